This design comes from an exercise in tuning for small area, a short achievable clock period and few clock cycles per item on the open sky130 flow, not from production work.
RTL that was checked went through simulation tests only; none was proved equivalent to the original.
The runs stand in the order in which they began. Some may have run side by side, so a run need not build on the results above it, and the first need not be the original design.
The series may have gaps, and a smaller design here may also do less where the tests do not look.
Function not checked in runs 5 to 9, 13, 17, 19, 29, 30, 35 to 37 and 39: the RTL went through the layout flow alone.
Power and IR drop assume default switching activity.

<file path="flow/run.sh">
#!/bin/bash
# synth_recipe.tcl (not shown) runs the flow's synth.tcl, then flattens the netlist and writes it again
# the make line also repeats each setting of config.mk as NAME=value (left out here)
make -C /OpenROAD-flow-scripts/flow DESIGN_CONFIG=/design/flow/config.mk WORK_HOME=/design/flow/orfs CLKGATE_MAP_FILE= SYNTH_SCRIPT=/design/flow/synth_recipe.tcl finish
</file>
<file path="flow/config.mk">
export PLATFORM = sky130hd
export DESIGN_NAME = rsa_top
export DESIGN_NICKNAME = rsa_top
export VERILOG_FILES = /design/flow/design.v
export SDC_FILE = /design/flow/constraint.sdc
export NUM_CORES = 4
export LEC_CHECK = 0
export CAP_MARGIN = 20
export CORE_MARGIN = 2
export CORE_UTILIZATION = 40
export SLEW_MARGIN = 20
</file>
<file path="flow/constraint.sdc">
create_clock -name core_clock -period 8.0 [get_ports {clk}]
set_input_delay 1.6000 -clock core_clock [delete_from_list [all_inputs] [get_ports {clk}]]
set_output_delay 1.6000 -clock core_clock [all_outputs]
set_load 0.01 [all_outputs]
</file>
<file path="flow/design.v">
package rsa_pkg;
  localparam int OPERAND_WIDTH = 32;
  localparam int EXP_BITS = 16;
  localparam int EXP_CNT_WIDTH = 4;
  localparam int MONT_CNT_WIDTH = 6;
  localparam logic [1:0] OP_NOP = 2'd0;
  localparam logic [1:0] OP_EXP = 2'd1;
  localparam logic [2:0] PARAM_MODULUS = 3'd0;
  localparam logic [2:0] PARAM_R_MOD_N = 3'd1;
  localparam logic [2:0] PARAM_BASE = 3'd2;
  localparam logic [2:0] PARAM_R2_MOD_N = 3'd3;
  localparam logic [2:0] PARAM_EXPONENT = 3'd4;
  localparam logic [1:0] ME_IDLE = 2'd0;
  localparam logic [1:0] ME_TO_MONT = 2'd1;
  localparam logic [1:0] ME_LADDER = 2'd2;
  localparam logic [1:0] ME_FROM_MONT = 2'd3;
  localparam logic [1:0] MM_IDLE = 2'd0;
  localparam logic [1:0] MM_ITER = 2'd1;
  localparam logic [1:0] MM_SUB = 2'd2;
endpackage
`timescale 1ns/1ps
import rsa_pkg::*;
module montgomery_mult (
  input  logic                     clk,
  input  logic                     resetn,
  input  logic                     start,
  input  logic [OPERAND_WIDTH-1:0] a,
  input  logic [OPERAND_WIDTH-1:0] b,
  input  logic [OPERAND_WIDTH-1:0] modulus,
  output logic                     done,
  output logic [OPERAND_WIDTH-1:0] product
);
  logic [1:0]               state;
  logic [MONT_CNT_WIDTH-1:0] iter_cnt;
  logic [OPERAND_WIDTH:0]    acc;
  logic [OPERAND_WIDTH:0]    acc_red;
  logic [OPERAND_WIDTH-1:0]  a_sh;
  logic [OPERAND_WIDTH-1:0]  b_q;
  logic [OPERAND_WIDTH-1:0]  n_q;
  function automatic logic [OPERAND_WIDTH:0] mont_step(
    input logic [OPERAND_WIDTH:0]   acc_in,
    input logic                     a_bit,
    input logic [OPERAND_WIDTH-1:0] b_in,
    input logic [OPERAND_WIDTH-1:0] n_in
  );
    logic [OPERAND_WIDTH+1:0] sum;
    sum = {1'b0, acc_in} + (a_bit ? {2'b00, b_in} : '0);
    if (sum[0]) begin
      sum = sum + {2'b00, n_in};
    end
    mont_step = sum[OPERAND_WIDTH+1:1];
  endfunction
  assign acc_red = acc - {1'b0, n_q};
  always_ff @(posedge clk) begin
    if (!resetn) begin
      state    <= MM_IDLE;
      iter_cnt <= '0;
      done     <= 1'b0;
    end else begin
      done <= 1'b0;
      case (state)
        MM_IDLE: begin
          if (start) begin
            state    <= MM_ITER;
            iter_cnt <= MONT_CNT_WIDTH'(1);
          end
        end
        MM_ITER: begin
          iter_cnt <= iter_cnt + 1'b1;
          if (iter_cnt == MONT_CNT_WIDTH'(OPERAND_WIDTH - 1)) begin
            state <= MM_SUB;
          end
        end
        MM_SUB: begin
          state <= MM_IDLE;
          done  <= 1'b1;
        end
        default: state <= MM_IDLE;
      endcase
    end
  end
  always_ff @(posedge clk) begin
    if (state == MM_IDLE && start) begin
      acc  <= mont_step('0, a[0], b, modulus);
      a_sh <= a >> 1;
      b_q  <= b;
      n_q  <= modulus;
    end else if (state == MM_ITER) begin
      acc  <= mont_step(acc, a_sh[0], b_q, n_q);
      a_sh <= a_sh >> 1;
    end else if (state == MM_SUB) begin
      product <= (acc >= {1'b0, n_q}) ? acc_red[OPERAND_WIDTH-1:0]
                                      : acc[OPERAND_WIDTH-1:0];
    end
  end
endmodule
`timescale 1ns/1ps
import rsa_pkg::*;
module rsa_cmd_decode (
  input  logic                     clk,
  input  logic                     resetn,
  input  logic                     param_valid,
  input  logic [2:0]               param_sel,
  input  logic [OPERAND_WIDTH-1:0] param_data,
  output logic                     param_ready,
  input  logic                     cmd_valid,
  input  logic [1:0]                  cmd_op,
  output logic                     cmd_ready,
  input  logic                     result_free,
  output logic                     busy,
  output logic                     exp_start,
  output logic [OPERAND_WIDTH-1:0] modulus,
  output logic [OPERAND_WIDTH-1:0] r_mod_n,
  output logic [OPERAND_WIDTH-1:0] base,
  output logic [OPERAND_WIDTH-1:0] r2_mod_n,
  output logic [EXP_BITS-1:0]      exponent
);
  logic in_flight;
  logic param_fire;
  logic cmd_fire;
  logic exp_fire;
  assign busy        = in_flight | ~result_free;
  assign param_ready = ~busy;
  assign cmd_ready   = ~busy;
  assign param_fire = param_valid & param_ready;
  assign cmd_fire   = cmd_valid & cmd_ready;
  always_comb begin
    case (cmd_op)
      OP_EXP:  exp_fire = cmd_fire;
      default: exp_fire = 1'b0;
    endcase
  end
  always_ff @(posedge clk) begin
    if (!resetn) begin
      in_flight <= 1'b0;
      exp_start <= 1'b0;
    end else begin
      exp_start <= exp_fire;
      if (!result_free) begin
        in_flight <= 1'b0;
      end else if (exp_fire) begin
        in_flight <= 1'b1;
      end
    end
  end
  always_ff @(posedge clk) begin
    if (param_fire) begin
      case (param_sel)
        PARAM_MODULUS:  modulus  <= param_data;
        PARAM_R_MOD_N:  r_mod_n  <= param_data;
        PARAM_BASE:     base     <= param_data;
        PARAM_R2_MOD_N: r2_mod_n <= param_data;
        PARAM_EXPONENT: exponent <= param_data[EXP_BITS-1:0];
        default: begin
        end
      endcase
    end
  end
endmodule
`timescale 1ns/1ps
import rsa_pkg::*;
module rsa_modexp (
  input  logic                     clk,
  input  logic                     resetn,
  input  logic                     exp_start,
  input  logic [OPERAND_WIDTH-1:0] modulus,
  input  logic [OPERAND_WIDTH-1:0] r_mod_n,
  input  logic [OPERAND_WIDTH-1:0] base,
  input  logic [OPERAND_WIDTH-1:0] r2_mod_n,
  input  logic [EXP_BITS-1:0]      exponent,
  output logic                     exp_done,
  output logic [OPERAND_WIDTH-1:0] exp_result
);
  logic [1:0]            state;
  logic [EXP_CNT_WIDTH-1:0] bit_cnt;
  logic [OPERAND_WIDTH-1:0] acc;
  logic [OPERAND_WIDTH-1:0] xm;
  logic                     mont_start_sq;
  logic                     mont_start_mul;
  logic                     sq_pend;
  logic                     mul_pend;
  logic                     sq_done;
  logic                     mul_done;
  logic [OPERAND_WIDTH-1:0] sq_product;
  logic [OPERAND_WIDTH-1:0] mul_product;
  logic [OPERAND_WIDTH-1:0] sq_a;
  logic [OPERAND_WIDTH-1:0] sq_b;
  logic [OPERAND_WIDTH-1:0] mul_a;
  logic [OPERAND_WIDTH-1:0] mul_b;
  logic                     cur_bit;
  logic                     last_bit;
  logic                     step_done;
  assign cur_bit  = exponent[bit_cnt];
  assign last_bit = (bit_cnt == '0);
  assign step_done = (sq_pend | mul_pend) &
                     (!sq_pend | sq_done) &
                     (!mul_pend | mul_done);
  always_comb begin
    if (state == ME_TO_MONT) begin
      sq_a = base;
      sq_b = r2_mod_n;
    end else if (cur_bit) begin
      sq_a = xm;
      sq_b = xm;
    end else begin
      sq_a = acc;
      sq_b = acc;
    end
  end
  assign mul_a = acc;
  assign mul_b = (state == ME_FROM_MONT) ? OPERAND_WIDTH'(1) : xm;
  always_ff @(posedge clk) begin
    if (!resetn) begin
      state          <= ME_IDLE;
      bit_cnt        <= '0;
      mont_start_sq  <= 1'b0;
      mont_start_mul <= 1'b0;
      sq_pend        <= 1'b0;
      mul_pend       <= 1'b0;
      exp_done       <= 1'b0;
    end else begin
      mont_start_sq  <= 1'b0;
      mont_start_mul <= 1'b0;
      exp_done       <= 1'b0;
      if (sq_done) begin
        sq_pend <= 1'b0;
      end
      if (mul_done) begin
        mul_pend <= 1'b0;
      end
      case (state)
        ME_IDLE: begin
          if (exp_start) begin
            state         <= ME_TO_MONT;
            bit_cnt       <= EXP_CNT_WIDTH'(EXP_BITS - 1);
            mont_start_sq <= 1'b1;
            sq_pend       <= 1'b1;
          end
        end
        ME_TO_MONT: begin
          if (step_done) begin
            state          <= ME_LADDER;
            mont_start_sq  <= 1'b1;
            mont_start_mul <= 1'b1;
            sq_pend        <= 1'b1;
            mul_pend       <= 1'b1;
          end
        end
        ME_LADDER: begin
          if (step_done) begin
            mont_start_mul <= 1'b1;
            mul_pend       <= 1'b1;
            if (last_bit) begin
              state <= ME_FROM_MONT;
            end else begin
              bit_cnt       <= bit_cnt - 1'b1;
              mont_start_sq <= 1'b1;
              sq_pend       <= 1'b1;
            end
          end
        end
        ME_FROM_MONT: begin
          if (step_done) begin
            state    <= ME_IDLE;
            exp_done <= 1'b1;
          end
        end
        default: state <= ME_IDLE;
      endcase
    end
  end
  always_ff @(posedge clk) begin
    if (state == ME_IDLE && exp_start) begin
      acc <= r_mod_n;
    end else if (step_done) begin
      case (state)
        ME_TO_MONT: xm <= sq_product;
        ME_LADDER: begin
          if (cur_bit) begin
            acc <= mul_product;
            xm  <= sq_product;
          end else begin
            acc <= sq_product;
            xm  <= mul_product;
          end
        end
        ME_FROM_MONT: acc <= mul_product;
        default: begin
        end
      endcase
    end
  end
  assign exp_result = acc;
  montgomery_mult mont_sq (
    .clk     (clk),
    .resetn  (resetn),
    .start   (mont_start_sq),
    .a       (sq_a),
    .b       (sq_b),
    .modulus (modulus),
    .done    (sq_done),
    .product (sq_product)
  );
  montgomery_mult mont_mul (
    .clk     (clk),
    .resetn  (resetn),
    .start   (mont_start_mul),
    .a       (mul_a),
    .b       (mul_b),
    .modulus (modulus),
    .done    (mul_done),
    .product (mul_product)
  );
endmodule
`timescale 1ns/1ps
import rsa_pkg::*;
module rsa_result (
  input  logic                     clk,
  input  logic                     resetn,
  input  logic                     exp_done,
  input  logic [OPERAND_WIDTH-1:0] exp_result,
  output logic                     result_valid,
  output logic [OPERAND_WIDTH-1:0] result_data,
  input  logic                     result_ready,
  output logic                     result_free
);
  assign result_free = ~result_valid;
  always_ff @(posedge clk) begin
    if (!resetn) begin
      result_valid <= 1'b0;
    end else if (exp_done) begin
      result_valid <= 1'b1;
    end else if (result_valid && result_ready) begin
      result_valid <= 1'b0;
    end
  end
  always_ff @(posedge clk) begin
    if (exp_done) begin
      result_data <= exp_result;
    end
  end
endmodule
`timescale 1ns/1ps
import rsa_pkg::*;
module rsa_top (
  input  logic                     clk,
  input  logic                     resetn,
  input  logic                     param_valid,
  input  logic [2:0]               param_sel,
  input  logic [OPERAND_WIDTH-1:0] param_data,
  output logic                     param_ready,
  input  logic                     cmd_valid,
  input  logic [1:0]                  cmd_op,
  output logic                     cmd_ready,
  output logic                     result_valid,
  output logic [OPERAND_WIDTH-1:0] result_data,
  input  logic                     result_ready,
  output logic                     busy
);
  logic                     exp_start;
  logic [OPERAND_WIDTH-1:0] modulus;
  logic [OPERAND_WIDTH-1:0] r_mod_n;
  logic [OPERAND_WIDTH-1:0] base;
  logic [OPERAND_WIDTH-1:0] r2_mod_n;
  logic [EXP_BITS-1:0]      exponent;
  logic                     exp_done;
  logic [OPERAND_WIDTH-1:0] exp_result;
  logic                     result_free;
  rsa_cmd_decode rsa_cmd_decode_inst (
    .clk         (clk),
    .resetn      (resetn),
    .param_valid (param_valid),
    .param_sel   (param_sel),
    .param_data  (param_data),
    .param_ready (param_ready),
    .cmd_valid   (cmd_valid),
    .cmd_op      (cmd_op),
    .cmd_ready   (cmd_ready),
    .result_free (result_free),
    .busy        (busy),
    .exp_start   (exp_start),
    .modulus     (modulus),
    .r_mod_n     (r_mod_n),
    .base        (base),
    .r2_mod_n    (r2_mod_n),
    .exponent    (exponent)
  );
  rsa_modexp rsa_modexp_inst (
    .clk        (clk),
    .resetn     (resetn),
    .exp_start  (exp_start),
    .modulus    (modulus),
    .r_mod_n    (r_mod_n),
    .base       (base),
    .r2_mod_n   (r2_mod_n),
    .exponent   (exponent),
    .exp_done   (exp_done),
    .exp_result (exp_result)
  );
  rsa_result rsa_result_inst (
    .clk          (clk),
    .resetn       (resetn),
    .exp_done     (exp_done),
    .exp_result   (exp_result),
    .result_valid (result_valid),
    .result_data  (result_data),
    .result_ready (result_ready),
    .result_free  (result_free)
  );
endmodule
</file>
==> results_dict.tcl, run 1 <==
set metrics [dict create \
    status "no timing/DRC/antenna violations" \
    drive_gt1_frac 0.0749 \
    dp_hpwl_microns 82400 \
    wl_per_cell_microns 21.9 \
    num_antenna_cells 0 \
    core.rowCount 112 \
    async_flop_share 0 \
    io_buffers 77 \
    hold_path_end "rsa_modexp_inst.mont_sq.iter_cnt[5]$_SDFFE_PN0P_" \
    vias_per_cell 5.65 \
    startpoint_type "flop" \
    yosysWarningCount 4 \
    multi_input_area_sq_mm 0.0189 \
    critPathKind "flop to flop" \
    p_int_mw 6.90 \
    maxSlewViolCount 0 \
    clock_power_share 0.312 \
    die_h_microns 310 \
    design_area_sq_mm 0.0420 \
    core_area_sq_mm 0.0930 \
    yosysSeqAreaShare 0.467 \
    grt_pass1_vias 27000 \
    r2r_end "rsa_modexp_inst.mont_sq.acc[32]$_SDFFCE_PP0P_" \
    die_area_sq_mm 0.0960 \
    syn_to_final_growth_pct 12.4 \
    grt_setup_unrepaired "no" \
    total_power_mw 10.6 \
    rrSetupSlack_ns 1.40 \
    die-width_microns 310 \
    dpl_cell_area_sq_mm 0.0397 \
    synth-seq-cells 592 \
    cts_hold_buf 0 \
    met3_length_microns 8050 \
    cts_tree "built" \
    netlist_area_sq_mm 0.0374 \
    synth_area_per_cell_sq_um 10.2 \
    setup_viol 0 \
    pwr-share-seq 0.344 \
    antenna_found_initial 2 \
    slew_headroom 0.333 \
    grt_util_all_layers 0.228 \
    cp_max_fo 32 \
    worstPathRequired_ns 8.50 \
    wl_met2_microns 47000 \
    hold_class "flop to flop" \
    p_sw_frac 0.351 \
    worst_pin_slew_ns 1.00 \
    top_layer "met5" \
    ios 78 \
    synth-edff-count 560 \
    cts-htree-levels 3 \
    wl_met1_microns 52800 \
    max_freq_ghz 0.152 \
    p_sw_mw 3.73 \
    drv_cap 0 \
    cts_num_sinks 592 \
    r2r_start "rsa_modexp_inst.mont_sq.a_sh[0]$_DFFE_PP_" \
    drtIter0Drc 2681 \
    postCtsSetupBuffers 0 \
    place_inst 4901 \
    clockRootBuffer "clkbuf_16" \
    worstPathArrival_ns 7.09 \
    finalWeightedCongestion 0.971 \
    vdd_ir_drop_max_v 0.000165 \
    grt_max_degree 71 \
    cts_buffer_depth 3 \
    combPwrFrac 0.343 \
    start_util 0.402 \
    postCtsResizedCells 0 \
    path_clk_slew_ns 0.06 \
    n_fill_cell 8800 \
    r2r_cells 23 \
    syn-instance-count 3657 \
    hp-start "rsa_modexp_inst.mont_sq.iter_cnt[5]$_SDFFE_PN0P_" \
    grt_first_pass_wirelength_microns 165000 \
    clk_latency_ns 0.65 \
    min_period_ns 6.60 \
    grt-ovfl-total 0 \
    fin_nets 4033 \
    synth_ff_type "edfxtp_1" \
    clock_skew_ns 0.0339 \
    route.detailed.drc 0 \
    drt-total-wl_microns 110000 \
    numCtsBuffers 70 \
    synth.distinct_cells 83 \
    final-seq-area_sq_mm 0.0175 \
    layout.cells.non_filler 5030 \
    totalNegativeSetupSlack_ns 0 \
    fin_crit_sh 0.824 \
    vias 28400 \
    leakage_nw 16.6 \
    ant_nets 0 \
    power_density_mw_per_mm2 253 \
    final-hold-violation-count 0 \
    hold_depth 1 \
    drt-pass1-iter-count 7 \
    crit_path_end_kind "flop" \
]
[cell usage in the layout, fill, tap and decap left out, types with 73 or more instances in the layout]
| master | instances |
|---|---|
| a21o_1 | 127 |
| a21oi_1 | 305 |
| and2_1 | 115 |
| clkbuf_16 | 73 |
| clkdlybuf4s50_1 | 77 |
| edfxtp_1 | 560 |
| ha_1 | 261 |
| inv_1 | 186 |
| mux2i_1 | 80 |
| nand2_1 | 375 |
| nor2_1 | 242 |
| o21ai_0 | 179 |
| xnor2_1 | 150 |
[synthesized netlist by cell type, drive strengths merged, types with 6 or more instances]
| master | count | area (sq um) |
|---|---|---|
| nand2b | 39 | 244 |
| a22o | 6 | 52.6 |
| nand3 | 71 | 355 |
| o41ai | 6 | 67.6 |
| o21bai | 28 | 210 |
| fa | 8 | 160 |
| a21boi | 10 | 75.1 |
| buf | 23 | 103 |
| o21a | 31 | 233 |
| o22ai | 24 | 150 |
| dfxtp | 32 | 641 |
| a211oi | 54 | 410 |
| or2 | 16 | 100 |
| o31ai | 45 | 338 |
| a22oi | 9 | 67.6 |
| nor4 | 10 | 62.6 |
| and4 | 9 | 78.8 |
| o211ai | 18 | 140 |
| a31o | 11 | 96.3 |
| clkbuf | 100 | 375 |
| a211o | 9 | 78.8 |
| a31oi | 29 | 181 |
| nor2b | 61 | 382 |
| edfxtp | 560 | 16800 |
| xor2 | 64 | 561 |
| a21oi | 305 | 1530 |
| or3 | 12 | 75.1 |
| inv | 189 | 709 |
| nor3 | 47 | 235 |
| ha | 263 | 3290 |
| mux2i | 83 | 838 |
| and3 | 60 | 375 |
| a21o | 127 | 953 |
| a311oi | 6 | 52.6 |
| nor2 | 247 | 930 |
| nand4 | 29 | 181 |
| xnor2 | 150 | 1310 |
| a221o | 8 | 80.1 |
| nand2 | 377 | 1420 |
| a2111oi | 9 | 78.8 |
| and2 | 117 | 732 |
| o221ai | 7 | 61.3 |
| mux2 | 70 | 788 |
| o21ai | 185 | 926 |
| a221oi | 30 | 263 |
[routing by layer]
layer | vias up | global-route usage
li1 | 13700 | -
met1 | 13700 | 0.343
met2 | 939 | 0.342
met3 | 105 | 0.0319
met4 | 2 | 0.0595
met5 | - | 0
[power groups by stage]
stage                     combinational (mW)  clock [mW]  sequential, mW
after global routing                    4.00        3.49            3.67
after floorplan                         2.62           0            3.67
after detailed placement                3.56           0            3.72
after global placement                  3.54           0            3.72
final                                   3.65        3.32            3.66
after CTS                               3.59        3.38            3.66
[registers in the layout, summed over array words and instances, names as in the netlist, 4 cells and up]
name and count:
rsa_modexp_inst.mont_mul.acc 33, rsa_modexp_inst.mont_sq.acc 33, rsa_cmd_decode_inst.base 32, rsa_cmd_decode_inst.modulus 32
rsa_cmd_decode_inst.r2_mod_n 32, rsa_cmd_decode_inst.r_mod_n 32, rsa_modexp_inst.acc 32, rsa_modexp_inst.mont_mul.b_q 32
rsa_modexp_inst.mont_mul.n_q 32, rsa_modexp_inst.mont_mul.product 32, rsa_modexp_inst.mont_sq.b_q 32, rsa_modexp_inst.mont_sq.n_q 32
rsa_modexp_inst.mont_sq.product 32, rsa_modexp_inst.xm 32, rsa_result_inst.result_data 32, rsa_modexp_inst.mont_mul.a_sh 31
rsa_modexp_inst.mont_sq.a_sh 31, rsa_cmd_decode_inst.exponent 16, rsa_modexp_inst.mont_mul.iter_cnt 6, rsa_modexp_inst.mont_sq.iter_cnt 6
rsa_modexp_inst.bit_cnt 4
[cell families after synthesis]
group | share of synthesized area
adder cells (fa/ha/maj) | 0.0923
multiplexers | 0.0447
buffers and inverters | 0.0318
AND/OR/NAND/NOR | 0.142
XOR/XNOR | 0.0501
flip-flops | 0.467
AO/OA/AOI/OAI | 0.172
[worst max-delay path, stage by stage (launching register included)]
cell and delay [ns]:
edfxtp_1 0.95, nand2_1 0.20, inv_1 0.10, ha_1 0.22, a21o_1 0.15, a21oi_1 0.23
o21ai_1 0.12, o31a_1 0.27, o41ai_2 0.50, o21bai_1 0.12, a21o_1 0.23, a41o_1 0.25
or2_2 0.29, ha_1 0.39, o21ai_0 0.13, a211oi_1 0.26, o22ai_1 0.10, a31oi_1 0.46
a31oi_1 0.28, o21ai_1 0.32, a221o_1 0.22, o21ai_0 0.09, or4_1 0.49, nand2_1 0.07
[through the flow]
stage	util	worst slack, ns	hold WS, ns
4_1_cts	0.451	1.47	0.477
6_report	0.452	1.40	0.472
5_1_grt	0.452	0.726	0.493
2_1_floorplan	-	2.68	0.440
3_3_place_gp	0.426	1.58	0.464
3_5_place_dp	0.426	1.52	0.467
[worst max-delay path by stage]
stage / endpoint / slack (ns) / from / depth (start not counted)
after floorplan: rsa_modexp_inst.mont_sq.acc[32]$_SDFFCE_PP0P_ / 2.68 / rsa_modexp_inst.mont_sq.a_sh[0]$_DFFE_PP_ / 25
after global placement: rsa_modexp_inst.mont_sq.acc[25]$_DFFE_PP_ / 1.58 / rsa_modexp_inst.mont_sq.a_sh[0]$_DFFE_PP_ / 25
after detailed placement: rsa_modexp_inst.mont_sq.acc[32]$_SDFFCE_PP0P_ / 1.52 / rsa_modexp_inst.mont_sq.a_sh[0]$_DFFE_PP_ / 23
after CTS: rsa_modexp_inst.mont_sq.acc[32]$_SDFFCE_PP0P_ / 1.47 / rsa_modexp_inst.mont_sq.a_sh[0]$_DFFE_PP_ / 23
after global routing: rsa_modexp_inst.mont_sq.acc[30]$_DFFE_PP_ / 0.73 / rsa_modexp_inst.mont_sq.a_sh[0]$_DFFE_PP_ / 22
final: rsa_modexp_inst.mont_sq.acc[32]$_SDFFCE_PP0P_ / 1.40 / rsa_modexp_inst.mont_sq.a_sh[0]$_DFFE_PP_ / 23
[layout make-up]
cell class | count | share of cell area
Sequential cell | 592 | 0.415
Multi-Input combinational cell | 2752 | 0.449
Tap cell | 1254 | 0.0373
Clock buffer | 86 | 0.0451
Timing Repair Buffer | 114 | 0.0254
Inverter | 190 | 0.0171
Clock inverter | 42 | 0.0106
Testbench counts, summed over its fixed seeds: cycles 79,488, items 128.
==> run 2: changes to the inputs <==
==> flow/design.v (replaced) <==
package rsa_pkg;
  localparam int OPERAND_WIDTH = 32;
  localparam int EXP_BITS = 16;
  localparam int ACC_WIDTH = OPERAND_WIDTH + 2;
  localparam logic [1:0] OP_NOP = 2'd0;
  localparam logic [1:0] OP_EXP = 2'd1;
  localparam logic [2:0] PARAM_MODULUS = 3'd0;
  localparam logic [2:0] PARAM_R_MOD_N = 3'd1;
  localparam logic [2:0] PARAM_BASE = 3'd2;
  localparam logic [2:0] PARAM_R2_MOD_N = 3'd3;
  localparam logic [2:0] PARAM_EXPONENT = 3'd4;
endpackage
`timescale 1ns/1ps
import rsa_pkg::*;
module montgomery_mult (
  input  logic                     clk,
  input  logic                     clear,
  input  logic                     iterate,
  input  logic                     load_sub,
  input  logic [1:0]               a_bits,
  input  logic [OPERAND_WIDTH-1:0] b,
  input  logic [OPERAND_WIDTH-1:0] modulus,
  output logic [ACC_WIDTH-1:0]     sum,
  output logic [OPERAND_WIDTH-1:0] held
);
  logic [ACC_WIDTH-1:0] s_q;
  logic [ACC_WIDTH-1:0] c_q;
  logic [ACC_WIDTH-1:0] s_mid;
  logic [ACC_WIDTH-1:0] c_mid;
  logic [ACC_WIDTH-1:0] s_nxt;
  logic [ACC_WIDTH-1:0] c_nxt;
  logic [ACC_WIDTH-1:0] neg_n;
  function automatic logic [2*ACC_WIDTH-1:0] mont_step(
    input logic [ACC_WIDTH-1:0]     s_in,
    input logic [ACC_WIDTH-1:0]     c_in,
    input logic                     a_bit,
    input logic [OPERAND_WIDTH-1:0] b_in,
    input logic [OPERAND_WIDTH-1:0] n_in
  );
    logic [ACC_WIDTH-1:0] p;
    logic [ACC_WIDTH-1:0] m;
    logic [ACC_WIDTH-1:0] s1;
    logic [ACC_WIDTH-1:0] c1;
    logic [ACC_WIDTH-1:0] s2;
    logic [ACC_WIDTH-1:0] c2;
    logic                 q;
    p  = a_bit ? {2'b00, b_in} : '0;
    q  = s_in[0] ^ c_in[0] ^ p[0];
    m  = q ? {2'b00, n_in} : '0;
    s1 = s_in ^ c_in ^ p;
    c1 = {(s_in[ACC_WIDTH-2:0] & c_in[ACC_WIDTH-2:0]) |
          (s_in[ACC_WIDTH-2:0] & p[ACC_WIDTH-2:0]) |
          (c_in[ACC_WIDTH-2:0] & p[ACC_WIDTH-2:0]), 1'b0};
    s2 = s1 ^ c1 ^ m;
    c2 = {(s1[ACC_WIDTH-2:0] & c1[ACC_WIDTH-2:0]) |
          (s1[ACC_WIDTH-2:0] & m[ACC_WIDTH-2:0]) |
          (c1[ACC_WIDTH-2:0] & m[ACC_WIDTH-2:0]), 1'b0};
    mont_step = {1'b0, s2[ACC_WIDTH-1:1], 1'b0, c2[ACC_WIDTH-1:1]};
  endfunction
  assign {s_mid, c_mid} = mont_step(s_q, c_q, a_bits[0], b, modulus);
  assign {s_nxt, c_nxt} = mont_step(s_mid, c_mid, a_bits[1], b, modulus);
  assign neg_n = {2'b11, ~modulus[OPERAND_WIDTH-1:1], 1'b1};
  assign sum  = s_q + c_q;
  assign held = s_q[OPERAND_WIDTH-1:0];
  always_ff @(posedge clk) begin
    if (clear) begin
      s_q <= '0;
      c_q <= '0;
    end else if (load_sub) begin
      s_q <= sum;
      c_q <= neg_n;
    end else if (iterate) begin
      s_q <= s_nxt;
      c_q <= c_nxt;
    end
  end
endmodule
`timescale 1ns/1ps
import rsa_pkg::*;
module rsa_cmd_decode (
  input  logic                     clk,
  input  logic                     param_valid,
  input  logic [2:0]               param_sel,
  input  logic [OPERAND_WIDTH-1:0] param_data,
  input  logic                     cmd_valid,
  input  logic [1:0]               cmd_op,
  input  logic                     busy,
  output logic                     exp_fire,
  output logic [OPERAND_WIDTH-1:0] modulus,
  output logic [OPERAND_WIDTH-1:0] base,
  output logic [OPERAND_WIDTH-1:0] r2_mod_n,
  output logic [EXP_BITS-1:0]      exponent
);
  logic param_fire;
  assign param_fire = param_valid & ~busy;
  assign exp_fire   = cmd_valid & ~busy & (cmd_op == OP_EXP);
  always_ff @(posedge clk) begin
    if (param_fire) begin
      case (param_sel)
        PARAM_MODULUS:  modulus  <= param_data;
        PARAM_BASE:     base     <= param_data;
        PARAM_R2_MOD_N: r2_mod_n <= param_data;
        PARAM_EXPONENT: exponent <= param_data[EXP_BITS-1:0];
        default: begin
        end
      endcase
    end
  end
endmodule
`timescale 1ns/1ps
import rsa_pkg::*;
module rsa_modexp (
  input  logic                     clk,
  input  logic                     resetn,
  input  logic                     exp_fire,
  input  logic [OPERAND_WIDTH-1:0] modulus,
  input  logic [OPERAND_WIDTH-1:0] base,
  input  logic [OPERAND_WIDTH-1:0] r2_mod_n,
  input  logic [EXP_BITS-1:0]      exponent,
  output logic                     exp_done,
  output logic [OPERAND_WIDTH-1:0] exp_result
);
  logic                     ph_init;
  logic                     ph_iter;
  logic                     ph_res;
  logic                     ph_sub;
  logic [3:0]               it_cnt;
  logic [4:0]               rnd;
  logic                     last_rnd;
  logic                     conv_rnd;
  logic                     e_bit;
  logic [OPERAND_WIDTH-1:0] sq;
  logic [OPERAND_WIDTH-1:0] acc;
  logic [1:0]               a_bits;
  logic [1:0]               a_next;
  logic [OPERAND_WIDTH-1:0] a_src;
  logic [ACC_WIDTH-1:0]     sq_sum;
  logic [ACC_WIDTH-1:0]     acc_sum;
  logic [OPERAND_WIDTH-1:0] sq_red;
  logic [OPERAND_WIDTH-1:0] acc_red;
  logic                     mm_clear;
  logic [OPERAND_WIDTH-1:0] sq_held;
  logic [OPERAND_WIDTH-1:0] acc_held;
  assign conv_rnd = (rnd == 5'd0);
  assign last_rnd = (rnd == 5'd16);
  assign e_bit    = exponent[rnd[3:0] - 4'd1];
  always_ff @(posedge clk) begin
    if (!resetn) begin
      ph_init  <= 1'b0;
      ph_iter  <= 1'b0;
      ph_res   <= 1'b0;
      ph_sub   <= 1'b0;
    end else begin
      ph_init  <= exp_fire;
      ph_res   <= ph_iter & (it_cnt == 4'd15);
      ph_sub   <= ph_res;
      if (ph_init | (ph_sub & ~last_rnd)) begin
        ph_iter <= 1'b1;
      end else if (it_cnt == 4'd15) begin
        ph_iter <= 1'b0;
      end
    end
  end
  always_ff @(posedge clk) begin
    if (ph_init) begin
      rnd <= '0;
    end else if (ph_sub) begin
      rnd <= rnd + 5'd1;
    end
    if (ph_iter) begin
      it_cnt <= it_cnt + 4'd1;
    end else begin
      it_cnt <= '0;
    end
  end
  assign a_src  = conv_rnd ? base : sq;
  assign a_next = a_src[{it_cnt + 4'd1, 1'b0} +: 2];
  assign sq_red  = sq_sum[ACC_WIDTH-1]  ? sq_held  : sq_sum[OPERAND_WIDTH-1:0];
  assign acc_red = acc_sum[ACC_WIDTH-1] ? acc_held : acc_sum[OPERAND_WIDTH-1:0];
  always_ff @(posedge clk) begin
    if (ph_init) begin
      a_bits <= base[1:0];
    end else if (ph_sub) begin
      a_bits <= sq_red[1:0];
    end else begin
      a_bits <= a_next;
    end
  end
  always_ff @(posedge clk) begin
    if (ph_init) begin
      sq  <= r2_mod_n;
      acc <= {{(OPERAND_WIDTH-1){1'b0}}, |modulus[OPERAND_WIDTH-1:1]};
    end else if (ph_sub) begin
      sq <= sq_red;
      if (!conv_rnd && e_bit) begin
        acc <= acc_red;
      end
    end
  end
  assign exp_result = acc;
  assign exp_done   = ph_sub & last_rnd;
  assign mm_clear   = ph_init | ph_sub;
  montgomery_mult mult_sq (
    .clk      (clk),
    .clear    (mm_clear),
    .iterate  (ph_iter),
    .load_sub (ph_res),
    .a_bits   (a_bits),
    .b        (sq),
    .modulus  (modulus),
    .sum      (sq_sum),
    .held     (sq_held)
  );
  montgomery_mult mult_acc (
    .clk      (clk),
    .clear    (mm_clear),
    .iterate  (ph_iter),
    .load_sub (ph_res),
    .a_bits   (a_bits),
    .b        (acc),
    .modulus  (modulus),
    .sum      (acc_sum),
    .held     (acc_held)
  );
endmodule
`timescale 1ns/1ps
import rsa_pkg::*;
module rsa_result (
  input  logic clk,
  input  logic resetn,
  input  logic exp_fire,
  input  logic exp_done,
  input  logic result_ready,
  output logic result_valid,
  output logic busy
);
  always_ff @(posedge clk) begin
    if (!resetn) begin
      busy         <= 1'b0;
      result_valid <= 1'b0;
    end else begin
      if (exp_fire) begin
        busy <= 1'b1;
      end else if (result_valid && result_ready) begin
        busy <= 1'b0;
      end
      if (exp_done) begin
        result_valid <= 1'b1;
      end else if (result_ready) begin
        result_valid <= 1'b0;
      end
    end
  end
endmodule
`timescale 1ns/1ps
import rsa_pkg::*;
module rsa_top (
  input  logic                     clk,
  input  logic                     resetn,
  input  logic                     param_valid,
  input  logic [2:0]               param_sel,
  input  logic [OPERAND_WIDTH-1:0] param_data,
  output logic                     param_ready,
  input  logic                     cmd_valid,
  input  logic [1:0]               cmd_op,
  output logic                     cmd_ready,
  output logic                     result_valid,
  output logic [OPERAND_WIDTH-1:0] result_data,
  input  logic                     result_ready,
  output logic                     busy
);
  logic                     exp_fire;
  logic [OPERAND_WIDTH-1:0] modulus;
  logic [OPERAND_WIDTH-1:0] base;
  logic [OPERAND_WIDTH-1:0] r2_mod_n;
  logic [EXP_BITS-1:0]      exponent;
  logic                     exp_done;
  assign param_ready = ~busy;
  assign cmd_ready   = ~busy;
  rsa_cmd_decode rsa_cmd_decode_inst (
    .clk         (clk),
    .param_valid (param_valid),
    .param_sel   (param_sel),
    .param_data  (param_data),
    .cmd_valid   (cmd_valid),
    .cmd_op      (cmd_op),
    .busy        (busy),
    .exp_fire    (exp_fire),
    .modulus     (modulus),
    .base        (base),
    .r2_mod_n    (r2_mod_n),
    .exponent    (exponent)
  );
  rsa_modexp rsa_modexp_inst (
    .clk        (clk),
    .resetn     (resetn),
    .exp_fire   (exp_fire),
    .modulus    (modulus),
    .base       (base),
    .r2_mod_n   (r2_mod_n),
    .exponent   (exponent),
    .exp_done   (exp_done),
    .exp_result (result_data)
  );
  rsa_result rsa_result_inst (
    .clk          (clk),
    .resetn       (resetn),
    .exp_fire     (exp_fire),
    .exp_done     (exp_done),
    .result_ready (result_ready),
    .result_valid (result_valid),
    .busy         (busy)
  );
endmodule
==> run 2 against run 1 <==
Against the previous run: still clean; flip-flop and latch count down 264; fmax grew 35%; first-iteration DRC count shrank 50%; via count fell by 36%.
==> results_dict.tcl, run 2 <==
set metrics [dict create \
    die-width_microns 254 \
    critPathKind "flop to flop" \
    totalNegativeSetupSlack_ns 0 \
    vdd_ir_drop_max_v 0.000343 \
    netlist_area_sq_mm 0.0250 \
    cts-htree-levels 2 \
    grt-ovfl-total 0 \
    clock_skew_ns 0.0256 \
    core_area_sq_mm 0.0617 \
    synth-edff-count 145 \
    layout_common_cells "312 x inv_1, 252 x fa_1, 198 x nand2_1" \
    worst_pin_slew_ns 1.06 \
    async_flop_share 0 \
    fin_nets 2857 \
    crit_buf_inv 1 \
    crit_chain "nand2_1 > fa_1 > buf_4 > nand2b_1 > fa_1 > fa_2 > nor2b_1 > fa_1 > nand2_1 > o211a_1 > a211oi_1" \
    drtIter0Drc 1353 \
    worstPathArrival_ns 5.37 \
    vias_per_cell 5.42 \
    wl_per_cell_microns 21.0 \
    drv_cap 0 \
    final_common_cell "inv_1" \
    cp_num_cells 11 \
    postCtsResizedCells 0 \
    cts_hold_buf 0 \
    path_delay_family "adder cells" \
    yosys-top-cells-count "314 x inv_1, 254 x fa_1, 198 x nand2_1, 183 x dfxtp_1, 145 x edfxtp_1" \
    p_int_mw 5.77 \
    syn-instance-count 2481 \
    io_buffers 77 \
    drt-total-wl_microns 70600 \
    path_clk_slew_ns 0.06 \
    worstPathRequired_ns 8.49 \
    cts_num_sinks 328 \
    hold_slack_ns 0.488 \
    combPwrFrac 0.571 \
    min_period_ns 4.88 \
    postCtsSetupBuffers 0 \
    synth-seq-cells 328 \
    dp_hpwl_microns 51100 \
    syn_to_final_growth_pct 11.6 \
    synthTopCellsByArea "fa_1 20%, edfxtp_1 17%, dfxtp_1 15%" \
    setup_viol 0 \
    clock_power_share 0.191 \
    max_freq_ghz 0.205 \
    yosys.area.top_type "fa_1" \
    vias 18200 \
    synth_area_per_cell_sq_um 10.1 \
    route.detailed.drc 0 \
    largestRegisters "rsa_modexp_inst.mult_acc.s_q: 34 flops, rsa_modexp_inst.mult_sq.c_q: 34 flops, rsa_modexp_inst.mult_sq.s_q: 34 flops" \
    die_h_microns 254 \
    layout.cells.non_filler 3357 \
    hold_class "flop to flop" \
    r2r_cells 11 \
    cp_slowest_cell "fa_2" \
    slew_headroom 0.294 \
    synth_top_area_share 0.203 \
    p_sw_mw 4.64 \
    pwr-share-seq 0.238 \
    drt-pass1-iter-count 6 \
    clockRootBuffer "clkbuf_16" \
    grt_util_all_layers 0.224 \
    status "no timing/DRC/antenna violations" \
    crit_path_end_kind "flop" \
    synth.distinct_cells 76 \
    place_inst 3281 \
    power_density_mw_per_mm2 373 \
    synth_ff_type "dfxtp_1" \
    die_area_sq_mm 0.0645 \
    yosysWarningCount 4 \
    yosysMostFrequentCell "inv_1" \
    grt_pass1_vias 19000 \
    yosysSeqAreaShare 0.321 \
    leakage_nw 11.2 \
    fin_crit_sh 0.610 \
    layout_setup_ws_ns 3.12 \
    cts_tree "built" \
    final-hold-violation-count 0 \
    clk_latency_ns 0.58 \
    grt_setup_unrepaired "no" \
    start_util 0.405 \
    cts_buffer_depth 3 \
    cp_max_fo 32 \
    numCtsBuffers 40 \
    finalWeightedCongestion 0.978 \
    grt_first_pass_wirelength_microns 110000 \
    p_sw_frac 0.446 \
    core.rowCount 91 \
    ios 78 \
    slowest_delay_ns 1.21 \
    drive_gt1_frac 0.0628 \
    maxSlewViolCount 0 \
    antenna_found_initial 2 \
    grt_max_degree 143 \
    total_power_mw 10.4 \
    crit_top_cell "fa_1" \
    ant_nets 0 \
    hold_depth 2 \
    pre_cts_slack_ns 3.16 \
    startpoint_type "flop" \
]
## run 2: cell count changes in the layout (fill, tap and decap cells not counted), moves of 55 or more
cell / delta
edfxtp_1: -415
fa_1: +244
ha_1: -186
a21oi_1: -183
nand2_1: -177
dfxtp_1: +147
nor2_1: -141
inv_1: +126
xnor2_1: -112
a21o_1: -102
o21ai_0: -95
mux2_2: -62
a21boi_0: +55
## run 2: per-layer routing
layer  track usage  share of wire  vias up
li1              -              -     8440
met1         0.313           0.46     9176
met2         0.365           0.46      497
met3        0.0337          0.060       98
met4        0.0546          0.021        0
met5             0              0        -
## run 2: final cells by class
type,instances,area (sq um)
Multi-Input combinational cell,1703,15300
Clock inverter,20,277
Clock buffer,53,1140
Fill cell,5855,33800
Inverter,315,1190
Antenna cell,3,7.51
Tap cell,837,1050
Sequential cell,328,8030
Timing Repair Buffer,98,953
## run 2: stage by stage
step | cell area [sq um] | utilization
6_report | 27900 | 0.452
5_1_grt | 27900 | 0.452
4_1_cts | 27900 | 0.452
3_5_place_dp | 26500 | 0.429
3_3_place_gp | 26500 | 0.429
2_1_floorplan | 25000 | -
## run 2: tightest hold or removal path, stage by stage, from the launching register on
cell	delay, ns
dfxtp_1	0.32
nand3_1	0.06
a21oi_1	0.06
## run 2: path summary, 6_finish.rpt
check                                          startpoint                                      endpoint  slack, ns
max reg2reg             rsa_modexp_inst.a_bits[0]$_DFF_P_  rsa_modexp_inst.mult_sq.s_q[27]$_SDFFE_PP0P_       3.12
max                     rsa_modexp_inst.a_bits[0]$_DFF_P_  rsa_modexp_inst.mult_sq.s_q[27]$_SDFFE_PP0P_       3.12
min          rsa_modexp_inst.mult_sq.s_q[33]$_SDFFE_PP0P_  rsa_modexp_inst.mult_sq.s_q[33]$_SDFFE_PP0P_       0.49
min reg2reg  rsa_modexp_inst.mult_sq.s_q[33]$_SDFFE_PP0P_  rsa_modexp_inst.mult_sq.s_q[33]$_SDFFE_PP0P_       0.49
## run 2: power by group through the flow
stage | Combinational [mW] | Clock [mW] | Sequential, mW
global placement | 5.75 | 0 | 2.51
floorplan | 4.51 | 0 | 2.38
global route | 6.88 | 2.08 | 2.53
CTS | 5.99 | 2.03 | 2.48
detailed placement | 5.94 | 0 | 2.51
finish | 5.95 | 1.99 | 2.48
## run 2: logic make-up (layout without fill, tap and decap cells)
logic type / after synthesis / count (layout) / share of synthesized area
and+or+nand+nor: 624 / 624 / 0.125
AOI/OAI and AO/OA: 527 / 527 / 0.145
buffers and inverters: 450 / 486 / 0.0706
adders and majority gates: 329 / 329 / 0.241
DFF: 328 / 328 / 0.321
muxes: 155 / 155 / 0.0735
xor gates and xnor gates: 68 / 68 / 0.0241
other: 0 / 3 / 0
Testbench counts for the RTL of run 2, summed over its fixed seeds: cycles 40,192, items 128.
==> run 3: changes to the inputs <==
--- a/flow/config.mk
+++ b/flow/config.mk
@@ -6,6 +6,10 @@
 export NUM_CORES = 4
 export LEC_CHECK = 0
+export ABC_CLOCK_PERIOD_IN_PS = 3000
 export CAP_MARGIN = 20
 export CORE_MARGIN = 2
-export CORE_UTILIZATION = 40
+export CORE_UTILIZATION = 60
+export CTS_BUF_LIST = sky130_fd_sc_hd__clkbuf_8
+export CTS_CLUSTER_SIZE = 30
+export SETUP_SLACK_MARGIN = 5
 export SLEW_MARGIN = 20
==> run 3 against run 2 <==
Against the previous run: design area rose by 8.5%; clock power fell by about 20%; non-clock buffer count rose by 87; combinational power rose by 49%; sequential share of layout area fell by 2.1 points; sequential power rose by 2%; via count rose by 8.3%; critical path depth rose by 2; critical endpoint is now rsa_modexp_inst.mult_acc.s_q[22]$_SDFFE_PP0P_; highest routed layer unchanged.
==> results_dict.tcl, run 3 <==
set metrics [dict create \
    status "no timing/DRC/antenna violations" \
    synth-seq-cells 328 \
    yosysSeqAreaShare 0.321 \
    netlist_area_sq_mm 0.0250 \
    cts_num_sinks 328 \
    wl_per_cell_microns 24.4 \
    grt_max_degree 88 \
    cts_buffer_depth 3 \
    setup_viol 0 \
    path_clk_slew_ns 0.07 \
    worstPathArrival_ns 4.55 \
    grt-ovfl-total 0 \
    clk_latency_ns 0.70 \
    place_inst 2975 \
    io_buffers 77 \
    final-seq-area_sq_mm 0.00808 \
    finalWeightedCongestion 0.907 \
    startpoint_type "flop" \
    critPathKind "flop to flop" \
    crit_path_end_kind "flop" \
    route.detailed.drc 0 \
    drt-total-wl_microns 77600 \
    fin_crit_sh 0.493 \
    synth_area_per_cell_sq_um 10.1 \
    grt.met2_usage 0.563 \
    die-width_microns 208 \
    syn-instance-count 2481 \
    layout.cells.non_filler 3173 \
    met3_usage 0.0555 \
    fin_nets 2961 \
    final-hold-violation-count 0 \
    layout_common_cells "330 x inv_1, 190 x nand2_1, 185 x fa_1" \
    numCtsBuffers 57 \
    min_period_ns 3.94 \
    totalNegativeSetupSlack_ns 0 \
    ios 78 \
    top_usage_layer "met2" \
    multi_input_area_sq_mm 0.0170 \
    grtUsageMet1 0.490 \
    dp_hpwl_microns 48900 \
    synth_top_area_share 0.203 \
    grt_first_pass_wirelength_microns 116000 \
    maxSlewViolCount 0 \
    clockRootBuffer "clkbuf_8" \
    yosys.area.top_type "fa_1" \
    die_area_sq_mm 0.0433 \
    grt_util_all_layers 0.352 \
    vias 19700 \
    drive_gt1_frac 0.219 \
    drtIter0Drc 2030 \
    n_fill_cell 2926 \
    synthTopCellsByArea "fa_1 20%, edfxtp_1 17%, dfxtp_1 15%" \
    yosysWarningCount 4 \
    syn_to_final_growth_pct 21.1 \
    power_density_mw_per_mm2 429 \
    yosys-top-cells-count "314 x inv_1, 254 x fa_1, 198 x nand2_1, 183 x dfxtp_1, 145 x edfxtp_1" \
    yosysMostFrequentCell "inv_1" \
    total_power_mw 13.0 \
    start_util 0.609 \
    grt_setup_unrepaired "yes" \
    ant_nets 0 \
    async_flop_share 0 \
    synth_ff_type "dfxtp_1" \
    drt-pass1-iter-count 5 \
    drv_cap 0 \
    antenna_found_initial 3 \
    worst_pin_slew_ns 1.05 \
    die_h_microns 208 \
    hold_class "flop to flop" \
    hold_slack_ns 0.497 \
    design_area_sq_mm 0.0303 \
    leakage_nw 12.4 \
    vias_per_cell 6.22 \
    synth.distinct_cells 76 \
    cts_tree "built" \
    final_common_cell "inv_1" \
    vdd_ir_drop_max_v 0.000368 \
    worstPathRequired_ns 8.61 \
    cp_max_fo 8 \
    core_area_sq_mm 0.0410 \
    synth-edff-count 145 \
    slew_headroom 0.299 \
    cts-htree-levels 2 \
    max_freq_ghz 0.254 \
    grt_pass1_vias 19800 \
    clock_skew_ns 0.0382 \
    core.rowCount 74 \
    largestRegisters "rsa_modexp_inst.mult_acc.s_q: 34 flops, rsa_modexp_inst.mult_sq.c_q: 34 flops, rsa_modexp_inst.mult_sq.s_q: 34 flops" \
    dpl_cell_area_sq_mm 0.0262 \
]
==> run 3: cell counts after synthesis <==
No cell type changed its count.
==> run 3: timing repair <==
action,in CTS,in global routing
pin swaps,114,99
gates cloned,9,4
hold buffers,0,0
resized for setup,355,226
setup buffers,41,34
hold endpoints to repair,0,0
endpoints found under the setup margin,242,199
==> run 3: critical path, cell delays in order (launching register included) <==
cell      delay (ns)
dfxtp_4         0.37
buf_6           0.13
nand2_4         0.05
fa_1            0.55
nand2b_4        0.14
fa_1            0.44
fa_4            0.84
buf_6           0.12
buf_12          0.17
nor2b_4         0.06
fa_2            0.55
nand2_1         0.05
o211a_1         0.18
a211oi_2        0.18
==> run 3: final cells by class <==
type,instances,area share
Multi-Input combinational cell,1703,0.560
Sequential cell,328,0.267
Timing Repair Buffer,185,0.0725
Inverter,315,0.0394
Clock buffer,70,0.0318
Tap cell,532,0.0220
Clock inverter,38,0.00695
Antenna cell,2,0.000165
==> run 3: path summary, 6_finish.rpt <==
path | startpoint | end | slack (ns) | cells past startpoint
worst max register to register | rsa_modexp_inst.a_bits[0]$_DFF_P_ | rsa_modexp_inst.mult_acc.s_q[22]$_SDFFE_PP0P_ | 4.06 | 13
worst min-delay path | rsa_modexp_inst.mult_sq.s_q[33]$_SDFFE_PP0P_ | rsa_modexp_inst.mult_sq.s_q[33]$_SDFFE_PP0P_ | 0.50 | 2
worst max-delay path | rsa_modexp_inst.a_bits[0]$_DFF_P_ | rsa_modexp_inst.mult_acc.s_q[22]$_SDFFE_PP0P_ | 4.06 | 13
worst min register to register | rsa_modexp_inst.mult_sq.s_q[33]$_SDFFE_PP0P_ | rsa_modexp_inst.mult_sq.s_q[33]$_SDFFE_PP0P_ | 0.50 | 2
==> run 3: logic make-up after synthesis <==
| kind of cell | count (synthesis) | share of synthesized area |
|---|---|---|
| compound gates | 527 | 0.145 |
| flops | 328 | 0.321 |
| xor+xnor | 68 | 0.0241 |
| simple gates | 624 | 0.125 |
| mux | 155 | 0.0735 |
| buf+inv | 450 | 0.0706 |
| fa+ha+maj | 329 | 0.241 |
==> run 3: stage by stage <==
stage	utilization	setup slack (ns)
2_1_floorplan	-	4.34
3_3_place_gp	0.638	3.01
3_5_place_dp	0.638	2.94
4_1_cts	0.706	4.09
5_1_grt	0.738	3.96
6_report	0.738	4.06
==> run 3: report_power, final <==
part	switching (mW)	internal (mW)
combinational	4.67	4.18
sequential	0.437	2.10
clock	0.760	0.827
total	5.87	7.11
==> run 3: layer usage <==
metal / routed length [microns] / vias up
met1: 31800 / 9948
met4: 2850 / 0
met2: 36100 / 935
met5: 0 / -
li1: - / 8671
met3: 6810 / 174
==> run 4: changes to the inputs <==
==> flow/config.mk (replaced) <==
export PLATFORM = sky130hd
export DESIGN_NAME = rsa_top
export DESIGN_NICKNAME = rsa_top
export VERILOG_FILES = /design/flow/design.v
export SDC_FILE = /design/flow/constraint.sdc
export NUM_CORES = 4
export LEC_CHECK = 0
export CAP_MARGIN = 20
export CORE_MARGIN = 2
export CORE_UTILIZATION = 40
export SETUP_SLACK_MARGIN = 5
export SLEW_MARGIN = 20
==> run 4 against run 3 <==
Against the previous run: combinational power decreased by 1%; design area increased by 0.95%; register-to-register slack got worse by 0.09 ns; sequential power about the same; sequential share of layout area decreased by 0.29 points; largest power group unchanged; via count decreased by 2.4%; still clean.
==> results_dict.tcl, run 4 <==
set metrics [dict create \
    start_util 0.405 \
    total_power_mw 13.1 \
    clock_skew_ns 0.0231 \
    cts_buffer_depth 3 \
    layout.cells.non_filler 3443 \
    netlist_area_sq_mm 0.0250 \
    power_density_mw_per_mm2 428 \
    largestRegisters "rsa_modexp_inst.mult_acc.s_q: 34 flops, rsa_modexp_inst.mult_sq.c_q: 34 flops, rsa_modexp_inst.mult_sq.s_q: 34 flops" \
    hold_path_end "rsa_modexp_inst.mult_sq.s_q[33]$_SDFFE_PP0P_" \
    worstPathRequired_ns 8.48 \
    synth_top_area_share 0.203 \
    vias 19200 \
    setup_viol 0 \
    vias_per_cell 5.59 \
    synth-edff-count 145 \
    worst_pin_slew_ns 1.15 \
    maxSlewViolCount 0 \
    ios 78 \
    layout_common_cells "309 x inv_1, 195 x nand2_1, 181 x fa_1" \
    cts_tree "built" \
    synth_area_per_cell_sq_um 10.1 \
    core_area_sq_mm 0.0617 \
    die_area_sq_mm 0.0645 \
    hold_slack_ns 0.487 \
    hp-start "rsa_modexp_inst.mult_sq.s_q[33]$_SDFFE_PP0P_" \
    yosys-top-cells-count "314 x inv_1, 254 x fa_1, 198 x nand2_1, 183 x dfxtp_1, 145 x edfxtp_1" \
    slowest_delay_ns 0.85 \
    crit_chain "nand2_2 > fa_2 > buf_12 > nand2b_4 > fa_1 > fa_4 > buf_6 > buf_12 > buf_12 > nor2b_4 > fa_2 > mux2i_1 > a211oi_1" \
    clockRootBuffer "clkbuf_16" \
    final_common_cell "inv_1" \
    drt-total-wl_microns 79300 \
    path_clk_slew_ns 0.06 \
    fin_nets 2944 \
    yosys.area.top_type "fa_1" \
    die-width_microns 254 \
    hold_depth 2 \
    place_inst 3281 \
    drive_gt1_frac 0.201 \
    async_flop_share 0 \
    antenna_found_initial 4 \
    syn-instance-count 2481 \
    drt-pass1-iter-count 5 \
    die_h_microns 254 \
    grt_pass1_vias 19900 \
    leakage_nw 12.3 \
    synth-seq-cells 328 \
    layout_setup_ws_ns 3.97 \
    cp_max_fo 7 \
    numCtsBuffers 40 \
    cts_num_sinks 328 \
    wl_per_cell_microns 23.0 \
    n_fill_cell 5636 \
    dpl_cell_area_sq_mm 0.0266 \
    dp_hpwl_microns 51400 \
    yosysSeqAreaShare 0.321 \
    fin_crit_sh 0.504 \
    r2r_start "rsa_modexp_inst.sq[0]$_DFFE_PP_" \
    r2r_cells 13 \
    drv_cap 0 \
    yosysMostFrequentCell "inv_1" \
    r2r_end "rsa_modexp_inst.mult_sq.s_q[20]$_SDFFE_PP0P_" \
    crit_top_cell "buf_12" \
    yosysWarningCount 4 \
    post-route-util 0.495 \
    startpoint_type "flop" \
    grt_max_degree 156 \
    synthTopCellsByArea "fa_1 20%, edfxtp_1 17%, dfxtp_1 15%" \
    max_freq_ghz 0.248 \
    design_area_sq_mm 0.0306 \
    pre_cts_slack_ns 2.74 \
    drtIter0Drc 1450 \
    clk_latency_ns 0.58 \
    worstPathArrival_ns 4.52 \
    critPathKind "flop to flop" \
    cts_hold_buf 0 \
    io_buffers 77 \
    vdd_ir_drop_max_v 0.000389 \
    slew_headroom 0.234 \
    grt_setup_unrepaired "yes" \
    synth_ff_type "dfxtp_1" \
    route.detailed.drc 0 \
    ant_nets 0 \
    grt_first_pass_wirelength_microns 120000 \
    syn_to_final_growth_pct 22.2 \
    cts-htree-levels 2 \
    status "no timing/DRC/antenna violations" \
    hold_class "flop to flop" \
    cp_slowest_cell "fa_4" \
    rrSetupSlack_ns 3.97 \
    crit_path_end_kind "flop" \
    grt_util_all_layers 0.248 \
    core.rowCount 91 \
    synth.distinct_cells 76 \
    finalWeightedCongestion 0.944 \
    final-hold-violation-count 0 \
    min_period_ns 4.03 \
    grt-ovfl-total 0 \
    totalNegativeSetupSlack_ns 0 \
]
==> run 4: cell types whose count changed in the layout (fill, tap and decap cells not counted), moves of 7 or more <==
cell / change
a211oi_1: +10
a211oi_2: -7
clkbuf_16: +38
clkbuf_8: -67
dfxtp_1: +10
dfxtp_2: -10
ha_2: +7
ha_4: -9
inv_1: -21
==> run 4: cells by family after synthesis <==
kind of cell	synth area share
buffers and inverters	0.0706
adder cells (fa/ha/maj)	0.241
AO/OA/AOI/OAI	0.145
flip-flops	0.321
AND/OR/NAND/NOR	0.125
multiplexers	0.0735
XOR/XNOR	0.0241
==> run 4: repair_timing <==
| item | in CTS | in global routing |
|---|---|---|
| cloned | 12 | 2 |
| setup endpoints to repair | 241 | 212 |
| setup buffers | 47 | 26 |
| resized for setup | 377 | 146 |
| pin swaps | 130 | 73 |
==> run 4: worst max-delay path by stage <==
| stage | start | endpoint | slack (ns) |
|---|---|---|---|
| 6_report | rsa_modexp_inst.sq[0]$_DFFE_PP_ | rsa_modexp_inst.mult_sq.s_q[20]$_SDFFE_PP0P_ | 3.97 |
| 5_1_grt | rsa_modexp_inst.a_bits[0]$_DFF_P_ | rsa_modexp_inst.mult_acc.s_q[3]$_SDFFE_PP0P_ | 3.87 |
| 4_1_cts | rsa_modexp_inst.sq[0]$_DFFE_PP_ | rsa_modexp_inst.mult_sq.s_q[27]$_SDFFE_PP0P_ | 3.98 |
| 3_5_place_dp | rsa_modexp_inst.a_bits[0]$_DFF_P_ | rsa_modexp_inst.mult_acc.s_q[22]$_SDFFE_PP0P_ | 2.74 |
| 3_3_place_gp | rsa_modexp_inst.a_bits[0]$_DFF_P_ | rsa_modexp_inst.mult_acc.s_q[0]$_SDFFE_PP0P_ | 2.85 |
| 2_1_floorplan | rsa_modexp_inst.a_bits[0]$_DFF_P_ | rsa_modexp_inst.mult_acc.s_q[28]$_SDFFE_PP0P_ | 4.34 |
==> run 4: area by class of cell <==
| class | instances | area, sq um | share of cell area |
|---|---|---|---|
| antenna | 2 | 5.00 | 0.000164 |
| clock buffer | 47 | 1060 | 0.0346 |
| clock inverter | 26 | 221 | 0.00725 |
| inverter | 315 | 1190 | 0.0390 |
| multi-input combinational | 1703 | 16700 | 0.548 |
| sequential | 328 | 8070 | 0.264 |
| tap | 837 | 1050 | 0.0343 |
| timing repair buffer | 185 | 2220 | 0.0727 |
==> run 4: metal layers <==
metal,global-route usage,up-vias,routed length [microns]
met2,0.403,720,36800
met1,0.335,9737,34200
met4,0.0882,0,2820
li1,-,8625,-
met3,0.0408,167,5510
met5,0,-,0
==> run 4: where the power goes <==
group | internal [mW] | switching [mW]
registers | 2.10 | 0.414
clock network | 1.02 | 0.787
logic | 4.09 | 4.65
total | 7.21 | 5.85
==> run 4: worst max-delay path, delay by kind of cell, from the launching register on <==
| kind | cells | cell delay (ns) |
|---|---|---|
| simple gates | 3 | 0.28 |
| mux | 1 | 0.07 |
| buf+inv | 4 | 0.58 |
| flops | 1 | 0.46 |
| compound gates | 1 | 0.22 |
| fa+ha+maj | 4 | 2.32 |
==> run 5: changes to the inputs <==
--- a/flow/design.v
+++ b/flow/design.v
@@ -15,8 +15,10 @@
 module montgomery_mult (
   input  logic                     clk,
-  input  logic                     clear,
-  input  logic                     iterate,
-  input  logic                     load_sub,
-  input  logic [1:0]               a_bits,
+  input  logic                     clear,      
+  input  logic                     load_sub,   
+  input  logic [1:0]               a_bits,     
+  input  logic [1:0]               a_next,     
+  input  logic [1:0]               b_first,    
+  input  logic [1:0]               a_first,    
   input  logic [OPERAND_WIDTH-1:0] b,
   input  logic [OPERAND_WIDTH-1:0] modulus,
@@ -24,53 +26,63 @@
   output logic [OPERAND_WIDTH-1:0] held
 );
+  localparam int TW = ACC_WIDTH + 2;   
   logic [ACC_WIDTH-1:0] s_q;
   logic [ACC_WIDTH-1:0] c_q;
-  logic [ACC_WIDTH-1:0] s_mid;
-  logic [ACC_WIDTH-1:0] c_mid;
-  logic [ACC_WIDTH-1:0] s_nxt;
-  logic [ACC_WIDTH-1:0] c_nxt;
+  logic                 cin_q;
+  logic [1:0]           q_q;
+  logic [TW-1:0]        pp0;
+  logic [TW-1:0]        pp1;
+  logic [TW-1:0]        mm0;
+  logic [TW-1:0]        mm1;
+  logic [TW-1:0]        xs1, xc1, xs2, xc2, xs3, xc3, xs4, xc4;
   logic [ACC_WIDTH-1:0] neg_n;
-  function automatic logic [2*ACC_WIDTH-1:0] mont_step(
-    input logic [ACC_WIDTH-1:0]     s_in,
-    input logic [ACC_WIDTH-1:0]     c_in,
-    input logic                     a_bit,
-    input logic [OPERAND_WIDTH-1:0] b_in,
-    input logic [OPERAND_WIDTH-1:0] n_in
-  );
-    logic [ACC_WIDTH-1:0] p;
-    logic [ACC_WIDTH-1:0] m;
-    logic [ACC_WIDTH-1:0] s1;
-    logic [ACC_WIDTH-1:0] c1;
-    logic [ACC_WIDTH-1:0] s2;
-    logic [ACC_WIDTH-1:0] c2;
-    logic                 q;
-    p  = a_bit ? {2'b00, b_in} : '0;
-    q  = s_in[0] ^ c_in[0] ^ p[0];
-    m  = q ? {2'b00, n_in} : '0;
-    s1 = s_in ^ c_in ^ p;
-    c1 = {(s_in[ACC_WIDTH-2:0] & c_in[ACC_WIDTH-2:0]) |
-          (s_in[ACC_WIDTH-2:0] & p[ACC_WIDTH-2:0]) |
-          (c_in[ACC_WIDTH-2:0] & p[ACC_WIDTH-2:0]), 1'b0};
-    s2 = s1 ^ c1 ^ m;
-    c2 = {(s1[ACC_WIDTH-2:0] & c1[ACC_WIDTH-2:0]) |
-          (s1[ACC_WIDTH-2:0] & m[ACC_WIDTH-2:0]) |
-          (c1[ACC_WIDTH-2:0] & m[ACC_WIDTH-2:0]), 1'b0};
-    mont_step = {1'b0, s2[ACC_WIDTH-1:1], 1'b0, c2[ACC_WIDTH-1:1]};
+  logic [3:0]           low_t;
+  logic [1:0]           q_pred;
+  logic [1:0]           q_init;
+  function automatic logic [TW-1:0] maj3(input logic [TW-1:0] x, input logic [TW-1:0] y,
+                                         input logic [TW-1:0] z);
+    maj3 = (x & y) | (x & z) | (y & z);
+  endfunction
+  function automatic logic [1:0] q_digit(input logic [1:0] t, input logic [1:0] a,
+                                         input logic [1:0] bl, input logic [1:0] nl);
+    logic [1:0] u;
+    u = t + (a[0] ? bl : 2'b00) + (a[1] ? {bl[0], 1'b0} : 2'b00);
+    q_digit = {u[1] ^ (u[0] & ~nl[1]), u[0]};
   endfunction
-  assign {s_mid, c_mid} = mont_step(s_q, c_q, a_bits[0], b, modulus);
-  assign {s_nxt, c_nxt} = mont_step(s_mid, c_mid, a_bits[1], b, modulus);
+  assign pp0 = a_bits[0] ? TW'(b)               : '0;
+  assign pp1 = a_bits[1] ? TW'({b, 1'b0})       : '0;
+  assign mm0 = q_q[0]    ? TW'(modulus)         : '0;
+  assign mm1 = q_q[1]    ? TW'({modulus, 1'b0}) : '0;
+  assign xs1 = TW'(s_q) ^ TW'(c_q) ^ pp0;
+  assign xc1 = {maj3(TW'(s_q), TW'(c_q), pp0), cin_q};
+  assign xs2 = pp1 ^ mm0 ^ mm1;
+  assign xc2 = {maj3(pp1, mm0, mm1), 1'b0};
+  assign xs3 = xs1 ^ xc1 ^ xs2;
+  assign xc3 = {maj3(xs1, xc1, xs2), 1'b0};
+  assign xs4 = xs3 ^ xc3 ^ xc2;
+  assign xc4 = {maj3(xs3, xc3, xc2), 1'b0};
+  assign low_t  = s_q[3:0] + c_q[3:0] + {3'b000, cin_q} + pp0[3:0] + pp1[3:0]
+                + mm0[3:0] + mm1[3:0];
+  assign q_pred = q_digit(low_t[3:2], a_next, b[1:0], modulus[1:0]);
+  assign q_init = q_digit(2'b00, a_first, b_first, modulus[1:0]);
   assign neg_n = {2'b11, ~modulus[OPERAND_WIDTH-1:1], 1'b1};
-  assign sum  = s_q + c_q;
+  assign sum  = s_q + c_q + {{(ACC_WIDTH-1){1'b0}}, cin_q};
   assign held = s_q[OPERAND_WIDTH-1:0];
   always_ff @(posedge clk) begin
     if (clear) begin
-      s_q <= '0;
-      c_q <= '0;
+      s_q   <= '0;
+      c_q   <= '0;
+      cin_q <= 1'b0;
+      q_q   <= q_init;
     end else if (load_sub) begin
-      s_q <= sum;
-      c_q <= neg_n;
-    end else if (iterate) begin
-      s_q <= s_nxt;
-      c_q <= c_nxt;
+      s_q   <= sum;
+      c_q   <= neg_n;
+      cin_q <= 1'b0;
+      q_q   <= q_pred;
+    end else begin
+      s_q   <= xs4[TW-1:2];
+      c_q   <= xc4[TW-1:2];
+      cin_q <= xs4[1];
+      q_q   <= q_pred;
     end
   end
@@ -140,4 +152,8 @@
   logic [OPERAND_WIDTH-1:0] acc_red;
   logic                     mm_clear;
+  logic                     acc_take;
+  logic [1:0]               a_first;
+  logic [1:0]               sq_first;
+  logic [1:0]               acc_first;
   logic [OPERAND_WIDTH-1:0] sq_held;
   logic [OPERAND_WIDTH-1:0] acc_held;
@@ -178,9 +194,11 @@
   assign sq_red  = sq_sum[ACC_WIDTH-1]  ? sq_held  : sq_sum[OPERAND_WIDTH-1:0];
   assign acc_red = acc_sum[ACC_WIDTH-1] ? acc_held : acc_sum[OPERAND_WIDTH-1:0];
+  assign acc_take  = !conv_rnd && e_bit;
+  assign a_first   = ph_init ? base[1:0] : sq_red[1:0];
+  assign sq_first  = ph_init ? r2_mod_n[1:0] : sq_red[1:0];
+  assign acc_first = acc_take ? acc_red[1:0] : acc[1:0];
   always_ff @(posedge clk) begin
-    if (ph_init) begin
-      a_bits <= base[1:0];
-    end else if (ph_sub) begin
-      a_bits <= sq_red[1:0];
+    if (ph_init | ph_sub) begin
+      a_bits <= a_first;
     end else begin
       a_bits <= a_next;
@@ -193,5 +211,5 @@
     end else if (ph_sub) begin
       sq <= sq_red;
-      if (!conv_rnd && e_bit) begin
+      if (acc_take) begin
         acc <= acc_red;
       end
@@ -204,7 +222,9 @@
     .clk      (clk),
     .clear    (mm_clear),
-    .iterate  (ph_iter),
     .load_sub (ph_res),
     .a_bits   (a_bits),
+    .a_next   (a_next),
+    .b_first  (sq_first),
+    .a_first  (a_first),
     .b        (sq),
     .modulus  (modulus),
@@ -215,7 +235,9 @@
     .clk      (clk),
     .clear    (mm_clear),
-    .iterate  (ph_iter),
     .load_sub (ph_res),
     .a_bits   (a_bits),
+    .a_next   (a_next),
+    .b_first  (acc_first),
+    .a_first  (a_first),
     .b        (acc),
     .modulus  (modulus),
--- a/flow/config.mk
+++ b/flow/config.mk
@@ -9,4 +9,3 @@
 export CORE_MARGIN = 2
 export CORE_UTILIZATION = 40
-export SETUP_SLACK_MARGIN = 5
 export SLEW_MARGIN = 20
==> run 5 against run 4 <==
Against the previous run: still clean on timing, DRC and antenna; worst hold slack better by 0.011 ns; routed wire length down 14%; sequential power up 2%; largest cell class unchanged.
==> results_dict.tcl, run 5 <==
set metrics [dict create \
    vdd_ir_drop_max_v 0.000240 \
    ant_nets 0 \
    grt_util_all_layers 0.219 \
    totalNegativeSetupSlack_ns 0 \
    design_area_sq_mm 0.0274 \
    yosysWarningCount 4 \
    antenna_found_initial 5 \
    vias 17700 \
    netlist_area_sq_mm 0.0246 \
    fin_nets 2886 \
    drt-total-wl_microns 68000 \
    die-width_microns 252 \
    pre_cts_slack_ns 3.47 \
    drv_cap 0 \
    worst_pin_slew_ns 1.04 \
    synth_area_per_cell_sq_um 10.0 \
    async_flop_share 0 \
    die_h_microns 252 \
    cts_tree "built" \
    layout_setup_ws_ns 3.47 \
    synth.distinct_cells 88 \
    cts_buffer_depth 3 \
    maxSlewViolCount 0 \
    crit_path_end_kind "flop" \
    cts-htree-levels 2 \
    clk_latency_ns 0.57 \
    synth_top_area_share 0.217 \
    core.rowCount 90 \
    grt_first_pass_wirelength_microns 107000 \
    startpoint_type "flop" \
    syn_to_final_growth_pct 11.5 \
    final_common_cell "inv_1" \
    hold_class "flop to flop" \
    grt_setup_unrepaired "no" \
    clock_skew_ns 0.0153 \
    grt_pass1_vias 18800 \
    fin_crit_sh 0.566 \
    wl_per_cell_microns 20.5 \
    layout_common_cells "348 x inv_1, 266 x fa_1, 204 x nand2_1" \
    yosys-top-cells-count "350 x inv_1, 266 x fa_1, 204 x nand2_1, 201 x and2_1, 190 x dfxtp_1" \
    io_buffers 77 \
    worstPathRequired_ns 8.43 \
    start_util 0.406 \
    leakage_nw 11.4 \
    grt-ovfl-total 0 \
    min_period_ns 4.53 \
    max_freq_ghz 0.221 \
    syn-instance-count 2455 \
    hold_slack_ns 0.497 \
    postCtsResizedCells 0 \
    final-hold-violation-count 0 \
    cts_num_sinks 335 \
    route.detailed.drc 0 \
    path_clk_slew_ns 0.06 \
    numCtsBuffers 40 \
    vias_per_cell 5.34 \
    yosysSeqAreaShare 0.332 \
    slew_headroom 0.307 \
    ios 78 \
    yosysMostFrequentCell "inv_1" \
    postCtsSetupBuffers 0 \
    synth_ff_type "dfxtp_1" \
    drtIter0Drc 1198 \
    clockRootBuffer "clkbuf_16" \
    setup_viol 0 \
    n_fill_cell 5688 \
    drive_gt1_frac 0.0626 \
    synth-edff-count 145 \
    critPathKind "flop to flop" \
    die_area_sq_mm 0.0635 \
    worstPathArrival_ns 4.95 \
    finalWeightedCongestion 0.853 \
    synthTopCellsByArea "fa_1 22%, edfxtp_1 18%, dfxtp_1 15%" \
    core_area_sq_mm 0.0606 \
    cp_max_fo 17 \
    cts_hold_buf 0 \
    post-route-util 0.453 \
    yosys.area.top_type "fa_1" \
    drt-pass1-iter-count 5 \
    synth-seq-cells 335 \
    dpl_cell_area_sq_mm 0.0261 \
    grt_max_degree 103 \
    power_density_mw_per_mm2 433 \
    dp_hpwl_microns 48800 \
    status "no timing/DRC/antenna violations" \
]
==> run 5: cell count changes in the layout (fill, tap and decap cells not counted), moves of 36 or more <==
cell and change:
a21boi_1 -57, and2_1 +136, clkdlybuf4s50_1 +36, fa_1 +85, fa_2 -71, ha_1 +45, inv_1 +39, nor2_1 +85
nor2b_4 -59
==> run 5: final cells by class <==
class,instances,area [sq um],share of cell area
multi-input combinational,1666,14700,0.536
sequential,335,8170,0.298
inverter,352,1330,0.0484
clock buffer,54,1130,0.0414
tap,782,978,0.0357
timing repair buffer,98,928,0.0338
clock inverter,20,190,0.00693
antenna,3,7.51,0.000274
==> run 5: through the flow <==
stage          cells  power [mW]
3_5_place_dp    3233        10.0
4_1_cts         3307        12.0
6_report        3310        11.9
3_3_place_gp    3233        9.77
5_1_grt         3307        13.1
2_1_floorplan   2455        8.24
==> run 5: metal layers <==
metal / part of all wire / up-vias / global-route usage
li1: - / 8147 / -
met1: 0.44 / 8886 / 0.300
met5: 0 / - / 0
met4: 0.026 / 0 / 0.0659
met2: 0.47 / 523 / 0.358
met3: 0.063 / 110 / 0.0369
==> run 5: final timing paths <==
path                                            end  depth (start not counted)                                 start  slack [ns]
max          rsa_modexp_inst.mult_sq.q_q[1]$_DFF_P_                         18   rsa_modexp_inst.rnd[0]$_SDFFE_PP0P_        3.47
min               rsa_modexp_inst.ph_res$_SDFF_PN0_                          2  rsa_modexp_inst.ph_iter$_SDFFE_PN0P_        0.50
max reg2reg  rsa_modexp_inst.mult_sq.q_q[1]$_DFF_P_                         18   rsa_modexp_inst.rnd[0]$_SDFFE_PP0P_        3.47
min reg2reg       rsa_modexp_inst.ph_res$_SDFF_PN0_                          2  rsa_modexp_inst.ph_iter$_SDFFE_PN0P_        0.50
==> run 5: kinds of logic after synthesis <==
kind of cell	after synthesis	synth area share
buf+inv	454	0.0720
simple gates	752	0.151
compound gates	367	0.0966
flops	335	0.332
mux	119	0.0614
fa+ha+maj	353	0.261
xor+xnor	75	0.0267
==> run 5: power by group <==
group | internal [mW] | switching (mW)
Sequential | 2.29 | 0.290
Combinational | 3.28 | 4.15
Clock | 1.07 | 0.795
==> run 5: worst max-delay path, cell delays in order (launching register included) <==
cell and delay [ns]:
dfxtp_1 0.43, inv_1 0.10, ha_1 0.23, nand2_1 0.08
nor2_2 0.07, buf_4 0.29, mux4_2 0.56, mux4_2 0.56
mux2i_1 0.53, nor2b_1 0.12, ha_1 0.24, xor2_1 0.15
xnor2_1 0.20, xnor2_1 0.15, xnor2_1 0.15, xnor2_1 0.16
xnor2_1 0.09, a32oi_1 0.13, o311ai_0 0.14
==> run 6: changes to the inputs <==
--- a/flow/config.mk
+++ b/flow/config.mk
@@ -8,4 +8,7 @@
 export CAP_MARGIN = 20
 export CORE_MARGIN = 2
-export CORE_UTILIZATION = 40
+export CORE_UTILIZATION = 60
+export CTS_BUF_LIST = sky130_fd_sc_hd__clkbuf_8
+export CTS_CLUSTER_SIZE = 30
+export SETUP_SLACK_MARGIN = 5
 export SLEW_MARGIN = 20
==> run 6 against run 5 <==
Against the previous run: still clean; flip-flop and latch count unchanged; clock skew increased by 0.017 ns; register-to-register slack improved by 0.55 ns; critical path depth decreased by 3; first-iteration DRC count increased by 32%; non-clock buffer count increased by 119; via count increased by 7.6%; sequential share of layout area decreased by 2.1 points; worst hold slack got worse by 0.011 ns; largest cell class unchanged; highest routed layer unchanged.
==> results_dict.tcl, run 6 <==
set metrics [dict create \
    yosys-top-cells-count "350 x inv_1, 266 x fa_1, 204 x nand2_1, 201 x and2_1, 190 x dfxtp_1" \
    cp_max_fo 4 \
    fin_crit_sh 0.497 \
    r2r_cells 15 \
    cts_buffer_depth 3 \
    slowest_delay_ns 0.58 \
    final_common_cell "inv_1" \
    route.detailed.drc 0 \
    min_period_ns 3.98 \
    path_clk_slew_ns 0.06 \
    synth_area_per_cell_sq_um 10.0 \
    crit_chain "buf_12 > and2_1 > fa_1 > fa_1 > fa_1 > ha_1 > ha_2 > xor2_2 > xnor2_1 > xnor2_1 > xnor2_1 > xnor2_1 > xnor2_1 > a32oi_1 > o311ai_1" \
    slew_headroom 0.293 \
    vias 19000 \
    synth.distinct_cells 88 \
    totalNegativeSetupSlack_ns 0 \
    yosysMostFrequentCell "inv_1" \
    synth-seq-cells 335 \
    path_delay_family "adder cells" \
    wl_per_cell_microns 22.9 \
    rrSetupSlack_ns 4.02 \
    yosysSeqAreaShare 0.332 \
    grt-ovfl-total 0 \
    die_area_sq_mm 0.0426 \
    cp_slowest_cell "fa_1" \
    netlist_area_sq_mm 0.0246 \
    dpl_cell_area_sq_mm 0.0258 \
    clock_skew_ns 0.0327 \
    vias_per_cell 5.91 \
    hold_path_end "rsa_modexp_inst.ph_res$_SDFF_PN0_" \
    maxSlewViolCount 0 \
    die_h_microns 206 \
    worstPathArrival_ns 4.52 \
    core_area_sq_mm 0.0406 \
    r2r_start "rsa_modexp_inst.mult_sq.q_q[1]$_DFF_P_" \
    cts-htree-levels 2 \
    max_freq_ghz 0.251 \
    design_area_sq_mm 0.0297 \
    start_util 0.605 \
    finalWeightedCongestion 0.915 \
    drv_cap 0 \
    grt_util_all_layers 0.355 \
    grt_setup_unrepaired "yes" \
    cts_num_sinks 335 \
    worstPathRequired_ns 8.54 \
    yosys.area.top_type "fa_1" \
    hp-start "rsa_modexp_inst.ph_iter$_SDFFE_PN0P_" \
    drt-pass1-iter-count 5 \
    r2r_end "rsa_modexp_inst.mult_sq.q_q[1]$_DFF_P_" \
    worst_pin_slew_ns 1.06 \
    grt_first_pass_wirelength_microns 113000 \
    final-hold-violation-count 0 \
    io_buffers 77 \
    clk_latency_ns 0.70 \
    grt_max_degree 91 \
    ios 78 \
    dp_hpwl_microns 47200 \
    syn-instance-count 2455 \
    synthTopCellsByArea "fa_1 22%, edfxtp_1 18%, dfxtp_1 15%" \
    setup_viol 0 \
    clockRootBuffer "clkbuf_8" \
    synth-edff-count 145 \
    antenna_found_initial 2 \
    async_flop_share 0 \
    crit_path_end_kind "flop" \
    crit_top_cell "xnor2_1" \
    status "no timing/DRC/antenna violations" \
    core.rowCount 74 \
    synth_top_area_share 0.217 \
    cts_hold_buf 0 \
    critPathKind "flop to flop" \
    hold_depth 2 \
    syn_to_final_growth_pct 20.8 \
    hold_slack_ns 0.486 \
    ant_nets 0 \
    drt-total-wl_microns 73600 \
    synth_ff_type "dfxtp_1" \
    numCtsBuffers 60 \
    die-width_microns 206 \
    cts_tree "built" \
    layout_common_cells "363 x inv_1, 260 x fa_1, 200 x nand2_1" \
    drtIter0Drc 1580 \
    drive_gt1_frac 0.192 \
    fin_nets 3031 \
    grt_pass1_vias 19500 \
    yosysWarningCount 4 \
    hold_class "flop to flop" \
    startpoint_type "flop" \
    crit_buf_inv 1 \
]
-- run 6: cell count changes in the layout (fill, tap and decap cells not counted), moves of 18 or more --
| cell | before | now |
|---|---|---|
| buf_4 | 21 | 91 |
| clkbuf_8 | 6 | 73 |
| clkbuf_16 | 41 | 0 |
| dfxtp_1 | 186 | 146 |
| clkdlybuf4s50_1 | 77 | 41 |
| dfxtp_2 | 1 | 32 |
| buf_6 | 0 | 29 |
| dlygate4sd2_1 | 0 | 28 |
| ha_1 | 85 | 60 |
| a21oi_1 | 133 | 109 |
| nor2_1 | 183 | 159 |
| o21ai_0 | 69 | 47 |
| a21oi_2 | 1 | 22 |
| nor2_4 | 0 | 18 |
-- run 6: kinds of logic after synthesis --
group	after synthesis	synth area share
compound gates	367	0.0966
xor+xnor	75	0.0267
fa+ha+maj	353	0.261
buf+inv	454	0.0720
flops	335	0.332
mux	119	0.0614
simple gates	752	0.151
-- run 6: layout make-up --
type	instances	area, sq um
Fill cell	2971	10900
Clock buffer	73	1000
Timing Repair inverter	6	126
Clock inverter	36	225
Timing Repair Buffer	217	2170
Tap cell	532	666
Antenna cell	2	5.00
Multi-Input combinational cell	1666	15900
Sequential cell	335	8240
Inverter	352	1360
-- run 6: metal layers --
metal / GRT usage / vias up / wire, microns
met5: 0 / - / 0
met4: 0.132 / 0 / 2590
met3: 0.0621 / 174 / 5990
met2: 0.567 / 767 / 34300
met1: 0.487 / 9659 / 30700
li1: - / 8417 / -
-- run 6: repair_timing --
item / in CTS / in global routing
setup buffers: 86 / 33
endpoints found under the setup margin: 255 / 130
gates cloned: 10 / 0
pin swaps: 96 / 55
resized for setup: 315 / 110
-- run 6: worst reg2reg max path: stages, from the launching register on --
cell	delay (ns)
dfxtp_2	0.35
buf_12	0.13
and2_1	0.15
fa_1	0.58
fa_1	0.44
fa_1	0.46
ha_1	0.29
ha_2	0.19
xor2_2	0.18
xnor2_1	0.16
xnor2_1	0.16
xnor2_1	0.16
xnor2_1	0.17
xnor2_1	0.10
a32oi_1	0.19
o311ai_1	0.13
-- run 6: metrics by stage --
| stage | worst slack, ns | utilization | instances |
|---|---|---|---|
| floorplan | 4.20 | - | 2455 |
| global placement | 3.46 | 0.636 | 2979 |
| detailed placement | 3.27 | 0.636 | 2979 |
| CTS | 4.10 | 0.713 | 3184 |
| global route | 3.88 | 0.731 | 3217 |
| finish | 4.02 | 0.731 | 3219 |
-- run 6: worst max path at each step --
stage | from | endpoint | slack [ns] | depth (start not counted)
final | rsa_modexp_inst.mult_sq.q_q[1]$_DFF_P_ | rsa_modexp_inst.mult_sq.q_q[1]$_DFF_P_ | 4.02 | 15
after global placement | rsa_modexp_inst.mult_acc.q_q[1]$_DFF_P_ | rsa_modexp_inst.mult_acc.q_q[1]$_DFF_P_ | 3.46 | 16
after detailed placement | rsa_modexp_inst.mult_acc.q_q[1]$_DFF_P_ | rsa_modexp_inst.mult_acc.q_q[1]$_DFF_P_ | 3.27 | 16
after floorplan | rsa_modexp_inst.a_bits[1]$_DFF_P_ | rsa_modexp_inst.mult_sq.q_q[1]$_DFF_P_ | 4.20 | 16
after CTS | rsa_modexp_inst.sq[1]$_DFFE_PN_ | rsa_modexp_inst.mult_sq.q_q[1]$_DFF_P_ | 4.10 | 15
after global routing | rsa_modexp_inst.sq[2]$_DFFE_PN_ | rsa_modexp_inst.mult_sq.q_q[1]$_DFF_P_ | 3.88 | 14
Power of run 6 is not shown: the default activity estimate is doubtful for this run.
==> run 7: changes to the inputs <==
--- a/flow/design.v
+++ b/flow/design.v
@@ -2,5 +2,5 @@
   localparam int OPERAND_WIDTH = 32;
   localparam int EXP_BITS = 16;
-  localparam int ACC_WIDTH = OPERAND_WIDTH + 2;
+  localparam int ACC_WIDTH = OPERAND_WIDTH + 1;
   localparam logic [1:0] OP_NOP = 2'd0;
   localparam logic [1:0] OP_EXP = 2'd1;
@@ -23,5 +23,5 @@
   input  logic [OPERAND_WIDTH-1:0] b,
   input  logic [OPERAND_WIDTH-1:0] modulus,
-  output logic [ACC_WIDTH-1:0]     sum,
+  output logic [ACC_WIDTH:0]       sum,    
   output logic [OPERAND_WIDTH-1:0] held
 );
@@ -66,6 +66,6 @@
   assign q_pred = q_digit(low_t[3:2], a_next, b[1:0], modulus[1:0]);
   assign q_init = q_digit(2'b00, a_first, b_first, modulus[1:0]);
-  assign neg_n = {2'b11, ~modulus[OPERAND_WIDTH-1:1], 1'b1};
-  assign sum  = s_q + c_q + {{(ACC_WIDTH-1){1'b0}}, cin_q};
+  assign neg_n = {1'b1, ~modulus[OPERAND_WIDTH-1:1], 1'b1};
+  assign sum  = {1'b0, s_q} + {1'b0, c_q} + {{ACC_WIDTH{1'b0}}, cin_q};
   assign held = s_q[OPERAND_WIDTH-1:0];
   always_ff @(posedge clk) begin
@@ -76,5 +76,5 @@
       q_q   <= q_init;
     end else if (load_sub) begin
-      s_q   <= sum;
+      s_q   <= sum[ACC_WIDTH-1:0];
       c_q   <= neg_n;
       cin_q <= 1'b0;
@@ -146,7 +146,8 @@
   logic [1:0]               a_bits;
   logic [1:0]               a_next;
+  logic [1:0]               a_fetch;
   logic [OPERAND_WIDTH-1:0] a_src;
-  logic [ACC_WIDTH-1:0]     sq_sum;
-  logic [ACC_WIDTH-1:0]     acc_sum;
+  logic [ACC_WIDTH:0]       sq_sum;
+  logic [ACC_WIDTH:0]       acc_sum;
   logic [OPERAND_WIDTH-1:0] sq_red;
   logic [OPERAND_WIDTH-1:0] acc_red;
@@ -158,5 +159,4 @@
   logic [OPERAND_WIDTH-1:0] sq_held;
   logic [OPERAND_WIDTH-1:0] acc_held;
-  assign conv_rnd = (rnd == 5'd0);
   assign last_rnd = (rnd == 5'd16);
   assign e_bit    = exponent[rnd[3:0] - 4'd1];
@@ -180,7 +180,9 @@
   always_ff @(posedge clk) begin
     if (ph_init) begin
-      rnd <= '0;
+      rnd      <= '0;
+      conv_rnd <= 1'b1;
     end else if (ph_sub) begin
-      rnd <= rnd + 5'd1;
+      rnd      <= rnd + 5'd1;
+      conv_rnd <= 1'b0;
     end
     if (ph_iter) begin
@@ -190,8 +192,8 @@
     end
   end
-  assign a_src  = conv_rnd ? base : sq;
-  assign a_next = a_src[{it_cnt + 4'd1, 1'b0} +: 2];
-  assign sq_red  = sq_sum[ACC_WIDTH-1]  ? sq_held  : sq_sum[OPERAND_WIDTH-1:0];
-  assign acc_red = acc_sum[ACC_WIDTH-1] ? acc_held : acc_sum[OPERAND_WIDTH-1:0];
+  assign a_src   = conv_rnd ? base : sq;
+  assign a_fetch = a_src[{it_cnt + 4'd2, 1'b0} +: 2];
+  assign sq_red  = sq_sum[ACC_WIDTH]  ? sq_sum[OPERAND_WIDTH-1:0]  : sq_held;
+  assign acc_red = acc_sum[ACC_WIDTH] ? acc_sum[OPERAND_WIDTH-1:0] : acc_held;
   assign acc_take  = !conv_rnd && e_bit;
   assign a_first   = ph_init ? base[1:0] : sq_red[1:0];
@@ -199,8 +201,13 @@
   assign acc_first = acc_take ? acc_red[1:0] : acc[1:0];
   always_ff @(posedge clk) begin
-    if (ph_init | ph_sub) begin
-      a_bits <= a_first;
+    if (ph_init) begin
+      a_bits <= base[1:0];
+      a_next <= base[3:2];
+    end else if (ph_sub) begin
+      a_bits <= sq_red[1:0];
+      a_next <= sq_red[3:2];
     end else begin
       a_bits <= a_next;
+      a_next <= a_fetch;
     end
   end
--- a/flow/config.mk
+++ b/flow/config.mk
@@ -8,7 +8,4 @@
 export CAP_MARGIN = 20
 export CORE_MARGIN = 2
-export CORE_UTILIZATION = 60
-export CTS_BUF_LIST = sky130_fd_sc_hd__clkbuf_8
-export CTS_CLUSTER_SIZE = 30
-export SETUP_SLACK_MARGIN = 5
+export CORE_UTILIZATION = 40
 export SLEW_MARGIN = 20
==> run 7 against run 6 <==
Against the previous run: non-clock buffer count shrank 119; routed wire length down 8.9%; global-route usage is 14 points lower; flip-flop and latch count fell by 1; sequential share of layout area rose by 2.2 points; design area is 8.3% lower; largest cell class unchanged; fmax shrank 12%; critical path depth fell by 1; synthesized cell count is essentially flat; clock skew is 0.0085 ns lower; area after synthesis fell by 1.0%; highest routed layer unchanged.
==> results_dict.tcl, run 7 <==
set metrics [dict create \
    status "no timing/DRC/antenna violations" \
    setup_viol 0 \
    synth_ff_type "dfxtp_1" \
    startpoint_type "flop" \
    slew_headroom 0.401 \
    numCtsBuffers 41 \
    die-width_microns 251 \
    syn-instance-count 2454 \
    leakage_nw 11.3 \
    crit_chain "buf_4 > and2_1 > fa_1 > fa_1 > ha_1 > a21o_1 > ha_1 > ha_1 > nand2b_1 > xnor2_1 > xnor2_1 > xnor2_1 > nand2_1 > o21ai_1" \
    grt.met2_usage 0.353 \
    grt-ovfl-total 0 \
    final-hold-violation-count 0 \
    worst_pin_slew_ns 0.898 \
    slowest_delay_ns 0.87 \
    totalNegativeSetupSlack_ns 0 \
    io_buffers 77 \
    cp_max_fo 33 \
    start_util 0.404 \
    yosysMostFrequentCell "inv_1" \
    clk_latency_ns 0.58 \
    drt-pass1-iter-count 5 \
    grt_util_all_layers 0.217 \
    maxSlewViolCount 0 \
    synth-edff-count 145 \
    final_common_cell "inv_1" \
    crit_path_end_kind "flop" \
    layout_common_cells "344 x inv_1, 264 x fa_1, 241 x nand2_1" \
    synth_area_per_cell_sq_um 9.92 \
    vdd_ir_drop_max_v 0.000191 \
    dp_hpwl_microns 48600 \
    drt-total-wl_microns 67100 \
    wl_per_cell_microns 20.3 \
    async_flop_share 0 \
    grt_max_degree 78 \
    vias 17300 \
    ios 78 \
    clock_skew_ns 0.0243 \
    fin_nets 2872 \
    core_area_sq_mm 0.0602 \
    path_clk_slew_ns 0.06 \
    core.rowCount 90 \
    synth-seq-cells 334 \
    design_area_sq_mm 0.0273 \
    finalWeightedCongestion 0.891 \
    synth.distinct_cells 79 \
    crit_buf_inv 1 \
    hold_class "flop to flop" \
    yosysSeqAreaShare 0.334 \
    route.detailed.drc 0 \
    grt_setup_unrepaired "no" \
    top_usage_layer "met2" \
    grt_first_pass_wirelength_microns 105000 \
    path_delay_family "adder cells" \
    max_freq_ghz 0.222 \
    min_period_ns 4.51 \
    drive_gt1_frac 0.0596 \
    cts_tree "built" \
    die_h_microns 251 \
    cts_num_sinks 334 \
    syn_to_final_growth_pct 12.0 \
    critPathKind "flop to flop" \
    postCtsResizedCells 0 \
    synthTopCellsByArea "fa_1 22%, edfxtp_1 18%, dfxtp_1 16%" \
    grt_pass1_vias 18300 \
    worstPathRequired_ns 8.50 \
    power_density_mw_per_mm2 420 \
    cp_slowest_cell "dfxtp_2" \
    layout_setup_ws_ns 3.49 \
    met3_usage 0.0371 \
    pre_cts_slack_ns 3.56 \
    postCtsSetupBuffers 0 \
    vias_per_cell 5.25 \
    yosys.area.top_type "fa_1" \
    yosys-top-cells-count "345 x inv_1, 264 x fa_1, 241 x nand2_1, 195 x and2_1, 189 x dfxtp_1" \
    fin_crit_sh 0.563 \
    worstPathArrival_ns 5.01 \
    cts_hold_buf 0 \
    ant_nets 0 \
    clockRootBuffer "clkbuf_16" \
    drtIter0Drc 1255 \
    antenna_found_initial 0 \
    cts_buffer_depth 3 \
    grtUsageMet1 0.296 \
    die_area_sq_mm 0.0628 \
    yosysWarningCount 4 \
    netlist_area_sq_mm 0.0243 \
    dpl_cell_area_sq_mm 0.0259 \
    drv_cap 0 \
    synth_top_area_share 0.217 \
    cts-htree-levels 2 \
]
run 7: cell count changes in the layout (fill, tap and decap cells not counted), moves of 37 or more:
cell	before	now
nand2_1	200	241
clkbuf_8	73	9
dfxtp_1	146	183
clkbuf_16	0	41
a21oi_1	109	161
buf_4	91	21
run 7: cells by family (layout without fill, tap and decap cells):
kind of cell,Yosys count,in the layout,synth area share
muxes,102,102,0.0553
xor gates and xnor gates,89,89,0.0320
DFF,334,334,0.334
and+or+nand+nor,746,746,0.149
other,0,1,0
AOI/OAI and AO/OA,382,382,0.0995
adders and majority gates,346,346,0.259
buffers and inverters,455,518,0.0711
run 7: final cells by class:
type | instances | area [sq um]
tap | 782 | 978
inverter | 346 | 1300
timing repair buffer | 98 | 928
multi-input combinational | 1665 | 14500
clock inverter | 18 | 214
antenna | 1 | 2.50
sequential | 334 | 8150
clock buffer | 56 | 1170
fill | 5589 | 33000
run 7: final timing paths:
check | startpoint | to | slack, ns | cells past startpoint
worst min-delay path | rsa_modexp_inst.ph_iter$_SDFFE_PN0P_ | rsa_modexp_inst.ph_res$_SDFF_PN0_ | 0.49 | 2
worst max register to register | rsa_modexp_inst.a_bits[0]$_DFF_P_ | rsa_modexp_inst.mult_sq.q_q[1]$_DFF_P_ | 3.49 | 14
worst min register to register | rsa_modexp_inst.ph_iter$_SDFFE_PN0P_ | rsa_modexp_inst.ph_res$_SDFF_PN0_ | 0.49 | 2
worst max-delay path | rsa_modexp_inst.a_bits[0]$_DFF_P_ | rsa_modexp_inst.mult_sq.q_q[1]$_DFF_P_ | 3.49 | 14
run 7: where the power goes:
| part | leakage (nW) | total [mW] | switching [mW] | internal (mW) |
|---|---|---|---|---|
| registers | 2.88 | 2.51 | 0.284 | 2.23 |
| clock network | 0.663 | 1.95 | 0.791 | 1.16 |
| logic | 7.72 | 6.99 | 3.92 | 3.07 |
| total | 11.3 | 11.4 | 4.99 | 6.46 |
run 7: worst register-to-register path, stage by stage (launching register included):
cell      delay, ns
dfxtp_2        0.87
buf_4          0.63
and2_1         0.26
fa_1           0.47
fa_1           0.48
ha_1           0.28
a21o_1         0.18
ha_1           0.29
ha_1           0.29
nand2b_1       0.07
xnor2_1        0.19
xnor2_1        0.16
xnor2_1        0.14
nand2_1        0.06
o21ai_1        0.07
run 7: through the flow:
stage          std cells  total power [mW]  hold WS [ns]  utilization
6_report            3300              11.4         0.485        0.452
5_1_grt             3299              12.7         0.521        0.452
4_1_cts             3299              11.5         0.483        0.452
3_5_place_dp        3225              9.51         0.472        0.429
3_3_place_gp        3225              9.31         0.466        0.429
2_1_floorplan       2454              7.86         0.441            -
run 7: routing by layer:
metal | up-vias | share of wire | wire length [microns]
li1 | 8088 | - | -
met1 | 8685 | 0.45 | 30200
met2 | 451 | 0.46 | 30800
met3 | 107 | 0.063 | 4210
met4 | 0 | 0.028 | 1900
met5 | - | 0 | 0
==> run 8: changes to the inputs <==
--- a/flow/config.mk
+++ b/flow/config.mk
@@ -9,3 +9,4 @@
 export CORE_MARGIN = 2
 export CORE_UTILIZATION = 40
+export SETUP_SLACK_MARGIN = 5
 export SLEW_MARGIN = 20
==> run 8 against run 7 <==
Against the previous run: still clean; non-clock buffer count is 127 higher; die area is the same; routed wire length is 14% higher; register-to-register slack improved by 0.94 ns; first-iteration DRC count rose by 3.7%; clock-buffer cell count unchanged; combinational power grew 21%; total power increased by 12%; area after synthesis unchanged; clock skew down 0.00095 ns; sequential power rose by 2%.
==> results_dict.tcl, run 8 <==
set metrics [dict create \
    yosysSeqAreaShare 0.334 \
    drt-total-wl_microns 76300 \
    power_density_mw_per_mm2 428 \
    io_buffers 77 \
    fin_crit_sh 0.446 \
    worstPathRequired_ns 8.44 \
    yosysMostFrequentCell "inv_1" \
    netlist_area_sq_mm 0.0243 \
    antenna_found_initial 2 \
    grt_first_pass_wirelength_microns 113000 \
    clockRootBuffer "clkbuf_16" \
    yosysWarningCount 4 \
    worstPathArrival_ns 4.01 \
    ios 78 \
    clock_skew_ns 0.0233 \
    cts_num_sinks 334 \
    r2r_cells 13 \
    min_period_ns 3.57 \
    hold_depth 2 \
    startpoint_type "flop" \
    grt_max_degree 101 \
    final_common_cell "inv_1" \
    synth_ff_type "dfxtp_1" \
    yosys-top-cells-count "345 x inv_1, 264 x fa_1, 241 x nand2_1, 195 x and2_1, 189 x dfxtp_1" \
    drv_cap 0 \
    synth_top_area_share 0.217 \
    yosys.area.top_type "fa_1" \
    grt-ovfl-total 0 \
    syn-instance-count 2454 \
    dp_hpwl_microns 48200 \
    synth-seq-cells 334 \
    grt_pass1_vias 19000 \
    final-hold-violation-count 0 \
    leakage_nw 12.4 \
    setup_viol 0 \
    synth.distinct_cells 79 \
    synth-edff-count 145 \
    synthTopCellsByArea "fa_1 22%, edfxtp_1 18%, dfxtp_1 16%" \
    cts_tree "built" \
    core.rowCount 90 \
    grt_util_all_layers 0.237 \
    syn_to_final_growth_pct 23.3 \
    crit_path_end_kind "flop" \
    vias 18500 \
    n_fill_cell 5345 \
    route.detailed.drc 0 \
    grt_setup_unrepaired "yes" \
    cts_buffer_depth 3 \
    maxSlewViolCount 0 \
    clk_latency_ns 0.57 \
    slew_headroom 0.309 \
    cts-htree-levels 2 \
    numCtsBuffers 40 \
    fin_nets 3000 \
    status "no timing/DRC/antenna violations" \
    max_freq_ghz 0.280 \
    hold_class "flop to flop" \
    drt-pass1-iter-count 5 \
    drtIter0Drc 1301 \
    vdd_ir_drop_max_v 0.000280 \
    cts_hold_buf 0 \
    totalNegativeSetupSlack_ns 0 \
    async_flop_share 0 \
    start_util 0.404 \
    finalWeightedCongestion 0.891 \
    path_clk_slew_ns 0.06 \
    wl_per_cell_microns 22.2 \
    vias_per_cell 5.41 \
    core_area_sq_mm 0.0602 \
    layout_common_cells "319 x inv_1, 259 x fa_1, 236 x nand2_1" \
    cp_max_fo 4 \
    drive_gt1_frac 0.193 \
    die_h_microns 251 \
    die-width_microns 251 \
    hold_slack_ns 0.485 \
    synth_area_per_cell_sq_um 9.92 \
    critPathKind "flop to flop" \
    die_area_sq_mm 0.0628 \
    worst_pin_slew_ns 1.04 \
    ant_nets 0 \
]
[run 8: cell counts after synthesis]
No cell type changed its count.
[run 8: final timing paths]
| path | startpoint | end | slack (ns) |
|---|---|---|---|
| worst min-delay path | rsa_modexp_inst.ph_iter$_SDFFE_PN0P_ | rsa_modexp_inst.ph_res$_SDFF_PN0_ | 0.49 |
| worst min register to register | rsa_modexp_inst.ph_iter$_SDFFE_PN0P_ | rsa_modexp_inst.ph_res$_SDFF_PN0_ | 0.49 |
| worst max register to register | rsa_modexp_inst.a_bits[1]$_DFF_P_ | rsa_modexp_inst.mult_acc.q_q[1]$_DFF_P_ | 4.43 |
| worst max-delay path | rsa_modexp_inst.a_bits[1]$_DFF_P_ | rsa_modexp_inst.mult_acc.q_q[1]$_DFF_P_ | 4.43 |
[run 8: cells by family (layout without fill, tap and decap cells)]
logic type	count (synthesis)	in the layout	synth area share
and+or+nand+nor	746	746	0.149
buffers and inverters	455	644	0.0711
AOI/OAI and AO/OA	382	384	0.0995
adders and majority gates	346	346	0.259
DFF	334	334	0.334
muxes	102	102	0.0553
xor gates and xnor gates	89	89	0.0320
other	0	1	0
[run 8: stage by stage]
step	util	instances	total power [mW]	cell area (sq um)	setup slack (ns)
2_1_floorplan	-	2454	7.89	24500	4.56
3_3_place_gp	0.430	3222	9.33	25900	3.65
3_5_place_dp	0.430	3222	9.52	25900	3.60
4_1_cts	0.475	3374	12.1	28600	4.40
5_1_grt	0.498	3427	14.0	30000	4.32
6_report	0.498	3428	12.9	30000	4.43
[run 8: layout make-up]
cell class | instances | area, sq um | share of cell area
inverters | 346 | 1310 | 0.0436
multi-input cells | 1667 | 15800 | 0.526
repair buffers | 225 | 2410 | 0.0802
diodes | 1 | 2.50 | 0.0000834
flip-flops and latches | 334 | 8230 | 0.274
clock buffers | 56 | 1140 | 0.0381
clock inverters | 17 | 155 | 0.00517
well taps | 782 | 978 | 0.0326
[run 8: metal layers]
layer | part of all wire | wire [microns] | vias up | global-route usage
met3 | 0.066 | 5000 | 146 | 0.0474
li1 | - | - | 8350 | -
met4 | 0.040 | 3030 | 0 | 0.0879
met1 | 0.43 | 33000 | 9442 | 0.317
met2 | 0.46 | 35200 | 607 | 0.381
met5 | 0 | 0 | - | 0
[run 8: worst max-delay path, cell delays in order, from the launching register on]
cell	delay [ns]
dfxtp_4	0.41
buf_12	0.13
nand2_1	0.07
fa_1	0.54
fa_1	0.54
inv_1	0.05
fa_1	0.51
ha_4	0.21
ha_4	0.26
nor2b_4	0.15
xnor2_2	0.13
xnor2_1	0.15
xnor2_1	0.17
a22oi_2	0.10
[run 8: what timing repair did]
item,in CTS,in global routing
pin swaps,51,137
setup buffers,71,46
gates cloned,8,7
endpoints found under the setup margin,240,116
gates resized for setup,210,205
endpoints found under the hold margin,0,0
[run 8: report_power, final]
group,switching [mW],total [mW],internal (mW),leakage [nW]
combinational,4.53,8.44,3.91,8.89
sequential,0.313,2.56,2.25,2.90
clock,0.792,1.86,1.07,0.635
total,5.63,12.9,7.22,12.4
==> run 9: changes to the inputs <==
--- a/flow/design.v
+++ b/flow/design.v
@@ -62,6 +62,5 @@
   assign xs4 = xs3 ^ xc3 ^ xc2;
   assign xc4 = {maj3(xs3, xc3, xc2), 1'b0};
-  assign low_t  = s_q[3:0] + c_q[3:0] + {3'b000, cin_q} + pp0[3:0] + pp1[3:0]
-                + mm0[3:0] + mm1[3:0];
+  assign low_t  = {xs4[3:2] + xc4[3:2] + {1'b0, xs4[1]}, 2'b00};
   assign q_pred = q_digit(low_t[3:2], a_next, b[1:0], modulus[1:0]);
   assign q_init = q_digit(2'b00, a_first, b_first, modulus[1:0]);
--- a/flow/config.mk
+++ b/flow/config.mk
@@ -9,4 +9,4 @@
 export CORE_MARGIN = 2
 export CORE_UTILIZATION = 40
-export SETUP_SLACK_MARGIN = 5
+export SETUP_SLACK_MARGIN = 4.6
 export SLEW_MARGIN = 20
==> run 9 against run 8 <==
Against the previous run: non-clock buffer count fell by 74; routed wire length is 5.3% lower; area after synthesis barely moved; via count decreased by 1.8%; critical path type unchanged; largest cell class unchanged.
==> results_dict.tcl, run 9 <==
set metrics [dict create \
    cts-htree-levels 2 \
    startpoint_type "flop" \
    final-seq-area_sq_mm 0.00817 \
    clock_power_share 0.164 \
    path_clk_slew_ns 0.06 \
    antenna_found_initial 5 \
    place_inst 3242 \
    drtIter0Drc 1406 \
    syn-instance-count 2467 \
    die-width_microns 251 \
    route.detailed.drc 0 \
    cp_max_fo 4 \
    num_antenna_cells 0 \
    finalWeightedCongestion 0.870 \
    n_fill_cell 5514 \
    io_buffers 77 \
    synth.distinct_cells 78 \
    yosys-top-cells-count "348 x inv_1, 260 x fa_1, 250 x nand2_1, 200 x and2_1, 189 x dfxtp_1" \
    worstPathArrival_ns 4.22 \
    core_area_sq_mm 0.0602 \
    drive_gt1_frac 0.103 \
    grt_pass1_vias 19100 \
    numCtsBuffers 41 \
    combPwrFrac 0.625 \
    core.rowCount 90 \
    wl_per_cell_microns 21.4 \
    min_period_ns 3.74 \
    worst_pin_slew_ns 1.03 \
    grt-ovfl-total 0 \
    grt_util_all_layers 0.230 \
    synth_area_per_cell_sq_um 9.87 \
    p_sw_frac 0.437 \
    critPathKind "flop to flop" \
    final-hold-violation-count 0 \
    ios 78 \
    synth_ff_type "dfxtp_1" \
    crit_path_end_kind "flop" \
    power_density_mw_per_mm2 421 \
    vdd_ir_drop_max_v 0.000247 \
    yosysMostFrequentCell "inv_1" \
    status "no timing/DRC/antenna violations" \
    synthTopCellsByArea "fa_1 21%, edfxtp_1 18%, dfxtp_1 16%" \
    vias 18200 \
    yosys.area.top_type "fa_1" \
    cts_buffer_depth 3 \
    netlist_area_sq_mm 0.0244 \
    async_flop_share 0 \
    layout.cells.non_filler 3370 \
    die_area_sq_mm 0.0629 \
    yosysSeqAreaShare 0.334 \
    yosysWarningCount 4 \
    grt_max_degree 100 \
    synth_top_area_share 0.214 \
    clk_latency_ns 0.60 \
    totalNegativeSetupSlack_ns 0 \
    drv_cap 0 \
    cts_num_sinks 334 \
    hold_class "flop to flop" \
    clockRootBuffer "clkbuf_16" \
    pwr-share-seq 0.211 \
    rrSetupSlack_ns 4.26 \
    die_h_microns 251 \
    fin_nets 2931 \
    syn_to_final_growth_pct 16.1 \
    layout_common_cells "344 x inv_1, 257 x fa_1, 246 x nand2_1" \
    ant_nets 0 \
    fin_crit_sh 0.467 \
    synth-edff-count 145 \
    start_util 0.404 \
    setup_viol 0 \
    hold_slack_ns 0.478 \
    p_int_mw 6.70 \
    cts_hold_buf 0 \
    drt-total-wl_microns 72200 \
    multi_input_area_sq_mm 0.0149 \
    max_freq_ghz 0.267 \
    clock_skew_ns 0.0316 \
    leakage_nw 11.6 \
    maxSlewViolCount 0 \
    slew_headroom 0.309 \
    grt_first_pass_wirelength_microns 111000 \
    dp_hpwl_microns 49500 \
    final_common_cell "inv_1" \
    worstPathRequired_ns 8.48 \
    vias_per_cell 5.40 \
    grt_setup_unrepaired "yes" \
    p_sw_mw 5.20 \
    synth-seq-cells 334 \
    drt-pass1-iter-count 5 \
    cts_tree "built" \
]
## run 9: what timing repair did
item / in CTS / in global routing
setup buffers: 35 / 13
endpoints found under the hold margin: 0 / 0
cloned: 3 / 1
pin swaps: 28 / 22
endpoints found under the setup margin: 89 / 62
gates resized for setup: 70 / 37
## run 9: area by class of cell
| cell class | instances | share of cell area |
|---|---|---|
| timing repair buffer | 151 | 0.0534 |
| clock buffer | 54 | 0.0394 |
| clock inverter | 22 | 0.00982 |
| sequential | 334 | 0.289 |
| multi-input combinational | 1677 | 0.527 |
| inverter | 350 | 0.0467 |
| tap | 782 | 0.0346 |
## run 9: through the flow
| stage | power (mW) | util | worst slack (ns) | area [sq um] |
|---|---|---|---|---|
| 6_report | 11.9 | 0.470 | 4.26 | 28300 |
| 5_1_grt | 13.1 | 0.470 | 4.10 | 28300 |
| 4_1_cts | 11.8 | 0.465 | 4.28 | 28000 |
| 3_5_place_dp | 9.39 | 0.431 | 3.35 | 25900 |
| 3_3_place_gp | 9.20 | 0.431 | 3.40 | 25900 |
| 2_1_floorplan | 7.80 | - | 4.43 | 24500 |
## run 9: path summary, 6_finish.rpt
kind / from / to / cells after the start
worst max-delay path: rsa_cmd_decode_inst.modulus[0]$_DFFE_PP_ / rsa_modexp_inst.mult_acc.q_q[1]$_DFF_P_ / 13
worst min-delay path: rsa_modexp_inst.ph_iter$_SDFFE_PN0P_ / rsa_modexp_inst.ph_res$_SDFF_PN0_ / 2
worst max register to register: rsa_cmd_decode_inst.modulus[0]$_DFFE_PP_ / rsa_modexp_inst.mult_acc.q_q[1]$_DFF_P_ / 13
worst min register to register: rsa_modexp_inst.ph_iter$_SDFFE_PN0P_ / rsa_modexp_inst.ph_res$_SDFF_PN0_ / 2
## run 9: layer usage
layer / part of all wire / track usage
met1: 0.43 / 0.311
met2: 0.48 / 0.387
met3: 0.066 / 0.0362
met4: 0.025 / 0.0592
met5: 0 / 0
## run 9: worst max-delay path, stage by stage (launching register included)
cell and delay (ns):
edfxtp_1 0.49, nand2_1 0.13, fa_1 0.54, inv_1 0.05
fa_1 0.46, fa_1 0.56, fa_1 0.43, ha_1 0.28
inv_1 0.04, nor2_1 0.10, xnor2_1 0.15, xnor2_1 0.14
nor2_1 0.06, a21o_1 0.18
## run 9: power by group through the flow
stage	sequential, mW	clock (mW)	combinational (mW)
after floorplan	2.42	0	5.38
after global placement	2.54	0	6.66
after detailed placement	2.55	0	6.85
after CTS	2.49	1.99	7.30
after global routing	2.54	2.05	8.48
final	2.51	1.95	7.44
## run 9: cell families (layout without fill, tap and decap cells)
logic type	Yosys count	after routing	share of synthesized area
AOI/OAI and AO/OA	388	388	0.101
and+or+nand+nor	763	764	0.155
xor gates and xnor gates	71	71	0.0255
adders and majority gates	334	334	0.252
DFF	334	334	0.334
muxes	120	120	0.0622
buffers and inverters	457	577	0.0711
==> run 10: changes to the inputs <==
--- a/flow/design.v
+++ b/flow/design.v
@@ -18,70 +18,58 @@
   input  logic                     load_sub,   
   input  logic [1:0]               a_bits,     
-  input  logic [1:0]               a_next,     
-  input  logic [1:0]               b_first,    
-  input  logic [1:0]               a_first,    
   input  logic [OPERAND_WIDTH-1:0] b,
   input  logic [OPERAND_WIDTH-1:0] modulus,
-  output logic [ACC_WIDTH:0]       sum,    
+  output logic [ACC_WIDTH:0]       sum,        
   output logic [OPERAND_WIDTH-1:0] held
 );
-  localparam int TW = ACC_WIDTH + 2;   
+  localparam int TW = ACC_WIDTH + 1;   
   logic [ACC_WIDTH-1:0] s_q;
   logic [ACC_WIDTH-1:0] c_q;
-  logic                 cin_q;
-  logic [1:0]           q_q;
-  logic [TW-1:0]        pp0;
-  logic [TW-1:0]        pp1;
-  logic [TW-1:0]        mm0;
-  logic [TW-1:0]        mm1;
+  logic [TW-1:0]        s_in;
+  logic [TW-1:0]        c_in;
+  logic [TW-1:0]        pp0, pp1, mm0, mm1;
   logic [TW-1:0]        xs1, xc1, xs2, xc2, xs3, xc3, xs4, xc4;
+  logic [TW-1:0]        hs, hc;
+  logic                 q0, q1;
+  logic                 w_mid;
   logic [ACC_WIDTH-1:0] neg_n;
-  logic [3:0]           low_t;
-  logic [1:0]           q_pred;
-  logic [1:0]           q_init;
   function automatic logic [TW-1:0] maj3(input logic [TW-1:0] x, input logic [TW-1:0] y,
                                          input logic [TW-1:0] z);
     maj3 = (x & y) | (x & z) | (y & z);
   endfunction
-  function automatic logic [1:0] q_digit(input logic [1:0] t, input logic [1:0] a,
-                                         input logic [1:0] bl, input logic [1:0] nl);
-    logic [1:0] u;
-    u = t + (a[0] ? bl : 2'b00) + (a[1] ? {bl[0], 1'b0} : 2'b00);
-    q_digit = {u[1] ^ (u[0] & ~nl[1]), u[0]};
-  endfunction
-  assign pp0 = a_bits[0] ? TW'(b)               : '0;
-  assign pp1 = a_bits[1] ? TW'({b, 1'b0})       : '0;
-  assign mm0 = q_q[0]    ? TW'(modulus)         : '0;
-  assign mm1 = q_q[1]    ? TW'({modulus, 1'b0}) : '0;
-  assign xs1 = TW'(s_q) ^ TW'(c_q) ^ pp0;
-  assign xc1 = {maj3(TW'(s_q), TW'(c_q), pp0), cin_q};
-  assign xs2 = pp1 ^ mm0 ^ mm1;
-  assign xc2 = {maj3(pp1, mm0, mm1), 1'b0};
-  assign xs3 = xs1 ^ xc1 ^ xs2;
-  assign xc3 = {maj3(xs1, xc1, xs2), 1'b0};
-  assign xs4 = xs3 ^ xc3 ^ xc2;
-  assign xc4 = {maj3(xs3, xc3, xc2), 1'b0};
-  assign low_t  = {xs4[3:2] + xc4[3:2] + {1'b0, xs4[1]}, 2'b00};
-  assign q_pred = q_digit(low_t[3:2], a_next, b[1:0], modulus[1:0]);
-  assign q_init = q_digit(2'b00, a_first, b_first, modulus[1:0]);
+  assign s_in = TW'(s_q);
+  assign c_in = TW'(c_q);
+  assign q0    = s_q[0] ^ c_q[0] ^ (a_bits[0] & b[0]);
+  assign w_mid = (s_q[0] | c_q[0] | (a_bits[0] & b[0])) &
+                 ~(s_q[0] & c_q[0] & a_bits[0] & b[0]);
+  assign q1    = s_q[1] ^ c_q[1] ^ (a_bits[0] & b[1]) ^ (q0 & modulus[1]) ^ w_mid ^
+                 (a_bits[1] & b[0]);
+  assign pp0 = a_bits[0] ? TW'(b)       : '0;
+  assign pp1 = a_bits[1] ? TW'(b)       : '0;
+  assign mm0 = q0        ? TW'(modulus) : '0;
+  assign mm1 = q1        ? TW'(modulus) : '0;
+  assign xs1 = s_in ^ c_in ^ pp0;
+  assign xc1 = {maj3(s_in, c_in, pp0), 1'b0};
+  assign xs2 = xs1 ^ xc1 ^ mm0;
+  assign xc2 = {maj3(xs1, xc1, mm0), 1'b0};
+  assign hs  = {1'b0, xs2[TW-1:1]};
+  assign hc  = {1'b0, xc2[TW-1:1]};
+  assign xs3 = hs ^ hc ^ pp1;
+  assign xc3 = {maj3(hs, hc, pp1), 1'b0};
+  assign xs4 = xs3 ^ xc3 ^ mm1;
+  assign xc4 = {maj3(xs3, xc3, mm1), 1'b0};
   assign neg_n = {1'b1, ~modulus[OPERAND_WIDTH-1:1], 1'b1};
-  assign sum  = {1'b0, s_q} + {1'b0, c_q} + {{ACC_WIDTH{1'b0}}, cin_q};
+  assign sum  = {1'b0, s_q} + {1'b0, c_q};
   assign held = s_q[OPERAND_WIDTH-1:0];
   always_ff @(posedge clk) begin
     if (clear) begin
-      s_q   <= '0;
-      c_q   <= '0;
-      cin_q <= 1'b0;
-      q_q   <= q_init;
+      s_q <= '0;
+      c_q <= '0;
     end else if (load_sub) begin
-      s_q   <= sum[ACC_WIDTH-1:0];
-      c_q   <= neg_n;
-      cin_q <= 1'b0;
-      q_q   <= q_pred;
+      s_q <= sum[ACC_WIDTH-1:0];
+      c_q <= neg_n;
     end else begin
-      s_q   <= xs4[TW-1:2];
-      c_q   <= xc4[TW-1:2];
-      cin_q <= xs4[1];
-      q_q   <= q_pred;
+      s_q <= xs4[TW-1:1];
+      c_q <= xc4[TW-1:1];
     end
   end
@@ -144,5 +132,4 @@
   logic [OPERAND_WIDTH-1:0] acc;
   logic [1:0]               a_bits;
-  logic [1:0]               a_next;
   logic [1:0]               a_fetch;
   logic [OPERAND_WIDTH-1:0] a_src;
@@ -153,7 +140,4 @@
   logic                     mm_clear;
   logic                     acc_take;
-  logic [1:0]               a_first;
-  logic [1:0]               sq_first;
-  logic [1:0]               acc_first;
   logic [OPERAND_WIDTH-1:0] sq_held;
   logic [OPERAND_WIDTH-1:0] acc_held;
@@ -192,21 +176,15 @@
   end
   assign a_src   = conv_rnd ? base : sq;
-  assign a_fetch = a_src[{it_cnt + 4'd2, 1'b0} +: 2];
+  assign a_fetch = a_src[{it_cnt + 4'd1, 1'b0} +: 2];
   assign sq_red  = sq_sum[ACC_WIDTH]  ? sq_sum[OPERAND_WIDTH-1:0]  : sq_held;
   assign acc_red = acc_sum[ACC_WIDTH] ? acc_sum[OPERAND_WIDTH-1:0] : acc_held;
-  assign acc_take  = !conv_rnd && e_bit;
-  assign a_first   = ph_init ? base[1:0] : sq_red[1:0];
-  assign sq_first  = ph_init ? r2_mod_n[1:0] : sq_red[1:0];
-  assign acc_first = acc_take ? acc_red[1:0] : acc[1:0];
+  assign acc_take = !conv_rnd && e_bit;
   always_ff @(posedge clk) begin
     if (ph_init) begin
       a_bits <= base[1:0];
-      a_next <= base[3:2];
     end else if (ph_sub) begin
       a_bits <= sq_red[1:0];
-      a_next <= sq_red[3:2];
     end else begin
-      a_bits <= a_next;
-      a_next <= a_fetch;
+      a_bits <= a_fetch;
     end
   end
@@ -230,7 +208,4 @@
     .load_sub (ph_res),
     .a_bits   (a_bits),
-    .a_next   (a_next),
-    .b_first  (sq_first),
-    .a_first  (a_first),
     .b        (sq),
     .modulus  (modulus),
@@ -243,7 +218,4 @@
     .load_sub (ph_res),
     .a_bits   (a_bits),
-    .a_next   (a_next),
-    .b_first  (acc_first),
-    .a_first  (a_first),
     .b        (acc),
     .modulus  (modulus),
--- a/flow/config.mk
+++ b/flow/config.mk
@@ -9,4 +9,4 @@
 export CORE_MARGIN = 2
 export CORE_UTILIZATION = 40
-export SETUP_SLACK_MARGIN = 4.6
+export SETUP_SLACK_MARGIN = 5
 export SLEW_MARGIN = 20
==> run 10 against run 9 <==
Against the previous run: critical path type unchanged; critical endpoint is now rsa_modexp_inst.mult_sq.s_q[29]$_SDFF_PP0_; final cell count fell by 4.9%; first-iteration DRC count rose by 11%; design area rose by 3.0%; area after synthesis fell by 2.4%; still clean on timing, DRC and antenna.
==> results_dict.tcl, run 10 <==
set metrics [dict create \
    status "no timing/DRC/antenna violations" \
    max_freq_ghz 0.290 \
    die-width_microns 248 \
    synthTopCellsByArea "fa_1 22%, edfxtp_1 18%, dfxtp_1 15%" \
    synth_compound_area_frac 0.104 \
    fin_nets 2778 \
    worstPathArrival_ns 3.90 \
    layout_common_cells "256 x inv_1, 197 x fa_1, 181 x nand2_1" \
    syn_to_final_growth_pct 22.6 \
    worstPathRequired_ns 8.45 \
    synth_area_per_cell_sq_um 10.4 \
    num_antenna_cells 0 \
    startpoint_type "flop" \
    yosysWarningCount 4 \
    totalNegativeSetupSlack_ns 0 \
    hold_class "flop to flop" \
    io_buffers 77 \
    cts_tree "built" \
    grt_util_all_layers 0.224 \
    synth_simple_gate_area_frac 0.138 \
    crit_path_end_kind "flop" \
    worst_pin_slew_ns 1.02 \
    slew_headroom 0.322 \
    grt_max_degree 92 \
    yosys-top-cells-count "274 x inv_1, 256 x fa_1, 200 x nand2_1, 181 x dfxtp_1, 165 x a21oi_1" \
    netlist_area_sq_mm 0.0238 \
    path_clk_slew_ns 0.06 \
    synth.distinct_cells 94 \
    vias 17100 \
    fin_crit_sh 0.431 \
    cts-htree-levels 2 \
    synth_ff_type "dfxtp_1" \
    start_util 0.404 \
    maxSlewViolCount 0 \
    drt-total-wl_microns 68900 \
    critPathKind "flop to flop" \
    setup_viol 0 \
    final_common_cell "inv_1" \
    die_h_microns 248 \
    numCtsBuffers 39 \
    grt_setup_unrepaired "yes" \
    drtIter0Drc 1557 \
    clock_skew_ns 0.0287 \
    route.detailed.drc 0 \
    grt-ovfl-total 0 \
    wl_per_cell_microns 21.5 \
    cp_max_fo 8 \
    synth-edff-count 145 \
    drive_gt1_frac 0.230 \
    dp_hpwl_microns 46100 \
    synth_fa_ha_area_frac 0.257 \
    async_flop_share 0 \
    finalWeightedCongestion 0.879 \
    synth_comb_area_leader "adder cells" \
    synth_mux_area_frac 0.0725 \
    ios 78 \
    synth_top_area_share 0.216 \
    synth-seq-cells 326 \
    yosys.area.top_type "fa_1" \
    clockRootBuffer "clkbuf_16" \
    yosysSeqAreaShare 0.336 \
    synth-xor-area-share 0.0269 \
    min_period_ns 3.45 \
    antenna_found_initial 0 \
    ant_nets 0 \
    vias_per_cell 5.35 \
    yosysMostFrequentCell "inv_1" \
    die_area_sq_mm 0.0614 \
    cts_buffer_depth 3 \
    clk_latency_ns 0.58 \
    syn-instance-count 2289 \
    drv_cap 0 \
    final-hold-violation-count 0 \
    drt-pass1-iter-count 5 \
    grt_first_pass_wirelength_microns 104000 \
    core.rowCount 89 \
    core_area_sq_mm 0.0589 \
    cts_num_sinks 326 \
    grt_pass1_vias 17600 \
]
==> run 10: changes by cell type after synthesis, sizes merged, moves of 19 or more <==
cell and delta:
mux2i +28, nand2b +57, clkbuf -24, inv -74, and2 -65, buf +19, nor2 -26, nand2 -50
==> run 10: metrics by stage <==
stage | instance area, sq um | hold WS [ns] | utilization | setup slack (ns) | std cells
finish | 29200 | 0.458 | 0.495 | 4.55 | 3204
global route | 29200 | 0.473 | 0.495 | 4.47 | 3204
CTS | 27900 | 0.461 | 0.474 | 4.58 | 3168
detailed placement | 25600 | 0.447 | 0.435 | 3.13 | 3054
global placement | 25600 | 0.438 | 0.435 | 2.96 | 3053
floorplan | 24300 | 0.443 | - | 4.67 | 2289
==> run 10: final cells by class <==
type,count,area [sq um]
Timing Repair Buffer,173,1940
Clock inverter,16,163
Tap cell,773,967
Inverter,276,1050
Sequential cell,326,8050
Fill cell,5128,29800
Clock buffer,55,1090
Multi-Input combinational cell,1585,15900
==> run 10: what timing repair did <==
item | CTS | global route
endpoints found under the setup margin | 244 | 217
resized for setup | 180 | 204
cloned | 7 | 6
pin swaps | 45 | 64
hold buffers | 0 | 0
setup buffers | 36 | 30
==> run 10: path summary, 6_finish.rpt <==
| path | startpoint | endpoint | slack (ns) | depth (start not counted) |
|---|---|---|---|---|
| worst min register to register | rsa_modexp_inst.conv_rnd$_SDFFE_PP1P_ | rsa_modexp_inst.conv_rnd$_SDFFE_PP1P_ | 0.46 | 1 |
| worst min-delay path | rsa_modexp_inst.conv_rnd$_SDFFE_PP1P_ | rsa_modexp_inst.conv_rnd$_SDFFE_PP1P_ | 0.46 | 1 |
| worst max register to register | rsa_modexp_inst.a_bits[0]$_DFF_P_ | rsa_modexp_inst.mult_sq.s_q[29]$_SDFF_PP0_ | 4.55 | 14 |
| worst max-delay path | rsa_modexp_inst.a_bits[0]$_DFF_P_ | rsa_modexp_inst.mult_sq.s_q[29]$_SDFF_PP0_ | 4.55 | 14 |
==> run 10: logic make-up after synthesis <==
| group | after synthesis |
|---|---|
| multiplexers | 142 |
| XOR/XNOR | 73 |
| buffers and inverters | 379 |
| adder cells (fa/ha/maj) | 335 |
| AO/OA/AOI/OAI | 386 |
| flip-flops | 326 |
| AND/OR/NAND/NOR | 648 |
==> run 10: critical path, cell delays in order (launching register included) <==
cell,delay [ns]
dfxtp_4,0.40
buf_12,0.17
nand2_4,0.06
fa_2,0.57
buf_6,0.12
buf_8,0.14
buf_4,0.12
nor2b_2,0.04
fa_1,0.54
inv_1,0.05
fa_1,0.47
inv_1,0.05
fa_1,0.43
nand3_1,0.08
o21ai_0,0.08
==> run 10: metal layers <==
metal | GRT usage | wire [microns]
met3 | 0.0293 | 4470
met5 | 0 | 0
met4 | 0.0706 | 2020
met2 | 0.356 | 31900
met1 | 0.317 | 30500
Testbench counts for the RTL of run 10, summed over its fixed seeds: cycles 40,192, items 128.
Power of run 10 is not shown: the default activity estimate is doubtful for this run.
==> run 11: changes to the inputs <==
--- a/flow/config.mk
+++ b/flow/config.mk
@@ -9,4 +9,4 @@
 export CORE_MARGIN = 2
 export CORE_UTILIZATION = 40
-export SETUP_SLACK_MARGIN = 5
+export SETUP_SLACK_MARGIN = 4.6
 export SLEW_MARGIN = 20
==> run 11 against run 10 <==
Against the previous run: worst setup slack better by 0.012 ns; final cell count is 1.7% lower; area after synthesis stayed put; routed wire length is 4.0% lower; synthesized cell count stayed put; worst hold slack worse by 0.00083 ns; first-iteration DRC count is 16% lower; clock-buffer cell count is 3 lower; fmax is 0.35% higher; global-route usage is 0.52 points lower.
==> results_dict.tcl, run 11 <==
set metrics [dict create \
    max_freq_ghz 0.291 \
    synth-seq-cells 326 \
    cts_num_sinks 326 \
    clk_latency_ns 0.57 \
    ios 78 \
    rrSetupSlack_ns 4.56 \
    layout_common_cells "270 x inv_1, 247 x fa_1, 197 x nand2_1" \
    min_period_ns 3.44 \
    clock_skew_ns 0.0185 \
    final-hold-violation-count 0 \
    synth_area_per_cell_sq_um 10.4 \
    worstPathArrival_ns 3.86 \
    drv_cap 0 \
    die_h_microns 248 \
    die_area_sq_mm 0.0614 \
    syn-instance-count 2289 \
    worst_pin_slew_ns 1.05 \
    hold_slack_ns 0.457 \
    io_buffers 77 \
    drtIter0Drc 1315 \
    yosys.area.top_type "fa_1" \
    syn_to_final_growth_pct 14.1 \
    slew_headroom 0.303 \
    yosys-top-cells-count "274 x inv_1, 256 x fa_1, 200 x nand2_1, 181 x dfxtp_1, 165 x a21oi_1" \
    worstPathRequired_ns 8.42 \
    async_flop_share 0 \
    clockRootBuffer "clkbuf_16" \
    cts_tree "built" \
    synth-edff-count 145 \
    ant_nets 0 \
    grt.met2_usage 0.349 \
    path_clk_slew_ns 0.06 \
    grtUsageMet1 0.308 \
    maxSlewViolCount 0 \
    status "no timing/DRC/antenna violations" \
    totalNegativeSetupSlack_ns 0 \
    cp_max_fo 6 \
    drive_gt1_frac 0.0926 \
    met3_usage 0.0329 \
    cts-htree-levels 2 \
    core.rowCount 89 \
    synth.distinct_cells 94 \
    grt_first_pass_wirelength_microns 102000 \
    vias 16900 \
    vias_per_cell 5.35 \
    layout.cells.non_filler 3150 \
    place_inst 3056 \
    setup_viol 0 \
    hold_class "flop to flop" \
    yosysSeqAreaShare 0.336 \
    critPathKind "flop to flop" \
    fin_nets 2724 \
    grt-ovfl-total 0 \
    start_util 0.404 \
    dp_hpwl_microns 46300 \
    top_usage_layer "met2" \
    crit_path_end_kind "flop" \
    core_area_sq_mm 0.0589 \
    wl_per_cell_microns 21.0 \
    grt_max_degree 84 \
    netlist_area_sq_mm 0.0238 \
    yosysWarningCount 4 \
    yosysMostFrequentCell "inv_1" \
    cts_hold_buf 0 \
    grt_setup_unrepaired "yes" \
    grt_pass1_vias 17300 \
    numCtsBuffers 38 \
    num_antenna_cells 0 \
    finalWeightedCongestion 0.936 \
    startpoint_type "flop" \
    drt-pass1-iter-count 5 \
    drt-total-wl_microns 66100 \
    synthTopCellsByArea "fa_1 22%, edfxtp_1 18%, dfxtp_1 15%" \
    final_common_cell "inv_1" \
    die-width_microns 248 \
    grt_util_all_layers 0.219 \
    synth_ff_type "dfxtp_1" \
    cts_buffer_depth 3 \
    route.detailed.drc 0 \
    synth_top_area_share 0.216 \
    antenna_found_initial 0 \
    fin_crit_sh 0.430 \
]
## run 11: metrics by stage
step / setup slack [ns] / area [sq um] / util
floorplan: 3.96 / 23800 / -
global placement: 3.44 / 25200 / 0.428
detailed placement: 3.31 / 25200 / 0.428
CTS: 4.54 / 26900 / 0.456
global route: 4.46 / 27100 / 0.460
finish: 4.56 / 27100 / 0.460
## run 11: worst paths after layout
check,from,to,cells after the start
worst max register to register,rsa_modexp_inst.a_bits[0]$_DFF_P_,rsa_modexp_inst.mult_acc.s_q[29]$_SDFF_PP0_,12
worst max-delay path,rsa_modexp_inst.a_bits[0]$_DFF_P_,rsa_modexp_inst.mult_acc.s_q[29]$_SDFF_PP0_,12
worst min register to register,rsa_modexp_inst.conv_rnd$_SDFFE_PP1P_,rsa_modexp_inst.conv_rnd$_SDFFE_PP1P_,1
worst min-delay path,rsa_modexp_inst.conv_rnd$_SDFFE_PP1P_,rsa_modexp_inst.conv_rnd$_SDFFE_PP1P_,1
## run 11: cell type report
type	count	area [sq um]
clock buffer	52	1030
clock inverter	18	240
fill	5387	31800
inverter	276	1040
multi-input combinational	1585	14500
sequential	326	7990
tap	773	967
timing repair buffer	120	1320
## run 11: critical path: stages (launching register included)
cell	delay (ns)
dfxtp_4	0.38
buf_4	0.18
nand2_2	0.09
fa_2	0.63
buf_6	0.16
nor2b_1	0.08
fa_1	0.54
inv_1	0.05
fa_1	0.49
inv_1	0.06
fa_1	0.43
mux2i_1	0.13
nor2_1	0.05
## run 11: layer usage
metal	wire length, microns	share of wire
met1	29800	0.45
met5	0	0
met3	3990	0.060
met2	30300	0.46
met4	2030	0.031
## run 11: cells by family after synthesis
group                    after synthesis  share of synthesized area
multiplexers                         142                     0.0725
XOR/XNOR                              73                     0.0269
AND/OR/NAND/NOR                      648                      0.138
AO/OA/AOI/OAI                        386                      0.104
flip-flops                           326                      0.336
adder cells (fa/ha/maj)              335                      0.257
buffers and inverters                379                     0.0661
## run 11: timing repair
action	in CTS	in global routing
gates resized for setup	24	45
setup endpoints to repair	167	166
pin swaps	8	19
setup buffers	13	5
gates cloned	3	3
Power of run 11 is not shown: the default activity estimate is doubtful for this run.
==> run 12: changes to the inputs <==
--- a/flow/config.mk
+++ b/flow/config.mk
@@ -9,4 +9,7 @@
 export CORE_MARGIN = 2
 export CORE_UTILIZATION = 40
+export CTS_BUF_LIST = sky130_fd_sc_hd__clkbuf_8
+export CTS_CLUSTER_DIAMETER = 40
+export CTS_CLUSTER_SIZE = 16
 export SETUP_SLACK_MARGIN = 4.6
 export SLEW_MARGIN = 20
==> run 12 against run 11 <==
Against the previous run: area after synthesis did not move; routed wire length rose by 0.72%; highest routed layer unchanged; synthesized cell count did not move; clock-buffer cell count rose by 12; global-route usage rose by 0.086 points; non-clock buffer count rose by 10; register-to-register slack barely moved; flip-flop and latch count did not move.
==> results_dict.tcl, run 12 <==
set metrics [dict create \
    status "no timing/DRC/antenna violations" \
    yosysMostFrequentCell "inv_1" \
    fin_crit_sh 0.429 \
    grt_first_pass_wirelength_microns 103000 \
    syn-instance-count 2289 \
    maxSlewViolCount 0 \
    cts_tree "built" \
    layout.cells.non_filler 3192 \
    drv_cap 0 \
    numCtsBuffers 54 \
    grt-ovfl-total 0 \
    cts_num_sinks 326 \
    r2r_cells 12 \
    layout_common_cells "270 x inv_1, 234 x fa_1, 198 x nand2_1" \
    dpl_cell_area_sq_mm 0.0252 \
    finalWeightedCongestion 0.936 \
    yosysWarningCount 4 \
    drt-total-wl_microns 66600 \
    die-width_microns 248 \
    synth_area_per_cell_sq_um 10.4 \
    vias 17100 \
    ios 78 \
    die_h_microns 248 \
    slew_headroom 0.292 \
    r2r_start "rsa_modexp_inst.a_bits[0]$_DFF_P_" \
    slowest_delay_ns 0.60 \
    cp_max_fo 8 \
    yosysSeqAreaShare 0.336 \
    cts_buffer_depth 3 \
    grt_pass1_vias 17500 \
    route.detailed.drc 0 \
    syn_to_final_growth_pct 15.7 \
    grt_max_degree 84 \
    max_freq_ghz 0.291 \
    clockRootBuffer "clkbuf_8" \
    dp_hpwl_microns 46300 \
    synth.distinct_cells 94 \
    async_flop_share 0 \
    crit_buf_inv 4 \
    final_common_cell "inv_1" \
    design_area_sq_mm 0.0275 \
    die_area_sq_mm 0.0614 \
    critPathKind "flop to flop" \
    grt.met2_usage 0.352 \
    hold_path_end "rsa_modexp_inst.conv_rnd$_SDFFE_PP1P_" \
    grtUsageMet1 0.309 \
    start_util 0.404 \
    cts_hold_buf 0 \
    cp_slowest_cell "fa_2" \
    synthTopCellsByArea "fa_1 22%, edfxtp_1 18%, dfxtp_1 15%" \
    wl_per_cell_microns 20.9 \
    totalNegativeSetupSlack_ns 0 \
    yosys-top-cells-count "274 x inv_1, 256 x fa_1, 200 x nand2_1, 181 x dfxtp_1, 165 x a21oi_1" \
    place_inst 3056 \
    path_delay_family "adder cells" \
    final-hold-violation-count 0 \
    crit_chain "buf_12 > nand2_4 > fa_2 > buf_12 > clkbuf_16 > nand2b_4 > fa_1 > fa_1 > inv_1 > fa_1 > mux2i_1 > nor2_1" \
    top_usage_layer "met2" \
    grt_setup_unrepaired "yes" \
    hold_depth 1 \
    hold_class "flop to flop" \
    hold_slack_ns 0.469 \
    drt-pass1-iter-count 5 \
    grt_util_all_layers 0.219 \
    clk_latency_ns 0.66 \
    ant_nets 0 \
    crit_top_cell "fa_1" \
    synth-seq-cells 326 \
    synth-edff-count 145 \
    cts-htree-levels 2 \
    core.rowCount 89 \
    clock_skew_ns 0.0340 \
    hp-start "rsa_modexp_inst.conv_rnd$_SDFFE_PP1P_" \
    drtIter0Drc 1378 \
    crit_path_end_kind "flop" \
    setup_viol 0 \
    startpoint_type "flop" \
    synth_top_area_share 0.216 \
    path_clk_slew_ns 0.08 \
    core_area_sq_mm 0.0589 \
    rrSetupSlack_ns 4.57 \
    antenna_found_initial 1 \
    worstPathArrival_ns 3.94 \
    yosys.area.top_type "fa_1" \
    vias_per_cell 5.36 \
    min_period_ns 3.43 \
    io_buffers 77 \
    drive_gt1_frac 0.129 \
    worst_pin_slew_ns 1.06 \
    synth_ff_type "dfxtp_1" \
    r2r_end "rsa_modexp_inst.mult_sq.s_q[27]$_SDFF_PP0_" \
    fin_nets 2750 \
    netlist_area_sq_mm 0.0238 \
    worstPathRequired_ns 8.51 \
    met3_usage 0.0356 \
]
## run 12: cell count changes in the layout (fill, tap and decap cells not counted), moves of 5 or more
cell       before  now
clkbuf_8        1   64
fa_2            9   22
nand2b_1       86   61
inv_6           1    8
clkbuf_16      41    3
clkinv_4        0    5
buf_4          24   30
clkbuf_1       12    0
nand2b_4        9   34
fa_1          247  234
## run 12: per-stage QoR
step | setup slack, ns | utilization
CTS | 4.51 | 0.458
detailed placement | 3.31 | 0.428
floorplan | 3.96 | -
global placement | 3.44 | 0.428
finish | 4.57 | 0.467
global route | 4.48 | 0.467
## run 12: layer usage
metal | routed length (microns) | vias to the layer above
li1 | - | 7779
met1 | 29700 | 8622
met2 | 30600 | 594
met3 | 4340 | 121
met4 | 1910 | 0
met5 | 0 | -
## run 12: area by class of cell
type,count,area [sq um]
timing repair buffer,130,1440
clock buffer,64,881
tap,773,967
inverter,276,1040
fill,5371,31400
sequential,326,7990
multi-input combinational,1585,14800
antenna,1,2.50
clock inverter,37,438
## run 12: kinds of logic after synthesis
| logic type | count (synthesis) | synth area share |
|---|---|---|
| simple gates | 648 | 0.138 |
| compound gates | 386 | 0.104 |
| buf+inv | 379 | 0.0661 |
| fa+ha+maj | 335 | 0.257 |
| flops | 326 | 0.336 |
| mux | 142 | 0.0725 |
| xor+xnor | 73 | 0.0269 |
## run 12: timing repair
item,4_1_cts,5_1_grt
setup buffers,17,10
gates cloned,4,3
resized for setup,30,87
setup endpoints to repair,168,141
pin swaps,14,61
## run 12: worst max-delay path by stage
stage               cells after the start                                    endpoint  slack, ns                              start
floorplan                               2    rsa_cmd_decode_inst.modulus[0]$_DFFE_PP_       3.96                       param_sel[0]
global placement                       11  rsa_modexp_inst.mult_sq.s_q[26]$_SDFF_PP0_       3.44  rsa_modexp_inst.a_bits[0]$_DFF_P_
detailed placement                     11  rsa_modexp_inst.mult_sq.s_q[26]$_SDFF_PP0_       3.31  rsa_modexp_inst.a_bits[0]$_DFF_P_
CTS                                    11  rsa_modexp_inst.mult_sq.s_q[26]$_SDFF_PP0_       4.51  rsa_modexp_inst.a_bits[0]$_DFF_P_
global route                           12  rsa_modexp_inst.mult_sq.s_q[17]$_SDFF_PP0_       4.48  rsa_modexp_inst.a_bits[0]$_DFF_P_
finish                                 12  rsa_modexp_inst.mult_sq.s_q[27]$_SDFF_PP0_       4.57  rsa_modexp_inst.a_bits[0]$_DFF_P_
## run 12: worst reg2reg max path, cell delays in order (launching register included)
cell       delay [ns]
dfxtp_4          0.40
buf_12           0.13
nand2_4          0.05
fa_2             0.60
buf_12           0.14
clkbuf_16        0.18
nand2b_4         0.14
fa_1             0.43
fa_1             0.49
inv_1            0.06
fa_1             0.44
mux2i_1          0.15
nor2_1           0.06
Power of run 12 is not shown: the default activity estimate is doubtful for this run.
==> run 13: changes to the inputs <==
--- a/flow/design.v
+++ b/flow/design.v
@@ -34,8 +34,4 @@
   logic                 w_mid;
   logic [ACC_WIDTH-1:0] neg_n;
-  function automatic logic [TW-1:0] maj3(input logic [TW-1:0] x, input logic [TW-1:0] y,
-                                         input logic [TW-1:0] z);
-    maj3 = (x & y) | (x & z) | (y & z);
-  endfunction
   assign s_in = TW'(s_q);
   assign c_in = TW'(c_q);
@@ -49,14 +45,10 @@
   assign mm0 = q0        ? TW'(modulus) : '0;
   assign mm1 = q1        ? TW'(modulus) : '0;
-  assign xs1 = s_in ^ c_in ^ pp0;
-  assign xc1 = {maj3(s_in, c_in, pp0), 1'b0};
-  assign xs2 = xs1 ^ xc1 ^ mm0;
-  assign xc2 = {maj3(xs1, xc1, mm0), 1'b0};
-  assign hs  = {1'b0, xs2[TW-1:1]};
-  assign hc  = {1'b0, xc2[TW-1:1]};
-  assign xs3 = hs ^ hc ^ pp1;
-  assign xc3 = {maj3(hs, hc, pp1), 1'b0};
-  assign xs4 = xs3 ^ xc3 ^ mm1;
-  assign xc4 = {maj3(xs3, xc3, mm1), 1'b0};
+  csa_row #(.W(TW)) row1 (.x(s_in), .y(c_in), .z(pp0), .s(xs1), .c(xc1));
+  csa_row #(.W(TW)) row2 (.x(xs1), .y(xc1), .z(mm0), .s(xs2), .c(xc2));
+  assign hs = {1'b0, xs2[TW-1:1]};
+  assign hc = {1'b0, xc2[TW-1:1]};
+  csa_row #(.W(TW)) row3 (.x(hs), .y(hc), .z(pp1), .s(xs3), .c(xc3));
+  csa_row #(.W(TW)) row4 (.x(xs3), .y(xc3), .z(mm1), .s(xs4), .c(xc4));
   assign neg_n = {1'b1, ~modulus[OPERAND_WIDTH-1:1], 1'b1};
   assign sum  = {1'b0, s_q} + {1'b0, c_q};
@@ -75,4 +67,16 @@
   end
 endmodule
+module csa_row #(
+  parameter int W = 8
+) (
+  input  logic [W-1:0] x,
+  input  logic [W-1:0] y,
+  input  logic [W-1:0] z,
+  output logic [W-1:0] s,
+  output logic [W-1:0] c
+);
+  assign s = x ^ y ^ z;
+  assign c = {(x[W-2:0] & y[W-2:0]) | (x[W-2:0] & z[W-2:0]) | (y[W-2:0] & z[W-2:0]), 1'b0};
+endmodule
 `timescale 1ns/1ps
 import rsa_pkg::*;
--- a/flow/config.mk
+++ b/flow/config.mk
@@ -9,7 +9,5 @@
 export CORE_MARGIN = 2
 export CORE_UTILIZATION = 40
-export CTS_BUF_LIST = sky130_fd_sc_hd__clkbuf_8
-export CTS_CLUSTER_DIAMETER = 40
-export CTS_CLUSTER_SIZE = 16
 export SETUP_SLACK_MARGIN = 4.6
 export SLEW_MARGIN = 20
+export SYNTH_HIERARCHICAL = 1
==> run 13 against run 12 <==
Against the previous run: design area shrank 0.81%; non-clock buffer count shrank 13; worst setup slack gained 0.11 ns; sequential share of layout area is 0.25 points higher; still clean on timing, DRC and antenna.
==> results_dict.tcl, run 13 <==
set metrics [dict create \
    drt-total-wl_microns 68100 \
    layout_common_cells "266 x fa_1, 250 x nor2_1, 204 x and2_1" \
    path_clk_slew_ns 0.06 \
    vias 16700 \
    dp_hpwl_microns 45800 \
    antenna_found_initial 3 \
    cts_num_sinks 326 \
    worstPathArrival_ns 3.63 \
    grt.met2_usage 0.369 \
    pre_cts_slack_ns 3.86 \
    status "no timing/DRC/antenna violations" \
    totalNegativeSetupSlack_ns 0 \
    route.detailed.drc 0 \
    grtUsageMet1 0.288 \
    finalWeightedCongestion 0.911 \
    fin_nets 2610 \
    slew_headroom 0.270 \
    die_h_microns 249 \
    cts_hold_buf 0 \
    grt_pass1_vias 17800 \
    grt-ovfl-total 0 \
    maxSlewViolCount 0 \
    layout_setup_ws_ns 4.68 \
    core_area_sq_mm 0.0592 \
    worst_pin_slew_ns 1.09 \
    drt-pass1-iter-count 6 \
    crit_path_end_kind "flop" \
    final-hold-violation-count 0 \
    syn-instance-count 2217 \
    yosysWarningCount 10 \
    grt_max_degree 67 \
    final_common_cell "fa_1" \
    clk_latency_ns 0.59 \
    worstPathRequired_ns 8.31 \
    startpoint_type "flop" \
    grt_util_all_layers 0.219 \
    r2r_start "rsa_modexp_inst.mult_sq.s_q[5]$_SDFF_PP0_" \
    cts_tree "built" \
    critPathKind "flop to flop" \
    endpoint "rsa_modexp_inst.sq[16]$_DFFE_PP_" \
    design_area_sq_mm 0.0273 \
    hold_slack_ns 0.481 \
    ant_nets 0 \
    met3_usage 0.0332 \
    hold_depth 1 \
    cp_max_fo 11 \
    clockRootBuffer "clkbuf_16" \
    grt_first_pass_wirelength_microns 105000 \
    drtIter0Drc 1243 \
    r2r_end "rsa_modexp_inst.sq[16]$_DFFE_PP_" \
    drive_gt1_frac 0.0902 \
    ios 78 \
    min_period_ns 3.32 \
    die-width_microns 249 \
    die_area_sq_mm 0.0622 \
    syn_to_final_growth_pct 13.3 \
    wl_per_cell_microns 22.4 \
    grt_setup_unrepaired "yes" \
    drv_cap 0 \
    start_util 0.407 \
    vias_per_cell 5.51 \
    numCtsBuffers 40 \
    cts_buffer_depth 3 \
    netlist_area_sq_mm 0.0241 \
    core.rowCount 89 \
    clock_skew_ns 0.0319 \
    n_fill_cell 5410 \
    dpl_cell_area_sq_mm 0.0252 \
    cts-htree-levels 2 \
    r2r_cells 12 \
    hold_class "flop to flop" \
    rrSetupSlack_ns 4.68 \
    io_buffers 77 \
    setup_viol 0 \
    crit_start "rsa_modexp_inst.mult_sq.s_q[5]$_SDFF_PP0_" \
    top_usage_layer "met2" \
    fin_crit_sh 0.415 \
    max_freq_ghz 0.301 \
    synth_area_per_cell_sq_um 10.9 \
]
[run 13: cell types whose count changed in the layout (fill, tap and decap cells not counted), moves of 54 or more]
cell	previous run	this run
and2_1	130	204
nor2_1	117	250
clkbuf_8	64	6
nand2b_1	61	5
nand2_1	198	109
o21ai_1	54	0
a21oi_1	164	66
inv_1	270	106
[run 13: layout make-up]
class                           instances  area [sq um]  area share
Clock buffer                           50          1100      0.0403
Timing Repair Buffer                  117          1230      0.0449
Inverter                              109           412      0.0151
Tap cell                              773           967      0.0354
Sequential cell                       326          7990       0.293
Antenna cell                            1          2.50   0.0000917
Clock inverter                         23           179     0.00656
Multi-Input combinational cell       1637         15400       0.565
[run 13: metrics by stage]
stage,utilization,std cells
6_report,0.461,3036
5_1_grt,0.461,3035
4_1_cts,0.454,3022
3_5_place_dp,0.426,2938
3_3_place_gp,0.426,2938
2_1_floorplan,-,2239
[run 13: worst min-delay path by stage]
stage                                              start                                end  slack (ns)
2_1_floorplan       rsa_modexp_inst.ph_iter$_SDFFE_PN0P_  rsa_modexp_inst.ph_res$_SDFF_PN0_        0.44
3_3_place_gp   rsa_result_inst.result_valid$_SDFFE_PN0P_  rsa_result_inst.busy$_SDFFE_PN0P_        0.46
3_5_place_dp   rsa_result_inst.result_valid$_SDFFE_PN0P_  rsa_result_inst.busy$_SDFFE_PN0P_        0.46
4_1_cts        rsa_result_inst.result_valid$_SDFFE_PN0P_  rsa_result_inst.busy$_SDFFE_PN0P_        0.48
5_1_grt        rsa_result_inst.result_valid$_SDFFE_PN0P_  rsa_result_inst.busy$_SDFFE_PN0P_        0.50
6_report       rsa_result_inst.result_valid$_SDFFE_PN0P_  rsa_result_inst.busy$_SDFFE_PN0P_        0.48
[run 13: what timing repair did]
action,in CTS,in global routing
pin swaps,7,6
setup buffers,7,12
gates resized for setup,36,49
setup endpoints to repair,177,69
gates cloned,4,1
[run 13: worst max-delay path, cell delays in order, from the launching register on]
cell and delay (ns):
dfxtp_2 0.35, ha_2 0.31, and2_1 0.18, a221oi_4 0.32, a2111oi_4 0.12, o31a_4 0.40, a21boi_4 0.18, nor2b_1 0.07
o32a_4 0.34, buf_4 0.15, bufbuf_16 0.30, mux2i_1 0.20, o21ai_0 0.10
[run 13: per-layer routing]
metal  share of wire  vias to the layer above
li1                -                     7549
met1            0.43                     8539
met2            0.48                      503
met3           0.053                      128
met4           0.035                        2
met5         0.00019                        -
Power of run 13 is not shown: the default activity estimate is doubtful for this run.
==> run 14: changes to the inputs <==
==> flow/design.v (replaced) <==
package rsa_pkg;
  localparam int OPERAND_WIDTH = 32;
  localparam int EXP_BITS = 16;
  localparam int ACC_WIDTH = OPERAND_WIDTH + 1;
  localparam logic [1:0] OP_NOP = 2'd0;
  localparam logic [1:0] OP_EXP = 2'd1;
  localparam logic [2:0] PARAM_MODULUS = 3'd0;
  localparam logic [2:0] PARAM_R_MOD_N = 3'd1;
  localparam logic [2:0] PARAM_BASE = 3'd2;
  localparam logic [2:0] PARAM_R2_MOD_N = 3'd3;
  localparam logic [2:0] PARAM_EXPONENT = 3'd4;
endpackage
`timescale 1ns/1ps
module csa_row #(
  parameter int W = 8
) (
  input  logic [W-1:0] x,
  input  logic [W-1:0] y,
  input  logic [W-1:0] z,
  output logic [W-1:0] s,
  output logic [W-1:0] c
);
  assign s = x ^ y ^ z;
  assign c = {(x[W-2:0] & y[W-2:0]) | (x[W-2:0] & z[W-2:0]) | (y[W-2:0] & z[W-2:0]), 1'b0};
endmodule
import rsa_pkg::*;
module mont_digit (
  input  logic [ACC_WIDTH-1:0]     s_q,
  input  logic [ACC_WIDTH-1:0]     c_q,
  input  logic [1:0]               a_bits,
  input  logic [OPERAND_WIDTH-1:0] b,
  input  logic [OPERAND_WIDTH-1:0] modulus,
  output logic [ACC_WIDTH-1:0]     s_nxt,
  output logic [ACC_WIDTH-1:0]     c_nxt
);
  localparam int TW = ACC_WIDTH + 1;   
  logic [TW-1:0] s_in, c_in;
  logic [TW-1:0] pp0, pp1, mm0, mm1;
  logic [TW-1:0] xs1, xc1, xs2, xc2, xs3, xc3, xs4, xc4;
  logic [TW-1:0] hs, hc;
  logic          q0, q1;
  logic          w_mid;
  assign s_in = TW'(s_q);
  assign c_in = TW'(c_q);
  assign q0    = s_q[0] ^ c_q[0] ^ (a_bits[0] & b[0]);
  assign w_mid = (s_q[0] | c_q[0] | (a_bits[0] & b[0])) &
                 ~(s_q[0] & c_q[0] & a_bits[0] & b[0]);
  assign q1    = s_q[1] ^ c_q[1] ^ (a_bits[0] & b[1]) ^ (q0 & modulus[1]) ^ w_mid ^
                 (a_bits[1] & b[0]);
  assign pp0 = a_bits[0] ? TW'(b)       : '0;
  assign pp1 = a_bits[1] ? TW'(b)       : '0;
  assign mm0 = q0        ? TW'(modulus) : '0;
  assign mm1 = q1        ? TW'(modulus) : '0;
  csa_row #(.W(TW)) row1 (.x(s_in), .y(c_in), .z(pp0), .s(xs1), .c(xc1));
  csa_row #(.W(TW)) row2 (.x(xs1), .y(xc1), .z(mm0), .s(xs2), .c(xc2));
  assign hs = {1'b0, xs2[TW-1:1]};
  assign hc = {1'b0, xc2[TW-1:1]};
  csa_row #(.W(TW)) row3 (.x(hs), .y(hc), .z(pp1), .s(xs3), .c(xc3));
  csa_row #(.W(TW)) row4 (.x(xs3), .y(xc3), .z(mm1), .s(xs4), .c(xc4));
  assign s_nxt = xs4[TW-1:1];
  assign c_nxt = xc4[TW-1:1];
endmodule
`timescale 1ns/1ps
import rsa_pkg::*;
module rsa_top (
  input  logic                     clk,
  input  logic                     resetn,
  input  logic                     param_valid,
  input  logic [2:0]               param_sel,
  input  logic [OPERAND_WIDTH-1:0] param_data,
  output logic                     param_ready,
  input  logic                     cmd_valid,
  input  logic [1:0]               cmd_op,
  output logic                     cmd_ready,
  output logic                     result_valid,
  output logic [OPERAND_WIDTH-1:0] result_data,
  input  logic                     result_ready,
  output logic                     busy
);
  logic                     param_fire;
  logic                     exp_fire;
  logic [OPERAND_WIDTH-1:0] modulus;
  logic [OPERAND_WIDTH-1:0] base;
  logic [OPERAND_WIDTH-1:0] r2_mod_n;
  logic [EXP_BITS-1:0]      exponent;
  logic                     exp_done;
  assign param_ready = ~busy;
  assign cmd_ready   = ~busy;
  assign param_fire  = param_valid & ~busy;
  assign exp_fire    = cmd_valid & ~busy & (cmd_op == OP_EXP);
  always_ff @(posedge clk) begin
    if (param_fire) begin
      case (param_sel)
        PARAM_MODULUS:  modulus  <= param_data;
        PARAM_BASE:     base     <= param_data;
        PARAM_R2_MOD_N: r2_mod_n <= param_data;
        PARAM_EXPONENT: exponent <= param_data[EXP_BITS-1:0];
        default: begin
        end
      endcase
    end
  end
  always_ff @(posedge clk) begin
    if (!resetn) begin
      busy         <= 1'b0;
      result_valid <= 1'b0;
    end else begin
      if (exp_fire) begin
        busy <= 1'b1;
      end else if (result_valid && result_ready) begin
        busy <= 1'b0;
      end
      if (exp_done) begin
        result_valid <= 1'b1;
      end else if (result_ready) begin
        result_valid <= 1'b0;
      end
    end
  end
  logic                     ph_init;
  logic                     ph_iter;
  logic                     ph_res;
  logic                     ph_sub;
  logic [3:0]               it_cnt;
  logic [4:0]               rnd;
  logic                     last_rnd;
  logic                     conv_rnd;
  logic                     e_bit;
  logic                     acc_take;
  logic                     mm_clear;
  assign last_rnd = (rnd == 5'd16);
  assign e_bit    = exponent[rnd[3:0] - 4'd1];
  assign acc_take = !conv_rnd && e_bit;
  assign exp_done = ph_sub & last_rnd;
  assign mm_clear = ph_init | ph_sub;
  always_ff @(posedge clk) begin
    if (!resetn) begin
      ph_init <= 1'b0;
      ph_iter <= 1'b0;
      ph_res  <= 1'b0;
      ph_sub  <= 1'b0;
    end else begin
      ph_init <= exp_fire;
      ph_res  <= ph_iter & (it_cnt == 4'd15);
      ph_sub  <= ph_res;
      if (ph_init | (ph_sub & ~last_rnd)) begin
        ph_iter <= 1'b1;
      end else if (it_cnt == 4'd15) begin
        ph_iter <= 1'b0;
      end
    end
  end
  always_ff @(posedge clk) begin
    if (ph_init) begin
      rnd      <= '0;
      conv_rnd <= 1'b1;
    end else if (ph_sub) begin
      rnd      <= rnd + 5'd1;
      conv_rnd <= 1'b0;
    end
    if (ph_iter) begin
      it_cnt <= it_cnt + 4'd1;
    end else begin
      it_cnt <= '0;
    end
  end
  logic [OPERAND_WIDTH-1:0] sq;
  logic [OPERAND_WIDTH-1:0] acc;
  logic [1:0]               a_bits;
  logic [1:0]               a_fetch;
  logic [OPERAND_WIDTH-1:0] a_src;
  logic [ACC_WIDTH:0]       sq_sum;
  logic [ACC_WIDTH:0]       acc_sum;
  logic [OPERAND_WIDTH-1:0] sq_red;
  logic [OPERAND_WIDTH-1:0] acc_red;
  logic [ACC_WIDTH-1:0]     sq_s, sq_c, acc_s, acc_c;
  logic [ACC_WIDTH-1:0]     sq_s_nxt, sq_c_nxt, acc_s_nxt, acc_c_nxt;
  logic [ACC_WIDTH-1:0]     neg_n;
  assign a_src   = conv_rnd ? base : sq;
  assign a_fetch = a_src[{it_cnt + 4'd1, 1'b0} +: 2];
  assign sq_red  = sq_sum[ACC_WIDTH]  ? sq_sum[OPERAND_WIDTH-1:0]  : sq_s[OPERAND_WIDTH-1:0];
  assign acc_red = acc_sum[ACC_WIDTH] ? acc_sum[OPERAND_WIDTH-1:0] : acc_s[OPERAND_WIDTH-1:0];
  always_ff @(posedge clk) begin
    if (ph_init) begin
      a_bits <= base[1:0];
    end else if (ph_sub) begin
      a_bits <= sq_red[1:0];
    end else begin
      a_bits <= a_fetch;
    end
  end
  always_ff @(posedge clk) begin
    if (ph_init) begin
      sq  <= r2_mod_n;
      acc <= {{(OPERAND_WIDTH-1){1'b0}}, |modulus[OPERAND_WIDTH-1:1]};
    end else if (ph_sub) begin
      sq <= sq_red;
      if (acc_take) begin
        acc <= acc_red;
      end
    end
  end
  assign result_data = acc;
  assign neg_n   = {1'b1, ~modulus[OPERAND_WIDTH-1:1], 1'b1};
  assign sq_sum  = {1'b0, sq_s} + {1'b0, sq_c};
  assign acc_sum = {1'b0, acc_s} + {1'b0, acc_c};
  mont_digit dig_sq (
    .s_q     (sq_s),
    .c_q     (sq_c),
    .a_bits  (a_bits),
    .b       (sq),
    .modulus (modulus),
    .s_nxt   (sq_s_nxt),
    .c_nxt   (sq_c_nxt)
  );
  mont_digit dig_acc (
    .s_q     (acc_s),
    .c_q     (acc_c),
    .a_bits  (a_bits),
    .b       (acc),
    .modulus (modulus),
    .s_nxt   (acc_s_nxt),
    .c_nxt   (acc_c_nxt)
  );
  always_ff @(posedge clk) begin
    if (mm_clear) begin
      sq_s  <= '0;
      sq_c  <= '0;
      acc_s <= '0;
      acc_c <= '0;
    end else if (ph_res) begin
      sq_s  <= sq_sum[ACC_WIDTH-1:0];
      sq_c  <= neg_n;
      acc_s <= acc_sum[ACC_WIDTH-1:0];
      acc_c <= neg_n;
    end else begin
      sq_s  <= sq_s_nxt;
      sq_c  <= sq_c_nxt;
      acc_s <= acc_s_nxt;
      acc_c <= acc_c_nxt;
    end
  end
endmodule
==> run 14 against run 13 <==
Against the previous run: flip-flop and latch count is the same; core utilization about the same; routed wire length shrank 5.5%; global-route usage is 0.55 points lower; still clean; die area down 1.1%; synthesized cell count decreased by 3.7%; final cell count down 1.2%; critical endpoint is now sq[1]$_DFFE_PP_; highest routed layer is now met4; non-clock buffer count fell by 7; worst setup slack worse by 0.0081 ns.
==> results_dict.tcl, run 14 <==
set metrics [dict create \
    status "no timing/DRC/antenna violations" \
    hold_class "flop to flop" \
    multi_input_area_sq_mm 0.0156 \
    hp-start "ph_iter$_SDFFE_PN0P_" \
    r2r_end "sq[1]$_DFFE_PP_" \
    cts_tree "built" \
    start_util 0.405 \
    slowest_delay_ns 0.43 \
    dp_hpwl_microns 45700 \
    route.detailed.drc 0 \
    die-width_microns 248 \
    critPathKind "flop to flop" \
    drt-pass1-iter-count 5 \
    clock_skew_ns 0.0227 \
    drv_cap 0 \
    clockRootBuffer "clkbuf_16" \
    grt_pass1_vias 17200 \
    synth_area_per_cell_sq_um 11.2 \
    ant_nets 0 \
    grt-ovfl-total 0 \
    drive_gt1_frac 0.113 \
    cts_hold_buf 0 \
    final-hold-violation-count 0 \
    cts-htree-levels 2 \
    grt_util_all_layers 0.213 \
    worst_pin_slew_ns 1.06 \
    drt-total-wl_microns 64400 \
    ios 78 \
    r2r_start "sq_s[10]$_SDFF_PP0_" \
    startpoint_type "flop" \
    r2r_cells 11 \
    setup_viol 0 \
    netlist_area_sq_mm 0.0238 \
    layout_common_cells "266 x fa_1, 177 x dfxtp_1, 145 x edfxtp_1" \
    crit_path_end_kind "flop" \
    final-seq-area_sq_mm 0.00799 \
    core.rowCount 89 \
    syn-instance-count 2135 \
    hold_path_end "ph_res$_SDFF_PN0_" \
    vias_per_cell 5.49 \
    antenna_found_initial 1 \
    cts_buffer_depth 3 \
    core_area_sq_mm 0.0589 \
    crit_chain "ha_1 > a21o_1 > a211oi_2 > a21o_1 > a31oi_4 > o211ai_2 > o211ai_2 > o21ai_4 > buf_12 > mux2_1 > mux2_2" \
    vias 16500 \
    grt_setup_unrepaired "yes" \
    max_freq_ghz 0.301 \
    syn_to_final_growth_pct 13.9 \
    totalNegativeSetupSlack_ns 0 \
    min_period_ns 3.33 \
    path_clk_slew_ns 0.06 \
    rrSetupSlack_ns 4.67 \
    cp_slowest_cell "mux2_1" \
    die_h_microns 248 \
    maxSlewViolCount 0 \
    fin_crit_sh 0.416 \
    yosysWarningCount 7 \
    fin_nets 2576 \
    n_fill_cell 5320 \
    final_common_cell "fa_1" \
    cts_num_sinks 326 \
    grt_first_pass_wirelength_microns 100000 \
    io_buffers 77 \
    hold_depth 2 \
    numCtsBuffers 39 \
    clk_latency_ns 0.56 \
    drtIter0Drc 1163 \
    cp_max_fo 17 \
    finalWeightedCongestion 0.983 \
    worstPathArrival_ns 3.64 \
    die_area_sq_mm 0.0615 \
    worstPathRequired_ns 8.31 \
    slew_headroom 0.290 \
    wl_per_cell_microns 21.5 \
    grt_max_degree 89 \
]
## run 14: critical path: cells and delay by family, from the launching register on
kind | cells | cell delay (ns)
buf+inv | 1 | 0.22
fa+ha+maj | 1 | 0.39
compound gates | 7 | 1.37
flops | 1 | 0.34
mux | 2 | 0.72
## run 14: metrics by stage
| stage | std cells | util | hold slack (ns) | worst slack [ns] | area (sq um) |
|---|---|---|---|---|---|
| after floorplan | 2157 | - | 0.443 | 4.07 | 23900 |
| after global placement | 2910 | 0.431 | 0.464 | 3.76 | 25400 |
| after detailed placement | 2910 | 0.431 | 0.471 | 3.70 | 25400 |
| after CTS | 2990 | 0.457 | 0.482 | 4.60 | 26900 |
| after global routing | 2998 | 0.461 | 0.519 | 4.60 | 27200 |
| final | 2999 | 0.461 | 0.473 | 4.67 | 27200 |
## run 14: routing by layer
metal | track usage | part of all wire
met1 | 0.302 | 0.45
met2 | 0.343 | 0.46
met3 | 0.0307 | 0.059
met4 | 0.0581 | 0.021
met5 | 0 | 0
## run 14: cell type report
cell class	count	share of cell area
timing repair buffer	110	0.0431
multi-input combinational	1687	0.574
clock inverter	17	0.00654
tap	773	0.0356
antenna	1	0.0000922
inverter	31	0.00429
clock buffer	54	0.0425
sequential	326	0.294
## run 14: how the worst max path moves through the flow
stage	startpoint	to	depth (start not counted)
floorplan	param_sel[0]	modulus[0]$_DFFE_PP_	1
global placement	a_bits[0]$_DFF_P_	acc_s[4]$_SDFF_PP0_	9
detailed placement	a_bits[0]$_DFF_P_	sq_s[21]$_SDFF_PP0_	9
CTS	sq_s[0]$_SDFF_PP0_	sq[24]$_DFFE_PP_	11
global route	acc_s[2]$_SDFF_PP0_	acc[0]$_DFFE_PP_	11
finish	sq_s[10]$_SDFF_PP0_	sq[1]$_DFFE_PP_	11
## run 14: timing repair
item                                    4_1_cts  5_1_grt
endpoints found under the setup margin      165      134
gates resized for setup                      13       30
setup buffers                                 6        6
cloned                                        3        2
pin swaps                                     5        4
Testbench counts for the RTL of run 14, summed over its fixed seeds: cycles 40,192, items 128.
Power of run 14 is not shown: the default activity estimate is doubtful for this run.
==> run 15: changes to the inputs <==
--- a/flow/config.mk
+++ b/flow/config.mk
@@ -9,5 +9,5 @@
 export CORE_MARGIN = 2
 export CORE_UTILIZATION = 40
-export SETUP_SLACK_MARGIN = 4.6
+export SETUP_SLACK_MARGIN = 4.8
 export SLEW_MARGIN = 20
 export SYNTH_HIERARCHICAL = 1
==> run 15 against run 14 <==
Against the previous run: still clean; synthesized cell count did not move; routed wire length rose by 2.3%; fmax rose by 4.7%; register-to-register slack improved by 0.15 ns; sequential share of layout area shrank 0.49 points; critical path type unchanged; critical endpoint is now sq_s[22]$_SDFF_PP0_.
==> results_dict.tcl, run 15 <==
set metrics [dict create \
    cp_num_cells 9 \
    crit_path_end_kind "flop" \
    die-width_microns 248 \
    cts-htree-levels 2 \
    numCtsBuffers 39 \
    crit_start "a_bits[0]$_DFF_P_" \
    synth_area_per_cell_sq_um 11.2 \
    die_area_sq_mm 0.0615 \
    rrSetupSlack_ns 4.82 \
    endpoint "sq_s[22]$_SDFF_PP0_" \
    n_fill_cell 5273 \
    slew_headroom 0.296 \
    layout_common_cells "251 x fa_1, 160 x dfxtp_1, 145 x edfxtp_1" \
    worstPathArrival_ns 3.60 \
    cts_tree "built" \
    ant_nets 0 \
    clock_skew_ns 0.0204 \
    grt-ovfl-total 0 \
    startpoint_type "flop" \
    worstPathRequired_ns 8.42 \
    io_buffers 77 \
    syn_to_final_growth_pct 16.2 \
    cts_num_sinks 326 \
    netlist_area_sq_mm 0.0238 \
    r2r_end "sq_s[22]$_SDFF_PP0_" \
    worst_pin_slew_ns 1.06 \
    crit_chain "buf_12 > clkbuf_16 > and2_1 > fa_1 > fa_1 > fa_1 > fa_1 > mux2i_1 > nor2_1" \
    final_common_cell "fa_1" \
    vias_per_cell 5.49 \
    finalWeightedCongestion 0.983 \
    totalNegativeSetupSlack_ns 0 \
    yosysWarningCount 7 \
    path_clk_slew_ns 0.06 \
    ios 78 \
    fin_crit_sh 0.397 \
    layout_setup_ws_ns 4.82 \
    max_freq_ghz 0.314 \
    cp_slowest_cell "fa_1" \
    drt-total-wl_microns 65900 \
    die_h_microns 248 \
    final-hold-violation-count 0 \
    clk_latency_ns 0.56 \
    hold_class "flop to flop" \
    crit_buf_inv 2 \
    r2r_cells 9 \
    dpl_cell_area_sq_mm 0.0254 \
    slowest_delay_ns 0.53 \
    status "no timing/DRC/antenna violations" \
    min_period_ns 3.18 \
    vias 16600 \
    drv_cap 0 \
    design_area_sq_mm 0.0277 \
    wl_per_cell_microns 21.8 \
    pre_cts_slack_ns 3.70 \
    grt_first_pass_wirelength_microns 101000 \
    r2r_start "a_bits[0]$_DFF_P_" \
    drtIter0Drc 1155 \
    setup_viol 0 \
    route.detailed.drc 0 \
    grt_max_degree 89 \
    maxSlewViolCount 0 \
    dp_hpwl_microns 45700 \
    clockRootBuffer "clkbuf_16" \
    cp_max_fo 16 \
    hold_slack_ns 0.473 \
    grt_pass1_vias 17200 \
    core.rowCount 89 \
    start_util 0.405 \
    path_delay_family "adder cells" \
    drt-pass1-iter-count 6 \
    antenna_found_initial 0 \
    grt_setup_unrepaired "yes" \
    fin_nets 2604 \
    crit_top_cell "fa_1" \
    critPathKind "flop to flop" \
    cts_buffer_depth 3 \
    core_area_sq_mm 0.0589 \
    syn-instance-count 2135 \
    grt_util_all_layers 0.217 \
    drive_gt1_frac 0.147 \
]
run 15: layout make-up:
cell class	count	area, sq um	share of cell area
antenna	1	2.50	0.0000903
clock buffer	54	1150	0.0417
tap	773	967	0.0349
timing repair buffer	138	1470	0.0529
sequential	326	8010	0.289
multi-input combinational	1687	15800	0.571
clock inverter	17	178	0.00641
inverter	31	116	0.00420
run 15: routing by layer:
metal | wire, microns | track usage | share of wire | vias to the layer above
met4 | 1750 | 0.0560 | 0.027 | 0
met1 | 29700 | 0.305 | 0.45 | 8422
met2 | 30700 | 0.352 | 0.47 | 512
met3 | 3700 | 0.0319 | 0.056 | 95
met5 | 0 | 0 | 0 | -
li1 | - | - | - | 7582
run 15: timing repair:
item / CTS / global route
resized for setup: 48 / 72
gates cloned: 5 / 2
setup endpoints to repair: 203 / 124
hold buffers: 0 / 0
pin swaps: 12 / 17
setup buffers: 12 / 26
run 15: through the flow:
step	util	cells
floorplan	-	2157
global placement	0.431	2910
detailed placement	0.431	2910
CTS	0.461	2998
global route	0.470	3026
finish	0.470	3027
run 15: worst min-delay path by stage:
stage,startpoint,endpoint,slack (ns),cells past startpoint
2_1_floorplan,ph_iter$_SDFFE_PN0P_,ph_res$_SDFF_PN0_,0.44,2
3_3_place_gp,ph_iter$_SDFFE_PN0P_,ph_res$_SDFF_PN0_,0.46,2
3_5_place_dp,ph_iter$_SDFFE_PN0P_,ph_res$_SDFF_PN0_,0.47,2
4_1_cts,ph_iter$_SDFFE_PN0P_,ph_res$_SDFF_PN0_,0.48,2
5_1_grt,ph_iter$_SDFFE_PN0P_,ph_res$_SDFF_PN0_,0.52,2
6_report,ph_iter$_SDFFE_PN0P_,ph_res$_SDFF_PN0_,0.47,2
run 15: worst min-delay path: cells and delay by family, from the launching register on:
kind          cells  cell delay (ns)
simple gates      2             0.10
flops             1             0.34
Power of run 15 is not shown: the default activity estimate is doubtful for this run.
==> run 16: changes to the inputs <==
--- a/flow/config.mk
+++ b/flow/config.mk
@@ -6,4 +6,5 @@
 export NUM_CORES = 4
 export LEC_CHECK = 0
+export ABC_AREA = 1
 export CAP_MARGIN = 20
 export CORE_MARGIN = 2
==> run 16 against run 15 <==
Against the previous run: via count rose by 28%; first-iteration DRC count rose by 34%; worst setup slack improved by 0.010 ns; area after synthesis rose by 9.3%; still clean.
==> results_dict.tcl, run 16 <==
set metrics [dict create \
    cts_num_sinks 326 \
    start_util 0.404 \
    drt-pass1-iter-count 5 \
    wl_per_cell_microns 18.3 \
    ios 78 \
    num_antenna_cells 0 \
    cts_buffer_depth 3 \
    cp_max_fo 4 \
    clk_latency_ns 0.59 \
    cts_tree "built" \
    crit_buf_inv 1 \
    slowest_delay_ns 0.58 \
    drv_cap 0 \
    status "no timing/DRC/antenna violations" \
    numCtsBuffers 39 \
    layout.cells.non_filler 4333 \
    synth_area_per_cell_sq_um 7.74 \
    syn-instance-count 3366 \
    route.detailed.drc 0 \
    path_clk_slew_ns 0.06 \
    core.rowCount 93 \
    fin_nets 3831 \
    path_delay_family "buffers and inverters" \
    final_common_cell "nand2_1" \
    finalWeightedCongestion 0.967 \
    maxSlewViolCount 0 \
    grt_util_all_layers 0.227 \
    netlist_area_sq_mm 0.0260 \
    vias_per_cell 4.91 \
    cts-htree-levels 2 \
    clockRootBuffer "clkbuf_16" \
    fin_crit_sh 0.396 \
    drtIter0Drc 1542 \
    die_h_microns 259 \
    startpoint_type "flop" \
    core_area_sq_mm 0.0645 \
    die-width_microns 259 \
    drt-total-wl_microns 79200 \
    worstPathArrival_ns 1.57 \
    max_freq_ghz 0.316 \
    ant_nets 0 \
    place_inst 4239 \
    worstPathRequired_ns 6.40 \
    antenna_found_initial 0 \
    grt_first_pass_wirelength_microns 119000 \
    clock_skew_ns 0.0291 \
    syn_to_final_growth_pct 13.7 \
    min_period_ns 3.17 \
    crit_path_end_kind "output pin" \
    die_area_sq_mm 0.0672 \
    final-hold-violation-count 0 \
    io_buffers 77 \
    dp_hpwl_microns 58400 \
    drive_gt1_frac 0.0854 \
    hold_slack_ns 0.444 \
    grt_setup_unrepaired "yes" \
    crit_chain "clkdlybuf4s50_1" \
    vias 21300 \
    grt-ovfl-total 0 \
    layout_common_cells "1,016 x nand2_1, 560 x inv_1, 286 x nor2_1" \
    setup_viol 0 \
    cts_hold_buf 0 \
    totalNegativeSetupSlack_ns 0 \
    worst_pin_slew_ns 0.914 \
    cp_slowest_cell "clkdlybuf4s50_1" \
    slew_headroom 0.391 \
    hold_class "flop to flop" \
    yosysWarningCount 7 \
    grt_pass1_vias 20800 \
    grt_max_degree 76 \
    critPathKind "flop to output pin" \
]
==> run 16: cell count changes in the layout (fill, tap and decap cells not counted), sizes merged, moves of 29 or more <==
cell	change
a31oi	-38
and2	-134
inv	+550
mux2i	-97
nand2	+948
nand2b	-102
nand3	+156
nand3b	+54
nor2	+225
nor2b	-140
o211ai	+45
o21ai	-68
or2	+29
==> run 16: area by class of cell <==
type / instances / area (sq um)
multi-input combinational: 2380 / 15600
clock buffer: 52 / 1080
inverter: 583 / 2190
timing repair buffer: 120 / 1380
fill: 6403 / 34900
sequential: 326 / 8030
tap: 855 / 1070
clock inverter: 17 / 209
==> run 16: path summary, 6_finish.rpt <==
kind	from	endpoint	slack, ns	cells after the start
hold reg to reg	ph_iter$_SDFFE_PN0P_	it_cnt[1]$_SDFF_PN0_	0.44	2
setup reg to reg	a_bits[0]$_DFF_P_	sq_s[2]$_SDFF_PP0_	4.83	12
setup / recovery	acc[31]$_SDFFE_PP0P_	result_data[31]	4.83	1
hold / removal	ph_iter$_SDFFE_PN0P_	it_cnt[1]$_SDFF_PN0_	0.44	2
==> run 16: routing by layer <==
metal	wire, microns	part of all wire	global-route usage
met1	36900	0.47	0.332
met2	35800	0.45	0.355
met3	4250	0.054	0.0280
met4	2280	0.029	0.0594
met5	0	0	0
==> run 16: what timing repair did <==
action	in CTS	in global routing
setup buffers	1	8
setup endpoints to repair	152	110
pin swaps	0	6
resized for setup	35	78
cloned	0	15
==> run 16: metrics by stage <==
| step | util | worst slack, ns | area, sq um |
|---|---|---|---|
| 6_report | 0.459 | 4.83 | 29600 |
| 4_1_cts | 0.450 | 4.80 | 29000 |
| 2_1_floorplan | - | 4.48 | 26200 |
| 3_5_place_dp | 0.428 | 4.33 | 27600 |
| 5_1_grt | 0.459 | 4.74 | 29600 |
| 3_3_place_gp | 0.428 | 4.39 | 27600 |
==> run 16: tightest hold or removal path, cell delays in order (launching register included) <==
cell,delay [ns]
dfxtp_1,0.32
nand2_1,0.06
inv_1,0.03
Power of run 16 is not shown: the default activity estimate is doubtful for this run.
==> run 17: changes to the inputs <==
--- a/flow/design.v
+++ b/flow/design.v
@@ -28,36 +28,45 @@
   input  logic [ACC_WIDTH-1:0]     s_q,
   input  logic [ACC_WIDTH-1:0]     c_q,
+  input  logic                     cin,
   input  logic [1:0]               a_bits,
   input  logic [OPERAND_WIDTH-1:0] b,
   input  logic [OPERAND_WIDTH-1:0] modulus,
+  input  logic [OPERAND_WIDTH+1:0] modulus3,   
   output logic [ACC_WIDTH-1:0]     s_nxt,
-  output logic [ACC_WIDTH-1:0]     c_nxt
+  output logic [ACC_WIDTH-1:0]     c_nxt,
+  output logic                     cout
 );
-  localparam int TW = ACC_WIDTH + 1;   
+  localparam int TW = ACC_WIDTH + 2;   
   logic [TW-1:0] s_in, c_in;
-  logic [TW-1:0] pp0, pp1, mm0, mm1;
-  logic [TW-1:0] xs1, xc1, xs2, xc2, xs3, xc3, xs4, xc4;
-  logic [TW-1:0] hs, hc;
+  logic [TW-1:0] pp0, pp1, qn;
+  logic [TW-1:0] xs1, xc1, xs2, xc2, xs3, xc3;
   logic          q0, q1;
-  logic          w_mid;
+  logic          b0a0;
+  logic          carry1;
+  logic [2:0]    w0;
   assign s_in = TW'(s_q);
   assign c_in = TW'(c_q);
-  assign q0    = s_q[0] ^ c_q[0] ^ (a_bits[0] & b[0]);
-  assign w_mid = (s_q[0] | c_q[0] | (a_bits[0] & b[0])) &
-                 ~(s_q[0] & c_q[0] & a_bits[0] & b[0]);
-  assign q1    = s_q[1] ^ c_q[1] ^ (a_bits[0] & b[1]) ^ (q0 & modulus[1]) ^ w_mid ^
-                 (a_bits[1] & b[0]);
-  assign pp0 = a_bits[0] ? TW'(b)       : '0;
-  assign pp1 = a_bits[1] ? TW'(b)       : '0;
-  assign mm0 = q0        ? TW'(modulus) : '0;
-  assign mm1 = q1        ? TW'(modulus) : '0;
+  assign b0a0   = a_bits[0] & b[0];
+  assign q0     = s_q[0] ^ c_q[0] ^ cin ^ b0a0;
+  assign w0     = {2'b00, s_q[0]} + {2'b00, c_q[0]} + {2'b00, cin} + {2'b00, b0a0};
+  assign carry1 = (w0 == 3'd1) | (w0 == 3'd2);
+  assign q1     = s_q[1] ^ c_q[1] ^ (a_bits[0] & b[1]) ^ (a_bits[1] & b[0]) ^
+                  (q0 & modulus[1]) ^ carry1;
+  assign pp0 = a_bits[0] ? TW'(b)        : '0;
+  assign pp1 = a_bits[1] ? TW'({b, 1'b0}) : '0;
+  always_comb begin
+    case ({q1, q0})
+      2'b01:   qn = TW'(modulus);
+      2'b10:   qn = TW'({modulus, 1'b0});
+      2'b11:   qn = TW'(modulus3);
+      default: qn = '0;
+    endcase
+  end
   csa_row #(.W(TW)) row1 (.x(s_in), .y(c_in), .z(pp0), .s(xs1), .c(xc1));
-  csa_row #(.W(TW)) row2 (.x(xs1), .y(xc1), .z(mm0), .s(xs2), .c(xc2));
-  assign hs = {1'b0, xs2[TW-1:1]};
-  assign hc = {1'b0, xc2[TW-1:1]};
-  csa_row #(.W(TW)) row3 (.x(hs), .y(hc), .z(pp1), .s(xs3), .c(xc3));
-  csa_row #(.W(TW)) row4 (.x(xs3), .y(xc3), .z(mm1), .s(xs4), .c(xc4));
-  assign s_nxt = xs4[TW-1:1];
-  assign c_nxt = xc4[TW-1:1];
+  csa_row #(.W(TW)) row2 (.x(xs1), .y({xc1[TW-1:1], cin}), .z(pp1), .s(xs2), .c(xc2));
+  csa_row #(.W(TW)) row3 (.x(xs2), .y(xc2), .z(qn), .s(xs3), .c(xc3));
+  assign s_nxt = xs3[TW-1:2];
+  assign c_nxt = xc3[TW-1:2];
+  assign cout  = xs3[1];
 endmodule
 `timescale 1ns/1ps
@@ -177,4 +186,6 @@
   logic [ACC_WIDTH-1:0]     sq_s_nxt, sq_c_nxt, acc_s_nxt, acc_c_nxt;
   logic [ACC_WIDTH-1:0]     neg_n;
+  logic                     sq_cin, acc_cin, sq_cout, acc_cout;
+  logic [OPERAND_WIDTH+1:0] modulus3;
   assign a_src   = conv_rnd ? base : sq;
   assign a_fetch = a_src[{it_cnt + 4'd1, 1'b0} +: 2];
@@ -203,40 +214,55 @@
   assign result_data = acc;
   assign neg_n   = {1'b1, ~modulus[OPERAND_WIDTH-1:1], 1'b1};
-  assign sq_sum  = {1'b0, sq_s} + {1'b0, sq_c};
-  assign acc_sum = {1'b0, acc_s} + {1'b0, acc_c};
+  assign sq_sum  = {1'b0, sq_s} + {1'b0, sq_c} + {{ACC_WIDTH{1'b0}}, sq_cin};
+  assign acc_sum = {1'b0, acc_s} + {1'b0, acc_c} + {{ACC_WIDTH{1'b0}}, acc_cin};
+  always_ff @(posedge clk) begin
+    modulus3 <= {2'b00, modulus} + {1'b0, modulus, 1'b0};
+  end
   mont_digit dig_sq (
-    .s_q     (sq_s),
-    .c_q     (sq_c),
-    .a_bits  (a_bits),
-    .b       (sq),
-    .modulus (modulus),
-    .s_nxt   (sq_s_nxt),
-    .c_nxt   (sq_c_nxt)
+    .s_q      (sq_s),
+    .c_q      (sq_c),
+    .cin      (sq_cin),
+    .a_bits   (a_bits),
+    .b        (sq),
+    .modulus  (modulus),
+    .modulus3 (modulus3),
+    .s_nxt    (sq_s_nxt),
+    .c_nxt    (sq_c_nxt),
+    .cout     (sq_cout)
   );
   mont_digit dig_acc (
-    .s_q     (acc_s),
-    .c_q     (acc_c),
-    .a_bits  (a_bits),
-    .b       (acc),
-    .modulus (modulus),
-    .s_nxt   (acc_s_nxt),
-    .c_nxt   (acc_c_nxt)
+    .s_q      (acc_s),
+    .c_q      (acc_c),
+    .cin      (acc_cin),
+    .a_bits   (a_bits),
+    .b        (acc),
+    .modulus  (modulus),
+    .modulus3 (modulus3),
+    .s_nxt    (acc_s_nxt),
+    .c_nxt    (acc_c_nxt),
+    .cout     (acc_cout)
   );
   always_ff @(posedge clk) begin
     if (mm_clear) begin
-      sq_s  <= '0;
-      sq_c  <= '0;
-      acc_s <= '0;
-      acc_c <= '0;
+      sq_s    <= '0;
+      sq_c    <= '0;
+      sq_cin  <= 1'b0;
+      acc_s   <= '0;
+      acc_c   <= '0;
+      acc_cin <= 1'b0;
     end else if (ph_res) begin
-      sq_s  <= sq_sum[ACC_WIDTH-1:0];
-      sq_c  <= neg_n;
-      acc_s <= acc_sum[ACC_WIDTH-1:0];
-      acc_c <= neg_n;
-    end else begin
-      sq_s  <= sq_s_nxt;
-      sq_c  <= sq_c_nxt;
-      acc_s <= acc_s_nxt;
-      acc_c <= acc_c_nxt;
+      sq_s    <= sq_sum[ACC_WIDTH-1:0];
+      sq_c    <= neg_n;
+      sq_cin  <= 1'b0;
+      acc_s   <= acc_sum[ACC_WIDTH-1:0];
+      acc_c   <= neg_n;
+      acc_cin <= 1'b0;
+    end else begin
+      sq_s    <= sq_s_nxt;
+      sq_c    <= sq_c_nxt;
+      sq_cin  <= sq_cout;
+      acc_s   <= acc_s_nxt;
+      acc_c   <= acc_c_nxt;
+      acc_cin <= acc_cout;
     end
   end
--- a/flow/config.mk
+++ b/flow/config.mk
@@ -6,5 +6,4 @@
 export NUM_CORES = 4
 export LEC_CHECK = 0
-export ABC_AREA = 1
 export CAP_MARGIN = 20
 export CORE_MARGIN = 2
==> run 17 against run 16 <==
Against the previous run: still clean on timing, DRC and antenna; worst hold slack improved by 0.042 ns; synthesized cell count decreased by 32%; first-iteration DRC count decreased by 6.7%; design area increased by 6.2%; flip-flop and latch count increased by 35; clock-buffer cell count increased by 9; critical path type is now flop to flop.
==> results_dict.tcl, run 17 <==
set metrics [dict create \
    ant_nets 0 \
    critPathKind "flop to flop" \
    final_common_cell "dfxtp_1" \
    cts_num_sinks 361 \
    drtIter0Drc 1439 \
    drv_cap 0 \
    drive_gt1_frac 0.215 \
    crit_path_end_kind "flop" \
    path_clk_slew_ns 0.06 \
    num_antenna_cells 0 \
    synth_area_per_cell_sq_um 11.0 \
    grt_first_pass_wirelength_microns 109000 \
    cts_tree "built" \
    n_fill_cell 5383 \
    cp_max_fo 8 \
    cts_buffer_depth 3 \
    drt-pass1-iter-count 5 \
    clock_skew_ns 0.0202 \
    syn_to_final_growth_pct 25.2 \
    final-seq-area_sq_mm 0.00872 \
    finalWeightedCongestion 0.920 \
    status "no timing/DRC/antenna violations" \
    startpoint_type "flop" \
    cts_hold_buf 0 \
    slew_headroom 0.335 \
    vias_per_cell 5.56 \
    min_period_ns 3.68 \
    grt-ovfl-total 0 \
    grt_pass1_vias 18400 \
    wl_per_cell_microns 21.9 \
    syn-instance-count 2278 \
    path_delay_family "adder cells" \
    max_freq_ghz 0.272 \
    multi_input_area_sq_mm 0.0177 \
    fin_nets 2829 \
    clockRootBuffer "clkbuf_16" \
    die_h_microns 255 \
    antenna_found_initial 0 \
    grt_max_degree 175 \
    io_buffers 77 \
    route.detailed.drc 0 \
    dp_hpwl_microns 49800 \
    worstPathRequired_ns 8.47 \
    worstPathArrival_ns 4.15 \
    hold_class "flop to flop" \
    vias 18500 \
    core_area_sq_mm 0.0619 \
    die-width_microns 255 \
    yosysWarningCount 8 \
    start_util 0.406 \
    totalNegativeSetupSlack_ns 0 \
    crit_chain "nand2_2 > inv_2 > fa_1 > ha_2 > ha_4 > xnor2_2 > nor2_2 > buf_4 > xnor3_4 > buf_12 > mux2i_4 > o2bb2ai_2 > fa_2 > nor2_1 > a211oi_1" \
    clk_latency_ns 0.58 \
    slowest_delay_ns 0.55 \
    grt_util_all_layers 0.219 \
    drt-total-wl_microns 72800 \
    maxSlewViolCount 0 \
    crit_buf_inv 3 \
    cts-htree-levels 2 \
    core.rowCount 91 \
    grt_setup_unrepaired "yes" \
    cp_slowest_cell "fa_2" \
    fin_crit_sh 0.460 \
    die_area_sq_mm 0.0648 \
    worst_pin_slew_ns 0.994 \
    numCtsBuffers 42 \
    ios 78 \
    layout_common_cells "196 x dfxtp_1, 161 x fa_1, 155 x a21oi_1" \
    setup_viol 0 \
    netlist_area_sq_mm 0.0251 \
    final-hold-violation-count 0 \
]
## run 17: cell types whose count changed in the layout (fill, tap and decap cells not counted), moves of 47 or more
cell and delta:
nand2_1 -905, mux2i_4 +47, nand3b_1 -49, fa_1 -86
and2_1 +133, a21oi_1 +49, mux2i_1 +127, nand2b_1 +71
nand3_1 -180, nor2_1 -155, o211ai_1 -51, buf_4 +86
inv_1 -500
## run 17: worst reg2reg max path, delay by kind of cell (launching register included)
kind	cells	cell delay, ns
AOI/OAI and AO/OA	2	0.35
xor gates and xnor gates	2	0.51
adders and majority gates	4	1.44
buffers and inverters	3	0.38
DFF	1	0.41
muxes	1	0.18
and+or+nand+nor	3	0.29
## run 17: path summary, 6_finish.rpt
| kind | endpoint | from | cells after the start | slack (ns) |
|---|---|---|---|---|
| hold / removal | ph_res$_SDFF_PN0_ | ph_iter$_SDFFE_PN0P_ | 2 | 0.49 |
| setup / recovery | acc_s[19]$_SDFF_PP0_ | acc[0]$_DFFE_PP_ | 15 | 4.32 |
| hold reg to reg | ph_res$_SDFF_PN0_ | ph_iter$_SDFFE_PN0P_ | 2 | 0.49 |
| setup reg to reg | acc_s[19]$_SDFF_PP0_ | acc[0]$_DFFE_PP_ | 15 | 4.32 |
## run 17: layout make-up
class                      instances  share of cell area
multi-input combinational       1761               0.564
sequential                       361               0.277
timing repair buffer             224              0.0727
clock buffer                      61              0.0403
tap                              837              0.0333
inverter                          67             0.00808
clock inverter                    17             0.00493
## run 17: metal layers
| metal | share of wire | routed length, microns | vias to the layer above | GRT usage |
|---|---|---|---|---|
| met4 | 0.030 | 2180 | 0 | 0.0605 |
| li1 | - | - | 8474 | - |
| met1 | 0.45 | 33100 | 9293 | 0.315 |
| met3 | 0.061 | 4470 | 121 | 0.0326 |
| met2 | 0.45 | 33100 | 619 | 0.344 |
| met5 | 0 | 0 | - | 0 |
## run 17: timing repair
action / CTS / global route
setup endpoints to repair: 216 / 214
pin swaps: 60 / 88
cloned: 7 / 4
setup buffers: 55 / 65
gates resized for setup: 190 / 188
## run 17: through the flow
step	instances	utilization	hold WS, ns	instance area (sq um)	setup slack [ns]
after CTS	3259	0.481	0.486	29800	4.45
after global placement	3119	0.433	0.473	26800	3.58
after detailed placement	3119	0.433	0.477	26800	3.41
final	3328	0.508	0.486	31400	4.32
after global routing	3328	0.508	0.534	31400	4.21
after floorplan	2298	-	0.443	25400	4.07
Power of run 17 is not shown: default switching activity piles up to over one toggle a cycle in this logic, so the estimate is an artifact.
==> run 18: changes to the inputs <==
==> flow/design.v: back to that of run 14 <==
--- a/flow/config.mk
+++ b/flow/config.mk
@@ -9,4 +9,6 @@
 export CORE_MARGIN = 2
 export CORE_UTILIZATION = 40
+export CTS_CLUSTER_DIAMETER = 100
+export CTS_CLUSTER_SIZE = 30
 export SETUP_SLACK_MARGIN = 4.8
 export SLEW_MARGIN = 20
==> run 18 against run 17 <==
Against the previous run: still clean; clock skew increased by 0.015 ns; non-clock buffer count decreased by 93; first-iteration DRC count decreased by 15%.
==> results_dict.tcl, run 18 <==
set metrics [dict create \
    top_usage_layer "met2" \
    grt_pass1_vias 17000 \
    finalWeightedCongestion 0.983 \
    die-width_microns 248 \
    start_util 0.405 \
    path_clk_slew_ns 0.12 \
    synth_area_per_cell_sq_um 11.2 \
    worstPathArrival_ns 3.60 \
    cts_num_sinks 326 \
    drtIter0Drc 1225 \
    met3_usage 0.0242 \
    r2r_cells 10 \
    fin_nets 2575 \
    io_buffers 77 \
    crit_start "a_bits[0]$_DFF_P_" \
    slew_headroom 0.284 \
    syn-instance-count 2135 \
    grt-ovfl-total 0 \
    layout_setup_ws_ns 4.82 \
    drt-pass1-iter-count 6 \
    setup_viol 0 \
    status "no timing/DRC/antenna violations" \
    route.detailed.drc 0 \
    numCtsBuffers 17 \
    min_period_ns 3.18 \
    ios 78 \
    r2r_end "sq_s[21]$_SDFF_PP0_" \
    clock_skew_ns 0.0351 \
    fin_crit_sh 0.398 \
    dp_hpwl_microns 45700 \
    grt.met2_usage 0.346 \
    core_area_sq_mm 0.0589 \
    endpoint "sq_s[21]$_SDFF_PP0_" \
    n_fill_cell 5338 \
    antenna_found_initial 2 \
    cts_buffer_depth 3 \
    clk_latency_ns 0.57 \
    hold_depth 2 \
    cts-htree-levels 1 \
    maxSlewViolCount 0 \
    hold_class "flop to flop" \
    grt_first_pass_wirelength_microns 100000 \
    ant_nets 0 \
    crit_path_end_kind "flop" \
    grt_max_degree 89 \
    worst_pin_slew_ns 1.07 \
    pre_cts_slack_ns 3.70 \
    startpoint_type "flop" \
    totalNegativeSetupSlack_ns 0 \
    netlist_area_sq_mm 0.0238 \
    max_freq_ghz 0.314 \
    clockRootBuffer "clkbuf_16" \
    die_area_sq_mm 0.0615 \
    critPathKind "flop to flop" \
    drv_cap 0 \
    worstPathRequired_ns 8.42 \
    wl_per_cell_microns 22.2 \
    syn_to_final_growth_pct 13.3 \
    cts_tree "built" \
    cp_max_fo 10 \
    die_h_microns 248 \
    layout_common_cells "258 x fa_1, 153 x dfxtp_1, 145 x edfxtp_1" \
    r2r_start "a_bits[0]$_DFF_P_" \
    core.rowCount 89 \
    yosysWarningCount 7 \
    vias_per_cell 5.50 \
    grt_util_all_layers 0.213 \
    drt-total-wl_microns 66000 \
    vias 16400 \
    grt_setup_unrepaired "yes" \
    cts_hold_buf 0 \
    final_common_cell "fa_1" \
    final-hold-violation-count 0 \
    rrSetupSlack_ns 4.82 \
    grtUsageMet1 0.307 \
    drive_gt1_frac 0.139 \
]
run 18: cell count changes in the layout (fill, tap and decap cells not counted), sizes merged, moves of 35 or more:
cell / change
nor2b: +127
ha: -48
a21oi: -39
mux2i: -82
dfxtp: -35
fa: +57
buf: -92
o2bb2ai: -62
clkbuf: -43
run 18: critical path: stages, from the launching register on:
cell and delay (ns):
dfxtp_4 0.51, buf_12 0.20, nand2_8 0.10, xor2_4 0.21, buf_12 0.16, nor2b_1 0.16
fa_1 0.50, fa_1 0.54, fa_1 0.42, mux2i_1 0.14, nor2_1 0.06
run 18: area by class of cell:
class                      instances  area (sq um)  share of cell area
antenna                            1          2.50           0.0000927
clock buffer                      20           437              0.0162
clock inverter                    10           165             0.00612
inverter                          31           116             0.00431
multi-input combinational       1687         15900               0.588
sequential                       326          8020               0.297
tap                              773           967              0.0358
timing repair buffer             131          1420              0.0527
run 18: per-layer routing:
| metal | wire, microns | share of wire | vias to the layer above |
|---|---|---|---|
| li1 | - | - | 7505 |
| met1 | 30100 | 0.46 | 8335 |
| met2 | 31100 | 0.47 | 476 |
| met3 | 3550 | 0.054 | 68 |
| met4 | 1300 | 0.020 | 0 |
| met5 | 0 | 0 | - |
run 18: repair_timing:
| action | CTS | global route |
|---|---|---|
| resized for setup | 54 | 93 |
| endpoints found under the setup margin | 208 | 140 |
| pin swaps | 9 | 17 |
| setup buffers | 15 | 14 |
| cloned | 5 | 4 |
run 18: stage by stage:
step            util  instances  area, sq um  hold WS, ns
2_1_floorplan      -       2157        23900        0.443
3_3_place_gp   0.431       2910        25400        0.464
3_5_place_dp   0.431       2910        25400        0.471
4_1_cts        0.449       2960        26400        0.489
5_1_grt        0.458       2978        27000        0.527
6_report       0.458       2979        27000        0.485
run 18: how the worst min path moves through the flow:
stage                   endpoint  slack [ns]                  from
2_1_floorplan  ph_res$_SDFF_PN0_        0.44  ph_iter$_SDFFE_PN0P_
3_3_place_gp   ph_res$_SDFF_PN0_        0.46  ph_iter$_SDFFE_PN0P_
3_5_place_dp   ph_res$_SDFF_PN0_        0.47  ph_iter$_SDFFE_PN0P_
4_1_cts        ph_res$_SDFF_PN0_        0.49  ph_iter$_SDFFE_PN0P_
5_1_grt        ph_res$_SDFF_PN0_        0.53  ph_iter$_SDFFE_PN0P_
6_report       ph_res$_SDFF_PN0_        0.49  ph_iter$_SDFFE_PN0P_
Testbench counts for the RTL of run 18, summed over its fixed seeds: cycles 40,192, items 128.
Power of run 18 is not shown: the default activity estimate is doubtful for this run.
==> run 19: changes to the inputs <==
--- a/flow/design.v
+++ b/flow/design.v
@@ -28,36 +28,40 @@
   input  logic [ACC_WIDTH-1:0]     s_q,
   input  logic [ACC_WIDTH-1:0]     c_q,
+  input  logic                     cin,
   input  logic [1:0]               a_bits,
   input  logic [OPERAND_WIDTH-1:0] b,
   input  logic [OPERAND_WIDTH-1:0] modulus,
+  input  logic [OPERAND_WIDTH+1:0] modulus3,   
   output logic [ACC_WIDTH-1:0]     s_nxt,
-  output logic [ACC_WIDTH-1:0]     c_nxt
+  output logic [ACC_WIDTH-1:0]     c_nxt,
+  output logic                     cout
 );
-  localparam int TW = ACC_WIDTH + 1;   
+  localparam int TW = ACC_WIDTH + 2;   
   logic [TW-1:0] s_in, c_in;
-  logic [TW-1:0] pp0, pp1, mm0, mm1;
-  logic [TW-1:0] xs1, xc1, xs2, xc2, xs3, xc3, xs4, xc4;
-  logic [TW-1:0] hs, hc;
+  logic [TW-1:0] pp0, pp1, qn;
+  logic [TW-1:0] xs1, xc1, xs2, xc2, xs3, xc3;
   logic          q0, q1;
-  logic          w_mid;
+  logic          b0a0;
+  logic          carry1;
+  logic          any0, ge3;
   assign s_in = TW'(s_q);
   assign c_in = TW'(c_q);
-  assign q0    = s_q[0] ^ c_q[0] ^ (a_bits[0] & b[0]);
-  assign w_mid = (s_q[0] | c_q[0] | (a_bits[0] & b[0])) &
-                 ~(s_q[0] & c_q[0] & a_bits[0] & b[0]);
-  assign q1    = s_q[1] ^ c_q[1] ^ (a_bits[0] & b[1]) ^ (q0 & modulus[1]) ^ w_mid ^
-                 (a_bits[1] & b[0]);
-  assign pp0 = a_bits[0] ? TW'(b)       : '0;
-  assign pp1 = a_bits[1] ? TW'(b)       : '0;
-  assign mm0 = q0        ? TW'(modulus) : '0;
-  assign mm1 = q1        ? TW'(modulus) : '0;
+  assign b0a0   = a_bits[0] & b[0];
+  assign q0     = s_q[0] ^ c_q[0] ^ cin ^ b0a0;
+  assign any0   = s_q[0] | c_q[0] | cin | b0a0;
+  assign ge3    = (s_q[0] & c_q[0] & (cin | b0a0)) | (cin & b0a0 & (s_q[0] | c_q[0]));
+  assign carry1 = any0 & ~ge3;
+  assign q1     = s_q[1] ^ c_q[1] ^ (a_bits[0] & b[1]) ^ (a_bits[1] & b[0]) ^
+                  (q0 & modulus[1]) ^ carry1;
+  assign pp0 = a_bits[0] ? TW'(b)        : '0;
+  assign pp1 = a_bits[1] ? TW'({b, 1'b0}) : '0;
+  assign qn = q1 ? (q0 ? TW'(modulus3) : TW'({modulus, 1'b0}))
+                 : (q0 ? TW'(modulus)  : '0);
   csa_row #(.W(TW)) row1 (.x(s_in), .y(c_in), .z(pp0), .s(xs1), .c(xc1));
-  csa_row #(.W(TW)) row2 (.x(xs1), .y(xc1), .z(mm0), .s(xs2), .c(xc2));
-  assign hs = {1'b0, xs2[TW-1:1]};
-  assign hc = {1'b0, xc2[TW-1:1]};
-  csa_row #(.W(TW)) row3 (.x(hs), .y(hc), .z(pp1), .s(xs3), .c(xc3));
-  csa_row #(.W(TW)) row4 (.x(xs3), .y(xc3), .z(mm1), .s(xs4), .c(xc4));
-  assign s_nxt = xs4[TW-1:1];
-  assign c_nxt = xc4[TW-1:1];
+  csa_row #(.W(TW)) row2 (.x(xs1), .y({xc1[TW-1:1], cin}), .z(pp1), .s(xs2), .c(xc2));
+  csa_row #(.W(TW)) row3 (.x(xs2), .y(xc2), .z(qn), .s(xs3), .c(xc3));
+  assign s_nxt = xs3[TW-1:2];
+  assign c_nxt = xc3[TW-1:2];
+  assign cout  = xs3[1];
 endmodule
 `timescale 1ns/1ps
@@ -177,4 +181,6 @@
   logic [ACC_WIDTH-1:0]     sq_s_nxt, sq_c_nxt, acc_s_nxt, acc_c_nxt;
   logic [ACC_WIDTH-1:0]     neg_n;
+  logic                     sq_cin, acc_cin, sq_cout, acc_cout;
+  logic [OPERAND_WIDTH+1:0] modulus3;
   assign a_src   = conv_rnd ? base : sq;
   assign a_fetch = a_src[{it_cnt + 4'd1, 1'b0} +: 2];
@@ -203,40 +209,55 @@
   assign result_data = acc;
   assign neg_n   = {1'b1, ~modulus[OPERAND_WIDTH-1:1], 1'b1};
-  assign sq_sum  = {1'b0, sq_s} + {1'b0, sq_c};
-  assign acc_sum = {1'b0, acc_s} + {1'b0, acc_c};
+  assign sq_sum  = {1'b0, sq_s} + {1'b0, sq_c} + {{ACC_WIDTH{1'b0}}, sq_cin};
+  assign acc_sum = {1'b0, acc_s} + {1'b0, acc_c} + {{ACC_WIDTH{1'b0}}, acc_cin};
+  always_ff @(posedge clk) begin
+    modulus3 <= {2'b00, modulus} + {1'b0, modulus, 1'b0};
+  end
   mont_digit dig_sq (
-    .s_q     (sq_s),
-    .c_q     (sq_c),
-    .a_bits  (a_bits),
-    .b       (sq),
-    .modulus (modulus),
-    .s_nxt   (sq_s_nxt),
-    .c_nxt   (sq_c_nxt)
+    .s_q      (sq_s),
+    .c_q      (sq_c),
+    .cin      (sq_cin),
+    .a_bits   (a_bits),
+    .b        (sq),
+    .modulus  (modulus),
+    .modulus3 (modulus3),
+    .s_nxt    (sq_s_nxt),
+    .c_nxt    (sq_c_nxt),
+    .cout     (sq_cout)
   );
   mont_digit dig_acc (
-    .s_q     (acc_s),
-    .c_q     (acc_c),
-    .a_bits  (a_bits),
-    .b       (acc),
-    .modulus (modulus),
-    .s_nxt   (acc_s_nxt),
-    .c_nxt   (acc_c_nxt)
+    .s_q      (acc_s),
+    .c_q      (acc_c),
+    .cin      (acc_cin),
+    .a_bits   (a_bits),
+    .b        (acc),
+    .modulus  (modulus),
+    .modulus3 (modulus3),
+    .s_nxt    (acc_s_nxt),
+    .c_nxt    (acc_c_nxt),
+    .cout     (acc_cout)
   );
   always_ff @(posedge clk) begin
     if (mm_clear) begin
-      sq_s  <= '0;
-      sq_c  <= '0;
-      acc_s <= '0;
-      acc_c <= '0;
+      sq_s    <= '0;
+      sq_c    <= '0;
+      sq_cin  <= 1'b0;
+      acc_s   <= '0;
+      acc_c   <= '0;
+      acc_cin <= 1'b0;
     end else if (ph_res) begin
-      sq_s  <= sq_sum[ACC_WIDTH-1:0];
-      sq_c  <= neg_n;
-      acc_s <= acc_sum[ACC_WIDTH-1:0];
-      acc_c <= neg_n;
-    end else begin
-      sq_s  <= sq_s_nxt;
-      sq_c  <= sq_c_nxt;
-      acc_s <= acc_s_nxt;
-      acc_c <= acc_c_nxt;
+      sq_s    <= sq_sum[ACC_WIDTH-1:0];
+      sq_c    <= neg_n;
+      sq_cin  <= 1'b0;
+      acc_s   <= acc_sum[ACC_WIDTH-1:0];
+      acc_c   <= neg_n;
+      acc_cin <= 1'b0;
+    end else begin
+      sq_s    <= sq_s_nxt;
+      sq_c    <= sq_c_nxt;
+      sq_cin  <= sq_cout;
+      acc_s   <= acc_s_nxt;
+      acc_c   <= acc_c_nxt;
+      acc_cin <= acc_cout;
     end
   end
--- a/flow/config.mk
+++ b/flow/config.mk
@@ -9,6 +9,4 @@
 export CORE_MARGIN = 2
 export CORE_UTILIZATION = 40
-export CTS_CLUSTER_DIAMETER = 100
-export CTS_CLUSTER_SIZE = 30
 export SETUP_SLACK_MARGIN = 4.8
 export SLEW_MARGIN = 20
==> run 19 against run 18 <==
Against the previous run: flip-flop and latch count increased by 35; non-clock buffer count increased by 26; die area increased by 6.8%; critical endpoint is now acc_s[32]$_SDFF_PP0_; highest routed layer unchanged.
==> results_dict.tcl, run 19 <==
set metrics [dict create \
    cts_buffer_depth 3 \
    worstPathRequired_ns 8.46 \
    worst_pin_slew_ns 1.07 \
    ant_nets 0 \
    r2r_cells 13 \
    layout_setup_ws_ns 4.79 \
    crit_top_cell "fa_2" \
    place_inst 3229 \
    rrSetupSlack_ns 4.79 \
    cts-htree-levels 2 \
    cp_max_fo 3 \
    core.rowCount 92 \
    drt-pass1-iter-count 6 \
    layout.cells.non_filler 3366 \
    wl_met2_microns 33500 \
    crit_buf_inv 2 \
    finalWeightedCongestion 0.966 \
    hold_path_end "ph_res$_SDFF_PN0_" \
    yosysWarningCount 7 \
    maxSlewViolCount 0 \
    worstPathArrival_ns 3.67 \
    slew_headroom 0.285 \
    die_area_sq_mm 0.0658 \
    top_layer "met4" \
    die_h_microns 256 \
    wl_per_cell_microns 21.6 \
    grt_first_pass_wirelength_microns 111000 \
    design_area_sq_mm 0.0299 \
    critPathKind "flop to flop" \
    r2r_end "acc_s[32]$_SDFF_PP0_" \
    dpl_cell_area_sq_mm 0.0271 \
    num_antenna_cells 0 \
    fin_nets 2855 \
    synth_area_per_cell_sq_um 10.7 \
    io_buffers 77 \
    start_util 0.404 \
    path_delay_family "compound AO/OA/AOI/OAI gates" \
    syn-instance-count 2380 \
    vias_per_cell 5.58 \
    startpoint_type "flop" \
    grt-ovfl-total 0 \
    hold_class "flop to flop" \
    layout_common_cells "203 x fa_1, 202 x dfxtp_1, 172 x nand2_1, 172 x mux2i_1, 168 x a21oi_1" \
    antenna_found_initial 1 \
    dp_hpwl_microns 50900 \
    grt_util_all_layers 0.215 \
    ios 78 \
    route.detailed.drc 0 \
    path_clk_slew_ns 0.06 \
    drtIter0Drc 1586 \
    drv_cap 0 \
    status "no timing/DRC/antenna violations" \
    hp-start "ph_iter$_SDFFE_PN0P_" \
    cp_slowest_cell "a311o_1" \
    grt_pass1_vias 19100 \
    crit_path_end_kind "flop" \
    cts_num_sinks 361 \
    die-width_microns 256 \
    met3_length_microns 3960 \
    drt-total-wl_microns 72800 \
    vias 18800 \
    clockRootBuffer "clkbuf_16" \
    totalNegativeSetupSlack_ns 0 \
    cts_tree "built" \
    drive_gt1_frac 0.129 \
    grt_setup_unrepaired "yes" \
    syn_to_final_growth_pct 17.2 \
    min_period_ns 3.21 \
    clock_skew_ns 0.0235 \
    max_freq_ghz 0.312 \
    crit_chain "fa_2 > inv_2 > fa_2 > nor2b_4 > o2111ai_2 > and4bb_2 > o211ai_1 > buf_4 > a31oi_4 > o211ai_4 > a311o_1 > a21o_1 > a211o_1" \
    core_area_sq_mm 0.0631 \
    crit_start "acc_cin$_SDFF_PP0_" \
    setup_viol 0 \
    wl_met1_microns 33400 \
    pre_cts_slack_ns 4.03 \
    r2r_start "acc_cin$_SDFF_PP0_" \
    final-hold-violation-count 0 \
    final_common_cell "fa_1" \
    slowest_delay_ns 0.43 \
    fin_crit_sh 0.401 \
    numCtsBuffers 41 \
    n_fill_cell 5801 \
    clk_latency_ns 0.58 \
    grt_max_degree 81 \
    hold_depth 2 \
    netlist_area_sq_mm 0.0255 \
]
## run 19: repair_timing
item                       4_1_cts  5_1_grt
hold buffers                     0        0
pin swaps                       32       43
resized for setup               93       74
setup endpoints to repair      216      123
setup buffers                   30       21
cloned                           6        4
## run 19: worst min-delay path, delay by kind of cell (launching register included)
family | cells | cell delay [ns]
simple gates | 2 | 0.09
flops | 1 | 0.34
## run 19: how the worst max path moves through the flow
| stage | to | depth (start not counted) | slack [ns] |
|---|---|---|---|
| final | acc_s[32]$_SDFF_PP0_ | 13 | 4.79 |
| after global routing | sq[28]$_DFFE_PP_ | 13 | 4.69 |
| after CTS | acc_s[3]$_SDFF_PP0_ | 10 | 4.76 |
| after detailed placement | sq[0]$_DFFE_PP_ | 11 | 4.03 |
| after global placement | sq[0]$_DFFE_PP_ | 11 | 4.11 |
| after floorplan | modulus[0]$_DFFE_PP_ | 1 | 4.07 |
## run 19: layer usage
layer,vias to the layer above,global-route usage
met5,-,0
met4,0,0.0578
met3,117,0.0258
met2,601,0.342
met1,9391,0.310
li1,8687,-
## run 19: metrics by stage
step,hold slack [ns],util
after global routing,0.523,0.474
after detailed placement,0.460,0.429
after CTS,0.471,0.464
after global placement,0.455,0.429
after floorplan,0.443,-
final,0.465,0.474
## run 19: layout make-up
| cell class | count | area, sq um | share of cell area |
|---|---|---|---|
| repair buffers | 157 | 1610 | 0.0540 |
| clock buffers | 60 | 1230 | 0.0412 |
| flip-flops and latches | 361 | 8720 | 0.292 |
| well taps | 846 | 1060 | 0.0354 |
| multi-input cells | 1855 | 16700 | 0.561 |
| inverters | 71 | 269 | 0.00900 |
| clock inverters | 16 | 245 | 0.00821 |
Power of run 19 is not shown: the default activity estimate is doubtful for this run.
==> run 20: changes to the inputs <==
==> flow/design.v: back to that of run 14 <==
--- a/flow/config.mk
+++ b/flow/config.mk
@@ -9,4 +9,6 @@
 export CORE_MARGIN = 2
 export CORE_UTILIZATION = 40
+export CTS_CLUSTER_DIAMETER = 80
+export CTS_CLUSTER_SIZE = 24
 export SETUP_SLACK_MARGIN = 4.8
 export SLEW_MARGIN = 20
==> run 20 against run 19 <==
Against the previous run: highest routed layer unchanged; critical path depth down 5; clock skew is essentially flat; register-to-register slack improved by 0.02 ns; die area down 6.4%; sequential share of layout area up 0.26 points; still clean; worst hold slack improved by 0.016 ns.
==> results_dict.tcl, run 20 <==
set metrics [dict create \
    r2r_cells 8 \
    worst_pin_slew_ns 1.10 \
    dp_hpwl_microns 45700 \
    io_buffers 77 \
    hold_depth 2 \
    drt-pass1-iter-count 5 \
    min_period_ns 3.19 \
    netlist_area_sq_mm 0.0238 \
    max_freq_ghz 0.314 \
    ant_nets 0 \
    start_util 0.405 \
    final_common_cell "fa_1" \
    crit_path_end_kind "flop" \
    maxSlewViolCount 0 \
    vias_per_cell 5.47 \
    clk_latency_ns 0.59 \
    clockRootBuffer "clkbuf_16" \
    design_area_sq_mm 0.0273 \
    rrSetupSlack_ns 4.81 \
    core_area_sq_mm 0.0589 \
    worstPathArrival_ns 3.63 \
    startpoint_type "flop" \
    cts_buffer_depth 3 \
    r2r_end "sq_s[21]$_SDFF_PP0_" \
    syn_to_final_growth_pct 14.5 \
    dpl_cell_area_sq_mm 0.0254 \
    vias 16400 \
    drtIter0Drc 1127 \
    fin_nets 2579 \
    grt_util_all_layers 0.215 \
    grt_setup_unrepaired "yes" \
    fin_crit_sh 0.398 \
    clock_skew_ns 0.0230 \
    cts-htree-levels 1 \
    grt_first_pass_wirelength_microns 101000 \
    wl_per_cell_microns 22.0 \
    antenna_found_initial 2 \
    totalNegativeSetupSlack_ns 0 \
    path_clk_slew_ns 0.09 \
    ios 78 \
    setup_viol 0 \
    die_h_microns 248 \
    post-route-util 0.463 \
    synth_area_per_cell_sq_um 11.2 \
    die_area_sq_mm 0.0615 \
    r2r_start "a_bits[0]$_DFF_P_" \
    grt_pass1_vias 17100 \
    cts_tree "built" \
    cp_max_fo 16 \
    grt-ovfl-total 0 \
    die-width_microns 248 \
    cts_num_sinks 326 \
    layout_common_cells "258 x fa_1, 149 x dfxtp_1, 145 x edfxtp_1" \
    core.rowCount 89 \
    drt-total-wl_microns 65900 \
    final-hold-violation-count 0 \
    endpoint "sq_s[21]$_SDFF_PP0_" \
    worstPathRequired_ns 8.44 \
    status "no timing/DRC/antenna violations" \
    yosysWarningCount 7 \
    drv_cap 0 \
    critPathKind "flop to flop" \
    syn-instance-count 2135 \
    route.detailed.drc 0 \
    numCtsBuffers 26 \
    finalWeightedCongestion 0.983 \
    grt_max_degree 89 \
    hold_class "flop to flop" \
    crit_start "a_bits[0]$_DFF_P_" \
    slew_headroom 0.266 \
    drive_gt1_frac 0.141 \
]
-- run 20: how the worst min path moves through the flow --
stage                    startpoint                end  slack, ns
2_1_floorplan  ph_iter$_SDFFE_PN0P_  ph_res$_SDFF_PN0_       0.44
3_3_place_gp   ph_iter$_SDFFE_PN0P_  ph_res$_SDFF_PN0_       0.46
3_5_place_dp   ph_iter$_SDFFE_PN0P_  ph_res$_SDFF_PN0_       0.47
4_1_cts        ph_iter$_SDFFE_PN0P_  ph_res$_SDFF_PN0_       0.49
5_1_grt        ph_iter$_SDFFE_PN0P_  ph_res$_SDFF_PN0_       0.52
6_report       ph_iter$_SDFFE_PN0P_  ph_res$_SDFF_PN0_       0.48
-- run 20: area by class of cell --
type | count | area, sq um
Clock inverter | 18 | 259
Tap cell | 773 | 967
Inverter | 31 | 116
Antenna cell | 3 | 7.51
Timing Repair Buffer | 126 | 1400
Multi-Input combinational cell | 1687 | 15800
Sequential cell | 326 | 8030
Clock buffer | 29 | 683
Fill cell | 5284 | 31600
-- run 20: per-layer routing --
metal	track usage	vias to the layer above	part of all wire
li1	-	7524	-
met1	0.306	8328	0.46
met2	0.354	436	0.47
met3	0.0242	75	0.050
met4	0.0455	0	0.019
met5	0	-	0
-- run 20: repair_timing --
item | in CTS | in global routing
setup endpoints to repair | 219 | 121
gates cloned | 5 | 4
resized for setup | 64 | 78
setup buffers | 13 | 11
pin swaps | 12 | 17
hold buffers | 0 | 0
endpoints found under the hold margin | 0 | 0
-- run 20: critical path, cell delays in order (launching register included) --
cell and delay, ns:
dfxtp_4 0.42, clkbuf_16 0.22, and2_1 0.17, fa_1 0.46, fa_1 0.65, fa_1 0.47
fa_1 0.45, mux2i_1 0.14, nor2_1 0.06
-- run 20: through the flow --
stage	worst slack, ns	hold slack (ns)	cells
floorplan	4.07	0.443	2157
global placement	3.76	0.464	2910
detailed placement	3.70	0.471	2910
CTS	4.80	0.487	2975
global route	4.75	0.525	2991
finish	4.81	0.481	2993
Testbench counts for the RTL of run 20, summed over its fixed seeds: cycles 40,192, items 128.
Power of run 20 is not shown: the default activity estimate is doubtful for this run.
==> run 21: changes to the inputs <==
--- a/flow/config.mk
+++ b/flow/config.mk
@@ -9,7 +9,7 @@
 export CORE_MARGIN = 2
 export CORE_UTILIZATION = 40
-export CTS_CLUSTER_DIAMETER = 80
-export CTS_CLUSTER_SIZE = 24
-export SETUP_SLACK_MARGIN = 4.8
+export CTS_CLUSTER_DIAMETER = 100
+export CTS_CLUSTER_SIZE = 30
+export SETUP_SLACK_MARGIN = 5
 export SLEW_MARGIN = 20
 export SYNTH_HIERARCHICAL = 1
==> run 21 against run 20 <==
Against the previous run: register-to-register slack lost 0.08 ns; worst hold slack lost 0.020 ns; design area is 3.9% higher; core utilization increased by 1.8 points; clock-buffer cell count fell by 10; sequential share of layout area down 0.93 points; first-iteration DRC count up 17%; via count is 1.9% higher; critical path depth increased by 2; final cell count rose by 0.53%; die area did not move; global-route usage up 0.41 points.
==> results_dict.tcl, run 21 <==
set metrics [dict create \
    worst_pin_slew_ns 0.949 \
    place_inst 2907 \
    grt_setup_unrepaired "yes" \
    r2r_start "a_bits[0]$_DFF_P_" \
    n_fill_cell 5172 \
    die_area_sq_mm 0.0615 \
    synth_area_per_cell_sq_um 11.2 \
    endpoint "sq_s[2]$_SDFF_PP0_" \
    grt_pass1_vias 16900 \
    grt_max_degree 87 \
    path_clk_slew_ns 0.12 \
    grt_first_pass_wirelength_microns 103000 \
    core_area_sq_mm 0.0589 \
    hold_class "flop to flop" \
    crit_path_end_kind "flop" \
    r2r_end "sq_s[2]$_SDFF_PP0_" \
    die-width_microns 248 \
    antenna_found_initial 2 \
    grt-ovfl-total 0 \
    core.rowCount 89 \
    clockRootBuffer "clkbuf_16" \
    wl_per_cell_microns 22.7 \
    crit_start "a_bits[0]$_DFF_P_" \
    drv_cap 0 \
    syn_to_final_growth_pct 18.9 \
    route.detailed.drc 0 \
    die_h_microns 248 \
    design_area_sq_mm 0.0283 \
    fin_nets 2606 \
    rrSetupSlack_ns 4.73 \
    startpoint_type "flop" \
    ant_nets 0 \
    yosysWarningCount 7 \
    cts-htree-levels 1 \
    ios 78 \
    drive_gt1_frac 0.283 \
    worstPathRequired_ns 8.45 \
    drt-total-wl_microns 68300 \
    netlist_area_sq_mm 0.0238 \
    maxSlewViolCount 0 \
    vias 16700 \
    numCtsBuffers 17 \
    setup_viol 0 \
    io_buffers 77 \
    cts_num_sinks 326 \
    cp_max_fo 8 \
    multi_input_area_sq_mm 0.0169 \
    finalWeightedCongestion 0.987 \
    drt-pass1-iter-count 5 \
    syn-instance-count 2135 \
    final_common_cell "fa_2" \
    fin_crit_sh 0.408 \
    status "no timing/DRC/antenna violations" \
    slew_headroom 0.364 \
    clock_skew_ns 0.0296 \
    critPathKind "flop to flop" \
    totalNegativeSetupSlack_ns 0 \
    num_antenna_cells 0 \
    clk_latency_ns 0.57 \
    drtIter0Drc 1313 \
    dpl_cell_area_sq_mm 0.0254 \
    layout.cells.non_filler 3009 \
    final-seq-area_sq_mm 0.00808 \
    grt_util_all_layers 0.219 \
    worstPathArrival_ns 3.72 \
    final-hold-violation-count 0 \
    cts_tree "built" \
    start_util 0.405 \
    cts_buffer_depth 3 \
    dp_hpwl_microns 45200 \
    min_period_ns 3.27 \
    r2r_cells 10 \
    vias_per_cell 5.54 \
    max_freq_ghz 0.306 \
    layout_common_cells "160 x fa_2, 145 x edfxtp_1, 124 x dfxtp_1" \
]
-- run 21: area by class of cell --
cell class,instances,share of cell area
multi-input combinational,1688,0.596
timing repair buffer,161,0.0611
clock inverter,11,0.00459
clock buffer,19,0.0153
sequential,326,0.285
tap,773,0.0341
inverter,31,0.00411
-- run 21: what timing repair did --
item / in CTS / in global routing
gates resized for setup: 271 / 255
cloned: 8 / 6
setup buffers: 37 / 21
setup endpoints to repair: 250 / 263
pin swaps: 67 / 92
hold buffers: 0 / 0
-- run 21: through the flow --
stage               utilization  hold WS [ns]  setup WS, ns
global placement          0.431         0.464          3.73
CTS                       0.462         0.504          4.76
finish                    0.481         0.461          4.73
global route              0.481         0.492          4.68
detailed placement        0.431         0.474          3.71
floorplan                     -         0.443          4.83
-- run 21: worst min path at each step --
stage	from	to	slack (ns)	cells past startpoint
floorplan	ph_iter$_SDFFE_PN0P_	ph_res$_SDFF_PN0_	0.44	2
global route	busy$_SDFFE_PN0P_	ph_init$_SDFF_PN0_	0.49	1
detailed placement	busy$_SDFFE_PN0P_	ph_init$_SDFF_PN0_	0.47	1
finish	busy$_SDFFE_PN0P_	ph_init$_SDFF_PN0_	0.46	1
global placement	ph_iter$_SDFFE_PN0P_	ph_res$_SDFF_PN0_	0.46	2
CTS	busy$_SDFFE_PN0P_	ph_init$_SDFF_PN0_	0.50	1
-- run 21: per-layer routing --
metal / global-route usage / up-vias / share of wire
li1: - / 7567 / -
met1: 0.323 / 8486 / 0.46
met2: 0.349 / 517 / 0.47
met3: 0.0197 / 97 / 0.049
met4: 0.0523 / 0 / 0.026
met5: 0 / - / 0
-- run 21: critical path, cell delays in order, from the launching register on --
cell	delay [ns]
dfxtp_4	0.41
buf_12	0.16
buf_6	0.12
buf_8	0.14
and2_4	0.14
fa_2	0.55
fa_2	0.45
fa_2	0.55
fa_2	0.43
mux2i_1	0.13
nor2_1	0.06
Power of run 21 is not shown: the default activity estimate is doubtful for this run.
==> run 22: changes to the inputs <==
--- a/flow/config.mk
+++ b/flow/config.mk
@@ -6,4 +6,5 @@
 export NUM_CORES = 4
 export LEC_CHECK = 0
+export ABC_CLOCK_PERIOD_IN_PS = 2800
 export CAP_MARGIN = 20
 export CORE_MARGIN = 2
@@ -11,5 +12,5 @@
 export CTS_CLUSTER_DIAMETER = 100
 export CTS_CLUSTER_SIZE = 30
-export SETUP_SLACK_MARGIN = 5
+export SETUP_SLACK_MARGIN = 4.8
 export SLEW_MARGIN = 20
 export SYNTH_HIERARCHICAL = 1
==> run 22 against run 21 <==
Against the previous run: register-to-register slack improved by 0.09 ns; design area decreased by 4.7%; final cell count decreased by 1.0%; worst setup slack improved by 0.086 ns; fmax increased by 2.7%; flip-flop and latch count unchanged; clock skew increased by 0.0054 ns; die area unchanged; largest cell class unchanged; highest routed layer unchanged.
==> results_dict.tcl, run 22 <==
set metrics [dict create \
    status "no timing/DRC/antenna violations" \
    core_area_sq_mm 0.0589 \
    route.detailed.drc 0 \
    slew_headroom 0.284 \
    start_util 0.405 \
    core.rowCount 89 \
    grt-ovfl-total 0 \
    syn_to_final_growth_pct 13.3 \
    crit_buf_inv 2 \
    critPathKind "flop to flop" \
    totalNegativeSetupSlack_ns 0 \
    hold_slack_ns 0.485 \
    grt_first_pass_wirelength_microns 100000 \
    drt-total-wl_microns 66000 \
    fin_crit_sh 0.398 \
    clk_latency_ns 0.57 \
    post-route-util 0.458 \
    clockRootBuffer "clkbuf_16" \
    io_buffers 77 \
    die_area_sq_mm 0.0615 \
    cts_num_sinks 326 \
    crit_chain "buf_12 > nand2_8 > xor2_4 > buf_12 > nor2b_1 > fa_1 > fa_1 > fa_1 > mux2i_1 > nor2_1" \
    max_freq_ghz 0.314 \
    cp_max_fo 10 \
    startpoint_type "flop" \
    ios 78 \
    hold_depth 2 \
    cts_tree "built" \
    grt_setup_unrepaired "yes" \
    vias_per_cell 5.50 \
    grt_max_degree 89 \
    drtIter0Drc 1225 \
    die_h_microns 248 \
    antenna_found_initial 2 \
    final_common_cell "fa_1" \
    min_period_ns 3.18 \
    worstPathRequired_ns 8.42 \
    r2r_cells 10 \
    grt_pass1_vias 17000 \
    dp_hpwl_microns 45700 \
    cts-htree-levels 1 \
    vias 16400 \
    cts_hold_buf 0 \
    ant_nets 0 \
    die-width_microns 248 \
    drv_cap 0 \
    final-hold-violation-count 0 \
    worstPathArrival_ns 3.60 \
    netlist_area_sq_mm 0.0238 \
    wl_per_cell_microns 22.2 \
    numCtsBuffers 17 \
    cp_slowest_cell "fa_1" \
    setup_viol 0 \
    crit_top_cell "fa_1" \
    slowest_delay_ns 0.54 \
    hold_class "flop to flop" \
    fin_nets 2575 \
    finalWeightedCongestion 0.983 \
    synth_area_per_cell_sq_um 11.2 \
    yosysWarningCount 7 \
    drt-pass1-iter-count 6 \
    syn-instance-count 2135 \
    path_delay_family "adder cells" \
    maxSlewViolCount 0 \
    cts_buffer_depth 3 \
    clock_skew_ns 0.0351 \
    crit_path_end_kind "flop" \
    drive_gt1_frac 0.139 \
    layout_common_cells "258 x fa_1, 153 x dfxtp_1, 145 x edfxtp_1" \
    path_clk_slew_ns 0.12 \
    grt_util_all_layers 0.213 \
    worst_pin_slew_ns 1.07 \
    cp_num_cells 10 \
]
==> run 22: changes by cell type in the layout (fill, tap and decap cells not counted), moves of 29 or more <==
| cell | delta |
|---|---|
| fa_1 | +152 |
| fa_2 | -152 |
| and2_1 | +40 |
| and2_4 | -40 |
| dlygate4sd2_1 | -31 |
| clkdlybuf4s50_1 | +29 |
| dfxtp_1 | +29 |
==> run 22: area by class of cell <==
type / instances / area (sq um)
Sequential cell: 326 / 8020
Clock inverter: 10 / 165
Fill cell: 5338 / 31900
Clock buffer: 20 / 437
Inverter: 31 / 116
Tap cell: 773 / 967
Timing Repair Buffer: 131 / 1420
Multi-Input combinational cell: 1687 / 15900
Antenna cell: 1 / 2.50
==> run 22: worst register-to-register path: stages, from the launching register on <==
cell	delay, ns
dfxtp_4	0.51
buf_12	0.20
nand2_8	0.11
xor2_4	0.21
buf_12	0.16
nor2b_1	0.17
fa_1	0.50
fa_1	0.54
fa_1	0.42
mux2i_1	0.14
nor2_1	0.06
==> run 22: timing repair <==
item,in CTS,in global routing
setup endpoints to repair,208,140
pin swaps,9,17
gates resized for setup,54,93
gates cloned,5,4
setup buffers,15,14
==> run 22: routing by layer <==
layer / GRT usage / wire length [microns] / vias to the layer above
li1: - / - / 7505
met1: 0.307 / 30100 / 8335
met2: 0.346 / 31100 / 476
met3: 0.0242 / 3550 / 68
met4: 0.0497 / 1300 / 0
met5: 0 / 0 / -
==> run 22: worst paths after layout <==
path / start / endpoint / slack [ns]
hold reg to reg: ph_iter$_SDFFE_PN0P_ / ph_res$_SDFF_PN0_ / 0.49
hold / removal: ph_iter$_SDFFE_PN0P_ / ph_res$_SDFF_PN0_ / 0.49
setup / recovery: a_bits[0]$_DFF_P_ / sq_s[21]$_SDFF_PP0_ / 4.82
setup reg to reg: a_bits[0]$_DFF_P_ / sq_s[21]$_SDFF_PP0_ / 4.82
==> run 22: stage by stage <==
stage               cell area [sq um]  instances  worst slack, ns
floorplan                       23900       2157             4.07
global placement                25400       2910             3.76
detailed placement              25400       2910             3.70
CTS                             26400       2960             4.80
global route                    27000       2978             4.74
finish                          27000       2979             4.82
Power of run 22 is not shown: the default activity estimate is doubtful for this run.
==> run 23: changes to the inputs <==
--- a/flow/config.mk
+++ b/flow/config.mk
@@ -6,8 +6,7 @@
 export NUM_CORES = 4
 export LEC_CHECK = 0
-export ABC_CLOCK_PERIOD_IN_PS = 2800
 export CAP_MARGIN = 20
 export CORE_MARGIN = 2
-export CORE_UTILIZATION = 40
+export CORE_UTILIZATION = 55
 export CTS_CLUSTER_DIAMETER = 100
 export CTS_CLUSTER_SIZE = 30
==> run 23 against run 22 <==
Against the previous run: worst hold slack improved by 0.0041 ns; routed wire length decreased by 3.6%; flip-flop and latch count unchanged; fmax increased by 0.89%; global-route usage increased by 7.9 points; area after synthesis unchanged; synthesized cell count unchanged; core utilization increased by 16 points; register-to-register slack improved by 0.03 ns; non-clock buffer count increased by 7.
==> results_dict.tcl, run 23 <==
set metrics [dict create \
    die_area_sq_mm 0.0450 \
    syn-instance-count 2135 \
    drv_cap 0 \
    worstPathRequired_ns 6.40 \
    startpoint_type "flop" \
    core.rowCount 76 \
    synth_area_per_cell_sq_um 11.2 \
    grt_util_all_layers 0.293 \
    wl_per_cell_microns 22.7 \
    n_fill_cell 3565 \
    cts_buffer_depth 3 \
    final-hold-violation-count 0 \
    slowest_delay_ns 0.58 \
    slew_headroom 0.365 \
    numCtsBuffers 17 \
    totalNegativeSetupSlack_ns 0 \
    drt-total-wl_microns 63600 \
    cts_tree "built" \
    maxSlewViolCount 0 \
    crit_chain "clkdlybuf4s50_1" \
    drt-pass1-iter-count 5 \
    antenna_found_initial 0 \
    finalWeightedCongestion 0.957 \
    route.detailed.drc 0 \
    min_period_ns 3.15 \
    fin_crit_sh 0.394 \
    io_buffers 77 \
    drtIter0Drc 1323 \
    vias_per_cell 5.90 \
    crit_buf_inv 1 \
    grt_max_degree 71 \
    start_util 0.556 \
    final_common_cell "fa_1" \
    clk_latency_ns 0.57 \
    worst_pin_slew_ns 0.948 \
    die-width_microns 212 \
    worstPathArrival_ns 1.55 \
    hold_class "flop to flop" \
    fin_nets 2581 \
    max_freq_ghz 0.317 \
    crit_path_end_kind "output pin" \
    cts_hold_buf 0 \
    layout_setup_ws_ns 4.85 \
    syn_to_final_growth_pct 11.5 \
    grt_setup_unrepaired "yes" \
    path_delay_family "buffers and inverters" \
    setup_viol 0 \
    cp_slowest_cell "clkdlybuf4s50_1" \
    core_area_sq_mm 0.0429 \
    ios 78 \
    cp_max_fo 4 \
    grt-ovfl-total 0 \
    cts_num_sinks 326 \
    clockRootBuffer "clkbuf_16" \
    grt_first_pass_wirelength_microns 99500 \
    critPathKind "flop to output pin" \
    grt_pass1_vias 16900 \
    ant_nets 0 \
    path_clk_slew_ns 0.12 \
    dp_hpwl_microns 45200 \
    clock_skew_ns 0.0297 \
    die_h_microns 212 \
    layout_common_cells "260 x fa_1, 162 x dfxtp_1, 145 x edfxtp_1" \
    vias 16500 \
    netlist_area_sq_mm 0.0238 \
    cts-htree-levels 1 \
    yosysWarningCount 7 \
    status "no timing/DRC/antenna violations" \
    pre_cts_slack_ns 4.02 \
    drive_gt1_frac 0.128 \
]
[run 23: worst min-delay path: stages, from the launching register on]
cell	delay [ns]
dfxtp_1	0.36
nand2_1	0.07
nor2_1	0.04
[run 23: through the flow]
step,instances,util,hold WS [ns],instance area (sq um)
after floorplan,2157,-,0.443,23900
after global placement,2723,0.587,0.465,25200
after detailed placement,2723,0.587,0.468,25200
after CTS,2777,0.611,0.485,26200
after global routing,2796,0.620,0.518,26600
final,2797,0.620,0.489,26600
[run 23: final cells by class]
cell class,instances,area (sq um),share of cell area
sequential,326,8020,0.302
clock buffer,21,440,0.0166
timing repair buffer,138,1420,0.0533
clock inverter,9,114,0.00428
inverter,31,116,0.00438
multi-input combinational,1686,15700,0.592
tap,585,732,0.0275
antenna,1,2.50,0.0000942
[run 23: per-layer routing]
layer  GRT usage  part of all wire
met5           0                 0
met4      0.0568             0.020
met1       0.453              0.47
met3      0.0412             0.068
met2       0.442              0.44
[run 23: timing repair]
action | 4_1_cts | 5_1_grt
setup buffers | 21 | 18
endpoints found under the setup margin | 185 | 145
gates resized for setup | 47 | 61
gates cloned | 3 | 1
pin swaps | 14 | 18
[run 23: path summary, 6_finish.rpt]
| kind | to | slack [ns] | depth (start not counted) | from |
|---|---|---|---|---|
| setup / recovery | result_data[10] | 4.85 | 1 | acc[10]$_SDFFE_PP0P_ |
| hold / removal | ph_res$_SDFF_PN0_ | 0.49 | 2 | ph_iter$_SDFFE_PN0P_ |
| setup reg to reg | sq[30]$_DFFE_PP_ | 4.85 | 11 | sq_s[0]$_SDFF_PP0_ |
| hold reg to reg | ph_res$_SDFF_PN0_ | 0.49 | 2 | ph_iter$_SDFFE_PN0P_ |
Power of run 23 is not shown: the default activity estimate is doubtful for this run.
==> run 24: changes to the inputs <==
--- a/flow/config.mk
+++ b/flow/config.mk
@@ -8,5 +8,5 @@
 export CAP_MARGIN = 20
 export CORE_MARGIN = 2
-export CORE_UTILIZATION = 55
+export CORE_UTILIZATION = 65
 export CTS_CLUSTER_DIAMETER = 100
 export CTS_CLUSTER_SIZE = 30
==> run 24 against run 23 <==
Against the previous run: core utilization is 11 points higher; still clean on timing, DRC and antenna; worst hold slack worse by 0.0091 ns; critical endpoint is now sq[30]$_DFFE_PP_; register-to-register slack worse by 0.02 ns; via count is 1.8% higher; design area is essentially flat; non-clock buffer count down 5.
==> results_dict.tcl, run 24 <==
set metrics [dict create \
    status "no timing/DRC/antenna violations" \
    hold_class "flop to flop" \
    worst_pin_slew_ns 1.09 \
    fin_crit_sh 0.396 \
    vias 16800 \
    crit_path_end_kind "flop" \
    setup_viol 0 \
    slew_headroom 0.274 \
    drv_cap 0 \
    numCtsBuffers 17 \
    grt_pass1_vias 17200 \
    cts_tree "built" \
    vias_per_cell 6.28 \
    grt-ovfl-total 0 \
    critPathKind "flop to flop" \
    drive_gt1_frac 0.136 \
    startpoint_type "flop" \
    antenna_found_initial 0 \
    grt_setup_unrepaired "yes" \
    io_buffers 77 \
    min_period_ns 3.17 \
    path_clk_slew_ns 0.12 \
    max_freq_ghz 0.315 \
    core.rowCount 70 \
    grt_first_pass_wirelength_microns 97600 \
    maxSlewViolCount 0 \
    start_util 0.656 \
    cts-htree-levels 1 \
    fin_nets 2577 \
    clk_latency_ns 0.55 \
    ant_nets 0 \
    place_inst 2605 \
    worstPathRequired_ns 8.27 \
    drt-total-wl_microns 62700 \
    ios 78 \
    syn-instance-count 2135 \
    drt-pass1-iter-count 7 \
    layout.cells.non_filler 2676 \
    dp_hpwl_microns 43500 \
    route.detailed.drc 0 \
    grt_util_all_layers 0.333 \
    layout_common_cells "247 x fa_1, 160 x dfxtp_1, 145 x edfxtp_1" \
    synth_area_per_cell_sq_um 11.2 \
    die_h_microns 195 \
    syn_to_final_growth_pct 11.6 \
    cts_num_sinks 326 \
    hold_slack_ns 0.480 \
    drtIter0Drc 1456 \
    yosysWarningCount 7 \
    cp_slowest_cell "a221o_2" \
    core_area_sq_mm 0.0363 \
    slowest_delay_ns 0.42 \
    clockRootBuffer "clkbuf_16" \
    final-hold-violation-count 0 \
    die-width_microns 195 \
    cp_max_fo 5 \
    final_common_cell "fa_1" \
    die_area_sq_mm 0.0382 \
    wl_per_cell_microns 23.4 \
    crit_chain "ha_4 > fa_2 > a21o_1 > a221o_2 > o2111ai_4 > o311ai_4 > and3_1 > o32ai_2 > xnor2_1 > mux2i_1 > o21ai_1" \
    finalWeightedCongestion 0.971 \
    rrSetupSlack_ns 4.83 \
    clock_skew_ns 0.0280 \
    worstPathArrival_ns 3.44 \
    n_fill_cell 2593 \
    cts_buffer_depth 3 \
    grt_max_degree 89 \
    totalNegativeSetupSlack_ns 0 \
    netlist_area_sq_mm 0.0238 \
]
## run 24: changes by cell type in the layout (fill, tap and decap cells not counted), moves of 3 or more
cell / delta
buf_4: -7
buf_8: -3
dfxtp_2: +3
fa_1: -13
fa_2: +13
ha_1: -3
ha_2: -4
ha_4: +7
nor2b_1: -9
nor2b_2: +9
## run 24: final timing paths
check,endpoint,cells past startpoint,from
worst max-delay path,sq[30]$_DFFE_PP_,11,sq_s[0]$_SDFF_PP0_
worst min-delay path,ph_res$_SDFF_PN0_,2,ph_iter$_SDFFE_PN0P_
worst min register to register,ph_res$_SDFF_PN0_,2,ph_iter$_SDFFE_PN0P_
worst max register to register,sq[30]$_DFFE_PP_,11,sq_s[0]$_SDFF_PP0_
## run 24: critical path, delay by kind of cell, from the launching register on
family | cells | cell delay, ns
flip-flops | 1 | 0.39
AO/OA/AOI/OAI | 6 | 1.36
AND/OR/NAND/NOR | 1 | 0.22
adder cells (fa/ha/maj) | 2 | 0.54
multiplexers | 1 | 0.23
XOR/XNOR | 1 | 0.13
## run 24: stage by stage
step | instance area (sq um) | utilization | worst slack (ns)
after floorplan | 23900 | - | 4.07
after global placement | 25000 | 0.688 | 3.86
after detailed placement | 25000 | 0.688 | 3.74
after CTS | 26000 | 0.716 | 4.78
after global routing | 26600 | 0.732 | 4.74
final | 26600 | 0.732 | 4.83
## run 24: layout make-up
| class | instances | area (sq um) | area share |
|---|---|---|---|
| Antenna cell | 1 | 2.50 | 0.0000941 |
| Clock buffer | 21 | 440 | 0.0166 |
| Clock inverter | 9 | 145 | 0.00546 |
| Inverter | 31 | 118 | 0.00442 |
| Multi-Input combinational cell | 1687 | 15900 | 0.596 |
| Sequential cell | 326 | 8020 | 0.301 |
| Tap cell | 468 | 586 | 0.0220 |
| Timing Repair Buffer | 133 | 1420 | 0.0535 |
## run 24: timing repair
action	in CTS	in global routing
endpoints found under the setup margin	218	118
pin swaps	11	25
gates cloned	5	3
setup buffers	13	19
hold buffers	0	0
resized for setup	49	87
## run 24: layer usage
metal	global-route usage	vias to the layer above	wire length, microns
met5	0	-	0
met4	0.0817	0	1500
met3	0.0439	104	5590
met2	0.519	788	28700
met1	0.500	8421	26900
li1	-	7502	-
Power of run 24 is not shown: the default activity estimate is doubtful for this run.
==> run 25: changes to the inputs <==
--- a/flow/config.mk
+++ b/flow/config.mk
@@ -8,5 +8,5 @@
 export CAP_MARGIN = 20
 export CORE_MARGIN = 2
-export CORE_UTILIZATION = 65
+export CORE_UTILIZATION = 72
 export CTS_CLUSTER_DIAMETER = 100
 export CTS_CLUSTER_SIZE = 30
==> run 25 against run 24 <==
Against the previous run: still clean; clock-buffer cell count stayed put; via count is 2.1% higher; design area is 1.1% lower; critical path depth is 3 lower; clock skew is 0.010 ns lower; core utilization is 7.7 points higher; final cell count is 1.2% lower; die area is 9.5% lower; flip-flop and latch count stayed put.
==> results_dict.tcl, run 25 <==
set metrics [dict create \
    grt_first_pass_wirelength_microns 96200 \
    syn-instance-count 2135 \
    cts_num_sinks 326 \
    critPathKind "flop to flop" \
    grt_util_all_layers 0.369 \
    fin_nets 2571 \
    start_util 0.732 \
    syn_to_final_growth_pct 10.3 \
    final-seq-area_sq_mm 0.00801 \
    cp_max_fo 8 \
    synth_area_per_cell_sq_um 11.2 \
    core.rowCount 66 \
    route.detailed.drc 0 \
    status "no timing/DRC/antenna violations" \
    die-width_microns 186 \
    pre_cts_slack_ns 3.77 \
    clockRootBuffer "clkbuf_16" \
    layout_common_cells "265 x fa_1, 165 x dfxtp_1, 145 x edfxtp_1" \
    drt-pass1-iter-count 5 \
    wl_per_cell_microns 23.5 \
    hold_slack_ns 0.486 \
    cts_tree "built" \
    core_area_sq_mm 0.0325 \
    max_freq_ghz 0.312 \
    grt_setup_unrepaired "yes" \
    io_buffers 77 \
    path_clk_slew_ns 0.11 \
    antenna_found_initial 2 \
    vias 17200 \
    grt_max_degree 73 \
    numCtsBuffers 16 \
    hold_class "flop to flop" \
    slew_headroom 0.408 \
    yosysWarningCount 7 \
    setup_viol 0 \
    drive_gt1_frac 0.119 \
    cts_buffer_depth 3 \
    worstPathRequired_ns 8.44 \
    dp_hpwl_microns 42900 \
    worstPathArrival_ns 3.64 \
    r2r_start "a_bits[0]$_DFF_P_" \
    maxSlewViolCount 0 \
    final-hold-violation-count 0 \
    die_h_microns 186 \
    die_area_sq_mm 0.0346 \
    cts-htree-levels 1 \
    multi_input_area_sq_mm 0.0157 \
    layout_setup_ws_ns 4.80 \
    clock_skew_ns 0.0179 \
    hp-start "ph_iter$_SDFFE_PN0P_" \
    crit_start "a_bits[0]$_DFF_P_" \
    vias_per_cell 6.50 \
    grt_pass1_vias 17400 \
    ant_nets 0 \
    drtIter0Drc 1753 \
    ios 78 \
    totalNegativeSetupSlack_ns 0 \
    drt-total-wl_microns 62100 \
    drv_cap 0 \
    netlist_area_sq_mm 0.0238 \
    fin_crit_sh 0.400 \
    min_period_ns 3.20 \
    finalWeightedCongestion 0.961 \
    clk_latency_ns 0.54 \
    crit_path_end_kind "flop" \
    grt-ovfl-total 0 \
    final_common_cell "fa_1" \
    startpoint_type "flop" \
    worst_pin_slew_ns 0.887 \
    n_fill_cell 2053 \
]
-- run 25: area by class of cell --
class / instances / area share
inverter: 31 / 0.00442
clock inverter: 7 / 0.00295
multi-input combinational: 1687 / 0.598
sequential: 326 / 0.305
timing repair buffer: 128 / 0.0514
antenna: 2 / 0.000190
clock buffer: 21 / 0.0176
tap: 442 / 0.0210
-- run 25: worst max-delay path, cell delays in order (launching register included) --
cell and delay [ns]:
dfxtp_4 0.48, buf_12 0.19, and2_1 0.16, fa_1 0.47, fa_1 0.52, fa_1 0.42
fa_1 0.49, nor2_1 0.05, a211oi_1 0.30
-- run 25: per-layer routing --
metal  track usage  part of all wire  vias up
met2         0.575              0.46      958
li1              -                 -     7481
met1         0.531              0.40     8594
met3        0.0702              0.11      141
met5             0                 0        -
met4         0.119             0.033        0
-- run 25: worst paths after layout --
kind                                        endpoint  cells past startpoint  slack, ns
worst max-delay path            acc_s[22]$_SDFF_PP0_                      8       4.80
worst min-delay path               ph_res$_SDFF_PN0_                      2       0.49
worst max register to register  acc_s[22]$_SDFF_PP0_                      8       4.80
worst min register to register     ph_res$_SDFF_PN0_                      2       0.49
-- run 25: timing repair --
item | in CTS | in global routing
gates cloned | 5 | 2
setup buffers | 15 | 12
pin swaps | 9 | 14
hold buffers | 0 | 0
gates resized for setup | 40 | 57
endpoints found under the setup margin | 198 | 138
-- run 25: stage by stage --
step	cell area, sq um	std cells	util
after floorplan	23900	2157	-
after global placement	25000	2580	0.768
after CTS	25900	2628	0.797
after global routing	26300	2642	0.808
final	26300	2644	0.808
after detailed placement	25000	2580	0.768
Power of run 25 is not shown: the default activity estimate is doubtful for this run.
==> run 26: changes to the inputs <==
==> flow/flow/run.sh (new file) <==
#!/bin/bash
# The standard layout (standard.sh), with two settings it does not list:
# plain buffers on the ports instead of delay cells, and yosys's own carry
# lookahead for adders instead of the Kogge-Stone map (synth options stay
# -nofsm -noshare). Each tool's output goes to standard.log.
set -e
export BUFFER_PORTS_ARGS="-buffer_cell sky130_fd_sc_hd__buf_2"
export SYNTH_OPERATIONS_ARGS="-noshare"
bash standard.sh > standard.log 2>&1
==> flow/standard.sh (new file) <==
#!/bin/bash
# synth_recipe.tcl (not shown) runs the flow's synth.tcl, then flattens the netlist and writes it again
# the make line also repeats each setting of config.mk as NAME=value (left out here)
make -C /OpenROAD-flow-scripts/flow DESIGN_CONFIG=/design/flow/config.mk WORK_HOME=/design/flow/orfs CLKGATE_MAP_FILE= SYNTH_SCRIPT=/design/flow/synth_recipe.tcl "${@:-finish}"
--- a/flow/config.mk
+++ b/flow/config.mk
@@ -8,5 +8,5 @@
 export CAP_MARGIN = 20
 export CORE_MARGIN = 2
-export CORE_UTILIZATION = 72
+export CORE_UTILIZATION = 55
 export CTS_CLUSTER_DIAMETER = 100
 export CTS_CLUSTER_SIZE = 30
removed: flow/run.sh
==> run 26 against run 25 <==
Against the previous run: sequential share of layout area fell by 0.70 points; flip-flop and latch count did not move; die area rose by 26%.
==> results_dict.tcl, run 26 <==
set metrics [dict create \
    core_area_sq_mm 0.0418 \
    layout_common_cells "193 x fa_1, 157 x dfxtp_1, 145 x edfxtp_1" \
    totalNegativeSetupSlack_ns 0 \
    cts_tree "built" \
    hold_class "flop to flop" \
    path_delay_family "compound AO/OA/AOI/OAI gates" \
    drt-total-wl_microns 64100 \
    syn-instance-count 1953 \
    clock_skew_ns 0.0347 \
    final_common_cell "fa_1" \
    grt_first_pass_wirelength_microns 96400 \
    min_period_ns 3.39 \
    ios 78 \
    numCtsBuffers 17 \
    cp_slowest_cell "fa_2" \
    final-hold-violation-count 0 \
    synth_area_per_cell_sq_um 11.8 \
    path_clk_slew_ns 0.11 \
    status "no timing/DRC/antenna violations" \
    cts-htree-levels 1 \
    route.detailed.drc 0 \
    startpoint_type "flop" \
    drt-pass1-iter-count 7 \
    cts_num_sinks 326 \
    yosysWarningCount 7 \
    slowest_delay_ns 0.44 \
    grt_setup_unrepaired "yes" \
    crit_buf_inv 2 \
    syn_to_final_growth_pct 16.6 \
    die_h_microns 209 \
    cp_max_fo 3 \
    clockRootBuffer "clkbuf_16" \
    worstPathArrival_ns 3.84 \
    worstPathRequired_ns 8.45 \
    die_area_sq_mm 0.0437 \
    io_buffers 77 \
    crit_path_end_kind "flop" \
    finalWeightedCongestion 0.867 \
    die-width_microns 209 \
    dp_hpwl_microns 41400 \
    grt_pass1_vias 15800 \
    clk_latency_ns 0.57 \
    critPathKind "flop to flop" \
    fin_crit_sh 0.423 \
    worst_pin_slew_ns 1.08 \
    n_fill_cell 3264 \
    crit_chain "buf_6 > ha_4 > fa_2 > a211oi_4 > o211a_4 > nor2_4 > o21ai_4 > a31oi_4 > fa_2 > buf_6 > mux2_4 > o31ai_4 > a31oi_1 > and3_1" \
    grt_max_degree 115 \
    vias 15300 \
    max_freq_ghz 0.295 \
    grt_util_all_layers 0.293 \
    ant_nets 0 \
    core.rowCount 75 \
    cts_buffer_depth 3 \
    vias_per_cell 5.84 \
    maxSlewViolCount 0 \
    drv_cap 0 \
    netlist_area_sq_mm 0.0231 \
    drive_gt1_frac 0.284 \
    setup_viol 0 \
    grt-ovfl-total 0 \
    fin_nets 2476 \
    wl_per_cell_microns 24.5 \
    start_util 0.554 \
    antenna_found_initial 1 \
    slew_headroom 0.280 \
    drtIter0Drc 1150 \
]
-- run 26: cell type report --
class | instances | area [sq um] | share of cell area
Antenna cell | 1 | 2.50 | 0.0000928
Clock buffer | 19 | 433 | 0.0161
Sequential cell | 326 | 8030 | 0.298
Tap cell | 539 | 674 | 0.0250
Clock inverter | 11 | 124 | 0.00459
Timing Repair Buffer | 169 | 1650 | 0.0611
Multi-Input combinational cell | 1486 | 15800 | 0.587
Inverter | 63 | 244 | 0.00905
-- run 26: timing repair --
item                                    4_1_cts  5_1_grt
setup buffers                                25       35
hold buffers                                  0        0
pin swaps                                    40      103
endpoints found under the setup margin      198      179
cloned                                        8        7
gates resized for setup                     135      298
-- run 26: path summary, 6_finish.rpt --
check / start / end / slack [ns] / depth (start not counted)
worst max register to register: sq_c[0]$_SDFF_PP0_ / a_bits[1]$_DFF_P_ / 4.61 / 14
worst min-delay path: busy$_SDFFE_PN0P_ / ph_init$_SDFF_PN0_ / 0.49 / 1
worst max-delay path: sq_c[0]$_SDFF_PP0_ / a_bits[1]$_DFF_P_ / 4.61 / 14
worst min register to register: busy$_SDFFE_PN0P_ / ph_init$_SDFF_PN0_ / 0.49 / 1
-- run 26: through the flow --
| step | setup slack, ns | instances | instance area [sq um] | hold WS [ns] | utilization |
|---|---|---|---|---|---|
| 2_1_floorplan | 4.07 | 1975 | 23200 | 0.443 | - |
| 5_1_grt | 4.56 | 2614 | 27000 | 0.527 | 0.646 |
| 4_1_cts | 4.55 | 2570 | 25400 | 0.495 | 0.609 |
| 6_report | 4.61 | 2614 | 27000 | 0.492 | 0.646 |
| 3_3_place_gp | 3.66 | 2507 | 24000 | 0.459 | 0.574 |
| 3_5_place_dp | 3.65 | 2507 | 24000 | 0.477 | 0.574 |
-- run 26: metal layers --
layer / up-vias / track usage / routed length, microns
met4: 0 / 0.0424 / 1060
met5: - / 0 / 0
met1: 7930 / 0.439 / 29700
li1: 6838 / - / -
met2: 426 / 0.469 / 29900
met3: 63 / 0.0404 / 3450
Power of run 26 is not shown: the default activity estimate is doubtful for this run.
==> run 27: changes to the inputs <==
==> flow/flow/run.sh (replaced) <==
#!/bin/bash
# Standard layout, with plain buffers on the ports instead of delay cells.
set -e
export BUFFER_PORTS_ARGS="-buffer_cell sky130_fd_sc_hd__buf_2"
bash standard.sh > standard.log 2>&1
--- a/flow/config.mk
+++ b/flow/config.mk
@@ -10,5 +10,5 @@
 export CORE_UTILIZATION = 55
 export CTS_CLUSTER_DIAMETER = 100
-export CTS_CLUSTER_SIZE = 30
+export CTS_CLUSTER_SIZE = 26
 export SETUP_SLACK_MARGIN = 4.8
 export SLEW_MARGIN = 20
==> run 27 against run 26 <==
Against the previous run: die area is 3.0% higher; final cell count grew 7.4%; critical path depth is 3 lower; still clean; sequential share of layout area up 0.55 points; critical endpoint is now sq_s[10]$_SDFF_PP0_; first-iteration DRC count is 6.5% higher; clock-buffer cell count is 5 higher; clock skew is 0.0032 ns higher; via count is 7.9% higher; largest cell class unchanged.
==> results_dict.tcl, run 27 <==
set metrics [dict create \
    cp_num_cells 11 \
    drv_cap 0 \
    n_fill_cell 3545 \
    dp_hpwl_microns 45300 \
    io_buffers 77 \
    max_freq_ghz 0.316 \
    grt_max_degree 76 \
    totalNegativeSetupSlack_ns 0 \
    ant_nets 0 \
    route.detailed.drc 0 \
    vias 16500 \
    r2r_start "sq_c[0]$_SDFF_PP0_" \
    grt_first_pass_wirelength_microns 98500 \
    wl_per_cell_microns 22.9 \
    final_common_cell "fa_1" \
    fin_crit_sh 0.395 \
    crit_chain "inv_2 > ha_4 > xor2_4 > buf_12 > buf_16 > nor2b_1 > fa_2 > fa_1 > fa_1 > mux2i_1 > nor2_1" \
    path_delay_family "adder cells" \
    slew_headroom 0.360 \
    startpoint_type "flop" \
    fin_nets 2590 \
    maxSlewViolCount 0 \
    worst_pin_slew_ns 0.961 \
    hold_class "flop to flop" \
    start_util 0.556 \
    min_period_ns 3.16 \
    cts_hold_buf 0 \
    clockRootBuffer "clkbuf_16" \
    path_clk_slew_ns 0.10 \
    worstPathRequired_ns 8.44 \
    cts_num_sinks 326 \
    core_area_sq_mm 0.0429 \
    die_area_sq_mm 0.0450 \
    clock_skew_ns 0.0379 \
    crit_start "sq_c[0]$_SDFF_PP0_" \
    cts_buffer_depth 3 \
    drt-total-wl_microns 64300 \
    vias_per_cell 5.87 \
    grt-ovfl-total 0 \
    dpl_cell_area_sq_mm 0.0248 \
    status "no timing/DRC/antenna violations" \
    critPathKind "flop to flop" \
    finalWeightedCongestion 0.934 \
    r2r_end "sq_s[10]$_SDFF_PP0_" \
    final-hold-violation-count 0 \
    die-width_microns 212 \
    clk_latency_ns 0.56 \
    synth_area_per_cell_sq_um 11.2 \
    crit_top_cell "fa_1" \
    antenna_found_initial 1 \
    grt_setup_unrepaired "yes" \
    grt_pass1_vias 16400 \
    yosysWarningCount 7 \
    grt_util_all_layers 0.290 \
    place_inst 2724 \
    layout.cells.non_filler 2807 \
    die_h_microns 212 \
    rrSetupSlack_ns 4.84 \
    drt-pass1-iter-count 6 \
    cp_max_fo 12 \
    hold_slack_ns 0.484 \
    crit_buf_inv 3 \
    ios 78 \
    numCtsBuffers 18 \
    r2r_cells 11 \
    drtIter0Drc 1225 \
    drive_gt1_frac 0.172 \
    cts_tree "built" \
    syn-instance-count 2135 \
    worstPathArrival_ns 3.60 \
    netlist_area_sq_mm 0.0238 \
    layout_common_cells "245 x fa_1, 168 x dfxtp_1, 145 x edfxtp_1" \
    syn_to_final_growth_pct 10.9 \
    cp_slowest_cell "fa_2" \
    cts-htree-levels 1 \
    setup_viol 0 \
    slowest_delay_ns 0.54 \
    design_area_sq_mm 0.0264 \
    core.rowCount 76 \
    endpoint "sq_s[10]$_SDFF_PP0_" \
    crit_path_end_kind "flop" \
]
==> run 27: worst reg2reg max path: stages (launching register included) <==
cell and delay (ns):
dfxtp_4 0.39, inv_2 0.05, ha_4 0.30, xor2_4 0.24, buf_12 0.15, buf_16 0.15, nor2b_1 0.08, fa_2 0.54
fa_1 0.44, fa_1 0.48, mux2i_1 0.15, nor2_1 0.06
==> run 27: repair_timing <==
action / in CTS / in global routing
gates resized for setup: 38 / 95
pin swaps: 8 / 19
gates cloned: 3 / 4
setup buffers: 14 / 29
setup endpoints to repair: 166 / 117
==> run 27: metal layers <==
layer	GRT usage	up-vias	part of all wire
met4	0.0590	0	0.019
met5	0	-	0
li1	-	7530	-
met1	0.448	8335	0.47
met3	0.0375	63	0.065
met2	0.440	536	0.45
==> run 27: worst min-delay path by stage <==
stage | from | endpoint | cells past startpoint
after detailed placement | busy$_SDFFE_PN0P_ | ph_init$_SDFF_PN0_ | 1
after global placement | busy$_SDFFE_PN0P_ | ph_init$_SDFF_PN0_ | 1
final | busy$_SDFFE_PN0P_ | ph_init$_SDFF_PN0_ | 1
after CTS | busy$_SDFFE_PN0P_ | ph_init$_SDFF_PN0_ | 1
after global routing | busy$_SDFFE_PN0P_ | ph_init$_SDFF_PN0_ | 1
after floorplan | ph_iter$_SDFFE_PN0P_ | ph_res$_SDFF_PN0_ | 2
==> run 27: final cells by class <==
class                      instances  area [sq um]  area share
clock buffer                      24           473      0.0179
multi-input combinational       1685         15800       0.598
sequential                       326          8010       0.303
antenna                            2          5.00    0.000189
clock inverter                     7          98.8     0.00374
inverter                          31           116     0.00440
timing repair buffer             147          1180      0.0447
tap                              585           732      0.0277
==> run 27: stage by stage <==
stage | setup WS, ns | util
2_1_floorplan | 4.07 | -
3_3_place_gp | 3.99 | 0.578
3_5_place_dp | 3.90 | 0.578
4_1_cts | 4.76 | 0.600
5_1_grt | 4.70 | 0.616
6_report | 4.84 | 0.616
Power of run 27 is not shown: the default activity estimate is doubtful for this run.
==> run 28: changes to the inputs <==
--- a/flow/config.mk
+++ b/flow/config.mk
@@ -9,6 +9,6 @@
 export CORE_MARGIN = 2
 export CORE_UTILIZATION = 55
-export CTS_CLUSTER_DIAMETER = 100
-export CTS_CLUSTER_SIZE = 26
+export CTS_CLUSTER_DIAMETER = 60
+export CTS_CLUSTER_SIZE = 30
 export SETUP_SLACK_MARGIN = 4.8
 export SLEW_MARGIN = 20
==> run 28 against run 27 <==
Against the previous run: die area is the same; area after synthesis unchanged; first-iteration DRC count is 5.4% higher; global-route usage increased by 0.38 points; worst setup slack worse by 0.023 ns; worst hold slack worse by 0.0012 ns; synthesized cell count unchanged; final cell count rose by 0.96%; via count grew 0.75%; critical path type unchanged.
==> results_dict.tcl, run 28 <==
set metrics [dict create \
    crit_start "sq_c[0]$_SDFF_PP0_" \
    yosysWarningCount 7 \
    die_h_microns 212 \
    grt_util_all_layers 0.294 \
    totalNegativeSetupSlack_ns 0 \
    grt_pass1_vias 16700 \
    hold_class "flop to flop" \
    final-seq-area_sq_mm 0.00801 \
    cts_buffer_depth 3 \
    status "no timing/DRC/antenna violations" \
    maxSlewViolCount 0 \
    synth_area_per_cell_sq_um 11.2 \
    die_area_sq_mm 0.0450 \
    start_util 0.556 \
    clockRootBuffer "clkbuf_16" \
    grt_setup_unrepaired "yes" \
    n_fill_cell 3476 \
    crit_path_end_kind "flop" \
    cts-htree-levels 2 \
    endpoint "sq_s[13]$_SDFF_PP0_" \
    wl_per_cell_microns 22.8 \
    layout_common_cells "262 x fa_1, 168 x dfxtp_1, 145 x edfxtp_1" \
    rrSetupSlack_ns 4.81 \
    worstPathRequired_ns 8.43 \
    die-width_microns 212 \
    wl_met1_microns 30200 \
    num_antenna_cells 0 \
    netlist_area_sq_mm 0.0238 \
    grt_max_degree 76 \
    r2r_end "sq_s[13]$_SDFF_PP0_" \
    cp_max_fo 12 \
    max_freq_ghz 0.314 \
    multi_input_area_sq_mm 0.0157 \
    drt-pass1-iter-count 5 \
    r2r_start "sq_c[0]$_SDFF_PP0_" \
    drive_gt1_frac 0.175 \
    final-hold-violation-count 0 \
    cts_tree "built" \
    wl_met2_microns 28500 \
    antenna_found_initial 0 \
    slowest_delay_ns 0.51 \
    worstPathArrival_ns 3.62 \
    clk_latency_ns 0.59 \
    syn-instance-count 2135 \
    vias_per_cell 5.85 \
    crit_chain "inv_1 > ha_4 > xor2_4 > buf_4 > clkbuf_16 > nor2b_1 > fa_1 > fa_1 > fa_1 > mux2i_1 > nor2_1" \
    drv_cap 0 \
    crit_top_cell "fa_1" \
    fin_crit_sh 0.398 \
    drtIter0Drc 1291 \
    drt-total-wl_microns 64500 \
    grt_first_pass_wirelength_microns 99300 \
    final_common_cell "fa_1" \
    io_buffers 77 \
    core.rowCount 76 \
    numCtsBuffers 37 \
    startpoint_type "flop" \
    dp_hpwl_microns 45300 \
    min_period_ns 3.19 \
    crit_buf_inv 3 \
    ios 78 \
    cts_num_sinks 326 \
    met3_length_microns 4170 \
    cp_num_cells 11 \
    core_area_sq_mm 0.0429 \
    path_delay_family "adder cells" \
    fin_nets 2601 \
    critPathKind "flop to flop" \
    ant_nets 0 \
    finalWeightedCongestion 0.934 \
    worst_pin_slew_ns 0.975 \
    setup_viol 0 \
    r2r_cells 11 \
    top_layer "met4" \
    route.detailed.drc 0 \
    path_clk_slew_ns 0.08 \
    clock_skew_ns 0.0434 \
    vias 16600 \
    grt-ovfl-total 0 \
    slew_headroom 0.350 \
    cp_slowest_cell "fa_1" \
    syn_to_final_growth_pct 13.9 \
]
run 28: worst min path at each step:
stage	start	end	cells past startpoint
2_1_floorplan	ph_iter$_SDFFE_PN0P_	ph_res$_SDFF_PN0_	2
3_3_place_gp	busy$_SDFFE_PN0P_	ph_init$_SDFF_PN0_	1
3_5_place_dp	busy$_SDFFE_PN0P_	ph_init$_SDFF_PN0_	1
4_1_cts	busy$_SDFFE_PN0P_	ph_init$_SDFF_PN0_	1
5_1_grt	busy$_SDFFE_PN0P_	ph_init$_SDFF_PN0_	1
6_report	busy$_SDFFE_PN0P_	ph_init$_SDFF_PN0_	1
run 28: metrics by stage:
step                worst slack, ns  cell area, sq um  hold slack [ns]  instances   util
floorplan                      4.07             23900            0.443       2157      -
global placement               3.99             24800            0.451       2724  0.578
detailed placement             3.90             24800            0.470       2724  0.578
CTS                            4.80             26500            0.483       2807  0.619
global route                   4.74             27100            0.513       2834  0.633
finish                         4.81             27100            0.482       2834  0.633
run 28: cell type report:
| type | count | share of cell area |
|---|---|---|
| multi-input cells | 1685 | 0.580 |
| flip-flops and latches | 326 | 0.295 |
| repair buffers | 139 | 0.0399 |
| clock buffers | 42 | 0.0364 |
| well taps | 585 | 0.0270 |
| clock inverters | 26 | 0.0170 |
| inverters | 31 | 0.00429 |
run 28: repair_timing:
item / CTS / global route
setup endpoints to repair: 164 / 110
pin swaps: 5 / 21
cloned: 2 / 4
hold buffers: 0 / 0
setup buffers: 13 / 23
resized for setup: 36 / 71
run 28: routing by layer:
metal / vias to the layer above / track usage
li1: 7575 / -
met1: 8380 / 0.449
met2: 547 / 0.439
met3: 85 / 0.0418
met4: 0 / 0.0811
met5: - / 0
Power of run 28 is not shown: the default activity estimate is doubtful for this run.
==> run 29: changes to the inputs <==
--- a/flow/design.v
+++ b/flow/design.v
@@ -172,6 +172,4 @@
   logic [ACC_WIDTH:0]       sq_sum;
   logic [ACC_WIDTH:0]       acc_sum;
-  logic [OPERAND_WIDTH-1:0] sq_red;
-  logic [OPERAND_WIDTH-1:0] acc_red;
   logic [ACC_WIDTH-1:0]     sq_s, sq_c, acc_s, acc_c;
   logic [ACC_WIDTH-1:0]     sq_s_nxt, sq_c_nxt, acc_s_nxt, acc_c_nxt;
@@ -179,11 +177,9 @@
   assign a_src   = conv_rnd ? base : sq;
   assign a_fetch = a_src[{it_cnt + 4'd1, 1'b0} +: 2];
-  assign sq_red  = sq_sum[ACC_WIDTH]  ? sq_sum[OPERAND_WIDTH-1:0]  : sq_s[OPERAND_WIDTH-1:0];
-  assign acc_red = acc_sum[ACC_WIDTH] ? acc_sum[OPERAND_WIDTH-1:0] : acc_s[OPERAND_WIDTH-1:0];
   always_ff @(posedge clk) begin
     if (ph_init) begin
       a_bits <= base[1:0];
     end else if (ph_sub) begin
-      a_bits <= sq_red[1:0];
+      a_bits <= sq_sum[ACC_WIDTH] ? sq_sum[1:0] : sq[1:0];
     end else begin
       a_bits <= a_fetch;
@@ -194,8 +190,10 @@
       sq  <= r2_mod_n;
       acc <= {{(OPERAND_WIDTH-1){1'b0}}, |modulus[OPERAND_WIDTH-1:1]};
-    end else if (ph_sub) begin
-      sq <= sq_red;
-      if (acc_take) begin
-        acc <= acc_red;
+    end else begin
+      if (ph_res | (ph_sub & sq_sum[ACC_WIDTH])) begin
+        sq <= sq_sum[OPERAND_WIDTH-1:0];
+      end
+      if (acc_take & (ph_res | (ph_sub & acc_sum[ACC_WIDTH]))) begin
+        acc <= acc_sum[OPERAND_WIDTH-1:0];
       end
     end
@@ -223,21 +221,12 @@
     .c_nxt   (acc_c_nxt)
   );
-  always_ff @(posedge clk) begin
-    if (mm_clear) begin
-      sq_s  <= '0;
-      sq_c  <= '0;
-      acc_s <= '0;
-      acc_c <= '0;
-    end else if (ph_res) begin
-      sq_s  <= sq_sum[ACC_WIDTH-1:0];
-      sq_c  <= neg_n;
-      acc_s <= acc_sum[ACC_WIDTH-1:0];
-      acc_c <= neg_n;
-    end else begin
-      sq_s  <= sq_s_nxt;
-      sq_c  <= sq_c_nxt;
-      acc_s <= acc_s_nxt;
-      acc_c <= acc_c_nxt;
-    end
+  logic sel_res, sel_step;
+  assign sel_res  = ph_res;
+  assign sel_step = ~ph_res & ~mm_clear;
+  always_ff @(posedge clk) begin
+    sq_s  <= ({ACC_WIDTH{sel_res}} & sq_sum[ACC_WIDTH-1:0])  | ({ACC_WIDTH{sel_step}} & sq_s_nxt);
+    sq_c  <= ({ACC_WIDTH{sel_res}} & neg_n)                  | ({ACC_WIDTH{sel_step}} & sq_c_nxt);
+    acc_s <= ({ACC_WIDTH{sel_res}} & acc_sum[ACC_WIDTH-1:0]) | ({ACC_WIDTH{sel_step}} & acc_s_nxt);
+    acc_c <= ({ACC_WIDTH{sel_res}} & neg_n)                  | ({ACC_WIDTH{sel_step}} & acc_c_nxt);
   end
 endmodule
--- a/flow/config.mk
+++ b/flow/config.mk
@@ -9,6 +9,6 @@
 export CORE_MARGIN = 2
 export CORE_UTILIZATION = 55
-export CTS_CLUSTER_DIAMETER = 60
-export CTS_CLUSTER_SIZE = 30
+export CTS_CLUSTER_DIAMETER = 100
+export CTS_CLUSTER_SIZE = 26
 export SETUP_SLACK_MARGIN = 4.8
 export SLEW_MARGIN = 20
==> run 29 against run 28 <==
Against the previous run: largest cell class unchanged; register-to-register slack got worse by 0.05 ns; via count fell by 11%; flip-flop and latch count did not move; critical path depth fell by 3; synthesized cell count fell by 11%; still clean; non-clock buffer count rose by 1.
==> results_dict.tcl, run 29 <==
set metrics [dict create \
    status "no timing/DRC/antenna violations" \
    setup_viol 0 \
    r2r_cells 8 \
    n_fill_cell 3153 \
    drive_gt1_frac 0.211 \
    cts_buffer_depth 3 \
    grt-ovfl-total 0 \
    r2r_end "sq_s[29]$_DFF_P_" \
    clockRootBuffer "clkbuf_16" \
    vias 14800 \
    fin_crit_sh 0.405 \
    drt-pass1-iter-count 5 \
    start_util 0.561 \
    r2r_start "a_bits[0]$_DFF_P_" \
    totalNegativeSetupSlack_ns 0 \
    cp_max_fo 8 \
    startpoint_type "flop" \
    drt-total-wl_microns 59400 \
    hold_class "flop to flop" \
    drtIter0Drc 1181 \
    cts-htree-levels 1 \
    die-width_microns 206 \
    numCtsBuffers 17 \
    synth_area_per_cell_sq_um 11.8 \
    cts_tree "built" \
    worst_pin_slew_ns 1.01 \
    final_common_cell "fa_1" \
    clk_latency_ns 0.55 \
    wl_per_cell_microns 23.5 \
    slowest_delay_ns 0.52 \
    die_h_microns 206 \
    crit_path_end_kind "flop" \
    crit_top_cell "fa_1" \
    cts_num_sinks 326 \
    crit_chain "buf_12 > and2_4 > fa_1 > fa_1 > fa_1 > fa_1 > a222oi_1 > nand3_1" \
    antenna_found_initial 1 \
    grt_max_degree 83 \
    layout_setup_ws_ns 4.76 \
    yosysWarningCount 7 \
    endpoint "sq_s[29]$_DFF_P_" \
    cp_slowest_cell "fa_1" \
    worstPathRequired_ns 8.43 \
    worstPathArrival_ns 3.67 \
    finalWeightedCongestion 0.862 \
    vias_per_cell 5.86 \
    num_antenna_cells 0 \
    layout_common_cells "234 x fa_1, 163 x dfxtp_1, 145 x edfxtp_1" \
    clock_skew_ns 0.0264 \
    final-seq-area_sq_mm 0.00802 \
    final-hold-violation-count 0 \
    dp_hpwl_microns 40700 \
    drv_cap 0 \
    rrSetupSlack_ns 4.76 \
    core_area_sq_mm 0.0399 \
    syn_to_final_growth_pct 11.7 \
    slew_headroom 0.326 \
    netlist_area_sq_mm 0.0224 \
    max_freq_ghz 0.309 \
    min_period_ns 3.24 \
    critPathKind "flop to flop" \
    ios 78 \
    grt_pass1_vias 15100 \
    die_area_sq_mm 0.0423 \
    grt_first_pass_wirelength_microns 89900 \
    cts_hold_buf 0 \
    ant_nets 0 \
    multi_input_area_sq_mm 0.0145 \
    route.detailed.drc 0 \
    crit_start "a_bits[0]$_DFF_P_" \
    fin_nets 2367 \
    syn-instance-count 1892 \
    maxSlewViolCount 0 \
    grt_util_all_layers 0.283 \
    pre_cts_slack_ns 3.91 \
    io_buffers 77 \
    hold_slack_ns 0.487 \
    path_clk_slew_ns 0.11 \
    grt_setup_unrepaired "yes" \
    core.rowCount 73 \
]
## run 29: changes by cell type in the layout (fill, tap and decap cells not counted), sizes merged, moves of 13 or more
cell    previous run  this run
a21o              28        92
a21oi            133        71
a22o               0        34
a31oi             41         7
clkbuf            46        31
mux2i             97        34
nand2             88       115
nand2b           102         9
nand3             61        20
nor2             115       102
o21ai            121       105
## run 29: worst max-delay path: cells and delay by family (launching register included)
family | cells | cell delay [ns]
compound gates | 1 | 0.32
buf+inv | 1 | 0.20
simple gates | 2 | 0.27
flops | 1 | 0.49
fa+ha+maj | 4 | 1.85
## run 29: timing repair
item / 4_1_cts / 5_1_grt
gates cloned: 5 / 7
setup endpoints to repair: 207 / 138
setup buffers: 20 / 13
resized for setup: 65 / 117
pin swaps: 13 / 30
## run 29: area by class of cell
type / count / area share
Timing Repair Buffer: 140 / 0.0470
Clock inverter: 5 / 0.00140
Clock buffer: 25 / 0.0186
Tap cell: 525 / 0.0263
Inverter: 34 / 0.00510
Sequential cell: 326 / 0.321
Multi-Input combinational cell: 1467 / 0.581
## run 29: worst min path at each step
stage | from | endpoint | depth (start not counted)
2_1_floorplan | ph_iter$_SDFFE_PN0P_ | ph_res$_SDFF_PN0_ | 2
6_report | busy$_SDFFE_PN0P_ | ph_init$_SDFF_PN0_ | 1
5_1_grt | busy$_SDFFE_PN0P_ | ph_init$_SDFF_PN0_ | 1
4_1_cts | busy$_SDFFE_PN0P_ | ph_init$_SDFF_PN0_ | 1
3_5_place_dp | busy$_SDFFE_PN0P_ | ph_init$_SDFF_PN0_ | 1
3_3_place_gp | busy$_SDFFE_PN0P_ | ph_init$_SDFF_PN0_ | 1
## run 29: routing by layer
| metal | wire (microns) | vias up | GRT usage | share of wire |
|---|---|---|---|---|
| met4 | 1600 | 2 | 0.0555 | 0.027 |
| met3 | 3870 | 76 | 0.0371 | 0.065 |
| met2 | 26500 | 469 | 0.430 | 0.45 |
| li1 | - | 6679 | - | - |
| met5 | 12 | - | 0 | 0.00020 |
| met1 | 27400 | 7549 | 0.438 | 0.46 |
## run 29: metrics by stage
step	std cells	area, sq um	util
after floorplan	1914	22500	-
after global placement	2446	23300	0.584
after detailed placement	2446	23300	0.584
after CTS	2501	24400	0.610
after global routing	2522	25000	0.627
final	2522	25000	0.627
Power of run 29 is not shown: the default activity estimate is doubtful for this run.
==> run 30: changes to the inputs <==
--- a/flow/config.mk
+++ b/flow/config.mk
@@ -11,5 +11,5 @@
 export CTS_CLUSTER_DIAMETER = 100
 export CTS_CLUSTER_SIZE = 26
-export SETUP_SLACK_MARGIN = 4.8
+export SETUP_SLACK_MARGIN = 4.9
 export SLEW_MARGIN = 20
 export SYNTH_HIERARCHICAL = 1
==> run 30 against run 29 <==
Against the previous run: critical path depth up 1; flip-flop and latch count unchanged; non-clock buffer count up 25; global-route usage up 1.2 points; via count up 1.8%; critical path type unchanged.
==> results_dict.tcl, run 30 <==
set metrics [dict create \
    layout_common_cells "179 x fa_1, 160 x dfxtp_1, 145 x edfxtp_1" \
    drv_cap 0 \
    fin_nets 2393 \
    core_area_sq_mm 0.0399 \
    cp_max_fo 13 \
    grt_pass1_vias 15500 \
    max_freq_ghz 0.311 \
    antenna_found_initial 3 \
    clk_latency_ns 0.56 \
    syn-instance-count 1892 \
    status "no timing/DRC/antenna violations" \
    vias_per_cell 5.89 \
    route.detailed.drc 0 \
    drtIter0Drc 1288 \
    final-hold-violation-count 0 \
    cts_buffer_depth 3 \
    grt_first_pass_wirelength_microns 93200 \
    maxSlewViolCount 0 \
    drive_gt1_frac 0.270 \
    netlist_area_sq_mm 0.0224 \
    hold_class "flop to flop" \
    drt-total-wl_microns 61400 \
    clockRootBuffer "clkbuf_16" \
    die-width_microns 206 \
    crit_top_cell "fa_2" \
    cts_num_sinks 326 \
    grt-ovfl-total 0 \
    die_area_sq_mm 0.0423 \
    path_clk_slew_ns 0.10 \
    crit_chain "buf_4 > buf_16 > and2_1 > fa_2 > fa_2 > fa_2 > fa_1 > nand2_1 > o21ai_0" \
    grt_util_all_layers 0.295 \
    n_fill_cell 3046 \
    ios 78 \
    cts-htree-levels 1 \
    io_buffers 77 \
    startpoint_type "flop" \
    wl_per_cell_microns 24.0 \
    die_h_microns 206 \
    grt_max_degree 69 \
    worstPathArrival_ns 3.62 \
    dp_hpwl_microns 41200 \
    drt-pass1-iter-count 6 \
    cp_slowest_cell "fa_2" \
    final_common_cell "fa_1" \
    slew_headroom 0.160 \
    vias 15000 \
    post-route-util 0.647 \
    core.rowCount 73 \
    grt_setup_unrepaired "yes" \
    worstPathRequired_ns 8.41 \
    slowest_delay_ns 0.54 \
    yosysWarningCount 7 \
    syn_to_final_growth_pct 15.3 \
    setup_viol 0 \
    min_period_ns 3.21 \
    worst_pin_slew_ns 1.25 \
    critPathKind "flop to flop" \
    fin_crit_sh 0.401 \
    crit_path_end_kind "flop" \
    clock_skew_ns 0.0333 \
    start_util 0.561 \
    totalNegativeSetupSlack_ns 0 \
    cts_hold_buf 0 \
    finalWeightedCongestion 0.894 \
    synth_area_per_cell_sq_um 11.8 \
    cts_tree "built" \
    ant_nets 0 \
    numCtsBuffers 18 \
]
## run 30: cell count changes in the layout (fill, tap and decap cells not counted), moves of 9 or more
cell     before  now
fa_1        234  179
nor2b_4       1   11
buf_4        36   51
o21ai_0      84   75
nor2b_1      51   34
o21ai_1      10   20
fa_2         32   87
## run 30: stage by stage
stage               instances  setup slack (ns)  area, sq um  hold slack [ns]
floorplan                1914              4.83        22600            0.443
global placement         2444              4.12        23300            0.458
detailed placement       2444              3.99        23300            0.471
CTS                      2528              4.84        25100            0.485
global route             2550              4.68        25800            0.504
finish                   2553              4.79        25800            0.483
## run 30: final timing paths
path | from | to | slack, ns | depth (start not counted)
max | a_bits[0]$_DFF_P_ | sq_s[17]$_DFF_P_ | 4.79 | 9
min | ph_iter$_SDFFE_PN0P_ | ph_res$_SDFF_PN0_ | 0.48 | 2
max reg2reg | a_bits[0]$_DFF_P_ | sq_s[17]$_DFF_P_ | 4.79 | 9
min reg2reg | ph_iter$_SDFFE_PN0P_ | ph_res$_SDFF_PN0_ | 0.48 | 2
## run 30: routing by layer
layer	vias to the layer above	GRT usage	share of wire
met5	-	0	0
met3	56	0.0415	0.066
met2	540	0.463	0.46
met4	0	0.0486	0.018
li1	6749	-	-
met1	7690	0.443	0.46
## run 30: critical path: cells and delay by family, from the launching register on
| kind | cells | cell delay [ns] |
|---|---|---|
| adder cells (fa/ha/maj) | 4 | 1.94 |
| AND/OR/NAND/NOR | 2 | 0.29 |
| flip-flops | 1 | 0.40 |
| AO/OA/AOI/OAI | 1 | 0.10 |
| buffers and inverters | 2 | 0.33 |
## run 30: final cells by class
class | count | area, sq um | share of cell area
flip-flops and latches | 326 | 8030 | 0.311
clock inverters | 10 | 134 | 0.00519
repair buffers | 165 | 1480 | 0.0575
clock buffers | 21 | 483 | 0.0187
inverters | 34 | 128 | 0.00494
multi-input cells | 1467 | 14900 | 0.577
well taps | 525 | 657 | 0.0254
diodes | 5 | 12.5 | 0.000485
## run 30: timing repair
action,in CTS,in global routing
gates resized for setup,148,162
cloned,8,5
setup buffers,45,15
setup endpoints to repair,213,148
pin swaps,30,46
Power of run 30 is not shown: the default activity estimate is doubtful for this run.
==> run 31: changes to the inputs <==
--- a/flow/design.v
+++ b/flow/design.v
@@ -13,5 +13,6 @@
 `timescale 1ns/1ps
 module csa_row #(
-  parameter int W = 8
+  parameter int   W    = 8,
+  parameter logic FILL = 1'b0
 ) (
   input  logic [W-1:0] x,
@@ -22,42 +23,46 @@
 );
   assign s = x ^ y ^ z;
-  assign c = {(x[W-2:0] & y[W-2:0]) | (x[W-2:0] & z[W-2:0]) | (y[W-2:0] & z[W-2:0]), 1'b0};
+  assign c = {(x[W-2:0] & y[W-2:0]) | (x[W-2:0] & z[W-2:0]) | (y[W-2:0] & z[W-2:0]), FILL};
 endmodule
 import rsa_pkg::*;
 module mont_digit (
-  input  logic [ACC_WIDTH-1:0]     s_q,
-  input  logic [ACC_WIDTH-1:0]     c_q,
+  input  logic [ACC_WIDTH-1:0]     s_n,
+  input  logic [ACC_WIDTH-1:0]     c_n,
   input  logic [1:0]               a_bits,
   input  logic [OPERAND_WIDTH-1:0] b,
   input  logic [OPERAND_WIDTH-1:0] modulus,
-  output logic [ACC_WIDTH-1:0]     s_nxt,
-  output logic [ACC_WIDTH-1:0]     c_nxt
+  output logic [ACC_WIDTH-1:0]     s_nxt_n,
+  output logic [ACC_WIDTH-1:0]     c_nxt_n
 );
-  localparam int TW = ACC_WIDTH + 1;   
+  localparam int TW  = ACC_WIDTH + 1;   
+  localparam int EXT = TW - OPERAND_WIDTH;
   logic [TW-1:0] s_in, c_in;
   logic [TW-1:0] pp0, pp1, mm0, mm1;
   logic [TW-1:0] xs1, xc1, xs2, xc2, xs3, xc3, xs4, xc4;
   logic [TW-1:0] hs, hc;
+  logic          s0, c0, p0;
   logic          q0, q1;
   logic          w_mid;
-  assign s_in = TW'(s_q);
-  assign c_in = TW'(c_q);
-  assign q0    = s_q[0] ^ c_q[0] ^ (a_bits[0] & b[0]);
-  assign w_mid = (s_q[0] | c_q[0] | (a_bits[0] & b[0])) &
-                 ~(s_q[0] & c_q[0] & a_bits[0] & b[0]);
-  assign q1    = s_q[1] ^ c_q[1] ^ (a_bits[0] & b[1]) ^ (q0 & modulus[1]) ^ w_mid ^
+  assign s_in = {1'b1, s_n};
+  assign c_in = {1'b1, c_n};
+  assign s0    = ~s_n[0];
+  assign c0    = ~c_n[0];
+  assign p0    = a_bits[0] & b[0];
+  assign q0    = s_n[0] ^ c_n[0] ^ p0;
+  assign w_mid = (s0 | c0 | p0) & ~(s0 & c0 & p0);
+  assign q1    = s_n[1] ^ c_n[1] ^ (a_bits[0] & b[1]) ^ (q0 & modulus[1]) ^ w_mid ^
                  (a_bits[1] & b[0]);
-  assign pp0 = a_bits[0] ? TW'(b)       : '0;
-  assign pp1 = a_bits[1] ? TW'(b)       : '0;
-  assign mm0 = q0        ? TW'(modulus) : '0;
-  assign mm1 = q1        ? TW'(modulus) : '0;
-  csa_row #(.W(TW)) row1 (.x(s_in), .y(c_in), .z(pp0), .s(xs1), .c(xc1));
-  csa_row #(.W(TW)) row2 (.x(xs1), .y(xc1), .z(mm0), .s(xs2), .c(xc2));
-  assign hs = {1'b0, xs2[TW-1:1]};
-  assign hc = {1'b0, xc2[TW-1:1]};
-  csa_row #(.W(TW)) row3 (.x(hs), .y(hc), .z(pp1), .s(xs3), .c(xc3));
-  csa_row #(.W(TW)) row4 (.x(xs3), .y(xc3), .z(mm1), .s(xs4), .c(xc4));
-  assign s_nxt = xs4[TW-1:1];
-  assign c_nxt = xc4[TW-1:1];
+  assign pp0 = {{EXT{1'b1}}, ~({OPERAND_WIDTH{a_bits[0]}} & b)};
+  assign pp1 = {{EXT{1'b1}}, ~({OPERAND_WIDTH{a_bits[1]}} & b)};
+  assign mm0 = {{EXT{1'b1}}, ~({OPERAND_WIDTH{q0}} & modulus)};
+  assign mm1 = {{EXT{1'b1}}, ~({OPERAND_WIDTH{q1}} & modulus)};
+  csa_row #(.W(TW), .FILL(1'b1)) row1 (.x(s_in), .y(c_in), .z(pp0), .s(xs1), .c(xc1));
+  csa_row #(.W(TW), .FILL(1'b1)) row2 (.x(xs1), .y(xc1), .z(mm0), .s(xs2), .c(xc2));
+  assign hs = {1'b1, xs2[TW-1:1]};
+  assign hc = {1'b1, xc2[TW-1:1]};
+  csa_row #(.W(TW), .FILL(1'b1)) row3 (.x(hs), .y(hc), .z(pp1), .s(xs3), .c(xc3));
+  csa_row #(.W(TW), .FILL(1'b1)) row4 (.x(xs3), .y(xc3), .z(mm1), .s(xs4), .c(xc4));
+  assign s_nxt_n = xs4[TW-1:1];
+  assign c_nxt_n = xc4[TW-1:1];
 endmodule
 `timescale 1ns/1ps
@@ -172,6 +177,6 @@
   logic [ACC_WIDTH:0]       sq_sum;
   logic [ACC_WIDTH:0]       acc_sum;
-  logic [ACC_WIDTH-1:0]     sq_s, sq_c, acc_s, acc_c;
-  logic [ACC_WIDTH-1:0]     sq_s_nxt, sq_c_nxt, acc_s_nxt, acc_c_nxt;
+  logic [ACC_WIDTH-1:0]     sq_sn, sq_cn, acc_sn, acc_cn;
+  logic [ACC_WIDTH-1:0]     sq_sn_nxt, sq_cn_nxt, acc_sn_nxt, acc_cn_nxt;
   logic [ACC_WIDTH-1:0]     neg_n;
   assign a_src   = conv_rnd ? base : sq;
@@ -201,23 +206,23 @@
   assign result_data = acc;
   assign neg_n   = {1'b1, ~modulus[OPERAND_WIDTH-1:1], 1'b1};
-  assign sq_sum  = {1'b0, sq_s} + {1'b0, sq_c};
-  assign acc_sum = {1'b0, acc_s} + {1'b0, acc_c};
+  assign sq_sum  = ~({1'b0, sq_sn} + {1'b0, sq_cn} + {{ACC_WIDTH{1'b0}}, 1'b1});
+  assign acc_sum = ~({1'b0, acc_sn} + {1'b0, acc_cn} + {{ACC_WIDTH{1'b0}}, 1'b1});
   mont_digit dig_sq (
-    .s_q     (sq_s),
-    .c_q     (sq_c),
+    .s_n     (sq_sn),
+    .c_n     (sq_cn),
     .a_bits  (a_bits),
     .b       (sq),
     .modulus (modulus),
-    .s_nxt   (sq_s_nxt),
-    .c_nxt   (sq_c_nxt)
+    .s_nxt_n (sq_sn_nxt),
+    .c_nxt_n (sq_cn_nxt)
   );
   mont_digit dig_acc (
-    .s_q     (acc_s),
-    .c_q     (acc_c),
+    .s_n     (acc_sn),
+    .c_n     (acc_cn),
     .a_bits  (a_bits),
     .b       (acc),
     .modulus (modulus),
-    .s_nxt   (acc_s_nxt),
-    .c_nxt   (acc_c_nxt)
+    .s_nxt_n (acc_sn_nxt),
+    .c_nxt_n (acc_cn_nxt)
   );
   logic sel_res, sel_step;
@@ -225,8 +230,8 @@
   assign sel_step = ~ph_res & ~mm_clear;
   always_ff @(posedge clk) begin
-    sq_s  <= ({ACC_WIDTH{sel_res}} & sq_sum[ACC_WIDTH-1:0])  | ({ACC_WIDTH{sel_step}} & sq_s_nxt);
-    sq_c  <= ({ACC_WIDTH{sel_res}} & neg_n)                  | ({ACC_WIDTH{sel_step}} & sq_c_nxt);
-    acc_s <= ({ACC_WIDTH{sel_res}} & acc_sum[ACC_WIDTH-1:0]) | ({ACC_WIDTH{sel_step}} & acc_s_nxt);
-    acc_c <= ({ACC_WIDTH{sel_res}} & neg_n)                  | ({ACC_WIDTH{sel_step}} & acc_c_nxt);
+    sq_sn  <= ({ACC_WIDTH{~sel_res}} | ~sq_sum[ACC_WIDTH-1:0])  & ({ACC_WIDTH{~sel_step}} | sq_sn_nxt);
+    sq_cn  <= ({ACC_WIDTH{~sel_res}} | ~neg_n)                  & ({ACC_WIDTH{~sel_step}} | sq_cn_nxt);
+    acc_sn <= ({ACC_WIDTH{~sel_res}} | ~acc_sum[ACC_WIDTH-1:0]) & ({ACC_WIDTH{~sel_step}} | acc_sn_nxt);
+    acc_cn <= ({ACC_WIDTH{~sel_res}} | ~neg_n)                  & ({ACC_WIDTH{~sel_step}} | acc_cn_nxt);
   end
 endmodule
==> run 31 against run 30 <==
Against the previous run: die area decreased by 2.7%; global-route usage decreased by 0.37 points; critical path depth increased by 1; critical endpoint is now sq_sn[8]$_DFF_P_; fmax increased by 3.4%; via count increased by 1.8%; core utilization decreased by 0.87 points; sequential share of layout area increased by 1.2 points; largest cell class unchanged; routed wire length decreased by 2.0%; non-clock buffer count decreased by 2; first-iteration DRC count increased by 8.0%; still clean.
==> results_dict.tcl, run 31 <==
set metrics [dict create \
    status "no timing/DRC/antenna violations" \
    worst_pin_slew_ns 0.956 \
    setup_viol 0 \
    layout_common_cells "295 x nand2_1, 203 x fa_1, 165 x dfxtp_1" \
    final_common_cell "nand2_1" \
    start_util 0.561 \
    core.rowCount 72 \
    drive_gt1_frac 0.201 \
    antenna_found_initial 0 \
    route.detailed.drc 0 \
    hold_class "flop to flop" \
    maxSlewViolCount 0 \
    grt_pass1_vias 15700 \
    drt-total-wl_microns 60200 \
    syn_to_final_growth_pct 13.8 \
    vias_per_cell 6.00 \
    cts-htree-levels 1 \
    num_antenna_cells 0 \
    dpl_cell_area_sq_mm 0.0227 \
    totalNegativeSetupSlack_ns 0 \
    n_fill_cell 3115 \
    die_area_sq_mm 0.0412 \
    numCtsBuffers 17 \
    worstPathArrival_ns 3.51 \
    wl_per_cell_microns 23.6 \
    path_clk_slew_ns 0.10 \
    post-route-util 0.638 \
    slew_headroom 0.360 \
    cp_max_fo 5 \
    grt_first_pass_wirelength_microns 91000 \
    fin_crit_sh 0.388 \
    dp_hpwl_microns 41300 \
    synth_area_per_cell_sq_um 11.4 \
    vias 15300 \
    grt_setup_unrepaired "yes" \
    drv_cap 0 \
    cts_tree "built" \
    ant_nets 0 \
    worstPathRequired_ns 8.40 \
    die_h_microns 203 \
    clock_skew_ns 0.0280 \
    core_area_sq_mm 0.0388 \
    drtIter0Drc 1391 \
    grt-ovfl-total 0 \
    finalWeightedCongestion 0.878 \
    fin_nets 2405 \
    die-width_microns 203 \
    syn-instance-count 1908 \
    clockRootBuffer "clkbuf_16" \
    final-hold-violation-count 0 \
    crit_path_end_kind "flop" \
    min_period_ns 3.11 \
    clk_latency_ns 0.55 \
    cts_hold_buf 0 \
    layout_setup_ws_ns 4.89 \
    pre_cts_slack_ns 3.45 \
    yosysWarningCount 7 \
    ios 78 \
    drt-pass1-iter-count 5 \
    cts_num_sinks 326 \
    max_freq_ghz 0.322 \
    startpoint_type "flop" \
    design_area_sq_mm 0.0248 \
    critPathKind "flop to flop" \
    netlist_area_sq_mm 0.0218 \
    io_buffers 77 \
    cts_buffer_depth 3 \
    grt_util_all_layers 0.291 \
    grt_max_degree 53 \
]
[run 31: changes by cell type in the layout (fill, tap and decap cells not counted), moves of 35 or more]
cell	previous run	this run
nand2_1	109	295
nand2b_1	8	43
o21ai_0	75	23
nor2_1	100	138
and2_1	119	6
o21a_1	7	73
a21o_1	92	31
nor2b_2	97	0
a21oi_1	58	117
[run 31: path summary, 6_finish.rpt]
kind | cells past startpoint | from | slack (ns) | end
max | 10 | a_bits[0]$_DFF_P_ | 4.89 | sq_sn[8]$_DFF_P_
min | 2 | ph_iter$_SDFFE_PN0P_ | 0.48 | ph_res$_SDFF_PN0_
max reg2reg | 10 | a_bits[0]$_DFF_P_ | 4.89 | sq_sn[8]$_DFF_P_
min reg2reg | 2 | ph_iter$_SDFFE_PN0P_ | 0.48 | ph_res$_SDFF_PN0_
[run 31: worst max-delay path, cell delays in order, from the launching register on]
cell and delay [ns]:
dfxtp_4 0.42, buf_12 0.14, buf_8 0.11, buf_6 0.12
nand2_1 0.07, fa_2 0.54, fa_2 0.44, fa_1 0.54
fa_1 0.42, nor2_2 0.12, a21oi_1 0.05
[run 31: metal layers]
| layer | track usage | up-vias | share of wire |
|---|---|---|---|
| li1 | - | 6813 | - |
| met1 | 0.435 | 7879 | 0.45 |
| met2 | 0.468 | 542 | 0.46 |
| met3 | 0.0276 | 76 | 0.066 |
| met4 | 0.0579 | 0 | 0.020 |
| met5 | 0 | - | 0 |
[run 31: through the flow]
step,hold slack [ns],cells
global route,0.495,2552
global placement,0.463,2453
floorplan,0.443,1930
CTS,0.491,2525
finish,0.485,2552
detailed placement,0.467,2454
[run 31: layout make-up]
type                            instances  area, sq um  area share
Multi-Input combinational cell       1488        14000       0.566
Clock inverter                          6         93.8     0.00379
Sequential cell                       326         8010       0.323
Timing Repair Buffer                  163         1440      0.0580
Inverter                               28          105     0.00424
Clock buffer                           23          458      0.0185
Tap cell                              518          648      0.0262
[run 31: repair_timing]
| action | in CTS | in global routing |
|---|---|---|
| setup buffers | 39 | 19 |
| endpoints found under the hold margin | 0 | 0 |
| pin swaps | 17 | 75 |
| endpoints found under the setup margin | 202 | 140 |
| resized for setup | 71 | 124 |
| gates cloned | 3 | 8 |
Testbench counts for the RTL of run 31, summed over its fixed seeds: cycles 40,192, items 128.
Power of run 31 is not shown: the default activity estimate is doubtful for this run.
==> run 32: changes to the inputs <==
--- a/flow/config.mk
+++ b/flow/config.mk
@@ -11,5 +11,5 @@
 export CTS_CLUSTER_DIAMETER = 100
 export CTS_CLUSTER_SIZE = 26
-export SETUP_SLACK_MARGIN = 4.9
+export SETUP_SLACK_MARGIN = 4.8
 export SLEW_MARGIN = 20
 export SYNTH_HIERARCHICAL = 1
==> run 32 against run 31 <==
Against the previous run: still clean; flip-flop and latch count stayed put; worst setup slack worse by 0.067 ns; die area stayed put; fmax is 2.1% lower; non-clock buffer count is 21 lower; critical path depth is 1 lower; final cell count is 0.78% lower; synthesized cell count stayed put; clock-buffer cell count is 1 lower; area after synthesis stayed put; clock skew is 0.011 ns lower; design area is 2.0% lower; critical path type unchanged; largest cell class unchanged; highest routed layer unchanged.
==> results_dict.tcl, run 32 <==
set metrics [dict create \
    crit_path_end_kind "flop" \
    route.detailed.drc 0 \
    totalNegativeSetupSlack_ns 0 \
    wl_met1_microns 26600 \
    layout_common_cells "297 x nand2_1, 252 x fa_1, 168 x dfxtp_1" \
    grt_first_pass_wirelength_microns 91100 \
    min_period_ns 3.17 \
    die_h_microns 203 \
    r2r_cells 9 \
    max_freq_ghz 0.315 \
    grt_util_all_layers 0.293 \
    wl_per_cell_microns 23.6 \
    grt-ovfl-total 0 \
    fin_crit_sh 0.397 \
    cts-htree-levels 1 \
    vias_per_cell 5.95 \
    critPathKind "flop to flop" \
    clockRootBuffer "clkbuf_16" \
    drtIter0Drc 1140 \
    numCtsBuffers 17 \
    grt_pass1_vias 15400 \
    startpoint_type "flop" \
    grt_setup_unrepaired "yes" \
    synth_area_per_cell_sq_um 11.4 \
    syn_to_final_growth_pct 11.6 \
    drt-pass1-iter-count 6 \
    finalWeightedCongestion 0.875 \
    yosysWarningCount 7 \
    setup_viol 0 \
    n_fill_cell 3183 \
    start_util 0.561 \
    antenna_found_initial 0 \
    cts_buffer_depth 3 \
    cts_num_sinks 326 \
    status "no timing/DRC/antenna violations" \
    top_layer "met4" \
    cp_max_fo 8 \
    ios 78 \
    ant_nets 0 \
    slew_headroom 0.368 \
    core.rowCount 72 \
    worstPathRequired_ns 8.39 \
    final_common_cell "nand2_1" \
    drive_gt1_frac 0.158 \
    dp_hpwl_microns 40400 \
    final-hold-violation-count 0 \
    die-width_microns 203 \
    fin_nets 2385 \
    met3_length_microns 4090 \
    die_area_sq_mm 0.0412 \
    hold_class "flop to flop" \
    worst_pin_slew_ns 0.944 \
    core_area_sq_mm 0.0388 \
    netlist_area_sq_mm 0.0218 \
    drt-total-wl_microns 59800 \
    io_buffers 77 \
    hold_depth 2 \
    path_clk_slew_ns 0.10 \
    maxSlewViolCount 0 \
    clk_latency_ns 0.54 \
    clock_skew_ns 0.0165 \
    syn-instance-count 1908 \
    worstPathArrival_ns 3.56 \
    cts_tree "built" \
    vias 15100 \
    grt_max_degree 72 \
    drv_cap 0 \
    wl_met2_microns 27900 \
    cts_hold_buf 0 \
]
## run 32: worst paths after layout
check	start	end	slack, ns
min reg2reg	ph_iter$_SDFFE_PN0P_	ph_res$_SDFF_PN0_	0.47
max	a_bits[0]$_DFF_P_	sq_sn[13]$_DFF_P_	4.83
min	ph_iter$_SDFFE_PN0P_	ph_res$_SDFF_PN0_	0.47
max reg2reg	a_bits[0]$_DFF_P_	sq_sn[13]$_DFF_P_	4.83
## run 32: worst max-delay path: stages, from the launching register on
cell and delay, ns:
dfxtp_4 0.48, buf_8 0.17, clkbuf_16 0.17, nand2_1 0.08, fa_1 0.44, fa_1 0.48, fa_1 0.57, fa_1 0.42
nor2_1 0.16, a21oi_1 0.06
## run 32: what timing repair did
action                     4_1_cts  5_1_grt
setup endpoints to repair      202      148
pin swaps                       13       42
gates cloned                     7        6
setup buffers                   15       20
resized for setup               44       63
## run 32: metrics by stage
stage,hold WS [ns],cells,instance area (sq um),utilization,worst slack (ns)
floorplan,0.443,1930,21900,-,4.07
global placement,0.461,2453,22700,0.584,4.12
detailed placement,0.457,2454,22700,0.585,4.04
CTS,0.480,2504,23700,0.611,4.70
global route,0.502,2531,24300,0.626,4.76
finish,0.475,2532,24300,0.626,4.83
## run 32: layer usage
layer / track usage / vias up
met2: 0.466 / 520
met1: 0.432 / 7700
met4: 0.0696 / 0
li1: - / 6757
met5: 0 / -
met3: 0.0385 / 81
## run 32: cell type report
cell class,instances,area (sq um),share of cell area
Clock buffer,22,444,0.0183
Tap cell,518,648,0.0267
Antenna cell,1,2.50,0.000103
Timing Repair Buffer,142,1240,0.0510
Multi-Input combinational cell,1489,13800,0.567
Clock inverter,6,75.1,0.00309
Inverter,28,105,0.00433
Sequential cell,326,8010,0.330
Power of run 32 is not shown: the default activity estimate is doubtful for this run.
==> run 33: changes to the inputs <==
--- a/flow/config.mk
+++ b/flow/config.mk
@@ -8,5 +8,5 @@
 export CAP_MARGIN = 20
 export CORE_MARGIN = 2
-export CORE_UTILIZATION = 55
+export CORE_UTILIZATION = 62
 export CTS_CLUSTER_DIAMETER = 100
 export CTS_CLUSTER_SIZE = 26
==> run 33 against run 32 <==
Against the previous run: still clean on timing, DRC and antenna; global-route usage grew 2.6 points; worst setup slack gained 0.024 ns; die area shrank 11%; highest routed layer unchanged.
==> results_dict.tcl, run 33 <==
set metrics [dict create \
    yosysWarningCount 7 \
    final-hold-violation-count 0 \
    worst_pin_slew_ns 0.952 \
    syn_to_final_growth_pct 10.7 \
    setup_viol 0 \
    cts_tree "built" \
    layout.cells.non_filler 2462 \
    status "no timing/DRC/antenna violations" \
    route.detailed.drc 0 \
    dp_hpwl_microns 39400 \
    place_inst 2390 \
    drt-pass1-iter-count 5 \
    num_antenna_cells 0 \
    worstPathRequired_ns 8.44 \
    ant_nets 0 \
    netlist_area_sq_mm 0.0218 \
    syn-instance-count 1908 \
    drv_cap 0 \
    path_clk_slew_ns 0.11 \
    grt-ovfl-total 0 \
    hold_class "flop to flop" \
    grt_pass1_vias 15700 \
    core_area_sq_mm 0.0345 \
    hp-start "ph_iter$_SDFFE_PN0P_" \
    die_area_sq_mm 0.0366 \
    worstPathArrival_ns 3.59 \
    crit_start "acc_sn[0]$_DFF_P_" \
    grt_util_all_layers 0.320 \
    post-route-util 0.697 \
    start_util 0.630 \
    grt_setup_unrepaired "no" \
    r2r_start "acc_sn[0]$_DFF_P_" \
    crit_path_end_kind "flop" \
    antenna_found_initial 0 \
    fin_crit_sh 0.394 \
    fin_nets 2378 \
    cts_num_sinks 326 \
    design_area_sq_mm 0.0241 \
    cts_buffer_depth 3 \
    maxSlewViolCount 0 \
    final_common_cell "nand2_1" \
    drtIter0Drc 1227 \
    layout_common_cells "299 x nand2_1, 256 x fa_1, 167 x dfxtp_1" \
    grt_first_pass_wirelength_microns 87700 \
    min_period_ns 3.15 \
    finalWeightedCongestion 0.904 \
    numCtsBuffers 17 \
    slew_headroom 0.362 \
    dpl_cell_area_sq_mm 0.0226 \
    cts-htree-levels 1 \
    clk_latency_ns 0.54 \
    die-width_microns 191 \
    drt-total-wl_microns 57200 \
    clock_skew_ns 0.0317 \
    vias_per_cell 6.14 \
    synth_area_per_cell_sq_um 11.4 \
    startpoint_type "flop" \
    io_buffers 77 \
    drive_gt1_frac 0.151 \
    ios 78 \
    die_h_microns 191 \
    cp_max_fo 4 \
    max_freq_ghz 0.317 \
    wl_per_cell_microns 23.2 \
    critPathKind "flop to flop" \
    clockRootBuffer "clkbuf_16" \
    grt_max_degree 75 \
    totalNegativeSetupSlack_ns 0 \
    vias 15100 \
    core.rowCount 68 \
]
==> run 33: cell count changes in the layout (fill, tap and decap cells not counted), sizes merged <==
cell,previous run,this run
bufbuf,2,1
inv,30,32
nand3,17,16
clkbuf,27,26
clkinvlp,1,0
buf,135,132
diode,1,0
bufinv,1,0
==> run 33: timing repair <==
action	in CTS	in global routing
resized for setup	44	53
endpoints found under the setup margin	201	161
setup buffers	19	15
pin swaps	11	17
endpoints found under the hold margin	0	0
gates cloned	5	3
hold buffers	0	0
==> run 33: final timing paths <==
check / to / slack (ns) / cells past startpoint
hold reg to reg: ph_res$_SDFF_PN0_ / 0.48 / 2
hold / removal: ph_res$_SDFF_PN0_ / 0.48 / 2
setup / recovery: acc[28]$_SDFFE_PP0P_ / 4.85 / 13
setup reg to reg: acc[28]$_SDFFE_PP0P_ / 4.85 / 13
==> run 33: layer usage <==
layer | wire length [microns] | track usage | vias up
li1 | - | - | 6745
met1 | 24800 | 0.461 | 7708
met2 | 26800 | 0.507 | 583
met3 | 4430 | 0.0586 | 91
met4 | 1200 | 0.0760 | 0
met5 | 0 | 0 | -
==> run 33: cell type report <==
type | instances | area (sq um)
repair buffers | 136 | 1160
inverters | 28 | 105
fillers | 2621 | 10500
clock buffers | 23 | 448
multi-input cells | 1488 | 13800
well taps | 455 | 569
flip-flops and latches | 326 | 8010
clock inverters | 6 | 50.0
==> run 33: through the flow <==
step / hold slack, ns / worst slack [ns]
final: 0.481 / 4.85
after global routing: 0.502 / 4.78
after CTS: 0.483 / 4.80
after detailed placement: 0.468 / 3.56
after global placement: 0.456 / 3.69
after floorplan: 0.443 / 4.07
==> run 33: critical path: stages (launching register included) <==
cell      delay [ns]
dfxtp_2         0.36
inv_1           0.05
ha_1            0.23
fa_2            0.38
and2b_2         0.26
o21ai_2         0.11
a211oi_2        0.36
a221o_2         0.29
nand4_4         0.14
o211ai_1        0.19
buf_4           0.16
a31oi_1         0.10
xor2_1          0.19
o211a_1         0.23
Power of run 33 is not shown: the default activity estimate is doubtful for this run.
==> run 34: changes to the inputs <==
--- a/flow/config.mk
+++ b/flow/config.mk
@@ -11,5 +11,5 @@
 export CTS_CLUSTER_DIAMETER = 100
 export CTS_CLUSTER_SIZE = 26
-export SETUP_SLACK_MARGIN = 4.8
+export SETUP_SLACK_MARGIN = 4.85
 export SLEW_MARGIN = 20
 export SYNTH_HIERARCHICAL = 1
==> run 34 against run 33 <==
Against the previous run: critical path type unchanged; largest cell class unchanged; global-route usage fell by 0.31 points; flip-flop and latch count unchanged; routed wire length increased by 0.40%; design area is 0.38% higher; worst setup slack got worse by 0.052 ns; worst hold slack better by 0.0099 ns; register-to-register slack lost 0.05 ns; critical path depth shrank 4; still clean on timing, DRC and antenna.
==> results_dict.tcl, run 34 <==
set metrics [dict create \
    ant_nets 0 \
    critPathKind "flop to flop" \
    wl_per_cell_microns 23.3 \
    grt_first_pass_wirelength_microns 87200 \
    layout_setup_ws_ns 4.80 \
    numCtsBuffers 17 \
    drt-pass1-iter-count 6 \
    fin_nets 2379 \
    status "no timing/DRC/antenna violations" \
    clock_skew_ns 0.0301 \
    clk_latency_ns 0.55 \
    grt_pass1_vias 15300 \
    vias 15100 \
    finalWeightedCongestion 0.964 \
    start_util 0.630 \
    core.rowCount 68 \
    pre_cts_slack_ns 3.79 \
    cts_buffer_depth 3 \
    slowest_delay_ns 0.55 \
    crit_path_end_kind "flop" \
    die_area_sq_mm 0.0366 \
    drive_gt1_frac 0.173 \
    cts_num_sinks 326 \
    grt-ovfl-total 0 \
    layout_common_cells "299 x nand2_1, 223 x fa_1, 168 x dfxtp_1" \
    hold_depth 2 \
    r2r_cells 9 \
    totalNegativeSetupSlack_ns 0 \
    cts_tree "built" \
    clockRootBuffer "clkbuf_16" \
    slew_headroom 0.341 \
    grt_util_all_layers 0.317 \
    startpoint_type "flop" \
    syn_to_final_growth_pct 11.1 \
    cts-htree-levels 1 \
    drtIter0Drc 1175 \
    hp-start "ph_iter$_SDFFE_PN0P_" \
    worstPathRequired_ns 8.37 \
    worstPathArrival_ns 3.57 \
    route.detailed.drc 0 \
    grt_setup_unrepaired "yes" \
    ios 78 \
    rrSetupSlack_ns 4.80 \
    grt_max_degree 77 \
    antenna_found_initial 3 \
    maxSlewViolCount 0 \
    die-width_microns 191 \
    die_h_microns 191 \
    r2r_start "a_bits[0]$_DFF_P_" \
    num_antenna_cells 0 \
    cp_max_fo 8 \
    io_buffers 77 \
    final_common_cell "nand2_1" \
    hold_slack_ns 0.491 \
    drv_cap 0 \
    post-route-util 0.700 \
    n_fill_cell 2657 \
    min_period_ns 3.20 \
    worst_pin_slew_ns 0.989 \
    hold_path_end "ph_res$_SDFF_PN0_" \
    r2r_end "sq_sn[19]$_DFF_P_" \
    dp_hpwl_microns 39300 \
    crit_buf_inv 2 \
    crit_chain "buf_4 > clkbuf_16 > nand2_1 > fa_2 > fa_2 > fa_2 > fa_1 > nor2_1 > a21oi_1" \
    core_area_sq_mm 0.0345 \
    setup_viol 0 \
    vias_per_cell 6.13 \
    netlist_area_sq_mm 0.0218 \
    path_clk_slew_ns 0.11 \
    crit_top_cell "fa_2" \
    drt-total-wl_microns 57500 \
    synth_area_per_cell_sq_um 11.4 \
    yosysWarningCount 7 \
    cts_hold_buf 0 \
    max_freq_ghz 0.312 \
    cp_slowest_cell "fa_2" \
    hold_class "flop to flop" \
    fin_crit_sh 0.400 \
    path_delay_family "adder cells" \
    syn-instance-count 1908 \
    final-hold-violation-count 0 \
]
-- run 34: how the worst max path moves through the flow --
stage / from / endpoint / slack [ns] / cells after the start
after floorplan: sq_sn[1]$_DFF_P_ / sq[0]$_DFFE_PP_ / 4.15 / 9
after CTS: ph_init$_SDFF_PN0_ / sq_sn[30]$_DFF_P_ / 4.81 / 8
after global routing: a_bits[0]$_DFF_P_ / sq_sn[30]$_DFF_P_ / 4.74 / 9
after detailed placement: a_bits[0]$_DFF_P_ / acc_sn[6]$_DFF_P_ / 3.79 / 10
after global placement: a_bits[0]$_DFF_P_ / acc_sn[20]$_DFF_P_ / 3.91 / 10
final: a_bits[0]$_DFF_P_ / sq_sn[19]$_DFF_P_ / 4.80 / 9
-- run 34: worst register-to-register path: stages (launching register included) --
cell and delay [ns]:
dfxtp_4 0.45, buf_4 0.18, clkbuf_16 0.18, nand2_1 0.09
fa_2 0.55, fa_2 0.44, fa_2 0.55, fa_1 0.43
nor2_1 0.12, a21oi_1 0.06
-- run 34: what timing repair did --
item | in CTS | in global routing
setup buffers | 21 | 15
endpoints found under the setup margin | 202 | 160
pin swaps | 18 | 33
resized for setup | 60 | 85
gates cloned | 4 | 4
-- run 34: layout make-up --
type	instances	area, sq um	share of cell area
Multi-Input combinational cell	1488	13900	0.574
Sequential cell	326	8010	0.331
Timing Repair Buffer	137	1100	0.0455
Tap cell	455	569	0.0235
Clock buffer	25	465	0.0192
Inverter	28	105	0.00435
Clock inverter	5	58.8	0.00243
-- run 34: per-layer routing --
metal | wire (microns) | global-route usage | vias up
li1 | - | - | 6744
met1 | 24500 | 0.453 | 7664
met2 | 26900 | 0.514 | 609
met3 | 4700 | 0.0527 | 85
met4 | 1290 | 0.0680 | 6
met5 | 39 | 0 | -
-- run 34: per-stage QoR --
step           std cells  cell area [sq um]
6_report            2464              24200
3_5_place_dp        2389              22600
2_1_floorplan       1930              21900
5_1_grt             2464              24200
4_1_cts             2444              23600
3_3_place_gp        2389              22600
Power of run 34 is not shown: the default activity estimate is doubtful for this run.
==> run 35: changes to the inputs <==
--- a/flow/design.v
+++ b/flow/design.v
@@ -137,6 +137,31 @@
   assign e_bit    = exponent[rnd[3:0] - 4'd1];
   assign acc_take = !conv_rnd && e_bit;
-  assign exp_done = ph_sub & last_rnd;
   assign mm_clear = ph_init | ph_sub;
+  logic [1:0] res_d, clr_d;
+  logic [1:0] sub_d;
+  logic       acc_take_q;
+  logic       done_q;
+  logic       ph_res2, ph_sub2, mm_clear2;
+  assign ph_res2   = res_d[1];
+  assign ph_sub2   = sub_d[1];
+  assign mm_clear2 = clr_d[1];
+  assign exp_done  = ph_sub2 & done_q;
+  always_ff @(posedge clk) begin
+    if (!resetn) begin
+      res_d <= '0;
+      sub_d <= '0;
+      clr_d <= '0;
+    end else begin
+      res_d <= {res_d[0], ph_res};
+      sub_d <= {sub_d[0], ph_sub};
+      clr_d <= {clr_d[0], mm_clear};
+    end
+  end
+  always_ff @(posedge clk) begin
+    if (ph_sub) begin
+      acc_take_q <= acc_take;
+      done_q     <= last_rnd;
+    end
+  end
   always_ff @(posedge clk) begin
     if (!resetn) begin
@@ -173,4 +198,7 @@
   logic [OPERAND_WIDTH-1:0] acc;
   logic [1:0]               a_bits;
+  logic [1:0]               a_d1, a_d2;
+  logic [ACC_WIDTH:0]       cpa_sum;
+  logic                     use_sq;
   logic [1:0]               a_fetch;
   logic [OPERAND_WIDTH-1:0] a_src;
@@ -190,4 +218,6 @@
       a_bits <= a_fetch;
     end
+    a_d1 <= a_bits;
+    a_d2 <= a_d1;
   end
   always_ff @(posedge clk) begin
@@ -199,5 +229,5 @@
         sq <= sq_sum[OPERAND_WIDTH-1:0];
       end
-      if (acc_take & (ph_res | (ph_sub & acc_sum[ACC_WIDTH]))) begin
+      if (acc_take_q & (ph_res2 | (ph_sub2 & acc_sum[ACC_WIDTH]))) begin
         acc <= acc_sum[OPERAND_WIDTH-1:0];
       end
@@ -206,6 +236,9 @@
   assign result_data = acc;
   assign neg_n   = {1'b1, ~modulus[OPERAND_WIDTH-1:1], 1'b1};
-  assign sq_sum  = ~({1'b0, sq_sn} + {1'b0, sq_cn} + {{ACC_WIDTH{1'b0}}, 1'b1});
-  assign acc_sum = ~({1'b0, acc_sn} + {1'b0, acc_cn} + {{ACC_WIDTH{1'b0}}, 1'b1});
+  assign use_sq  = ph_res | ph_sub;
+  assign cpa_sum = ~({1'b0, use_sq ? sq_sn : acc_sn} + {1'b0, use_sq ? sq_cn : acc_cn} +
+                     {{ACC_WIDTH{1'b0}}, 1'b1});
+  assign sq_sum  = cpa_sum;
+  assign acc_sum = cpa_sum;
   mont_digit dig_sq (
     .s_n     (sq_sn),
@@ -220,5 +253,5 @@
     .s_n     (acc_sn),
     .c_n     (acc_cn),
-    .a_bits  (a_bits),
+    .a_bits  (a_d2),
     .b       (acc),
     .modulus (modulus),
@@ -226,12 +259,14 @@
     .c_nxt_n (acc_cn_nxt)
   );
-  logic sel_res, sel_step;
-  assign sel_res  = ph_res;
-  assign sel_step = ~ph_res & ~mm_clear;
+  logic sel_res, sel_step, sel_res2, sel_step2;
+  assign sel_res   = ph_res;
+  assign sel_step  = ~ph_res & ~mm_clear;
+  assign sel_res2  = ph_res2;
+  assign sel_step2 = ~ph_res2 & ~mm_clear2;
   always_ff @(posedge clk) begin
     sq_sn  <= ({ACC_WIDTH{~sel_res}} | ~sq_sum[ACC_WIDTH-1:0])  & ({ACC_WIDTH{~sel_step}} | sq_sn_nxt);
     sq_cn  <= ({ACC_WIDTH{~sel_res}} | ~neg_n)                  & ({ACC_WIDTH{~sel_step}} | sq_cn_nxt);
-    acc_sn <= ({ACC_WIDTH{~sel_res}} | ~acc_sum[ACC_WIDTH-1:0]) & ({ACC_WIDTH{~sel_step}} | acc_sn_nxt);
-    acc_cn <= ({ACC_WIDTH{~sel_res}} | ~neg_n)                  & ({ACC_WIDTH{~sel_step}} | acc_cn_nxt);
+    acc_sn <= ({ACC_WIDTH{~sel_res2}} | ~acc_sum[ACC_WIDTH-1:0]) & ({ACC_WIDTH{~sel_step2}} | acc_sn_nxt);
+    acc_cn <= ({ACC_WIDTH{~sel_res2}} | ~neg_n)                  & ({ACC_WIDTH{~sel_step2}} | acc_cn_nxt);
   end
 endmodule
--- a/flow/config.mk
+++ b/flow/config.mk
@@ -8,5 +8,5 @@
 export CAP_MARGIN = 20
 export CORE_MARGIN = 2
-export CORE_UTILIZATION = 62
+export CORE_UTILIZATION = 55
 export CTS_CLUSTER_DIAMETER = 100
 export CTS_CLUSTER_SIZE = 26
==> run 35 against run 34 <==
Against the previous run: register-to-register slack worse by 0.46 ns; non-clock buffer count is 99 higher; design area is 7.8% higher; final cell count increased by 3.6%; critical path depth rose by 8; clock skew down 0.0019 ns; still clean on timing, DRC and antenna; highest routed layer is now met4; fmax is 13% lower.
==> results_dict.tcl, run 35 <==
set metrics [dict create \
    grt_pass1_vias 15800 \
    netlist_area_sq_mm 0.0212 \
    slew_headroom 0.347 \
    cp_max_fo 8 \
    final-seq-area_sq_mm 0.00823 \
    num_antenna_cells 0 \
    cts_buffer_depth 3 \
    wl_per_cell_microns 25.8 \
    grt_max_degree 71 \
    route.detailed.drc 0 \
    pre_cts_slack_ns 2.94 \
    design_area_sq_mm 0.0261 \
    clock_skew_ns 0.0281 \
    final-hold-violation-count 0 \
    grt_util_all_layers 0.324 \
    grt_setup_unrepaired "yes" \
    clockRootBuffer "clkbuf_16" \
    max_freq_ghz 0.273 \
    synth_area_per_cell_sq_um 11.5 \
    fin_nets 2379 \
    dpl_cell_area_sq_mm 0.0223 \
    vias_per_cell 5.98 \
    numCtsBuffers 17 \
    layout_common_cells "286 x nand2_1, 249 x fa_1, 178 x dfxtp_1" \
    grtUsageMet1 0.438 \
    drt-total-wl_microns 65800 \
    path_clk_slew_ns 0.11 \
    grt-ovfl-total 0 \
    status "no timing/DRC/antenna violations" \
    start_util 0.561 \
    maxSlewViolCount 0 \
    die_h_microns 201 \
    hold_class "flop to flop" \
    totalNegativeSetupSlack_ns 0 \
    top_usage_layer "met2" \
    dp_hpwl_microns 40100 \
    multi_input_area_sq_mm 0.0141 \
    io_buffers 77 \
    crit_path_end_kind "flop" \
    setup_viol 0 \
    startpoint_type "flop" \
    grt.met2_usage 0.530 \
    worstPathRequired_ns 8.27 \
    finalWeightedCongestion 0.868 \
    ios 78 \
    worst_pin_slew_ns 0.970 \
    cts_num_sinks 336 \
    die-width_microns 201 \
    yosysWarningCount 7 \
    final_common_cell "nand2_1" \
    vias 15300 \
    drv_cap 0 \
    clk_latency_ns 0.55 \
    drive_gt1_frac 0.299 \
    syn-instance-count 1849 \
    min_period_ns 3.67 \
    core_area_sq_mm 0.0378 \
    syn_to_final_growth_pct 22.7 \
    n_fill_cell 2761 \
    critPathKind "flop to flop" \
    layout_setup_ws_ns 4.33 \
    core.rowCount 71 \
    ant_nets 0 \
    die_area_sq_mm 0.0402 \
    fin_crit_sh 0.458 \
    grt_first_pass_wirelength_microns 96900 \
    drt-pass1-iter-count 5 \
    drtIter0Drc 1175 \
    cts-htree-levels 1 \
    cts_tree "built" \
    worstPathArrival_ns 3.94 \
    antenna_found_initial 1 \
    met3_usage 0.0508 \
]
[run 35: per-layer routing]
metal  wire [microns]  part of all wire
met1            26200              0.40
met4             3180             0.048
met3             5350             0.081
met5                0                 0
met2            31100              0.47
[run 35: worst max-delay path: stages, from the launching register on]
cell,delay (ns)
dfxtp_2,0.35
nor2_4,0.12
buf_12,0.15
buf_12,0.14
buf_16,0.15
mux2_4,0.32
ha_4,0.28
a21oi_4,0.21
o21ai_2,0.07
nand2_1,0.08
o211ai_1,0.19
o31ai_4,0.26
nand2b_1,0.14
a211o_1,0.33
o21ai_4,0.20
buf_6,0.14
buf_6,0.12
clkbuf_16,0.16
[run 35: through the flow]
stage          hold WS [ns]   util  instances
2_1_floorplan         0.310      -       1871
3_5_place_dp          0.312  0.590       2385
5_1_grt               0.339  0.689       2553
6_report              0.330  0.689       2553
4_1_cts               0.332  0.664       2505
3_3_place_gp          0.311  0.590       2385
[run 35: final timing paths]
check	slack, ns	end	cells past startpoint	start
worst max-delay path	4.33	sq[22]$_DFFE_PP_	17	ph_res$_SDFF_PN0_
worst min-delay path	0.33	a_d2[1]$_DFF_P_	0	a_d1[1]$_DFF_P_
worst max register to register	4.33	sq[22]$_DFFE_PP_	17	ph_res$_SDFF_PN0_
worst min register to register	0.33	a_d2[1]$_DFF_P_	0	a_d1[1]$_DFF_P_
[run 35: repair_timing]
| action | CTS | global route |
|---|---|---|
| gates cloned | 13 | 6 |
| setup buffers | 78 | 42 |
| resized for setup | 235 | 117 |
| pin swaps | 63 | 71 |
| hold buffers | 0 | 0 |
| endpoints found under the setup margin | 228 | 191 |
[run 35: cell type report]
class / instances / share of cell area
clock inverters: 3 / 0.00134
repair buffers: 236 / 0.0929
clock buffers: 26 / 0.0176
flip-flops and latches: 336 / 0.316
multi-input cells: 1390 / 0.540
well taps: 511 / 0.0245
inverters: 51 / 0.00754
Power of run 35 is not shown: the default activity estimate is doubtful for this run.
==> run 36: changes to the inputs <==
--- a/flow/design.v
+++ b/flow/design.v
@@ -137,31 +137,6 @@
   assign e_bit    = exponent[rnd[3:0] - 4'd1];
   assign acc_take = !conv_rnd && e_bit;
+  assign exp_done = ph_sub & last_rnd;
   assign mm_clear = ph_init | ph_sub;
-  logic [1:0] res_d, clr_d;
-  logic [1:0] sub_d;
-  logic       acc_take_q;
-  logic       done_q;
-  logic       ph_res2, ph_sub2, mm_clear2;
-  assign ph_res2   = res_d[1];
-  assign ph_sub2   = sub_d[1];
-  assign mm_clear2 = clr_d[1];
-  assign exp_done  = ph_sub2 & done_q;
-  always_ff @(posedge clk) begin
-    if (!resetn) begin
-      res_d <= '0;
-      sub_d <= '0;
-      clr_d <= '0;
-    end else begin
-      res_d <= {res_d[0], ph_res};
-      sub_d <= {sub_d[0], ph_sub};
-      clr_d <= {clr_d[0], mm_clear};
-    end
-  end
-  always_ff @(posedge clk) begin
-    if (ph_sub) begin
-      acc_take_q <= acc_take;
-      done_q     <= last_rnd;
-    end
-  end
   always_ff @(posedge clk) begin
     if (!resetn) begin
@@ -198,7 +173,4 @@
   logic [OPERAND_WIDTH-1:0] acc;
   logic [1:0]               a_bits;
-  logic [1:0]               a_d1, a_d2;
-  logic [ACC_WIDTH:0]       cpa_sum;
-  logic                     use_sq;
   logic [1:0]               a_fetch;
   logic [OPERAND_WIDTH-1:0] a_src;
@@ -218,6 +190,4 @@
       a_bits <= a_fetch;
     end
-    a_d1 <= a_bits;
-    a_d2 <= a_d1;
   end
   always_ff @(posedge clk) begin
@@ -229,5 +199,5 @@
         sq <= sq_sum[OPERAND_WIDTH-1:0];
       end
-      if (acc_take_q & (ph_res2 | (ph_sub2 & acc_sum[ACC_WIDTH]))) begin
+      if (acc_take & (ph_res | (ph_sub & acc_sum[ACC_WIDTH]))) begin
         acc <= acc_sum[OPERAND_WIDTH-1:0];
       end
@@ -235,10 +205,32 @@
   end
   assign result_data = acc;
+  function automatic logic [ACC_WIDTH:0] pp_add(input logic [ACC_WIDTH-1:0] x,
+                                                input logic [ACC_WIDTH-1:0] y,
+                                                input logic                 cin);
+    logic [ACC_WIDTH-1:0] g, p, gg, pp, g2, p2;
+    logic [ACC_WIDTH:0]   cc;
+    g  = x & y;
+    p  = x ^ y;
+    gg = g;
+    pp = p;
+    gg[0] = g[0] | (p[0] & cin);
+    for (int l = 0; l < 6; l++) begin
+      g2 = gg;
+      p2 = pp;
+      for (int i = 0; i < ACC_WIDTH; i++) begin
+        if (((i >> l) & 1) == 1) begin
+          g2[i] = gg[i] | (pp[i] & gg[((i >> l) << l) - 1]);
+          p2[i] = pp[i] & pp[((i >> l) << l) - 1];
+        end
+      end
+      gg = g2;
+      pp = p2;
+    end
+    cc = {gg, cin};
+    pp_add = {cc[ACC_WIDTH], p ^ cc[ACC_WIDTH-1:0]};
+  endfunction
   assign neg_n   = {1'b1, ~modulus[OPERAND_WIDTH-1:1], 1'b1};
-  assign use_sq  = ph_res | ph_sub;
-  assign cpa_sum = ~({1'b0, use_sq ? sq_sn : acc_sn} + {1'b0, use_sq ? sq_cn : acc_cn} +
-                     {{ACC_WIDTH{1'b0}}, 1'b1});
-  assign sq_sum  = cpa_sum;
-  assign acc_sum = cpa_sum;
+  assign sq_sum  = ~pp_add(sq_sn, sq_cn, 1'b1);
+  assign acc_sum = ~pp_add(acc_sn, acc_cn, 1'b1);
   mont_digit dig_sq (
     .s_n     (sq_sn),
@@ -253,5 +245,5 @@
     .s_n     (acc_sn),
     .c_n     (acc_cn),
-    .a_bits  (a_d2),
+    .a_bits  (a_bits),
     .b       (acc),
     .modulus (modulus),
@@ -259,14 +251,12 @@
     .c_nxt_n (acc_cn_nxt)
   );
-  logic sel_res, sel_step, sel_res2, sel_step2;
-  assign sel_res   = ph_res;
-  assign sel_step  = ~ph_res & ~mm_clear;
-  assign sel_res2  = ph_res2;
-  assign sel_step2 = ~ph_res2 & ~mm_clear2;
+  logic sel_res, sel_step;
+  assign sel_res  = ph_res;
+  assign sel_step = ~ph_res & ~mm_clear;
   always_ff @(posedge clk) begin
     sq_sn  <= ({ACC_WIDTH{~sel_res}} | ~sq_sum[ACC_WIDTH-1:0])  & ({ACC_WIDTH{~sel_step}} | sq_sn_nxt);
     sq_cn  <= ({ACC_WIDTH{~sel_res}} | ~neg_n)                  & ({ACC_WIDTH{~sel_step}} | sq_cn_nxt);
-    acc_sn <= ({ACC_WIDTH{~sel_res2}} | ~acc_sum[ACC_WIDTH-1:0]) & ({ACC_WIDTH{~sel_step2}} | acc_sn_nxt);
-    acc_cn <= ({ACC_WIDTH{~sel_res2}} | ~neg_n)                  & ({ACC_WIDTH{~sel_step2}} | acc_cn_nxt);
+    acc_sn <= ({ACC_WIDTH{~sel_res}} | ~acc_sum[ACC_WIDTH-1:0]) & ({ACC_WIDTH{~sel_step}} | acc_sn_nxt);
+    acc_cn <= ({ACC_WIDTH{~sel_res}} | ~neg_n)                  & ({ACC_WIDTH{~sel_step}} | acc_cn_nxt);
   end
 endmodule
==> run 36 against run 35 <==
Against the previous run: flip-flop and latch count fell by 10; clock-buffer cell count did not move; fmax fell by 0.60%; worst setup slack got worse by 0.022 ns; die area fell by 0.70%; largest cell class unchanged.
==> results_dict.tcl, run 36 <==
set metrics [dict create \
    grt_setup_unrepaired "yes" \
    dp_hpwl_microns 38100 \
    clock_skew_ns 0.0237 \
    cts-htree-levels 1 \
    vias_per_cell 5.80 \
    syn_to_final_growth_pct 19.5 \
    slew_headroom 0.195 \
    grt_first_pass_wirelength_microns 87100 \
    min_period_ns 3.69 \
    critPathKind "flop to flop" \
    synth_area_per_cell_sq_um 11.9 \
    drv_cap 0 \
    grt_max_degree 78 \
    io_buffers 77 \
    cts_buffer_depth 3 \
    drt-pass1-iter-count 5 \
    worst_pin_slew_ns 1.21 \
    hold_class "flop to flop" \
    drive_gt1_frac 0.323 \
    final-hold-violation-count 0 \
    clk_latency_ns 0.54 \
    core.rowCount 71 \
    grt_pass1_vias 14500 \
    cts_hold_buf 0 \
    num_antenna_cells 0 \
    die-width_microns 200 \
    wl_per_cell_microns 23.5 \
    die_area_sq_mm 0.0399 \
    syn-instance-count 1768 \
    core_area_sq_mm 0.0378 \
    worstPathArrival_ns 3.98 \
    grt_util_all_layers 0.295 \
    yosysWarningCount 7 \
    max_freq_ghz 0.271 \
    cts_num_sinks 326 \
    route.detailed.drc 0 \
    setup_viol 0 \
    path_clk_slew_ns 0.11 \
    numCtsBuffers 17 \
    drt-total-wl_microns 57200 \
    status "no timing/DRC/antenna violations" \
    crit_path_end_kind "flop" \
    fin_crit_sh 0.461 \
    layout_common_cells "231 x nand2_1, 160 x dfxtp_1, 159 x fa_2" \
    drtIter0Drc 969 \
    antenna_found_initial 0 \
    totalNegativeSetupSlack_ns 0 \
    worstPathRequired_ns 8.30 \
    finalWeightedCongestion 0.859 \
    clockRootBuffer "clkbuf_16" \
    cp_max_fo 17 \
    maxSlewViolCount 0 \
    final_common_cell "nand2_1" \
    vias 14100 \
    startpoint_type "flop" \
    grt-ovfl-total 0 \
    ios 78 \
    n_fill_cell 2916 \
    die_h_microns 200 \
    fin_nets 2304 \
    start_util 0.559 \
    cts_tree "built" \
    netlist_area_sq_mm 0.0211 \
    ant_nets 0 \
]
## run 36: changes by cell type in the layout (fill, tap and decap cells not counted), moves of 26 or more
cell      before  now
o21a_1         5   71
fa_1         249  117
mux2_2        64   27
fa_2          16  159
nand2_1      286  231
o21ai_0        2   28
nor2_1       177   67
mux2_4        32    0
buf_4         83   49
a21oi_1      141   81
ha_1          12   58
nand2b_1      10   39
nand2_4        4   32
## run 36: critical path: stages (launching register included)
cell and delay (ns):
dfxtp_4 0.36, inv_2 0.04, ha_4 0.16, fa_2 0.35, nand2b_4 0.16, a21oi_4 0.16, o211ai_1 0.11, buf_4 0.17
a21oi_2 0.12, buf_6 0.13, o31ai_4 0.06, o221a_4 0.25, nor2b_2 0.13, nor2_2 0.05, fa_2 0.38, a21oi_2 0.19
nor3b_4 0.06, buf_6 0.16, buf_16 0.17, or2_1 0.23
## run 36: metrics by stage
stage | hold slack (ns) | utilization | instance area [sq um] | cells | setup slack [ns]
final | 0.483 | 0.668 | 25200 | 2439 | 4.31
after global routing | 0.520 | 0.668 | 25200 | 2439 | 4.23
after CTS | 0.485 | 0.644 | 24300 | 2411 | 4.25
after detailed placement | 0.475 | 0.588 | 22200 | 2309 | 3.33
after global placement | 0.464 | 0.588 | 22200 | 2309 | 3.40
after floorplan | 0.438 | - | 21500 | 1790 | 4.64
## run 36: layout make-up
type                            count  area [sq um]  share of cell area
Multi-Input combinational cell   1332         14000               0.554
Inverter                           47           181             0.00720
Clock inverter                      4          31.3             0.00124
Sequential cell                   326          8020               0.318
Tap cell                          511           639              0.0254
Timing Repair Buffer              193          1900              0.0754
Clock buffer                       26           479              0.0190
## run 36: layer usage
metal / global-route usage / part of all wire / wire length, microns
met2: 0.452 / 0.46 / 26200
met3: 0.0442 / 0.058 / 3330
met4: 0.0587 / 0.020 / 1130
met5: 0 / 0 / 0
met1: 0.454 / 0.46 / 26600
## run 36: worst paths after layout
check | startpoint | to | slack [ns] | cells past startpoint
hold reg to reg | ph_iter$_SDFFE_PN0P_ | ph_res$_SDFF_PN0_ | 0.48 | 2
setup / recovery | acc_cn[0]$_DFF_P_ | acc[0]$_DFFE_PP_ | 4.31 | 19
hold / removal | ph_iter$_SDFFE_PN0P_ | ph_res$_SDFF_PN0_ | 0.48 | 2
setup reg to reg | acc_cn[0]$_DFF_P_ | acc[0]$_DFFE_PP_ | 4.31 | 19
## run 36: what timing repair did
| action | in CTS | in global routing |
|---|---|---|
| resized for setup | 224 | 195 |
| setup buffers | 60 | 25 |
| pin swaps | 149 | 120 |
| endpoints found under the setup margin | 198 | 191 |
| cloned | 12 | 3 |
Power of run 36 is not shown: the default activity estimate is doubtful for this run.
==> run 37: changes to the inputs <==
--- a/flow/design.v
+++ b/flow/design.v
@@ -208,5 +208,5 @@
                                                 input logic [ACC_WIDTH-1:0] y,
                                                 input logic                 cin);
-    logic [ACC_WIDTH-1:0] g, p, gg, pp, g2, p2;
+    logic [ACC_WIDTH-1:0] g, p, gg, pp;
     logic [ACC_WIDTH:0]   cc;
     g  = x & y;
@@ -216,14 +216,18 @@
     gg[0] = g[0] | (p[0] & cin);
     for (int l = 0; l < 6; l++) begin
-      g2 = gg;
-      p2 = pp;
       for (int i = 0; i < ACC_WIDTH; i++) begin
-        if (((i >> l) & 1) == 1) begin
-          g2[i] = gg[i] | (pp[i] & gg[((i >> l) << l) - 1]);
-          p2[i] = pp[i] & pp[((i >> l) << l) - 1];
+        if (((i + 1) % (2 << l)) == 0) begin
+          gg[i] = gg[i] | (pp[i] & gg[i - (1 << l)]);
+          pp[i] = pp[i] & pp[i - (1 << l)];
         end
       end
-      gg = g2;
-      pp = p2;
+    end
+    for (int l = 5; l >= 0; l--) begin
+      for (int i = 0; i < ACC_WIDTH; i++) begin
+        if (i >= (3 << l) - 1 && ((i + 1 - (1 << l)) % (2 << l)) == 0) begin
+          gg[i] = gg[i] | (pp[i] & gg[i - (1 << l)]);
+          pp[i] = pp[i] & pp[i - (1 << l)];
+        end
+      end
     end
     cc = {gg, cin};
==> run 37 against run 36 <==
Against the previous run: clock-buffer cell count decreased by 3; area after synthesis decreased by 0.74%; fmax decreased by 6.2%.
==> results_dict.tcl, run 37 <==
set metrics [dict create \
    netlist_area_sq_mm 0.0209 \
    cts_hold_buf 0 \
    wl_per_cell_microns 23.3 \
    start_util 0.557 \
    antenna_found_initial 0 \
    path_delay_family "compound AO/OA/AOI/OAI gates" \
    drtIter0Drc 970 \
    grt_max_degree 71 \
    cts_buffer_depth 3 \
    syn-instance-count 1703 \
    grt-ovfl-total 0 \
    slew_headroom 0.243 \
    crit_chain "inv_4 > ha_4 > fa_2 > nor2b_4 > o2111ai_4 > a2111oi_4 > nor3_4 > a211o_4 > a2111oi_4 > a211oi_2 > fa_2 > a21oi_4 > nor2_4 > buf_12 > nand2_8 > buf_12 > nor2_4 > a21oi_2 > nor2_1" \
    clock_skew_ns 0.0270 \
    core_area_sq_mm 0.0376 \
    numCtsBuffers 17 \
    die-width_microns 199 \
    final-seq-area_sq_mm 0.00805 \
    grt_setup_unrepaired "yes" \
    vias_per_cell 5.73 \
    cp_slowest_cell "fa_2" \
    drt-total-wl_microns 54900 \
    fin_nets 2240 \
    worstPathArrival_ns 4.33 \
    route.detailed.drc 0 \
    critPathKind "flop to flop" \
    hold_class "flop to flop" \
    ant_nets 0 \
    clk_latency_ns 0.55 \
    grt_first_pass_wirelength_microns 83000 \
    worst_pin_slew_ns 1.13 \
    totalNegativeSetupSlack_ns 0 \
    dp_hpwl_microns 36500 \
    final-hold-violation-count 0 \
    core.rowCount 71 \
    fin_crit_sh 0.492 \
    status "no timing/DRC/antenna violations" \
    layout_common_cells "279 x nand2_1, 243 x fa_1, 151 x dfxtp_1" \
    grt_util_all_layers 0.283 \
    cp_max_fo 6 \
    crit_path_end_kind "flop" \
    maxSlewViolCount 0 \
    die_h_microns 199 \
    drv_cap 0 \
    path_clk_slew_ns 0.11 \
    io_buffers 77 \
    setup_viol 0 \
    syn_to_final_growth_pct 15.6 \
    finalWeightedCongestion 0.821 \
    drt-pass1-iter-count 5 \
    synth_area_per_cell_sq_um 12.3 \
    slowest_delay_ns 0.39 \
    grt_pass1_vias 14400 \
    cts_num_sinks 326 \
    die_area_sq_mm 0.0396 \
    startpoint_type "flop" \
    n_fill_cell 2982 \
    clockRootBuffer "clkbuf_16" \
    final_common_cell "nand2_1" \
    yosysWarningCount 7 \
    ios 78 \
    multi_input_area_sq_mm 0.0134 \
    num_antenna_cells 0 \
    vias 13500 \
    crit_buf_inv 3 \
    cts_tree "built" \
    drive_gt1_frac 0.226 \
    worstPathRequired_ns 8.40 \
    cts-htree-levels 1 \
    max_freq_ghz 0.254 \
    min_period_ns 3.93 \
]
==> run 37: stage by stage <==
stage | util | area (sq um) | std cells | hold WS, ns | setup WS, ns
3_5_place_dp | 0.584 | 21900 | 2251 | 0.461 | 3.85
3_3_place_gp | 0.584 | 21900 | 2251 | 0.455 | 3.81
2_1_floorplan | - | 21200 | 1725 | 0.443 | 4.51
5_1_grt | 0.644 | 24200 | 2353 | 0.511 | 3.91
6_report | 0.644 | 24200 | 2353 | 0.475 | 4.07
4_1_cts | 0.624 | 23500 | 2328 | 0.477 | 3.95
==> run 37: area by class of cell <==
type | instances | share of cell area
Timing Repair Buffer | 155 | 0.0550
Clock buffer | 23 | 0.0185
Sequential cell | 326 | 0.333
Multi-Input combinational cell | 1259 | 0.553
Inverter | 72 | 0.0114
Clock inverter | 7 | 0.00243
Tap cell | 511 | 0.0264
==> run 37: path summary, 6_finish.rpt <==
check	start	to	slack (ns)	depth (start not counted)
setup / recovery	acc_sn[0]$_DFF_P_	acc[12]$_SDFFE_PP0P_	4.07	19
hold / removal	ph_iter$_SDFFE_PN0P_	ph_res$_SDFF_PN0_	0.47	2
setup reg to reg	acc_sn[0]$_DFF_P_	acc[12]$_SDFFE_PP0P_	4.07	19
hold reg to reg	ph_iter$_SDFFE_PN0P_	ph_res$_SDFF_PN0_	0.47	2
==> run 37: layer usage <==
layer  track usage  vias up  share of wire
met2         0.456      400           0.47
li1              -     5962              -
met1         0.411     7062           0.45
met3        0.0518       54          0.066
met4        0.0484        0          0.018
met5             0        -              0
==> run 37: worst reg2reg max path: stages, from the launching register on <==
cell and delay (ns):
dfxtp_4 0.38, inv_4 0.04, ha_4 0.15, fa_2 0.37
nor2b_4 0.16, o2111ai_4 0.15, a2111oi_4 0.38, nor3_4 0.11
a211o_4 0.39, a2111oi_4 0.33, a211oi_2 0.11, fa_2 0.40
a21oi_4 0.16, nor2_4 0.07, buf_12 0.20, nand2_8 0.13
buf_12 0.13, nor2_4 0.04, a21oi_2 0.09, nor2_1 0.04
==> run 37: timing repair <==
action / in CTS / in global routing
endpoints found under the setup margin: 214 / 167
setup buffers: 40 / 16
pin swaps: 48 / 84
gates cloned: 7 / 9
gates resized for setup: 126 / 109
hold endpoints to repair: 0 / 0
Power of run 37 is not shown: the default activity estimate is doubtful for this run.
==> run 38: changes to the inputs <==
--- a/flow/design.v
+++ b/flow/design.v
@@ -205,36 +205,7 @@
   end
   assign result_data = acc;
-  function automatic logic [ACC_WIDTH:0] pp_add(input logic [ACC_WIDTH-1:0] x,
-                                                input logic [ACC_WIDTH-1:0] y,
-                                                input logic                 cin);
-    logic [ACC_WIDTH-1:0] g, p, gg, pp;
-    logic [ACC_WIDTH:0]   cc;
-    g  = x & y;
-    p  = x ^ y;
-    gg = g;
-    pp = p;
-    gg[0] = g[0] | (p[0] & cin);
-    for (int l = 0; l < 6; l++) begin
-      for (int i = 0; i < ACC_WIDTH; i++) begin
-        if (((i + 1) % (2 << l)) == 0) begin
-          gg[i] = gg[i] | (pp[i] & gg[i - (1 << l)]);
-          pp[i] = pp[i] & pp[i - (1 << l)];
-        end
-      end
-    end
-    for (int l = 5; l >= 0; l--) begin
-      for (int i = 0; i < ACC_WIDTH; i++) begin
-        if (i >= (3 << l) - 1 && ((i + 1 - (1 << l)) % (2 << l)) == 0) begin
-          gg[i] = gg[i] | (pp[i] & gg[i - (1 << l)]);
-          pp[i] = pp[i] & pp[i - (1 << l)];
-        end
-      end
-    end
-    cc = {gg, cin};
-    pp_add = {cc[ACC_WIDTH], p ^ cc[ACC_WIDTH-1:0]};
-  endfunction
   assign neg_n   = {1'b1, ~modulus[OPERAND_WIDTH-1:1], 1'b1};
-  assign sq_sum  = ~pp_add(sq_sn, sq_cn, 1'b1);
-  assign acc_sum = ~pp_add(acc_sn, acc_cn, 1'b1);
+  assign sq_sum  = ~({1'b0, sq_sn} + {1'b0, sq_cn} + {{ACC_WIDTH{1'b0}}, 1'b1});
+  assign acc_sum = ~({1'b0, acc_sn} + {1'b0, acc_cn} + {{ACC_WIDTH{1'b0}}, 1'b1});
   mont_digit dig_sq (
     .s_n     (sq_sn),
==> run 38 against run 37 <==
Against the previous run: area after synthesis rose by 4.0%; final cell count is 7.5% higher; synthesized cell count grew 12%; first-iteration DRC count rose by 19%; flip-flop and latch count unchanged; fmax increased by 27%; critical path depth shrank 10; register-to-register slack improved by 0.83 ns; global-route usage rose by 0.46 points; critical path type unchanged; highest routed layer unchanged.
==> results_dict.tcl, run 38 <==
set metrics [dict create \
    status "no timing/DRC/antenna violations" \
    wl_per_cell_microns 23.0 \
    antenna_found_initial 0 \
    syn_to_final_growth_pct 11.7 \
    cts_num_sinks 326 \
    vias 15000 \
    core.rowCount 72 \
    route.detailed.drc 0 \
    drt-total-wl_microns 58300 \
    yosysWarningCount 7 \
    drt-pass1-iter-count 7 \
    path_clk_slew_ns 0.10 \
    io_buffers 77 \
    n_fill_cell 3202 \
    setup_viol 0 \
    cts-htree-levels 1 \
    syn-instance-count 1908 \
    place_inst 2453 \
    fin_crit_sh 0.388 \
    netlist_area_sq_mm 0.0218 \
    design_area_sq_mm 0.0243 \
    grt_pass1_vias 15700 \
    grt-ovfl-total 0 \
    crit_start "a_bits[0]$_DFF_P_" \
    worst_pin_slew_ns 0.938 \
    grt_max_degree 70 \
    drv_cap 0 \
    layout.cells.non_filler 2530 \
    worstPathArrival_ns 3.50 \
    num_antenna_cells 0 \
    grt_first_pass_wirelength_microns 90300 \
    slew_headroom 0.372 \
    cp_max_fo 14 \
    start_util 0.561 \
    drive_gt1_frac 0.175 \
    finalWeightedCongestion 0.875 \
    max_freq_ghz 0.322 \
    layout_common_cells "299 x nand2_1, 226 x fa_1, 167 x dfxtp_1" \
    clock_skew_ns 0.0263 \
    hold_class "flop to flop" \
    r2r_start "a_bits[0]$_DFF_P_" \
    ios 78 \
    final_common_cell "nand2_1" \
    dp_hpwl_microns 40700 \
    grt_setup_unrepaired "yes" \
    wl_met1_microns 25700 \
    final-hold-violation-count 0 \
    maxSlewViolCount 0 \
    synth_area_per_cell_sq_um 11.4 \
    rrSetupSlack_ns 4.89 \
    hp-start "busy$_SDFFE_PN0P_" \
    clockRootBuffer "clkbuf_16" \
    drtIter0Drc 1159 \
    startpoint_type "flop" \
    cts_tree "built" \
    met3_length_microns 4250 \
    top_layer "met4" \
    crit_path_end_kind "flop" \
    clk_latency_ns 0.54 \
    grt_util_all_layers 0.288 \
    worstPathRequired_ns 8.39 \
    core_area_sq_mm 0.0388 \
    ant_nets 0 \
    numCtsBuffers 17 \
    totalNegativeSetupSlack_ns 0 \
    die_area_sq_mm 0.0412 \
    dpl_cell_area_sq_mm 0.0227 \
    wl_met2_microns 27200 \
    die_h_microns 203 \
    cts_buffer_depth 3 \
    critPathKind "flop to flop" \
    die-width_microns 203 \
    fin_nets 2382 \
    vias_per_cell 5.94 \
    min_period_ns 3.11 \
]
## run 38: layout make-up
type	count	area, sq um	area share
Multi-Input combinational cell	1487	13900	0.572
Clock buffer	25	475	0.0195
Inverter	28	105	0.00432
Sequential cell	326	8010	0.329
Clock inverter	5	43.8	0.00180
Timing Repair Buffer	141	1120	0.0462
Tap cell	518	648	0.0266
## run 38: timing repair
action / CTS / global route
pin swaps: 16 / 31
cloned: 4 / 3
setup buffers: 23 / 16
resized for setup: 65 / 76
setup endpoints to repair: 204 / 128
hold buffers: 0 / 0
## run 38: critical path, stage by stage (launching register included)
cell and delay (ns):
dfxtp_4 0.40, buf_12 0.15, clkbuf_16 0.21, nand2_1 0.09
fa_1 0.53, fa_1 0.44, fa_2 0.54, fa_1 0.41
nor2_1 0.13, a21oi_1 0.05
## run 38: worst paths after layout
path,cells after the start,endpoint
setup / recovery,9,acc_sn[13]$_DFF_P_
hold / removal,1,ph_init$_SDFF_PN0_
setup reg to reg,9,acc_sn[13]$_DFF_P_
hold reg to reg,1,ph_init$_SDFF_PN0_
## run 38: per-stage QoR
stage	utilization	hold WS, ns	setup slack, ns
after detailed placement	0.584	0.477	3.24
final	0.626	0.488	4.89
after floorplan	-	0.443	4.15
after global placement	0.584	0.459	3.48
after global routing	0.626	0.524	4.80
after CTS	0.613	0.492	4.68
## run 38: metal layers
layer,vias to the layer above,track usage
met3,73,0.0413
met5,-,0
met2,516,0.459
met4,0,0.0568
li1,6734,-
met1,7707,0.426
Testbench counts for the RTL of run 38, summed over its fixed seeds: cycles 40,192, items 128.
Power of run 38 is not shown: the default activity estimate is doubtful for this run.
==> run 39: changes to the inputs <==
--- a/flow/design.v
+++ b/flow/design.v
@@ -27,7 +27,8 @@
 import rsa_pkg::*;
 module mont_digit (
+  input  logic                     clk,
+  input  logic [1:0]               a_next,    
   input  logic [ACC_WIDTH-1:0]     s_n,
   input  logic [ACC_WIDTH-1:0]     c_n,
-  input  logic [1:0]               a_bits,
   input  logic [OPERAND_WIDTH-1:0] b,
   input  logic [OPERAND_WIDTH-1:0] modulus,
@@ -44,4 +45,8 @@
   logic          q0, q1;
   logic          w_mid;
+  logic [1:0]    a_bits;
+  always_ff @(posedge clk) begin
+    a_bits <= a_next;
+  end
   assign s_in = {1'b1, s_n};
   assign c_in = {1'b1, c_n};
@@ -172,5 +177,5 @@
   logic [OPERAND_WIDTH-1:0] sq;
   logic [OPERAND_WIDTH-1:0] acc;
-  logic [1:0]               a_bits;
+  logic [1:0]               a_next;
   logic [1:0]               a_fetch;
   logic [OPERAND_WIDTH-1:0] a_src;
@@ -182,13 +187,7 @@
   assign a_src   = conv_rnd ? base : sq;
   assign a_fetch = a_src[{it_cnt + 4'd1, 1'b0} +: 2];
-  always_ff @(posedge clk) begin
-    if (ph_init) begin
-      a_bits <= base[1:0];
-    end else if (ph_sub) begin
-      a_bits <= sq_sum[ACC_WIDTH] ? sq_sum[1:0] : sq[1:0];
-    end else begin
-      a_bits <= a_fetch;
-    end
-  end
+  assign a_next = ph_init ? base[1:0] :
+                  ph_sub  ? (sq_sum[ACC_WIDTH] ? sq_sum[1:0] : sq[1:0]) :
+                            a_fetch;
   always_ff @(posedge clk) begin
     if (ph_init) begin
@@ -209,7 +208,8 @@
   assign acc_sum = ~({1'b0, acc_sn} + {1'b0, acc_cn} + {{ACC_WIDTH{1'b0}}, 1'b1});
   mont_digit dig_sq (
+    .clk     (clk),
+    .a_next  (a_next),
     .s_n     (sq_sn),
     .c_n     (sq_cn),
-    .a_bits  (a_bits),
     .b       (sq),
     .modulus (modulus),
@@ -218,7 +218,8 @@
   );
   mont_digit dig_acc (
+    .clk     (clk),
+    .a_next  (a_next),
     .s_n     (acc_sn),
     .c_n     (acc_cn),
-    .a_bits  (a_bits),
     .b       (acc),
     .modulus (modulus),
==> run 39 against run 38 <==
Against the previous run: worst hold slack better by 0.00065 ns; synthesized cell count rose by 2.8%; non-clock buffer count rose by 37; flip-flop and latch count is 2 higher; area after synthesis is 2.0% higher; sequential share of layout area decreased by 1.4 points; clock skew increased by 0.0013 ns; critical path depth rose by 3; register-to-register slack worse by 0.19 ns; clock-buffer cell count decreased by 3; final cell count up 3.6%; highest routed layer unchanged.
==> results_dict.tcl, run 39 <==
set metrics [dict create \
    layout_common_cells "299 x nand2_1, 203 x fa_1, 166 x dfxtp_1" \
    vias_per_cell 6.03 \
    cts-htree-levels 1 \
    worstPathRequired_ns 8.40 \
    netlist_area_sq_mm 0.0222 \
    antenna_found_initial 0 \
    grt_max_degree 79 \
    clockRootBuffer "clkbuf_16" \
    crit_chain "nand2_4 > xnor2_4 > buf_12 > buf_4 > buf_8 > buf_16 > nand2_2 > fa_2 > fa_1 > fa_1 > nor3_2 > a21oi_1" \
    fin_nets 2466 \
    startpoint_type "flop" \
    status "no timing/DRC/antenna violations" \
    r2r_end "sq_sn[15]$_DFF_P_" \
    grt_pass1_vias 16000 \
    die_h_microns 205 \
    die-width_microns 205 \
    grt-ovfl-total 0 \
    finalWeightedCongestion 0.957 \
    r2r_start "sq[0]$_DFFE_PP_" \
    rrSetupSlack_ns 4.70 \
    drive_gt1_frac 0.226 \
    path_clk_slew_ns 0.10 \
    cp_slowest_cell "fa_2" \
    fin_crit_sh 0.413 \
    wl_per_cell_microns 23.7 \
    drt-total-wl_microns 62000 \
    clock_skew_ns 0.0275 \
    crit_top_cell "fa_1" \
    worstPathArrival_ns 3.71 \
    yosysWarningCount 8 \
    cp_max_fo 8 \
    final-hold-violation-count 0 \
    drv_cap 0 \
    n_fill_cell 3206 \
    critPathKind "flop to flop" \
    hold_class "flop to flop" \
    cts_hold_buf 0 \
    clk_latency_ns 0.55 \
    r2r_cells 12 \
    crit_path_end_kind "flop" \
    syn-instance-count 1961 \
    cts_tree "built" \
    drtIter0Drc 1299 \
    route.detailed.drc 0 \
    min_period_ns 3.30 \
    max_freq_ghz 0.303 \
    ant_nets 0 \
    grt_first_pass_wirelength_microns 94800 \
    cts_buffer_depth 3 \
    cts_num_sinks 328 \
    hold_path_end "ph_res$_SDFF_PN0_" \
    vias 15800 \
    die_area_sq_mm 0.0420 \
    hold_depth 2 \
    hp-start "ph_iter$_SDFFE_PN0P_" \
    core.rowCount 73 \
    start_util 0.557 \
    grt_setup_unrepaired "yes" \
    slowest_delay_ns 0.55 \
    drt-pass1-iter-count 5 \
    syn_to_final_growth_pct 15.0 \
    maxSlewViolCount 0 \
    slew_headroom 0.298 \
    multi_input_area_sq_mm 0.0145 \
    ios 78 \
    io_buffers 77 \
    setup_viol 0 \
    totalNegativeSetupSlack_ns 0 \
    crit_start "sq[0]$_DFFE_PP_" \
    dp_hpwl_microns 43300 \
    numCtsBuffers 17 \
    grt_util_all_layers 0.299 \
    worst_pin_slew_ns 1.05 \
    final-seq-area_sq_mm 0.00806 \
    core_area_sq_mm 0.0398 \
    synth_area_per_cell_sq_um 11.3 \
    final_common_cell "nand2_1" \
]
==> run 39: cell count changes in the layout (fill, tap and decap cells not counted), moves of 11 or more <==
cell / before / now
o21ai_0: 24 / 37
fa_2: 40 / 63
buf_4: 39 / 60
nand2_2: 4 / 15
fa_1: 226 / 203
nor3_2: 0 / 31
mux2i_1: 17 / 31
nor2_1: 138 / 96
a21oi_1: 117 / 102
==> run 39: area by class of cell <==
cell class / instances / area share
Antenna cell: 1 / 0.0000980
Clock buffer: 22 / 0.0174
Clock inverter: 8 / 0.00426
Inverter: 33 / 0.00485
Multi-Input combinational cell: 1527 / 0.567
Sequential cell: 328 / 0.316
Tap cell: 525 / 0.0257
Timing Repair Buffer: 178 / 0.0650
==> run 39: worst max-delay path by stage <==
stage / slack, ns / endpoint
after floorplan: 4.83 / modulus[0]$_DFFE_PP_
after global placement: 3.96 / acc[4]$_SDFFE_PP0P_
after detailed placement: 3.87 / acc[12]$_SDFFE_PP0P_
after CTS: 4.79 / sq_sn[26]$_DFF_P_
after global routing: 4.64 / sq_sn[16]$_DFF_P_
final: 4.70 / sq_sn[15]$_DFF_P_
==> run 39: critical path, delay by kind of cell, from the launching register on <==
family	cells	cell delay (ns)
adders and majority gates	3	1.45
buffers and inverters	4	0.48
and+or+nand+nor	3	0.43
xor gates and xnor gates	1	0.20
DFF	1	0.53
AOI/OAI and AO/OA	1	0.06
==> run 39: per-stage QoR <==
stage | hold slack (ns) | setup WS, ns | instance area (sq um) | std cells | util
after floorplan | 0.443 | 4.83 | 22300 | 1983 | -
after global placement | 0.475 | 3.96 | 23100 | 2510 | 0.580
after detailed placement | 0.469 | 3.87 | 23100 | 2510 | 0.580
after CTS | 0.493 | 4.79 | 24600 | 2581 | 0.618
after global routing | 0.529 | 4.64 | 25500 | 2621 | 0.641
final | 0.488 | 4.70 | 25500 | 2622 | 0.641
==> run 39: per-layer routing <==
| layer | GRT usage | part of all wire | vias to the layer above |
|---|---|---|---|
| met5 | 0 | 0 | - |
| met4 | 0.0429 | 0.021 | 0 |
| li1 | - | - | 7080 |
| met3 | 0.0471 | 0.077 | 69 |
| met1 | 0.463 | 0.46 | 8072 |
| met2 | 0.455 | 0.44 | 579 |
==> run 39: repair_timing <==
item | in CTS | in global routing
cloned | 10 | 6
pin swaps | 53 | 126
endpoints found under the setup margin | 210 | 140
setup buffers | 31 | 34
resized for setup | 110 | 144
Power of run 39 is left out: the tool's default activity adds up to more than one toggle a clock period on the data nets, which glitch-free logic cannot reach.
==> run 40: changes to the inputs <==
--- a/flow/design.v
+++ b/flow/design.v
@@ -27,8 +27,7 @@
 import rsa_pkg::*;
 module mont_digit (
-  input  logic                     clk,
-  input  logic [1:0]               a_next,    
   input  logic [ACC_WIDTH-1:0]     s_n,
   input  logic [ACC_WIDTH-1:0]     c_n,
+  input  logic [1:0]               a_bits,
   input  logic [OPERAND_WIDTH-1:0] b,
   input  logic [OPERAND_WIDTH-1:0] modulus,
@@ -45,8 +44,4 @@
   logic          q0, q1;
   logic          w_mid;
-  logic [1:0]    a_bits;
-  always_ff @(posedge clk) begin
-    a_bits <= a_next;
-  end
   assign s_in = {1'b1, s_n};
   assign c_in = {1'b1, c_n};
@@ -177,5 +172,5 @@
   logic [OPERAND_WIDTH-1:0] sq;
   logic [OPERAND_WIDTH-1:0] acc;
-  logic [1:0]               a_next;
+  logic [1:0]               a_bits;
   logic [1:0]               a_fetch;
   logic [OPERAND_WIDTH-1:0] a_src;
@@ -187,7 +182,13 @@
   assign a_src   = conv_rnd ? base : sq;
   assign a_fetch = a_src[{it_cnt + 4'd1, 1'b0} +: 2];
-  assign a_next = ph_init ? base[1:0] :
-                  ph_sub  ? (sq_sum[ACC_WIDTH] ? sq_sum[1:0] : sq[1:0]) :
-                            a_fetch;
+  always_ff @(posedge clk) begin
+    if (ph_init) begin
+      a_bits <= base[1:0];
+    end else if (ph_sub) begin
+      a_bits <= sq_sum[ACC_WIDTH] ? sq_sum[1:0] : sq[1:0];
+    end else begin
+      a_bits <= a_fetch;
+    end
+  end
   always_ff @(posedge clk) begin
     if (ph_init) begin
@@ -208,8 +209,7 @@
   assign acc_sum = ~({1'b0, acc_sn} + {1'b0, acc_cn} + {{ACC_WIDTH{1'b0}}, 1'b1});
   mont_digit dig_sq (
-    .clk     (clk),
-    .a_next  (a_next),
     .s_n     (sq_sn),
     .c_n     (sq_cn),
+    .a_bits  (a_bits),
     .b       (sq),
     .modulus (modulus),
@@ -218,8 +218,7 @@
   );
   mont_digit dig_acc (
-    .clk     (clk),
-    .a_next  (a_next),
     .s_n     (acc_sn),
     .c_n     (acc_cn),
+    .a_bits  (a_bits),
     .b       (acc),
     .modulus (modulus),
--- a/flow/config.mk
+++ b/flow/config.mk
@@ -6,5 +6,5 @@
 export NUM_CORES = 4
 export LEC_CHECK = 0
-export CAP_MARGIN = 20
+export CAP_MARGIN = 10
 export CORE_MARGIN = 2
 export CORE_UTILIZATION = 55
@@ -12,4 +12,4 @@
 export CTS_CLUSTER_SIZE = 26
 export SETUP_SLACK_MARGIN = 4.85
-export SLEW_MARGIN = 20
+export SLEW_MARGIN = 10
 export SYNTH_HIERARCHICAL = 1
==> run 40 against run 39 <==
Against the previous run: still clean on timing, DRC and antenna; worst setup slack improved by 0.20 ns; core utilization decreased by 1.5 points; clock-buffer cell count grew 3; sequential share of layout area grew 1.4 points; synthesized cell count fell by 2.7%; flip-flop and latch count shrank 2; first-iteration DRC count fell by 12%; fmax grew 6.5%; final cell count down 3.5%; global-route usage decreased by 1.1 points; area after synthesis fell by 1.9%.
==> results_dict.tcl, run 40 <==
set metrics [dict create \
    cts-htree-levels 1 \
    grt_util_all_layers 0.288 \
    core.rowCount 72 \
    grt_setup_unrepaired "yes" \
    slowest_delay_ns 0.54 \
    syn-instance-count 1908 \
    route.detailed.drc 0 \
    met3_usage 0.0413 \
    cts_hold_buf 0 \
    worstPathRequired_ns 8.39 \
    worst_pin_slew_ns 1.12 \
    die_area_sq_mm 0.0412 \
    start_util 0.561 \
    maxSlewViolCount 0 \
    cp_max_fo 14 \
    status "no timing/DRC/antenna violations" \
    crit_chain "buf_12 > clkbuf_16 > nand2_1 > fa_1 > fa_1 > fa_2 > fa_1 > nor2_1 > a21oi_1" \
    synth_area_per_cell_sq_um 11.4 \
    drive_gt1_frac 0.175 \
    clk_latency_ns 0.54 \
    num_antenna_cells 0 \
    ant_nets 0 \
    totalNegativeSetupSlack_ns 0 \
    crit_top_cell "fa_1" \
    wl_per_cell_microns 23.0 \
    fin_crit_sh 0.388 \
    rrSetupSlack_ns 4.90 \
    dpl_cell_area_sq_mm 0.0227 \
    crit_start "a_bits[0]$_DFF_P_" \
    design_area_sq_mm 0.0243 \
    finalWeightedCongestion 0.875 \
    final_common_cell "nand2_1" \
    worstPathArrival_ns 3.49 \
    vias 15000 \
    drtIter0Drc 1143 \
    syn_to_final_growth_pct 11.6 \
    startpoint_type "flop" \
    clock_skew_ns 0.0246 \
    drt-pass1-iter-count 6 \
    clockRootBuffer "clkbuf_16" \
    grt_max_degree 70 \
    min_period_ns 3.10 \
    r2r_start "a_bits[0]$_DFF_P_" \
    antenna_found_initial 0 \
    place_inst 2453 \
    cts_buffer_depth 3 \
    grt_pass1_vias 15700 \
    cts_tree "built" \
    dp_hpwl_microns 40700 \
    cts_num_sinks 326 \
    grtUsageMet1 0.426 \
    numCtsBuffers 17 \
    layout_common_cells "299 x nand2_1, 226 x fa_1, 167 x dfxtp_1" \
    setup_viol 0 \
    final-hold-violation-count 0 \
    max_freq_ghz 0.322 \
    hold_class "flop to flop" \
    drt-total-wl_microns 58300 \
    top_usage_layer "met2" \
    layout.cells.non_filler 2529 \
    endpoint "acc_sn[13]$_DFF_P_" \
    grt.met2_usage 0.459 \
    fin_nets 2381 \
    path_clk_slew_ns 0.10 \
    critPathKind "flop to flop" \
    layout_setup_ws_ns 4.90 \
    grt-ovfl-total 0 \
    drv_cap 0 \
    ios 78 \
    vias_per_cell 5.92 \
    netlist_area_sq_mm 0.0218 \
    grt_first_pass_wirelength_microns 90300 \
    r2r_cells 9 \
    crit_path_end_kind "flop" \
    die_h_microns 203 \
    die-width_microns 203 \
    slew_headroom 0.251 \
    r2r_end "acc_sn[13]$_DFF_P_" \
    n_fill_cell 3202 \
    io_buffers 77 \
    core_area_sq_mm 0.0388 \
    pre_cts_slack_ns 3.24 \
    cp_slowest_cell "fa_2" \
    yosysWarningCount 7 \
]
-- run 40: layer usage --
metal / up-vias / wire [microns]
li1: 6732 / -
met1: 7663 / 26100
met2: 507 / 27100
met3: 74 / 3960
met4: 0 / 1150
met5: - / 0
-- run 40: final cells by class --
class / count / area (sq um) / share of cell area
Clock inverter: 5 / 43.8 / 0.00180
Inverter: 28 / 105 / 0.00433
Multi-Input combinational cell: 1487 / 13900 / 0.573
Clock buffer: 25 / 475 / 0.0196
Tap cell: 518 / 648 / 0.0267
Timing Repair Buffer: 140 / 1100 / 0.0452
Sequential cell: 326 / 8010 / 0.330
-- run 40: worst max-delay path: cells and delay by family, from the launching register on --
| family | cells | cell delay, ns |
|---|---|---|
| AND/OR/NAND/NOR | 2 | 0.22 |
| buffers and inverters | 2 | 0.34 |
| AO/OA/AOI/OAI | 1 | 0.05 |
| adder cells (fa/ha/maj) | 4 | 1.92 |
| flip-flops | 1 | 0.40 |
-- run 40: through the flow --
| stage | hold WS, ns | utilization |
|---|---|---|
| 2_1_floorplan | 0.443 | - |
| 3_3_place_gp | 0.459 | 0.584 |
| 3_5_place_dp | 0.477 | 0.584 |
| 4_1_cts | 0.492 | 0.613 |
| 5_1_grt | 0.524 | 0.626 |
| 6_report | 0.488 | 0.626 |
-- run 40: worst min path at each step --
stage / from / to / slack, ns / cells after the start
after floorplan: ph_iter$_SDFFE_PN0P_ / ph_res$_SDFF_PN0_ / 0.44 / 2
after global routing: ph_iter$_SDFFE_PN0P_ / ph_res$_SDFF_PN0_ / 0.52 / 2
after CTS: ph_iter$_SDFFE_PN0P_ / ph_res$_SDFF_PN0_ / 0.49 / 2
after global placement: busy$_SDFFE_PN0P_ / ph_init$_SDFF_PN0_ / 0.46 / 1
after detailed placement: busy$_SDFFE_PN0P_ / ph_init$_SDFF_PN0_ / 0.48 / 1
final: busy$_SDFFE_PN0P_ / ph_init$_SDFF_PN0_ / 0.49 / 1
-- run 40: repair_timing --
action	in CTS	in global routing
pin swaps	16	31
setup buffers	23	16
gates cloned	4	3
resized for setup	65	76
setup endpoints to repair	204	128
Testbench counts for the RTL of run 40, summed over its fixed seeds: cycles 40,192, items 128.
Power of run 40 is not shown: the default activity estimate is doubtful for this run.
==> run 41: changes to the inputs <==
--- a/flow/config.mk
+++ b/flow/config.mk
@@ -6,10 +6,10 @@
 export NUM_CORES = 4
 export LEC_CHECK = 0
-export CAP_MARGIN = 10
+export CAP_MARGIN = 20
 export CORE_MARGIN = 2
-export CORE_UTILIZATION = 55
+export CORE_UTILIZATION = 50
 export CTS_CLUSTER_DIAMETER = 100
 export CTS_CLUSTER_SIZE = 26
 export SETUP_SLACK_MARGIN = 4.85
-export SLEW_MARGIN = 10
+export SLEW_MARGIN = 20
 export SYNTH_HIERARCHICAL = 1
==> run 41 against run 40 <==
Against the previous run: still clean; critical path depth increased by 1; die area increased by 9.8%; flip-flop and latch count unchanged.
==> results_dict.tcl, run 41 <==
set metrics [dict create \
    status "no timing/DRC/antenna violations" \
    cts_tree "built" \
    cts_num_sinks 326 \
    vias_per_cell 5.80 \
    cp_slowest_cell "fa_2" \
    wl_per_cell_microns 23.0 \
    clock_skew_ns 0.0261 \
    cts_hold_buf 0 \
    r2r_start "a_bits[0]$_DFF_P_" \
    fin_nets 2389 \
    numCtsBuffers 18 \
    start_util 0.507 \
    hp-start "busy$_SDFFE_PN0P_" \
    grt_setup_unrepaired "yes" \
    clockRootBuffer "clkbuf_16" \
    core.rowCount 76 \
    drtIter0Drc 1113 \
    syn_to_final_growth_pct 13.1 \
    max_freq_ghz 0.309 \
    grt-ovfl-total 0 \
    fin_crit_sh 0.405 \
    worstPathArrival_ns 3.63 \
    netlist_area_sq_mm 0.0218 \
    drive_gt1_frac 0.187 \
    dp_hpwl_microns 41000 \
    crit_start "a_bits[0]$_DFF_P_" \
    setup_viol 0 \
    worst_pin_slew_ns 1.12 \
    grt_util_all_layers 0.265 \
    syn-instance-count 1908 \
    cp_max_fo 7 \
    antenna_found_initial 0 \
    crit_chain "buf_12 > buf_16 > buf_12 > nand2_1 > fa_2 > fa_2 > fa_1 > fa_1 > nor2_1 > a21oi_1" \
    die-width_microns 213 \
    startpoint_type "flop" \
    final_common_cell "nand2_1" \
    die_h_microns 213 \
    io_buffers 77 \
    ios 78 \
    hold_class "flop to flop" \
    die_area_sq_mm 0.0452 \
    drt-total-wl_microns 60000 \
    slowest_delay_ns 0.56 \
    path_clk_slew_ns 0.10 \
    vias 15100 \
    layout_common_cells "296 x nand2_1, 211 x fa_1, 167 x dfxtp_1" \
    cts_buffer_depth 3 \
    critPathKind "flop to flop" \
    drv_cap 0 \
    min_period_ns 3.24 \
    cts-htree-levels 1 \
    core_area_sq_mm 0.0430 \
    ant_nets 0 \
    maxSlewViolCount 0 \
    route.detailed.drc 0 \
    final-hold-violation-count 0 \
    clk_latency_ns 0.56 \
    crit_buf_inv 3 \
    slew_headroom 0.251 \
    drt-pass1-iter-count 5 \
    num_antenna_cells 0 \
    synth_area_per_cell_sq_um 11.4 \
    path_delay_family "adder cells" \
    grt_pass1_vias 15400 \
    yosysWarningCount 7 \
    crit_path_end_kind "flop" \
    worstPathRequired_ns 8.40 \
    finalWeightedCongestion 0.887 \
    totalNegativeSetupSlack_ns 0 \
    grt_first_pass_wirelength_microns 89900 \
    grt_max_degree 75 \
]
==> run 41: repair_timing <==
item,4_1_cts,5_1_grt
setup endpoints to repair,202,134
cloned,5,5
setup buffers,26,18
pin swaps,18,62
resized for setup,71,91
==> run 41: final timing paths <==
kind | endpoint | slack, ns | depth (start not counted)
worst max register to register | acc_sn[5]$_DFF_P_ | 4.76 | 10
worst min register to register | ph_init$_SDFF_PN0_ | 0.49 | 1
worst max-delay path | acc_sn[5]$_DFF_P_ | 4.76 | 10
worst min-delay path | ph_init$_SDFF_PN0_ | 0.49 | 1
==> run 41: stage by stage <==
step / utilization / area [sq um] / setup WS, ns / std cells / hold WS (ns)
floorplan: - / 21900 / 4.15 / 1930 / 0.443
global placement: 0.529 / 22800 / 3.54 / 2519 / 0.467
detailed placement: 0.529 / 22800 / 3.49 / 2519 / 0.484
CTS: 0.559 / 24000 / 4.84 / 2582 / 0.501
global route: 0.573 / 24600 / 4.71 / 2605 / 0.513
finish: 0.573 / 24600 / 4.76 / 2605 / 0.491
==> run 41: layout make-up <==
class	count	area (sq um)
multi-input cells	1488	13900
clock inverters	7	80.1
inverters	28	105
flip-flops and latches	326	8010
fillers	3698	18400
repair buffers	146	1230
well taps	585	732
clock buffers	25	508
==> run 41: layer usage <==
metal	GRT usage	vias to the layer above	routed length (microns)
met4	0.0543	0	1400
met5	0	-	0
met3	0.0372	89	3690
met2	0.434	479	28300
li1	-	6775	-
met1	0.379	7764	26600
==> run 41: worst reg2reg max path, cell delays in order, from the launching register on <==
cell	delay (ns)
dfxtp_4	0.44
buf_12	0.13
buf_16	0.13
buf_12	0.14
nand2_1	0.09
fa_2	0.56
fa_2	0.44
fa_1	0.53
fa_1	0.42
nor2_1	0.14
a21oi_1	0.06
Power of run 41 is not shown: the default activity estimate is doubtful for this run.
==> run 42: changes to the inputs <==
--- a/flow/config.mk
+++ b/flow/config.mk
@@ -6,10 +6,11 @@
 export NUM_CORES = 4
 export LEC_CHECK = 0
-export CAP_MARGIN = 20
+export CAP_MARGIN = 10
 export CORE_MARGIN = 2
-export CORE_UTILIZATION = 50
+export CORE_UTILIZATION = 55
+export CTS_BUF_LIST = sky130_fd_sc_hd__clkbuf_8 sky130_fd_sc_hd__clkbuf_16
 export CTS_CLUSTER_DIAMETER = 100
 export CTS_CLUSTER_SIZE = 26
 export SETUP_SLACK_MARGIN = 4.85
-export SLEW_MARGIN = 20
+export SLEW_MARGIN = 10
 export SYNTH_HIERARCHICAL = 1
==> run 42 against run 41 <==
Against the previous run: still clean on timing, DRC and antenna; synthesized cell count stayed put; core utilization increased by 5.5 points; register-to-register slack gained 0.12 ns; largest cell class unchanged; first-iteration DRC count rose by 5.2%; via count fell by 0.66%; final cell count fell by 2.7%; worst setup slack gained 0.12 ns; critical endpoint is now acc[28]$_SDFFE_PP0P_; routed wire length shrank 2.7%; non-clock buffer count unchanged; sequential share of layout area increased by 0.28 points; worst hold slack got worse by 0.0033 ns.
==> results_dict.tcl, run 42 <==
set metrics [dict create \
    clock_skew_ns 0.0255 \
    layout_common_cells "299 x nand2_1, 225 x fa_1, 167 x dfxtp_1" \
    yosysWarningCount 7 \
    route.detailed.drc 0 \
    cp_max_fo 4 \
    hp-start "busy$_SDFFE_PN0P_" \
    worstPathRequired_ns 8.43 \
    cts_num_sinks 326 \
    totalNegativeSetupSlack_ns 0 \
    setup_viol 0 \
    maxSlewViolCount 0 \
    io_buffers 77 \
    startpoint_type "flop" \
    post-route-util 0.628 \
    vias_per_cell 5.92 \
    final-hold-violation-count 0 \
    dp_hpwl_microns 40700 \
    status "no timing/DRC/antenna violations" \
    core.rowCount 72 \
    drt-pass1-iter-count 5 \
    die-width_microns 203 \
    max_freq_ghz 0.321 \
    slew_headroom 0.267 \
    syn_to_final_growth_pct 12.0 \
    vias 15000 \
    worstPathArrival_ns 3.55 \
    r2r_start "acc_sn[0]$_DFF_P_" \
    hold_path_end "ph_init$_SDFF_PN0_" \
    clk_latency_ns 0.54 \
    cts_hold_buf 0 \
    grt-ovfl-total 0 \
    hold_depth 1 \
    n_fill_cell 3185 \
    min_period_ns 3.12 \
    r2r_cells 13 \
    die_h_microns 203 \
    drv_cap 0 \
    ios 78 \
    clockRootBuffer "clkbuf_16" \
    netlist_area_sq_mm 0.0218 \
    crit_path_end_kind "flop" \
    slowest_delay_ns 0.37 \
    drt-total-wl_microns 58400 \
    die_area_sq_mm 0.0412 \
    r2r_end "acc[28]$_SDFFE_PP0P_" \
    hold_class "flop to flop" \
    cts_tree "built" \
    fin_nets 2387 \
    critPathKind "flop to flop" \
    start_util 0.561 \
    grt_pass1_vias 15700 \
    crit_start "acc_sn[0]$_DFF_P_" \
    numCtsBuffers 17 \
    grt_util_all_layers 0.288 \
    core_area_sq_mm 0.0388 \
    antenna_found_initial 0 \
    grt_max_degree 70 \
    path_clk_slew_ns 0.10 \
    cts_buffer_depth 3 \
    crit_chain "inv_1 > ha_4 > fa_2 > and2b_2 > o21ai_4 > a211oi_4 > a221o_2 > nand4_4 > o211ai_1 > buf_4 > a31oi_2 > xor2_1 > o211a_1" \
    final_common_cell "nand2_1" \
    drtIter0Drc 1171 \
    grt_first_pass_wirelength_microns 90300 \
    ant_nets 0 \
    rrSetupSlack_ns 4.88 \
    cts-htree-levels 1 \
    syn-instance-count 1908 \
    cp_slowest_cell "dfxtp_2" \
    synth_area_per_cell_sq_um 11.4 \
    wl_per_cell_microns 23.0 \
    worst_pin_slew_ns 1.10 \
    fin_crit_sh 0.390 \
    drive_gt1_frac 0.177 \
    grt_setup_unrepaired "yes" \
    finalWeightedCongestion 0.875 \
    num_antenna_cells 0 \
]
==> run 42: worst max-delay path by stage <==
| stage | end | cells past startpoint |
|---|---|---|
| 2_1_floorplan | sq[0]$_DFFE_PP_ | 9 |
| 3_3_place_gp | sq_sn[30]$_DFF_P_ | 11 |
| 3_5_place_dp | sq_sn[30]$_DFF_P_ | 11 |
| 4_1_cts | sq_sn[30]$_DFF_P_ | 11 |
| 5_1_grt | sq_sn[9]$_DFF_P_ | 9 |
| 6_report | acc[28]$_SDFFE_PP0P_ | 13 |
==> run 42: area by class of cell <==
| class | count | area, sq um | area share |
|---|---|---|---|
| tap | 518 | 648 | 0.0266 |
| multi-input combinational | 1487 | 14000 | 0.572 |
| timing repair buffer | 146 | 1160 | 0.0477 |
| sequential | 326 | 8010 | 0.328 |
| clock inverter | 11 | 66.3 | 0.00272 |
| inverter | 28 | 105 | 0.00431 |
| clock buffer | 19 | 453 | 0.0186 |
==> run 42: layer usage <==
layer  vias up  track usage  wire length (microns)
met2       479        0.458                  27400
met5         -            0                      0
met1      7717        0.426                  26400
met3        65       0.0411                   3550
met4         0       0.0576                   1110
li1       6747            -                      -
==> run 42: per-stage QoR <==
stage / instance area, sq um / setup slack, ns / std cells / hold WS [ns]
finish: 24400 / 4.88 / 2535 / 0.488
global route: 24400 / 4.81 / 2535 / 0.524
CTS: 23800 / 4.68 / 2512 / 0.492
detailed placement: 22700 / 3.24 / 2453 / 0.477
global placement: 22700 / 3.48 / 2453 / 0.459
floorplan: 21900 / 4.15 / 1930 / 0.443
==> run 42: repair_timing <==
| action | CTS | global route |
|---|---|---|
| gates resized for setup | 66 | 81 |
| pin swaps | 16 | 39 |
| setup buffers | 25 | 19 |
| endpoints found under the hold margin | 0 | 0 |
| endpoints found under the setup margin | 204 | 117 |
| cloned | 4 | 4 |
==> run 42: worst max-delay path, delay by kind of cell, from the launching register on <==
kind                       cells  cell delay (ns)
xor gates and xnor gates       1             0.21
adders and majority gates      2             0.53
DFF                            1             0.37
and+or+nand+nor                2             0.41
buffers and inverters          2             0.25
AOI/OAI and AO/OA              6             1.24
Power of run 42 is not shown: the default activity estimate is doubtful for this run.
==> run 43: changes to the inputs <==
--- a/flow/config.mk
+++ b/flow/config.mk
@@ -8,6 +8,5 @@
 export CAP_MARGIN = 10
 export CORE_MARGIN = 2
-export CORE_UTILIZATION = 55
-export CTS_BUF_LIST = sky130_fd_sc_hd__clkbuf_8 sky130_fd_sc_hd__clkbuf_16
+export CORE_UTILIZATION = 60
 export CTS_CLUSTER_DIAMETER = 100
 export CTS_CLUSTER_SIZE = 26
==> run 43 against run 42 <==
Against the previous run: worst hold slack better by 0.0036 ns; flip-flop and latch count unchanged; clock-buffer cell count up 4; synthesized cell count unchanged; clock skew down 0.0078 ns; via count down 0.51%; final cell count down 2.4%; register-to-register slack about the same; routed wire length down 2.4%; critical path depth down 2.
==> results_dict.tcl, run 43 <==
set metrics [dict create \
    status "no timing/DRC/antenna violations" \
    route.detailed.drc 0 \
    grt_max_degree 92 \
    crit_path_end_kind "flop" \
    finalWeightedCongestion 0.880 \
    worstPathArrival_ns 3.51 \
    numCtsBuffers 17 \
    r2r_end "acc_sn[4]$_DFF_P_" \
    clk_latency_ns 0.53 \
    drt-pass1-iter-count 5 \
    hold_depth 1 \
    vias 14900 \
    rrSetupSlack_ns 4.89 \
    final-hold-violation-count 0 \
    grt-ovfl-total 0 \
    syn_to_final_growth_pct 11.1 \
    dp_hpwl_microns 39800 \
    fin_nets 2384 \
    start_util 0.611 \
    crit_top_cell "fa_1" \
    crit_chain "inv_4 > ha_4 > xnor2_4 > buf_6 > buf_12 > nand2_4 > fa_2 > fa_1 > fa_1 > nor2_1 > a21oi_1" \
    setup_viol 0 \
    worst_pin_slew_ns 1.10 \
    crit_buf_inv 3 \
    cts_buffer_depth 3 \
    die-width_microns 194 \
    hold_path_end "ph_init$_SDFF_PN0_" \
    grt_setup_unrepaired "yes" \
    slowest_delay_ns 0.62 \
    drv_cap 0 \
    ant_nets 0 \
    drive_gt1_frac 0.166 \
    die_h_microns 194 \
    hp-start "busy$_SDFFE_PN0P_" \
    cts_hold_buf 0 \
    synth_area_per_cell_sq_um 11.4 \
    cts-htree-levels 1 \
    worstPathRequired_ns 8.40 \
    drt-total-wl_microns 57000 \
    clock_skew_ns 0.0176 \
    cts_tree "built" \
    yosysWarningCount 7 \
    r2r_start "acc_cn[0]$_DFF_P_" \
    maxSlewViolCount 0 \
    max_freq_ghz 0.321 \
    r2r_cells 11 \
    core_area_sq_mm 0.0357 \
    syn-instance-count 1908 \
    grt_util_all_layers 0.306 \
    cp_max_fo 7 \
    path_delay_family "adder cells" \
    die_area_sq_mm 0.0378 \
    antenna_found_initial 1 \
    fin_crit_sh 0.389 \
    io_buffers 77 \
    clockRootBuffer "clkbuf_16" \
    grt_pass1_vias 15400 \
    grt_first_pass_wirelength_microns 88000 \
    core.rowCount 69 \
    post-route-util 0.678 \
    slew_headroom 0.262 \
    totalNegativeSetupSlack_ns 0 \
    final_common_cell "nand2_1" \
    layout_common_cells "293 x nand2_1, 244 x fa_1, 167 x dfxtp_1" \
    drtIter0Drc 1098 \
    path_clk_slew_ns 0.11 \
    netlist_area_sq_mm 0.0218 \
    startpoint_type "flop" \
    cp_slowest_cell "fa_1" \
    wl_per_cell_microns 23.0 \
    cts_num_sinks 326 \
    vias_per_cell 6.03 \
    critPathKind "flop to flop" \
    ios 78 \
    hold_class "flop to flop" \
    min_period_ns 3.11 \
]
-- run 43: cell types whose count changed in the layout (fill, tap and decap cells not counted), moves of 4 or more --
cell      change
buf_4         -4
nand2_1       -6
nand2_2       +4
inv_1         -9
clkbuf_1      +5
fa_1         +19
fa_2         -19
-- run 43: worst max path at each step --
stage / from / to / slack [ns] / cells after the start
after floorplan: sq_sn[1]$_DFF_P_ / sq[0]$_DFFE_PP_ / 4.15 / 9
after global placement: a_bits[0]$_DFF_P_ / sq_sn[6]$_DFF_P_ / 3.60 / 10
after detailed placement: a_bits[0]$_DFF_P_ / sq_sn[15]$_DFF_P_ / 3.50 / 10
after CTS: sq_sn[1]$_DFF_P_ / sq[18]$_DFFE_PP_ / 4.85 / 11
after global routing: sq[0]$_DFFE_PP_ / sq_sn[30]$_DFF_P_ / 4.81 / 10
final: acc_cn[0]$_DFF_P_ / acc_sn[4]$_DFF_P_ / 4.89 / 11
-- run 43: stage by stage --
stage          area, sq um  hold slack, ns  worst slack [ns]  cells
4_1_cts              23700           0.494              4.85   2454
5_1_grt              24200           0.525              4.81   2474
3_5_place_dp         22600           0.479              3.50   2396
3_3_place_gp         22600           0.464              3.60   2396
6_report             24200           0.491              4.89   2475
2_1_floorplan        21900           0.443              4.15   1930
-- run 43: repair_timing --
item / 4_1_cts / 5_1_grt
pin swaps: 14 / 53
setup buffers: 25 / 16
gates resized for setup: 51 / 71
cloned: 4 / 4
endpoints found under the setup margin: 202 / 135
-- run 43: cell type report --
class / count / area (sq um)
multi-input combinational: 1487 / 13800
fill: 2768 / 11500
sequential: 326 / 8010
timing repair buffer: 143 / 1160
tap: 461 / 577
clock buffer: 23 / 458
inverter: 28 / 108
clock inverter: 6 / 87.6
antenna: 1 / 2.50
-- run 43: worst register-to-register path, delay by kind of cell, from the launching register on --
kind,cells,cell delay [ns]
xor+xnor,1,0.23
flops,1,0.38
fa+ha+maj,4,1.81
buf+inv,3,0.35
compound gates,1,0.05
simple gates,2,0.18
-- run 43: routing by layer --
layer | vias up | GRT usage | part of all wire
li1 | 6759 | - | -
met1 | 7581 | 0.435 | 0.43
met2 | 523 | 0.498 | 0.47
met3 | 68 | 0.0500 | 0.074
met4 | 0 | 0.0707 | 0.023
met5 | - | 0 | 0
Power of run 43 is not shown: the default activity estimate is doubtful for this run.
==> run 44: changes to the inputs <==
--- a/flow/config.mk
+++ b/flow/config.mk
@@ -8,7 +8,8 @@
 export CAP_MARGIN = 10
 export CORE_MARGIN = 2
-export CORE_UTILIZATION = 60
+export CORE_UTILIZATION = 55
 export CTS_CLUSTER_DIAMETER = 100
 export CTS_CLUSTER_SIZE = 26
+export GPL_ROUTABILITY_DRIVEN = 0
 export SETUP_SLACK_MARGIN = 4.85
 export SLEW_MARGIN = 10
==> run 44 against run 43 <==
Against the previous run: synthesized cell count is the same; still clean; worst setup slack gained 0.010 ns; design area grew 0.48%; critical endpoint is now acc_sn[13]$_DFF_P_; worst hold slack lost 0.0035 ns; via count grew 0.30%; routed wire length grew 2.2%.
==> results_dict.tcl, run 44 <==
set metrics [dict create \
    status "no timing/DRC/antenna violations" \
    grt_max_degree 70 \
    crit_chain "buf_12 > clkbuf_16 > nand2_1 > fa_1 > fa_1 > fa_2 > fa_1 > nor2_1 > a21oi_1" \
    fin_crit_sh 0.388 \
    r2r_cells 9 \
    grt_first_pass_wirelength_microns 90300 \
    yosysWarningCount 7 \
    start_util 0.561 \
    grt_util_all_layers 0.288 \
    final_common_cell "nand2_1" \
    path_delay_family "adder cells" \
    r2r_end "acc_sn[13]$_DFF_P_" \
    grt-ovfl-total 0 \
    vias 15000 \
    hold_path_end "ph_init$_SDFF_PN0_" \
    worstPathArrival_ns 3.49 \
    min_period_ns 3.10 \
    maxSlewViolCount 0 \
    clockRootBuffer "clkbuf_16" \
    syn_to_final_growth_pct 11.6 \
    drive_gt1_frac 0.175 \
    grt_pass1_vias 15700 \
    drt-total-wl_microns 58300 \
    cp_slowest_cell "fa_2" \
    dp_hpwl_microns 40700 \
    worst_pin_slew_ns 1.12 \
    crit_top_cell "fa_1" \
    wl_per_cell_microns 23.0 \
    slew_headroom 0.251 \
    route.detailed.drc 0 \
    core.rowCount 72 \
    ios 78 \
    slowest_delay_ns 0.54 \
    die_h_microns 203 \
    syn-instance-count 1908 \
    max_freq_ghz 0.322 \
    grt_setup_unrepaired "yes" \
    hp-start "busy$_SDFFE_PN0P_" \
    clock_skew_ns 0.0246 \
    io_buffers 77 \
    vias_per_cell 5.92 \
    startpoint_type "flop" \
    path_clk_slew_ns 0.10 \
    fin_nets 2381 \
    hold_slack_ns 0.488 \
    core_area_sq_mm 0.0388 \
    worstPathRequired_ns 8.39 \
    final-hold-violation-count 0 \
    hold_class "flop to flop" \
    antenna_found_initial 0 \
    die_area_sq_mm 0.0412 \
    cts-htree-levels 1 \
    setup_viol 0 \
    netlist_area_sq_mm 0.0218 \
    cts_tree "built" \
    crit_path_end_kind "flop" \
    numCtsBuffers 17 \
    num_antenna_cells 0 \
    cts_buffer_depth 3 \
    drtIter0Drc 1143 \
    crit_buf_inv 2 \
    rrSetupSlack_ns 4.90 \
    critPathKind "flop to flop" \
    hold_depth 1 \
    totalNegativeSetupSlack_ns 0 \
    ant_nets 0 \
    synth_area_per_cell_sq_um 11.4 \
    die-width_microns 203 \
    cp_max_fo 14 \
    drt-pass1-iter-count 6 \
    drv_cap 0 \
    r2r_start "a_bits[0]$_DFF_P_" \
    clk_latency_ns 0.54 \
    cts_num_sinks 326 \
    layout_common_cells "299 x nand2_1, 226 x fa_1, 167 x dfxtp_1" \
]
## run 44: final cells by class
type | count | area [sq um]
inverters | 28 | 105
clock buffers | 25 | 475
well taps | 518 | 648
multi-input cells | 1487 | 13900
clock inverters | 5 | 43.8
flip-flops and latches | 326 | 8010
fillers | 3202 | 14500
repair buffers | 140 | 1100
## run 44: repair_timing
item	4_1_cts	5_1_grt
pin swaps	16	31
endpoints found under the hold margin	0	0
hold buffers	0	0
setup buffers	23	16
cloned	4	3
setup endpoints to repair	204	128
resized for setup	65	76
## run 44: metrics by stage
stage / cell area (sq um) / worst slack, ns / util / cells
finish: 24300 / 4.90 / 0.626 / 2529
global placement: 22700 / 3.48 / 0.584 / 2453
floorplan: 21900 / 4.15 / - / 1930
detailed placement: 22700 / 3.24 / 0.584 / 2453
CTS: 23800 / 4.68 / 0.613 / 2510
global route: 24300 / 4.80 / 0.626 / 2529
## run 44: worst max-delay path by stage
| stage | startpoint | end | slack (ns) | cells past startpoint |
|---|---|---|---|---|
| 2_1_floorplan | sq_sn[1]$_DFF_P_ | sq[0]$_DFFE_PP_ | 4.15 | 9 |
| 3_3_place_gp | a_bits[0]$_DFF_P_ | sq_sn[30]$_DFF_P_ | 3.48 | 11 |
| 3_5_place_dp | a_bits[0]$_DFF_P_ | sq_sn[30]$_DFF_P_ | 3.24 | 11 |
| 4_1_cts | sq_cn[0]$_DFF_P_ | sq_sn[30]$_DFF_P_ | 4.68 | 11 |
| 5_1_grt | a_bits[0]$_DFF_P_ | acc_sn[23]$_DFF_P_ | 4.80 | 9 |
| 6_report | a_bits[0]$_DFF_P_ | acc_sn[13]$_DFF_P_ | 4.90 | 9 |
## run 44: metal layers
metal  up-vias  track usage  share of wire
li1       6732            -              -
met1      7663        0.426           0.45
met2       507        0.459           0.47
met3        74       0.0413          0.068
met4         0       0.0568          0.020
met5         -            0              0
## run 44: worst register-to-register path, stage by stage, from the launching register on
cell and delay [ns]:
dfxtp_4 0.40, buf_12 0.15, clkbuf_16 0.21, nand2_1 0.09, fa_1 0.53, fa_1 0.44
fa_2 0.54, fa_1 0.41, nor2_1 0.13, a21oi_1 0.05
Power of run 44 is not shown: the default activity estimate is doubtful for this run.
==> run 45: changes to the inputs <==
--- a/flow/config.mk
+++ b/flow/config.mk
@@ -11,5 +11,5 @@
 export CTS_CLUSTER_DIAMETER = 100
 export CTS_CLUSTER_SIZE = 26
-export GPL_ROUTABILITY_DRIVEN = 0
+export GPL_TIMING_DRIVEN = 0
 export SETUP_SLACK_MARGIN = 4.85
 export SLEW_MARGIN = 10
==> run 45 against run 44 <==
Against the previous run: routed wire length rose by 6.6%; area after synthesis unchanged; core utilization grew 1.1 points; fmax decreased by 3.0%; worst hold slack improved by 0.012 ns; non-clock buffer count grew 86; die area unchanged; clock-buffer cell count unchanged; final cell count rose by 3.4%; critical endpoint is now sq_sn[15]$_DFF_P_; global-route usage is 1.6 points higher; synthesized cell count unchanged.
==> results_dict.tcl, run 45 <==
set metrics [dict create \
    final-hold-violation-count 0 \
    min_period_ns 3.20 \
    dp_hpwl_microns 47700 \
    cts_num_sinks 326 \
    vias_per_cell 5.90 \
    netlist_area_sq_mm 0.0218 \
    vias 15400 \
    worstPathArrival_ns 3.68 \
    cts_tree "built" \
    crit_path_end_kind "flop" \
    wl_met2_microns 28600 \
    grt_max_degree 28 \
    drt-pass1-iter-count 5 \
    final_common_cell "nand2_1" \
    totalNegativeSetupSlack_ns 0 \
    n_fill_cell 3136 \
    die-width_microns 203 \
    final-seq-area_sq_mm 0.00800 \
    io_buffers 77 \
    drtIter0Drc 1282 \
    die_h_microns 203 \
    syn_to_final_growth_pct 13.5 \
    finalWeightedCongestion 0.918 \
    cts-htree-levels 1 \
    numCtsBuffers 17 \
    grt_setup_unrepaired "yes" \
    core.rowCount 72 \
    core_area_sq_mm 0.0388 \
    clockRootBuffer "clkbuf_16" \
    multi_input_area_sq_mm 0.0139 \
    synth_area_per_cell_sq_um 11.4 \
    route.detailed.drc 0 \
    dpl_cell_area_sq_mm 0.0231 \
    critPathKind "flop to flop" \
    slew_headroom 0.286 \
    cts_hold_buf 0 \
    num_antenna_cells 0 \
    fin_nets 2466 \
    grt_first_pass_wirelength_microns 92800 \
    design_area_sq_mm 0.0247 \
    startpoint_type "flop" \
    worst_pin_slew_ns 1.07 \
    worstPathRequired_ns 8.48 \
    status "no timing/DRC/antenna violations" \
    post-route-util 0.637 \
    fin_crit_sh 0.400 \
    hold_class "flop to flop" \
    met3_length_microns 4990 \
    top_layer "met4" \
    grt_util_all_layers 0.304 \
    setup_viol 0 \
    ios 78 \
    yosysWarningCount 7 \
    maxSlewViolCount 0 \
    drv_cap 0 \
    drt-total-wl_microns 62100 \
    cp_max_fo 10 \
    antenna_found_initial 0 \
    cts_buffer_depth 3 \
    wl_per_cell_microns 23.8 \
    die_area_sq_mm 0.0412 \
    syn-instance-count 1908 \
    grt_pass1_vias 15800 \
    start_util 0.561 \
    clk_latency_ns 0.55 \
    path_clk_slew_ns 0.11 \
    ant_nets 0 \
    layout_common_cells "294 x nand2_1, 224 x fa_1, 170 x dfxtp_1" \
    max_freq_ghz 0.313 \
    grt-ovfl-total 0 \
    wl_met1_microns 27100 \
    drive_gt1_frac 0.186 \
    clock_skew_ns 0.0258 \
]
[run 45: worst paths after layout]
| check | startpoint | to | slack [ns] | depth (start not counted) |
|---|---|---|---|---|
| setup / recovery | a_bits[0]$_DFF_P_ | sq_sn[15]$_DFF_P_ | 4.80 | 12 |
| hold / removal | busy$_SDFFE_PN0P_ | ph_init$_SDFF_PN0_ | 0.50 | 1 |
| setup reg to reg | a_bits[0]$_DFF_P_ | sq_sn[15]$_DFF_P_ | 4.80 | 12 |
| hold reg to reg | busy$_SDFFE_PN0P_ | ph_init$_SDFF_PN0_ | 0.50 | 1 |
[run 45: critical path, stage by stage (launching register included)]
cell      delay [ns]
dfxtp_2         0.36
buf_6           0.12
buf_6           0.12
nand2_8         0.06
xnor2_4         0.23
buf_4           0.18
clkbuf_8        0.17
nand2_1         0.09
fa_2            0.56
fa_1            0.42
fa_1            0.55
o21ai_0         0.10
nor3_1          0.15
[run 45: what timing repair did]
action	4_1_cts	5_1_grt
setup buffers	20	25
cloned	1	2
pin swaps	23	47
endpoints found under the hold margin	0	0
setup endpoints to repair	191	123
gates resized for setup	84	103
[run 45: routing by layer]
metal	vias to the layer above	global-route usage
met1	7856	0.434
met3	87	0.0575
met4	0	0.0649
li1	6913	-
met5	-	0
met2	570	0.489
[run 45: cell type report]
type / count / area share
multi-input combinational: 1486 / 0.562
sequential: 326 / 0.324
timing repair buffer: 136 / 0.0377
tap: 518 / 0.0262
buffer: 90 / 0.0259
clock buffer: 25 / 0.0184
inverter: 28 / 0.00425
clock inverter: 5 / 0.00187
[run 45: metrics by stage]
step	instances	setup WS, ns	hold slack (ns)
after floorplan	1930	4.15	0.443
after global placement	2525	2.33	0.469
after detailed placement	2536	4.09	0.484
after CTS	2587	4.77	0.500
after global routing	2614	4.75	0.528
final	2614	4.80	0.500
Power of run 45 is not shown: the default activity estimate is doubtful for this run.
==> run 46: changes to the inputs <==
--- a/flow/config.mk
+++ b/flow/config.mk
@@ -6,4 +6,5 @@
 export NUM_CORES = 4
 export LEC_CHECK = 0
+export ABC_CLOCK_PERIOD_IN_PS = 8000
 export CAP_MARGIN = 10
 export CORE_MARGIN = 2
@@ -11,5 +12,4 @@
 export CTS_CLUSTER_DIAMETER = 100
 export CTS_CLUSTER_SIZE = 26
-export GPL_TIMING_DRIVEN = 0
 export SETUP_SLACK_MARGIN = 4.85
 export SLEW_MARGIN = 10
==> run 46 against run 45 <==
Against the previous run: clock skew decreased by 0.0012 ns; register-to-register slack improved by 0.096 ns; worst hold slack got worse by 0.012 ns; fmax increased by 3.1%; area after synthesis unchanged.
==> results_dict.tcl, run 46 <==
set metrics [dict create \
    slowest_delay_ns 0.54 \
    crit_chain "buf_12 > clkbuf_16 > nand2_1 > fa_1 > fa_1 > fa_2 > fa_1 > nor2_1 > a21oi_1" \
    die_area_sq_mm 0.0412 \
    place_inst 2453 \
    path_delay_family "adder cells" \
    route.detailed.drc 0 \
    cp_max_fo 14 \
    clockRootBuffer "clkbuf_16" \
    max_freq_ghz 0.322 \
    finalWeightedCongestion 0.875 \
    drt-pass1-iter-count 6 \
    crit_top_cell "fa_1" \
    layout_common_cells "299 x nand2_1, 226 x fa_1, 167 x dfxtp_1" \
    worst_pin_slew_ns 1.12 \
    top_layer "met4" \
    dpl_cell_area_sq_mm 0.0227 \
    n_fill_cell 3202 \
    grt-ovfl-total 0 \
    numCtsBuffers 17 \
    antenna_found_initial 0 \
    grt_max_degree 70 \
    die-width_microns 203 \
    netlist_area_sq_mm 0.0218 \
    wl_met1_microns 26100 \
    die_h_microns 203 \
    core_area_sq_mm 0.0388 \
    start_util 0.561 \
    hold_class "flop to flop" \
    fin_nets 2381 \
    grt_util_all_layers 0.288 \
    grt_first_pass_wirelength_microns 90300 \
    drv_cap 0 \
    vias_per_cell 5.92 \
    grt_setup_unrepaired "yes" \
    clk_latency_ns 0.54 \
    maxSlewViolCount 0 \
    final_common_cell "nand2_1" \
    syn_to_final_growth_pct 11.6 \
    num_antenna_cells 0 \
    path_clk_slew_ns 0.10 \
    startpoint_type "flop" \
    syn-instance-count 1908 \
    cts_buffer_depth 3 \
    core.rowCount 72 \
    dp_hpwl_microns 40700 \
    critPathKind "flop to flop" \
    cts_hold_buf 0 \
    vias 15000 \
    final-hold-violation-count 0 \
    design_area_sq_mm 0.0243 \
    yosysWarningCount 7 \
    cts-htree-levels 1 \
    cts_num_sinks 326 \
    drive_gt1_frac 0.175 \
    wl_per_cell_microns 23.0 \
    slew_headroom 0.251 \
    drt-total-wl_microns 58300 \
    fin_crit_sh 0.388 \
    totalNegativeSetupSlack_ns 0 \
    cp_slowest_cell "fa_2" \
    layout.cells.non_filler 2529 \
    wl_met2_microns 27100 \
    ant_nets 0 \
    worstPathRequired_ns 8.39 \
    crit_path_end_kind "flop" \
    clock_skew_ns 0.0246 \
    io_buffers 77 \
    grt_pass1_vias 15700 \
    crit_buf_inv 2 \
    ios 78 \
    status "no timing/DRC/antenna violations" \
    met3_length_microns 3960 \
    worstPathArrival_ns 3.49 \
    drtIter0Drc 1143 \
    min_period_ns 3.10 \
    cts_tree "built" \
    setup_viol 0 \
    synth_area_per_cell_sq_um 11.4 \
]
## run 46: cell type report
type | count | area [sq um] | area share
clock buffers | 25 | 475 | 0.0196
inverters | 28 | 105 | 0.00433
clock inverters | 5 | 43.8 | 0.00180
well taps | 518 | 648 | 0.0267
multi-input cells | 1487 | 13900 | 0.573
flip-flops and latches | 326 | 8010 | 0.330
repair buffers | 140 | 1100 | 0.0452
## run 46: final timing paths
path                startpoint            endpoint  slack, ns  cells after the start
max          a_bits[0]$_DFF_P_  acc_sn[13]$_DFF_P_       4.90                      9
min          busy$_SDFFE_PN0P_  ph_init$_SDFF_PN0_       0.49                      1
max reg2reg  a_bits[0]$_DFF_P_  acc_sn[13]$_DFF_P_       4.90                      9
min reg2reg  busy$_SDFFE_PN0P_  ph_init$_SDFF_PN0_       0.49                      1
## run 46: per-layer routing
metal	GRT usage	vias to the layer above
met5	0	-
met4	0.0568	0
met3	0.0413	74
met2	0.459	507
met1	0.426	7663
li1	-	6732
## run 46: stage by stage
step	hold slack (ns)	utilization	setup slack, ns
4_1_cts	0.492	0.613	4.68
2_1_floorplan	0.443	-	4.15
5_1_grt	0.524	0.626	4.80
3_3_place_gp	0.459	0.584	3.48
6_report	0.488	0.626	4.90
3_5_place_dp	0.477	0.584	3.24
## run 46: what timing repair did
action / in CTS / in global routing
pin swaps: 16 / 31
setup buffers: 23 / 16
setup endpoints to repair: 204 / 128
cloned: 4 / 3
gates resized for setup: 65 / 76
Power of run 46 is not shown: the default activity estimate is doubtful for this run.

afterwards: timing with drivers on the ports:
The flow's constraints put no driver on any port. The routed layouts listed below were extracted and timed again, unchanged, in two steps. Step 1: set_driving_cell puts a clkbuf_16 on clk and a buf_2 on each other input, an assumption about the parent block. Step 2 moves the port delays by t, midway between the first and last clock arrival at a register: inputs arrive t later, outputs are due t later. That takes back most of the time a late clock gives input paths. a / b / c = ideal / step 1 / step 2; a / b = the first two.
| run | t (ns) | slack for setup (ns) | cell pins on the clock port's net |
|---|---|---|---|
| run 1 | 0.696 | 1.405 / 1.405 / 1.405 | 1 |
| run 2 | 0.627 | 3.117 / 3.117 / 3.117 | 1 |
| run 3 | 0.734 | 4.057 / 4.057 / 4.057 | 1 |
| run 4 | 0.629 | 3.968 / 3.968 / 3.968 | 1 |
| run 5 | 0.627 | 3.475 / 3.475 / 3.475 | 1 |
| run 6 | 0.738 | 4.023 / 4.023 / 4.023 | 1 |
| run 7 | 0.625 | 3.495 / 3.495 / 3.495 | 1 |
| run 8 | 0.616 | 4.433 / 4.433 / 4.433 | 1 |
| run 9 | 0.643 | 4.261 / 4.261 / 4.261 | 1 |
| run 10 | 0.623 | 4.550 / 4.550 / 4.531 | 1 |
| run 11 | 0.628 | 4.562 / 4.562 / 4.452 | 1 |
| run 12 | 0.710 | 4.567 / 4.567 / 4.465 | 1 |
| run 13 | 0.631 | 4.680 / 4.680 / 4.574 | 1 |
| run 14 | 0.611 | 4.672 / 4.652 / 4.536 | 1 |
| run 15 | 0.611 | 4.820 / 4.795 / 4.535 | 1 |
| run 16 | 0.629 | 4.831 / 4.772 / 4.607 | 1 |
| run 17 | 0.626 | 4.323 / 4.323 / 4.323 | 1 |
| run 18 | 0.607 | 4.819 / 4.786 / 4.551 | 1 |
| run 19 | 0.633 | 4.792 / 4.792 / 4.516 | 1 |
| run 20 | 0.643 | 4.815 / 4.786 / 4.559 | 1 |
| run 21 | 0.609 | 4.733 / 4.733 / 4.486 | 1 |
| run 22 | 0.607 | 4.819 / 4.786 / 4.551 | 1 |
| run 23 | 0.611 | 4.847 / 4.787 / 4.563 | 1 |
| run 24 | 0.595 | 4.830 / 4.785 / 4.535 | 1 |
| run 25 | 0.587 | 4.798 / 4.776 / 4.460 | 1 |
| run 26 | 0.605 | 4.615 / 4.615 / 4.615 | 1 |
| run 27 | 0.607 | 4.837 / 4.837 / 4.837 | 1 |
| run 28 | 0.629 | 4.813 / 4.813 / 4.813 | 1 |
| run 29 | 0.589 | 4.761 / 4.761 / 4.761 | 1 |
| run 30 | 0.597 | 4.788 / 4.788 / 4.753 | 1 |
| run 31 | 0.593 | 4.892 / 4.892 / 4.892 | 1 |
| run 32 | 0.595 | 4.826 / 4.826 / 4.826 | 1 |
| run 33 | 0.579 | 4.849 / 4.849 / 4.849 | 1 |
| run 34 | 0.590 | 4.798 / 4.798 / 4.798 | 1 |
| run 35 | 0.597 | 4.334 / 4.334 / 4.334 | 1 |
| run 36 | 0.586 | 4.312 / 4.312 / 4.312 | 1 |
| run 37 | 0.599 | 4.066 / 4.066 / 4.066 | 1 |
| run 38 | 0.589 | 4.892 / 4.892 / 4.647 | 1 |
| run 39 | 0.593 | 4.698 / 4.698 / 4.698 | 1 |
| run 40 | 0.591 | 4.899 / 4.899 / 4.643 | 1 |
| run 41 | 0.599 | 4.762 / 4.762 / 4.762 | 1 |
| run 42 | 0.589 | 4.882 / 4.882 / 4.649 | 1 |
| run 43 | 0.580 | 4.889 / 4.889 / 4.672 | 1 |
| run 44 | 0.591 | 4.899 / 4.899 / 4.643 | 1 |
| run 45 | 0.599 | 4.803 / 4.803 / 4.803 | 1 |
| run 46 | 0.591 | 4.899 / 4.899 / 4.643 | 1 |
After both steps every run listed still meets setup and hold. For run 25, which loses most, drivers alone change the setup slack by -0.022 ns; drivers and shift together by -0.338 ns.
